This design comes from an exercise in tuning for small area, a short achievable clock period and few clock cycles per item on the open sky130 flow, not from production work.
RTL that was checked went through simulation tests only; none was proved equivalent to the original.
Order is by start time. A run may have started before the one above it ended, and the first run may already hold edits.
Some runs may be left out. An edit can pass the tests and still lose a function that they never use.
Function not checked in runs 2 to 4, 7 to 9, 11 to 14, 17, 24, 26 to 28, 32, 33 and 36: the RTL went through the layout flow alone.
Power is estimated from default activity; no workload was simulated.

==> flow/config.mk <==
export PLATFORM = sky130hd
export DESIGN_NAME = seg_top
export DESIGN_NICKNAME = seg_top
export VERILOG_FILES = /design/flow/design.v
export SDC_FILE = /design/flow/constraint.sdc
export NUM_CORES = 4
export LEC_CHECK = 0
export CAP_MARGIN = 20
export CORE_MARGIN = 2
export CORE_UTILIZATION = 40
export SLEW_MARGIN = 20
export SYNTH_MEMORY_MAX_BITS = 16384
==> flow/constraint.sdc <==
create_clock -name core_clock -period 8.0 [get_ports {clk}]
set_input_delay 1.6000 -clock core_clock [delete_from_list [all_inputs] [get_ports {clk}]]
set_output_delay 1.6000 -clock core_clock [all_outputs]
set_load 0.01 [all_outputs]
==> flow/design.v <==
package seg_geom_pkg;
    localparam int IMG_W       = 16;
    localparam int IMG_H       = 16;
    localparam int NUM_CH      = 3;
    localparam int NUM_PIX     = IMG_W * IMG_H;
    localparam int NUM_BYTES   = NUM_PIX * NUM_CH;
    localparam int NUM_CLASSES = 4;
    typedef logic [7:0] pix_idx_t;
    typedef logic [1:0] label_t;
    typedef logic [7:0] pixel_t;
endpackage
package seg_ctrl_pkg;
    localparam int MEM_ADDR_W      = 20;
    localparam int WORDS_PER_FRAME = 192;
endpackage
`timescale 1ns/1ns
module frame_ram (
    input  logic       clk,
    input  logic       shift,
    input  logic [3:0] pair_in,      
    input  logic [7:0] raddr,
    output logic [1:0] rdata
);
    logic [3:0] mem [0:127];
    always_ff @(posedge clk) begin
        if (shift) begin
            for (int i = 0; i < 127; i++) begin
                mem[i] <= mem[i+1];
            end
            mem[127] <= pair_in;
        end
    end
    logic [3:0] pair_rd;
    assign pair_rd = mem[raddr[7:1]];
    always_ff @(posedge clk) begin
        rdata <= raddr[0] ? pair_rd[3:2] : pair_rd[1:0];
    end
endmodule
`timescale 1ns/1ns
module class_scorer (
    input  logic [7:0] r,
    input  logic [7:0] g,
    input  logic [7:0] b,
    output logic [1:0] lbl
);
    logic r_ge_g, r_ge_b, g_ge_b;
    logic x0, x1, x2;
    assign r_ge_g = (r >= g);
    assign r_ge_b = (r >= b);
    assign g_ge_b = (g >= b);
    assign x0 = ({2'b0, g} + {2'b0, b}) > ({2'b0, r} + 10'd100);
    assign x1 = ({2'b0, r} + {2'b0, b}) > ({2'b0, g} + 10'd100);
    assign x2 = ({2'b0, r} + {2'b0, g}) > ({2'b0, b} + 10'd100);
    always_comb begin
        if (r_ge_g && r_ge_b) begin
            lbl = x0 ? 2'd3 : 2'd0;
        end else if (g_ge_b) begin
            lbl = x1 ? 2'd3 : 2'd1;
        end else begin
            lbl = x2 ? 2'd3 : 2'd2;
        end
    end
endmodule
`timescale 1ns/1ns
module seg_top (
    input  logic                                clk,
    input  logic                                rst,
    input  logic                                start_process,
    output logic                                processing_done,
    output logic                                mem_req,
    output logic [seg_ctrl_pkg::MEM_ADDR_W-1:0] mem_addr,
    input  logic                                mem_ack,
    input  logic [31:0]                         mem_rdata,
    input  seg_geom_pkg::pix_idx_t              label_addr,
    output seg_geom_pkg::label_t                label,
    output logic [9:0]                          leds
);
    logic       busy;         
    logic       flag;         
    logic [7:0] waddr;        
    logic [1:0] wph;          
    logic       got;          
    logic       v;            
    logic [1:0] vph;          
    logic       vlast;        
    logic [31:0] w;           
    logic [15:0] h;           
    logic [1:0] pend;         
    assign got = mem_req && mem_ack;
    always_ff @(posedge clk or posedge rst) begin
        if (rst) begin
            busy    <= 1'b0;
            flag    <= 1'b0;
            mem_req <= 1'b0;
            waddr   <= '0;
            wph     <= '0;
            v       <= 1'b0;
            vph     <= '0;
            vlast   <= 1'b0;
        end else begin
            v     <= got;
            vph   <= wph;
            vlast <= got && (waddr == 8'(seg_ctrl_pkg::WORDS_PER_FRAME - 1));
            if (!busy) begin
                if (start_process) begin
                    busy    <= 1'b1;
                    flag    <= 1'b0;
                    mem_req <= 1'b1;
                    waddr   <= '0;
                    wph     <= '0;
                end
            end else begin
                if (got) begin
                    waddr <= waddr + 1'b1;
                    wph   <= (wph == 2'd2) ? 2'd0 : wph + 1'b1;
                    if (waddr == 8'(seg_ctrl_pkg::WORDS_PER_FRAME - 1)) begin
                        mem_req <= 1'b0;
                    end
                end
                if (v && vlast) begin
                    busy <= 1'b0;
                    flag <= 1'b1;
                end
            end
        end
    end
    always_ff @(posedge clk) begin
        w <= mem_rdata;
        if (v) begin
            h <= w[31:16];
        end
    end
    logic [7:0] ar, ag, ab;
    logic [1:0] la, lb;
    always_comb begin
        case (vph)
            2'd0:    begin ar = w[7:0];   ag = w[15:8];  ab = w[23:16]; end
            2'd1:    begin ar = h[15:8];  ag = w[7:0];   ab = w[15:8];  end
            default: begin ar = h[7:0];   ag = h[15:8];  ab = w[7:0];   end
        endcase
    end
    class_scorer u_cls_a (.r(ar), .g(ag), .b(ab), .lbl(la));
    class_scorer u_cls_b (.r(w[15:8]), .g(w[23:16]), .b(w[31:24]), .lbl(lb));
    always_ff @(posedge clk) begin
        if (v && vph == 2'd0) begin
            pend <= la;
        end
    end
    logic       shift;
    logic [3:0] pair_in;
    assign shift   = v && (vph != 2'd0);
    assign pair_in = (vph == 2'd1) ? {la, pend} : {lb, la};
    frame_ram u_label_ram (
        .clk     (clk),
        .shift   (shift),
        .pair_in (pair_in),
        .raddr   (label_addr),
        .rdata   (label)
    );
    assign processing_done = !busy;
    assign mem_addr        = {12'b0, waddr};
    assign leds            = {7'b0, flag && !busy, 1'b0, busy};
endmodule
==> flow/run.sh <==
#!/bin/bash
# synth_recipe.tcl (not shown) runs the flow's synth.tcl, then flattens the netlist and writes it again
# the make line also repeats each setting of config.mk as NAME=value (left out here)
make -C /OpenROAD-flow-scripts/flow DESIGN_CONFIG=/design/flow/config.mk WORK_HOME=/design/flow/orfs CLKGATE_MAP_FILE= SYNTH_SCRIPT=/design/flow/synth_recipe.tcl finish
==> results.json, run 1 <==
{
  "status": "no timing/DRC/antenna violations",
  "r2r-end": "u_label_ram.mem[127][0]",
  "synth.cell_area_um2": 26460,
  "synth-seq-area-share": 0.6433,
  "hold_viol": 0,
  "cts_made_buffers": 57,
  "endpoint_kind": "register",
  "r2r_setup_slack_ps": 2980,
  "rsz0062_at_grt": "false",
  "clock_path_buffers": 3,
  "hold_depth": 0,
  "track_usage": 0.2226,
  "avgSynthCellArea_um2": 13.60,
  "grt_max_degree": 197,
  "synth_edf_count": 530,
  "power.density_nw_per_um2": 297.1,
  "avgRoutedWirePerCell_um": 26.28,
  "whs_ps": 395.1,
  "vdd_drop_max_uv": 195.7,
  "maxSlewViolCount": 0,
  "p_leak_nw": 9.615,
  "power.total_mw": 8.903,
  "post-route-min-period_ps": 5185,
  "r2r_cells": 18,
  "start_util": 0.4032,
  "rr_startpoint": "vph[0]",
  "syn2layout_area_growth_pct": 13.23,
  "via_per_inst": 6.059,
  "nFillCells": 5843,
  "fmax_ghz": 0.1929,
  "worst_pin_slew_ps": 1166,
  "port_buffers": 57,
  "die_w_um": 261.2,
  "cp_data_arrival_time_ps": 5660,
  "htreeDepth": 2,
  "path_max_fanout": 26,
  "drc": 0,
  "drive_gt1_frac": 0.06738,
  "syn_inst": 1945,
  "drv_cap": 0,
  "pin_count": 78,
  "cts_sinks": 581,
  "crit_buf_inv": 1,
  "grt_pass1_wl_mm": 113.1,
  "crit_required_ps": 8480,
  "post_cts_resized": 0,
  "synth_area_leaders": "edfxtp_1 (60%), ha_1 (7.4%), a22oi_1 (3.6%), dfxtp_1 (2.6%), nand3_1 (2.4%)",
  "crit_cells": 9,
  "cts.clk_slew.worst_paths_ps": 70,
  "ys_ff_latch": 581,
  "drt_wl_total_mm": 76.55,
  "drt-pass1-iter-count": 8,
  "grt_overflow": 0,
  "rows": 94,
  "yosys_warnings": 4,
  "tns_ps": 0,
  "synth_ff_type": "edfxtp_1",
  "core_region_area_um2": 65630,
  "finalCritPeriodShare": 0.6481,
  "clock_latency_ps": 640,
  "clock-root-buffer": "clkbuf_16",
  "post_dp_cell_area_um2": 27990,
  "startpoint": "label_addr[3]",
  "die_area_um2": 68230,
  "hp-class": "register to register",
  "antenna_found_initial": 0,
  "cp_top_family": "compound AO/OA/AOI/OAI gates",
  "async_reset_ff_frac": 0.02926,
  "slowest_stage": "clkdlybuf4s50_1",
  "slowest_delay_ps": 1130,
  "slew_headroom": 0.2227,
  "die_height_um": 261.2,
  "setup_viol": 0,
  "cp_cell_sequence": "clkdlybuf4s50_1 -> nor2_1 -> and2_1 -> a222oi_1 -> o21ai_0 -> nor4_1 -> nand3_1 -> a2111oi_0 -> a221oi_1",
  "crit_end": "u_label_ram.rdata[0]",
  "post-dp-hpwl_mm": 51.54,
  "yosysTopAreaCell": "edfxtp_1",
  "grt_pass1_vias": 17520,
  "fin_area_um2": 29960,
  "cts_hold_buf": 0,
  "ys_types": 72,
  "place_congestion": 0.9500,
  "nets": 2208,
  "antenna_left": 0,
  "start_kind": "input pin",
  "critPathKind": "input pin to register",
  "skew_ps": 64.04,
  "drtIter0Drc": 2225,
  "cts_setup_buffers": 0,
  "cts_tree": "built",
  "synth_top_area_frac": 0.6015,
  "num_vias": 17650
}
[where the power goes]
group          total [mW]  switching (mW)  internal, mW  leakage (nW)
logic                2.23            1.35         0.882          4.23
clock network        2.82            1.17          1.65         0.944
registers            3.85           0.176          3.68          4.44
[routing by layer]
layer / wire length, um / global-route usage / share of wire / up-vias
met5: 0 / 0 / 0 / -
met4: 3813 / 0.1048 / 0.050 / 0
met3: 6937 / 0.04191 / 0.091 / 274
met2: 36210 / 0.3688 / 0.47 / 1053
met1: 29590 / 0.2828 / 0.39 / 8642
li1: - / - / - / 7681
[cells in the mapped netlist (all sizes together) (17+ instances only)]
cell type / instances
dfrtp: 17
buf: 58
dfxtp: 34
o21ai: 46
mux2i: 26
nand4: 32
xnor2: 42
nor2: 80
a22o: 17
nand2: 57
nor2b: 17
xor2: 22
a222oi: 20
nor4: 19
ha: 157
o21bai: 23
o21a: 19
edfxtp: 530
a22oi: 129
a221oi: 17
nand3: 129
clkbuf: 57
a21oi: 83
inv: 87
a21o: 24
o22ai: 51
[worst min path at each step]
stage,from,endpoint
floorplan,wph[1],vph[1]
global placement,wph[1],vph[1]
detailed placement,wph[1],vph[1]
CTS,u_label_ram.mem[123][0],u_label_ram.mem[122][0]
global route,u_label_ram.mem[123][0],u_label_ram.mem[122][0]
finish,u_label_ram.mem[123][0],u_label_ram.mem[122][0]
[metrics by stage]
stage	cells	worst slack (ps)	util
floorplan	1964	2138	-
global placement	2806	2532	0.4264
detailed placement	2806	2360	0.4264
CTS	2912	2942	0.4565
global route	2912	2587	0.4565
finish	2913	2815	0.4565
[flip-flops by register name (all words and copies together) (netlist names)]
signal             count
pend                   2
mem_req                1
busy                   1
wph                    2
v                      1
u_label_ram.mem      512
u_label_ram.rdata      2
vph                    2
w                     32
waddr                  8
flag                   1
vlast                  1
h                     16
[logic make-up after synthesis]
kind of cell,synth area share
muxes,0.01154
buffers and inverters,0.03357
DFF,0.6433
other,0.0001417
and+or+nand+nor,0.08204
xor gates and xnor gates,0.02118
AOI/OAI and AO/OA,0.1295
adders and majority gates,0.07878
[cells in the final DEF, fill, tap and decap left out, types with 17 or more instances in the layout]
master,count
a21oi_1,83
clkdlybuf4s50_1,57
o21a_1,18
mux2i_1,26
nor2_1,80
clkbuf_16,57
a221oi_1,17
a21o_1,24
nand4_1,32
xnor2_1,42
buf_4,34
nor2b_1,17
dfrtp_1,17
dfxtp_1,34
a22oi_1,128
edfxtp_1,530
o22ai_1,51
nor4_1,18
conb_1,20
a222oi_1,20
ha_1,157
o21bai_1,23
a22o_1,17
nand3_1,129
xor2_1,22
nand2_1,57
o21ai_0,44
inv_1,86
[layout make-up]
class	instances	area, um^2	area share
Inverter	87	326.6	0.01090
Timing Repair Buffer	93	865.8	0.02890
Clock inverter	34	489.2	0.01633
Clock buffer	72	1483	0.04949
Tap cell	864	1081	0.03608
Antenna cell	1	2.502	0.00008352
Multi-Input combinational cell	1181	8692	0.2901
Sequential cell	581	17020	0.5681
Testbench counts, summed over its fixed seeds: cycles 30,746, frames 64.
==> inputs of run 2 (changes only) <==
--- a/flow/design.v
+++ b/flow/design.v
@@ -23,15 +23,10 @@
 );
-    logic [3:0] mem [0:127];
+    logic [511:0] mem;
     always_ff @(posedge clk) begin
         if (shift) begin
-            for (int i = 0; i < 127; i++) begin
-                mem[i] <= mem[i+1];
-            end
-            mem[127] <= pair_in;
+            mem <= {pair_in, mem[511:4]};
         end
     end
-    logic [3:0] pair_rd;
-    assign pair_rd = mem[raddr[7:1]];
     always_ff @(posedge clk) begin
-        rdata <= raddr[0] ? pair_rd[3:2] : pair_rd[1:0];
+        rdata <= mem[{raddr, 1'b0} +: 2];
     end
@@ -45,18 +40,50 @@
 );
-    logic r_ge_g, r_ge_b, g_ge_b;
-    logic x0, x1, x2;
-    assign r_ge_g = (r >= g);
-    assign r_ge_b = (r >= b);
-    assign g_ge_b = (g >= b);
-    assign x0 = ({2'b0, g} + {2'b0, b}) > ({2'b0, r} + 10'd100);
-    assign x1 = ({2'b0, r} + {2'b0, b}) > ({2'b0, g} + 10'd100);
-    assign x2 = ({2'b0, r} + {2'b0, g}) > ({2'b0, b} + 10'd100);
+    function automatic logic ge8(input logic [7:0] x, input logic [7:0] y);
+        logic c;
+        c = 1'b1;
+        for (int i = 0; i < 8; i++) begin
+            c = (x[i] & ~y[i]) | (x[i] & c) | (~y[i] & c);
+        end
+        ge8 = c;
+    endfunction
+    function automatic logic over(input logic [7:0] x, input logic [7:0] y, input logic [7:0] z);
+        logic [10:0] p, q, s, k;
+        logic [10:0] cc;
+        logic c;
+        integer i;
+        p = 11'd0;
+        q = 11'd0;
+        for (i = 0; i < 8; i = i + 1) begin
+            p[i]   = x[i] ^ y[i] ^ ~z[i];
+            q[i+1] = (x[i] & y[i]) | (x[i] & ~z[i]) | (y[i] & ~z[i]);
+        end
+        cc = 11'd668;
+        s = 11'd0;
+        k = 11'd0;
+        for (i = 0; i < 10; i = i + 1) begin
+            s[i]   = p[i] ^ q[i] ^ cc[i];
+            k[i+1] = cc[i] ? (p[i] | q[i]) : (p[i] & q[i]);
+        end
+        c = 1'b0;
+        for (i = 0; i < 10; i = i + 1) begin
+            c = (s[i] & k[i]) | (s[i] & c) | (k[i] & c);
+        end
+        over = c | k[10];
+    endfunction
+    logic r_ge_g, r_ge_b, g_ge_b, x;
+    logic [7:0] a1, b1, m;
+    assign r_ge_g = ge8(r, g);
+    assign r_ge_b = ge8(r, b);
+    assign g_ge_b = ge8(g, b);
     always_comb begin
-        if (r_ge_g && r_ge_b) begin
-            lbl = x0 ? 2'd3 : 2'd0;
-        end else if (g_ge_b) begin
-            lbl = x1 ? 2'd3 : 2'd1;
-        end else begin
-            lbl = x2 ? 2'd3 : 2'd2;
-        end
+        if (r_ge_g && r_ge_b) begin m = r; a1 = g; b1 = b; end
+        else if (g_ge_b)      begin m = g; a1 = r; b1 = b; end
+        else                  begin m = b; a1 = r; b1 = g; end
+    end
+    assign x = over(a1, b1, m);
+    always_comb begin
+        if (x) lbl = 2'd3;
+        else if (r_ge_g && r_ge_b) lbl = 2'd0;
+        else if (g_ge_b) lbl = 2'd1;
+        else lbl = 2'd2;
     end
@@ -78,2 +105,3 @@
     logic       busy;         
+    logic       done;         
     logic       flag;         
@@ -88,2 +116,5 @@
     logic [1:0] pend;         
+    logic       shift;        
+    logic       slast;        
+    logic [3:0] pair_in;      
     assign got = mem_req && mem_ack;
@@ -92,2 +123,3 @@
             busy    <= 1'b0;
+            done    <= 1'b1;
             flag    <= 1'b0;
@@ -99,2 +131,4 @@
             vlast   <= 1'b0;
+            shift   <= 1'b0;
+            slast   <= 1'b0;
         end else begin
@@ -103,2 +137,4 @@
             vlast <= got && (waddr == 8'(seg_ctrl_pkg::WORDS_PER_FRAME - 1));
+            shift <= v && (vph != 2'd0);
+            slast <= v && vlast;
             if (!busy) begin
@@ -106,2 +142,3 @@
                     busy    <= 1'b1;
+                    done    <= 1'b0;
                     flag    <= 1'b0;
@@ -119,4 +156,5 @@
                 end
-                if (v && vlast) begin
+                if (shift && slast) begin
                     busy <= 1'b0;
+                    done <= 1'b1;
                     flag <= 1'b1;
@@ -147,7 +185,4 @@
         end
+        pair_in <= (vph == 2'd1) ? {la, pend} : {lb, la};
     end
-    logic       shift;
-    logic [3:0] pair_in;
-    assign shift   = v && (vph != 2'd0);
-    assign pair_in = (vph == 2'd1) ? {la, pend} : {lb, la};
     frame_ram u_label_ram (
@@ -159,5 +194,5 @@
     );
-    assign processing_done = !busy;
+    assign processing_done = done;
     assign mem_addr        = {12'b0, waddr};
-    assign leds            = {7'b0, flag && !busy, 1'b0, busy};
+    assign leds            = {7'b0, flag, 1'b0, busy};
 endmodule
--- a/flow/config.mk
+++ b/flow/config.mk
@@ -7,5 +7,8 @@
 export LEC_CHECK = 0
+export ABC_CLOCK_PERIOD_IN_PS = 3000
 export CAP_MARGIN = 20
 export CORE_MARGIN = 2
-export CORE_UTILIZATION = 40
+export CORE_UTILIZATION = 50
+export CTS_BUF_LIST = sky130_fd_sc_hd__clkbuf_4 sky130_fd_sc_hd__clkbuf_8
+export SETUP_SLACK_MARGIN = 5
 export SLEW_MARGIN = 20
==> results.json, run 2 <==
{
  "htreeDepth": 3,
  "pin_count": 78,
  "vdd_drop_max_uv": 413.6,
  "yosys.cell_count.top_type": "edfxtp_1",
  "grt_overflow": 0,
  "hold_viol": 0,
  "die_area_um2": 51560,
  "drt_wl_total_mm": 49.33,
  "critPathKind": "register to register",
  "async_reset_ff_frac": 0.03401,
  "slowest_stage": "dfrtp_2",
  "pwr-share-comb": 0.336,
  "post-route-min-period_ps": 4915,
  "grt_pass1_wl_mm": 75.27,
  "p_sw_mw": 3.128,
  "clock-root-buffer": "clkbuf_8",
  "track_usage": 0.1933,
  "synth.cell_area_um2": 24880,
  "cts.clk_slew.worst_paths_ps": 70,
  "maxSlewViolCount": 0,
  "p_int_mw": 6.903,
  "path_max_fanout": 5,
  "fmax_ghz": 0.2035,
  "diodes": 0,
  "swShare": 0.3119,
  "drive_gt1_frac": 0.3121,
  "yosys_warnings": 3,
  "slew_headroom": 0.2188,
  "avgSynthCellArea_um2": 18.55,
  "dp.cells": 2007,
  "core_region_area_um2": 49050,
  "syn2layout_area_growth_pct": 17.42,
  "place_congestion": 0.8269,
  "r2r_cells": 31,
  "hp-class": "register to register",
  "rows": 81,
  "pwr-share-clk": 0.258,
  "slowest_delay_ps": 430,
  "die_height_um": 227.1,
  "start_util": 0.5072,
  "seq_area_um2": 17190,
  "nets": 1584,
  "status": "no timing/DRC/antenna violations",
  "synth_top_area_frac": 0.6397,
  "grt_pass1_vias": 13200,
  "avgRoutedWirePerCell_um": 21.89,
  "drc": 0,
  "ys_ff_latch": 588,
  "cts_made_buffers": 97,
  "synth_edf_count": 530,
  "ys_types": 82,
  "largest_register": "u_label_ram.mem",
  "nFillCells": 3730,
  "cts_sinks": 588,
  "cts_hold_buf": 0,
  "yosysTopAreaCell": "edfxtp_1",
  "syn_inst": 1341,
  "die_w_um": 227.1,
  "synth_area_leaders": "edfxtp_1 (64%), mux4_2 (15%), dfxtp_1 (3.1%), dfrtp_1 (1.9%), mux2i_1 (1.2%)",
  "synth-seq-area-share": 0.6904,
  "top_regs": "u_label_ram.mem: 512 flops, w: 32 flops, h: 16 flops",
  "final_common_cell": "edfxtp_1",
  "num_vias": 12990,
  "largest_reg_flops": 512,
  "synth_commonest_cells": "edfxtp_1 (530), mux4_2 (170), nand2_1 (64)",
  "multiInputGateArea_um2": 7347,
  "finalCritPeriodShare": 0.6144,
  "clock_latency_ps": 690,
  "skew_ps": 34.09,
  "antenna_left": 0,
  "grt_max_degree": 208,
  "synth_ff_type": "edfxtp_1",
  "cts_tree": "built",
  "endpoint_kind": "register",
  "hold_depth": 0,
  "rsz0062_at_grt": "true",
  "cp_data_arrival_time_ps": 5480,
  "start_kind": "register",
  "drt-pass1-iter-count": 7,
  "clock_path_buffers": 3,
  "post-dp-hpwl_mm": 26.50,
  "layout_common_cells": "edfxtp_1 (530), mux4_2 (170), clkbuf_8 (102)",
  "worst_pin_slew_ps": 1172,
  "power.density_nw_per_um2": 343.4,
  "port_buffers": 57,
  "setup_viol": 0,
  "tns_ps": 0,
  "crit_top_cell": "buf_4",
  "drtIter0Drc": 1118,
  "instances_no_fill": 2253,
  "power_frac_seq": 0.406,
  "antenna_found_initial": 0,
  "crit_required_ps": 8570,
  "p_leak_nw": 8.823,
  "drv_cap": 0,
  "via_per_inst": 5.764
}
-- run 2: changes by cell type after synthesis, moves of 31 or more --
cell and change:
a21oi_1 -41, a22oi_1 -125, ha_1 -144, inv_1 -38, mux4_2 +170, nand3_1 -112
nand4_1 -31, nor2_1 -45, o22ai_1 -43, xnor2_1 -39
-- run 2: area by class of cell --
type | instances | share of cell area
Clock inverter | 37 | 0.008566
Multi-Input combinational cell | 632 | 0.2515
Sequential cell | 588 | 0.5883
Clock buffer | 138 | 0.05709
Inverter | 51 | 0.006853
Tap cell | 664 | 0.02844
Timing Repair Buffer | 143 | 0.05927
-- run 2: routing by layer --
| metal | share of wire | wire [um] | up-vias | GRT usage |
|---|---|---|---|---|
| met5 | 0 | 0 | - | 0 |
| met4 | 0.024 | 1188 | 0 | 0.06536 |
| met3 | 0.053 | 2620 | 94 | 0.04066 |
| met2 | 0.48 | 23820 | 375 | 0.3056 |
| met1 | 0.44 | 21700 | 6763 | 0.2706 |
| li1 | - | - | 5754 | - |
-- run 2: critical path, delay by kind of cell, from the launching register on --
family / cells / cell delay [ps]
buffers and inverters: 24 / 2930
AOI/OAI and AO/OA: 4 / 770
DFF: 1 / 430
and+or+nand+nor: 2 / 380
muxes: 1 / 280
-- run 2: repair_timing --
action | in CTS | in global routing
setup buffers | 51 | 6
pin swaps | 28 | 13
resized for setup | 120 | 21
gates cloned | 9 | 5
endpoints found under the hold margin | 0 | 0
setup endpoints to repair | 22 | 16
-- run 2: cells by family (layout without fill, tap and decap cells) --
family | count (synthesis) | after routing | synth area share
other | 1 | 20 | 0.0001507
buffers and inverters | 140 | 369 | 0.02841
and+or+nand+nor | 173 | 173 | 0.03334
muxes | 218 | 218 | 0.1754
xor gates and xnor gates | 4 | 4 | 0.001408
AOI/OAI and AO/OA | 174 | 174 | 0.04652
DFF | 588 | 588 | 0.6904
adders and majority gates | 43 | 43 | 0.02439
-- run 2: path summary, 6_finish.rpt --
| kind | startpoint | to | slack [ps] |
|---|---|---|---|
| max in group asynchronous | rst | waddr[4] | 6120 |
| worst max-delay path | vph[0] | pair_in[1] | 3080 |
| worst min register to register | pair_in[0] | u_label_ram.mem[508] | 400 |
| min in group asynchronous | rst | wph[0] | 1340 |
| worst min-delay path | pair_in[0] | u_label_ram.mem[508] | 400 |
| worst max register to register | vph[0] | pair_in[1] | 3080 |
-- run 2: power by group through the flow --
| stage | Sequential [mW] | Combinational [mW] | Clock [mW] |
|---|---|---|---|
| after floorplan | 4.29 | 1.85 | 0 |
| after global placement | 4.12 | 2.46 | 0 |
| after detailed placement | 4.13 | 2.47 | 0 |
| after CTS | 4.07 | 3.22 | 2.68 |
| after global routing | 4.11 | 3.67 | 2.81 |
| final | 4.07 | 3.37 | 2.59 |
-- run 2: through the flow --
step                cell area [um^2]  setup WS (ps)  utilization  power [mW]  hold WS (ps)
detailed placement             26010           2480       0.5303       6.597         396.2
floorplan                      25220           3418            -       6.143         385.5
global route                   29210           2932       0.5956       10.59         423.4
global placement               26010           2591       0.5303       6.577         414.5
finish                         29210           3085       0.5956       10.03         404.3
CTS                            29020           3213       0.5915       9.971         409.7
==> inputs of run 3 (changes only) <==
--- a/flow/config.mk
+++ b/flow/config.mk
@@ -7,3 +7,2 @@
 export LEC_CHECK = 0
-export ABC_CLOCK_PERIOD_IN_PS = 3000
 export CAP_MARGIN = 20
@@ -11,4 +10,3 @@
 export CORE_UTILIZATION = 50
-export CTS_BUF_LIST = sky130_fd_sc_hd__clkbuf_4 sky130_fd_sc_hd__clkbuf_8
-export SETUP_SLACK_MARGIN = 5
+export SETUP_SLACK_MARGIN = 4.5
 export SLEW_MARGIN = 20
==> results.json, run 3 <==
{
  "start_util": 0.5072,
  "hp-class": "register to register",
  "drive_gt1_frac": 0.2876,
  "clock-root-buffer": "clkbuf_16",
  "die_w_um": 227.1,
  "path_max_fanout": 6,
  "crit_top_cell": "buf_4",
  "clock_path_buffers": 3,
  "diodes": 0,
  "r2r_cells": 31,
  "grt_pass1_vias": 12700,
  "fmax_ghz": 0.2016,
  "final_common_cell": "edfxtp_1",
  "fin_area_um2": 29170,
  "power.density_nw_per_um2": 352.5,
  "avgSynthCellArea_um2": 18.55,
  "syn2layout_area_growth_pct": 17.22,
  "track_usage": 0.1878,
  "ys_ff_latch": 588,
  "yosys.cell_count.top_type": "edfxtp_1",
  "startpoint": "vph[0]",
  "top_regs": "u_label_ram.mem: 512 flops, w: 32 flops, h: 16 flops",
  "drc": 0,
  "die_area_um2": 51560,
  "skew_ps": 28.83,
  "synth-seq-area-share": 0.6904,
  "synth.cell_area_um2": 24880,
  "via_per_inst": 5.792,
  "post_dp_cell_area_um2": 26010,
  "nFillCells": 3691,
  "drv_cap": 0,
  "synth_top_area_frac": 0.6397,
  "cts_sinks": 588,
  "p_leak_nw": 8.710,
  "crit_required_ps": 8480,
  "cp_top_family": "buffers and inverters",
  "die_height_um": 227.1,
  "synth_area_leaders": "edfxtp_1 (64%), mux4_2 (15%), dfxtp_1 (3.1%), dfrtp_1 (1.9%), mux2i_1 (1.2%)",
  "status": "no timing/DRC/antenna violations",
  "largest_register": "u_label_ram.mem",
  "start_kind": "register",
  "cts_made_buffers": 58,
  "slowest_stage": "dfrtp_2",
  "port_buffers": 57,
  "slowest_delay_ps": 430,
  "rsz0062_at_grt": "true",
  "maxSlewViolCount": 0,
  "largest_reg_flops": 512,
  "crit_buf_inv": 24,
  "antenna_found_initial": 0,
  "yosysTopAreaCell": "edfxtp_1",
  "setup_viol": 0,
  "async_reset_ff_frac": 0.03401,
  "drt_wl_total_mm": 47.66,
  "hold_depth": 0,
  "instances_no_fill": 2180,
  "cts_tree": "built",
  "clock_latency_ps": 620,
  "synth_commonest_cells": "edfxtp_1 (530), mux4_2 (170), nand2_1 (64)",
  "rr_startpoint": "vph[0]",
  "post-route-min-period_ps": 4960,
  "synth_edf_count": 530,
  "post-dp-hpwl_mm": 26.50,
  "crit_cells": 31,
  "pin_count": 78,
  "ys_types": 82,
  "drt-pass1-iter-count": 5,
  "htreeDepth": 2,
  "layout_common_cells": "edfxtp_1 (530), mux4_2 (170), nand2_1 (63), clkbuf_16 (63), clkdlybuf4s50_1 (53)",
  "drtIter0Drc": 1201,
  "slew_headroom": 0.1766,
  "cts.clk_slew.worst_paths_ps": 60,
  "yosys_warnings": 3,
  "cp_data_arrival_time_ps": 5440,
  "place_congestion": 0.8269,
  "endpoint_kind": "register",
  "grt_max_degree": 208,
  "grt_overflow": 0,
  "syn_inst": 1341,
  "grt_pass1_wl_mm": 73.65,
  "finalCritPeriodShare": 0.6200,
  "tns_ps": 0,
  "r2r_setup_slack_ps": 3040,
  "hold_viol": 0,
  "crit_end": "pair_in[1]",
  "rows": 81,
  "r2r-end": "pair_in[1]",
  "nets": 1540,
  "synth_ff_type": "edfxtp_1",
  "critPathKind": "register to register",
  "avgRoutedWirePerCell_um": 21.86,
  "num_vias": 12630,
  "vdd_drop_max_uv": 387.5,
  "core_region_area_um2": 49050,
  "worst_pin_slew_ps": 1235,
  "antenna_left": 0,
  "dp.cells": 2007
}
-- run 3: cell counts after synthesis --
No cell type changed its count.
-- run 3: report_power, final --
part / switching, mW / internal, mW
clock network: 1.15 / 1.60
logic: 1.77 / 1.69
registers: 0.212 / 3.86
total: 3.13 / 7.15
-- run 3: worst min path at each step --
stage	from	end	slack [ps]
after floorplan	pair_in[0]	u_label_ram.mem[508]	390
after global placement	pair_in[0]	u_label_ram.mem[508]	410
after detailed placement	pair_in[0]	u_label_ram.mem[508]	400
after CTS	pair_in[0]	u_label_ram.mem[508]	410
after global routing	pair_in[1]	u_label_ram.mem[509]	420
final	pair_in[0]	u_label_ram.mem[508]	410
-- run 3: what timing repair did --
item	4_1_cts	5_1_grt
resized for setup	92	23
cloned	8	2
setup buffers	42	14
hold buffers	0	0
endpoints found under the setup margin	9	8
pin swaps	29	15
-- run 3: through the flow --
stage | util | power, mW | setup slack, ps | hold slack [ps]
2_1_floorplan | - | 6.143 | 3418 | 385.5
3_3_place_gp | 0.5303 | 6.577 | 2591 | 414.5
3_5_place_dp | 0.5303 | 6.597 | 2480 | 396.2
4_1_cts | 0.5896 | 10.18 | 3220 | 411.1
5_1_grt | 0.5946 | 10.83 | 2922 | 422.0
6_report | 0.5946 | 10.28 | 3040 | 410.9
-- run 3: cells by family (layout without fill, tap and decap cells) --
| logic type | count (synthesis) | in the layout | share of synthesized area |
|---|---|---|---|
| compound gates | 174 | 174 | 0.04652 |
| xor+xnor | 4 | 4 | 0.001408 |
| fa+ha+maj | 43 | 43 | 0.02439 |
| buf+inv | 140 | 296 | 0.02841 |
| flops | 588 | 588 | 0.6904 |
| mux | 218 | 218 | 0.1754 |
| other cells | 1 | 20 | 0.0001507 |
| simple gates | 173 | 173 | 0.03334 |
-- run 3: area by class of cell --
type | instances | area [um^2] | area share
well taps | 664 | 830.8 | 0.02849
repair buffers | 138 | 1618 | 0.05547
clock buffers | 77 | 1592 | 0.05457
flip-flops and latches | 588 | 17190 | 0.5892
multi-input cells | 632 | 7393 | 0.2535
clock inverters | 30 | 349.1 | 0.01197
inverters | 51 | 197.7 | 0.006778
-- run 3: routing by layer --
layer | GRT usage | vias to the layer above | part of all wire
met5 | 0 | - | 0
met4 | 0.05440 | 0 | 0.022
met3 | 0.02633 | 78 | 0.043
met2 | 0.3030 | 300 | 0.49
met1 | 0.2704 | 6601 | 0.45
li1 | - | 5647 | -
==> inputs of run 4 (changes only) <==
--- a/flow/design.v
+++ b/flow/design.v
@@ -29,4 +29,23 @@
     end
-    always_ff @(posedge clk) begin
-        rdata <= mem[{raddr, 1'b0} +: 2];
+    logic [15:0] dlo, dhi;
+    logic [1:0]  grp [0:15];
+    logic [1:0]  rd;
+    always_comb begin
+        for (int k = 0; k < 16; k++) begin
+            dlo[k] = (raddr[3:0] == 4'(k));
+            dhi[k] = (raddr[7:4] == 4'(k));
+        end
+        for (int j = 0; j < 16; j++) begin
+            grp[j] = 2'b00;
+            for (int k = 0; k < 16; k++) begin
+                grp[j] = grp[j] | ({2{dlo[k]}} & mem[2*(16*j+k) +: 2]);
+            end
+        end
+        rd = 2'b00;
+        for (int j = 0; j < 16; j++) begin
+            rd = rd | ({2{dhi[j]}} & grp[j]);
+        end
+    end
+    always_ff @(posedge clk) begin
+        rdata <= rd;
     end
@@ -34,3 +53,3 @@
 `timescale 1ns/1ns
-module class_scorer (
+module class_cmp (
     input  logic [7:0] r,
@@ -38,3 +57,3 @@
     input  logic [7:0] b,
-    output logic [1:0] lbl
+    output logic [2:0] ord       
 );
@@ -48,2 +67,11 @@
     endfunction
+    assign ord = {ge8(g, b), ge8(r, b), ge8(r, g)};
+endmodule
+module class_scorer (
+    input  logic [7:0] r,
+    input  logic [7:0] g,
+    input  logic [7:0] b,
+    input  logic [2:0] ord,      
+    output logic [1:0] lbl
+);
     function automatic logic over(input logic [7:0] x, input logic [7:0] y, input logic [7:0] z);
@@ -72,18 +100,20 @@
     endfunction
-    logic r_ge_g, r_ge_b, g_ge_b, x;
+    logic       r_max, g_max;
     logic [7:0] a1, b1, m;
-    assign r_ge_g = ge8(r, g);
-    assign r_ge_b = ge8(r, b);
-    assign g_ge_b = ge8(g, b);
-    always_comb begin
-        if (r_ge_g && r_ge_b) begin m = r; a1 = g; b1 = b; end
-        else if (g_ge_b)      begin m = g; a1 = r; b1 = b; end
-        else                  begin m = b; a1 = r; b1 = g; end
-    end
-    assign x = over(a1, b1, m);
-    always_comb begin
-        if (x) lbl = 2'd3;
-        else if (r_ge_g && r_ge_b) lbl = 2'd0;
-        else if (g_ge_b) lbl = 2'd1;
-        else lbl = 2'd2;
+    assign r_max = ord[0] && ord[1];
+    assign g_max = !ord[0] && ord[2];
+    always_comb begin
+        if (r_max) begin
+            m = r; a1 = g; b1 = b;
+        end else if (g_max) begin
+            m = g; a1 = r; b1 = b;
+        end else begin
+            m = b; a1 = r; b1 = g;
+        end
+    end
+    always_comb begin
+        if (over(a1, b1, m)) lbl = 2'd3;
+        else if (r_max)      lbl = 2'd0;
+        else if (g_max)      lbl = 2'd1;
+        else                 lbl = 2'd2;
     end
@@ -108,3 +138,3 @@
     logic [7:0] waddr;        
-    logic [1:0] wph;          
+    logic [2:0] wph;          
     logic       got;          
@@ -113,4 +143,5 @@
     logic       vlast;        
-    logic [31:0] w;           
     logic [15:0] h;           
+    logic [23:0] pa, pb;      
+    logic [2:0] oa, ob;       
     logic [1:0] pend;         
@@ -127,3 +158,3 @@
             waddr   <= '0;
-            wph     <= '0;
+            wph     <= 3'b001;
             v       <= 1'b0;
@@ -135,3 +166,3 @@
             v     <= got;
-            vph   <= wph;
+            vph   <= wph[2:1];
             vlast <= got && (waddr == 8'(seg_ctrl_pkg::WORDS_PER_FRAME - 1));
@@ -146,3 +177,3 @@
                     waddr   <= '0;
-                    wph     <= '0;
+                    wph     <= 3'b001;
                 end
@@ -151,3 +182,3 @@
                     waddr <= waddr + 1'b1;
-                    wph   <= (wph == 2'd2) ? 2'd0 : wph + 1'b1;
+                    wph   <= {wph[1:0], wph[2]};
                     if (waddr == 8'(seg_ctrl_pkg::WORDS_PER_FRAME - 1)) begin
@@ -164,19 +195,23 @@
     end
-    always_ff @(posedge clk) begin
-        w <= mem_rdata;
-        if (v) begin
-            h <= w[31:16];
-        end
-    end
-    logic [7:0] ar, ag, ab;
+    logic [23:0] na;
+    logic [2:0]  noa, nob;
+    always_comb begin
+        na = ({24{wph[0]}} & mem_rdata[23:0])
+           | ({24{wph[1]}} & {mem_rdata[15:0], h[15:8]})
+           | ({24{wph[2]}} & {mem_rdata[7:0], h});
+    end
+    class_cmp u_cmp_a (.r(na[7:0]), .g(na[15:8]), .b(na[23:16]), .ord(noa));
+    class_cmp u_cmp_b (.r(mem_rdata[15:8]), .g(mem_rdata[23:16]), .b(mem_rdata[31:24]), .ord(nob));
+    always_ff @(posedge clk) begin
+        pa <= na;
+        oa <= noa;
+        pb <= mem_rdata[31:8];
+        ob <= nob;
+        if (got) begin
+            h <= mem_rdata[31:16];
+        end
+    end
     logic [1:0] la, lb;
-    always_comb begin
-        case (vph)
-            2'd0:    begin ar = w[7:0];   ag = w[15:8];  ab = w[23:16]; end
-            2'd1:    begin ar = h[15:8];  ag = w[7:0];   ab = w[15:8];  end
-            default: begin ar = h[7:0];   ag = h[15:8];  ab = w[7:0];   end
-        endcase
-    end
-    class_scorer u_cls_a (.r(ar), .g(ag), .b(ab), .lbl(la));
-    class_scorer u_cls_b (.r(w[15:8]), .g(w[23:16]), .b(w[31:24]), .lbl(lb));
+    class_scorer u_cls_a (.r(pa[7:0]), .g(pa[15:8]), .b(pa[23:16]), .ord(oa), .lbl(la));
+    class_scorer u_cls_b (.r(pb[7:0]), .g(pb[15:8]), .b(pb[23:16]), .ord(ob), .lbl(lb));
     always_ff @(posedge clk) begin
@@ -185,3 +220,3 @@
         end
-        pair_in <= (vph == 2'd1) ? {la, pend} : {lb, la};
+        pair_in <= vph[0] ? {la, pend} : {lb, la};
     end
--- a/flow/config.mk
+++ b/flow/config.mk
@@ -7,2 +7,3 @@
 export LEC_CHECK = 0
+export ABC_CLOCK_PERIOD_IN_PS = 3000
 export CAP_MARGIN = 20
@@ -10,3 +11,3 @@
 export CORE_UTILIZATION = 50
-export SETUP_SLACK_MARGIN = 4.5
+export SETUP_SLACK_MARGIN = 5
 export SLEW_MARGIN = 20
==> results.json, run 4 <==
{
  "start_util": 0.5044,
  "whs_ps": 401.7,
  "endpoint_kind": "register",
  "grtUsageMet3": 0.05639,
  "htreeDepth": 3,
  "crit_top_cell": "buf_12",
  "clock_latency_ps": 610,
  "critPathKind": "input pin to register",
  "yosys.area_share.adder": 0.02457,
  "slowest_delay_ps": 860,
  "synth_commonest_cells": "edfxtp_1 (530), a22oi_1 (136), nand2_1 (106)",
  "r2r-end": "pair_in[2]",
  "cp_data_arrival_time_ps": 3800,
  "hold_depth": 0,
  "p_int_mw": 6.608,
  "power.density_nw_per_um2": 303.5,
  "yosys_warnings": 5,
  "grt_use_met1": 0.3729,
  "r2r_cells": 12,
  "vdd_drop_max_uv": 276.5,
  "maxSlewViolCount": 0,
  "ys_types": 87,
  "antenna_found_initial": 0,
  "port_buffers": 57,
  "worst_pin_slew_ps": 1182,
  "drc": 0,
  "power_frac_seq": 0.431,
  "cp_cell_sequence": "buf_16 -> buf_12 -> buf_12 -> nor3b_1 -> a32oi_1 -> nor2_1 -> nor3_1 -> a2111o_1 -> o211ai_1",
  "clock_path_buffers": 3,
  "swShare": 0.2910,
  "postLayoutCoreUtil": 0.6146,
  "cts.clk_slew.worst_paths_ps": 60,
  "grt_max_degree": 217,
  "largest_register": "u_label_ram.mem",
  "avgRoutedWirePerCell_um": 28.99,
  "use_met2": 0.4549,
  "fmax_ghz": 0.3042,
  "synth_top_area_frac": 0.6315,
  "cp_top_family": "simple AND/OR/NAND/NOR gates",
  "tns_ps": 0,
  "hp-class": "register to register",
  "synthXorXnorAreaFrac": 0.002085,
  "start_kind": "input pin",
  "antenna_left": 0,
  "yosys.cell_count.top_type": "edfxtp_1",
  "rr_startpoint": "ob[0]",
  "rsz0062_at_grt": "true",
  "final_common_cell": "edfxtp_1",
  "core_region_area_um2": 49970,
  "cts_tree": "built",
  "post-route-min-period_ps": 3288,
  "pwr-share-comb": 0.254,
  "drive_gt1_frac": 0.2387,
  "drt_wl_total_mm": 75.11,
  "avgSynthCellArea_um2": 15.02,
  "setup_ws_ps": 4712,
  "grt_overflow": 0,
  "clock-root-buffer": "clkbuf_16",
  "finalCritPeriodShare": 0.4110,
  "setup_viol": 0,
  "die_area_um2": 52220,
  "async_reset_ff_frac": 0.03437,
  "largest_reg_flops": 512,
  "grt_pass1_vias": 16510,
  "top_regs": "u_label_ram.mem: 512 flops, pa: 24 flops, pb: 24 flops",
  "synth.cell_area_um2": 25200,
  "synth_ff_type": "edfxtp_1",
  "hold_start": "pair_in[2]",
  "cts_sinks": 611,
  "die_w_um": 228.5,
  "slew_headroom": 0.2123,
  "grt_pass1_wl_mm": 109.0,
  "synth_edf_count": 530,
  "slowest_stage": "nor3b_1",
  "muxShareOfSynthArea": 0.03912,
  "synth-simple-area-share": 0.06875,
  "min_to": "u_label_ram.mem[510]",
  "diodes": 0,
  "syn_inst": 1678,
  "drtIter0Drc": 2612,
  "hold_viol": 0,
  "num_vias": 16960,
  "r2r_setup_slack_ps": 4980,
  "syn2layout_area_growth_pct": 21.84,
  "cts_made_buffers": 66,
  "die_height_um": 228.5,
  "track_usage": 0.2837,
  "synth-seq-area-share": 0.7001,
  "place_ws_ps": 3225,
  "crit_buf_inv": 3,
  "drt-pass1-iter-count": 7,
  "p_leak_nw": 9.764,
  "grt-busiest-layer": "met2",
  "nets": 1941,
  "synth_area_leaders": "edfxtp_1 (63%), dfxtp_1 (4.8%), a22oi_1 (4.1%), mux2_2 (2.9%), dfrtp_1 (1.9%)",
  "crit_required_ps": 8510,
  "path_max_fanout": 7,
  "p_sw_mw": 2.712,
  "status": "no timing/DRC/antenna violations",
  "layout_common_cells": "edfxtp_1 (530), a22oi_1 (126), buf_4 (111)",
  "pwr-share-clk": 0.315,
  "place_congestion": 0.8849,
  "post-dp-hpwl_mm": 44.26,
  "rows": 82,
  "skew_ps": 30.50,
  "cts_hold_buf": 0,
  "synth_compound_area_frac": 0.1294,
  "yosysTopAreaCell": "edfxtp_1",
  "via_per_inst": 6.545,
  "synth_comb_area_leader": "compound AO/OA/AOI/OAI gates",
  "ys_ff_latch": 611,
  "drv_cap": 0,
  "pin_count": 78
}
[run 4: cell types whose count changed in the layout (fill, tap and decap cells not counted), sizes merged, moves of 15 or more]
| cell | before | now |
|---|---|---|
| a32oi | 1 | 29 |
| a222oi | 0 | 32 |
| mux2 | 14 | 66 |
| dlygate4sd2 | 0 | 20 |
| clkdlybuf4s50 | 53 | 22 |
| nand2 | 64 | 107 |
| a21oi | 43 | 28 |
| a22o | 3 | 27 |
| dfxtp | 38 | 60 |
| a22oi | 4 | 136 |
| mux4 | 170 | 1 |
| buf | 76 | 157 |
[run 4: power groups by stage]
stage	Clock (mW)	Combinational [mW]	Sequential, mW
6_report	2.93	2.37	4.02
5_1_grt	3.11	2.57	4.04
4_1_cts	2.98	2.05	4.01
3_5_place_dp	0	1.63	4.09
3_3_place_gp	0	1.59	4.08
2_1_floorplan	0	1.14	4.13
[run 4: cells by family after synthesis]
group | count (synthesis)
AO/OA/AOI/OAI | 426
multiplexers | 89
XOR/XNOR | 6
flip-flops | 611
adder cells (fa/ha/maj) | 44
other | 1
AND/OR/NAND/NOR | 319
buffers and inverters | 182
[run 4: how the worst max path moves through the flow]
stage | startpoint | to | slack, ps | cells after the start
CTS | label_addr[3] | u_label_ram.rdata[1] | 4810 | 9
finish | label_addr[1] | u_label_ram.rdata[1] | 4710 | 9
detailed placement | label_addr[2] | u_label_ram.rdata[1] | 3220 | 9
global route | label_addr[3] | u_label_ram.rdata[1] | 4710 | 10
floorplan | shift | busy | 3770 | 1
global placement | label_addr[2] | u_label_ram.rdata[1] | 3310 | 9
[run 4: per-stage QoR]
step	instances	total power [mW]	instance area, um^2
floorplan	1697	5.266	25440
global placement	2344	5.676	26420
detailed placement	2344	5.717	26430
CTS	2577	9.048	30340
global route	2591	9.721	30710
finish	2591	9.320	30710
[run 4: routing by layer]
metal / wire length [um] / vias up
met5: 0 / -
met4: 4099 / 0
met3: 7167 / 225
met2: 35220 / 1115
met1: 28620 / 8509
li1: - / 7108
[run 4: layout make-up]
type                       instances  area [um^2]
timing repair buffer             216         2436
sequential                       611        17670
fill                            3732        19260
clock buffer                      86         1790
tap                              672        840.8
inverter                          67        257.7
multi-input combinational        908         7447
clock inverter                    31        264.0
[run 4: repair_timing]
item,in CTS,in global routing
setup buffers,101,13
gates resized for setup,212,57
pin swaps,64,46
endpoints found under the setup margin,30,211
cloned,15,0
==> inputs of run 5 (changes only) <==
--- a/flow/design.v
+++ b/flow/design.v
@@ -143,4 +143,4 @@
     logic       vlast;        
-    logic [15:0] h;           
-    logic [23:0] pa, pb;      
+    logic [23:0] pa;          
+    logic [23:0] pb;          
     logic [2:0] oa, ob;       
@@ -148,3 +148,2 @@
     logic       shift;        
-    logic       slast;        
     logic [3:0] pair_in;      
@@ -162,4 +161,2 @@
             vlast   <= 1'b0;
-            shift   <= 1'b0;
-            slast   <= 1'b0;
         end else begin
@@ -168,4 +165,2 @@
             vlast <= got && (waddr == 8'(seg_ctrl_pkg::WORDS_PER_FRAME - 1));
-            shift <= v && (vph != 2'd0);
-            slast <= v && vlast;
             if (!busy) begin
@@ -187,3 +182,3 @@
                 end
-                if (shift && slast) begin
+                if (v && vlast) begin
                     busy <= 1'b0;
@@ -195,4 +190,6 @@
     end
+    logic [15:0] h;
     logic [23:0] na;
     logic [2:0]  noa, nob;
+    assign h = pb[23:8];
     always_comb begin
@@ -207,6 +204,5 @@
         oa <= noa;
-        pb <= mem_rdata[31:8];
         ob <= nob;
         if (got) begin
-            h <= mem_rdata[31:16];
+            pb <= mem_rdata[31:8];
         end
@@ -220,4 +216,5 @@
         end
-        pair_in <= vph[0] ? {la, pend} : {lb, la};
-    end
+    end
+    assign shift   = v && (vph != 2'd0);
+    assign pair_in = vph[0] ? {la, pend} : {lb, la};
     frame_ram u_label_ram (
--- a/flow/config.mk
+++ b/flow/config.mk
@@ -7,3 +7,3 @@
 export LEC_CHECK = 0
-export ABC_CLOCK_PERIOD_IN_PS = 3000
+export ABC_CLOCK_PERIOD_IN_PS = 2000
 export CAP_MARGIN = 20
@@ -11,2 +11,5 @@
 export CORE_UTILIZATION = 50
+export CTS_BUF_LIST = sky130_fd_sc_hd__clkbuf_16
+export CTS_CLUSTER_DIAMETER = 50
+export CTS_CLUSTER_SIZE = 24
 export SETUP_SLACK_MARGIN = 5
==> results.json, run 5 <==
{
  "rsz0062_at_grt": "true",
  "drtIter0Drc": 2486,
  "slew_headroom": 0.05085,
  "antenna_found_initial": 2,
  "avgRoutedWirePerCell_um": 30.22,
  "dp.cells": 2297,
  "post-dp-hpwl_mm": 42.70,
  "fin_area_um2": 30720,
  "htreeDepth": 2,
  "yosys.cell_count.top_type": "edfxtp_1",
  "yosys_warnings": 5,
  "grt_pass1_wl_mm": 109.0,
  "syn2layout_area_growth_pct": 24.01,
  "place_congestion": 0.8874,
  "final_common_cell": "edfxtp_1",
  "p_leak_nw": 9.670,
  "syn_inst": 1640,
  "die_area_um2": 51340,
  "synth.cell_area_um2": 24770,
  "finalCritPeriodShare": 0.4034,
  "start_util": 0.5060,
  "skew_ps": 37.17,
  "grt_pass1_vias": 16310,
  "slowest_delay_ps": 290,
  "synth_edf_count": 538,
  "post-route-min-period_ps": 3227,
  "cts_made_buffers": 52,
  "via_per_inst": 6.616,
  "yosysTopAreaCell": "edfxtp_1",
  "slowest_stage": "nor4_2",
  "post_dp_cell_area_um2": 26060,
  "die_w_um": 226.6,
  "power.density_nw_per_um2": 288.2,
  "start_kind": "input pin",
  "die_height_um": 226.6,
  "cts.clk_slew.worst_paths_ps": 80,
  "port_buffers": 57,
  "clock-root-buffer": "clkbuf_16",
  "cts_hold_buf": 0,
  "drc": 0,
  "fmax_ghz": 0.3098,
  "ys_ff_latch": 589,
  "clock_latency_ps": 650,
  "core_region_area_um2": 48950,
  "nets": 1905,
  "antenna_left": 0,
  "synth-seq-area-share": 0.6973,
  "clock_path_buffers": 3,
  "cp_cell_sequence": "buf_16 -> buf_12 -> buf_16 -> buf_8 -> and4b_4 -> buf_8 -> buf_6 -> a22oi_2 -> nand2_1 -> a211oi_2 -> o2bb2ai_2 -> nor4_2 -> o21ai_1",
  "drt-pass1-iter-count": 6,
  "synth_top_area_frac": 0.6522,
  "diodes": 0,
  "largest_reg_flops": 512,
  "track_usage": 0.2964,
  "hp-class": "register to register",
  "cp_data_arrival_time_ps": 3730,
  "maxSlewViolCount": 0,
  "status": "no timing/DRC/antenna violations",
  "async_reset_ff_frac": 0.03226,
  "worst_pin_slew_ps": 1424,
  "layout_common_cells": "edfxtp_1 (538), a22oi_1 (125), buf_4 (101)",
  "grt_overflow": 0,
  "top_regs": "u_label_ram.mem: 512 flops, pa: 24 flops, pb: 24 flops",
  "place_ws_ps": 2914,
  "hold_viol": 0,
  "instances_no_fill": 2540,
  "largest_register": "u_label_ram.mem",
  "num_vias": 16810,
  "synth_area_leaders": "edfxtp_1 (65%), a22oi_1 (4.2%), mux2_2 (3.2%), dfxtp_1 (2.6%), dfrtp_1 (1.7%)",
  "critPathKind": "input pin to register",
  "vdd_drop_max_uv": 237.8,
  "drive_gt1_frac": 0.2649,
  "synth_commonest_cells": "edfxtp_1 (538), a22oi_1 (139), nand2_1 (106)",
  "drt_wl_total_mm": 76.76,
  "endpoint_kind": "register",
  "ys_types": 84,
  "tns_ps": 0,
  "grt_max_degree": 209,
  "avgSynthCellArea_um2": 15.10,
  "cts_sinks": 589,
  "setup_ws_ps": 4773,
  "path_max_fanout": 7,
  "pin_count": 78,
  "crit_required_ps": 8500,
  "synth_ff_type": "edfxtp_1",
  "rows": 81,
  "setup_viol": 0,
  "drv_cap": 0,
  "cts_tree": "built"
}
[run 5: path summary, 6_finish.rpt]
path | from | end | slack [ps] | cells past startpoint
worst min-delay path | u_label_ram.mem[504] | u_label_ram.mem[500] | 430 | 0
worst max register to register | oa[0] | u_label_ram.mem[508] | 4840 | 12
worst max-delay path | label_addr[0] | u_label_ram.rdata[1] | 4770 | 13
worst min register to register | u_label_ram.mem[504] | u_label_ram.mem[500] | 430 | 0
min in group asynchronous | rst | v | 1400 | 2
max in group asynchronous | rst | busy | 6100 | 2
[run 5: final cells by class]
type / count / area, um^2
Fill cell: 3595 / 18230
Sequential cell: 589 / 17300
Multi-Input combinational cell: 897 / 7621
Timing Repair Buffer: 229 / 2897
Clock buffer: 53 / 1326
Tap cell: 664 / 830.8
Clock inverter: 43 / 501.7
Inverter: 65 / 244.0
[run 5: per-layer routing]
metal	vias up	part of all wire	routed length [um]	global-route usage
met3	261	0.11	8175	0.06453
met2	1200	0.46	35500	0.4730
met5	-	0.00010	8	0
met1	8354	0.36	27930	0.3766
met4	2	0.067	5133	0.1694
li1	6988	-	-	-
[run 5: cells by family after synthesis]
kind of cell               Yosys count  synth area share
buffers and inverters              179           0.03354
adders and majority gates           44           0.02500
other                                1         0.0001514
xor gates and xnor gates             6          0.002121
AOI/OAI and AO/OA                  406            0.1260
and+or+nand+nor                    310           0.06829
DFF                                589            0.6973
muxes                              105           0.04753
[run 5: metrics by stage]
stage	util	power [mW]	hold slack [ps]
global route	0.6276	9.218	440.7
CTS	0.6169	8.703	428.5
finish	0.6276	8.855	428.3
global placement	0.5321	5.666	421.9
floorplan	-	5.250	348.7
detailed placement	0.5323	5.704	424.3
[run 5: what timing repair did]
item / 4_1_cts / 5_1_grt
cloned: 26 / 3
pin swaps: 66 / 29
resized for setup: 232 / 47
endpoints found under the setup margin: 28 / 13
setup buffers: 97 / 21
[run 5: where the power goes]
part	switching, mW	total (mW)	internal, mW	leakage [nW]
registers	0.181	3.89	3.71	4.36
logic	1.25	2.27	1.02	4.42
clock network	1.26	2.69	1.43	0.892
[run 5: critical path: cells and delay by family]
kind / cells / cell delay (ps)
AO/OA/AOI/OAI: 4 / 690
buffers and inverters: 6 / 790
AND/OR/NAND/NOR: 3 / 620
Testbench counts for the RTL of run 5, summed over its fixed seeds: cycles 30,746, frames 64.
==> inputs of run 6 (changes only) <==
--- a/flow/config.mk
+++ b/flow/config.mk
@@ -10,6 +10,6 @@
 export CORE_MARGIN = 2
-export CORE_UTILIZATION = 50
+export CORE_UTILIZATION = 70
 export CTS_BUF_LIST = sky130_fd_sc_hd__clkbuf_16
-export CTS_CLUSTER_DIAMETER = 50
-export CTS_CLUSTER_SIZE = 24
+export CTS_CLUSTER_DIAMETER = 80
+export CTS_CLUSTER_SIZE = 30
 export SETUP_SLACK_MARGIN = 5
==> results.json, run 6 <==
{
  "path_max_fanout": 31,
  "top_regs": "u_label_ram.mem: 512 flops, pa: 24 flops, pb: 24 flops",
  "drtIter0Drc": 2930,
  "crit_end": "u_label_ram.rdata[0]",
  "startpoint": "label_addr[0]",
  "pin_count": 78,
  "p_leak_nw": 8.552,
  "yosys.cell_count.top_type": "edfxtp_1",
  "whs_ps": 456.0,
  "crit_required_ps": 8400,
  "grt_overflow": 0,
  "avgRoutedWirePerCell_um": 31.27,
  "slew_headroom": 0.2594,
  "htreeDepth": 1,
  "start_kind": "input pin",
  "fmax_ghz": 0.2888,
  "die_height_um": 192.1,
  "finalCritPeriodShare": 0.4328,
  "nFillCells": 1786,
  "post-dp-hpwl_mm": 42.56,
  "antenna_left": 0,
  "final_common_cell": "edfxtp_1",
  "grt_pass1_wl_mm": 99.02,
  "setup_ws_ps": 4538,
  "grt_max_degree": 193,
  "die_w_um": 192.1,
  "port_buffers": 57,
  "start_util": 0.7136,
  "yosys_warnings": 5,
  "synth-seq-area-share": 0.6973,
  "drc": 0,
  "drt_wl_total_mm": 69.07,
  "largest_reg_flops": 512,
  "vdd_drop_max_uv": 341.4,
  "antenna_found_initial": 0,
  "synth.cell_area_um2": 24770,
  "r2r_cells": 11,
  "maxSlewViolCount": 0,
  "post-route-min-period_ps": 3462,
  "via_per_inst": 7.397,
  "drive_gt1_frac": 0.1979,
  "cts_sinks": 589,
  "nets": 1806,
  "rr_startpoint": "oa[2]",
  "post_dp_cell_area_um2": 25780,
  "ys_types": 84,
  "place_congestion": 0.9145,
  "yosysTopAreaCell": "edfxtp_1",
  "clock-root-buffer": "clkbuf_16",
  "rows": 68,
  "r2r_setup_slack_ps": 4740,
  "status": "no timing/DRC/antenna violations",
  "die_area_um2": 36910,
  "syn2layout_area_growth_pct": 13.12,
  "hp-class": "register to register",
  "setup_viol": 0,
  "drt-pass1-iter-count": 8,
  "synth_edf_count": 538,
  "synth_commonest_cells": "edfxtp_1 (538), a22oi_1 (139), nand2_1 (106)",
  "largest_register": "u_label_ram.mem",
  "synth_top_area_frac": 0.6522,
  "cts_made_buffers": 24,
  "avgSynthCellArea_um2": 15.10,
  "worst_pin_slew_ps": 1111,
  "hold_viol": 0,
  "rsz0062_at_grt": "true",
  "synth_area_leaders": "edfxtp_1 (65%), a22oi_1 (4.2%), mux2_2 (3.2%), dfxtp_1 (2.6%), dfrtp_1 (1.7%)",
  "cts.clk_slew.worst_paths_ps": 120,
  "fin_area_um2": 28020,
  "critPathKind": "input pin to register",
  "async_reset_ff_frac": 0.03226,
  "num_vias": 16340,
  "place_ws_ps": 3011,
  "endpoint_kind": "register",
  "syn_inst": 1640,
  "skew_ps": 21.89,
  "r2r-end": "u_label_ram.mem[508]",
  "core_region_area_um2": 34710,
  "drv_cap": 0,
  "hold_depth": 0,
  "cts_tree": "built",
  "postLayoutCoreUtil": 0.8072,
  "clock_path_buffers": 3,
  "ys_ff_latch": 589,
  "track_usage": 0.3717,
  "grt_pass1_vias": 15530,
  "layout_common_cells": "edfxtp_1 (538), a22oi_1 (131), nand2_1 (100)",
  "cp_data_arrival_time_ps": 3860,
  "tns_ps": 0,
  "clock_latency_ps": 580,
  "synth_ff_type": "edfxtp_1",
  "power.density_nw_per_um2": 275.4
}
[run 6: worst min-delay path by stage]
stage	start	end	slack, ps
3_5_place_dp	u_label_ram.mem[343]	u_label_ram.mem[339]	430
6_report	u_label_ram.mem[122]	u_label_ram.mem[118]	460
3_3_place_gp	u_label_ram.mem[45]	u_label_ram.mem[41]	420
2_1_floorplan	wph[2]	vph[1]	350
4_1_cts	u_label_ram.mem[342]	u_label_ram.mem[338]	450
5_1_grt	u_label_ram.mem[349]	u_label_ram.mem[345]	460
[run 6: worst max-delay path, cell delays in order]
cell and delay (ps):
buf_12 210, buf_8 260, mux2_1 370, a32oi_1 230, nand4_1 170, o311ai_0 750
o2111ai_2 260
[run 6: repair_timing]
action,4_1_cts,5_1_grt
gates cloned,7,0
gates resized for setup,177,45
setup endpoints to repair,28,13
pin swaps,54,28
setup buffers,59,8
hold buffers,0,0
[run 6: cells by family after synthesis]
| group | count (synthesis) | share of synthesized area |
|---|---|---|
| flip-flops | 589 | 0.6973 |
| AO/OA/AOI/OAI | 406 | 0.1260 |
| AND/OR/NAND/NOR | 310 | 0.06829 |
| buffers and inverters | 179 | 0.03354 |
| multiplexers | 105 | 0.04753 |
| adder cells (fa/ha/maj) | 44 | 0.02500 |
| XOR/XNOR | 6 | 0.002121 |
| other | 1 | 0.0001514 |
[run 6: area by class of cell]
class	count	area [um^2]	share of cell area
timing repair buffer	164	1789	0.06385
tap	455	569.3	0.02032
clock inverter	19	101.3	0.003617
antenna	1	2.502	0.00008931
sequential	589	17300	0.6174
multi-input combinational	891	7390	0.2637
inverter	65	244.0	0.008707
clock buffer	25	625.6	0.02233
[run 6: through the flow]
| step | cells | power, mW |
|---|---|---|
| after floorplan | 1659 | 5.250 |
| after global placement | 2089 | 5.636 |
| after detailed placement | 2089 | 5.714 |
| after CTS | 2199 | 7.489 |
| after global routing | 2208 | 8.013 |
| final | 2209 | 7.718 |
[run 6: routing by layer]
metal	part of all wire	GRT usage	up-vias
li1	-	-	6710
met1	0.33	0.4716	7923
met2	0.47	0.6062	1416
met3	0.13	0.07089	292
met4	0.072	0.2146	0
met5	0	0	-
[run 6: power breakdown]
part           total [mW]  internal, mW  leakage [nW]  switching, mW
sequential           3.89          3.71          4.36          0.185
combinational        2.33          1.04          3.80           1.29
clock                1.50         0.586         0.400          0.912
total                7.72          5.33          8.55           2.39
==> inputs of run 7 (changes only) <==
--- a/flow/design.v
+++ b/flow/design.v
@@ -57,3 +57,3 @@
     input  logic [7:0] b,
-    output logic [2:0] ord       
+    output logic [2:0] mx        
 );
@@ -67,5 +67,11 @@
     endfunction
-    assign ord = {ge8(g, b), ge8(r, b), ge8(r, g)};
-endmodule
-module class_scorer (
+    logic r_ge_g, r_ge_b, g_ge_b;
+    assign r_ge_g = ge8(r, g);
+    assign r_ge_b = ge8(r, b);
+    assign g_ge_b = ge8(g, b);
+    assign mx[0] = r_ge_g && r_ge_b;
+    assign mx[1] = !r_ge_g && g_ge_b;
+    assign mx[2] = !mx[0] && !mx[1];
+endmodule
+module class_sort (
     input  logic [7:0] r,
@@ -73,3 +79,16 @@
     input  logic [7:0] b,
-    input  logic [2:0] ord,      
+    input  logic [2:0] mx,       
+    output logic [7:0] m,        
+    output logic [7:0] a1,       
+    output logic [7:0] b1
+);
+    assign m  = ({8{mx[0]}} & r) | ({8{mx[1]}} & g) | ({8{mx[2]}} & b);
+    assign a1 = ({8{mx[0]}} & g) | ({8{!mx[0]}} & r);
+    assign b1 = ({8{mx[2]}} & g) | ({8{!mx[2]}} & b);
+endmodule
+module class_scorer (
+    input  logic [7:0] m,        
+    input  logic [7:0] a1,
+    input  logic [7:0] b1,
+    input  logic [1:0] mx,       
     output logic [1:0] lbl
@@ -100,19 +119,6 @@
     endfunction
-    logic       r_max, g_max;
-    logic [7:0] a1, b1, m;
-    assign r_max = ord[0] && ord[1];
-    assign g_max = !ord[0] && ord[2];
-    always_comb begin
-        if (r_max) begin
-            m = r; a1 = g; b1 = b;
-        end else if (g_max) begin
-            m = g; a1 = r; b1 = b;
-        end else begin
-            m = b; a1 = r; b1 = g;
-        end
-    end
     always_comb begin
         if (over(a1, b1, m)) lbl = 2'd3;
-        else if (r_max)      lbl = 2'd0;
-        else if (g_max)      lbl = 2'd1;
+        else if (mx[0])      lbl = 2'd0;
+        else if (mx[1])      lbl = 2'd1;
         else                 lbl = 2'd2;
@@ -143,5 +149,6 @@
     logic       vlast;        
-    logic [23:0] pa;          
+    logic [23:0] sa;          
+    logic [1:0]  xa;          
     logic [23:0] pb;          
-    logic [2:0] oa, ob;       
+    logic [2:0]  xb;          
     logic [1:0] pend;         
@@ -192,3 +199,4 @@
     logic [23:0] na;
-    logic [2:0]  noa, nob;
+    logic [2:0]  nxa, nxb;
+    logic [7:0]  nma, na1, nb1;
     assign h = pb[23:8];
@@ -199,8 +207,10 @@
     end
-    class_cmp u_cmp_a (.r(na[7:0]), .g(na[15:8]), .b(na[23:16]), .ord(noa));
-    class_cmp u_cmp_b (.r(mem_rdata[15:8]), .g(mem_rdata[23:16]), .b(mem_rdata[31:24]), .ord(nob));
-    always_ff @(posedge clk) begin
-        pa <= na;
-        oa <= noa;
-        ob <= nob;
+    class_cmp u_cmp_a (.r(na[7:0]), .g(na[15:8]), .b(na[23:16]), .mx(nxa));
+    class_sort u_sort_a (.r(na[7:0]), .g(na[15:8]), .b(na[23:16]), .mx(nxa),
+                         .m(nma), .a1(na1), .b1(nb1));
+    class_cmp u_cmp_b (.r(mem_rdata[15:8]), .g(mem_rdata[23:16]), .b(mem_rdata[31:24]), .mx(nxb));
+    always_ff @(posedge clk) begin
+        sa <= {nma, na1, nb1};
+        xa <= nxa[1:0];
+        xb <= nxb;
         if (got) begin
@@ -210,4 +220,7 @@
     logic [1:0] la, lb;
-    class_scorer u_cls_a (.r(pa[7:0]), .g(pa[15:8]), .b(pa[23:16]), .ord(oa), .lbl(la));
-    class_scorer u_cls_b (.r(pb[7:0]), .g(pb[15:8]), .b(pb[23:16]), .ord(ob), .lbl(lb));
+    logic [7:0] mb, a1b, b1b;
+    class_sort u_sort_b (.r(pb[7:0]), .g(pb[15:8]), .b(pb[23:16]), .mx(xb),
+                         .m(mb), .a1(a1b), .b1(b1b));
+    class_scorer u_cls_a (.m(sa[23:16]), .a1(sa[15:8]), .b1(sa[7:0]), .mx(xa), .lbl(la));
+    class_scorer u_cls_b (.m(mb), .a1(a1b), .b1(b1b), .mx(xb[1:0]), .lbl(lb));
     always_ff @(posedge clk) begin
--- a/flow/config.mk
+++ b/flow/config.mk
@@ -10,6 +10,6 @@
 export CORE_MARGIN = 2
-export CORE_UTILIZATION = 70
+export CORE_UTILIZATION = 60
 export CTS_BUF_LIST = sky130_fd_sc_hd__clkbuf_16
-export CTS_CLUSTER_DIAMETER = 80
-export CTS_CLUSTER_SIZE = 30
+export CTS_CLUSTER_DIAMETER = 60
+export CTS_CLUSTER_SIZE = 24
 export SETUP_SLACK_MARGIN = 5
==> results.json, run 7 <==
{
  "synthXorXnorAreaFrac": 0.002174,
  "slew_headroom": 0.3021,
  "nFillCells": 2411,
  "yosys.area_share.adder": 0.02753,
  "ys_ff_latch": 588,
  "vdd_drop_max_uv": 358.4,
  "port_buffers": 57,
  "pin_count": 78,
  "async_reset_ff_frac": 0.03231,
  "drtIter0Drc": 2567,
  "synth_top_area_frac": 0.6683,
  "largest_reg_flops": 512,
  "nets": 1871,
  "clock_path_buffers": 3,
  "synth-seq-area-share": 0.7137,
  "syn_inst": 1588,
  "cts_tree": "built",
  "crit_required_ps": 8510,
  "drt_wl_total_mm": 72.79,
  "drt-pass1-iter-count": 13,
  "final_common_cell": "edfxtp_1",
  "ys_types": 79,
  "p_leak_nw": 9.248,
  "avgSynthCellArea_um2": 15.22,
  "endpoint_kind": "register",
  "critPathKind": "input pin to register",
  "place_congestion": 0.9257,
  "post-dp-hpwl_mm": 44.64,
  "synth-simple-area-share": 0.05641,
  "die_w_um": 204.7,
  "htreeDepth": 2,
  "cts_made_buffers": 38,
  "largest_register": "u_label_ram.mem",
  "grt_pass1_vias": 15960,
  "maxSlewViolCount": 0,
  "power.density_nw_per_um2": 290.8,
  "grt_pass1_wl_mm": 104.4,
  "clock-root-buffer": "clkbuf_16",
  "muxShareOfSynthArea": 0.03012,
  "antenna_found_initial": 4,
  "num_vias": 16620,
  "track_usage": 0.3485,
  "cts.clk_slew.worst_paths_ps": 90,
  "synth_area_leaders": "edfxtp_1 (67%), a22oi_1 (3.0%), dfxtp_1 (2.6%), a222oi_1 (2.0%), dfrtp_1 (1.8%)",
  "cts_sinks": 588,
  "antenna_left": 0,
  "die_height_um": 204.7,
  "post-route-min-period_ps": 3484,
  "seq_area_um2": 17270,
  "hp-class": "register to register",
  "syn2layout_area_growth_pct": 21.81,
  "setup_viol": 0,
  "die_area_um2": 41910,
  "cts_hold_buf": 0,
  "synth_ff_type": "edfxtp_1",
  "synth_commonest_cells": "edfxtp_1 (538), a22oi_1 (97), nand2_1 (78)",
  "layout_common_cells": "edfxtp_1 (538), buf_4 (144), a22oi_1 (91)",
  "yosys.cell_count.top_type": "edfxtp_1",
  "synth_edf_count": 538,
  "skew_ps": 18.67,
  "rsz0062_at_grt": "true",
  "grt_overflow": 0,
  "worst_pin_slew_ps": 1047,
  "yosys_warnings": 5,
  "tns_ps": 0,
  "start_util": 0.6085,
  "synth.cell_area_um2": 24180,
  "status": "no timing/DRC/antenna violations",
  "yosysTopAreaCell": "edfxtp_1",
  "via_per_inst": 7.054,
  "clock_latency_ps": 600,
  "hold_viol": 0,
  "path_max_fanout": 8,
  "rows": 73,
  "top_regs": "u_label_ram.mem: 512 flops, pb: 24 flops, sa: 24 flops",
  "cp_data_arrival_time_ps": 3990,
  "grt_max_degree": 195,
  "drv_cap": 0,
  "start_kind": "input pin",
  "power.total_mw": 8.565,
  "synth_comb_area_leader": "compound AO/OA/AOI/OAI gates",
  "avgRoutedWirePerCell_um": 30.89,
  "fmax_ghz": 0.2870,
  "drc": 0,
  "postLayoutCoreUtil": 0.7412,
  "core_region_area_um2": 39730,
  "synth_compound_area_frac": 0.1390,
  "multiInputGateArea_um2": 7233,
  "finalCritPeriodShare": 0.4355,
  "drive_gt1_frac": 0.2634
}
==> run 7: changes by cell type after synthesis, sizes merged, moves of 17 or more <==
cell	before	now
a222oi	25	48
a22oi	139	97
buf	75	43
clkbuf	39	57
mux2	81	28
mux2i	22	39
nand2	106	79
nor2	40	73
==> run 7: path summary, 6_finish.rpt <==
kind	cells past startpoint	slack (ps)	endpoint	from
worst max-delay path	12	4520	sa[0]	mem_rdata[8]
worst min-delay path	0	440	u_label_ram.mem[297]	u_label_ram.mem[301]
worst max register to register	13	4780	u_label_ram.mem[510]	pb[10]
worst min register to register	0	440	u_label_ram.mem[297]	u_label_ram.mem[301]
max in group asynchronous	2	6090	busy	rst
min in group asynchronous	2	1420	vph[0]	rst
==> run 7: final cells by class <==
type	instances	share of cell area
flip-flops and latches	588	0.5865
multi-input cells	853	0.2456
repair buffers	251	0.09147
clock buffers	41	0.03484
well taps	525	0.02231
clock inverters	29	0.009857
inverters	68	0.009347
diodes	1	0.00008497
==> run 7: repair_timing <==
action / 4_1_cts / 5_1_grt
gates resized for setup: 277 / 80
pin swaps: 81 / 49
cloned: 12 / 2
setup endpoints to repair: 51 / 121
setup buffers: 124 / 25
==> run 7: logic make-up after synthesis <==
kind of cell	Yosys count
xor gates and xnor gates	6
muxes	68
buffers and inverters	168
adders and majority gates	49
DFF	588
and+or+nand+nor	282
other	1
AOI/OAI and AO/OA	426
==> run 7: where the power goes <==
part	switching [mW]	internal, mW
combinational	1.41	1.18
clock	1.11	1.01
sequential	0.166	3.69
==> run 7: critical path, cell delays in order <==
cell and delay, ps:
buf_8 100, a222oi_1 340, buf_4 180, nor2b_1 40
maj3_2 330, a2111oi_4 360, buf_4 190, o41ai_4 80
a31oi_4 190, o211ai_4 160, nand2_4 180, mux2i_1 230
==> run 7: per-stage QoR <==
stage | cell area (um^2) | hold WS [ps] | setup slack (ps) | cells
finish | 29450 | 439.6 | 4516 | 2356
global route | 29450 | 450.3 | 4386 | 2355
CTS | 28870 | 438.9 | 4501 | 2328
detailed placement | 25540 | 429.8 | 2859 | 2122
global placement | 25540 | 424.6 | 2938 | 2122
floorplan | 24780 | 348.7 | 3436 | 1607
==> run 7: routing by layer <==
layer / global-route usage / share of wire / wire length, um
met1: 0.4406 / 0.35 / 25510
met2: 0.5519 / 0.47 / 33980
met3: 0.07843 / 0.11 / 7945
met4: 0.2140 / 0.073 / 5308
met5: 0 / 0.00054 / 39
==> inputs of run 8 (changes only) <==
--- a/flow/config.mk
+++ b/flow/config.mk
@@ -10,6 +10,6 @@
 export CORE_MARGIN = 2
-export CORE_UTILIZATION = 60
+export CORE_UTILIZATION = 70
 export CTS_BUF_LIST = sky130_fd_sc_hd__clkbuf_16
-export CTS_CLUSTER_DIAMETER = 60
-export CTS_CLUSTER_SIZE = 24
+export CTS_CLUSTER_DIAMETER = 80
+export CTS_CLUSTER_SIZE = 30
 export SETUP_SLACK_MARGIN = 5
==> results.json, run 8 <==
{
  "critPathKind": "input pin to register",
  "port_buffers": 57,
  "maxSlewViolCount": 0,
  "clock_path_buffers": 3,
  "yosys_warnings": 5,
  "num_vias": 17110,
  "drc": 0,
  "antenna_found_initial": 0,
  "cts_sinks": 588,
  "synth_top_area_frac": 0.6683,
  "layout_common_cells": "edfxtp_1 (538), buf_4 (120), a22oi_1 (93)",
  "r2r_setup_slack_ps": 4590,
  "die_w_um": 189.8,
  "grt_pass1_wl_mm": 105.0,
  "power.density_nw_per_um2": 289.7,
  "endpoint_kind": "register",
  "yosys.cell_count.top_type": "edfxtp_1",
  "cp_data_arrival_time_ps": 4210,
  "grt_overflow": 0,
  "core_region_area_um2": 34290,
  "track_usage": 0.4051,
  "diodes": 0,
  "synthXorXnorAreaFrac": 0.002174,
  "rsz0062_at_grt": "true",
  "cts.clk_slew.worst_paths_ps": 110,
  "drive_gt1_frac": 0.2475,
  "drv_cap": 0,
  "die_height_um": 189.8,
  "finalCritPeriodShare": 0.4673,
  "grt_max_degree": 174,
  "post-route-min-period_ps": 3738,
  "yosys.area_share.adder": 0.02753,
  "path_max_fanout": 8,
  "drtIter0Drc": 3487,
  "drt_wl_total_mm": 74.11,
  "synth.cell_area_um2": 24180,
  "syn2layout_area_growth_pct": 18.49,
  "vdd_drop_max_uv": 372.6,
  "start_kind": "input pin",
  "synth_commonest_cells": "edfxtp_1 (538), a22oi_1 (97), nand2_1 (78)",
  "place_congestion": 0.9709,
  "ys_types": 79,
  "antenna_left": 0,
  "status": "no timing/DRC/antenna violations",
  "die_area_um2": 36040,
  "largest_reg_flops": 512,
  "synth_compound_area_frac": 0.1390,
  "pin_count": 78,
  "clock-root-buffer": "clkbuf_16",
  "top_regs": "u_label_ram.mem: 512 flops, pb: 24 flops, sa: 24 flops",
  "drt-pass1-iter-count": 11,
  "start_util": 0.7051,
  "async_reset_ff_frac": 0.03231,
  "clock_latency_ps": 600,
  "synth-seq-area-share": 0.7137,
  "muxShareOfSynthArea": 0.03012,
  "hold_viol": 0,
  "fmax_ghz": 0.2675,
  "synth_ff_type": "edfxtp_1",
  "avgRoutedWirePerCell_um": 32.89,
  "largest_register": "u_label_ram.mem",
  "hp-class": "register to register",
  "post-dp-hpwl_mm": 42.79,
  "slew_headroom": 0.3176,
  "synth_edf_count": 538,
  "cts_made_buffers": 25,
  "yosysTopAreaCell": "edfxtp_1",
  "grt_pass1_vias": 16320,
  "skew_ps": 30.75,
  "tns_ps": 0,
  "worst_pin_slew_ps": 1024,
  "p_leak_nw": 8.898,
  "synth_area_leaders": "edfxtp_1 (67%), a22oi_1 (3.0%), dfxtp_1 (2.6%), a222oi_1 (2.0%), dfrtp_1 (1.8%)",
  "final_common_cell": "edfxtp_1",
  "synth_comb_area_leader": "compound AO/OA/AOI/OAI gates",
  "nets": 1851,
  "crit_required_ps": 8470,
  "synth-simple-area-share": 0.05641,
  "avgSynthCellArea_um2": 15.22,
  "rows": 68,
  "syn_inst": 1588,
  "setup_viol": 0,
  "htreeDepth": 1,
  "whs_ps": 449.8,
  "via_per_inst": 7.593,
  "cts_tree": "built",
  "ys_ff_latch": 588
}
[run 8: path summary, 6_finish.rpt]
path,startpoint,to,cells after the start
worst max-delay path,mem_rdata[0],sa[20],13
worst min-delay path,u_label_ram.mem[509],u_label_ram.mem[505],0
worst max register to register,wph[0],sa[20],12
worst min register to register,u_label_ram.mem[509],u_label_ram.mem[505],0
max in group asynchronous,rst,busy,2
min in group asynchronous,rst,waddr[6],2
[run 8: what timing repair did]
item                                    in CTS  in global routing
gates cloned                                13                  1
pin swaps                                   86                 55
setup buffers                              110                 29
resized for setup                          271                 79
hold buffers                                 0                  0
endpoints found under the setup margin      50                 33
[run 8: cell type report]
class	count	area (um^2)
Multi-Input combinational cell	853	7149
Sequential cell	588	17270
Fill cell	1593	5642
Clock inverter	20	180.2
Tap cell	455	569.3
Inverter	68	277.8
Timing Repair Buffer	244	2571
Clock buffer	25	625.6
[run 8: report_power, final]
part	total (mW)	switching [mW]	internal, mW
Sequential	3.85	0.165	3.69
Clock	1.60	0.945	0.660
Combinational	2.84	1.54	1.30
[run 8: cells by family (layout without fill, tap and decap cells)]
| group | Yosys count | in the layout |
|---|---|---|
| buffers and inverters | 168 | 357 |
| XOR/XNOR | 6 | 6 |
| adder cells (fa/ha/maj) | 49 | 49 |
| other | 1 | 20 |
| multiplexers | 68 | 68 |
| AO/OA/AOI/OAI | 426 | 427 |
| flip-flops | 588 | 588 |
| AND/OR/NAND/NOR | 282 | 283 |
[run 8: worst max-delay path: stages]
cell and delay, ps:
buf_2 120, a222oi_1 380, buf_4 210, nand2b_1 90
maj3_2 310, o21a_1 250, a21boi_2 180, a31oi_2 70
o211ai_4 350, buf_6 180, clkinv_8 80, a2bb2oi_2 270
o21ai_1 110
[run 8: routing by layer]
layer,track usage,routed length [um]
met3,0.1123,11020
met1,0.5068,23030
met2,0.6467,34230
met5,0.01374,0
met4,0.2236,5823
[run 8: stage by stage]
step | setup slack (ps) | instance area, um^2 | total power, mW | cells | util
floorplan | 3436 | 24780 | 5.238 | 1607 | -
detailed placement | 3019 | 25490 | 5.634 | 2055 | 0.7433
global placement | 3057 | 25490 | 5.572 | 2055 | 0.7433
finish | 4262 | 28650 | 8.300 | 2253 | 0.8355
CTS | 4568 | 28080 | 7.741 | 2223 | 0.8189
global route | 4226 | 28650 | 8.560 | 2253 | 0.8355
==> inputs of run 9 (changes only) <==
--- a/flow/design.v
+++ b/flow/design.v
@@ -29,24 +29,31 @@
     end
-    logic [15:0] dlo, dhi;
-    logic [1:0]  grp [0:15];
-    logic [1:0]  rd;
+    logic [7:0]  dlo;
+    logic [15:0] dhi;
+    logic [3:0]  grp [0:15];
+    logic [3:0]  rd;
+    logic [3:0]  pair_q;
+    logic        odd_q;
     always_comb begin
-        for (int k = 0; k < 16; k++) begin
-            dlo[k] = (raddr[3:0] == 4'(k));
-            dhi[k] = (raddr[7:4] == 4'(k));
-        end
-        for (int j = 0; j < 16; j++) begin
-            grp[j] = 2'b00;
-            for (int k = 0; k < 16; k++) begin
-                grp[j] = grp[j] | ({2{dlo[k]}} & mem[2*(16*j+k) +: 2]);
+        for (int k = 0; k < 8; k++) begin
+            dlo[k] = (raddr[3:1] == 3'(k));
+        end
+        for (int i = 0; i < 16; i++) begin
+            dhi[i] = (raddr[7:4] == 4'(i));
+        end
+        for (int i = 0; i < 16; i++) begin
+            grp[i] = 4'b0000;
+            for (int k = 0; k < 8; k++) begin
+                grp[i] = grp[i] | ({4{dlo[k]}} & mem[4*(8*i+k) +: 4]);
             end
         end
-        rd = 2'b00;
-        for (int j = 0; j < 16; j++) begin
-            rd = rd | ({2{dhi[j]}} & grp[j]);
-        end
-    end
-    always_ff @(posedge clk) begin
-        rdata <= rd;
-    end
+        rd = 4'b0000;
+        for (int i = 0; i < 16; i++) begin
+            rd = rd | ({4{dhi[i]}} & grp[i]);
+        end
+    end
+    always_ff @(posedge clk) begin
+        pair_q <= rd;
+        odd_q  <= raddr[0];
+    end
+    assign rdata = odd_q ? pair_q[3:2] : pair_q[1:0];
 endmodule
@@ -140,18 +147,17 @@
 );
-    logic       busy;         
-    logic       done;         
-    logic       flag;         
-    logic [7:0] waddr;        
-    logic [2:0] wph;          
-    logic       got;          
-    logic       v;            
-    logic [1:0] vph;          
-    logic       vlast;        
-    logic [23:0] sa;          
-    logic [1:0]  xa;          
+    logic        busy;        
+    logic        flag;        
+    logic [7:0]  waddr;       
+    logic [2:0]  wph;         
+    logic        got;         
+    logic        v1, v2;      
+    logic [1:0]  ph1, ph2;    
+    logic        last1, last2;  
+    logic [23:0] pa;          
     logic [23:0] pb;          
-    logic [2:0]  xb;          
-    logic [1:0] pend;         
-    logic       shift;        
-    logic [3:0] pair_in;      
+    logic [23:0] sa, sb;      
+    logic [1:0]  xa, xb;      
+    logic [1:0]  pend;        
+    logic        shift;       
+    logic [3:0]  pair_in;     
     assign got = mem_req && mem_ack;
@@ -160,3 +166,2 @@
             busy    <= 1'b0;
-            done    <= 1'b1;
             flag    <= 1'b0;
@@ -165,9 +170,15 @@
             wph     <= 3'b001;
-            v       <= 1'b0;
-            vph     <= '0;
-            vlast   <= 1'b0;
+            v1      <= 1'b0;
+            ph1     <= '0;
+            last1   <= 1'b0;
+            v2      <= 1'b0;
+            ph2     <= '0;
+            last2   <= 1'b0;
         end else begin
-            v     <= got;
-            vph   <= wph[2:1];
-            vlast <= got && (waddr == 8'(seg_ctrl_pkg::WORDS_PER_FRAME - 1));
+            v1    <= got;
+            ph1   <= wph[2:1];
+            last1 <= got && (waddr == 8'(seg_ctrl_pkg::WORDS_PER_FRAME - 1));
+            v2    <= v1;
+            ph2   <= ph1;
+            last2 <= v1 && last1;
             if (!busy) begin
@@ -175,3 +186,2 @@
                     busy    <= 1'b1;
-                    done    <= 1'b0;
                     flag    <= 1'b0;
@@ -189,5 +199,4 @@
                 end
-                if (v && vlast) begin
+                if (v2 && last2) begin
                     busy <= 1'b0;
-                    done <= 1'b1;
                     flag <= 1'b1;
@@ -199,4 +208,2 @@
     logic [23:0] na;
-    logic [2:0]  nxa, nxb;
-    logic [7:0]  nma, na1, nb1;
     assign h = pb[23:8];
@@ -207,10 +214,4 @@
     end
-    class_cmp u_cmp_a (.r(na[7:0]), .g(na[15:8]), .b(na[23:16]), .mx(nxa));
-    class_sort u_sort_a (.r(na[7:0]), .g(na[15:8]), .b(na[23:16]), .mx(nxa),
-                         .m(nma), .a1(na1), .b1(nb1));
-    class_cmp u_cmp_b (.r(mem_rdata[15:8]), .g(mem_rdata[23:16]), .b(mem_rdata[31:24]), .mx(nxb));
-    always_ff @(posedge clk) begin
-        sa <= {nma, na1, nb1};
-        xa <= nxa[1:0];
-        xb <= nxb;
+    always_ff @(posedge clk) begin
+        pa <= na;
         if (got) begin
@@ -219,10 +220,21 @@
     end
+    logic [2:0] mxa, mxb;
+    logic [7:0] ma, a1a, b1a, mb, a1b, b1b;
+    class_cmp  u_cmp_a  (.r(pa[7:0]), .g(pa[15:8]), .b(pa[23:16]), .mx(mxa));
+    class_sort u_sort_a (.r(pa[7:0]), .g(pa[15:8]), .b(pa[23:16]), .mx(mxa),
+                         .m(ma), .a1(a1a), .b1(b1a));
+    class_cmp  u_cmp_b  (.r(pb[7:0]), .g(pb[15:8]), .b(pb[23:16]), .mx(mxb));
+    class_sort u_sort_b (.r(pb[7:0]), .g(pb[15:8]), .b(pb[23:16]), .mx(mxb),
+                         .m(mb), .a1(a1b), .b1(b1b));
+    always_ff @(posedge clk) begin
+        sa <= {ma, a1a, b1a};
+        xa <= mxa[1:0];
+        sb <= {mb, a1b, b1b};
+        xb <= mxb[1:0];
+    end
     logic [1:0] la, lb;
-    logic [7:0] mb, a1b, b1b;
-    class_sort u_sort_b (.r(pb[7:0]), .g(pb[15:8]), .b(pb[23:16]), .mx(xb),
-                         .m(mb), .a1(a1b), .b1(b1b));
     class_scorer u_cls_a (.m(sa[23:16]), .a1(sa[15:8]), .b1(sa[7:0]), .mx(xa), .lbl(la));
-    class_scorer u_cls_b (.m(mb), .a1(a1b), .b1(b1b), .mx(xb[1:0]), .lbl(lb));
-    always_ff @(posedge clk) begin
-        if (v && vph == 2'd0) begin
+    class_scorer u_cls_b (.m(sb[23:16]), .a1(sb[15:8]), .b1(sb[7:0]), .mx(xb), .lbl(lb));
+    always_ff @(posedge clk) begin
+        if (v2 && ph2 == 2'd0) begin
             pend <= la;
@@ -230,4 +242,4 @@
     end
-    assign shift   = v && (vph != 2'd0);
-    assign pair_in = vph[0] ? {la, pend} : {lb, la};
+    assign shift   = v2 && (ph2 != 2'd0);
+    assign pair_in = ph2[0] ? {la, pend} : {lb, la};
     frame_ram u_label_ram (
@@ -239,3 +251,3 @@
     );
-    assign processing_done = done;
+    assign processing_done = !busy;
     assign mem_addr        = {12'b0, waddr};
--- a/flow/config.mk
+++ b/flow/config.mk
@@ -10,6 +10,6 @@
 export CORE_MARGIN = 2
-export CORE_UTILIZATION = 70
+export CORE_UTILIZATION = 60
 export CTS_BUF_LIST = sky130_fd_sc_hd__clkbuf_16
-export CTS_CLUSTER_DIAMETER = 80
-export CTS_CLUSTER_SIZE = 30
+export CTS_CLUSTER_DIAMETER = 60
+export CTS_CLUSTER_SIZE = 24
 export SETUP_SLACK_MARGIN = 5
==> results.json, run 9 <==
{
  "grt_overflow": 0,
  "clock_latency_ps": 600,
  "ys_ff_latch": 641,
  "cts.clk_slew.worst_paths_ps": 90,
  "grt_max_degree": 215,
  "worst_pin_slew_ps": 1117,
  "drt_wl_total_mm": 60.20,
  "drtIter0Drc": 1959,
  "cp_cell_sequence": "bufbuf_16 -> nor2b_4 -> buf_12 -> a221o_1 -> a222oi_1 -> o22ai_1 -> or4_1 -> or4_1",
  "die_height_um": 211.3,
  "cts_sinks": 641,
  "hp-class": "register to register",
  "cp_top_family": "simple AND/OR/NAND/NOR gates",
  "crit_end": "u_label_ram.pair_q[0]",
  "avgRoutedWirePerCell_um": 26.07,
  "endpoint_kind": "register",
  "synth_area_leaders": "edfxtp_1 (63%), dfxtp_1 (6.3%), mux4_2 (4.2%), mux2_2 (2.1%), a221oi_1 (2.1%)",
  "clock_path_buffers": 3,
  "largest_reg_flops": 512,
  "setup_viol": 0,
  "crit_top_cell": "or4_1",
  "synth-seq-area-share": 0.7109,
  "start_kind": "input pin",
  "grt_pass1_vias": 14870,
  "synth.cell_area_um2": 25780,
  "rsz0062_at_grt": "true",
  "path_max_fanout": 14,
  "hold_viol": 0,
  "die_area_um2": 44640,
  "fmax_ghz": 0.2984,
  "drt-pass1-iter-count": 9,
  "drv_cap": 0,
  "pin_count": 78,
  "clock-root-buffer": "clkbuf_16",
  "synth_ff_type": "edfxtp_1",
  "synth_commonest_cells": "edfxtp_1 (538), inv_1 (118), nand2_1 (83)",
  "maxSlewViolCount": 0,
  "htreeDepth": 2,
  "yosys_warnings": 5,
  "crit_required_ps": 8480,
  "critPathKind": "input pin to register",
  "place_congestion": 0.9232,
  "synth_edf_count": 538,
  "num_vias": 15000,
  "tns_ps": 0,
  "yosysTopAreaCell": "edfxtp_1",
  "cts_tree": "built",
  "track_usage": 0.2718,
  "crit_buf_inv": 2,
  "cts_hold_buf": 0,
  "nets": 1811,
  "avgSynthCellArea_um2": 15.73,
  "diodes": 0,
  "antenna_left": 0,
  "cp_data_arrival_time_ps": 3830,
  "vdd_drop_max_uv": 262.1,
  "drc": 0,
  "p_leak_nw": 9.201,
  "drive_gt1_frac": 0.1814,
  "instances_no_fill": 2309,
  "via_per_inst": 6.496,
  "grt_pass1_wl_mm": 90.29,
  "core_region_area_um2": 42130,
  "rr_startpoint": "pa[9]",
  "port_buffers": 57,
  "synth_top_area_frac": 0.6266,
  "async_reset_ff_frac": 0.03432,
  "final_common_cell": "edfxtp_1",
  "status": "no timing/DRC/antenna violations",
  "power.density_nw_per_um2": 271.4,
  "r2r_setup_slack_ps": 5180,
  "slew_headroom": 0.2552,
  "layout_common_cells": "edfxtp_1 (538), inv_1 (119), nand2_1 (81)",
  "start_util": 0.6119,
  "r2r_cells": 7,
  "largest_register": "u_label_ram.mem",
  "post-dp-hpwl_mm": 35.86,
  "cts_made_buffers": 40,
  "slowest_delay_ps": 510,
  "die_w_um": 211.3,
  "syn_inst": 1639,
  "startpoint": "label_addr[2]",
  "rows": 75,
  "crit_cells": 8,
  "syn2layout_area_growth_pct": 14.08,
  "ys_types": 68,
  "antenna_found_initial": 0,
  "r2r-end": "sa[4]",
  "skew_ps": 29.10,
  "dp.cells": 2173,
  "post-route-min-period_ps": 3351,
  "finalCritPeriodShare": 0.4189,
  "slowest_stage": "or4_1",
  "yosys.cell_count.top_type": "edfxtp_1"
}
-- run 9: timing repair --
| action | 4_1_cts | 5_1_grt |
|---|---|---|
| cloned | 12 | 3 |
| endpoints found under the setup margin | 61 | 248 |
| resized for setup | 113 | 27 |
| pin swaps | 9 | 13 |
| setup buffers | 39 | 10 |
-- run 9: kinds of logic after synthesis --
logic type / share of synthesized area
DFF: 0.7109
xor gates and xnor gates: 0.002038
other: 0.0001455
buffers and inverters: 0.03819
adders and majority gates: 0.02150
muxes: 0.08396
and+or+nand+nor: 0.04514
AOI/OAI and AO/OA: 0.09808
-- run 9: area by class of cell --
cell class	count	area, um^2
clock inverter	30	300.3
timing repair buffer	137	1729
multi-input combinational	800	6864
clock buffer	42	1051
fill	2786	12720
tap	539	674.4
inverter	120	459.2
sequential	641	18330
-- run 9: worst min-delay path by stage --
stage                 from     end  slack [ps]  depth (start not counted)
detailed placement  ph1[0]  ph2[0]         340                          0
floorplan           ph1[0]  ph2[0]         330                          0
global route        ph1[1]  ph2[1]         370                          0
global placement    ph1[0]  ph2[0]         330                          0
CTS                 ph1[0]  ph2[0]         360                          0
finish              ph1[0]  ph2[0]         360                          0
-- run 9: metal layers --
layer	vias to the layer above	wire length [um]	share of wire	global-route usage
met2	688	29470	0.49	0.4400
li1	6578	-	-	-
met3	124	4195	0.070	0.03836
met4	0	2117	0.035	0.1132
met5	-	0	0	0
met1	7610	24410	0.41	0.3755
-- run 9: stage by stage --
| stage | setup slack [ps] | total power, mW | cell area (um^2) | hold slack, ps | util |
|---|---|---|---|---|---|
| detailed placement | 3071 | 5.689 | 26760 | 336.4 | 0.6351 |
| CTS | 4717 | 7.988 | 29170 | 361.3 | 0.6924 |
| floorplan | 3423 | 5.303 | 26010 | 331.2 | - |
| finish | 4649 | 7.981 | 29410 | 356.1 | 0.6981 |
| global route | 4599 | 8.334 | 29410 | 374.4 | 0.6981 |
| global placement | 3107 | 5.669 | 26760 | 332.6 | 0.6351 |
-- run 9: report_power, final --
| part | internal, mW | total, mW | switching (mW) | leakage, nW |
|---|---|---|---|---|
| Clock | 1.04 | 2.23 | 1.18 | 0.663 |
| Sequential | 3.92 | 4.11 | 0.191 | 4.77 |
| Combinational | 0.675 | 1.64 | 0.965 | 3.77 |
| Total | 5.64 | 7.98 | 2.34 | 9.20 |
==> inputs of run 10 (changes only) <==
==> flow/design.v: back to that of run 5 <==
--- a/flow/config.mk
+++ b/flow/config.mk
@@ -10,6 +10,6 @@
 export CORE_MARGIN = 2
-export CORE_UTILIZATION = 60
-export CTS_BUF_LIST = sky130_fd_sc_hd__clkbuf_16
-export CTS_CLUSTER_DIAMETER = 60
-export CTS_CLUSTER_SIZE = 24
+export CORE_UTILIZATION = 50
+export CTS_BUF_LIST = sky130_fd_sc_hd__clkbuf_8
+export CTS_CLUSTER_DIAMETER = 40
+export CTS_CLUSTER_SIZE = 16
 export SETUP_SLACK_MARGIN = 5
==> results.json, run 10 <==
{
  "p_int_mw": 6.006,
  "ys_types": 84,
  "hold_viol": 0,
  "cts_sinks": 589,
  "seq_area_um2": 17300,
  "cts.clk_slew.worst_paths_ps": 80,
  "hp-class": "register to register",
  "slowest_stage": "buf_4",
  "ys_ff_latch": 589,
  "skew_ps": 49.03,
  "via_per_inst": 6.506,
  "status": "no timing/DRC/antenna violations",
  "synth.cell_area_um2": 24770,
  "yosys_warnings": 5,
  "r2r_setup_slack_ps": 4860,
  "p_leak_nw": 9.482,
  "instances_no_fill": 2585,
  "pwr-share-clk": 0.298,
  "die_height_um": 226.6,
  "cts_tree": "built",
  "avgRoutedWirePerCell_um": 29.03,
  "post-route-min-period_ps": 3135,
  "clock-root-buffer": "clkbuf_8",
  "die_w_um": 226.6,
  "antenna_left": 0,
  "finalCritPeriodShare": 0.3919,
  "syn_inst": 1640,
  "path_max_fanout": 15,
  "hold_start": "u_label_ram.mem[504]",
  "multiInputGateArea_um2": 7456,
  "cts_hold_buf": 0,
  "drv_cap": 0,
  "die_area_um2": 51340,
  "synth_area_leaders": "edfxtp_1 (65%), a22oi_1 (4.2%), mux2_2 (3.2%), dfxtp_1 (2.6%), dfrtp_1 (1.7%)",
  "crit_required_ps": 8620,
  "track_usage": 0.2908,
  "r2r-end": "u_label_ram.mem[508]",
  "synth-seq-area-share": 0.6973,
  "hold_depth": 0,
  "grt_pass1_wl_mm": 106.8,
  "synth_edf_count": 538,
  "maxSlewViolCount": 0,
  "critPathKind": "input pin to register",
  "worst_pin_slew_ps": 1166,
  "num_vias": 16820,
  "synth_top_area_frac": 0.6522,
  "power.total_mw": 8.757,
  "fmax_ghz": 0.3190,
  "pin_count": 78,
  "antenna_found_initial": 2,
  "rr_startpoint": "oa[1]",
  "start_kind": "input pin",
  "core_region_area_um2": 48950,
  "cp_data_arrival_time_ps": 3750,
  "grt_overflow": 0,
  "pwr-share-comb": 0.258,
  "cts_made_buffers": 83,
  "slew_headroom": 0.2228,
  "synth_ff_type": "edfxtp_1",
  "r2r_cells": 13,
  "drt_wl_total_mm": 75.03,
  "swShare": 0.3142,
  "grt_pass1_vias": 16220,
  "avgSynthCellArea_um2": 15.10,
  "post-dp-hpwl_mm": 42.70,
  "power_frac_seq": 0.444,
  "clock_latency_ps": 730,
  "diodes": 0,
  "rsz0062_at_grt": "true",
  "nFillCells": 3662,
  "fin_area_um2": 30310,
  "cp_cell_sequence": "buf_16 -> buf_16 -> nor2b_1 -> buf_4 -> a221oi_1 -> or3_1 -> a41o_1 -> o31ai_1 -> a22oi_2 -> o2111ai_1",
  "p_sw_mw": 2.751,
  "dp.cells": 2297,
  "top_regs": "u_label_ram.mem: 512 flops, pa: 24 flops, pb: 24 flops",
  "yosysTopAreaCell": "edfxtp_1",
  "min_to": "u_label_ram.mem[500]",
  "post_dp_cell_area_um2": 26060,
  "drtIter0Drc": 2304,
  "synth_commonest_cells": "edfxtp_1 (538), a22oi_1 (139), nand2_1 (106)",
  "drive_gt1_frac": 0.2686,
  "setup_viol": 0,
  "grt_max_degree": 209,
  "crit_top_cell": "buf_16",
  "endpoint_kind": "register",
  "clock_path_buffers": 3,
  "async_reset_ff_frac": 0.03226,
  "place_congestion": 0.8874,
  "largest_reg_flops": 512,
  "htreeDepth": 3,
  "drc": 0,
  "largest_register": "u_label_ram.mem",
  "port_buffers": 57,
  "yosys.cell_count.top_type": "edfxtp_1",
  "power.density_nw_per_um2": 288.9,
  "nets": 1922,
  "final_common_cell": "edfxtp_1",
  "syn2layout_area_growth_pct": 22.36,
  "rows": 81,
  "layout_common_cells": "edfxtp_1 (538), a22oi_1 (130), buf_4 (104)",
  "tns_ps": 0,
  "vdd_drop_max_uv": 231.3,
  "drt-pass1-iter-count": 8,
  "slowest_delay_ps": 370,
  "start_util": 0.5060
}
## run 10: changes by cell type in the layout (fill, tap and decap cells not counted), sizes merged, moves of 23 or more
cell,change
clkbuf,+45
buf,+84
a221oi,-37
clkinv,+23
mux2i,-30
mux4,-46
a21oi,-23
mux2,+31
nand2,+23
inv,-48
a22oi,+102
dfxtp,-49
## run 10: stage by stage
step | util | hold slack, ps | worst slack (ps)
2_1_floorplan | - | 348.7 | 3378
3_3_place_gp | 0.5321 | 421.9 | 2907
3_5_place_dp | 0.5323 | 424.3 | 2914
4_1_cts | 0.6019 | 436.4 | 4798
5_1_grt | 0.6192 | 447.1 | 4777
6_report | 0.6192 | 434.3 | 4865
## run 10: final cells by class
class | instances | share of cell area
Inverter | 65 | 0.008050
Tap cell | 664 | 0.02741
Multi-Input combinational cell | 894 | 0.2460
Sequential cell | 589 | 0.5707
Clock buffer | 85 | 0.03860
Timing Repair Buffer | 218 | 0.08710
Clock inverter | 70 | 0.02213
## run 10: logic make-up (layout without fill, tap and decap cells)
| group | after synthesis | count (layout) | share of synthesized area |
|---|---|---|---|
| XOR/XNOR | 6 | 6 | 0.002121 |
| adder cells (fa/ha/maj) | 44 | 44 | 0.02500 |
| AND/OR/NAND/NOR | 310 | 313 | 0.06829 |
| multiplexers | 105 | 105 | 0.04753 |
| AO/OA/AOI/OAI | 406 | 406 | 0.1260 |
| buffers and inverters | 179 | 438 | 0.03354 |
| other | 1 | 20 | 0.0001514 |
| flip-flops | 589 | 589 | 0.6973 |
## run 10: routing by layer
layer	global-route usage	share of wire	vias to the layer above	wire, um
li1	-	-	7003	-
met1	0.3731	0.37	8404	27680
met3	0.06635	0.10	286	7790
met5	0	0.00036	-	27
met2	0.4540	0.46	1121	34250
met4	0.1736	0.070	4	5278
## run 10: how the worst max path moves through the flow
stage | from | endpoint | slack, ps
2_1_floorplan | vph[0] | u_label_ram.mem[0] | 3380
6_report | label_addr[0] | u_label_ram.rdata[0] | 4860
4_1_cts | oa[0] | u_label_ram.mem[508] | 4800
3_3_place_gp | label_addr[1] | u_label_ram.rdata[1] | 2910
3_5_place_dp | label_addr[1] | u_label_ram.rdata[1] | 2910
5_1_grt | oa[0] | u_label_ram.mem[508] | 4780
## run 10: timing repair
item / in CTS / in global routing
setup buffers: 64 / 47
cloned: 18 / 3
resized for setup: 172 / 77
pin swaps: 39 / 51
setup endpoints to repair: 26 / 23
## run 10: power by group through the flow
stage                     combinational (mW)  clock [mW]  sequential [mW]
after floorplan                         1.35           0             3.90
after global placement                  1.70           0             3.96
after detailed placement                1.73           0             3.97
after CTS                               2.07        2.65             3.88
after global routing                    2.44        2.78             3.91
final                                   2.26        2.61             3.89
## run 10: worst max-delay path, delay by kind of cell
family	cells	cell delay, ps
and+or+nand+nor	2	500
buffers and inverters	3	670
AOI/OAI and AO/OA	5	960
Testbench counts for the RTL of run 10, summed over its fixed seeds: cycles 30,746, frames 64.
==> inputs of run 11 (changes only) <==
==> flow/design.v: back to that of run 9 <==
==> flow/config.mk (replaced) <==
export PLATFORM = sky130hd
export DESIGN_NAME = seg_top
export DESIGN_NICKNAME = seg_top
export VERILOG_FILES = /design/flow/design.v
export SDC_FILE = /design/flow/constraint.sdc
export NUM_CORES = 4
export LEC_CHECK = 0
export CAP_MARGIN = 20
export CORE_MARGIN = 2
export CORE_UTILIZATION = 60
export CTS_BUF_LIST = sky130_fd_sc_hd__clkbuf_16
export CTS_CLUSTER_DIAMETER = 60
export CTS_CLUSTER_SIZE = 24
export SETUP_SLACK_MARGIN = 4.6
export SLEW_MARGIN = 20
export SYNTH_MEMORY_MAX_BITS = 16384
==> results.json, run 11 <==
{
  "rr_startpoint": "sa[3]",
  "via_per_inst": 6.465,
  "r2r-end": "u_label_ram.mem[511]",
  "post-dp-hpwl_mm": 36.00,
  "synth_top_area_frac": 0.6266,
  "grt_pass1_vias": 14130,
  "cp_data_arrival_time_ps": 3920,
  "antenna_found_initial": 0,
  "avgSynthCellArea_um2": 15.73,
  "r2r_cells": 10,
  "drt-pass1-iter-count": 8,
  "async_reset_ff_frac": 0.03432,
  "layout_common_cells": "edfxtp_1 (538), inv_1 (122), nand2_1 (82)",
  "largest_register": "u_label_ram.mem",
  "rows": 75,
  "synth_comb_area_leader": "compound AO/OA/AOI/OAI gates",
  "clock_path_buffers": 3,
  "status": "no timing/DRC/antenna violations",
  "drt_wl_total_mm": 58.25,
  "p_leak_nw": 8.995,
  "synth_area_leaders": "edfxtp_1 (63%), dfxtp_1 (6.3%), mux4_2 (4.2%), mux2_2 (2.1%), a221oi_1 (2.1%)",
  "hold_start": "ph1[0]",
  "cts_tree": "built",
  "power.total_mw": 7.982,
  "path_max_fanout": 7,
  "worst_pin_slew_ps": 1154,
  "cts_made_buffers": 42,
  "tns_ps": 0,
  "ys_ff_latch": 641,
  "pin_count": 78,
  "synth_ff_type": "edfxtp_1",
  "num_vias": 14740,
  "synth-seq-area-share": 0.7109,
  "critPathKind": "input pin to register",
  "maxSlewViolCount": 0,
  "endpoint_kind": "register",
  "synth-simple-area-share": 0.04513,
  "syn2layout_area_growth_pct": 12.15,
  "synth.cell_area_um2": 25780,
  "skew_ps": 26.45,
  "ys_types": 68,
  "synth_compound_area_frac": 0.09808,
  "htreeDepth": 2,
  "start_util": 0.6119,
  "rsz0062_at_grt": "true",
  "fmax_ghz": 0.2902,
  "antenna_left": 0,
  "yosys.area_share.adder": 0.02150,
  "clock-root-buffer": "clkbuf_16",
  "drv_cap": 0,
  "place_congestion": 0.9203,
  "yosys_warnings": 5,
  "hold_depth": 0,
  "power.density_nw_per_um2": 276.1,
  "cts_sinks": 641,
  "grt_pass1_wl_mm": 86.79,
  "nets": 1778,
  "clock_latency_ps": 600,
  "largest_reg_flops": 512,
  "drc": 0,
  "synth_commonest_cells": "edfxtp_1 (538), inv_1 (118), nand2_1 (83)",
  "cts.clk_slew.worst_paths_ps": 90,
  "synthXorXnorAreaFrac": 0.002038,
  "min_to": "ph2[0]",
  "crit_required_ps": 8470,
  "r2r_setup_slack_ps": 4910,
  "die_height_um": 211.3,
  "post-route-min-period_ps": 3446,
  "grt_max_degree": 196,
  "muxShareOfSynthArea": 0.08396,
  "core_region_area_um2": 42130,
  "hp-class": "register to register",
  "final_common_cell": "edfxtp_1",
  "syn_inst": 1639,
  "die_area_um2": 44640,
  "die_w_um": 211.3,
  "yosysTopAreaCell": "edfxtp_1",
  "avgRoutedWirePerCell_um": 25.55,
  "port_buffers": 57,
  "synth_edf_count": 538,
  "setup_viol": 0,
  "finalCritPeriodShare": 0.4307,
  "drive_gt1_frac": 0.1443,
  "hold_viol": 0,
  "start_kind": "input pin",
  "track_usage": 0.2615,
  "grt_overflow": 0,
  "slew_headroom": 0.2306,
  "vdd_drop_max_uv": 336.1,
  "yosys.cell_count.top_type": "edfxtp_1",
  "drtIter0Drc": 1941
}
[run 11: cell count changes after synthesis, sizes merged, moves of 15 or more]
| cell | delta |
|---|---|
| a22oi | -102 |
| inv | +55 |
| dfxtp | +49 |
| mux4 | +46 |
| a221oi | +37 |
| mux2 | -31 |
| mux2i | +30 |
| a21oi | +23 |
| nand2 | -23 |
| nor2 | +21 |
| o22ai | +20 |
| a22o | -18 |
| a32oi | -15 |
[run 11: critical path, stage by stage]
cell,delay (ps)
clkdlybuf4s50_1,600
nor2b_1,310
nand2_1,270
o22ai_1,120
or4_1,520
or4_1,490
[run 11: metal layers]
metal / up-vias / part of all wire / track usage
met2: 699 / 0.48 / 0.4220
li1: 6509 / - / -
met3: 110 / 0.081 / 0.04713
met1: 7423 / 0.41 / 0.3701
met5: - / 0 / 0
met4: 0 / 0.029 / 0.07455
[run 11: how the worst max path moves through the flow]
stage	from	end	slack (ps)	cells after the start
detailed placement	label_addr[3]	u_label_ram.pair_q[0]	2980	9
finish	label_addr[6]	u_label_ram.pair_q[0]	4550	6
floorplan	ph2[0]	u_label_ram.mem[0]	3420	1
CTS	label_addr[1]	u_label_ram.pair_q[0]	4520	7
global route	label_addr[2]	u_label_ram.pair_q[0]	4570	9
global placement	label_addr[3]	u_label_ram.pair_q[0]	3070	9
[run 11: per-stage QoR]
stage / worst slack, ps / cell area, um^2 / util / hold slack (ps) / cells
detailed placement: 2976 / 26760 / 0.6350 / 334.7 / 2175
global route: 4572 / 28910 / 0.6862 / 367.0 / 2279
global placement: 3073 / 26760 / 0.6350 / 332.7 / 2175
floorplan: 3423 / 25990 / - / 331.2 / 1658
CTS: 4517 / 28640 / 0.6798 / 359.2 / 2260
finish: 4554 / 28910 / 0.6862 / 355.7 / 2280
[run 11: cell type report]
type | count | area, um^2
Tap cell | 539 | 674.4
Antenna cell | 1 | 2.502
Fill cell | 2828 | 13220
Clock buffer | 47 | 1176
Inverter | 120 | 452.9
Sequential cell | 641 | 18330
Clock inverter | 30 | 280.3
Timing Repair Buffer | 103 | 1371
Multi-Input combinational cell | 799 | 6625
[run 11: cells by family after synthesis]
kind of cell             after synthesis
buffers and inverters                218
adder cells (fa/ha/maj)               38
flip-flops                           641
multiplexers                         150
XOR/XNOR                               6
AND/OR/NAND/NOR                      247
AO/OA/AOI/OAI                        338
other                                  1
[run 11: report_power, final]
part | switching [mW] | total (mW) | internal [mW]
clock | 1.20 | 2.32 | 1.12
sequential | 0.202 | 4.13 | 3.92
combinational | 0.923 | 1.54 | 0.618
total | 2.32 | 7.98 | 5.66
[run 11: repair_timing]
action,CTS,global route
cloned,8,3
hold buffers,0,0
setup buffers,0,16
resized for setup,44,12
pin swaps,0,4
setup endpoints to repair,6,3
==> inputs of run 12 (changes only) <==
--- a/flow/config.mk
+++ b/flow/config.mk
@@ -13,3 +13,4 @@
 export CTS_CLUSTER_SIZE = 24
-export SETUP_SLACK_MARGIN = 4.6
+export PLACE_DENSITY = 0.8
+export SETUP_SLACK_MARGIN = 5
 export SLEW_MARGIN = 20
==> results.json, run 12 <==
{
  "clock_path_buffers": 3,
  "yosysTopAreaCell": "edfxtp_1",
  "endpoint_kind": "register",
  "fin_area_um2": 29070,
  "rsz0062_at_grt": "true",
  "path_max_fanout": 12,
  "synth_ff_type": "edfxtp_1",
  "htreeDepth": 2,
  "yosys.cell_count.top_type": "edfxtp_1",
  "start_kind": "input pin",
  "final_common_cell": "edfxtp_1",
  "num_vias": 15400,
  "layout_common_cells": "edfxtp_1 (538), inv_1 (128), nand2_1 (80), dfxtp_1 (80), nor2_1 (59)",
  "largest_register": "u_label_ram.mem",
  "clock_latency_ps": 610,
  "drt-pass1-iter-count": 10,
  "syn2layout_area_growth_pct": 12.77,
  "seq_area_um2": 18340,
  "rows": 75,
  "nFillCells": 2660,
  "synth_commonest_cells": "edfxtp_1 (538), inv_1 (118), nand2_1 (83)",
  "nets": 1805,
  "synth_edf_count": 538,
  "async_reset_ff_frac": 0.03432,
  "antenna_found_initial": 0,
  "die_height_um": 211.3,
  "diodes": 0,
  "power.density_nw_per_um2": 270.7,
  "status": "no timing/DRC/antenna violations",
  "hold_viol": 0,
  "drtIter0Drc": 2314,
  "vdd_drop_max_uv": 391.1,
  "synth_top_area_frac": 0.6266,
  "clock-root-buffer": "clkbuf_16",
  "core_region_area_um2": 42130,
  "track_usage": 0.2594,
  "maxSlewViolCount": 0,
  "post-route-min-period_ps": 3255,
  "whs_ps": 363.2,
  "cts_tree": "built",
  "drc": 0,
  "cp_data_arrival_time_ps": 3750,
  "setup_viol": 0,
  "drive_gt1_frac": 0.1661,
  "antenna_left": 0,
  "drt_wl_total_mm": 58.44,
  "ys_types": 68,
  "port_buffers": 57,
  "grt_pass1_wl_mm": 86.97,
  "cts.clk_slew.worst_paths_ps": 100,
  "synth_area_leaders": "edfxtp_1 (63%), dfxtp_1 (6.3%), mux4_2 (4.2%), mux2_2 (2.1%), a221oi_1 (2.1%)",
  "fmax_ghz": 0.3073,
  "die_w_um": 211.3,
  "skew_ps": 32.82,
  "tns_ps": 0,
  "synth-seq-area-share": 0.7109,
  "place_congestion": 0.8859,
  "multiInputGateArea_um2": 6764,
  "pin_count": 78,
  "largest_reg_flops": 512,
  "avgSynthCellArea_um2": 15.73,
  "yosys_warnings": 5,
  "post-dp-hpwl_mm": 34.60,
  "p_leak_nw": 9.114,
  "synth.cell_area_um2": 25780,
  "cts_hold_buf": 0,
  "critPathKind": "input pin to register",
  "grt_pass1_vias": 15070,
  "syn_inst": 1639,
  "crit_required_ps": 8490,
  "die_area_um2": 44640,
  "start_util": 0.6119,
  "worst_pin_slew_ps": 1077,
  "slew_headroom": 0.2819,
  "via_per_inst": 6.686,
  "avgRoutedWirePerCell_um": 25.38,
  "finalCritPeriodShare": 0.4068,
  "grt_max_degree": 180,
  "cts_made_buffers": 39,
  "post_dp_cell_area_um2": 26770,
  "grt_overflow": 0,
  "hp-class": "register to register",
  "ys_ff_latch": 641,
  "drv_cap": 0,
  "cts_sinks": 641
}
[run 12: cell counts after synthesis]
No cell type changed its count.
[run 12: cells by family (layout without fill, tap and decap cells)]
kind of cell	count (synthesis)	after routing	synth area share
flip-flops	641	641	0.7109
AO/OA/AOI/OAI	338	338	0.09808
AND/OR/NAND/NOR	247	248	0.04514
buffers and inverters	218	323	0.03819
multiplexers	150	150	0.08396
adder cells (fa/ha/maj)	38	38	0.02150
XOR/XNOR	6	6	0.002038
other	1	20	0.0001455
[run 12: timing repair]
action / in CTS / in global routing
endpoints found under the hold margin: 0 / 0
endpoints found under the setup margin: 96 / 116
pin swaps: 3 / 4
setup buffers: 34 / 9
gates resized for setup: 94 / 28
cloned: 9 / 2
[run 12: final timing paths]
kind	startpoint	end	slack [ps]	cells past startpoint
hold reg to reg	ph1[1]	ph2[1]	360	0
max in group asynchronous	rst	waddr[4]	5950	2
hold / removal	ph1[1]	ph2[1]	360	0
min in group asynchronous	rst	ph1[0]	1490	2
setup reg to reg	pb[16]	sb[5]	5180	7
setup / recovery	label_addr[1]	u_label_ram.pair_q[0]	4750	10
[run 12: where the power goes]
group	switching [mW]	internal (mW)
Clock	1.17	0.986
Combinational	0.950	0.648
Sequential	0.193	3.92
Total	2.31	5.56
[run 12: final cells by class]
cell class / instances / area share
clock buffers: 41 / 0.03529
clock inverters: 30 / 0.009037
inverters: 120 / 0.01558
multi-input cells: 800 / 0.2326
flip-flops and latches: 641 / 0.6307
well taps: 539 / 0.02320
repair buffers: 132 / 0.05358
[run 12: worst max-delay path, stage by stage]
cell and delay, ps:
buf_16 130, buf_16 130, buf_4 110, inv_1 30
buf_4 210, a221oi_2 200, o22a_1 200, o22ai_1 80
or4_1 520, or4_1 500
[run 12: metal layers]
| layer | global-route usage | part of all wire | up-vias |
|---|---|---|---|
| met2 | 0.4082 | 0.47 | 1026 |
| met3 | 0.06021 | 0.11 | 229 |
| met4 | 0.1297 | 0.053 | 0 |
| met1 | 0.3431 | 0.37 | 7579 |
| met5 | 0 | 0 | - |
| li1 | - | - | 6563 |
[run 12: stage by stage]
stage          power [mW]    util  worst slack, ps  std cells
2_1_floorplan       5.303       -             3423       1658
3_3_place_gp        5.616  0.6354             3159       2178
3_5_place_dp        5.669  0.6354             3071       2178
4_1_cts             7.833  0.6846             4767       2292
5_1_grt             8.218  0.6900             4720       2303
6_report            7.870  0.6900             4745       2303
==> inputs of run 13 (changes only) <==
--- a/flow/config.mk
+++ b/flow/config.mk
@@ -13,5 +13,5 @@
 export CTS_CLUSTER_SIZE = 24
-export PLACE_DENSITY = 0.8
 export SETUP_SLACK_MARGIN = 5
 export SLEW_MARGIN = 20
+export SYNTH_HIERARCHICAL = 1
 export SYNTH_MEMORY_MAX_BITS = 16384
==> results.json, run 13 <==
{
  "pwr-share-comb": 0.212,
  "drive_gt1_frac": 0.2210,
  "power.total_mw": 8.371,
  "track_usage": 0.3297,
  "post-dp-hpwl_mm": 40.52,
  "post-route-min-period_ps": 3217,
  "clock_latency_ps": 610,
  "nets": 1866,
  "die_w_um": 210.9,
  "swShare": 0.2997,
  "drc": 0,
  "largest_reg_flops": 512,
  "htreeDepth": 2,
  "yosys.cell_count.top_type": "edfxtp_1",
  "synth_edf_count": 538,
  "drv_cap": 0,
  "cts_tree": "built",
  "synth_commonest_cells": "edfxtp_1 (538), a22oi_1 (178), inv_1 (107)",
  "clock_path_buffers": 3,
  "ys_types": 80,
  "avgSynthCellArea_um2": 15.11,
  "power.density_nw_per_um2": 279.0,
  "cts.clk_slew.worst_paths_ps": 90,
  "syn2layout_area_growth_pct": 16.80,
  "cts_made_buffers": 41,
  "critPathKind": "input pin to register",
  "yosysTopAreaCell": "edfxtp_1",
  "die_area_um2": 44490,
  "whs_ps": 354.6,
  "vdd_drop_max_uv": 545.6,
  "slew_headroom": 0.1939,
  "via_per_inst": 7.167,
  "place_ws_ps": 2947,
  "drt_wl_total_mm": 74.62,
  "rsz0062_at_grt": "true",
  "rows": 75,
  "pwr-share-clk": 0.278,
  "worst_pin_slew_ps": 1207,
  "drt-pass1-iter-count": 9,
  "ys_ff_latch": 641,
  "maxSlewViolCount": 0,
  "final_common_cell": "edfxtp_1",
  "die_height_um": 210.9,
  "pin_count": 78,
  "layout_common_cells": "edfxtp_1 (538), a22oi_1 (124), inv_1 (108)",
  "setup_viol": 0,
  "place_congestion": 0.8646,
  "grt_overflow": 0,
  "fmax_ghz": 0.3109,
  "yosys_warnings": 11,
  "core_region_area_um2": 42130,
  "cts_hold_buf": 0,
  "cts_sinks": 641,
  "synth.cell_area_um2": 25690,
  "syn_inst": 1700,
  "grt_pass1_wl_mm": 105.9,
  "hold_viol": 0,
  "antenna_found_initial": 1,
  "start_kind": "input pin",
  "grt_pass1_vias": 16350,
  "p_sw_mw": 2.509,
  "synth_top_area_frac": 0.6289,
  "cp_data_arrival_time_ps": 3780,
  "num_vias": 16990,
  "clock-root-buffer": "clkbuf_16",
  "synth-seq-area-share": 0.7135,
  "power_frac_seq": 0.510,
  "status": "no timing/DRC/antenna violations",
  "largest_register": "u_label_ram.mem",
  "crit_required_ps": 8560,
  "start_util": 0.6097,
  "endpoint_kind": "register",
  "synth_area_leaders": "edfxtp_1 (63%), dfxtp_1 (6.3%), a22oi_1 (5.2%), a221oi_1 (3.0%), dfrtp_1 (2.0%)",
  "skew_ps": 36.16,
  "p_int_mw": 5.862,
  "grt_max_degree": 199,
  "drtIter0Drc": 2810,
  "synth_ff_type": "edfxtp_1",
  "p_leak_nw": 9.139,
  "avgRoutedWirePerCell_um": 31.49,
  "async_reset_ff_frac": 0.03432,
  "finalCritPeriodShare": 0.4021,
  "antenna_left": 0,
  "port_buffers": 57,
  "hp-class": "register to register",
  "tns_ps": 0,
  "setup_ws_ps": 4783,
  "path_max_fanout": 20
}
==> run 13: changes by cell type after synthesis, sizes merged, moves of 39 or more <==
cell | before | now
mux2i | 52 | 1
o22ai | 31 | 78
a22oi | 37 | 180
mux4 | 48 | 0
nor3 | 7 | 46
==> run 13: layer usage <==
metal  part of all wire  GRT usage
met4              0.055     0.1515
met2               0.46     0.5211
met3               0.12    0.08207
met5                  0          0
met1               0.36     0.4355
==> run 13: final cells by class <==
type,instances,area [um^2]
Antenna cell,3,7.507
Timing Repair Buffer,154,1931
Sequential cell,641,18340
Tap cell,539,674.4
Clock buffer,43,1076
Inverter,108,415.4
Fill cell,2788,12130
Clock inverter,33,337.8
Multi-Input combinational cell,849,7226
==> run 13: cell families (layout without fill, tap and decap cells) <==
logic type | after synthesis | after routing | share of synthesized area
AOI/OAI and AO/OA | 483 | 483 | 0.1471
xor gates and xnor gates | 1 | 1 | 0.0003410
adders and majority gates | 31 | 31 | 0.01890
buffers and inverters | 234 | 338 | 0.04408
DFF | 641 | 641 | 0.7135
muxes | 39 | 39 | 0.01705
other | 1 | 23 | 0.0001460
and+or+nand+nor | 270 | 275 | 0.05889
==> run 13: critical path: stages <==
cell and delay (ps):
clkbuf_4 270, nor4bb_1 650, nand2_1 490, o22ai_1 460, nor3_1 100, nand3_1 90, or4_1 110
==> run 13: path summary, 6_finish.rpt <==
check	from	to	slack, ps	cells after the start
max	label_addr[7]	u_label_ram.pair_q[0]	4780	7
min	ph1[0]	ph2[0]	350	0
min in group asynchronous	rst	busy	1460	2
max in group asynchronous	rst	waddr[3]	5960	2
max reg2reg	pb[12]	sb[11]	5210	7
min reg2reg	ph1[0]	ph2[0]	350	0
==> run 13: metrics by stage <==
step,utilization,std cells,area [um^2]
2_1_floorplan,-,1719,26090
3_3_place_gp,0.6335,2208,26690
3_5_place_dp,0.6338,2209,26700
4_1_cts,0.6995,2350,29470
5_1_grt,0.7120,2367,30000
6_report,0.7121,2370,30010
==> run 13: repair_timing <==
action / CTS / global route
gates resized for setup: 191 / 59
endpoints found under the setup margin: 18 / 31
pin swaps: 38 / 25
cloned: 16 / 5
hold endpoints to repair: 0 / 0
setup buffers: 49 / 12
==> run 13: Yosys stat by module (local to each module, per instance) <==
module,cells inside,times used
class_cmp,69,2
class_sort,37,2
class_scorer,54,2
seg_top,268,1
frame_ram,1112,1
==> run 13: power groups by stage <==
| stage | Combinational, mW | Sequential [mW] | Clock (mW) |
|---|---|---|---|
| 2_1_floorplan | 1.32 | 4.29 | 0 |
| 3_3_place_gp | 1.61 | 4.33 | 0 |
| 3_5_place_dp | 1.65 | 4.34 | 0 |
| 6_report | 1.78 | 4.27 | 2.32 |
| 4_1_cts | 1.75 | 4.26 | 2.35 |
| 5_1_grt | 1.95 | 4.30 | 2.46 |
==> inputs of run 14 (changes only) <==
--- a/flow/config.mk
+++ b/flow/config.mk
@@ -11,7 +11,7 @@
 export CTS_BUF_LIST = sky130_fd_sc_hd__clkbuf_16
-export CTS_CLUSTER_DIAMETER = 60
-export CTS_CLUSTER_SIZE = 24
+export CTS_CLUSTER_DIAMETER = 70
+export CTS_CLUSTER_SIZE = 28
+export PLACE_DENSITY = 0.8
 export SETUP_SLACK_MARGIN = 5
 export SLEW_MARGIN = 20
-export SYNTH_HIERARCHICAL = 1
 export SYNTH_MEMORY_MAX_BITS = 16384
==> results.json, run 14 <==
{
  "nets": 1811,
  "drt-pass1-iter-count": 9,
  "pwr-share-clk": 0.267,
  "clock-root-buffer": "clkbuf_16",
  "skew_ps": 32.41,
  "drc": 0,
  "cp_cell_sequence": "buf_16 -> buf_16 -> buf_4 -> mux4_2 -> mux2i_2 -> o22ai_1 -> or4_1 -> or4_1",
  "critPathKind": "input pin to register",
  "cts_made_buffers": 35,
  "drt_wl_total_mm": 60.40,
  "start_kind": "input pin",
  "die_area_um2": 44640,
  "crit_buf_inv": 3,
  "hold_viol": 0,
  "grt_pass1_vias": 15310,
  "path_max_fanout": 10,
  "post-dp-hpwl_mm": 34.60,
  "die_w_um": 211.3,
  "cts.clk_slew.worst_paths_ps": 100,
  "die_height_um": 211.3,
  "ys_ff_latch": 641,
  "yosys_warnings": 5,
  "fmax_ghz": 0.3054,
  "synth_ff_type": "edfxtp_1",
  "slowest_stage": "or4_1",
  "grt_max_degree": 180,
  "largest_reg_flops": 512,
  "layout_common_cells": "edfxtp_1 (538), inv_1 (119), nand2_1 (82)",
  "grt_pass1_wl_mm": 89.76,
  "core_region_area_um2": 42130,
  "power.density_nw_per_um2": 267.0,
  "async_reset_ff_frac": 0.03432,
  "htreeDepth": 2,
  "start_util": 0.6119,
  "pin_count": 78,
  "p_int_mw": 5.542,
  "power_frac_seq": 0.525,
  "syn_inst": 1639,
  "r2r_setup_slack_ps": 5190,
  "avgSynthCellArea_um2": 15.73,
  "worst_pin_slew_ps": 1081,
  "num_vias": 15740,
  "synth.cell_area_um2": 25780,
  "slowest_delay_ps": 490,
  "track_usage": 0.2674,
  "p_leak_nw": 9.175,
  "fin_area_um2": 29350,
  "finalCritPeriodShare": 0.4093,
  "port_buffers": 57,
  "cts_hold_buf": 0,
  "yosysTopAreaCell": "edfxtp_1",
  "rows": 75,
  "drv_cap": 0,
  "drtIter0Drc": 2162,
  "place_congestion": 0.8859,
  "setup_viol": 0,
  "largest_register": "u_label_ram.mem",
  "post_dp_cell_area_um2": 26770,
  "hp-class": "register to register",
  "cts_tree": "built",
  "grt_overflow": 0,
  "p_sw_mw": 2.295,
  "rsz0062_at_grt": "true",
  "status": "no timing/DRC/antenna violations",
  "synth_area_leaders": "edfxtp_1 (63%), dfxtp_1 (6.3%), mux4_2 (4.2%), mux2_2 (2.1%), a221oi_1 (2.1%)",
  "cts_sinks": 641,
  "maxSlewViolCount": 0,
  "vdd_drop_max_uv": 388.9,
  "slew_headroom": 0.2794,
  "synth_edf_count": 538,
  "yosys.cell_count.top_type": "edfxtp_1",
  "via_per_inst": 6.839,
  "syn2layout_area_growth_pct": 13.85,
  "diodes": 0,
  "cp_top_family": "simple AND/OR/NAND/NOR gates",
  "antenna_left": 0,
  "endpoint_kind": "register",
  "antenna_found_initial": 0,
  "ys_types": 68,
  "final_common_cell": "edfxtp_1",
  "cp_data_arrival_time_ps": 3750,
  "synth_top_area_frac": 0.6266,
  "drive_gt1_frac": 0.1821,
  "synth_commonest_cells": "edfxtp_1 (538), inv_1 (118), nand2_1 (83)",
  "synth-seq-area-share": 0.7109,
  "clock_latency_ps": 590,
  "tns_ps": 0,
  "clock_path_buffers": 3,
  "post-route-min-period_ps": 3275,
  "pwr-share-comb": 0.208,
  "avgRoutedWirePerCell_um": 26.24,
  "crit_required_ps": 8480,
  "swShare": 0.2928
}
==> run 14: cell count changes after synthesis, moves of 18 or more <==
cell,delta
nor2_1,+30
a21oi_1,+32
nor4_1,-18
o221ai_1,+19
mux2i_1,+51
o22ai_1,-47
mux4_2,+48
a22oi_1,-141
a221oi_1,-26
nand2_1,+33
o21ai_0,+29
nor3_1,-39
==> run 14: path summary, 6_finish.rpt <==
kind | from | endpoint | cells after the start
worst max-delay path | label_addr[2] | u_label_ram.pair_q[0] | 8
worst min-delay path | ph1[1] | ph2[1] | 0
worst max register to register | pb[16] | sb[0] | 7
worst min register to register | ph1[1] | ph2[1] | 0
max in group asynchronous | rst | waddr[3] | 2
min in group asynchronous | rst | busy | 2
==> run 14: power by group through the flow <==
stage               clock (mW)  sequential (mW)  combinational [mW]
finish                    2.09             4.12                1.63
global route              2.23             4.14                1.80
CTS                       2.11             4.11                1.57
detailed placement           0             4.19                1.48
global placement             0             4.18                1.44
floorplan                    0             4.14                1.17
==> run 14: per-stage QoR <==
stage / hold WS (ps) / worst slack (ps) / total power [mW] / util / instances
2_1_floorplan: 331.2 / 3423 / 5.303 / - / 1658
3_3_place_gp: 332.8 / 3159 / 5.616 / 0.6354 / 2178
6_report: 368.0 / 4725 / 7.837 / 0.6966 / 2302
5_1_grt: 382.1 / 4680 / 8.170 / 0.6966 / 2302
3_5_place_dp: 337.0 / 3071 / 5.669 / 0.6354 / 2178
4_1_cts: 367.5 / 4773 / 7.790 / 0.6916 / 2296
==> run 14: layout make-up <==
class / count / area [um^2]
Clock buffer: 35 / 875.8
Sequential cell: 641 / 18340
Timing Repair Buffer: 142 / 1753
Multi-Input combinational cell: 800 / 6922
Tap cell: 539 / 674.4
Clock inverter: 25 / 336.6
Inverter: 120 / 452.9
Fill cell: 2590 / 12780
==> run 14: what timing repair did <==
item	CTS	global route
setup endpoints to repair	97	116
cloned	13	1
pin swaps	11	10
setup buffers	45	5
gates resized for setup	131	31
==> run 14: cells by family (layout without fill, tap and decap cells) <==
group                    count (synthesis)  after routing  share of synthesized area
flip-flops                             641            641                     0.7109
AO/OA/AOI/OAI                          338            338                    0.09808
AND/OR/NAND/NOR                        247            248                    0.04514
buffers and inverters                  218            322                    0.03819
multiplexers                           150            150                    0.08396
adder cells (fa/ha/maj)                 38             38                    0.02150
XOR/XNOR                                 6              6                   0.002038
other                                    1             20                  0.0001455
==> run 14: metal layers <==
layer / track usage / up-vias / wire, um
li1: - / 6547 / -
met1: 0.3452 / 7778 / 22030
met2: 0.4257 / 1134 / 28590
met3: 0.06274 / 285 / 6293
met4: 0.1418 / 0 / 3487
met5: 0 / - / 0
==> inputs of run 15 (changes only) <==
--- a/flow/design.v
+++ b/flow/design.v
@@ -34,3 +34,3 @@
     logic [3:0]  pair_q;
-    logic        odd_q;
+    logic [1:0]  half_q;         
     always_comb begin
@@ -55,5 +55,5 @@
         pair_q <= rd;
-        odd_q  <= raddr[0];
-    end
-    assign rdata = odd_q ? pair_q[3:2] : pair_q[1:0];
+        half_q <= {raddr[0], !raddr[0]};
+    end
+    assign rdata = ({2{half_q[0]}} & pair_q[1:0]) | ({2{half_q[1]}} & pair_q[3:2]);
 endmodule
==> flow/flow/run.sh (new file) <==
#!/bin/bash
# Layout flow: the standard ORFS flow (standard.sh) unchanged, except that the port
# buffers that global placement inserts are buf_2 cells (a fast, small buffer) instead of
# the flow's default pick. Each tool's output goes to a log file in this folder; ORFS also
# keeps its per-step logs under orfs/logs/.
set -euo pipefail
bash standard.sh synth > synth.log 2>&1
bash standard.sh "BUFFER_PORTS_ARGS=-buffer_cell sky130_fd_sc_hd__buf_2" finish > layout.log 2>&1
==> flow/standard.sh (new file) <==
#!/bin/bash
# synth_recipe.tcl (not shown) runs the flow's synth.tcl, then flattens the netlist and writes it again
# the make line also repeats each setting of config.mk as NAME=value (left out here)
make -C /OpenROAD-flow-scripts/flow DESIGN_CONFIG=/design/flow/config.mk WORK_HOME=/design/flow/orfs CLKGATE_MAP_FILE= SYNTH_SCRIPT=/design/flow/synth_recipe.tcl "${@:-finish}"
--- a/flow/config.mk
+++ b/flow/config.mk
@@ -11,4 +11,4 @@
 export CTS_BUF_LIST = sky130_fd_sc_hd__clkbuf_16
-export CTS_CLUSTER_DIAMETER = 70
-export CTS_CLUSTER_SIZE = 28
+export CTS_CLUSTER_DIAMETER = 60
+export CTS_CLUSTER_SIZE = 24
 export PLACE_DENSITY = 0.8
removed: flow/run.sh
==> results.json, run 15 <==
{
  "status": "no timing/DRC/antenna violations",
  "layout_common_cells": "edfxtp_1 (538), inv_1 (125), dfxtp_1 (82)",
  "hold_start": "ph1[0]",
  "tns_ps": 0,
  "crit_required_ps": 8480,
  "async_reset_ff_frac": 0.03427,
  "yosysTopAreaCell": "edfxtp_1",
  "critPathKind": "input pin to register",
  "pin_count": 78,
  "synth_commonest_cells": "edfxtp_1 (538), inv_1 (119), dfxtp_1 (82)",
  "r2r_setup_slack_ps": 5110,
  "avgSynthCellArea_um2": 15.63,
  "clock-root-buffer": "clkbuf_16",
  "synth_area_leaders": "edfxtp_1 (62%), dfxtp_1 (6.3%), mux4_2 (3.2%), mux2i_1 (2.6%), a221oi_1 (2.4%)",
  "largest_reg_flops": 512,
  "ys_ff_latch": 642,
  "diodes": 0,
  "whs_ps": 355.8,
  "drc": 0,
  "ys_types": 64,
  "slowest_delay_ps": 460,
  "die_area_um2": 44890,
  "rr_startpoint": "pb[16]",
  "finalCritPeriodShare": 0.3931,
  "drv_cap": 0,
  "skew_ps": 39.28,
  "track_usage": 0.2658,
  "syn2layout_area_growth_pct": 11.75,
  "crit_cells": 10,
  "slowest_stage": "or4_1",
  "synth_ff_type": "edfxtp_1",
  "post-route-min-period_ps": 3145,
  "grt_max_degree": 212,
  "place_congestion": 0.9290,
  "grt_pass1_vias": 15080,
  "final_common_cell": "edfxtp_1",
  "cp_data_arrival_time_ps": 3630,
  "cts_made_buffers": 40,
  "start_kind": "input pin",
  "synth_top_area_frac": 0.6231,
  "die_height_um": 211.9,
  "nFillCells": 2787,
  "drt_wl_total_mm": 59.85,
  "synth.cell_area_um2": 25930,
  "drtIter0Drc": 2165,
  "num_vias": 15540,
  "cts_sinks": 642,
  "synth_edf_count": 538,
  "grt_pass1_wl_mm": 89.50,
  "p_leak_nw": 9.109,
  "cts.clk_slew.worst_paths_ps": 90,
  "hold_viol": 0,
  "port_buffers": 57,
  "slew_headroom": 0.1900,
  "avgRoutedWirePerCell_um": 25.48,
  "drive_gt1_frac": 0.1871,
  "rsz0062_at_grt": "true",
  "die_w_um": 211.9,
  "via_per_inst": 6.613,
  "cts_tree": "built",
  "grt_overflow": 0,
  "power.density_nw_per_um2": 275.0,
  "post-dp-hpwl_mm": 35.18,
  "rows": 76,
  "syn_inst": 1659,
  "antenna_left": 0,
  "clock_path_buffers": 3,
  "r2r-end": "sb[4]",
  "clock_latency_ps": 610,
  "endpoint_kind": "register",
  "setup_viol": 0,
  "hp-class": "register to register",
  "crit_buf_inv": 3,
  "htreeDepth": 2,
  "largest_register": "u_label_ram.mem",
  "fmax_ghz": 0.3180,
  "core_region_area_um2": 42890,
  "maxSlewViolCount": 0,
  "r2r_cells": 7,
  "cp_top_family": "simple AND/OR/NAND/NOR gates",
  "antenna_found_initial": 0,
  "min_to": "ph2[0]",
  "path_max_fanout": 11,
  "hold_depth": 0,
  "vdd_drop_max_uv": 259.7,
  "start_util": 0.6046,
  "worst_pin_slew_ps": 1206,
  "synth-seq-area-share": 0.7077,
  "cp_cell_sequence": "buf_16 -> buf_16 -> nor2b_4 -> buf_8 -> a221oi_2 -> a21oi_1 -> o21ai_1 -> o21ai_2 -> or4_1 -> or4_1",
  "yosys_warnings": 5,
  "yosys.cell_count.top_type": "edfxtp_1",
  "nets": 1803,
  "drt-pass1-iter-count": 8,
  "power.total_mw": 7.969
}
run 15: report_power, final:
group          switching (mW)  internal, mW  total (mW)  leakage, nW
combinational           0.968         0.657        1.63         3.65
sequential              0.202          3.93        4.13         4.77
clock                    1.17          1.05        2.22        0.684
run 15: metrics by stage:
step | instances | worst slack [ps] | cell area, um^2 | util
finish | 2349 | 4855 | 28970 | 0.6756
global placement | 2241 | 3383 | 26710 | 0.6227
floorplan | 1678 | 3423 | 26170 | -
detailed placement | 2241 | 3325 | 26710 | 0.6227
CTS | 2337 | 4914 | 28770 | 0.6708
global route | 2349 | 4824 | 28970 | 0.6756
run 15: worst register-to-register path, delay by kind of cell, from the launching register on:
kind,cells,cell delay [ps]
compound gates,3,1200
fa+ha+maj,1,330
mux,1,400
flops,1,510
simple gates,2,330
run 15: what timing repair did:
action,in CTS,in global routing
hold buffers,0,0
pin swaps,3,9
endpoints found under the setup margin,76,79
resized for setup,79,15
cloned,10,2
setup buffers,12,9
run 15: worst max-delay path by stage:
| stage | start | end |
|---|---|---|
| after global placement | label_addr[3] | u_label_ram.pair_q[0] |
| after global routing | label_addr[3] | u_label_ram.pair_q[0] |
| final | label_addr[3] | u_label_ram.pair_q[0] |
| after floorplan | ph2[0] | u_label_ram.mem[0] |
| after detailed placement | label_addr[3] | u_label_ram.pair_q[0] |
| after CTS | label_addr[1] | u_label_ram.pair_q[0] |
run 15: cell families after synthesis:
group                      after synthesis  share of synthesized area
buffers and inverters                  218                    0.03923
xor gates and xnor gates                 6                   0.002027
adders and majority gates               38                    0.02147
other                                    1                  0.0001446
DFF                                    642                     0.7077
and+or+nand+nor                        251                    0.04570
muxes                                  155                    0.08189
AOI/OAI and AO/OA                      348                     0.1019
run 15: cell type report:
type	instances	area (um^2)	share of cell area
flip-flops and latches	642	18350	0.6333
multi-input cells	819	6933	0.2393
repair buffers	108	1146	0.03956
well taps	585	732.0	0.02526
clock inverters	33	321.6	0.01110
inverters	120	461.7	0.01593
repair inverters	1	5.005	0.0001727
clock buffers	41	1026	0.03541
run 15: per-layer routing:
metal	wire length, um	up-vias	global-route usage
li1	-	6578	-
met1	22650	7699	0.3549
met2	28290	1078	0.4277
met3	6242	180	0.05340
met4	2669	0	0.1185
met5	0	-	0
Testbench counts for the RTL of run 15, summed over its fixed seeds: cycles 30,810, frames 64.
==> inputs of run 16 (changes only) <==
==> flow/run.sh (new file) <==
#!/bin/bash
# synth_recipe.tcl (not shown) runs the flow's synth.tcl, then flattens the netlist and writes it again
# the make line also repeats each setting of config.mk as NAME=value (left out here)
make -C /OpenROAD-flow-scripts/flow DESIGN_CONFIG=/design/flow/config.mk WORK_HOME=/design/flow/orfs CLKGATE_MAP_FILE= SYNTH_SCRIPT=/design/flow/synth_recipe.tcl finish
removed: flow/flow/run.sh
removed: flow/standard.sh
==> results.json, run 16 <==
{
  "status": "no timing/DRC/antenna violations",
  "rsz0062_at_grt": "true",
  "final_common_cell": "edfxtp_1",
  "clock_latency_ps": 600,
  "synth_area_leaders": "edfxtp_1 (62%), dfxtp_1 (6.3%), mux4_2 (3.2%), mux2i_1 (2.6%), a221oi_1 (2.4%)",
  "p_leak_nw": 9.169,
  "endpoint_kind": "register",
  "skew_ps": 36.12,
  "largest_register": "u_label_ram.mem",
  "p_sw_mw": 2.320,
  "slew_headroom": 0.2257,
  "grt_overflow": 0,
  "grt_pass1_vias": 14850,
  "startpoint": "label_addr[1]",
  "drt_wl_total_mm": 59.46,
  "syn_inst": 1659,
  "synth.cell_area_um2": 25930,
  "synth_top_area_frac": 0.6231,
  "die_height_um": 211.9,
  "path_max_fanout": 10,
  "via_per_inst": 6.576,
  "cp_data_arrival_time_ps": 3650,
  "drt-pass1-iter-count": 9,
  "power.density_nw_per_um2": 273.1,
  "fmax_ghz": 0.3160,
  "pwr-share-clk": 0.279,
  "num_vias": 15450,
  "drv_cap": 0,
  "place_congestion": 0.9072,
  "cts.clk_slew.worst_paths_ps": 90,
  "avgRoutedWirePerCell_um": 25.31,
  "async_reset_ff_frac": 0.03427,
  "die_area_um2": 44890,
  "hold_viol": 0,
  "drive_gt1_frac": 0.1706,
  "p_int_mw": 5.689,
  "vdd_drop_max_uv": 186.6,
  "postLayoutCoreUtil": 0.6838,
  "cts_made_buffers": 40,
  "hold_start": "ph1[0]",
  "synth-seq-area-share": 0.7077,
  "clock-root-buffer": "clkbuf_16",
  "yosys.cell_count.top_type": "edfxtp_1",
  "largest_reg_flops": 512,
  "clock_path_buffers": 3,
  "ys_ff_latch": 642,
  "yosysTopAreaCell": "edfxtp_1",
  "yosys_warnings": 5,
  "post-route-min-period_ps": 3165,
  "power.total_mw": 8.009,
  "cts_sinks": 642,
  "post_dp_cell_area_um2": 26970,
  "worst_pin_slew_ps": 1161,
  "ys_types": 64,
  "tns_ps": 0,
  "track_usage": 0.2620,
  "maxSlewViolCount": 0,
  "finalCritPeriodShare": 0.3956,
  "nFillCells": 2740,
  "pwr-share-comb": 0.205,
  "whs_ps": 345.8,
  "drtIter0Drc": 2199,
  "core_region_area_um2": 42890,
  "rows": 76,
  "layout_common_cells": "edfxtp_1 (538), inv_1 (120), nand2_1 (80)",
  "port_buffers": 57,
  "htreeDepth": 2,
  "avgSynthCellArea_um2": 15.63,
  "start_util": 0.6046,
  "power_frac_seq": 0.515,
  "crit_required_ps": 8480,
  "rr_startpoint": "pb[16]",
  "swShare": 0.2897,
  "fin_area_um2": 29330,
  "grt_max_degree": 212,
  "pin_count": 78,
  "hp-class": "register to register",
  "drc": 0,
  "post-dp-hpwl_mm": 35.03,
  "grt_pass1_wl_mm": 88.11,
  "synth_edf_count": 538,
  "critPathKind": "input pin to register",
  "syn2layout_area_growth_pct": 13.10,
  "antenna_left": 0,
  "setup_viol": 0,
  "synth_ff_type": "edfxtp_1",
  "start_kind": "input pin",
  "cts_tree": "built",
  "nets": 1809,
  "synth_commonest_cells": "edfxtp_1 (538), inv_1 (119), dfxtp_1 (82)",
  "diodes": 0,
  "antenna_found_initial": 0,
  "die_w_um": 211.9
}
## run 16: cell counts after synthesis
No cell type changed its count.
## run 16: worst max-delay path, cell delays in order
cell and delay, ps:
buf_16 140, buf_4 180, mux4_2 510, mux2i_1 390, o22ai_1 200, nor2_1 140, nand4_1 90, or3_1 380
## run 16: cell families (layout without fill, tap and decap cells)
kind of cell               count (synthesis)  in the layout  share of synthesized area
buffers and inverters                    218            304                    0.03923
AOI/OAI and AO/OA                        348            348                     0.1019
DFF                                      642            642                     0.7077
xor gates and xnor gates                   6              6                   0.002027
adders and majority gates                 38             38                    0.02147
and+or+nand+nor                          251            251                    0.04570
muxes                                    155            155                    0.08189
other                                      1             20                  0.0001446
## run 16: layer usage
layer  vias up  GRT usage  share of wire
met5         -          0              0
met3       184    0.04628          0.099
met2      1025     0.4181           0.47
met4         0     0.1178          0.048
li1       6586          -              -
met1      7651     0.3570           0.38
## run 16: power by group through the flow
stage	Sequential, mW	Combinational, mW	Clock (mW)
after floorplan	4.14	1.27	0
after detailed placement	4.20	1.54	0
final	4.13	1.65	2.24
after global placement	4.19	1.49	0
after global routing	4.15	1.81	2.37
after CTS	4.12	1.62	2.27
## run 16: stage by stage
| stage | setup WS [ps] | cells |
|---|---|---|
| finish | 4836 | 2349 |
| CTS | 4890 | 2336 |
| floorplan | 3423 | 1678 |
| global route | 4828 | 2349 |
| global placement | 3365 | 2239 |
| detailed placement | 3267 | 2239 |
## run 16: what timing repair did
action	4_1_cts	5_1_grt
hold buffers	0	0
resized for setup	96	43
endpoints found under the setup margin	22	12
pin swaps	2	8
gates cloned	8	1
setup buffers	21	12
## run 16: cell type report
cell class              count  area [um^2]  share of cell area
flip-flops and latches    642        18360              0.6259
multi-input cells         818         7023              0.2395
repair buffers            116         1410             0.04808
clock buffers              43         1076             0.03669
well taps                 585        732.0             0.02496
inverters                 120        455.4             0.01553
clock inverters            25        274.0            0.009344
## run 16: path summary, 6_finish.rpt
kind,end,slack [ps],cells after the start
worst max-delay path,u_label_ram.pair_q[1],4840,8
worst min-delay path,ph2[0],350,0
worst max register to register,sb[0],5160,7
worst min register to register,ph2[0],350,0
max in group asynchronous,waddr[3],5990,2
min in group asynchronous,flag,1470,2
==> inputs of run 17 (changes only) <==
--- a/flow/design.v
+++ b/flow/design.v
@@ -29,31 +29,36 @@
     end
-    logic [7:0]  dlo;
-    logic [15:0] dhi;
-    logic [3:0]  grp [0:15];
-    logic [3:0]  rd;
-    logic [3:0]  pair_q;
-    logic [1:0]  half_q;         
+    logic [7:0] dlo;
+    logic [7:0] dhi;
+    logic [7:0] grp [0:7];
+    logic [7:0] rd;
+    logic [7:0] quad_q;
+    logic [3:0] sel_q;
     always_comb begin
         for (int k = 0; k < 8; k++) begin
-            dlo[k] = (raddr[3:1] == 3'(k));
-        end
-        for (int i = 0; i < 16; i++) begin
-            dhi[i] = (raddr[7:4] == 4'(i));
-        end
-        for (int i = 0; i < 16; i++) begin
-            grp[i] = 4'b0000;
+            dlo[k] = (raddr[4:2] == 3'(k));
+            dhi[k] = (raddr[7:5] == 3'(k));
+        end
+        for (int i = 0; i < 8; i++) begin
+            grp[i] = 8'h00;
             for (int k = 0; k < 8; k++) begin
-                grp[i] = grp[i] | ({4{dlo[k]}} & mem[4*(8*i+k) +: 4]);
+                grp[i] = grp[i] | ({8{dlo[k]}} & mem[8*(8*i+k) +: 8]);
             end
         end
-        rd = 4'b0000;
-        for (int i = 0; i < 16; i++) begin
-            rd = rd | ({4{dhi[i]}} & grp[i]);
-        end
-    end
-    always_ff @(posedge clk) begin
-        pair_q <= rd;
-        half_q <= {raddr[0], !raddr[0]};
-    end
-    assign rdata = ({2{half_q[0]}} & pair_q[1:0]) | ({2{half_q[1]}} & pair_q[3:2]);
+        rd = 8'h00;
+        for (int i = 0; i < 8; i++) begin
+            rd = rd | ({8{dhi[i]}} & grp[i]);
+        end
+    end
+    always_ff @(posedge clk) begin
+        quad_q <= rd;
+        for (int k = 0; k < 4; k++) begin
+            sel_q[k] <= (raddr[1:0] == 2'(k));
+        end
+    end
+    always_comb begin
+        rdata = 2'b00;
+        for (int k = 0; k < 4; k++) begin
+            rdata = rdata | ({2{sel_q[k]}} & quad_q[2*k +: 2]);
+        end
+    end
 endmodule
==> results.json, run 17 <==
{
  "synth_commonest_cells": "edfxtp_1 (538), inv_1 (122), dfxtp_1 (88)",
  "synth_top_area_frac": 0.6201,
  "core_region_area_um2": 42980,
  "vdd_drop_max_uv": 177.4,
  "finalCritPeriodShare": 0.3810,
  "worst_pin_slew_ps": 1079,
  "hp-class": "register to register",
  "syn2layout_area_growth_pct": 12.55,
  "post-dp-hpwl_mm": 34.26,
  "layout_common_cells": "edfxtp_1 (538), inv_1 (127), dfxtp_1 (87)",
  "yosys.cell_count.top_type": "edfxtp_1",
  "fmax_ghz": 0.3281,
  "cp_data_arrival_time_ps": 3500,
  "power.density_nw_per_um2": 262.1,
  "start_kind": "input pin",
  "clock-root-buffer": "clkbuf_16",
  "start_util": 0.6062,
  "synth_edf_count": 538,
  "die_w_um": 212.4,
  "rsz0062_at_grt": "true",
  "die_area_um2": 45110,
  "slowest_delay_ps": 520,
  "antenna_found_initial": 0,
  "synth-seq-area-share": 0.7088,
  "largest_register": "u_label_ram.mem",
  "clock_path_buffers": 3,
  "yosysTopAreaCell": "edfxtp_1",
  "die_height_um": 212.4,
  "drc": 0,
  "p_leak_nw": 9.248,
  "rows": 76,
  "maxSlewViolCount": 0,
  "synth_area_leaders": "edfxtp_1 (62%), dfxtp_1 (6.8%), mux4_2 (3.6%), a221oi_1 (2.7%), mux2i_1 (2.5%)",
  "tns_ps": 0,
  "slowest_stage": "or4_1",
  "critPathKind": "input pin to register",
  "crit_required_ps": 8460,
  "grt_pass1_wl_mm": 88.20,
  "drt-pass1-iter-count": 8,
  "slew_headroom": 0.2805,
  "ys_ff_latch": 648,
  "htreeDepth": 2,
  "async_reset_ff_frac": 0.03395,
  "dp.cells": 2239,
  "ys_types": 68,
  "grt_max_degree": 202,
  "place_congestion": 0.8796,
  "num_vias": 15510,
  "cts_hold_buf": 0,
  "cts_tree": "built",
  "instances_no_fill": 2350,
  "port_buffers": 57,
  "final_common_cell": "edfxtp_1",
  "whs_ps": 353.7,
  "r2r_setup_slack_ps": 5190,
  "pin_count": 78,
  "antenna_left": 0,
  "drtIter0Drc": 2409,
  "syn_inst": 1671,
  "clock_latency_ps": 590,
  "grt_pass1_vias": 15170,
  "cp_cell_sequence": "buf_16 -> and2_2 -> a22oi_1 -> nor2_1 -> o21ai_1 -> o21ai_0 -> or4_1",
  "cts_sinks": 648,
  "track_usage": 0.2590,
  "nets": 1808,
  "setup_viol": 0,
  "diodes": 0,
  "grt_overflow": 0,
  "synth_ff_type": "edfxtp_1",
  "largest_reg_flops": 512,
  "skew_ps": 27.44,
  "status": "no timing/DRC/antenna violations",
  "drt_wl_total_mm": 59.11,
  "avgRoutedWirePerCell_um": 25.15,
  "endpoint_kind": "register",
  "synth.cell_area_um2": 26050,
  "hold_viol": 0,
  "avgSynthCellArea_um2": 15.59,
  "post-route-min-period_ps": 3048,
  "yosys_warnings": 5,
  "drv_cap": 0,
  "cts.clk_slew.worst_paths_ps": 90,
  "via_per_inst": 6.601,
  "path_max_fanout": 23,
  "drive_gt1_frac": 0.1620,
  "cts_made_buffers": 38
}
## run 17: cell count changes after synthesis, moves of 6 or more
cell      change
clkbuf_1     +11
nor2_1       +11
a21oi_1      +10
a221oi_1      +9
mux2_2        -8
nand2_1       -7
o22ai_1       -7
buf_4         -6
dfxtp_1       +6
## run 17: power by group
| part | internal (mW) | switching [mW] | leakage [nW] |
|---|---|---|---|
| Combinational | 0.580 | 0.849 | 3.74 |
| Clock | 0.990 | 1.12 | 0.636 |
| Sequential | 3.98 | 0.163 | 4.88 |
## run 17: what timing repair did
item	4_1_cts	5_1_grt
gates cloned	8	4
setup endpoints to repair	25	13
setup buffers	11	20
gates resized for setup	71	30
pin swaps	3	7
## run 17: cell families after synthesis
kind of cell,synth area share
AO/OA/AOI/OAI,0.1035
XOR/XNOR,0.002017
AND/OR/NAND/NOR,0.04495
buffers and inverters,0.03880
multiplexers,0.08034
adder cells (fa/ha/maj),0.02137
flip-flops,0.7088
other,0.0001439
## run 17: final cells by class
| class | count | area, um^2 |
|---|---|---|
| flip-flops and latches | 648 | 18470 |
| fillers | 2801 | 13660 |
| multi-input cells | 816 | 6969 |
| repair buffers | 111 | 1441 |
| clock buffers | 41 | 1026 |
| well taps | 585 | 732.0 |
| inverters | 122 | 465.4 |
| clock inverters | 27 | 220.2 |
## run 17: stage by stage
| step | worst slack [ps] | area [um^2] | total power [mW] | utilization |
|---|---|---|---|---|
| after floorplan | 3423 | 26520 | 5.223 | - |
| after global placement | 3458 | 27170 | 5.485 | 0.6322 |
| after detailed placement | 3327 | 27170 | 5.539 | 0.6322 |
| after CTS | 4853 | 28930 | 7.649 | 0.6731 |
| after global routing | 4947 | 29330 | 7.992 | 0.6823 |
| final | 4952 | 29330 | 7.685 | 0.6823 |
## run 17: path summary, 6_finish.rpt
path | startpoint | end | depth (start not counted)
worst min register to register | ph1[1] | ph2[1] | 0
worst max register to register | sa[3] | u_label_ram.mem[510] | 10
worst max-delay path | label_addr[4] | u_label_ram.quad_q[5] | 7
worst min-delay path | ph1[1] | ph2[1] | 0
min in group asynchronous | rst | waddr[4] | 2
max in group asynchronous | rst | busy | 2
## run 17: worst max-delay path, delay by kind of cell
family / cells / cell delay [ps]
buffers and inverters: 1 / 160
AND/OR/NAND/NOR: 3 / 1030
AO/OA/AOI/OAI: 3 / 680
## run 17: routing by layer
metal / share of wire / routed length, um / vias to the layer above / track usage
li1: - / - / 6580 / -
met2: 0.47 / 27660 / 1037 / 0.4153
met5: 0 / 0 / - / 0
met4: 0.042 / 2468 / 0 / 0.1080
met3: 0.10 / 6068 / 176 / 0.04151
met1: 0.39 / 22910 / 7719 / 0.3576
==> inputs of run 18 (changes only) <==
--- a/flow/design.v
+++ b/flow/design.v
@@ -157,9 +157,8 @@
     logic        got;         
-    logic        v1, v2;      
-    logic [1:0]  ph1, ph2;    
-    logic        last1, last2;  
+    logic        v1;          
+    logic [1:0]  ph1;         
+    logic        last1;       
     logic [23:0] pa;          
     logic [23:0] pb;          
-    logic [23:0] sa, sb;      
-    logic [1:0]  xa, xb;      
+    logic [2:0]  xa, xb;      
     logic [1:0]  pend;        
@@ -178,5 +177,2 @@
             last1   <= 1'b0;
-            v2      <= 1'b0;
-            ph2     <= '0;
-            last2   <= 1'b0;
         end else begin
@@ -185,5 +181,2 @@
             last1 <= got && (waddr == 8'(seg_ctrl_pkg::WORDS_PER_FRAME - 1));
-            v2    <= v1;
-            ph2   <= ph1;
-            last2 <= v1 && last1;
             if (!busy) begin
@@ -204,3 +197,3 @@
                 end
-                if (v2 && last2) begin
+                if (v1 && last1) begin
                     busy <= 1'b0;
@@ -219,4 +212,9 @@
     end
+    logic [2:0] nxa, nxb;
+    class_cmp u_cmp_a (.r(na[7:0]), .g(na[15:8]), .b(na[23:16]), .mx(nxa));
+    class_cmp u_cmp_b (.r(mem_rdata[15:8]), .g(mem_rdata[23:16]), .b(mem_rdata[31:24]), .mx(nxb));
     always_ff @(posedge clk) begin
         pa <= na;
+        xa <= nxa;
+        xb <= nxb;
         if (got) begin
@@ -225,21 +223,12 @@
     end
-    logic [2:0] mxa, mxb;
     logic [7:0] ma, a1a, b1a, mb, a1b, b1b;
-    class_cmp  u_cmp_a  (.r(pa[7:0]), .g(pa[15:8]), .b(pa[23:16]), .mx(mxa));
-    class_sort u_sort_a (.r(pa[7:0]), .g(pa[15:8]), .b(pa[23:16]), .mx(mxa),
+    logic [1:0] la, lb;
+    class_sort u_sort_a (.r(pa[7:0]), .g(pa[15:8]), .b(pa[23:16]), .mx(xa),
                          .m(ma), .a1(a1a), .b1(b1a));
-    class_cmp  u_cmp_b  (.r(pb[7:0]), .g(pb[15:8]), .b(pb[23:16]), .mx(mxb));
-    class_sort u_sort_b (.r(pb[7:0]), .g(pb[15:8]), .b(pb[23:16]), .mx(mxb),
+    class_sort u_sort_b (.r(pb[7:0]), .g(pb[15:8]), .b(pb[23:16]), .mx(xb),
                          .m(mb), .a1(a1b), .b1(b1b));
-    always_ff @(posedge clk) begin
-        sa <= {ma, a1a, b1a};
-        xa <= mxa[1:0];
-        sb <= {mb, a1b, b1b};
-        xb <= mxb[1:0];
-    end
-    logic [1:0] la, lb;
-    class_scorer u_cls_a (.m(sa[23:16]), .a1(sa[15:8]), .b1(sa[7:0]), .mx(xa), .lbl(la));
-    class_scorer u_cls_b (.m(sb[23:16]), .a1(sb[15:8]), .b1(sb[7:0]), .mx(xb), .lbl(lb));
-    always_ff @(posedge clk) begin
-        if (v2 && ph2 == 2'd0) begin
+    class_scorer u_cls_a (.m(ma), .a1(a1a), .b1(b1a), .mx(xa[1:0]), .lbl(la));
+    class_scorer u_cls_b (.m(mb), .a1(a1b), .b1(b1b), .mx(xb[1:0]), .lbl(lb));
+    always_ff @(posedge clk) begin
+        if (v1 && ph1 == 2'd0) begin
             pend <= la;
@@ -247,4 +236,4 @@
     end
-    assign shift   = v2 && (ph2 != 2'd0);
-    assign pair_in = ph2[0] ? {la, pend} : {lb, la};
+    assign shift   = v1 && (ph1 != 2'd0);
+    assign pair_in = ph1[0] ? {la, pend} : {lb, la};
     frame_ram u_label_ram (
==> flow/flow/run.sh (new file) <==
#!/bin/bash
# Layout flow: the standard ORFS flow (standard.sh) unchanged, except that the port
# buffers that global placement inserts are buf_2 cells (a fast, small buffer) instead of
# the flow's default pick. Each tool's output goes to a log file in this folder; ORFS also
# keeps its per-step logs under orfs/logs/.
set -euo pipefail
bash standard.sh synth > synth.log 2>&1
bash standard.sh "BUFFER_PORTS_ARGS=-buffer_cell sky130_fd_sc_hd__buf_2" finish > layout.log 2>&1
==> flow/standard.sh (new file) <==
#!/bin/bash
# synth_recipe.tcl (not shown) runs the flow's synth.tcl, then flattens the netlist and writes it again
# the make line also repeats each setting of config.mk as NAME=value (left out here)
make -C /OpenROAD-flow-scripts/flow DESIGN_CONFIG=/design/flow/config.mk WORK_HOME=/design/flow/orfs CLKGATE_MAP_FILE= SYNTH_SCRIPT=/design/flow/synth_recipe.tcl "${@:-finish}"
removed: flow/run.sh
==> results.json, run 18 <==
{
  "post_dp_cell_area_um2": 25460,
  "synth_comb_area_leader": "multiplexers",
  "whs_ps": 425.1,
  "p_sw_mw": 2.188,
  "synth.cell_area_um2": 24690,
  "largest_reg_flops": 512,
  "rows": 74,
  "swShare": 0.2864,
  "clock_latency_ps": 600,
  "yosys_warnings": 5,
  "nets": 1736,
  "drt-pass1-iter-count": 10,
  "vdd_drop_max_uv": 210.5,
  "avgRoutedWirePerCell_um": 25.63,
  "path_max_fanout": 6,
  "drt_wl_total_mm": 57.07,
  "synth_commonest_cells": "edfxtp_1 (538), a21oi_1 (81), mux2i_1 (74), nor2_1 (74), inv_1 (68)",
  "cp_data_arrival_time_ps": 3510,
  "async_reset_ff_frac": 0.03010,
  "pin_count": 78,
  "status": "no timing/DRC/antenna violations",
  "power.density_nw_per_um2": 270.4,
  "finalCritPeriodShare": 0.3797,
  "cts_sinks": 598,
  "layout_common_cells": "edfxtp_1 (538), buf_4 (82), a21oi_1 (78)",
  "track_usage": 0.2610,
  "largest_register": "u_label_ram.mem",
  "grt-busiest-layer": "met2",
  "cts_made_buffers": 39,
  "hp-class": "register to register",
  "fin_area_um2": 28250,
  "yosys.cell_count.top_type": "edfxtp_1",
  "nFillCells": 2514,
  "synth-simple-area-share": 0.04261,
  "r2r_setup_slack_ps": 4990,
  "postLayoutCoreUtil": 0.6935,
  "antenna_left": 0,
  "via_per_inst": 6.678,
  "endpoint_kind": "register",
  "place_congestion": 0.8541,
  "syn2layout_area_growth_pct": 14.40,
  "drc": 0,
  "die_area_um2": 42800,
  "yosys.area_share.adder": 0.02077,
  "post-route-min-period_ps": 3037,
  "syn_inst": 1539,
  "ys_types": 64,
  "fmax_ghz": 0.3292,
  "start_kind": "input pin",
  "start_util": 0.6061,
  "port_buffers": 57,
  "grt_pass1_vias": 14130,
  "die_w_um": 206.9,
  "muxShareOfSynthArea": 0.09703,
  "critPathKind": "input pin to register",
  "maxSlewViolCount": 0,
  "grt_use_met1": 0.3634,
  "ys_ff_latch": 598,
  "htreeDepth": 2,
  "synth_top_area_frac": 0.6542,
  "p_leak_nw": 8.873,
  "drv_cap": 0,
  "synth-seq-area-share": 0.7066,
  "grt_max_degree": 90,
  "antenna_found_initial": 0,
  "power_frac_seq": 0.502,
  "num_vias": 14870,
  "final_common_cell": "edfxtp_1",
  "multiInputGateArea_um2": 6800,
  "power.total_mw": 7.639,
  "drtIter0Drc": 2159,
  "clock_path_buffers": 3,
  "yosysTopAreaCell": "edfxtp_1",
  "grt_overflow": 0,
  "skew_ps": 39.43,
  "crit_required_ps": 8480,
  "synthXorXnorAreaFrac": 0.002128,
  "top_regs": "u_label_ram.mem: 512 flops, pa: 24 flops, pb: 24 flops",
  "pwr-share-clk": 0.282,
  "rsz0062_at_grt": "true",
  "slew_headroom": 0.2649,
  "synth_ff_type": "edfxtp_1",
  "cts_hold_buf": 0,
  "cts.clk_slew.worst_paths_ps": 90,
  "synth_area_leaders": "edfxtp_1 (65%), mux4_2 (4.8%), dfxtp_1 (3.4%), mux2i_1 (3.0%), mux2_2 (1.9%)",
  "pwr-share-comb": 0.216,
  "synth_compound_area_frac": 0.09678,
  "p_int_mw": 5.451,
  "seq_area_um2": 17470,
  "hold_viol": 0,
  "setup_viol": 0,
  "post-dp-hpwl_mm": 32.15,
  "drive_gt1_frac": 0.2367,
  "die_height_um": 206.9,
  "cts_tree": "built",
  "grt_pass1_wl_mm": 83.26,
  "worst_pin_slew_ps": 1103,
  "synth_edf_count": 538,
  "tns_ps": 0,
  "clock-root-buffer": "clkbuf_16",
  "core_region_area_um2": 40740,
  "use_met2": 0.4104,
  "grtUsageMet3": 0.04694,
  "avgSynthCellArea_um2": 16.05
}
[run 18: changes by cell type after synthesis, moves of 9 or more]
cell	before	now
o21ai_0	57	33
mux4_2	42	53
mux2i_1	64	74
a22oi_1	33	53
nand2_1	74	59
clkbuf_1	43	33
inv_1	122	68
dfxtp_1	88	42
a21oi_1	49	81
o221ai_1	14	3
nor2b_1	25	15
nand2b_1	18	9
a221oi_1	79	49
a22o_1	6	16
[run 18: kinds of logic after synthesis]
group | count (synthesis)
flops | 598
compound gates | 338
simple gates | 220
buf+inv | 174
mux | 168
fa+ha+maj | 34
xor+xnor | 6
other cells | 1
[run 18: power by group through the flow]
| stage | logic (mW) | registers (mW) | clock network [mW] |
|---|---|---|---|
| floorplan | 1.15 | 3.84 | 0 |
| global placement | 1.32 | 3.89 | 0 |
| detailed placement | 1.37 | 3.91 | 0 |
| CTS | 1.50 | 3.84 | 2.19 |
| global route | 1.82 | 3.86 | 2.29 |
| finish | 1.65 | 3.83 | 2.16 |
[run 18: worst max-delay path: stages]
cell      delay (ps)
buf_16           130
buf_16           150
buf_4            170
mux2_2           370
a221oi_2         230
a21oi_1           70
a21oi_1          190
o22ai_2          140
or4_1            420
[run 18: what timing repair did]
action,in CTS,in global routing
pin swaps,12,36
setup buffers,28,48
gates resized for setup,77,39
setup endpoints to repair,90,93
gates cloned,10,4
[run 18: worst paths after layout]
path / startpoint / end / depth (start not counted)
min reg2reg: u_label_ram.mem[390] / u_label_ram.mem[386] / 0
max in group asynchronous: rst / waddr[4] / 2
max: label_addr[2] / u_label_ram.quad_q[2] / 9
max reg2reg: xb[2] / u_label_ram.mem[510] / 12
min: u_label_ram.mem[390] / u_label_ram.mem[386] / 0
min in group asynchronous: rst / v1 / 2
[run 18: layout make-up]
cell class / instances / share of cell area
antenna: 1 / 0.00008858
clock buffer: 40 / 0.03543
clock inverter: 30 / 0.01174
inverter: 70 / 0.009478
multi-input combinational: 786 / 0.2407
sequential: 598 / 0.6185
tap: 532 / 0.02356
timing repair buffer: 170 / 0.06050
[run 18: routing by layer]
layer / routed length (um) / vias up
met4: 2501 / 0
met5: 0 / -
met3: 5686 / 169
met2: 26930 / 940
met1: 21950 / 7433
li1: - / 6330
[run 18: per-stage QoR]
step	std cells	setup WS, ps
floorplan	1558	3423
global placement	2066	3197
detailed placement	2066	3192
CTS	2174	4938
global route	2226	4829
finish	2227	4963
Testbench counts for the RTL of run 18, summed over its fixed seeds: cycles 30,746, frames 64.
==> inputs of run 19 (changes only) <==
--- a/flow/config.mk
+++ b/flow/config.mk
@@ -11,4 +11,4 @@
 export CTS_BUF_LIST = sky130_fd_sc_hd__clkbuf_16
-export CTS_CLUSTER_DIAMETER = 60
-export CTS_CLUSTER_SIZE = 24
+export CTS_CLUSTER_DIAMETER = 80
+export CTS_CLUSTER_SIZE = 30
 export PLACE_DENSITY = 0.8
==> results.json, run 19 <==
{
  "drv_cap": 0,
  "num_vias": 14690,
  "antenna_left": 0,
  "instances_no_fill": 2175,
  "clock_path_buffers": 3,
  "die_w_um": 206.9,
  "grt_max_degree": 90,
  "drtIter0Drc": 2072,
  "htreeDepth": 1,
  "synthXorXnorAreaFrac": 0.002128,
  "core_region_area_um2": 40740,
  "layout_common_cells": "edfxtp_1 (538), inv_1 (78), a21oi_1 (76)",
  "dp.cells": 2066,
  "largest_reg_flops": 512,
  "async_reset_ff_frac": 0.03010,
  "drt_wl_total_mm": 55.97,
  "p_leak_nw": 8.524,
  "drc": 0,
  "ys_ff_latch": 598,
  "synth.cell_area_um2": 24690,
  "cts_tree": "built",
  "yosys.cell_count.top_type": "edfxtp_1",
  "hold_viol": 0,
  "yosys.area_share.adder": 0.02077,
  "nFillCells": 2603,
  "cp_data_arrival_time_ps": 3630,
  "swShare": 0.2933,
  "critPathKind": "input pin to register",
  "rows": 74,
  "muxShareOfSynthArea": 0.09703,
  "cts.clk_slew.worst_paths_ps": 110,
  "syn2layout_area_growth_pct": 11.76,
  "slew_headroom": 0.2694,
  "setup_viol": 0,
  "synth_area_leaders": "edfxtp_1 (65%), mux4_2 (4.8%), dfxtp_1 (3.4%), mux2i_1 (3.0%), mux2_2 (1.9%)",
  "start_util": 0.6061,
  "via_per_inst": 6.753,
  "syn_inst": 1539,
  "finalCritPeriodShare": 0.3919,
  "skew_ps": 42.89,
  "port_buffers": 57,
  "crit_required_ps": 8500,
  "cts_sinks": 598,
  "post-route-min-period_ps": 3135,
  "start_kind": "input pin",
  "power_frac_seq": 0.536,
  "yosysTopAreaCell": "edfxtp_1",
  "p_sw_mw": 2.100,
  "worst_pin_slew_ps": 1096,
  "antenna_found_initial": 0,
  "clock_latency_ps": 620,
  "die_height_um": 206.9,
  "nets": 1691,
  "synth-seq-area-share": 0.7066,
  "die_area_um2": 42800,
  "avgSynthCellArea_um2": 16.05,
  "grt_overflow": 0,
  "clock-root-buffer": "clkbuf_16",
  "avgRoutedWirePerCell_um": 25.73,
  "pwr-share-clk": 0.241,
  "yosys_warnings": 5,
  "synth-simple-area-share": 0.04261,
  "status": "no timing/DRC/antenna violations",
  "largest_register": "u_label_ram.mem",
  "post-dp-hpwl_mm": 32.15,
  "drive_gt1_frac": 0.2119,
  "tns_ps": 0,
  "pin_count": 78,
  "endpoint_kind": "register",
  "rsz0062_at_grt": "true",
  "grt_pass1_vias": 14050,
  "ys_types": 64,
  "top_regs": "u_label_ram.mem: 512 flops, pa: 24 flops, pb: 24 flops",
  "path_max_fanout": 22,
  "synth_ff_type": "edfxtp_1",
  "synth_commonest_cells": "edfxtp_1 (538), a21oi_1 (81), mux2i_1 (74), nor2_1 (74), inv_1 (68)",
  "grt_pass1_wl_mm": 82.19,
  "drt-pass1-iter-count": 6,
  "fmax_ghz": 0.3190,
  "place_congestion": 0.8541,
  "p_int_mw": 5.059,
  "final_common_cell": "edfxtp_1",
  "cts_made_buffers": 28,
  "vdd_drop_max_uv": 257.2,
  "power.density_nw_per_um2": 259.4,
  "maxSlewViolCount": 0,
  "pwr-share-comb": 0.223,
  "track_usage": 0.2553,
  "synth_edf_count": 538,
  "synth_comb_area_leader": "multiplexers",
  "hp-class": "register to register",
  "synth_compound_area_frac": 0.09678,
  "whs_ps": 434.4,
  "synth_top_area_frac": 0.6542
}
==> run 19: worst paths after layout <==
path | endpoint | slack (ps) | start | depth (start not counted)
hold reg to reg | u_label_ram.mem[400] | 430 | u_label_ram.mem[404] | 0
setup / recovery | u_label_ram.quad_q[2] | 4860 | label_addr[3] | 10
hold / removal | u_label_ram.mem[400] | 430 | u_label_ram.mem[404] | 0
setup reg to reg | u_label_ram.mem[510] | 5000 | xb[2] | 12
min in group asynchronous | waddr[4] | 1080 | rst | 2
max in group asynchronous | busy | 6460 | rst | 2
==> run 19: kinds of logic after synthesis <==
group                    count (synthesis)
AO/OA/AOI/OAI                          338
XOR/XNOR                                 6
adder cells (fa/ha/maj)                 34
buffers and inverters                  174
flip-flops                             598
multiplexers                           168
other                                    1
AND/OR/NAND/NOR                        220
==> run 19: layer usage <==
layer,GRT usage,up-vias,share of wire
li1,-,6234,-
met1,0.3677,7371,0.39
met2,0.4085,953,0.48
met3,0.04239,129,0.10
met4,0.07371,0,0.033
met5,0,-,0
==> run 19: layout make-up <==
| type | count | area [um^2] | area share |
|---|---|---|---|
| flip-flops and latches | 598 | 17480 | 0.6333 |
| multi-input cells | 786 | 6822 | 0.2472 |
| repair buffers | 136 | 1411 | 0.05114 |
| clock buffers | 29 | 725.7 | 0.02630 |
| well taps | 532 | 665.6 | 0.02412 |
| inverters | 70 | 265.3 | 0.009612 |
| clock inverters | 23 | 227.7 | 0.008252 |
| diodes | 1 | 2.502 | 0.00009068 |
==> run 19: repair_timing <==
action | CTS | global route
pin swaps | 12 | 21
endpoints found under the setup margin | 91 | 94
setup buffers | 30 | 13
resized for setup | 77 | 35
cloned | 10 | 2
hold buffers | 0 | 0
==> run 19: stage by stage <==
step	cell area [um^2]	total power [mW]	util	setup slack, ps
after global placement	25460	5.216	0.6249	3197
after floorplan	25190	4.984	-	3423
after detailed placement	25460	5.278	0.6249	3192
final	27600	7.159	0.6774	4865
after CTS	27260	7.085	0.6692	4962
after global routing	27590	7.466	0.6773	4824
==> run 19: power by group through the flow <==
| stage | Sequential, mW | Clock [mW] | Combinational, mW |
|---|---|---|---|
| floorplan | 3.84 | 0 | 1.15 |
| global placement | 3.89 | 0 | 1.32 |
| detailed placement | 3.91 | 0 | 1.37 |
| CTS | 3.83 | 1.74 | 1.51 |
| global route | 3.86 | 1.84 | 1.77 |
| finish | 3.83 | 1.73 | 1.60 |
==> run 19: critical path, cell delays in order <==
cell and delay (ps):
buf_16 150, inv_4 120, buf_12 140, nor2_1 50, buf_4 220, a221oi_4 330, a21oi_1 90, a311oi_1 260
o22ai_1 130, or4_1 490
==> inputs of run 20 (changes only) <==
==> flow/flow/run.sh (replaced) <==
#!/bin/bash
# Layout flow: the standard ORFS flow (standard.sh) with two changes.
#  1. Synthesis is the standard one (synth_recipe.tcl, ORFS synth.tcl) except for the ABC
#     script that maps the combinational logic: flow/abc.script replaces ORFS's
#     abc_speed.script, in a copy of ORFS's scripts folder made here. Registers are
#     mapped exactly as in the standard synthesis.
#  2. The port buffers that global placement inserts are buf_2 cells.
# Each tool's output goes to a log file in this folder; ORFS also keeps its per-step logs
# under orfs/logs/.
set -euo pipefail
work=$(pwd)
rm -rf "$work/scripts_abc"
cp -r "$FLOW_HOME/scripts" "$work/scripts_abc"
cp "$work/flow/abc.script" "$work/scripts_abc/abc_speed.script"
bash standard.sh "SCRIPTS_DIR=$work/scripts_abc" synth > synth.log 2>&1
bash standard.sh "BUFFER_PORTS_ARGS=-buffer_cell sky130_fd_sc_hd__buf_2" finish > layout.log 2>&1
==> flow/flow/abc.script (new file) <==
&get -n
&st
&dch
&nf -R 20
&put
buffer -c
topo
stime -c
upsize -c
dnsize -c
--- a/flow/config.mk
+++ b/flow/config.mk
@@ -11,4 +11,4 @@
 export CTS_BUF_LIST = sky130_fd_sc_hd__clkbuf_16
-export CTS_CLUSTER_DIAMETER = 80
-export CTS_CLUSTER_SIZE = 30
+export CTS_CLUSTER_DIAMETER = 60
+export CTS_CLUSTER_SIZE = 24
 export PLACE_DENSITY = 0.8
==> results.json, run 20 <==
{
  "crit_end": "u_label_ram.quad_q[4]",
  "die_area_um2": 40190,
  "rsz0062_at_grt": "true",
  "top_regs": "u_label_ram.mem: 512 flops, pa: 24 flops, pb: 24 flops",
  "rows": 71,
  "status": "no timing/DRC/antenna violations",
  "post-route-min-period_ps": 3226,
  "grt_pass1_wl_mm": 83.34,
  "drtIter0Drc": 2431,
  "die_height_um": 200.5,
  "start_util": 0.6120,
  "core_region_area_um2": 37840,
  "slew_headroom": 0.2949,
  "clock_latency_ps": 580,
  "r2r_setup_slack_ps": 4920,
  "grt_overflow": 0,
  "place_ws_ps": 3441,
  "track_usage": 0.2717,
  "avgRoutedWirePerCell_um": 27.60,
  "port_buffers": 57,
  "cts.clk_slew.worst_paths_ps": 100,
  "nets": 1597,
  "via_per_inst": 7.061,
  "synth_ff_type": "edfxtp_1",
  "highest-signal-layer": "met5",
  "start_kind": "input pin",
  "cts_tree": "built",
  "finalCritPeriodShare": 0.4032,
  "drt_wl_total_mm": 57.02,
  "synth_top_area_frac": 0.6975,
  "whs_ps": 425.7,
  "tns_ps": 0,
  "drv_cap": 0,
  "skew_ps": 46.86,
  "drc": 0,
  "met3_length_mm": 6.826,
  "power.density_nw_per_um2": 289.3,
  "drt-pass1-iter-count": 9,
  "ys_types": 56,
  "rr_startpoint": "xa[2]",
  "fmax_ghz": 0.3100,
  "path_max_fanout": 5,
  "pin_count": 78,
  "cp_data_arrival_time_ps": 3670,
  "async_reset_ff_frac": 0.03010,
  "cts_hold_buf": 0,
  "place_congestion": 0.8162,
  "endpoint_kind": "register",
  "post_dp_cell_area_um2": 23820,
  "setup_ws_ps": 4774,
  "startpoint": "label_addr[3]",
  "hp-class": "register to register",
  "vdd_drop_max_uv": 221.4,
  "cts_sinks": 598,
  "diodes": 0,
  "synth_area_leaders": "edfxtp_1 (70%), a222oi_1 (4.9%), dfxtp_1 (3.6%), a22oi_1 (3.2%), dfrtp_1 (1.8%)",
  "worst_pin_slew_ps": 1058,
  "critPathKind": "input pin to register",
  "setup_viol": 0,
  "yosysTopAreaCell": "edfxtp_1",
  "crit_required_ps": 8450,
  "synth_commonest_cells": "edfxtp_1 (538), a222oi_1 (114), a22oi_1 (98)",
  "syn2layout_area_growth_pct": 15.19,
  "antenna_left": 0,
  "clock_path_buffers": 3,
  "r2r-end": "u_label_ram.mem[510]",
  "hold_viol": 0,
  "largest_register": "u_label_ram.mem",
  "die_w_um": 200.5,
  "fin_area_um2": 26680,
  "grt_max_degree": 179,
  "avgSynthCellArea_um2": 16.31,
  "cts_made_buffers": 37,
  "yosys_warnings": 5,
  "syn_inst": 1420,
  "met1_length_mm": 20.81,
  "ys_ff_latch": 598,
  "antenna_found_initial": 1,
  "layout_common_cells": "edfxtp_1 (538), a222oi_1 (114), a22oi_1 (92)",
  "grt_pass1_vias": 14020,
  "maxSlewViolCount": 0,
  "drive_gt1_frac": 0.1865,
  "synth-seq-area-share": 0.7533,
  "r2r_cells": 13,
  "yosys.cell_count.top_type": "edfxtp_1",
  "clock-root-buffer": "clkbuf_16",
  "final_common_cell": "edfxtp_1",
  "postLayoutCoreUtil": 0.7050,
  "p_leak_nw": 8.165,
  "largest_reg_flops": 512,
  "synth.cell_area_um2": 23160,
  "htreeDepth": 2,
  "wl_met2_mm": 26.96,
  "synth_edf_count": 538,
  "post-dp-hpwl_mm": 27.67,
  "num_vias": 14590
}
==> run 20: critical path: stages <==
cell and delay [ps]:
buf_12 110, nor3b_4 180, buf_12 160, buf_4 140, a222oi_1 340, nand3_1 150, a21oi_2 210, o22ai_1 100
or3_1 340, or3_1 350
==> run 20: worst min-delay path by stage <==
| stage | startpoint | cells after the start | end | slack [ps] |
|---|---|---|---|---|
| floorplan | wph[1] | 0 | ph1[0] | 350 |
| global route | u_label_ram.mem[434] | 0 | u_label_ram.mem[430] | 440 |
| CTS | u_label_ram.mem[434] | 0 | u_label_ram.mem[430] | 430 |
| finish | u_label_ram.mem[434] | 0 | u_label_ram.mem[430] | 430 |
| global placement | u_label_ram.mem[351] | 0 | u_label_ram.mem[347] | 430 |
| detailed placement | u_label_ram.mem[439] | 0 | u_label_ram.mem[435] | 430 |
==> run 20: kinds of logic after synthesis <==
group	synth area share
flops	0.7533
compound gates	0.1355
simple gates	0.04133
buf+inv	0.03495
mux	0.01448
fa+ha+maj	0.01912
xor+xnor	0.001135
other cells	0.0001619
==> run 20: final cells by class <==
| class | instances | area (um^2) |
|---|---|---|
| clock buffer | 40 | 1001 |
| fill | 2299 | 11170 |
| inverter | 70 | 262.8 |
| tap | 511 | 639.4 |
| sequential | 598 | 17470 |
| multi-input combinational | 670 | 5338 |
| timing repair buffer | 149 | 1699 |
| clock inverter | 28 | 266.5 |
==> run 20: power by group <==
| part | total (mW) | switching [mW] | internal [mW] |
|---|---|---|---|
| clock | 2.08 | 1.10 | 0.985 |
| sequential | 3.97 | 0.199 | 3.78 |
| combinational | 1.66 | 0.956 | 0.706 |
| total | 7.72 | 2.25 | 5.47 |
==> run 20: stage by stage <==
step,std cells,power (mW)
after detailed placement,1916,5.310
after floorplan,1439,4.997
after global routing,2066,8.018
after CTS,2047,7.617
final,2066,7.717
after global placement,1916,5.245
==> run 20: metal layers <==
metal | vias up | track usage
met5 | - | 0
li1 | 6039 | -
met2 | 1200 | 0.4381
met1 | 7186 | 0.3670
met4 | 2 | 0.1175
met3 | 160 | 0.05114
==> run 20: what timing repair did <==
item,CTS,global route
endpoints found under the setup margin,16,200
setup buffers,43,17
gates cloned,20,2
resized for setup,111,22
pin swaps,69,28
==> inputs of run 21 (changes only) <==
==> flow/flow/abc.script (replaced) <==
strash
dch
amap
topo
stime -c
buffer -c
upsize -c
dnsize -c
==> results.json, run 21 <==
{
  "drt-pass1-iter-count": 14,
  "cp_data_arrival_time_ps": 4560,
  "yosys_warnings": 5,
  "synth_commonest_cells": "edfxtp_1 (538), a222oi_1 (123), nand2_1 (123)",
  "cts_sinks": 598,
  "largest_reg_flops": 512,
  "clock-root-buffer": "clkbuf_16",
  "synth_edf_count": 538,
  "place_ws_ps": 3402,
  "met1_length_mm": 21.70,
  "antenna_left": 0,
  "vdd_drop_max_uv": 200.0,
  "avgSynthCellArea_um2": 15.91,
  "avgRoutedWirePerCell_um": 29.59,
  "synth.cell_area_um2": 22940,
  "cts.clk_slew.worst_paths_ps": 110,
  "rows": 71,
  "top_regs": "u_label_ram.mem: 512 flops, pa: 24 flops, pb: 24 flops",
  "seq_area_um2": 17470,
  "track_usage": 0.2903,
  "cts_hold_buf": 0,
  "drtIter0Drc": 3543,
  "port_buffers": 57,
  "maxSlewViolCount": 0,
  "start_util": 0.6090,
  "via_per_inst": 7.225,
  "synth_top_area_frac": 0.7043,
  "core_region_area_um2": 37670,
  "fin_area_um2": 27210,
  "grt_max_degree": 193,
  "path_max_fanout": 2,
  "synth_area_leaders": "edfxtp_1 (70%), a222oi_1 (5.4%), dfxtp_1 (3.7%), nand2_1 (2.0%), dfrtp_1 (1.9%)",
  "num_vias": 15580,
  "hold_viol": 0,
  "yosys.cell_count.top_type": "edfxtp_1",
  "setup_ws_ps": 3752,
  "setup_viol": 0,
  "pin_count": 78,
  "syn2layout_area_growth_pct": 18.64,
  "drv_cap": 0,
  "start_kind": "register",
  "yosysTopAreaCell": "edfxtp_1",
  "htreeDepth": 2,
  "ys_types": 40,
  "post-route-min-period_ps": 4248,
  "hp-class": "register to register",
  "drc": 0,
  "nFillCells": 2139,
  "critPathKind": "register to register",
  "tns_ps": 0,
  "power.density_nw_per_um2": 287.1,
  "layout_common_cells": "edfxtp_1 (538), a222oi_1 (123), nand2_1 (122)",
  "post-dp-hpwl_mm": 28.23,
  "die_area_um2": 39810,
  "p_leak_nw": 8.347,
  "die_height_um": 199.5,
  "grt_overflow": 0,
  "largest_register": "u_label_ram.mem",
  "clock_path_buffers": 3,
  "skew_ps": 38.88,
  "finalCritPeriodShare": 0.5311,
  "drive_gt1_frac": 0.2186,
  "multiInputGateArea_um2": 5280,
  "rsz0062_at_grt": "true",
  "grt_pass1_vias": 14470,
  "synth-seq-area-share": 0.7607,
  "nets": 1689,
  "ys_ff_latch": 598,
  "final_common_cell": "edfxtp_1",
  "cts_tree": "built",
  "fmax_ghz": 0.2354,
  "slew_headroom": 0.3049,
  "drt_wl_total_mm": 63.79,
  "grt_pass1_wl_mm": 86.33,
  "status": "no timing/DRC/antenna violations",
  "syn_inst": 1442,
  "worst_pin_slew_ps": 1043,
  "crit_required_ps": 8320,
  "endpoint_kind": "register",
  "post_dp_cell_area_um2": 23800,
  "met3_length_mm": 8.851,
  "highest-signal-layer": "met4",
  "cts_made_buffers": 35,
  "antenna_found_initial": 4,
  "clock_latency_ps": 580,
  "synth_ff_type": "edfxtp_1",
  "die_w_um": 199.5,
  "async_reset_ff_frac": 0.03010,
  "place_congestion": 0.8892,
  "wl_met2_mm": 30.26
}
[run 21: changes by cell type after synthesis, moves of 10 or more]
cell,delta
nand2_1,+58
o22ai_1,+11
a221oi_1,+10
and2_1,-12
inv_1,+40
a21oi_1,-30
buf_2,-23
mux2i_1,-20
o21ai_0,+16
mux2_2,-12
nor3_1,+11
clkbuf_1,+17
a22oi_1,-48
a41oi_1,+21
[run 21: path summary, 6_finish.rpt]
path                                            from              endpoint  slack (ps)  depth (start not counted)
worst max-delay path                          pb[19]  u_label_ram.mem[511]        3750                         18
worst min-delay path            u_label_ram.mem[308]  u_label_ram.mem[304]         430                          0
worst max register to register                pb[19]  u_label_ram.mem[511]        3750                         18
worst min register to register  u_label_ram.mem[308]  u_label_ram.mem[304]         430                          0
max in group asynchronous                        rst                wph[2]        6390                          2
min in group asynchronous                        rst              waddr[7]        1140                          2
[run 21: final cells by class]
cell class	instances	share of cell area
Clock inverter	24	0.007126
Tap cell	511	0.02349
Clock buffer	37	0.03402
Inverter	111	0.01628
Sequential cell	598	0.6419
Multi-Input combinational cell	663	0.1940
Timing Repair Buffer	209	0.08285
Antenna cell	3	0.0002758
[run 21: through the flow]
| stage | hold WS, ps | std cells | power (mW) | util |
|---|---|---|---|---|
| floorplan | 409.8 | 1461 | 5.170 | - |
| global placement | 428.4 | 1953 | 5.362 | 0.6319 |
| detailed placement | 432.6 | 1953 | 5.426 | 0.6319 |
| CTS | 448.6 | 2097 | 7.527 | 0.6977 |
| global route | 446.1 | 2155 | 8.114 | 0.7225 |
| finish | 433.2 | 2156 | 7.813 | 0.7225 |
[run 21: cells by family (layout without fill, tap and decap cells)]
family	after synthesis	count (layout)	share of synthesized area
other cells	1	23	0.0001635
compound gates	405	405	0.1435
simple gates	210	211	0.03987
buf+inv	201	381	0.03649
flops	598	598	0.7607
fa+ha+maj	27	27	0.01931
[run 21: worst max-delay path, stage by stage (launching register included)]
cell,delay (ps)
edfxtp_1,430
a222oi_1,370
inv_1,100
fa_1,480
ha_1,300
inv_2,40
a222oi_1,380
o22ai_1,110
o21bai_1,180
a222oi_1,270
inv_1,90
a222oi_1,300
buf_4,200
o22ai_4,80
o21ai_2,150
o21ai_1,80
nor2b_1,150
o21ai_1,90
o22a_1,220
[run 21: timing repair]
| action | CTS | global route |
|---|---|---|
| cloned | 14 | 7 |
| endpoints found under the setup margin | 19 | 19 |
| gates resized for setup | 93 | 84 |
| pin swaps | 54 | 76 |
| setup buffers | 69 | 49 |
[run 21: report_power, final]
group,switching [mW],internal [mW],total [mW],leakage [nW]
registers,0.204,3.76,3.97,4.43
clock network,1.07,0.891,1.96,0.583
logic,1.09,0.801,1.89,3.34
total,2.36,5.45,7.81,8.35
[run 21: routing by layer]
layer  track usage  vias up
li1              -     6269
met1        0.3933     7574
met2        0.4697     1529
met3       0.06211      206
met4        0.1045        0
met5             0        -
==> inputs of run 22 (changes only) <==
--- a/flow/design.v
+++ b/flow/design.v
@@ -29,36 +29,33 @@
     end
-    logic [7:0] dlo;
-    logic [7:0] dhi;
-    logic [7:0] grp [0:7];
-    logic [7:0] rd;
-    logic [7:0] quad_q;
-    logic [3:0] sel_q;
+    logic [7:0] dlo, dmid;
+    logic [3:0] dhi;
+    logic [1:0] part [0:3];
+    logic [1:0] part_q [0:3];
     always_comb begin
         for (int k = 0; k < 8; k++) begin
-            dlo[k] = (raddr[4:2] == 3'(k));
-            dhi[k] = (raddr[7:5] == 3'(k));
-        end
-        for (int i = 0; i < 8; i++) begin
-            grp[i] = 8'h00;
-            for (int k = 0; k < 8; k++) begin
-                grp[i] = grp[i] | ({8{dlo[k]}} & mem[8*(8*i+k) +: 8]);
+            dlo[k]  = (raddr[2:0] == 3'(k));
+            dmid[k] = (raddr[5:3] == 3'(k));
+        end
+        for (int j = 0; j < 4; j++) begin
+            dhi[j] = (raddr[7:6] == 2'(j));
+        end
+        for (int j = 0; j < 4; j++) begin
+            part[j] = 2'b00;
+            for (int i = 0; i < 8; i++) begin
+                logic [1:0] g;
+                g = 2'b00;
+                for (int k = 0; k < 8; k++) begin
+                    g = g | ({2{dlo[k]}} & mem[2*(64*j+8*i+k) +: 2]);
+                end
+                part[j] = part[j] | ({2{dmid[i]}} & g);
             end
-        end
-        rd = 8'h00;
-        for (int i = 0; i < 8; i++) begin
-            rd = rd | ({8{dhi[i]}} & grp[i]);
-        end
-    end
-    always_ff @(posedge clk) begin
-        quad_q <= rd;
-        for (int k = 0; k < 4; k++) begin
-            sel_q[k] <= (raddr[1:0] == 2'(k));
-        end
-    end
-    always_comb begin
-        rdata = 2'b00;
-        for (int k = 0; k < 4; k++) begin
-            rdata = rdata | ({2{sel_q[k]}} & quad_q[2*k +: 2]);
-        end
-    end
+            part[j] = {2{dhi[j]}} & part[j];
+        end
+    end
+    always_ff @(posedge clk) begin
+        for (int j = 0; j < 4; j++) begin
+            part_q[j] <= part[j];
+        end
+    end
+    assign rdata = part_q[0] | part_q[1] | part_q[2] | part_q[3];
 endmodule
==> flow/flow/abc.script (replaced) <==
&get -n
&st
&dch
&nf -R 20
&put
buffer -c
topo
stime -c
upsize -c
dnsize -c
==> results.json, run 22 <==
{
  "drv_cap": 0,
  "final_common_cell": "edfxtp_1",
  "drt_wl_total_mm": 52.89,
  "avgSynthCellArea_um2": 16.35,
  "muxShareOfSynthArea": 0.01458,
  "die_w_um": 199.8,
  "grt_pass1_vias": 13390,
  "post-route-min-period_ps": 3222,
  "cp_cell_sequence": "or4_4 -> buf_6",
  "yosys_warnings": 6,
  "avgRoutedWirePerCell_um": 26.24,
  "drc": 0,
  "via_per_inst": 6.928,
  "largest_register": "u_label_ram.mem",
  "start_kind": "register",
  "syn_inst": 1407,
  "status": "no timing/DRC/antenna violations",
  "core_region_area_um2": 37760,
  "postLayoutCoreUtil": 0.6871,
  "synth_commonest_cells": "edfxtp_1 (538), a222oi_1 (117), a22oi_1 (99)",
  "syn2layout_area_growth_pct": 12.77,
  "top_regs": "u_label_ram.mem: 512 flops, pa: 24 flops, pb: 24 flops",
  "die_height_um": 199.8,
  "synth-simple-area-share": 0.03916,
  "fmax_ghz": 0.3104,
  "power.total_mw": 7.549,
  "slew_headroom": 0.2378,
  "port_buffers": 57,
  "skew_ps": 39.57,
  "tns_ps": 0,
  "grt_max_degree": 209,
  "synth_compound_area_frac": 0.1384,
  "cp_data_arrival_time_ps": 1620,
  "clock_path_buffers": 3,
  "vdd_drop_max_uv": 265.8,
  "diodes": 0,
  "synth-seq-area-share": 0.7550,
  "p_leak_nw": 7.746,
  "grt_overflow": 0,
  "critPathKind": "register to output pin",
  "yosysTopAreaCell": "edfxtp_1",
  "yosys.cell_count.top_type": "edfxtp_1",
  "synth.cell_area_um2": 23000,
  "drive_gt1_frac": 0.1595,
  "pin_count": 78,
  "yosys.area_share.adder": 0.01925,
  "hp-class": "register to register",
  "crit_required_ps": 6400,
  "post-dp-hpwl_mm": 26.89,
  "maxSlewViolCount": 0,
  "ys_types": 57,
  "antenna_left": 0,
  "power.density_nw_per_um2": 291.0,
  "largest_reg_flops": 512,
  "synth_top_area_frac": 0.7023,
  "synth_ff_type": "edfxtp_1",
  "finalCritPeriodShare": 0.4027,
  "num_vias": 13970,
  "cts_hold_buf": 0,
  "die_area_um2": 39920,
  "rows": 71,
  "setup_viol": 0,
  "cts_tree": "built",
  "endpoint_kind": "output pin",
  "grt_pass1_wl_mm": 78.02,
  "nets": 1548,
  "htreeDepth": 2,
  "cts.clk_slew.worst_paths_ps": 90,
  "ys_ff_latch": 594,
  "synth_area_leaders": "edfxtp_1 (70%), a222oi_1 (5.1%), dfxtp_1 (3.3%), a22oi_1 (3.2%), dfrtp_1 (1.8%)",
  "start_util": 0.6093,
  "path_max_fanout": 1,
  "worst_pin_slew_ps": 1143,
  "layout_common_cells": "edfxtp_1 (538), a222oi_1 (117), a22oi_1 (97)",
  "clock-root-buffer": "clkbuf_16",
  "synth_comb_area_leader": "compound AO/OA/AOI/OAI gates",
  "slowest_delay_ps": 540,
  "cts_sinks": 594,
  "hold_viol": 0,
  "track_usage": 0.2595,
  "async_reset_ff_frac": 0.03030,
  "drtIter0Drc": 2160,
  "clock_latency_ps": 590,
  "place_congestion": 0.7980,
  "cts_made_buffers": 37,
  "drt-pass1-iter-count": 7,
  "rsz0062_at_grt": "true",
  "synthXorXnorAreaFrac": 0,
  "synth_edf_count": 538,
  "antenna_found_initial": 1,
  "slowest_stage": "or4_4"
}
run 22: changes by cell type after synthesis, moves of 12 or more:
cell	delta
a221oi_1	-13
clkbuf_1	-20
mux2_2	+12
buf_2	+29
nand2_1	-62
inv_1	-43
o21ai_0	-24
a22oi_1	+49
mux2i_1	+20
a41oi_1	-21
a31oi_1	+12
a21oi_1	+36
run 22: worst max-delay path: cells and delay by family, from the launching register on:
kind / cells / cell delay (ps)
simple gates: 1 / 540
flops: 1 / 340
buf+inv: 1 / 150
run 22: kinds of logic after synthesis:
kind of cell             count (synthesis)
AO/OA/AOI/OAI                          404
adder cells (fa/ha/maj)                 27
buffers and inverters                  171
flip-flops                             594
multiplexers                            32
other                                    1
AND/OR/NAND/NOR                        178
run 22: worst paths after layout:
path	from	end	slack (ps)	cells past startpoint
max in group asynchronous	rst	wph[2]	6460	2
setup / recovery	u_label_ram.part_q[2][0]	label[0]	4780	2
min in group asynchronous	rst	waddr[7]	1120	2
hold reg to reg	u_label_ram.mem[401]	u_label_ram.mem[397]	430	0
setup reg to reg	xa[0]	u_label_ram.mem[511]	4900	12
hold / removal	u_label_ram.mem[401]	u_label_ram.mem[397]	430	0
run 22: where the power goes:
group / total [mW] / internal, mW / switching, mW / leakage, nW
clock network: 2.15 / 1.06 / 1.08 / 0.663
logic: 1.59 / 0.691 / 0.902 / 2.74
registers: 3.81 / 3.65 / 0.159 / 4.35
run 22: metal layers:
layer | routed length [um] | up-vias | global-route usage
li1 | - | 5925 | -
met3 | 5634 | 123 | 0.04822
met4 | 1826 | 2 | 0.1056
met5 | 13 | - | 0
met1 | 19830 | 7005 | 0.3493
met2 | 25590 | 911 | 0.4234
run 22: timing repair:
| action | 4_1_cts | 5_1_grt |
|---|---|---|
| gates cloned | 8 | 4 |
| pin swaps | 19 | 30 |
| setup buffers | 19 | 12 |
| gates resized for setup | 72 | 33 |
| setup endpoints to repair | 221 | 225 |
run 22: cell type report:
cell class	instances	area, um^2
Sequential cell	594	17390
Fill cell	2375	11810
Multi-Input combinational cell	665	5228
Timing Repair Buffer	112	1114
Clock buffer	39	975.9
Tap cell	511	639.4
Clock inverter	28	345.3
Inverter	67	251.5
run 22: stage by stage:
stage	setup slack (ps)	instance area (um^2)	instances	hold WS [ps]
finish	4779	25940	2016	429.6
global route	4754	25940	2016	444.0
CTS	4767	25630	2000	439.0
detailed placement	3856	23680	1906	433.5
floorplan	3377	23250	1426	348.7
global placement	3971	23680	1906	429.0
Testbench counts for the RTL of run 22, summed over its fixed seeds: cycles 30,746, frames 64.
==> inputs of run 23 (changes only) <==
--- a/flow/design.v
+++ b/flow/design.v
@@ -29,33 +29,38 @@
     end
-    logic [7:0] dlo, dmid;
-    logic [3:0] dhi;
-    logic [1:0] part [0:3];
-    logic [1:0] part_q [0:3];
+    logic [7:0]  dlo;
+    logic [3:0]  dhi;
+    logic [15:0] grp [0:3];
+    logic [15:0] rd;
+    logic [15:0] oct_q;
+    logic [7:0]  sel_q;
     always_comb begin
         for (int k = 0; k < 8; k++) begin
-            dlo[k]  = (raddr[2:0] == 3'(k));
-            dmid[k] = (raddr[5:3] == 3'(k));
-        end
-        for (int j = 0; j < 4; j++) begin
-            dhi[j] = (raddr[7:6] == 2'(j));
-        end
-        for (int j = 0; j < 4; j++) begin
-            part[j] = 2'b00;
-            for (int i = 0; i < 8; i++) begin
-                logic [1:0] g;
-                g = 2'b00;
-                for (int k = 0; k < 8; k++) begin
-                    g = g | ({2{dlo[k]}} & mem[2*(64*j+8*i+k) +: 2]);
-                end
-                part[j] = part[j] | ({2{dmid[i]}} & g);
+            dlo[k] = (raddr[5:3] == 3'(k));
+        end
+        for (int i = 0; i < 4; i++) begin
+            dhi[i] = (raddr[7:6] == 2'(i));
+        end
+        for (int i = 0; i < 4; i++) begin
+            grp[i] = 16'h0000;
+            for (int k = 0; k < 8; k++) begin
+                grp[i] = grp[i] | ({16{dlo[k]}} & mem[16*(8*i+k) +: 16]);
             end
-            part[j] = {2{dhi[j]}} & part[j];
-        end
-    end
-    always_ff @(posedge clk) begin
-        for (int j = 0; j < 4; j++) begin
-            part_q[j] <= part[j];
-        end
-    end
-    assign rdata = part_q[0] | part_q[1] | part_q[2] | part_q[3];
+        end
+        rd = 16'h0000;
+        for (int i = 0; i < 4; i++) begin
+            rd = rd | ({16{dhi[i]}} & grp[i]);
+        end
+    end
+    always_ff @(posedge clk) begin
+        oct_q <= rd;
+        for (int k = 0; k < 8; k++) begin
+            sel_q[k] <= (raddr[2:0] == 3'(k));
+        end
+    end
+    always_comb begin
+        rdata = 2'b00;
+        for (int k = 0; k < 8; k++) begin
+            rdata = rdata | ({2{sel_q[k]}} & oct_q[2*k +: 2]);
+        end
+    end
 endmodule
==> results.json, run 23 <==
{
  "status": "no timing/DRC/antenna violations",
  "synth-seq-area-share": 0.7600,
  "slowest_delay_ps": 350,
  "nFillCells": 2494,
  "vdd_drop_max_uv": 214.8,
  "top_regs": "u_label_ram.mem: 512 flops, pa: 24 flops, pb: 24 flops",
  "slowest_stage": "a222oi_1",
  "syn2layout_area_growth_pct": 11.20,
  "post-dp-hpwl_mm": 29.19,
  "power.total_mw": 7.587,
  "grt_pass1_vias": 13210,
  "crit_buf_inv": 1,
  "hold_viol": 0,
  "clock_path_buffers": 3,
  "clock-root-buffer": "clkbuf_16",
  "ys_types": 53,
  "drt-pass1-iter-count": 10,
  "cts_sinks": 610,
  "cp_cell_sequence": "a222oi_1 -> a21boi_2 -> nand3_2 -> buf_6",
  "cts_hold_buf": 0,
  "hold_start": "u_label_ram.mem[418]",
  "post-route-min-period_ps": 3323,
  "critPathKind": "register to output pin",
  "grt_max_degree": 198,
  "maxSlewViolCount": 0,
  "cp_top_family": "compound AO/OA/AOI/OAI gates",
  "postLayoutCoreUtil": 0.6728,
  "nets": 1528,
  "grt_overflow": 0,
  "clock_latency_ps": 560,
  "core_region_area_um2": 38470,
  "p_leak_nw": 7.683,
  "path_max_fanout": 2,
  "synth_area_leaders": "edfxtp_1 (69%), a222oi_1 (5.9%), dfxtp_1 (4.6%), a22oi_1 (2.7%), dfrtp_1 (1.8%)",
  "startpoint": "u_label_ram.sel_q[0]",
  "drv_cap": 0,
  "endpoint_kind": "output pin",
  "start_util": 0.6051,
  "antenna_left": 0,
  "whs_ps": 443.7,
  "async_reset_ff_frac": 0.02951,
  "antenna_found_initial": 0,
  "cts.clk_slew.worst_paths_ps": 90,
  "avgRoutedWirePerCell_um": 25.73,
  "die_height_um": 201.0,
  "avgSynthCellArea_um2": 16.59,
  "fmax_ghz": 0.3010,
  "drt_wl_total_mm": 51.55,
  "htreeDepth": 2,
  "start_kind": "register",
  "track_usage": 0.2386,
  "cts_made_buffers": 37,
  "pin_count": 78,
  "synth_commonest_cells": "edfxtp_1 (538), a222oi_1 (137), a22oi_1 (85)",
  "seq_area_um2": 17710,
  "syn_inst": 1403,
  "worst_pin_slew_ps": 1098,
  "die_area_um2": 40380,
  "grt_pass1_wl_mm": 74.96,
  "tns_ps": 0,
  "layout_common_cells": "edfxtp_1 (538), a222oi_1 (137), a22oi_1 (83)",
  "synth_edf_count": 538,
  "cts_tree": "built",
  "via_per_inst": 6.913,
  "drc": 0,
  "yosysTopAreaCell": "edfxtp_1",
  "synth.cell_area_um2": 23270,
  "final_common_cell": "edfxtp_1",
  "synth_top_area_frac": 0.6941,
  "crit_required_ps": 6400,
  "die_w_um": 201.0,
  "largest_reg_flops": 512,
  "drive_gt1_frac": 0.1543,
  "finalCritPeriodShare": 0.4153,
  "rr_startpoint": "pb[18]",
  "setup_viol": 0,
  "hp-class": "register to register",
  "power.density_nw_per_um2": 293.1,
  "skew_ps": 25.86,
  "num_vias": 13850,
  "yosys.cell_count.top_type": "edfxtp_1",
  "slew_headroom": 0.2679,
  "place_congestion": 0.8217,
  "yosys_warnings": 5,
  "synth_ff_type": "edfxtp_1",
  "port_buffers": 57,
  "drtIter0Drc": 2372,
  "ys_ff_latch": 610,
  "cp_data_arrival_time_ps": 1720,
  "rsz0062_at_grt": "true",
  "multiInputGateArea_um2": 5215,
  "largest_register": "u_label_ram.mem",
  "rows": 72
}
run 23: cell types whose count changed in the layout (fill, tap and decap cells not counted), sizes merged, moves of 4 or more:
cell	before	now
buf	106	97
o22ai	28	17
nor4	8	0
or4	2	9
nand3	25	10
a222oi	117	137
o21ai	5	12
a31oi	43	60
dfxtp	38	54
bufbuf	4	0
a21oi	48	26
a22oi	99	85
run 23: metal layers:
layer	share of wire	GRT usage	vias up
li1	-	-	5906
met1	0.39	0.3327	6932
met2	0.48	0.3959	892
met3	0.10	0.03669	117
met4	0.027	0.06772	0
met5	0	0	-
run 23: power breakdown:
part	internal [mW]	switching (mW)	total, mW
sequential	3.74	0.182	3.93
combinational	0.711	0.899	1.61
clock	0.976	1.08	2.05
run 23: logic make-up after synthesis:
logic type,Yosys count,synth area share
DFF,610,0.7600
AOI/OAI and AO/OA,398,0.1382
buffers and inverters,172,0.03220
and+or+nand+nor,163,0.03602
muxes,32,0.01441
adders and majority gates,27,0.01903
other,1,0.0001611
run 23: cell type report:
type,count,area share
Sequential cell,610,0.6841
Multi-Input combinational cell,641,0.2015
Clock buffer,38,0.03674
Timing Repair Buffer,100,0.03162
Tap cell,518,0.02504
Clock inverter,28,0.01117
Inverter,67,0.009717
Antenna cell,1,0.00009668
run 23: final timing paths:
path	end	slack [ps]	cells after the start
setup reg to reg	u_label_ram.mem[511]	5020	12
setup / recovery	label[1]	4680	4
max in group asynchronous	flag	6450	2
hold / removal	u_label_ram.mem[414]	440	0
min in group asynchronous	waddr[1]	1140	2
hold reg to reg	u_label_ram.mem[414]	440	0
run 23: what timing repair did:
action / in CTS / in global routing
setup buffers: 18 / 8
endpoints found under the setup margin: 26 / 22
gates cloned: 1 / 5
gates resized for setup: 42 / 40
pin swaps: 15 / 36
run 23: metrics by stage:
step                worst slack (ps)  instances  instance area, um^2
floorplan                       3378       1422                23640
global placement                4302       1904                23990
detailed placement              4230       1904                23990
CTS                             4671       1989                25530
global route                    4602       2002                25880
finish                          4677       2003                25880
Testbench counts for the RTL of run 23, summed over its fixed seeds: cycles 30,746, frames 64.
==> inputs of run 24 (changes only) <==
--- a/flow/design.v
+++ b/flow/design.v
@@ -30,37 +30,33 @@
     logic [7:0]  dlo;
-    logic [3:0]  dhi;
-    logic [15:0] grp [0:3];
-    logic [15:0] rd;
-    logic [15:0] oct_q;
-    logic [7:0]  sel_q;
+    logic [15:0] dmid;
+    logic [1:0]  dhi;
+    logic [1:0]  part [0:1];
+    logic [1:0]  part_q [0:1];
     always_comb begin
         for (int k = 0; k < 8; k++) begin
-            dlo[k] = (raddr[5:3] == 3'(k));
-        end
-        for (int i = 0; i < 4; i++) begin
-            dhi[i] = (raddr[7:6] == 2'(i));
-        end
-        for (int i = 0; i < 4; i++) begin
-            grp[i] = 16'h0000;
-            for (int k = 0; k < 8; k++) begin
-                grp[i] = grp[i] | ({16{dlo[k]}} & mem[16*(8*i+k) +: 16]);
+            dlo[k] = (raddr[2:0] == 3'(k));
+        end
+        for (int i = 0; i < 16; i++) begin
+            dmid[i] = (raddr[6:3] == 4'(i));
+        end
+        dhi = {raddr[7], !raddr[7]};
+        for (int j = 0; j < 2; j++) begin
+            part[j] = 2'b00;
+            for (int i = 0; i < 16; i++) begin
+                logic [1:0] g;
+                g = 2'b00;
+                for (int k = 0; k < 8; k++) begin
+                    g = g | ({2{dlo[k]}} & mem[2*(128*j+8*i+k) +: 2]);
+                end
+                part[j] = part[j] | ({2{dmid[i]}} & g);
             end
-        end
-        rd = 16'h0000;
-        for (int i = 0; i < 4; i++) begin
-            rd = rd | ({16{dhi[i]}} & grp[i]);
-        end
-    end
-    always_ff @(posedge clk) begin
-        oct_q <= rd;
-        for (int k = 0; k < 8; k++) begin
-            sel_q[k] <= (raddr[2:0] == 3'(k));
-        end
-    end
-    always_comb begin
-        rdata = 2'b00;
-        for (int k = 0; k < 8; k++) begin
-            rdata = rdata | ({2{sel_q[k]}} & oct_q[2*k +: 2]);
-        end
-    end
+            part[j] = {2{dhi[j]}} & part[j];
+        end
+    end
+    always_ff @(posedge clk) begin
+        for (int j = 0; j < 2; j++) begin
+            part_q[j] <= part[j];
+        end
+    end
+    assign rdata = part_q[0] | part_q[1];
 endmodule
==> results.json, run 24 <==
{
  "synth-seq-area-share": 0.7499,
  "drt_wl_total_mm": 56.57,
  "p_leak_nw": 7.863,
  "syn2layout_area_growth_pct": 12.96,
  "synth-simple-area-share": 0.04727,
  "antenna_left": 0,
  "grt_pass1_vias": 13570,
  "power.total_mw": 7.453,
  "fmax_ghz": 0.3088,
  "crit_required_ps": 8430,
  "critPathKind": "register to register",
  "avgRoutedWirePerCell_um": 27.53,
  "finalCritPeriodShare": 0.4047,
  "cts_tree": "built",
  "slew_headroom": 0.2867,
  "setup_viol": 0,
  "num_vias": 14440,
  "nFillCells": 2335,
  "multiInputGateArea_um2": 5418,
  "hold_depth": 0,
  "start_util": 0.6106,
  "slowest_stage": "fa_1",
  "antenna_found_initial": 1,
  "drv_cap": 0,
  "cts_sinks": 590,
  "hold_viol": 0,
  "layout_common_cells": "edfxtp_1 (538), a222oi_1 (106), a22oi_1 (99)",
  "grt_max_degree": 183,
  "synth_edf_count": 538,
  "synthXorXnorAreaFrac": 0.001140,
  "synth_compound_area_frac": 0.1343,
  "place_congestion": 0.8016,
  "seq_area_um2": 17310,
  "worst_pin_slew_ps": 1070,
  "synth.cell_area_um2": 23050,
  "fin_area_um2": 26040,
  "cts_hold_buf": 0,
  "rsz0062_at_grt": "true",
  "pin_count": 78,
  "vdd_drop_max_uv": 223.5,
  "die_height_um": 200.0,
  "power.density_nw_per_um2": 286.2,
  "hp-class": "register to register",
  "cts.clk_slew.worst_paths_ps": 90,
  "largest_reg_flops": 512,
  "post-dp-hpwl_mm": 27.80,
  "via_per_inst": 7.026,
  "final_common_cell": "edfxtp_1",
  "drc": 0,
  "die_w_um": 200.0,
  "async_reset_ff_frac": 0.03051,
  "htreeDepth": 2,
  "nets": 1587,
  "yosys_warnings": 6,
  "start_kind": "register",
  "yosysTopAreaCell": "edfxtp_1",
  "largest_register": "u_label_ram.mem",
  "drt-pass1-iter-count": 9,
  "top_regs": "u_label_ram.mem: 512 flops, pa: 24 flops, pb: 24 flops",
  "port_buffers": 57,
  "crit_top_cell": "a21oi_2",
  "clock_latency_ps": 590,
  "maxSlewViolCount": 0,
  "cp_top_family": "compound AO/OA/AOI/OAI gates",
  "drive_gt1_frac": 0.1704,
  "slowest_delay_ps": 540,
  "core_region_area_um2": 37760,
  "drtIter0Drc": 2725,
  "ys_types": 61,
  "status": "no timing/DRC/antenna violations",
  "avgSynthCellArea_um2": 16.09,
  "crit_buf_inv": 2,
  "endpoint_kind": "register",
  "ys_ff_latch": 590,
  "post_dp_cell_area_um2": 23770,
  "synth_comb_area_leader": "compound AO/OA/AOI/OAI gates",
  "r2r_cells": 13,
  "yosys.area_share.adder": 0.01921,
  "crit_cells": 13,
  "grt_pass1_wl_mm": 79.05,
  "synth_area_leaders": "edfxtp_1 (70%), a222oi_1 (4.6%), a22oi_1 (3.4%), dfxtp_1 (3.0%), dfrtp_1 (1.8%)",
  "cts_made_buffers": 35,
  "cp_cell_sequence": "buf_6 -> a222oi_1 -> fa_1 -> inv_1 -> ha_1 -> nand2b_4 -> a221oi_4 -> a21oi_2 -> a221o_1 -> a21oi_2 -> a221oi_2 -> o21bai_4 -> a22oi_2",
  "skew_ps": 26.95,
  "post-route-min-period_ps": 3238,
  "synth_top_area_frac": 0.7007,
  "synth_commonest_cells": "edfxtp_1 (538), a222oi_1 (106), a22oi_1 (105)",
  "clock-root-buffer": "clkbuf_16",
  "die_area_um2": 40010,
  "synth_ff_type": "edfxtp_1",
  "muxShareOfSynthArea": 0.01454,
  "grt_overflow": 0,
  "path_max_fanout": 3,
  "track_usage": 0.2659,
  "rows": 71,
  "clock_path_buffers": 3,
  "syn_inst": 1433,
  "cp_data_arrival_time_ps": 3670,
  "yosys.cell_count.top_type": "edfxtp_1",
  "tns_ps": 0
}
-- run 24: changes by cell type after synthesis, moves of 18 or more --
| cell | before | now |
|---|---|---|
| a31oi_1 | 60 | 8 |
| a222oi_1 | 137 | 106 |
| a21oi_1 | 26 | 51 |
| dfxtp_1 | 54 | 34 |
| a22oi_1 | 85 | 105 |
| nand3_1 | 10 | 48 |
| o22ai_1 | 17 | 35 |
| clkbuf_1 | 50 | 32 |
-- run 24: layout make-up --
type | count | area share
antenna | 1 | 0.00009609
inverter | 71 | 0.01023
timing repair buffer | 122 | 0.04756
clock buffer | 35 | 0.03363
clock inverter | 29 | 0.01134
multi-input combinational | 696 | 0.2080
sequential | 590 | 0.6646
tap | 511 | 0.02455
-- run 24: routing by layer --
layer | GRT usage | vias to the layer above | share of wire
met1 | 0.3642 | 7045 | 0.35
met2 | 0.4168 | 1233 | 0.47
met3 | 0.06401 | 162 | 0.14
met5 | 0 | - | 0
met4 | 0.1067 | 0 | 0.039
li1 | - | 5998 | -
-- run 24: path summary, 6_finish.rpt --
path / from / to / slack [ps]
hold / removal: u_label_ram.mem[433] / u_label_ram.mem[429] / 450
setup reg to reg: xb[0] / u_label_ram.mem[510] / 4760
setup / recovery: xb[0] / u_label_ram.mem[510] / 4760
hold reg to reg: u_label_ram.mem[433] / u_label_ram.mem[429] / 450
min in group asynchronous: rst / waddr[5] / 1090
max in group asynchronous: rst / waddr[4] / 6490
-- run 24: cells by family (layout without fill, tap and decap cells) --
group	count (synthesis)	count (layout)
flip-flops	590	590
AO/OA/AOI/OAI	390	390
AND/OR/NAND/NOR	221	224
buffers and inverters	169	257
multiplexers	32	32
adder cells (fa/ha/maj)	27	27
XOR/XNOR	3	3
other	1	21
-- run 24: per-stage QoR --
stage | hold WS [ps] | worst slack (ps) | instances | util
finish | 448.9 | 4762 | 2055 | 0.6898
global route | 455.9 | 4617 | 2054 | 0.6897
CTS | 448.4 | 4945 | 2028 | 0.6777
detailed placement | 433.2 | 3895 | 1935 | 0.6296
global placement | 425.9 | 3921 | 1935 | 0.6296
floorplan | 351.9 | 3379 | 1452 | -
-- run 24: power by group --
part | internal [mW] | total, mW | switching (mW) | leakage [nW]
logic | 0.653 | 1.56 | 0.905 | 2.93
clock network | 0.912 | 1.98 | 1.06 | 0.571
registers | 3.73 | 3.92 | 0.192 | 4.36
total | 5.29 | 7.45 | 2.16 | 7.86
-- run 24: what timing repair did --
action / 4_1_cts / 5_1_grt
setup buffers: 22 / 19
cloned: 7 / 6
gates resized for setup: 77 / 29
endpoints found under the setup margin: 12 / 14
pin swaps: 24 / 24
==> inputs of run 25 (changes only) <==
--- a/flow/design.v
+++ b/flow/design.v
@@ -29,18 +29,17 @@
     end
-    logic [7:0]  dlo;
-    logic [15:0] dmid;
-    logic [1:0]  dhi;
-    logic [1:0]  part [0:1];
-    logic [1:0]  part_q [0:1];
+    logic [7:0] dlo, dmid;
+    logic [3:0] dhi;
+    logic [1:0] part [0:3];
+    logic [1:0] part_q [0:3];
     always_comb begin
         for (int k = 0; k < 8; k++) begin
-            dlo[k] = (raddr[2:0] == 3'(k));
-        end
-        for (int i = 0; i < 16; i++) begin
-            dmid[i] = (raddr[6:3] == 4'(i));
-        end
-        dhi = {raddr[7], !raddr[7]};
-        for (int j = 0; j < 2; j++) begin
+            dlo[k]  = (raddr[2:0] == 3'(k));
+            dmid[k] = (raddr[5:3] == 3'(k));
+        end
+        for (int j = 0; j < 4; j++) begin
+            dhi[j] = (raddr[7:6] == 2'(j));
+        end
+        for (int j = 0; j < 4; j++) begin
             part[j] = 2'b00;
-            for (int i = 0; i < 16; i++) begin
+            for (int i = 0; i < 8; i++) begin
                 logic [1:0] g;
@@ -48,3 +47,3 @@
                 for (int k = 0; k < 8; k++) begin
-                    g = g | ({2{dlo[k]}} & mem[2*(128*j+8*i+k) +: 2]);
+                    g = g | ({2{dlo[k]}} & mem[2*(64*j+8*i+k) +: 2]);
                 end
@@ -56,3 +55,3 @@
     always_ff @(posedge clk) begin
-        for (int j = 0; j < 2; j++) begin
+        for (int j = 0; j < 4; j++) begin
             part_q[j] <= part[j];
@@ -60,3 +59,3 @@
     end
-    assign rdata = part_q[0] | part_q[1];
+    assign rdata = part_q[0] | part_q[1] | part_q[2] | part_q[3];
 endmodule
--- a/flow/config.mk
+++ b/flow/config.mk
@@ -11,4 +11,4 @@
 export CTS_BUF_LIST = sky130_fd_sc_hd__clkbuf_16
-export CTS_CLUSTER_DIAMETER = 60
-export CTS_CLUSTER_SIZE = 24
+export CTS_CLUSTER_DIAMETER = 80
+export CTS_CLUSTER_SIZE = 30
 export PLACE_DENSITY = 0.8
==> results.json, run 25 <==
{
  "status": "no timing/DRC/antenna violations",
  "yosysTopAreaCell": "edfxtp_1",
  "clock_latency_ps": 620,
  "pin_count": 78,
  "drt-pass1-iter-count": 9,
  "cts_hold_buf": 0,
  "drc": 0,
  "crit_required_ps": 6400,
  "nets": 1526,
  "critPathKind": "register to output pin",
  "fin_area_um2": 25280,
  "cp_cell_sequence": "or4_4 -> buf_6",
  "die_area_um2": 39920,
  "grt_pass1_wl_mm": 74.85,
  "yosys_warnings": 6,
  "track_usage": 0.2456,
  "syn_inst": 1407,
  "post_dp_cell_area_um2": 23680,
  "setup_viol": 0,
  "endpoint_kind": "output pin",
  "rows": 71,
  "cts_made_buffers": 26,
  "rsz0062_at_grt": "true",
  "fmax_ghz": 0.3073,
  "synth_top_area_frac": 0.7023,
  "top_regs": "u_label_ram.mem: 512 flops, pa: 24 flops, pb: 24 flops",
  "die_w_um": 199.8,
  "slew_headroom": 0.3677,
  "dp.cells": 1906,
  "cts_sinks": 594,
  "core_region_area_um2": 37760,
  "htreeDepth": 1,
  "hp-class": "register to register",
  "start_util": 0.6093,
  "avgSynthCellArea_um2": 16.35,
  "path_max_fanout": 1,
  "largest_register": "u_label_ram.mem",
  "synth_edf_count": 538,
  "slowest_delay_ps": 540,
  "synth_area_leaders": "edfxtp_1 (70%), a222oi_1 (5.1%), dfxtp_1 (3.3%), a22oi_1 (3.2%), dfrtp_1 (1.8%)",
  "grt_pass1_vias": 13030,
  "drt_wl_total_mm": 50.43,
  "place_congestion": 0.7980,
  "synth-seq-area-share": 0.7550,
  "ys_types": 57,
  "yosys.cell_count.top_type": "edfxtp_1",
  "drtIter0Drc": 2352,
  "postLayoutCoreUtil": 0.6697,
  "grt_max_degree": 209,
  "drive_gt1_frac": 0.1391,
  "grt_overflow": 0,
  "p_leak_nw": 7.419,
  "cp_top_family": "simple AND/OR/NAND/NOR gates",
  "largest_reg_flops": 512,
  "vdd_drop_max_uv": 213.9,
  "cp_data_arrival_time_ps": 1650,
  "instances_no_fill": 1987,
  "hold_viol": 0,
  "maxSlewViolCount": 0,
  "crit_buf_inv": 1,
  "die_height_um": 199.8,
  "post-dp-hpwl_mm": 26.89,
  "skew_ps": 51.12,
  "layout_common_cells": "edfxtp_1 (538), a222oi_1 (117), a22oi_1 (97)",
  "clock_path_buffers": 3,
  "via_per_inst": 6.875,
  "finalCritPeriodShare": 0.4068,
  "ys_ff_latch": 594,
  "num_vias": 13660,
  "antenna_found_initial": 0,
  "cts_tree": "built",
  "avgRoutedWirePerCell_um": 25.38,
  "synth_ff_type": "edfxtp_1",
  "power.density_nw_per_um2": 278.9,
  "slowest_stage": "or4_4",
  "antenna_left": 0,
  "drv_cap": 0,
  "start_kind": "register",
  "synth.cell_area_um2": 23000,
  "clock-root-buffer": "clkbuf_16",
  "synth_commonest_cells": "edfxtp_1 (538), a222oi_1 (117), a22oi_1 (99)",
  "async_reset_ff_frac": 0.03030,
  "post-route-min-period_ps": 3255,
  "port_buffers": 57,
  "tns_ps": 0,
  "worst_pin_slew_ps": 945.6,
  "syn2layout_area_growth_pct": 9.910,
  "final_common_cell": "edfxtp_1",
  "cts.clk_slew.worst_paths_ps": 110
}
==> run 25: changes by cell type in the layout (fill, tap and decap cells not counted), sizes merged, moves of 8 or more <==
cell / change
and3: -8
nand2: -12
a31oi: +35
clkbuf: -11
buf: -17
nand3: -23
a222oi: +11
==> run 25: repair_timing <==
| item | CTS | global route |
|---|---|---|
| pin swaps | 13 | 23 |
| setup buffers | 14 | 9 |
| cloned | 6 | 3 |
| gates resized for setup | 53 | 38 |
| endpoints found under the setup margin | 206 | 224 |
==> run 25: final timing paths <==
| path | startpoint | to | slack [ps] | depth (start not counted) |
|---|---|---|---|---|
| worst min register to register | u_label_ram.mem[418] | u_label_ram.mem[414] | 430 | 0 |
| min in group asynchronous | rst | waddr[7] | 1100 | 2 |
| worst max register to register | xa[0] | u_label_ram.mem[510] | 4860 | 12 |
| worst min-delay path | u_label_ram.mem[418] | u_label_ram.mem[414] | 430 | 0 |
| max in group asynchronous | rst | ph1[0] | 6470 | 2 |
| worst max-delay path | u_label_ram.part_q[2][0] | label[0] | 4750 | 2 |
==> run 25: final cells by class <==
cell class | count | area, um^2
clock buffers | 26 | 650.6
inverters | 67 | 251.5
repair buffers | 101 | 933.4
flip-flops and latches | 594 | 17390
multi-input cells | 665 | 5191
well taps | 511 | 639.4
diodes | 2 | 5.005
fillers | 2415 | 12470
clock inverters | 21 | 224.0
==> run 25: kinds of logic after synthesis <==
kind of cell	share of synthesized area
flip-flops	0.7550
buffers and inverters	0.03340
AND/OR/NAND/NOR	0.03916
other	0.0001630
multiplexers	0.01458
AO/OA/AOI/OAI	0.1384
adder cells (fa/ha/maj)	0.01926
==> run 25: metrics by stage <==
step                hold slack, ps  power (mW)  setup WS, ps
finish                       430.8       7.052          4745
global route                 452.8       7.365          4675
CTS                          432.9       6.852          4744
detailed placement           433.5       5.146          3856
global placement             429.0       5.091          3971
floorplan                    348.7       4.864          3377
==> run 25: worst register-to-register path, cell delays in order, from the launching register on <==
cell,delay [ps]
dfxtp_4,390
buf_6,120
a222oi_1,360
inv_1,120
fa_1,590
ha_4,230
a221oi_4,300
a21oi_2,90
a221oi_2,180
nor2_1,100
o221ai_2,220
a21oi_2,120
a22oi_2,170
==> run 25: layer usage <==
metal | track usage | wire length, um | part of all wire | vias up
met2 | 0.4066 | 24460 | 0.48 | 877
met1 | 0.3416 | 19360 | 0.38 | 6813
met4 | 0.07517 | 1403 | 0.028 | 0
li1 | - | - | - | 5880
met3 | 0.03696 | 5208 | 0.10 | 90
met5 | 0 | 0 | 0 | -
==> run 25: power by group <==
| group | switching [mW] | leakage, nW | internal (mW) |
|---|---|---|---|
| logic | 0.901 | 2.62 | 0.711 |
| registers | 0.160 | 4.35 | 3.65 |
| clock network | 0.940 | 0.449 | 0.690 |
Testbench counts for the RTL of run 25, summed over its fixed seeds: cycles 30,746, frames 64.
==> inputs of run 26 (changes only) <==
--- a/flow/design.v
+++ b/flow/design.v
@@ -32,3 +32,3 @@
     logic [1:0] part [0:3];
-    logic [1:0] part_q [0:3];
+    logic [1:0] part_n [0:3];
     always_comb begin
@@ -56,6 +56,6 @@
         for (int j = 0; j < 4; j++) begin
-            part_q[j] <= part[j];
-        end
-    end
-    assign rdata = part_q[0] | part_q[1] | part_q[2] | part_q[3];
+            part_n[j] <= ~part[j];
+        end
+    end
+    assign rdata = ~(part_n[0] & part_n[1] & part_n[2] & part_n[3]);
 endmodule
==> results.json, run 26 <==
{
  "synth_ff_type": "edfxtp_1",
  "antenna_left": 0,
  "start_util": 0.6102,
  "final_common_cell": "edfxtp_1",
  "tns_ps": 0,
  "cts_made_buffers": 25,
  "yosys_warnings": 6,
  "top_regs": "u_label_ram.mem: 512 flops, pa: 24 flops, pb: 24 flops",
  "largest_reg_flops": 512,
  "yosys.cell_count.top_type": "edfxtp_1",
  "drtIter0Drc": 2520,
  "cp_data_arrival_time_ps": 3670,
  "status": "no timing/DRC/antenna violations",
  "grt_max_degree": 96,
  "clock-root-buffer": "clkbuf_16",
  "vdd_drop_max_uv": 224.3,
  "post-dp-hpwl_mm": 26.75,
  "slew_headroom": 0.3200,
  "hold_viol": 0,
  "track_usage": 0.2680,
  "pin_count": 78,
  "core_region_area_um2": 37670,
  "htreeDepth": 1,
  "maxSlewViolCount": 0,
  "fmax_ghz": 0.3091,
  "endpoint_kind": "register",
  "setup_viol": 0,
  "num_vias": 14230,
  "avgSynthCellArea_um2": 16.49,
  "cts.clk_slew.worst_paths_ps": 120,
  "async_reset_ff_frac": 0.03030,
  "skew_ps": 38.74,
  "power.density_nw_per_um2": 266.9,
  "layout_common_cells": "edfxtp_1 (538), a222oi_1 (123), a22oi_1 (82)",
  "die_w_um": 199.7,
  "clock_path_buffers": 3,
  "startpoint": "pb[2]",
  "p_leak_nw": 7.752,
  "yosysTopAreaCell": "edfxtp_1",
  "ys_ff_latch": 594,
  "drt-pass1-iter-count": 8,
  "synth-seq-area-share": 0.7557,
  "hold_depth": 0,
  "drv_cap": 0,
  "finalCritPeriodShare": 0.4044,
  "avgRoutedWirePerCell_um": 28.10,
  "grt_pass1_wl_mm": 80.05,
  "clock_latency_ps": 610,
  "path_max_fanout": 2,
  "diodes": 0,
  "syn_inst": 1394,
  "drive_gt1_frac": 0.1726,
  "multiInputGateArea_um2": 5291,
  "post-route-min-period_ps": 3235,
  "r2r_setup_slack_ps": 4770,
  "drt_wl_total_mm": 56.68,
  "r2r_cells": 12,
  "place_ws_ps": 3665,
  "synth.cell_area_um2": 22980,
  "synth_edf_count": 538,
  "synth_top_area_frac": 0.7029,
  "cts_sinks": 594,
  "synth_commonest_cells": "edfxtp_1 (538), a222oi_1 (123), a22oi_1 (85)",
  "min_to": "u_label_ram.mem[237]",
  "nets": 1560,
  "rows": 71,
  "nFillCells": 2412,
  "seq_area_um2": 17390,
  "r2r-end": "u_label_ram.mem[510]",
  "via_per_inst": 7.056,
  "antenna_found_initial": 1,
  "largest_register": "u_label_ram.mem",
  "synth_area_leaders": "edfxtp_1 (70%), a222oi_1 (5.4%), dfxtp_1 (3.3%), a22oi_1 (2.8%), dfrtp_1 (1.9%)",
  "place_congestion": 0.8175,
  "cts_hold_buf": 0,
  "start_kind": "register",
  "die_area_um2": 39890,
  "worst_pin_slew_ps": 1017,
  "hp-class": "register to register",
  "die_height_um": 199.7,
  "crit_required_ps": 8440,
  "critPathKind": "register to register",
  "syn2layout_area_growth_pct": 12.67,
  "rsz0062_at_grt": "true",
  "drc": 0,
  "ys_types": 55,
  "hold_start": "u_label_ram.mem[241]",
  "grt_overflow": 0,
  "rr_startpoint": "pb[2]",
  "grt_pass1_vias": 13590,
  "port_buffers": 57,
  "setup_ws_ps": 4765,
  "cts_tree": "built"
}
[run 26: changes by cell type in the layout (fill, tap and decap cells not counted), moves of 4 or more]
cell,before,now
a22o_1,17,21
buf_4,23,44
nor3_1,9,4
a221oi_2,6,14
nand3_1,25,16
a222oi_1,117,123
a21oi_1,44,29
o22ai_1,28,20
nand2_1,60,64
a31oi_1,43,51
buf_12,6,13
buf_6,8,17
a22oi_1,97,82
[run 26: layout make-up]
class / instances / area share
clock buffer: 25 / 0.02416
tap: 511 / 0.02469
multi-input combinational: 653 / 0.2043
clock inverter: 19 / 0.005122
inverter: 67 / 0.009712
sequential: 594 / 0.6714
timing repair buffer: 148 / 0.06064
[run 26: kinds of logic after synthesis]
logic type,share of synthesized area
and+or+nand+nor,0.03854
DFF,0.7557
buffers and inverters,0.03310
adders and majority gates,0.01927
muxes,0.01459
AOI/OAI and AO/OA,0.1387
other,0.0001632
[run 26: metal layers]
layer	vias to the layer above	wire, um	GRT usage
li1	5948	-	-
met3	166	6588	0.04827
met1	7022	20160	0.3621
met4	2	2459	0.09684
met5	-	11	0
met2	1094	27460	0.4420
[run 26: worst max-delay path by stage]
stage | endpoint | slack [ps] | cells after the start
floorplan | u_label_ram.mem[0] | 3380 | 2
global placement | u_label_ram.part_n[3][1] | 3670 | 8
detailed placement | u_label_ram.part_n[3][1] | 3670 | 8
CTS | u_label_ram.mem[511] | 4890 | 12
global route | u_label_ram.mem[510] | 4690 | 12
finish | u_label_ram.mem[510] | 4770 | 12
[run 26: timing repair]
item,CTS,global route
setup buffers,34,24
gates resized for setup,70,50
cloned,14,7
setup endpoints to repair,184,113
pin swaps,28,59
[run 26: power by group]
group	switching, mW	internal, mW
Clock	0.954	0.599
Combinational	0.887	0.676
Sequential	0.146	3.65
[run 26: through the flow]
step | utilization | power, mW | hold WS, ps | area, um^2 | cells
floorplan | - | 4.849 | 351.9 | 23310 | 1413
global placement | 0.6285 | 5.071 | 427.2 | 23670 | 1894
detailed placement | 0.6285 | 5.122 | 433.4 | 23670 | 1894
CTS | 0.6717 | 6.709 | 441.6 | 25300 | 1986
global route | 0.6875 | 7.187 | 461.3 | 25900 | 2017
finish | 0.6875 | 6.911 | 435.9 | 25900 | 2017
[run 26: worst max-delay path, cell delays in order (launching register included)]
cell and delay, ps:
edfxtp_1 430, a222oi_1 560, fa_1 520, inv_1 80
ha_1 230, nand2b_4 140, a221oi_2 170, a21oi_1 110
a221o_1 280, a21oi_2 190, a221oi_2 50, o21bai_4 180
a22oi_2 140
==> inputs of run 27 (changes only) <==
--- a/flow/config.mk
+++ b/flow/config.mk
@@ -14,3 +14,3 @@
 export PLACE_DENSITY = 0.8
-export SETUP_SLACK_MARGIN = 5
+export SETUP_SLACK_MARGIN = 4.8
 export SLEW_MARGIN = 20
==> results.json, run 27 <==
{
  "status": "no timing/DRC/antenna violations",
  "synth_ff_type": "edfxtp_1",
  "instances_no_fill": 1980,
  "vdd_drop_max_uv": 190.8,
  "finalCritPeriodShare": 0.4031,
  "syn_inst": 1394,
  "cp_data_arrival_time_ps": 3760,
  "layout_common_cells": "edfxtp_1 (538), a222oi_1 (123), a22oi_1 (84)",
  "post_dp_cell_area_um2": 23720,
  "synth_area_leaders": "edfxtp_1 (70%), a222oi_1 (5.4%), dfxtp_1 (3.3%), a22oi_1 (2.8%), dfrtp_1 (1.9%)",
  "drt_wl_total_mm": 50.69,
  "multiInputGateArea_um2": 5076,
  "die_w_um": 199.7,
  "yosys_warnings": 6,
  "avgRoutedWirePerCell_um": 25.60,
  "core_region_area_um2": 37670,
  "crit_required_ps": 8540,
  "grt_overflow": 0,
  "die_height_um": 199.7,
  "yosys.area_share.adder": 0.01927,
  "ys_types": 55,
  "slew_headroom": 0.3020,
  "post-dp-hpwl_mm": 27.94,
  "cts_sinks": 594,
  "htreeDepth": 1,
  "synth_commonest_cells": "edfxtp_1 (538), a222oi_1 (123), a22oi_1 (85)",
  "drv_cap": 0,
  "avgSynthCellArea_um2": 16.49,
  "dp.cells": 1899,
  "nets": 1523,
  "ys_ff_latch": 594,
  "pwr-share-comb": 0.211,
  "start_util": 0.6102,
  "syn2layout_area_growth_pct": 9.516,
  "setup_viol": 0,
  "endpoint_kind": "register",
  "cp_cell_sequence": "buf_6 -> nor3b_4 -> buf_8 -> buf_16 -> a222oi_1 -> a31oi_1 -> or4_1 -> or4_4 -> nand3_2",
  "yosysTopAreaCell": "edfxtp_1",
  "rows": 71,
  "synthXorXnorAreaFrac": 0,
  "whs_ps": 426.3,
  "start_kind": "input pin",
  "path_max_fanout": 26,
  "clock_latency_ps": 610,
  "grt_max_degree": 184,
  "tns_ps": 0,
  "pwr-share-clk": 0.235,
  "p_sw_mw": 1.942,
  "slowest_delay_ps": 540,
  "worst_pin_slew_ps": 1047,
  "drt-pass1-iter-count": 8,
  "port_buffers": 57,
  "post-route-min-period_ps": 3225,
  "drtIter0Drc": 2234,
  "muxShareOfSynthArea": 0.01459,
  "swShare": 0.2840,
  "synth_edf_count": 538,
  "maxSlewViolCount": 0,
  "drive_gt1_frac": 0.1327,
  "hp-class": "register to register",
  "synth_top_area_frac": 0.7029,
  "seq_area_um2": 17380,
  "synth-simple-area-share": 0.03854,
  "power.total_mw": 6.839,
  "async_reset_ff_frac": 0.03030,
  "clock_path_buffers": 3,
  "synth_compound_area_frac": 0.1387,
  "cts.clk_slew.worst_paths_ps": 120,
  "p_leak_nw": 7.459,
  "top_regs": "u_label_ram.mem: 512 flops, pa: 24 flops, pb: 24 flops",
  "final_common_cell": "edfxtp_1",
  "fin_area_um2": 25170,
  "num_vias": 13630,
  "track_usage": 0.2528,
  "yosys.cell_count.top_type": "edfxtp_1",
  "p_int_mw": 4.897,
  "drc": 0,
  "rsz0062_at_grt": "true",
  "grt_pass1_vias": 13170,
  "via_per_inst": 6.882,
  "cts_made_buffers": 26,
  "largest_reg_flops": 512,
  "die_area_um2": 39890,
  "nFillCells": 2499,
  "synth.cell_area_um2": 22980,
  "power.density_nw_per_um2": 271.7,
  "hold_viol": 0,
  "fmax_ghz": 0.3101,
  "synth-seq-area-share": 0.7557,
  "pin_count": 78,
  "diodes": 0,
  "slowest_stage": "or4_1",
  "place_congestion": 0.8161,
  "cts_tree": "built",
  "largest_register": "u_label_ram.mem",
  "skew_ps": 44.67,
  "synth_comb_area_leader": "compound AO/OA/AOI/OAI gates",
  "antenna_found_initial": 1,
  "antenna_left": 0,
  "critPathKind": "input pin to register",
  "clock-root-buffer": "clkbuf_16",
  "grt_pass1_wl_mm": 76.20,
  "power_frac_seq": 0.555,
  "cts_hold_buf": 0
}
==> run 27: cell counts after synthesis <==
No cell type changed its count.
==> run 27: path summary, 6_finish.rpt <==
kind                            slack, ps                 start  cells past startpoint                        to
worst min register to register        430  u_label_ram.mem[424]                      0      u_label_ram.mem[420]
worst max register to register       4930                ph1[0]                      3      u_label_ram.mem[149]
min in group asynchronous            1120                   rst                      2                   mem_req
max in group asynchronous            6440                   rst                      2                  waddr[6]
worst min-delay path                  430  u_label_ram.mem[424]                      0      u_label_ram.mem[420]
worst max-delay path                 4780         label_addr[1]                      9  u_label_ram.part_n[3][0]
==> run 27: layout make-up <==
class                   count  share of cell area
flip-flops and latches    594              0.6907
repair buffers            113             0.03907
clock inverters            18            0.006363
well taps                 511             0.02540
inverters                  67            0.009992
multi-input cells         650              0.2017
clock buffers              27             0.02684
==> run 27: power by group through the flow <==
stage	clock [mW]	sequential [mW]	combinational, mW
after floorplan	0	3.83	1.00
after global placement	0	3.86	1.21
after detailed placement	0	3.88	1.25
after CTS	1.63	3.79	1.33
after global routing	1.72	3.82	1.61
final	1.60	3.79	1.44
==> run 27: cell families after synthesis <==
logic type	after synthesis
DFF	594
AOI/OAI and AO/OA	398
and+or+nand+nor	172
buffers and inverters	170
muxes	32
adders and majority gates	27
other	1
==> run 27: per-stage QoR <==
step           setup slack (ps)    util
2_1_floorplan              3379       -
3_3_place_gp               3891  0.6297
3_5_place_dp               3797  0.6297
4_1_cts                    4782  0.6651
5_1_grt                    4732  0.6683
6_report                   4775  0.6683
==> run 27: per-layer routing <==
layer	track usage	vias up	share of wire	wire length [um]
li1	-	5863	-	-
met4	0.07380	2	0.029	1456
met3	0.03781	99	0.10	5096
met5	0	-	0.00026	13
met2	0.4237	877	0.49	24590
met1	0.3482	6785	0.39	19530
==> run 27: worst max-delay path, delay by kind of cell <==
family | cells | cell delay, ps
AO/OA/AOI/OAI | 2 | 370
buffers and inverters | 3 | 530
AND/OR/NAND/NOR | 4 | 1230
==> run 27: timing repair <==
action	4_1_cts	5_1_grt
pin swaps	6	11
setup endpoints to repair	14	14
setup buffers	21	8
gates resized for setup	38	13
gates cloned	7	0
==> inputs of run 28 (changes only) <==
--- a/flow/config.mk
+++ b/flow/config.mk
@@ -14,3 +14,3 @@
 export PLACE_DENSITY = 0.8
-export SETUP_SLACK_MARGIN = 4.8
+export SETUP_SLACK_MARGIN = 4.9
 export SLEW_MARGIN = 20
==> results.json, run 28 <==
{
  "rows": 71,
  "die_area_um2": 39890,
  "cp_cell_sequence": "buf_12 -> and3b_4 -> buf_12 -> buf_6 -> a222oi_1 -> and3_1 -> o22ai_1 -> nor4_1 -> o21ai_1 -> o31ai_1",
  "fmax_ghz": 0.3199,
  "synth-seq-area-share": 0.7557,
  "drive_gt1_frac": 0.1656,
  "post-route-min-period_ps": 3126,
  "hold_viol": 0,
  "clock-root-buffer": "clkbuf_16",
  "die_w_um": 199.7,
  "largest_register": "u_label_ram.mem",
  "power.total_mw": 7.057,
  "drtIter0Drc": 2268,
  "drt_wl_total_mm": 53.62,
  "htreeDepth": 1,
  "skew_ps": 42.93,
  "vdd_drop_max_uv": 240.3,
  "synth_ff_type": "edfxtp_1",
  "synth_edf_count": 538,
  "grt_max_degree": 198,
  "antenna_found_initial": 1,
  "hp-class": "register to register",
  "grt_pass1_wl_mm": 78.16,
  "clock_path_buffers": 3,
  "place_congestion": 0.8311,
  "post-dp-hpwl_mm": 26.91,
  "final_common_cell": "edfxtp_1",
  "multiInputGateArea_um2": 5229,
  "worst_pin_slew_ps": 1116,
  "top_regs": "u_label_ram.mem: 512 flops, pa: 24 flops, pb: 24 flops",
  "tns_ps": 0,
  "seq_area_um2": 17380,
  "power.density_nw_per_um2": 273.7,
  "syn_inst": 1394,
  "postLayoutCoreUtil": 0.6846,
  "grt_overflow": 0,
  "largest_reg_flops": 512,
  "drc": 0,
  "cts_sinks": 594,
  "yosys_warnings": 6,
  "avgRoutedWirePerCell_um": 26.67,
  "crit_buf_inv": 3,
  "status": "no timing/DRC/antenna violations",
  "synth_top_area_frac": 0.7029,
  "crit_top_cell": "buf_12",
  "syn2layout_area_growth_pct": 12.19,
  "cts.clk_slew.worst_paths_ps": 120,
  "p_leak_nw": 7.706,
  "whs_ps": 426.6,
  "endpoint_kind": "register",
  "grt_pass1_vias": 13390,
  "cp_data_arrival_time_ps": 3630,
  "critPathKind": "input pin to register",
  "crit_required_ps": 8500,
  "ys_ff_latch": 594,
  "finalCritPeriodShare": 0.3908,
  "start_util": 0.6102,
  "cts_made_buffers": 26,
  "via_per_inst": 6.960,
  "slowest_delay_ps": 330,
  "maxSlewViolCount": 0,
  "drt-pass1-iter-count": 8,
  "core_region_area_um2": 37670,
  "cts_tree": "built",
  "avgSynthCellArea_um2": 16.49,
  "antenna_left": 0,
  "async_reset_ff_frac": 0.03030,
  "start_kind": "input pin",
  "synth.cell_area_um2": 22980,
  "synth_area_leaders": "edfxtp_1 (70%), a222oi_1 (5.4%), dfxtp_1 (3.3%), a22oi_1 (2.8%), dfrtp_1 (1.9%)",
  "cp_top_family": "compound AO/OA/AOI/OAI gates",
  "port_buffers": 57,
  "nets": 1550,
  "cts_hold_buf": 0,
  "nFillCells": 2431,
  "ys_types": 55,
  "num_vias": 13990,
  "yosys.cell_count.top_type": "edfxtp_1",
  "clock_latency_ps": 610,
  "die_height_um": 199.7,
  "setup_viol": 0,
  "path_max_fanout": 10,
  "track_usage": 0.2607,
  "pin_count": 78,
  "slowest_stage": "nor4_1",
  "drv_cap": 0,
  "rsz0062_at_grt": "true",
  "layout_common_cells": "edfxtp_1 (538), a222oi_1 (123), a22oi_1 (82)",
  "synth_commonest_cells": "edfxtp_1 (538), a222oi_1 (123), a22oi_1 (85)",
  "slew_headroom": 0.2560,
  "yosysTopAreaCell": "edfxtp_1"
}
## run 28: logic make-up (layout without fill, tap and decap cells)
| family | Yosys count | in the layout | share of synthesized area |
|---|---|---|---|
| buffers and inverters | 170 | 253 | 0.03310 |
| multiplexers | 32 | 32 | 0.01459 |
| other | 1 | 21 | 0.0001632 |
| flip-flops | 594 | 594 | 0.7557 |
| AO/OA/AOI/OAI | 398 | 398 | 0.1387 |
| adder cells (fa/ha/maj) | 27 | 27 | 0.01927 |
| AND/OR/NAND/NOR | 172 | 174 | 0.03854 |
## run 28: final timing paths
kind / to / start / slack, ps / depth (start not counted)
worst min register to register: u_label_ram.mem[265] / u_label_ram.mem[269] / 430 / 0
max in group asynchronous: last1 / rst / 6460 / 2
min in group asynchronous: v1 / rst / 1100 / 2
worst max register to register: u_label_ram.mem[510] / xa[0] / 4920 / 13
worst min-delay path: u_label_ram.mem[265] / u_label_ram.mem[269] / 430 / 0
worst max-delay path: u_label_ram.part_n[2][1] / label_addr[2] / 4870 / 10
## run 28: repair_timing
item / CTS / global route
gates resized for setup: 60 / 49
setup buffers: 29 / 22
pin swaps: 21 / 41
gates cloned: 10 / 4
setup endpoints to repair: 15 / 14
## run 28: layout make-up
class,instances,share of cell area
flip-flops and latches,594,0.6742
clock buffers,27,0.02620
multi-input cells,651,0.2028
repair buffers,139,0.05493
diodes,1,0.00009705
clock inverters,20,0.007230
well taps,511,0.02480
inverters,67,0.009753
## run 28: layer usage
layer | track usage | wire length, um
met3 | 0.05924 | 5699
met5 | 0 | 0
met4 | 0.07051 | 1313
met1 | 0.3468 | 20020
met2 | 0.4379 | 26590
## run 28: per-stage QoR
stage	cells	setup WS [ps]	area [um^2]
6_report	2010	4874	25780
5_1_grt	2009	4771	25780
4_1_cts	1983	4851	25310
3_5_place_dp	1897	3528	23720
3_3_place_gp	1897	3649	23720
2_1_floorplan	1413	3379	23270
## run 28: worst register-to-register path, stage by stage, from the launching register on
cell and delay [ps]:
dfxtp_4 380, buf_6 120, a222oi_1 370, fa_1 480, inv_1 80, ha_1 220
nand2b_4 140, a221oi_2 190, a21oi_2 90, a221oi_2 170, nor2_1 90, o221ai_2 270
a21oi_2 140, a22oi_2 190
## run 28: power breakdown
| part | internal [mW] | total (mW) | switching, mW |
|---|---|---|---|
| clock network | 0.677 | 1.62 | 0.946 |
| registers | 3.65 | 3.80 | 0.147 |
| logic | 0.706 | 1.64 | 0.930 |
==> inputs of run 29 (changes only) <==
--- a/flow/design.v
+++ b/flow/design.v
@@ -216,4 +216,5 @@
         xb <= nxb;
+        pb[7:0] <= mem_rdata[15:8];
         if (got) begin
-            pb <= mem_rdata[31:8];
+            pb[23:8] <= mem_rdata[31:16];
         end
--- a/flow/config.mk
+++ b/flow/config.mk
@@ -10,3 +10,3 @@
 export CORE_UTILIZATION = 60
-export CTS_BUF_LIST = sky130_fd_sc_hd__clkbuf_16
+export CTS_BUF_LIST = sky130_fd_sc_hd__clkbuf_8 sky130_fd_sc_hd__clkbuf_16
 export CTS_CLUSTER_DIAMETER = 80
@@ -14,3 +14,3 @@
 export PLACE_DENSITY = 0.8
-export SETUP_SLACK_MARGIN = 4.9
+export SETUP_SLACK_MARGIN = 4.8
 export SLEW_MARGIN = 20
==> results.json, run 29 <==
{
  "status": "no timing/DRC/antenna violations",
  "hp-class": "register to register",
  "cp_top_family": "simple AND/OR/NAND/NOR gates",
  "layout_common_cells": "edfxtp_1 (530), a222oi_1 (123), a22oi_1 (82)",
  "cts.clk_slew.worst_paths_ps": 110,
  "ys_types": 55,
  "die_w_um": 199.4,
  "fmax_ghz": 0.3150,
  "r2r-end": "u_label_ram.mem[510]",
  "place_congestion": 0.8018,
  "drt-pass1-iter-count": 7,
  "synth_edf_count": 530,
  "tns_ps": 0,
  "grt_pass1_vias": 13270,
  "synth_commonest_cells": "edfxtp_1 (530), a222oi_1 (123), a22oi_1 (85)",
  "synth.cell_area_um2": 22900,
  "r2r_setup_slack_ps": 4910,
  "drt_wl_total_mm": 51.91,
  "cts_hold_buf": 0,
  "grt_pass1_wl_mm": 75.73,
  "maxSlewViolCount": 0,
  "top_regs": "u_label_ram.mem: 512 flops, pa: 24 flops, pb: 24 flops",
  "drive_gt1_frac": 0.1382,
  "async_reset_ff_frac": 0.03030,
  "path_max_fanout": 16,
  "antenna_found_initial": 0,
  "slew_headroom": 0.3419,
  "crit_buf_inv": 2,
  "cts_sinks": 594,
  "skew_ps": 35.90,
  "cp_cell_sequence": "buf_6 -> and3_4 -> buf_16 -> a222oi_1 -> a31oi_1 -> or4_1 -> or4_4 -> nand3_1",
  "core_region_area_um2": 37670,
  "min_to": "u_label_ram.mem[398]",
  "largest_reg_flops": 512,
  "slowest_stage": "or4_1",
  "hold_depth": 0,
  "avgRoutedWirePerCell_um": 26.22,
  "synth-seq-area-share": 0.7549,
  "finalCritPeriodShare": 0.3968,
  "diodes": 0,
  "post-route-min-period_ps": 3175,
  "rows": 71,
  "rsz0062_at_grt": "true",
  "synth_ff_type": "edfxtp_1",
  "grt_max_degree": 179,
  "instances_no_fill": 1980,
  "pin_count": 78,
  "r2r_cells": 11,
  "ys_ff_latch": 594,
  "grt_overflow": 0,
  "start_kind": "input pin",
  "syn_inst": 1394,
  "clock-root-buffer": "clkbuf_16",
  "die_height_um": 199.4,
  "avgSynthCellArea_um2": 16.43,
  "clock_path_buffers": 3,
  "hold_start": "u_label_ram.mem[402]",
  "endpoint_kind": "register",
  "drtIter0Drc": 2301,
  "die_area_um2": 39750,
  "via_per_inst": 6.966,
  "rr_startpoint": "xb[1]",
  "yosys_warnings": 6,
  "hold_viol": 0,
  "slowest_delay_ps": 540,
  "setup_viol": 0,
  "nets": 1520,
  "syn2layout_area_growth_pct": 10.35,
  "cts_made_buffers": 26,
  "nFillCells": 2451,
  "crit_required_ps": 8550,
  "p_leak_nw": 7.502,
  "critPathKind": "input pin to register",
  "yosysTopAreaCell": "edfxtp_1",
  "num_vias": 13790,
  "cp_data_arrival_time_ps": 3730,
  "antenna_left": 0,
  "yosys.cell_count.top_type": "edfxtp_1",
  "worst_pin_slew_ps": 987.1,
  "start_util": 0.6080,
  "drv_cap": 0,
  "htreeDepth": 1,
  "post-dp-hpwl_mm": 27.12,
  "dp.cells": 1898,
  "clock_latency_ps": 600,
  "port_buffers": 57,
  "cts_tree": "built",
  "final_common_cell": "edfxtp_1",
  "track_usage": 0.2497,
  "synth_area_leaders": "edfxtp_1 (69%), a222oi_1 (5.4%), dfxtp_1 (4.0%), a22oi_1 (2.8%), dfrtp_1 (1.9%)",
  "vdd_drop_max_uv": 179.6,
  "power.density_nw_per_um2": 272.5,
  "largest_register": "u_label_ram.mem",
  "drc": 0,
  "synth_top_area_frac": 0.6949
}
run 29: kinds of logic (layout without fill, tap and decap cells):
kind of cell	Yosys count	count (layout)	share of synthesized area
DFF	594	594	0.7549
AOI/OAI and AO/OA	398	398	0.1391
and+or+nand+nor	172	174	0.03868
buffers and inverters	170	224	0.03316
muxes	32	32	0.01464
adders and majority gates	27	27	0.01934
other	1	20	0.0001637
run 29: worst max path at each step:
stage                                to  depth (start not counted)  slack (ps)           from
2_1_floorplan        u_label_ram.mem[0]                          2        3380         ph1[0]
3_3_place_gp   u_label_ram.part_n[3][1]                          9        3600  label_addr[1]
3_5_place_dp   u_label_ram.part_n[3][1]                          9        3500  label_addr[1]
4_1_cts        u_label_ram.part_n[3][1]                          9        4720  label_addr[2]
5_1_grt            u_label_ram.mem[511]                         12        4760          xa[0]
6_report       u_label_ram.part_n[3][0]                          8        4830  label_addr[0]
run 29: cell type report:
type                       instances  area (um^2)  area share
sequential                       594        17300      0.6847
timing repair buffer             109         1061     0.04198
tap                              511        639.4     0.02530
clock buffer                      27        664.4     0.02629
inverter                          67        251.5    0.009951
multi-input combinational        651         5145      0.2036
clock inverter                    21        207.7    0.008219
run 29: metrics by stage:
| stage | area, um^2 | worst slack (ps) | power [mW] | utilization | hold WS (ps) |
|---|---|---|---|---|---|
| final | 25270 | 4825 | 6.887 | 0.6709 | 434.6 |
| after global routing | 25270 | 4759 | 7.200 | 0.6709 | 445.7 |
| after CTS | 24940 | 4718 | 6.780 | 0.6620 | 433.5 |
| after detailed placement | 23640 | 3502 | 5.102 | 0.6277 | 431.2 |
| after global placement | 23640 | 3601 | 5.051 | 0.6277 | 427.5 |
| after floorplan | 23190 | 3379 | 4.820 | - | 351.9 |
run 29: routing by layer:
metal  track usage  vias up  wire (um)
li1              -     5840          -
met1        0.3311     6876      18800
met2        0.4248      953      25550
met3       0.04118      123       5801
met4       0.08285        0       1751
met5             0        -          0
run 29: power by group:
part	internal (mW)	switching, mW	total [mW]	leakage (nW)
sequential	3.64	0.140	3.78	4.34
combinational	0.609	0.861	1.47	2.69
clock	0.674	0.959	1.63	0.469
total	4.93	1.96	6.89	7.50
run 29: timing repair:
action,in CTS,in global routing
endpoints found under the hold margin,0,0
setup buffers,17,6
endpoints found under the setup margin,14,276
pin swaps,6,20
gates resized for setup,42,36
cloned,5,6
Testbench counts for the RTL of run 29, summed over its fixed seeds: cycles 30,746, frames 64.
==> inputs of run 30 (changes only) <==
--- a/flow/config.mk
+++ b/flow/config.mk
@@ -10,3 +10,3 @@
 export CORE_UTILIZATION = 60
-export CTS_BUF_LIST = sky130_fd_sc_hd__clkbuf_8 sky130_fd_sc_hd__clkbuf_16
+export CTS_BUF_LIST = sky130_fd_sc_hd__clkbuf_16
 export CTS_CLUSTER_DIAMETER = 80
==> results.json, run 30 <==
{
  "synth_comb_area_leader": "compound AO/OA/AOI/OAI gates",
  "r2r-end": "u_label_ram.mem[510]",
  "endpoint_kind": "register",
  "min_to": "u_label_ram.mem[65]",
  "via_per_inst": 6.925,
  "syn2layout_area_growth_pct": 10.31,
  "die_height_um": 199.4,
  "synth_commonest_cells": "edfxtp_1 (530), a222oi_1 (123), a22oi_1 (85)",
  "rsz0062_at_grt": "true",
  "drt-pass1-iter-count": 9,
  "largest_register": "u_label_ram.mem",
  "cts_hold_buf": 0,
  "hold_viol": 0,
  "crit_required_ps": 8550,
  "cts_made_buffers": 26,
  "rr_startpoint": "xb[1]",
  "r2r_setup_slack_ps": 4900,
  "drive_gt1_frac": 0.1375,
  "synth-simple-area-share": 0.03868,
  "port_buffers": 57,
  "pin_count": 78,
  "p_leak_nw": 7.496,
  "grt_overflow": 0,
  "cts_sinks": 594,
  "post-dp-hpwl_mm": 27.12,
  "synth_edf_count": 530,
  "avgSynthCellArea_um2": 16.43,
  "avgRoutedWirePerCell_um": 26.06,
  "synth.cell_area_um2": 22900,
  "yosysTopAreaCell": "edfxtp_1",
  "slowest_delay_ps": 550,
  "skew_ps": 39.62,
  "drv_cap": 0,
  "cp_cell_sequence": "buf_6 -> and3b_4 -> buf_12 -> a22o_1 -> a221oi_2 -> a31oi_1 -> or4_1 -> or4_4 -> nand3_1",
  "cp_data_arrival_time_ps": 3710,
  "setup_viol": 0,
  "power.density_nw_per_um2": 272.2,
  "status": "no timing/DRC/antenna violations",
  "crit_buf_inv": 2,
  "setup_ws_ps": 4837,
  "synth-seq-area-share": 0.7549,
  "clock_latency_ps": 610,
  "async_reset_ff_frac": 0.03030,
  "muxShareOfSynthArea": 0.01464,
  "grt_pass1_wl_mm": 75.74,
  "worst_pin_slew_ps": 1000,
  "die_area_um2": 39750,
  "hp-class": "register to register",
  "cts.clk_slew.worst_paths_ps": 110,
  "yosys.cell_count.top_type": "edfxtp_1",
  "drc": 0,
  "clock-root-buffer": "clkbuf_16",
  "num_vias": 13720,
  "largest_reg_flops": 512,
  "start_kind": "input pin",
  "final_common_cell": "edfxtp_1",
  "antenna_found_initial": 0,
  "post-route-min-period_ps": 3163,
  "hold_start": "u_label_ram.mem[69]",
  "synthXorXnorAreaFrac": 0,
  "r2r_cells": 11,
  "ys_types": 55,
  "path_max_fanout": 14,
  "hold_depth": 0,
  "clock_path_buffers": 3,
  "tns_ps": 0,
  "postLayoutCoreUtil": 0.6707,
  "finalCritPeriodShare": 0.3954,
  "htreeDepth": 1,
  "cp_top_family": "simple AND/OR/NAND/NOR gates",
  "synth_ff_type": "edfxtp_1",
  "top_regs": "u_label_ram.mem: 512 flops, pa: 24 flops, pb: 24 flops",
  "core_region_area_um2": 37670,
  "nets": 1520,
  "die_w_um": 199.4,
  "slew_headroom": 0.3333,
  "nFillCells": 2455,
  "grt_pass1_vias": 13270,
  "yosys_warnings": 6,
  "synth_compound_area_frac": 0.1391,
  "layout_common_cells": "edfxtp_1 (530), a222oi_1 (123), a22oi_1 (82)",
  "ys_ff_latch": 594,
  "rows": 71,
  "yosys.area_share.adder": 0.01934,
  "vdd_drop_max_uv": 179.8,
  "synth_area_leaders": "edfxtp_1 (69%), a222oi_1 (5.4%), dfxtp_1 (4.0%), a22oi_1 (2.8%), dfrtp_1 (1.9%)",
  "place_congestion": 0.8018,
  "antenna_left": 0,
  "cts_tree": "built",
  "maxSlewViolCount": 0,
  "syn_inst": 1394,
  "drtIter0Drc": 2188,
  "synth_top_area_frac": 0.6949,
  "start_util": 0.6080,
  "drt_wl_total_mm": 51.63,
  "slowest_stage": "or4_1",
  "track_usage": 0.2498,
  "grt_max_degree": 179,
  "critPathKind": "input pin to register",
  "place_ws_ps": 3502,
  "fmax_ghz": 0.3161
}
==> run 30: cell count changes in the layout (fill, tap and decap cells not counted), sizes merged <==
cell / delta
clkbuf: -1
clkinv: +1
diode: +1
==> run 30: metal layers <==
| metal | vias to the layer above | GRT usage | wire length, um |
|---|---|---|---|
| met2 | 911 | 0.4248 | 25510 |
| met4 | 0 | 0.08285 | 1735 |
| li1 | 5847 | - | - |
| met5 | - | 0 | 0 |
| met3 | 107 | 0.04118 | 5460 |
| met1 | 6854 | 0.3314 | 18920 |
==> run 30: where the power goes <==
part / switching, mW / internal, mW
Clock: 0.959 / 0.665
Sequential: 0.140 / 3.64
Combinational: 0.862 / 0.609
Total: 1.96 / 4.92
==> run 30: cells by family after synthesis <==
group	count (synthesis)
multiplexers	32
AO/OA/AOI/OAI	398
other	1
buffers and inverters	170
AND/OR/NAND/NOR	172
adder cells (fa/ha/maj)	27
flip-flops	594
==> run 30: how the worst max path moves through the flow <==
stage	from	endpoint	slack [ps]	depth (start not counted)
5_1_grt	xa[0]	u_label_ram.mem[511]	4760	12
2_1_floorplan	ph1[0]	u_label_ram.mem[0]	3380	2
4_1_cts	label_addr[2]	u_label_ram.part_n[3][1]	4720	9
6_report	label_addr[0]	u_label_ram.part_n[3][1]	4840	9
3_3_place_gp	label_addr[1]	u_label_ram.part_n[3][1]	3600	9
3_5_place_dp	label_addr[1]	u_label_ram.part_n[3][1]	3500	9
==> run 30: area by class of cell <==
| class | instances | area [um^2] | share of cell area |
|---|---|---|---|
| diodes | 1 | 2.502 | 0.00009905 |
| clock buffers | 26 | 650.6 | 0.02575 |
| clock inverters | 22 | 211.5 | 0.008370 |
| inverters | 67 | 251.5 | 0.009954 |
| multi-input cells | 651 | 5145 | 0.2036 |
| flip-flops and latches | 594 | 17300 | 0.6849 |
| well taps | 511 | 639.4 | 0.02531 |
| repair buffers | 109 | 1061 | 0.04200 |
==> run 30: repair_timing <==
action                                  4_1_cts  5_1_grt
pin swaps                                     6       20
cloned                                        5        6
endpoints found under the hold margin         0        0
endpoints found under the setup margin       14      276
setup buffers                                17        6
resized for setup                            42       36
==> run 30: through the flow <==
step / hold slack, ps / power [mW] / std cells / area (um^2)
floorplan: 351.9 / 4.820 / 1413 / 23190
global placement: 427.5 / 5.051 / 1898 / 23640
detailed placement: 431.2 / 5.102 / 1898 / 23640
CTS: 433.5 / 6.770 / 1968 / 24930
global route: 445.7 / 7.191 / 1980 / 25260
finish: 433.5 / 6.877 / 1981 / 25260
==> inputs of run 31 (changes only) <==
--- a/flow/config.mk
+++ b/flow/config.mk
@@ -9,3 +9,3 @@
 export CORE_MARGIN = 2
-export CORE_UTILIZATION = 60
+export CORE_UTILIZATION = 66
 export CTS_BUF_LIST = sky130_fd_sc_hd__clkbuf_16
==> results.json, run 31 <==
{
  "setup_viol": 0,
  "largest_register": "u_label_ram.mem",
  "grt_pass1_wl_mm": 76.11,
  "synth_top_area_frac": 0.6949,
  "endpoint_kind": "register",
  "cp_data_arrival_time_ps": 3690,
  "antenna_found_initial": 0,
  "cts_sinks": 594,
  "clock_latency_ps": 580,
  "cts_tree": "built",
  "track_usage": 0.2781,
  "ys_types": 55,
  "htreeDepth": 1,
  "rsz0062_at_grt": "true",
  "crit_required_ps": 8480,
  "post-route-min-period_ps": 3206,
  "synth_edf_count": 530,
  "swShare": 0.2855,
  "cts_hold_buf": 0,
  "start_util": 0.6663,
  "syn2layout_area_growth_pct": 10.80,
  "yosysTopAreaCell": "edfxtp_1",
  "num_vias": 14130,
  "yosys.cell_count.top_type": "edfxtp_1",
  "pin_count": 78,
  "drt_wl_total_mm": 54.82,
  "p_leak_nw": 7.604,
  "synth_commonest_cells": "edfxtp_1 (530), a222oi_1 (123), a22oi_1 (85)",
  "fmax_ghz": 0.3120,
  "die_area_um2": 36210,
  "critPathKind": "input pin to register",
  "drtIter0Drc": 2683,
  "path_max_fanout": 16,
  "die_w_um": 190.3,
  "avgSynthCellArea_um2": 16.43,
  "diodes": 0,
  "via_per_inst": 7.271,
  "synth_ff_type": "edfxtp_1",
  "power_frac_seq": 0.553,
  "place_ws_ps": 3721,
  "final_common_cell": "edfxtp_1",
  "syn_inst": 1394,
  "cts.clk_slew.worst_paths_ps": 110,
  "grt_max_degree": 204,
  "p_sw_mw": 1.963,
  "nets": 1544,
  "top_regs": "u_label_ram.mem: 512 flops, pa: 24 flops, pb: 24 flops",
  "grt_overflow": 0,
  "antenna_left": 0,
  "clock_path_buffers": 3,
  "synth-seq-area-share": 0.7549,
  "vdd_drop_max_uv": 369.6,
  "cts_made_buffers": 25,
  "setup_ws_ps": 4794,
  "drive_gt1_frac": 0.1464,
  "maxSlewViolCount": 0,
  "hp-class": "register to register",
  "grt_pass1_vias": 13180,
  "nFillCells": 1984,
  "skew_ps": 33.18,
  "p_int_mw": 4.913,
  "layout_common_cells": "edfxtp_1 (530), a222oi_1 (123), a22oi_1 (82)",
  "post-dp-hpwl_mm": 26.92,
  "synth_area_leaders": "edfxtp_1 (69%), a222oi_1 (5.4%), dfxtp_1 (4.0%), a22oi_1 (2.8%), dfrtp_1 (1.9%)",
  "place_congestion": 0.7915,
  "hold_viol": 0,
  "postLayoutCoreUtil": 0.7382,
  "core_region_area_um2": 34370,
  "multiInputGateArea_um2": 5125,
  "status": "no timing/DRC/antenna violations",
  "slew_headroom": 0.2072,
  "pwr-share-clk": 0.226,
  "rows": 68,
  "largest_reg_flops": 512,
  "tns_ps": 0,
  "die_height_um": 190.3,
  "clock-root-buffer": "clkbuf_16",
  "drv_cap": 0,
  "drt-pass1-iter-count": 10,
  "avgRoutedWirePerCell_um": 28.20,
  "start_kind": "input pin",
  "pwr-share-comb": 0.221,
  "worst_pin_slew_ps": 1189,
  "port_buffers": 57,
  "yosys_warnings": 6,
  "seq_area_um2": 17310,
  "drc": 0,
  "finalCritPeriodShare": 0.4007,
  "ys_ff_latch": 594,
  "power.density_nw_per_um2": 271.0,
  "synth.cell_area_um2": 22900,
  "async_reset_ff_frac": 0.03030
}
==> run 31: power by group through the flow <==
stage                     logic [mW]  registers, mW  clock network [mW]
after floorplan                 1.00           3.82                   0
after global placement          1.18           3.87                   0
after detailed placement        1.22           3.88                   0
after CTS                       1.34           3.79                1.56
after global routing            1.68           3.82                1.66
final                           1.52           3.80                1.55
==> run 31: repair_timing <==
action / 4_1_cts / 5_1_grt
gates cloned: 6 / 12
pin swaps: 5 / 20
resized for setup: 44 / 25
setup endpoints to repair: 14 / 13
setup buffers: 20 / 26
==> run 31: through the flow <==
stage / power (mW) / cells / instance area [um^2] / hold WS (ps)
after global routing: 7.160 / 1944 / 25380 / 451.6
after detailed placement: 5.096 / 1837 / 23540 / 431.3
after global placement: 5.049 / 1837 / 23540 / 428.8
after floorplan: 4.820 / 1413 / 23190 / 351.9
final: 6.876 / 1944 / 25380 / 442.5
after CTS: 6.687 / 1906 / 24770 / 437.1
==> run 31: per-layer routing <==
metal | vias to the layer above | global-route usage | wire, um
li1 | 5883 | - | -
met1 | 7025 | 0.3947 | 19620
met2 | 1093 | 0.4536 | 26520
met3 | 133 | 0.04159 | 6718
met4 | 0 | 0.08617 | 1964
met5 | - | 0 | 0
==> run 31: area by class of cell <==
cell class,instances,share of cell area
multi-input combinational,652,0.2020
inverter,67,0.009911
timing repair buffer,133,0.05335
clock inverter,18,0.005720
clock buffer,25,0.02465
tap,455,0.02243
sequential,594,0.6820
==> run 31: path summary, 6_finish.rpt <==
path                                       from                  endpoint  slack [ps]  cells past startpoint
min in group asynchronous                   rst                  waddr[1]        1100                      2
max                               label_addr[0]  u_label_ram.part_n[2][0]        4790                      9
min                        u_label_ram.mem[145]      u_label_ram.mem[141]         440                      0
max reg2reg                               xb[0]      u_label_ram.mem[511]        4920                     13
max in group asynchronous                   rst                     last1        6450                      2
min reg2reg                u_label_ram.mem[145]      u_label_ram.mem[141]         440                      0
==> run 31: kinds of logic (layout without fill, tap and decap cells) <==
kind of cell	count (synthesis)	after routing	share of synthesized area
muxes	32	32	0.01464
and+or+nand+nor	172	175	0.03868
other	1	20	0.0001637
DFF	594	594	0.7549
AOI/OAI and AO/OA	398	398	0.1391
adders and majority gates	27	27	0.01934
buffers and inverters	170	243	0.03316
==> run 31: worst max-delay path: stages <==
cell and delay (ps):
buf_16 120, nor3b_4 160, buf_4 160, clkbuf_16 200
a222oi_1 320, a31oi_1 150, nor4_1 430, o21ai_1 170
o41ai_1 350
==> inputs of run 32 (changes only) <==
--- a/flow/design.v
+++ b/flow/design.v
@@ -29,17 +29,19 @@
     end
-    logic [7:0] dlo, dmid;
-    logic [3:0] dhi;
-    logic [1:0] part [0:3];
-    logic [1:0] part_n [0:3];
+    logic [7:0] dlo;
+    logic [3:0] dmid;
+    logic [7:0] dhi;
+    logic [1:0] part [0:7];
+    logic [1:0] part_n [0:7];
+    logic [1:0] all_n;
     always_comb begin
         for (int k = 0; k < 8; k++) begin
-            dlo[k]  = (raddr[2:0] == 3'(k));
-            dmid[k] = (raddr[5:3] == 3'(k));
-        end
-        for (int j = 0; j < 4; j++) begin
-            dhi[j] = (raddr[7:6] == 2'(j));
-        end
-        for (int j = 0; j < 4; j++) begin
+            dlo[k] = (raddr[2:0] == 3'(k));
+            dhi[k] = (raddr[7:5] == 3'(k));
+        end
+        for (int i = 0; i < 4; i++) begin
+            dmid[i] = (raddr[4:3] == 2'(i));
+        end
+        for (int j = 0; j < 8; j++) begin
             part[j] = 2'b00;
-            for (int i = 0; i < 8; i++) begin
+            for (int i = 0; i < 4; i++) begin
                 logic [1:0] g;
@@ -47,3 +49,3 @@
                 for (int k = 0; k < 8; k++) begin
-                    g = g | ({2{dlo[k]}} & mem[2*(64*j+8*i+k) +: 2]);
+                    g = g | ({2{dlo[k]}} & mem[2*(32*j+8*i+k) +: 2]);
                 end
@@ -55,3 +57,3 @@
     always_ff @(posedge clk) begin
-        for (int j = 0; j < 4; j++) begin
+        for (int j = 0; j < 8; j++) begin
             part_n[j] <= ~part[j];
@@ -59,3 +61,9 @@
     end
-    assign rdata = ~(part_n[0] & part_n[1] & part_n[2] & part_n[3]);
+    always_comb begin
+        all_n = 2'b11;
+        for (int j = 0; j < 8; j++) begin
+            all_n = all_n & part_n[j];
+        end
+    end
+    assign rdata = ~all_n;
 endmodule
@@ -157,5 +165,5 @@
     logic        last1;       
-    logic [23:0] pa;          
-    logic [23:0] pb;          
-    logic [2:0]  xa, xb;      
+    logic [23:0] sa, sb;      
+    logic [1:0]  xa, xb;      
+    logic [15:0] h;           
     logic [1:0]  pend;        
@@ -201,5 +209,3 @@
     end
-    logic [15:0] h;
     logic [23:0] na;
-    assign h = pb[23:8];
     always_comb begin
@@ -210,21 +216,22 @@
     logic [2:0] nxa, nxb;
-    class_cmp u_cmp_a (.r(na[7:0]), .g(na[15:8]), .b(na[23:16]), .mx(nxa));
-    class_cmp u_cmp_b (.r(mem_rdata[15:8]), .g(mem_rdata[23:16]), .b(mem_rdata[31:24]), .mx(nxb));
-    always_ff @(posedge clk) begin
-        pa <= na;
-        xa <= nxa;
-        xb <= nxb;
-        pb[7:0] <= mem_rdata[15:8];
+    logic [7:0] ma, a1a, b1a, mb, a1b, b1b;
+    class_cmp  u_cmp_a  (.r(na[7:0]), .g(na[15:8]), .b(na[23:16]), .mx(nxa));
+    class_sort u_sort_a (.r(na[7:0]), .g(na[15:8]), .b(na[23:16]), .mx(nxa),
+                         .m(ma), .a1(a1a), .b1(b1a));
+    class_cmp  u_cmp_b  (.r(mem_rdata[15:8]), .g(mem_rdata[23:16]), .b(mem_rdata[31:24]),
+                         .mx(nxb));
+    class_sort u_sort_b (.r(mem_rdata[15:8]), .g(mem_rdata[23:16]), .b(mem_rdata[31:24]),
+                         .mx(nxb), .m(mb), .a1(a1b), .b1(b1b));
+    always_ff @(posedge clk) begin
+        sa <= {ma, a1a, b1a};
+        xa <= nxa[1:0];
+        sb <= {mb, a1b, b1b};
+        xb <= nxb[1:0];
         if (got) begin
-            pb[23:8] <= mem_rdata[31:16];
-        end
-    end
-    logic [7:0] ma, a1a, b1a, mb, a1b, b1b;
+            h <= mem_rdata[31:16];
+        end
+    end
     logic [1:0] la, lb;
-    class_sort u_sort_a (.r(pa[7:0]), .g(pa[15:8]), .b(pa[23:16]), .mx(xa),
-                         .m(ma), .a1(a1a), .b1(b1a));
-    class_sort u_sort_b (.r(pb[7:0]), .g(pb[15:8]), .b(pb[23:16]), .mx(xb),
-                         .m(mb), .a1(a1b), .b1(b1b));
-    class_scorer u_cls_a (.m(ma), .a1(a1a), .b1(b1a), .mx(xa[1:0]), .lbl(la));
-    class_scorer u_cls_b (.m(mb), .a1(a1b), .b1(b1b), .mx(xb[1:0]), .lbl(lb));
+    class_scorer u_cls_a (.m(sa[23:16]), .a1(sa[15:8]), .b1(sa[7:0]), .mx(xa), .lbl(la));
+    class_scorer u_cls_b (.m(sb[23:16]), .a1(sb[15:8]), .b1(sb[7:0]), .mx(xb), .lbl(lb));
     always_ff @(posedge clk) begin
--- a/flow/config.mk
+++ b/flow/config.mk
@@ -9,3 +9,3 @@
 export CORE_MARGIN = 2
-export CORE_UTILIZATION = 66
+export CORE_UTILIZATION = 60
 export CTS_BUF_LIST = sky130_fd_sc_hd__clkbuf_16
==> results.json, run 32 <==
{
  "status": "no timing/DRC/antenna violations",
  "crit_end": "sa[4]",
  "start_util": 0.6077,
  "grt_overflow": 0,
  "hp-class": "register to register",
  "drt-pass1-iter-count": 10,
  "layout_common_cells": "edfxtp_1 (530), a222oi_1 (117), inv_1 (92)",
  "drtIter0Drc": 2214,
  "grt_pass1_wl_mm": 76.85,
  "start_kind": "input pin",
  "diodes": 0,
  "synth_compound_area_frac": 0.1421,
  "core_region_area_um2": 38560,
  "worst_pin_slew_ps": 1098,
  "grt_max_degree": 199,
  "port_buffers": 57,
  "antenna_found_initial": 0,
  "cp_top_family": "compound AO/OA/AOI/OAI gates",
  "fin_area_um2": 25800,
  "cts_hold_buf": 0,
  "via_per_inst": 6.826,
  "critPathKind": "input pin to register",
  "post_dp_cell_area_um2": 24230,
  "synth_area_leaders": "edfxtp_1 (68%), dfxtp_1 (5.8%), a222oi_1 (5.0%), a22oi_1 (2.3%), dfrtp_1 (1.8%)",
  "cp_cell_sequence": "buf_6 -> a222oi_1 -> buf_4 -> nand2b_1 -> a221oi_2 -> o221ai_1 -> a21oi_1 -> a221o_1 -> a21oi_4 -> a21oi_4 -> buf_6 -> mux2i_1",
  "synth-simple-area-share": 0.03690,
  "ys_ff_latch": 616,
  "die_w_um": 201.6,
  "hold_viol": 0,
  "synth.cell_area_um2": 23430,
  "whs_ps": 457.7,
  "place_congestion": 0.8881,
  "crit_required_ps": 8500,
  "num_vias": 14070,
  "r2r_setup_slack_ps": 4840,
  "yosys.cell_count.top_type": "edfxtp_1",
  "htreeDepth": 1,
  "muxShareOfSynthArea": 0.008490,
  "cts_sinks": 616,
  "nets": 1594,
  "postLayoutCoreUtil": 0.6691,
  "async_reset_ff_frac": 0.02922,
  "final_common_cell": "edfxtp_1",
  "synth_commonest_cells": "edfxtp_1 (530), a222oi_1 (117), inv_1 (84)",
  "crit_cells": 12,
  "power.total_mw": 7.612,
  "largest_register": "u_label_ram.mem",
  "pin_count": 78,
  "die_height_um": 201.6,
  "path_max_fanout": 8,
  "die_area_um2": 40650,
  "syn2layout_area_growth_pct": 10.10,
  "largest_reg_flops": 512,
  "rr_startpoint": "wph[2]",
  "drv_cap": 0,
  "drive_gt1_frac": 0.1432,
  "setup_viol": 0,
  "synth_comb_area_leader": "compound AO/OA/AOI/OAI gates",
  "r2r-end": "sa[4]",
  "endpoint_kind": "register",
  "clock-root-buffer": "clkbuf_16",
  "synth_top_area_frac": 0.6792,
  "power.density_nw_per_um2": 295.1,
  "ys_types": 56,
  "cts.clk_slew.worst_paths_ps": 100,
  "clock_path_buffers": 3,
  "finalCritPeriodShare": 0.4320,
  "yosys.area_share.adder": 0.01890,
  "rsz0062_at_grt": "true",
  "cts_tree": "built",
  "startpoint": "mem_rdata[1]",
  "syn_inst": 1453,
  "drc": 0,
  "post-dp-hpwl_mm": 28.21,
  "top_regs": "u_label_ram.mem: 512 flops, sa: 24 flops, sb: 24 flops",
  "fmax_ghz": 0.2894,
  "synth_edf_count": 530,
  "tns_ps": 0,
  "clock_latency_ps": 600,
  "r2r_cells": 10,
  "grt_pass1_vias": 13540,
  "skew_ps": 13.28,
  "avgSynthCellArea_um2": 16.13,
  "drt_wl_total_mm": 50.85,
  "slowest_delay_ps": 360,
  "synthXorXnorAreaFrac": 0.001121,
  "post-route-min-period_ps": 3456,
  "slowest_stage": "a222oi_1",
  "slew_headroom": 0.2679,
  "synth-seq-area-share": 0.7566,
  "maxSlewViolCount": 0,
  "antenna_left": 0,
  "yosys_warnings": 6,
  "avgRoutedWirePerCell_um": 24.67,
  "track_usage": 0.2420,
  "rows": 72,
  "cts_made_buffers": 26,
  "crit_buf_inv": 3,
  "yosysTopAreaCell": "edfxtp_1",
  "synth_ff_type": "edfxtp_1",
  "p_leak_nw": 7.777,
  "vdd_drop_max_uv": 251.6,
  "cp_data_arrival_time_ps": 3960
}
run 32: cells by family after synthesis:
logic type / Yosys count
AO/OA/AOI/OAI: 412
AND/OR/NAND/NOR: 183
adder cells (fa/ha/maj): 27
buffers and inverters: 192
other: 1
multiplexers: 19
XOR/XNOR: 3
flip-flops: 616
run 32: metal layers:
layer / part of all wire / vias up / global-route usage
met4: 0.035 / 0 / 0.08692
met5: 0 / - / 0
met2: 0.49 / 893 / 0.3996
met1: 0.37 / 7001 / 0.3317
met3: 0.099 / 124 / 0.03725
li1: - / 6050 / -
run 32: through the flow:
stage | worst slack [ps] | std cells
finish | 4544 | 2061
global route | 4469 | 2061
CTS | 4734 | 2050
detailed placement | 3292 | 1960
global placement | 3324 | 1960
floorplan | 3379 | 1472
run 32: worst min path at each step:
stage | depth (start not counted) | from | end
2_1_floorplan | 0 | wph[1] | ph1[0]
6_report | 0 | u_label_ram.mem[330] | u_label_ram.mem[326]
4_1_cts | 0 | u_label_ram.mem[166] | u_label_ram.mem[162]
5_1_grt | 0 | u_label_ram.mem[330] | u_label_ram.mem[326]
3_5_place_dp | 0 | u_label_ram.mem[241] | u_label_ram.mem[237]
3_3_place_gp | 0 | u_label_ram.mem[426] | u_label_ram.mem[422]
run 32: layout make-up:
| cell class | instances | area [um^2] |
|---|---|---|
| fill | 2568 | 12760 |
| timing repair buffer | 126 | 1011 |
| tap | 518 | 648.1 |
| multi-input combinational | 669 | 5261 |
| clock buffer | 28 | 700.7 |
| sequential | 616 | 17730 |
| inverter | 84 | 315.3 |
| clock inverter | 20 | 133.9 |
run 32: timing repair:
action | in CTS | in global routing
setup buffers | 38 | 8
gates cloned | 4 | 2
pin swaps | 23 | 9
setup endpoints to repair | 56 | 42
hold endpoints to repair | 0 | 0
gates resized for setup | 37 | 32
run 32: power by group:
| part | switching (mW) | internal [mW] |
|---|---|---|
| clock network | 0.955 | 0.658 |
| logic | 1.11 | 0.873 |
| registers | 0.149 | 3.86 |
==> inputs of run 33 (changes only) <==
--- a/flow/design.v
+++ b/flow/design.v
@@ -29,19 +29,17 @@
     end
-    logic [7:0] dlo;
-    logic [3:0] dmid;
-    logic [7:0] dhi;
-    logic [1:0] part [0:7];
-    logic [1:0] part_n [0:7];
-    logic [1:0] all_n;
+    logic [7:0] dlo, dmid;
+    logic [3:0] dhi;
+    logic [1:0] part [0:3];
+    logic [1:0] part_n [0:3];
     always_comb begin
         for (int k = 0; k < 8; k++) begin
-            dlo[k] = (raddr[2:0] == 3'(k));
-            dhi[k] = (raddr[7:5] == 3'(k));
-        end
-        for (int i = 0; i < 4; i++) begin
-            dmid[i] = (raddr[4:3] == 2'(i));
-        end
-        for (int j = 0; j < 8; j++) begin
+            dlo[k]  = (raddr[2:0] == 3'(k));
+            dmid[k] = (raddr[5:3] == 3'(k));
+        end
+        for (int j = 0; j < 4; j++) begin
+            dhi[j] = (raddr[7:6] == 2'(j));
+        end
+        for (int j = 0; j < 4; j++) begin
             part[j] = 2'b00;
-            for (int i = 0; i < 4; i++) begin
+            for (int i = 0; i < 8; i++) begin
                 logic [1:0] g;
@@ -49,3 +47,3 @@
                 for (int k = 0; k < 8; k++) begin
-                    g = g | ({2{dlo[k]}} & mem[2*(32*j+8*i+k) +: 2]);
+                    g = g | ({2{dlo[k]}} & mem[2*(64*j+8*i+k) +: 2]);
                 end
@@ -57,3 +55,3 @@
     always_ff @(posedge clk) begin
-        for (int j = 0; j < 8; j++) begin
+        for (int j = 0; j < 4; j++) begin
             part_n[j] <= ~part[j];
@@ -61,9 +59,3 @@
     end
-    always_comb begin
-        all_n = 2'b11;
-        for (int j = 0; j < 8; j++) begin
-            all_n = all_n & part_n[j];
-        end
-    end
-    assign rdata = ~all_n;
+    assign rdata = ~(part_n[0] & part_n[1] & part_n[2] & part_n[3]);
 endmodule
==> results.json, run 33 <==
{
  "seq_area_um2": 17570,
  "power.density_nw_per_um2": 287.3,
  "final_common_cell": "edfxtp_1",
  "htreeDepth": 1,
  "drt-pass1-iter-count": 10,
  "fin_area_um2": 26100,
  "fmax_ghz": 0.2913,
  "via_per_inst": 6.914,
  "synth_area_leaders": "edfxtp_1 (69%), dfxtp_1 (5.2%), a222oi_1 (5.1%), a22oi_1 (2.4%), dfrtp_1 (1.8%)",
  "cts.clk_slew.worst_paths_ps": 110,
  "post_dp_cell_area_um2": 23990,
  "drtIter0Drc": 2330,
  "nFillCells": 2465,
  "tns_ps": 0,
  "avgRoutedWirePerCell_um": 26.47,
  "multiInputGateArea_um2": 5325,
  "yosys_warnings": 6,
  "rows": 72,
  "startpoint": "mem_rdata[1]",
  "skew_ps": 37.01,
  "synth_commonest_cells": "edfxtp_1 (530), a222oi_1 (119), inv_1 (82)",
  "setup_ws_ps": 4567,
  "rsz0062_at_grt": "true",
  "synth_edf_count": 530,
  "place_ws_ps": 3280,
  "largest_reg_flops": 512,
  "critPathKind": "input pin to register",
  "syn_inst": 1438,
  "grt_pass1_wl_mm": 78.70,
  "yosys.cell_count.top_type": "edfxtp_1",
  "diodes": 0,
  "cp_data_arrival_time_ps": 3940,
  "post-dp-hpwl_mm": 27.70,
  "clock-root-buffer": "clkbuf_16",
  "die_height_um": 200.8,
  "cts_sinks": 608,
  "pin_count": 78,
  "finalCritPeriodShare": 0.4292,
  "synth-seq-area-share": 0.7564,
  "largest_register": "u_label_ram.mem",
  "grt_overflow": 0,
  "drv_cap": 0,
  "vdd_drop_max_uv": 256.5,
  "cts_hold_buf": 0,
  "async_reset_ff_frac": 0.02961,
  "place_congestion": 0.8980,
  "nets": 1612,
  "drc": 0,
  "slew_headroom": 0.3873,
  "hp-class": "register to register",
  "start_kind": "input pin",
  "synth.cell_area_um2": 23230,
  "core_region_area_um2": 38470,
  "crit_required_ps": 8510,
  "ys_ff_latch": 608,
  "grt_max_degree": 187,
  "cts_tree": "built",
  "synth_ff_type": "edfxtp_1",
  "syn2layout_area_growth_pct": 12.38,
  "worst_pin_slew_ps": 919.1,
  "layout_common_cells": "edfxtp_1 (530), a222oi_1 (119), inv_1 (91)",
  "cts_made_buffers": 26,
  "drt_wl_total_mm": 55.00,
  "setup_viol": 0,
  "endpoint_kind": "register",
  "drive_gt1_frac": 0.1699,
  "status": "no timing/DRC/antenna violations",
  "die_area_um2": 40300,
  "hold_viol": 0,
  "maxSlewViolCount": 0,
  "grt_pass1_vias": 13710,
  "p_leak_nw": 7.951,
  "synth_top_area_frac": 0.6852,
  "track_usage": 0.2514,
  "rr_startpoint": "wph[1]",
  "ys_types": 57,
  "avgSynthCellArea_um2": 16.15,
  "top_regs": "u_label_ram.mem: 512 flops, sa: 24 flops, sb: 24 flops",
  "hold_start": "u_label_ram.mem[109]",
  "start_util": 0.6038,
  "yosysTopAreaCell": "edfxtp_1",
  "die_w_um": 200.8,
  "clock_latency_ps": 610,
  "clock_path_buffers": 3,
  "antenna_left": 0,
  "antenna_found_initial": 1,
  "num_vias": 14370,
  "port_buffers": 57,
  "path_max_fanout": 6,
  "post-route-min-period_ps": 3433
}
## run 33: metal layers
layer	vias to the layer above	GRT usage	wire [um]
met3	128	0.03994	6122
met4	2	0.08069	1935
li1	6075	-	-
met2	1079	0.4277	26960
met5	-	0	13
met1	7084	0.3365	19960
## run 33: critical path: stages
cell       delay, ps
buf_6            100
a222oi_1         370
buf_4            230
buf_6            110
nor2b_4           40
a221oi_2         180
o21a_1           170
o221ai_2         130
a21oi_4          260
a21oi_4           70
a21oi_4          250
clkbuf_16        220
mux2i_1          210
## run 33: cell type report
class / count / area share
Clock inverter: 21 / 0.005848
Sequential cell: 608 / 0.6730
Timing Repair Buffer: 157 / 0.05560
Clock buffer: 26 / 0.02492
Tap cell: 518 / 0.02483
Inverter: 82 / 0.01179
Multi-Input combinational cell: 666 / 0.2040
## run 33: kinds of logic (layout without fill, tap and decap cells)
kind of cell	count (synthesis)	in the layout	synth area share
XOR/XNOR	3	3	0.001131
multiplexers	21	21	0.009535
AO/OA/AOI/OAI	405	408	0.1405
AND/OR/NAND/NOR	185	187	0.03787
flip-flops	608	608	0.7564
adder cells (fa/ha/maj)	27	27	0.01907
other	1	20	0.0001614
buffers and inverters	188	286	0.03539
## run 33: what timing repair did
item,4_1_cts,5_1_grt
pin swaps,40,32
endpoints found under the setup margin,105,95
setup buffers,46,28
cloned,8,8
resized for setup,66,39
## run 33: where the power goes
part	internal, mW	switching, mW	leakage (nW)
clock	0.623	0.964	0.426
combinational	0.843	1.09	3.02
sequential	3.82	0.158	4.51
total	5.29	2.21	7.95
## run 33: metrics by stage
stage / total power, mW / util / cells / hold WS, ps
global placement: 5.448 / 0.6237 / 1941 / 428.1
finish: 7.499 / 0.6786 / 2078 / 436.4
CTS: 7.390 / 0.6663 / 2042 / 444.9
detailed placement: 5.510 / 0.6237 / 1941 / 431.9
floorplan: 5.251 / - / 1457 / 348.7
global route: 7.802 / 0.6786 / 2078 / 440.7
## run 33: path summary, 6_finish.rpt
path                       depth (start not counted)                    to  slack [ps]
setup / recovery                                  13                 sa[2]        4570
hold / removal                                     0  u_label_ram.mem[105]         440
setup reg to reg                                  12                 sa[2]        4830
hold reg to reg                                    0  u_label_ram.mem[105]         440
max in group asynchronous                          2                  busy        6430
min in group asynchronous                          2                  flag        1120
==> inputs of run 34 (changes only) <==
--- a/flow/design.v
+++ b/flow/design.v
@@ -157,5 +157,5 @@
     logic        last1;       
-    logic [23:0] sa, sb;      
-    logic [1:0]  xa, xb;      
-    logic [15:0] h;           
+    logic [23:0] pa;          
+    logic [23:0] pb;          
+    logic [2:0]  xa, xb;      
     logic [1:0]  pend;        
@@ -201,3 +201,5 @@
     end
+    logic [15:0] h;
     logic [23:0] na;
+    assign h = pb[23:8];
     always_comb begin
@@ -208,22 +210,21 @@
     logic [2:0] nxa, nxb;
+    class_cmp u_cmp_a (.r(na[7:0]), .g(na[15:8]), .b(na[23:16]), .mx(nxa));
+    class_cmp u_cmp_b (.r(mem_rdata[15:8]), .g(mem_rdata[23:16]), .b(mem_rdata[31:24]), .mx(nxb));
+    always_ff @(posedge clk) begin
+        pa <= na;
+        xa <= nxa;
+        xb <= nxb;
+        pb[7:0] <= mem_rdata[15:8];
+        if (got) begin
+            pb[23:8] <= mem_rdata[31:16];
+        end
+    end
     logic [7:0] ma, a1a, b1a, mb, a1b, b1b;
-    class_cmp  u_cmp_a  (.r(na[7:0]), .g(na[15:8]), .b(na[23:16]), .mx(nxa));
-    class_sort u_sort_a (.r(na[7:0]), .g(na[15:8]), .b(na[23:16]), .mx(nxa),
+    logic [1:0] la, lb;
+    class_sort u_sort_a (.r(pa[7:0]), .g(pa[15:8]), .b(pa[23:16]), .mx(xa),
                          .m(ma), .a1(a1a), .b1(b1a));
-    class_cmp  u_cmp_b  (.r(mem_rdata[15:8]), .g(mem_rdata[23:16]), .b(mem_rdata[31:24]),
-                         .mx(nxb));
-    class_sort u_sort_b (.r(mem_rdata[15:8]), .g(mem_rdata[23:16]), .b(mem_rdata[31:24]),
-                         .mx(nxb), .m(mb), .a1(a1b), .b1(b1b));
-    always_ff @(posedge clk) begin
-        sa <= {ma, a1a, b1a};
-        xa <= nxa[1:0];
-        sb <= {mb, a1b, b1b};
-        xb <= nxb[1:0];
-        if (got) begin
-            h <= mem_rdata[31:16];
-        end
-    end
-    logic [1:0] la, lb;
-    class_scorer u_cls_a (.m(sa[23:16]), .a1(sa[15:8]), .b1(sa[7:0]), .mx(xa), .lbl(la));
-    class_scorer u_cls_b (.m(sb[23:16]), .a1(sb[15:8]), .b1(sb[7:0]), .mx(xb), .lbl(lb));
+    class_sort u_sort_b (.r(pb[7:0]), .g(pb[15:8]), .b(pb[23:16]), .mx(xb),
+                         .m(mb), .a1(a1b), .b1(b1b));
+    class_scorer u_cls_a (.m(ma), .a1(a1a), .b1(b1a), .mx(xa[1:0]), .lbl(la));
+    class_scorer u_cls_b (.m(mb), .a1(a1b), .b1(b1b), .mx(xb[1:0]), .lbl(lb));
     always_ff @(posedge clk) begin
--- a/flow/config.mk
+++ b/flow/config.mk
@@ -13,3 +13,3 @@
 export CTS_CLUSTER_SIZE = 30
-export PLACE_DENSITY = 0.8
+export PLACE_DENSITY = 0.9
 export SETUP_SLACK_MARGIN = 4.8
==> results.json, run 34 <==
{
  "top_regs": "u_label_ram.mem: 512 flops, pa: 24 flops, pb: 24 flops",
  "yosysTopAreaCell": "edfxtp_1",
  "hold_viol": 0,
  "antenna_found_initial": 1,
  "grt_pass1_wl_mm": 80.63,
  "final_common_cell": "edfxtp_1",
  "power.total_mw": 6.945,
  "grt_pass1_vias": 13800,
  "drt-pass1-iter-count": 9,
  "hold_depth": 0,
  "start_kind": "input pin",
  "synth-seq-area-share": 0.7549,
  "synth_ff_type": "edfxtp_1",
  "largest_register": "u_label_ram.mem",
  "cts_sinks": 594,
  "whs_ps": 453.4,
  "die_height_um": 199.4,
  "nFillCells": 2364,
  "drv_cap": 0,
  "r2r-end": "u_label_ram.mem[511]",
  "place_congestion": 0.8202,
  "synth_edf_count": 530,
  "postLayoutCoreUtil": 0.6703,
  "core_region_area_um2": 37670,
  "track_usage": 0.2712,
  "yosys_warnings": 6,
  "grt_overflow": 0,
  "layout_common_cells": "edfxtp_1 (530), a222oi_1 (123), a22oi_1 (83)",
  "slowest_delay_ps": 550,
  "cp_data_arrival_time_ps": 3850,
  "clock_path_buffers": 3,
  "syn2layout_area_growth_pct": 10.24,
  "tns_ps": 0,
  "status": "no timing/DRC/antenna violations",
  "pin_count": 78,
  "num_vias": 14270,
  "cp_top_family": "simple AND/OR/NAND/NOR gates",
  "endpoint_kind": "register",
  "post-dp-hpwl_mm": 28.15,
  "hold_start": "u_label_ram.mem[305]",
  "htreeDepth": 1,
  "post-route-min-period_ps": 3301,
  "start_util": 0.6080,
  "port_buffers": 57,
  "synth_commonest_cells": "edfxtp_1 (530), a222oi_1 (123), a22oi_1 (85)",
  "setup_viol": 0,
  "yosys.cell_count.top_type": "edfxtp_1",
  "ys_ff_latch": 594,
  "r2r_setup_slack_ps": 4870,
  "crit_buf_inv": 2,
  "rows": 71,
  "die_w_um": 199.4,
  "drc": 0,
  "cts_tree": "built",
  "synth_area_leaders": "edfxtp_1 (69%), a222oi_1 (5.4%), dfxtp_1 (4.0%), a22oi_1 (2.8%), dfrtp_1 (1.9%)",
  "cts_made_buffers": 25,
  "crit_required_ps": 8550,
  "grt_max_degree": 181,
  "drive_gt1_frac": 0.1465,
  "antenna_left": 0,
  "drt_wl_total_mm": 55.34,
  "worst_pin_slew_ps": 1144,
  "clock_latency_ps": 610,
  "drtIter0Drc": 2678,
  "path_max_fanout": 64,
  "slew_headroom": 0.2363,
  "rr_startpoint": "xb[2]",
  "skew_ps": 25.85,
  "ys_types": 55,
  "synth.cell_area_um2": 22900,
  "p_leak_nw": 7.468,
  "finalCritPeriodShare": 0.4127,
  "clock-root-buffer": "clkbuf_16",
  "maxSlewViolCount": 0,
  "fmax_ghz": 0.3029,
  "critPathKind": "input pin to register",
  "hp-class": "register to register",
  "vdd_drop_max_uv": 201.6,
  "die_area_um2": 39750,
  "r2r_cells": 12,
  "power.density_nw_per_um2": 275.1,
  "nets": 1520,
  "cts.clk_slew.worst_paths_ps": 110,
  "rsz0062_at_grt": "true",
  "syn_inst": 1394,
  "min_to": "u_label_ram.mem[301]",
  "avgRoutedWirePerCell_um": 27.97,
  "largest_reg_flops": 512,
  "async_reset_ff_frac": 0.03030,
  "via_per_inst": 7.211,
  "slowest_stage": "or4_1",
  "synth_top_area_frac": 0.6949,
  "diodes": 0,
  "cp_cell_sequence": "buf_12 -> nor3b_4 -> buf_8 -> a222oi_1 -> a31oi_1 -> or4_1 -> or4_4 -> nand3_2",
  "avgSynthCellArea_um2": 16.43
}
## run 34: worst max path at each step
stage / from / end / slack (ps) / cells after the start
finish: label_addr[1] / u_label_ram.part_n[3][0] / 4700 / 8
global route: xb[2] / u_label_ram.mem[511] / 4730 / 12
detailed placement: label_addr[2] / u_label_ram.part_n[2][1] / 3690 / 9
global placement: label_addr[2] / u_label_ram.part_n[2][1] / 3770 / 10
CTS: xa[0] / u_label_ram.mem[511] / 4750 / 12
floorplan: ph1[0] / u_label_ram.mem[0] / 3380 / 2
## run 34: logic make-up (layout without fill, tap and decap cells)
family,count (synthesis),after routing,synth area share
mux,32,32,0.01464
other cells,1,20,0.0001637
compound gates,398,398,0.1391
buf+inv,170,221,0.03316
fa+ha+maj,27,27,0.01934
simple gates,172,176,0.03868
flops,594,594,0.7549
## run 34: layout make-up
type / instances / area, um^2 / share of cell area
clock buffers: 25 / 625.6 / 0.02478
clock inverters: 21 / 191.4 / 0.007582
inverters: 67 / 251.5 / 0.009961
multi-input cells: 653 / 5243 / 0.2076
flip-flops and latches: 594 / 17310 / 0.6854
well taps: 511 / 639.4 / 0.02532
repair buffers: 108 / 992.2 / 0.03930
## run 34: per-layer routing
| layer | up-vias | part of all wire | track usage |
|---|---|---|---|
| met5 | - | 0.00023 | 0 |
| met4 | 2 | 0.052 | 0.1257 |
| met3 | 211 | 0.13 | 0.04540 |
| met2 | 1241 | 0.49 | 0.4589 |
| met1 | 6959 | 0.33 | 0.3462 |
| li1 | 5857 | - | - |
## run 34: per-stage QoR
| step | setup slack [ps] | instance area (um^2) | cells |
|---|---|---|---|
| final | 4699 | 25250 | 1979 |
| after global routing | 4727 | 25250 | 1979 |
| after CTS | 4752 | 24940 | 1966 |
| after detailed placement | 3691 | 23590 | 1891 |
| after global placement | 3768 | 23590 | 1891 |
| after floorplan | 3379 | 23190 | 1413 |
## run 34: what timing repair did
action / 4_1_cts / 5_1_grt
pin swaps: 17 / 29
gates resized for setup: 48 / 35
endpoints found under the setup margin: 58 / 15
setup buffers: 21 / 10
hold buffers: 0 / 0
gates cloned: 8 / 3
## run 34: worst register-to-register path, stage by stage, from the launching register on
cell	delay (ps)
dfxtp_4	380
buf_4	140
a222oi_1	250
inv_1	100
fa_1	490
ha_1	360
a221oi_2	300
a21oi_2	90
a221o_1	290
a21oi_2	160
a221oi_2	50
o21bai_2	210
a22oi_2	160
## run 34: power by group
group | switching (mW) | internal, mW
logic | 0.890 | 0.650
registers | 0.163 | 3.64
clock network | 0.936 | 0.662
total | 1.99 | 4.96
Testbench counts for the RTL of run 34, summed over its fixed seeds: cycles 30,746, frames 64.
==> inputs of run 35 (changes only) <==
--- a/flow/config.mk
+++ b/flow/config.mk
@@ -13,3 +13,4 @@
 export CTS_CLUSTER_SIZE = 30
-export PLACE_DENSITY = 0.9
+export GPL_ROUTABILITY_DRIVEN = 0
+export PLACE_DENSITY = 0.8
 export SETUP_SLACK_MARGIN = 4.8
==> results.json, run 35 <==
{
  "crit_buf_inv": 2,
  "multiInputGateArea_um2": 5145,
  "r2r-end": "u_label_ram.mem[510]",
  "hold_depth": 0,
  "post-route-min-period_ps": 3163,
  "r2r_cells": 11,
  "rsz0062_at_grt": "true",
  "fmax_ghz": 0.3161,
  "place_ws_ps": 3502,
  "clock-root-buffer": "clkbuf_16",
  "start_kind": "input pin",
  "vdd_drop_max_uv": 179.8,
  "die_w_um": 199.4,
  "start_util": 0.6080,
  "postLayoutCoreUtil": 0.6707,
  "skew_ps": 39.62,
  "avgRoutedWirePerCell_um": 26.06,
  "die_area_um2": 39750,
  "dp.cells": 1898,
  "syn2layout_area_growth_pct": 10.31,
  "path_max_fanout": 14,
  "antenna_left": 0,
  "async_reset_ff_frac": 0.03030,
  "maxSlewViolCount": 0,
  "drv_cap": 0,
  "nets": 1520,
  "num_vias": 13720,
  "min_to": "u_label_ram.mem[65]",
  "largest_register": "u_label_ram.mem",
  "grt_pass1_vias": 13270,
  "drt-pass1-iter-count": 9,
  "slew_headroom": 0.3333,
  "synth_commonest_cells": "edfxtp_1 (530), a222oi_1 (123), a22oi_1 (85)",
  "post-dp-hpwl_mm": 27.12,
  "yosys.cell_count.top_type": "edfxtp_1",
  "synth_area_leaders": "edfxtp_1 (69%), a222oi_1 (5.4%), dfxtp_1 (4.0%), a22oi_1 (2.8%), dfrtp_1 (1.9%)",
  "worst_pin_slew_ps": 1000,
  "r2r_setup_slack_ps": 4900,
  "tns_ps": 0,
  "cts_sinks": 594,
  "nFillCells": 2455,
  "cts_tree": "built",
  "synth.cell_area_um2": 22900,
  "cts_made_buffers": 26,
  "yosysTopAreaCell": "edfxtp_1",
  "drtIter0Drc": 2188,
  "cp_top_family": "simple AND/OR/NAND/NOR gates",
  "rows": 71,
  "drt_wl_total_mm": 51.63,
  "synth_ff_type": "edfxtp_1",
  "cts.clk_slew.worst_paths_ps": 110,
  "drc": 0,
  "synth_edf_count": 530,
  "fin_area_um2": 25260,
  "core_region_area_um2": 37670,
  "grtUsageMet3": 0.04118,
  "ys_ff_latch": 594,
  "drive_gt1_frac": 0.1375,
  "setup_ws_ps": 4837,
  "power.total_mw": 6.877,
  "finalCritPeriodShare": 0.3954,
  "status": "no timing/DRC/antenna violations",
  "grt_use_met1": 0.3314,
  "cp_cell_sequence": "buf_6 -> and3b_4 -> buf_12 -> a22o_1 -> a221oi_2 -> a31oi_1 -> or4_1 -> or4_4 -> nand3_1",
  "synth_top_area_frac": 0.6949,
  "clock_latency_ps": 610,
  "hold_start": "u_label_ram.mem[69]",
  "slowest_delay_ps": 550,
  "whs_ps": 433.5,
  "clock_path_buffers": 3,
  "via_per_inst": 6.925,
  "syn_inst": 1394,
  "grt_pass1_wl_mm": 75.74,
  "ys_types": 55,
  "seq_area_um2": 17300,
  "p_leak_nw": 7.496,
  "track_usage": 0.2498,
  "grt-busiest-layer": "met2",
  "synth-seq-area-share": 0.7549,
  "endpoint_kind": "register",
  "largest_reg_flops": 512,
  "critPathKind": "input pin to register",
  "final_common_cell": "edfxtp_1",
  "htreeDepth": 1,
  "cp_data_arrival_time_ps": 3710,
  "hp-class": "register to register",
  "layout_common_cells": "edfxtp_1 (530), a222oi_1 (123), a22oi_1 (82)",
  "setup_viol": 0,
  "grt_overflow": 0,
  "rr_startpoint": "xb[1]",
  "top_regs": "u_label_ram.mem: 512 flops, pa: 24 flops, pb: 24 flops",
  "post_dp_cell_area_um2": 23640,
  "power.density_nw_per_um2": 272.2,
  "instances_no_fill": 1981,
  "avgSynthCellArea_um2": 16.43,
  "crit_required_ps": 8550,
  "use_met2": 0.4248,
  "slowest_stage": "or4_1",
  "die_height_um": 199.4,
  "yosys_warnings": 6,
  "pin_count": 78,
  "antenna_found_initial": 0,
  "hold_viol": 0,
  "port_buffers": 57,
  "grt_max_degree": 179
}
==> run 35: cell counts after synthesis <==
Identical to the previous run, type by type.
==> run 35: kinds of logic after synthesis <==
group,share of synthesized area
other,0.0001637
DFF,0.7549
AOI/OAI and AO/OA,0.1391
buffers and inverters,0.03316
adders and majority gates,0.01934
muxes,0.01464
and+or+nand+nor,0.03868
==> run 35: worst max path at each step <==
stage	startpoint	to	slack, ps	cells past startpoint
after floorplan	ph1[0]	u_label_ram.mem[0]	3380	2
after global placement	label_addr[1]	u_label_ram.part_n[3][1]	3600	9
after detailed placement	label_addr[1]	u_label_ram.part_n[3][1]	3500	9
after CTS	label_addr[2]	u_label_ram.part_n[3][1]	4720	9
after global routing	xa[0]	u_label_ram.mem[511]	4760	12
final	label_addr[0]	u_label_ram.part_n[3][1]	4840	9
==> run 35: area by class of cell <==
cell class / instances / area share
antenna: 1 / 0.00009905
clock buffer: 26 / 0.02575
clock inverter: 22 / 0.008370
inverter: 67 / 0.009954
multi-input combinational: 651 / 0.2036
sequential: 594 / 0.6849
tap: 511 / 0.02531
timing repair buffer: 109 / 0.04200
==> run 35: timing repair <==
item | in CTS | in global routing
endpoints found under the setup margin | 14 | 276
endpoints found under the hold margin | 0 | 0
gates cloned | 5 | 6
setup buffers | 17 | 6
pin swaps | 6 | 20
resized for setup | 42 | 36
hold buffers | 0 | 0
==> run 35: report_power, final <==
group / internal, mW / switching (mW)
Sequential: 3.64 / 0.140
Combinational: 0.609 / 0.862
Clock: 0.665 / 0.959
Total: 4.92 / 1.96
==> run 35: layer usage <==
metal  wire, um  up-vias
li1           -     5847
met1      18920     6854
met2      25510      911
met3       5460      107
met4       1735        0
met5          0        -
==> inputs of run 36 (changes only) <==
--- a/flow/design.v
+++ b/flow/design.v
@@ -18,4 +18,6 @@
     input  logic       clk,
-    input  logic       shift,
-    input  logic [3:0] pair_in,      
+    input  logic       shift_e,      
+    input  logic [1:0] lab_e,
+    input  logic       shift_o,      
+    input  logic [1:0] lab_o,
     input  logic [7:0] raddr,
@@ -23,6 +25,16 @@
 );
-    logic [511:0] mem;
+    logic [255:0] mem_e, mem_o;
+    logic [1:0]   lab [0:255];       
     always_ff @(posedge clk) begin
-        if (shift) begin
-            mem <= {pair_in, mem[511:4]};
+        if (shift_e) begin
+            mem_e <= {lab_e, mem_e[255:2]};
+        end
+        if (shift_o) begin
+            mem_o <= {lab_o, mem_o[255:2]};
+        end
+    end
+    always_comb begin
+        for (int j = 0; j < 128; j++) begin
+            lab[2*j]   = mem_e[2*j +: 2];
+            lab[2*j+1] = mem_o[2*j +: 2];
         end
@@ -47,3 +59,3 @@
                 for (int k = 0; k < 8; k++) begin
-                    g = g | ({2{dlo[k]}} & mem[2*(64*j+8*i+k) +: 2]);
+                    g = g | ({2{dlo[k]}} & lab[64*j+8*i+k]);
                 end
@@ -160,5 +172,3 @@
     logic [2:0]  xa, xb;      
-    logic [1:0]  pend;        
-    logic        shift;       
-    logic [3:0]  pair_in;     
+    logic [15:0] h;           
     assign got = mem_req && mem_ack;
@@ -201,13 +211,8 @@
     end
-    logic [15:0] h;
-    logic [23:0] na;
-    assign h = pb[23:8];
-    always_comb begin
-        na = ({24{wph[0]}} & mem_rdata[23:0])
-           | ({24{wph[1]}} & {mem_rdata[15:0], h[15:8]})
-           | ({24{wph[2]}} & {mem_rdata[7:0], h});
-    end
+    logic [23:0] na, nb;
+    assign na = wph[0] ? mem_rdata[23:0] : {mem_rdata[7:0], h};
+    assign nb = wph[1] ? {mem_rdata[15:0], h[15:8]} : mem_rdata[31:8];
     logic [2:0] nxa, nxb;
     class_cmp u_cmp_a (.r(na[7:0]), .g(na[15:8]), .b(na[23:16]), .mx(nxa));
-    class_cmp u_cmp_b (.r(mem_rdata[15:8]), .g(mem_rdata[23:16]), .b(mem_rdata[31:24]), .mx(nxb));
+    class_cmp u_cmp_b (.r(nb[7:0]), .g(nb[15:8]), .b(nb[23:16]), .mx(nxb));
     always_ff @(posedge clk) begin
@@ -216,5 +221,5 @@
         xb <= nxb;
-        pb[7:0] <= mem_rdata[15:8];
+        pb <= nb;
         if (got) begin
-            pb[23:8] <= mem_rdata[31:16];
+            h <= mem_rdata[31:16];
         end
@@ -229,13 +234,8 @@
     class_scorer u_cls_b (.m(mb), .a1(a1b), .b1(b1b), .mx(xb[1:0]), .lbl(lb));
-    always_ff @(posedge clk) begin
-        if (v1 && ph1 == 2'd0) begin
-            pend <= la;
-        end
-    end
-    assign shift   = v1 && (ph1 != 2'd0);
-    assign pair_in = ph1[0] ? {la, pend} : {lb, la};
     frame_ram u_label_ram (
         .clk     (clk),
-        .shift   (shift),
-        .pair_in (pair_in),
+        .shift_e (v1 && !ph1[0]),
+        .lab_e   (la),
+        .shift_o (v1 && (ph1 != 2'd0)),
+        .lab_o   (lb),
         .raddr   (label_addr),
--- a/flow/config.mk
+++ b/flow/config.mk
@@ -13,3 +13,2 @@
 export CTS_CLUSTER_SIZE = 30
-export GPL_ROUTABILITY_DRIVEN = 0
 export PLACE_DENSITY = 0.8
==> results.json, run 36 <==
{
  "status": "no timing/DRC/antenna violations",
  "synth.cell_area_um2": 23220,
  "muxShareOfSynthArea": 0.03728,
  "yosys.cell_count.top_type": "edfxtp_1",
  "critPathKind": "input pin to register",
  "cp_cell_sequence": "buf_8 -> mux2_4 -> o22ai_2 -> o22ai_1 -> maj3_2 -> maj3_2 -> maj3_2 -> a21oi_2 -> a21oi_2 -> mux2_4",
  "hold_viol": 0,
  "clock_path_buffers": 3,
  "synthXorXnorAreaFrac": 0.001131,
  "avgRoutedWirePerCell_um": 26.87,
  "drive_gt1_frac": 0.1663,
  "grt_pass1_wl_mm": 74.49,
  "finalCritPeriodShare": 0.4013,
  "nFillCells": 2487,
  "grt_use_met1": 0.3158,
  "pin_count": 78,
  "grt_max_degree": 181,
  "synth_edf_count": 528,
  "clock-root-buffer": "clkbuf_16",
  "use_met2": 0.4028,
  "avgSynthCellArea_um2": 16.89,
  "start_kind": "input pin",
  "cts_made_buffers": 26,
  "synth-simple-area-share": 0.02602,
  "rows": 72,
  "power.total_mw": 7.197,
  "htreeDepth": 1,
  "cts.clk_slew.worst_paths_ps": 120,
  "slew_headroom": 0.2896,
  "layout_common_cells": "edfxtp_1 (528), a222oi_1 (123), inv_1 (76)",
  "via_per_inst": 6.861,
  "num_vias": 13630,
  "top_regs": "u_label_ram.mem_e: 256 flops, u_label_ram.mem_o: 256 flops",
  "p_leak_nw": 7.843,
  "place_congestion": 0.7998,
  "rsz0062_at_grt": "true",
  "die_w_um": 200.7,
  "worst_pin_slew_ps": 1066,
  "crit_required_ps": 8480,
  "yosys.area_share.adder": 0.02505,
  "core_region_area_um2": 38470,
  "grt_pass1_vias": 13050,
  "synth_comb_area_leader": "compound AO/OA/AOI/OAI gates",
  "nets": 1518,
  "post-route-min-period_ps": 3210,
  "grt_overflow": 0,
  "synth_area_leaders": "edfxtp_1 (68%), dfxtp_1 (5.3%), a222oi_1 (5.3%), a22oi_1 (2.3%), mux2i_1 (2.1%)",
  "maxSlewViolCount": 0,
  "whs_ps": 429.6,
  "setup_viol": 0,
  "async_reset_ff_frac": 0.02961,
  "drv_cap": 0,
  "cts_sinks": 608,
  "postLayoutCoreUtil": 0.6724,
  "yosysTopAreaCell": "edfxtp_1",
  "hp-class": "register to register",
  "syn2layout_area_growth_pct": 11.37,
  "vdd_drop_max_uv": 260.7,
  "post-dp-hpwl_mm": 28.29,
  "grt-busiest-layer": "met2",
  "drc": 0,
  "ys_ff_latch": 608,
  "drt_wl_total_mm": 53.39,
  "synth_commonest_cells": "edfxtp_1 (528), a222oi_1 (123), a22oi_1 (72)",
  "slowest_delay_ps": 330,
  "start_util": 0.6038,
  "port_buffers": 57,
  "synth-seq-area-share": 0.7556,
  "synth_ff_type": "edfxtp_1",
  "crit_top_cell": "maj3_2",
  "die_height_um": 200.7,
  "ys_types": 58,
  "path_max_fanout": 4,
  "slowest_stage": "maj3_2",
  "cp_data_arrival_time_ps": 3690,
  "power.density_nw_per_um2": 278.3,
  "clock_latency_ps": 590,
  "final_common_cell": "edfxtp_1",
  "drt-pass1-iter-count": 12,
  "synth_top_area_frac": 0.6827,
  "yosys_warnings": 7,
  "cts_tree": "built",
  "tns_ps": 0,
  "grtUsageMet3": 0.03328,
  "syn_inst": 1375,
  "die_area_um2": 40300,
  "track_usage": 0.2363,
  "endpoint_kind": "register",
  "antenna_found_initial": 2,
  "antenna_left": 0,
  "drtIter0Drc": 2472,
  "synth_compound_area_frac": 0.1226,
  "cts_hold_buf": 0,
  "fmax_ghz": 0.3115,
  "skew_ps": 23.50
}
[run 36: changes by cell type after synthesis, moves of 8 or more]
cell,previous run,this run
a221oi_1,25,13
mux2_2,12,29
dfxtp_1,46,62
clkbuf_1,55,63
buf_2,10,1
nand2_1,64,25
and2_1,12,2
mux2i_1,20,48
a22oi_1,85,72
[run 36: what timing repair did]
item,CTS,global route
resized for setup,36,60
gates cloned,2,12
pin swaps,3,31
endpoints found under the setup margin,12,11
setup buffers,3,33
[run 36: critical path: cells and delay by family]
kind	cells	cell delay [ps]
buffers and inverters	1	100
adder cells (fa/ha/maj)	3	960
multiplexers	2	580
AO/OA/AOI/OAI	4	430
[run 36: path summary, 6_finish.rpt]
check	from	to	slack (ps)	depth (start not counted)
min in group asynchronous	rst	flag	1100	2
max in group asynchronous	rst	wph[1]	6470	2
hold / removal	u_label_ram.mem_e[245]	u_label_ram.mem_e[243]	430	0
setup / recovery	mem_rdata[1]	xa[2]	4790	10
hold reg to reg	u_label_ram.mem_e[245]	u_label_ram.mem_e[243]	430	0
setup reg to reg	wph[0]	xa[2]	4890	10
[run 36: where the power goes]
group	internal (mW)	total (mW)	leakage [nW]	switching, mW
Sequential	3.81	4.00	4.65	0.194
Clock	0.673	1.63	0.446	0.955
Combinational	0.688	1.56	2.75	0.876
Total	5.17	7.20	7.84	2.03
[run 36: cell type report]
class                   count  area (um^2)  area share
flip-flops and latches    608        17570      0.6792
multi-input cells         619         5220      0.2018
repair buffers            124         1330     0.05142
clock buffers              27        675.6     0.02612
well taps                 518        648.1     0.02506
inverters                  68        255.2    0.009868
clock inverters            21        163.9    0.006337
diodes                      2        5.005   0.0001935
[run 36: metal layers]
layer / part of all wire / routed length, um
met5: 0 / 0
met3: 0.11 / 5663
met4: 0.038 / 2038
met2: 0.50 / 26580
met1: 0.36 / 19110
[run 36: cell families after synthesis]
family	count (synthesis)
flops	608
compound gates	357
buf+inv	168
simple gates	117
mux	81
fa+ha+maj	40
xor+xnor	3
other cells	1
[run 36: through the flow]
| step | std cells | area [um^2] | setup slack (ps) |
|---|---|---|---|
| 2_1_floorplan | 1394 | 23600 | 3378 |
| 3_3_place_gp | 1887 | 24020 | 4007 |
| 3_5_place_dp | 1887 | 24020 | 3882 |
| 4_1_cts | 1940 | 25070 | 4802 |
| 5_1_grt | 1987 | 25860 | 4721 |
| 6_report | 1987 | 25860 | 4790 |
==> inputs of run 37 (changes only) <==
==> flow/design.v: back to that of run 29 <==
--- a/flow/config.mk
+++ b/flow/config.mk
@@ -7,3 +7,3 @@
 export LEC_CHECK = 0
-export CAP_MARGIN = 20
+export CAP_MARGIN = 5
 export CORE_MARGIN = 2
@@ -15,3 +15,3 @@
 export SETUP_SLACK_MARGIN = 4.8
-export SLEW_MARGIN = 20
+export SLEW_MARGIN = 5
 export SYNTH_MEMORY_MAX_BITS = 16384
==> results.json, run 37 <==
{
  "status": "no timing/DRC/antenna violations",
  "avgRoutedWirePerCell_um": 26.06,
  "drt_wl_total_mm": 51.63,
  "cts_hold_buf": 0,
  "tns_ps": 0,
  "avgSynthCellArea_um2": 16.43,
  "core_region_area_um2": 37670,
  "ys_ff_latch": 594,
  "start_kind": "input pin",
  "skew_ps": 39.62,
  "finalCritPeriodShare": 0.3954,
  "slowest_stage": "or4_1",
  "p_int_mw": 4.917,
  "place_ws_ps": 3502,
  "crit_required_ps": 8550,
  "clock_latency_ps": 610,
  "synth_comb_area_leader": "compound AO/OA/AOI/OAI gates",
  "final_common_cell": "edfxtp_1",
  "syn2layout_area_growth_pct": 10.31,
  "fmax_ghz": 0.3161,
  "grt-busiest-layer": "met2",
  "path_max_fanout": 14,
  "clock-root-buffer": "clkbuf_16",
  "top_regs": "u_label_ram.mem: 512 flops, pa: 24 flops, pb: 24 flops",
  "pin_count": 78,
  "muxShareOfSynthArea": 0.01464,
  "yosys.area_share.adder": 0.01934,
  "pwr-share-comb": 0.214,
  "r2r_setup_slack_ps": 4900,
  "vdd_drop_max_uv": 179.8,
  "num_vias": 13720,
  "ys_types": 55,
  "postLayoutCoreUtil": 0.6707,
  "track_usage": 0.2498,
  "htreeDepth": 1,
  "antenna_left": 0,
  "layout_common_cells": "edfxtp_1 (530), a222oi_1 (123), a22oi_1 (82)",
  "r2r_cells": 11,
  "synth_compound_area_frac": 0.1391,
  "cts_sinks": 594,
  "yosys_warnings": 6,
  "setup_ws_ps": 4837,
  "synth_commonest_cells": "edfxtp_1 (530), a222oi_1 (123), a22oi_1 (85)",
  "rsz0062_at_grt": "true",
  "async_reset_ff_frac": 0.03030,
  "cts_tree": "built",
  "cts.clk_slew.worst_paths_ps": 110,
  "rr_startpoint": "xb[1]",
  "cp_cell_sequence": "buf_6 -> and3b_4 -> buf_12 -> a22o_1 -> a221oi_2 -> a31oi_1 -> or4_1 -> or4_4 -> nand3_1",
  "power.density_nw_per_um2": 272.2,
  "hold_depth": 0,
  "synthXorXnorAreaFrac": 0,
  "die_area_um2": 39750,
  "syn_inst": 1394,
  "cts_made_buffers": 26,
  "post-dp-hpwl_mm": 27.12,
  "maxSlewViolCount": 0,
  "synth_area_leaders": "edfxtp_1 (69%), a222oi_1 (5.4%), dfxtp_1 (4.0%), a22oi_1 (2.8%), dfrtp_1 (1.9%)",
  "synth.cell_area_um2": 22900,
  "start_util": 0.6080,
  "synth_top_area_frac": 0.6949,
  "critPathKind": "input pin to register",
  "die_height_um": 199.4,
  "worst_pin_slew_ps": 1000,
  "via_per_inst": 6.925,
  "largest_reg_flops": 512,
  "synth_ff_type": "edfxtp_1",
  "hp-class": "register to register",
  "power_frac_seq": 0.550,
  "grtUsageMet3": 0.04118,
  "drv_cap": 0,
  "drc": 0,
  "grt_pass1_wl_mm": 75.74,
  "r2r-end": "u_label_ram.mem[510]",
  "rows": 71,
  "synth_edf_count": 530,
  "yosysTopAreaCell": "edfxtp_1",
  "grt_pass1_vias": 13270,
  "hold_viol": 0,
  "grt_overflow": 0,
  "nets": 1520,
  "setup_viol": 0,
  "die_w_um": 199.4,
  "p_leak_nw": 7.496,
  "pwr-share-clk": 0.236,
  "use_met2": 0.4248,
  "hold_start": "u_label_ram.mem[69]",
  "slowest_delay_ps": 550,
  "endpoint_kind": "register",
  "largest_register": "u_label_ram.mem",
  "grt_max_degree": 179,
  "yosys.cell_count.top_type": "edfxtp_1",
  "drtIter0Drc": 2188,
  "post-route-min-period_ps": 3163,
  "synth-simple-area-share": 0.03868,
  "synth-seq-area-share": 0.7549,
  "swShare": 0.2851,
  "min_to": "u_label_ram.mem[65]",
  "drive_gt1_frac": 0.1375,
  "p_sw_mw": 1.960,
  "slew_headroom": 0.3333,
  "port_buffers": 57,
  "antenna_found_initial": 0,
  "power.total_mw": 6.877,
  "clock_path_buffers": 3,
  "drt-pass1-iter-count": 9,
  "cp_data_arrival_time_ps": 3710,
  "grt_use_met1": 0.3314,
  "place_congestion": 0.8018
}
## run 37: cell types whose count changed after synthesis, moves of 7 or more
cell / change
nand2_1: +39
mux2i_1: -28
mux2_2: -17
dfxtp_1: -16
a22oi_1: +13
a221oi_1: +12
and2_1: +10
buf_2: +9
clkbuf_1: -8
maj3_2: -7
## run 37: area by class of cell
cell class | count | area (um^2)
Fill cell | 2455 | 12400
Tap cell | 511 | 639.4
Timing Repair Buffer | 109 | 1061
Multi-Input combinational cell | 651 | 5145
Antenna cell | 1 | 2.502
Clock inverter | 22 | 211.5
Clock buffer | 26 | 650.6
Inverter | 67 | 251.5
Sequential cell | 594 | 17300
## run 37: worst max path at each step
stage	startpoint	endpoint	slack (ps)	cells past startpoint
after global placement	label_addr[1]	u_label_ram.part_n[3][1]	3600	9
after CTS	label_addr[2]	u_label_ram.part_n[3][1]	4720	9
after detailed placement	label_addr[1]	u_label_ram.part_n[3][1]	3500	9
after floorplan	ph1[0]	u_label_ram.mem[0]	3380	2
final	label_addr[0]	u_label_ram.part_n[3][1]	4840	9
after global routing	xa[0]	u_label_ram.mem[511]	4760	12
## run 37: critical path, delay by kind of cell
kind / cells / cell delay, ps
buffers and inverters: 2 / 320
AO/OA/AOI/OAI: 3 / 460
AND/OR/NAND/NOR: 4 / 1310
## run 37: routing by layer
layer	wire length, um	vias to the layer above
met4	1735	0
met1	18920	6854
met2	25510	911
li1	-	5847
met3	5460	107
met5	0	-
## run 37: power groups by stage
stage | sequential [mW] | combinational [mW] | clock [mW]
finish | 3.78 | 1.47 | 1.62
global route | 3.80 | 1.64 | 1.74
CTS | 3.77 | 1.35 | 1.64
detailed placement | 3.86 | 1.24 | 0
global placement | 3.85 | 1.20 | 0
floorplan | 3.82 | 1.00 | 0
## run 37: what timing repair did
action	4_1_cts	5_1_grt
endpoints found under the setup margin	14	276
gates cloned	5	6
setup buffers	17	6
pin swaps	6	20
gates resized for setup	42	36
## run 37: cells by family after synthesis
logic type | Yosys count
AND/OR/NAND/NOR | 172
buffers and inverters | 170
adder cells (fa/ha/maj) | 27
multiplexers | 32
other | 1
AO/OA/AOI/OAI | 398
flip-flops | 594
## run 37: stage by stage
stage	area (um^2)	std cells	hold WS, ps
floorplan	23190	1413	351.9
global placement	23640	1898	427.5
detailed placement	23640	1898	431.2
CTS	24930	1968	433.5
global route	25260	1980	445.7
finish	25260	1981	433.5
Testbench counts for the RTL of run 37, summed over its fixed seeds: cycles 30,746, frames 64.
==> inputs of run 38 (changes only) <==
--- a/flow/config.mk
+++ b/flow/config.mk
@@ -7,3 +7,3 @@
 export LEC_CHECK = 0
-export CAP_MARGIN = 5
+export CAP_MARGIN = 20
 export CORE_MARGIN = 2
@@ -14,4 +14,4 @@
 export PLACE_DENSITY = 0.8
-export SETUP_SLACK_MARGIN = 4.8
-export SLEW_MARGIN = 5
+export SETUP_SLACK_MARGIN = 4.7
+export SLEW_MARGIN = 20
 export SYNTH_MEMORY_MAX_BITS = 16384
==> results.json, run 38 <==
{
  "syn2layout_area_growth_pct": 9.162,
  "drv_cap": 0,
  "clock_path_buffers": 3,
  "power.total_mw": 6.830,
  "grt-busiest-layer": "met2",
  "ys_types": 55,
  "synth_ff_type": "edfxtp_1",
  "grt_pass1_wl_mm": 74.82,
  "rows": 71,
  "maxSlewViolCount": 0,
  "power.density_nw_per_um2": 273.2,
  "cts_tree": "built",
  "largest_register": "u_label_ram.mem",
  "synth_edf_count": 530,
  "use_met2": 0.4126,
  "syn_inst": 1394,
  "layout_common_cells": "edfxtp_1 (530), a222oi_1 (123), a22oi_1 (84)",
  "tns_ps": 0,
  "drive_gt1_frac": 0.1303,
  "cts_made_buffers": 27,
  "synth-seq-area-share": 0.7549,
  "endpoint_kind": "register",
  "grt_use_met1": 0.3329,
  "post-route-min-period_ps": 3234,
  "via_per_inst": 6.891,
  "grtUsageMet3": 0.04861,
  "yosys.cell_count.top_type": "edfxtp_1",
  "synth_top_area_frac": 0.6949,
  "yosys.area_share.adder": 0.01934,
  "drtIter0Drc": 2347,
  "avgRoutedWirePerCell_um": 25.30,
  "vdd_drop_max_uv": 220.5,
  "critPathKind": "input pin to register",
  "drc": 0,
  "final_common_cell": "edfxtp_1",
  "die_area_um2": 39750,
  "synth_comb_area_leader": "compound AO/OA/AOI/OAI gates",
  "core_region_area_um2": 37670,
  "cp_data_arrival_time_ps": 3780,
  "finalCritPeriodShare": 0.4043,
  "rsz0062_at_grt": "false",
  "slew_headroom": 0.2574,
  "cts.clk_slew.worst_paths_ps": 110,
  "yosys_warnings": 6,
  "grt_pass1_vias": 13030,
  "antenna_left": 0,
  "drt-pass1-iter-count": 8,
  "synth-simple-area-share": 0.03868,
  "pin_count": 78,
  "muxShareOfSynthArea": 0.01464,
  "synth_commonest_cells": "edfxtp_1 (530), a222oi_1 (123), a22oi_1 (85)",
  "top_regs": "u_label_ram.mem: 512 flops, pa: 24 flops, pb: 24 flops",
  "start_kind": "input pin",
  "path_max_fanout": 21,
  "num_vias": 13670,
  "avgSynthCellArea_um2": 16.43,
  "grt_overflow": 0,
  "antenna_found_initial": 0,
  "nets": 1523,
  "grt_max_degree": 213,
  "status": "no timing/DRC/antenna violations",
  "place_congestion": 0.8073,
  "yosysTopAreaCell": "edfxtp_1",
  "cts_sinks": 594,
  "clock_latency_ps": 590,
  "die_height_um": 199.4,
  "htreeDepth": 1,
  "crit_required_ps": 8540,
  "fmax_ghz": 0.3092,
  "synth.cell_area_um2": 22900,
  "clock-root-buffer": "clkbuf_16",
  "postLayoutCoreUtil": 0.6637,
  "port_buffers": 57,
  "synth_area_leaders": "edfxtp_1 (69%), a222oi_1 (5.4%), dfxtp_1 (4.0%), a22oi_1 (2.8%), dfrtp_1 (1.9%)",
  "skew_ps": 33.30,
  "p_leak_nw": 7.414,
  "start_util": 0.6080,
  "synth_compound_area_frac": 0.1391,
  "post-dp-hpwl_mm": 26.91,
  "track_usage": 0.2482,
  "drt_wl_total_mm": 50.21,
  "largest_reg_flops": 512,
  "worst_pin_slew_ps": 1114,
  "hp-class": "register to register",
  "whs_ps": 426.8,
  "hold_viol": 0,
  "ys_ff_latch": 594,
  "synthXorXnorAreaFrac": 0,
  "async_reset_ff_frac": 0.03030,
  "diodes": 0,
  "setup_viol": 0,
  "die_w_um": 199.4
}
-- run 38: cell counts after synthesis --
No cell type changed its count.
-- run 38: area by class of cell --
cell class / count / area [um^2]
clock buffers: 27 / 675.6
inverters: 67 / 251.5
clock inverters: 23 / 226.5
flip-flops and latches: 594 / 17300
well taps: 511 / 639.4
fillers: 2548 / 12670
repair buffers: 108 / 835.8
multi-input cells: 654 / 5071
-- run 38: repair_timing --
item	in CTS	in global routing
hold buffers	0	0
pin swaps	1	8
gates cloned	6	1
setup endpoints to repair	14	12
resized for setup	23	23
setup buffers	3	30
-- run 38: final timing paths --
path | start | end | slack, ps | cells past startpoint
hold / removal | u_label_ram.mem[305] | u_label_ram.mem[301] | 430 | 0
setup reg to reg | xb[2] | u_label_ram.mem[510] | 4820 | 12
max in group asynchronous | rst | ph1[0] | 6500 | 2
setup / recovery | label_addr[2] | u_label_ram.part_n[3][1] | 4770 | 10
hold reg to reg | u_label_ram.mem[305] | u_label_ram.mem[301] | 430 | 0
min in group asynchronous | rst | waddr[5] | 1090 | 2
-- run 38: through the flow --
stage | instances | setup slack (ps) | cell area (um^2)
after CTS | 1953 | 4711 | 24690
after global placement | 1894 | 3727 | 23600
final | 1984 | 4766 | 25000
after detailed placement | 1894 | 3664 | 23600
after global routing | 1984 | 4702 | 25000
after floorplan | 1413 | 3379 | 23160
-- run 38: metal layers --
| layer | wire length [um] | share of wire |
|---|---|---|
| met5 | 0 | 0 |
| met4 | 1739 | 0.035 |
| met3 | 5304 | 0.11 |
| met2 | 24360 | 0.49 |
| met1 | 18800 | 0.37 |
-- run 38: power by group --
part / leakage, nW / internal (mW) / switching (mW)
Clock: 0.472 / 0.691 / 0.974
Sequential: 4.34 / 3.64 / 0.151
Combinational: 2.60 / 0.570 / 0.799
Total: 7.41 / 4.90 / 1.92
-- run 38: cell families after synthesis --
logic type	after synthesis
flip-flops	594
multiplexers	32
adder cells (fa/ha/maj)	27
other	1
AO/OA/AOI/OAI	398
AND/OR/NAND/NOR	172
buffers and inverters	170
-- run 38: critical path, stage by stage --
cell and delay, ps:
buf_8 150, nor3b_4 180, buf_12 150, buf_12 160, a22o_1 250, a221oi_2 180, a31oi_1 110, or4_1 490
or4_1 410, nand3_1 80

-- port drivers added, routing unchanged --
The flow's constraints put no driver on any port. The routed layouts listed below were extracted and timed again, unchanged, in two steps.
Step 1 sets driving cells, clkbuf_16 on the clock port and buf_2 on the other inputs (assumed; they add their load-dependent delay and slew).
Step 2 times the ports against the registers' clock, not the clock port: input delays grow and output delays shrink by t, the midpoint of the rising clock arrivals with the driver on.
Three values: no drivers, after step 1, after step 2; two values: the first two.
run | t, ns | setup slack, ns | worst setup path after step 2 | pins driven straight from the clock port
run 1 | 0.675 | 2.815 / 2.848 / 2.173 | input to register | 1
run 2 | 0.728 | 3.085 / 3.085 / 3.085 | register to register | 1
run 3 | 0.667 | 3.040 / 3.040 / 3.040 | register to register | 1
run 4 | 0.647 | 4.712 / 4.604 / 3.956 | input to register | 1
run 5 | 0.675 | 4.773 / 4.671 / 3.996 | input to register | 1
run 6 | 0.621 | 4.538 / 4.502 / 3.881 | input to register | 1
run 7 | 0.637 | 4.516 / 4.531 / 3.894 | input to register | 1
run 8 | 0.638 | 4.262 / 4.301 / 3.663 | input to register | 1
run 9 | 0.637 | 4.649 / 4.495 / 3.857 | input to register | 1
run 10 | 0.752 | 4.865 / 4.692 / 3.940 | input to register | 1
run 11 | 0.639 | 4.554 / 4.478 / 3.839 | input to register | 1
run 12 | 0.638 | 4.745 / 4.470 / 3.832 | input to register | 1
run 13 | 0.651 | 4.783 / 4.806 / 4.155 | input to register | 1
run 14 | 0.624 | 4.725 / 4.386 / 3.762 | input to register | 1
run 15 | 0.639 | 4.855 / 4.721 / 4.082 | input to register | 1
run 16 | 0.635 | 4.835 / 4.676 / 4.041 | input to register | 1
run 17 | 0.635 | 4.952 / 4.818 / 4.183 | input to register | 1
run 18 | 0.631 | 4.963 / 4.812 / 4.181 | input to register | 1
run 19 | 0.652 | 4.865 / 4.698 / 4.046 | input to register | 1
run 20 | 0.608 | 4.774 / 4.700 / 4.092 | input to register | 1
run 21 | 0.609 | 3.752 / 3.752 / 3.752 | register to register | 1
run 22 | 0.613 | 4.778 / 4.730 / 4.388 | input to register | 1
run 23 | 0.597 | 4.677 / 4.627 / 4.461 | input to register | 1
run 24 | 0.636 | 4.762 / 4.762 / 4.208 | input to register | 1
run 25 | 0.641 | 4.745 / 4.692 / 4.352 | input to register | 1
run 26 | 0.644 | 4.765 / 4.765 / 4.129 | input to register | 1
run 27 | 0.644 | 4.775 / 4.767 / 4.123 | input to register | 1
run 28 | 0.639 | 4.874 / 4.802 / 4.163 | input to register | 1
run 29 | 0.643 | 4.825 / 4.826 / 4.184 | input to register | 1
run 30 | 0.643 | 4.837 / 4.837 / 4.194 | input to register | 1
run 31 | 0.633 | 4.794 / 4.696 / 4.063 | input to register | 1
run 32 | 0.640 | 4.544 / 4.561 / 3.921 | input to register | 1
run 33 | 0.639 | 4.567 / 4.584 / 3.945 | input to register | 1
run 34 | 0.657 | 4.699 / 4.707 / 4.050 | input to register | 1
run 35 | 0.643 | 4.837 / 4.837 / 4.194 | input to register | 1
run 36 | 0.635 | 4.790 / 4.807 / 4.171 | input to register | 1
run 37 | 0.643 | 4.837 / 4.837 / 4.194 | input to register | 1
run 38 | 0.632 | 4.766 / 4.777 / 4.145 | input to register | 1
After both steps every run listed still meets setup and hold. The setup slack of run 14, which loses most, moves by -0.339 ns with the drivers and by -0.963 ns with both steps.
